This design comes from an exercise in tuning for small area, a short achievable clock period and few clock cycles per item on the open sky130 flow, not from production work. At most, simulation tests tie the RTL to the original design; equivalence was not proved. The runs stand in the order in which they began. Some may have run side by side, so a run need not build on the results above it, and the first need not be the original design. The series may have gaps, and a smaller design here may also do less where the tests do not look. For runs 3 to 7, 11 to 16, 25 and 26, only the layout was checked, not whether the RTL still works.

--- design/flow/design.v ---
module mlp_sequencer #(
   parameter int N1        = 98,
   parameter int N2        = 10,
   parameter int W_K       = 4,
   parameter int W_X       = 8,
   parameter int W_OUT     = 16,
   parameter int ACT_SHIFT = 4,
   parameter int OUT_SHIFT = 8
) (
   input  logic                         clk,
   input  logic                         rstn,
   input  logic                         s_valid,
   output logic                         s_ready,
   input  logic [W_X-1:0]               s_data,
   output logic                         m_valid,
   input  logic                         m_ready,
   output logic [W_OUT-1:0]             m_data,
   output logic                         busy,
   output logic [1:0]                   w_sel,
   output logic [$clog2(N2+1)-1:0]      w_neuron,
   output logic [$clog2(N1/2+1)-1:0]    w_idx,
   input  logic [W_K-1:0]               w_data,
   output logic [W_K-1:0]               tanh_idx,
   input  logic [W_OUT-1:0]             tanh_data
);
   localparam int HALF   = N1 / 2;
   localparam int CNT_W  = $clog2(N1);
   localparam int NEU_W  = $clog2(N2 + 1);
   localparam int IDX_W  = $clog2(N1 / 2 + 1);
   localparam int HID_W  = $clog2(N2);
   localparam int ACC1_W = W_X + W_K + $clog2(N1 + 2) + 1;
   localparam int ACC2_W = W_OUT + W_K + $clog2(N2 + 1) + 1;
   localparam logic signed [ACC1_W-1:0] T_MAX = ACC1_W'(2 ** (W_K - 1) - 1);
   localparam logic signed [ACC1_W-1:0] T_MIN = ACC1_W'(-(2 ** (W_K - 1)));
   localparam logic signed [ACC2_W-1:0] O_MAX = ACC2_W'(2 ** (W_OUT - 1) - 1);
   localparam logic signed [ACC2_W-1:0] O_MIN = ACC2_W'(-(2 ** (W_OUT - 1)));
   typedef enum logic [2:0] {
      S_LOAD, S_L1_MAC, S_L1_BIAS_M, S_L1_BIAS_P, S_L1_ACT, S_L2_MAC, S_L2_BIAS, S_OUT
   } state_t;
   state_t                     r_state, w_next;
   logic [CNT_W-1:0]           r_cnt;
   logic [NEU_W-1:0]           r_neuron;
   logic signed [ACC1_W-1:0]   r_acc1;
   logic signed [ACC2_W-1:0]   r_acc2;
   logic                       r_m_valid;
   logic [W_OUT-1:0]           r_m_data;
   logic signed [W_X-1:0]      r_x [N1];
   logic signed [W_OUT-1:0]    r_h [N2];
   logic                       w_s_hs, w_last_x, w_last_h, w_last_neuron;
   logic signed [ACC1_W-1:0]   w_w1, w_x1, w_prod1, w_shift1, w_t;
   logic signed [ACC2_W-1:0]   w_w2, w_h2, w_shift2, w_o;
   logic [W_K-1:0]             w_tanh_idx;
   logic [W_OUT-1:0]           w_sat;
   assign s_ready       = rstn && (r_state == S_LOAD);
   assign busy          = rstn && (r_state != S_LOAD);
   assign m_valid       = r_m_valid;
   assign m_data        = r_m_data;
   assign w_s_hs        = s_valid && s_ready;
   assign w_last_x      = (r_cnt == CNT_W'(N1 - 1));
   assign w_last_h      = (r_cnt == CNT_W'(N2 - 1));
   assign w_last_neuron = (r_neuron == NEU_W'(N2 - 1));
   always_comb begin
      w_w1     = ACC1_W'($signed(w_data));
      w_x1     = ACC1_W'(r_x[r_cnt]);
      w_prod1  = w_w1 * w_x1;
      w_w2     = ACC2_W'($signed(w_data));
      w_h2     = ACC2_W'(r_h[r_cnt[HID_W-1:0]]);
      w_shift1 = r_acc1 >>> ACT_SHIFT;
      if (w_shift1 > T_MAX)      w_t = T_MAX;
      else if (w_shift1 < T_MIN) w_t = T_MIN;
      else                       w_t = w_shift1;
      w_tanh_idx = W_K'(w_t - T_MIN);
      w_shift2 = r_acc2 >>> OUT_SHIFT;
      if (w_shift2 > O_MAX)      w_o = O_MAX;
      else if (w_shift2 < O_MIN) w_o = O_MIN;
      else                       w_o = w_shift2;
      w_sat = W_OUT'(w_o);
   end
   always_comb begin
      w_next = r_state;
      case (r_state)
         S_LOAD:      if (w_s_hs && w_last_x) w_next = S_L1_MAC;
         S_L1_MAC:    if (w_last_x) w_next = S_L1_BIAS_M;
         S_L1_BIAS_M: w_next = S_L1_BIAS_P;
         S_L1_BIAS_P: w_next = S_L1_ACT;
         S_L1_ACT:    w_next = w_last_neuron ? S_L2_MAC : S_L1_MAC;
         S_L2_MAC:    if (w_last_h) w_next = S_L2_BIAS;
         S_L2_BIAS:   w_next = S_OUT;
         S_OUT:       if (r_m_valid && m_ready) w_next = S_LOAD;
         default:     w_next = S_LOAD;
      endcase
   end
   always_comb begin
      w_sel    = '0;
      w_neuron = '0;
      w_idx    = '0;
      tanh_idx = '0;
      case (r_state)
         S_L1_MAC: begin
            w_neuron = r_neuron;
            if (r_cnt < CNT_W'(HALF)) begin
               w_sel = 2'd0;
               w_idx = IDX_W'(r_cnt);
            end else begin
               w_sel = 2'd1;
               w_idx = IDX_W'(r_cnt - CNT_W'(HALF));
            end
         end
         S_L1_BIAS_M: begin
            w_neuron = r_neuron;
            w_sel    = 2'd0;
            w_idx    = IDX_W'(HALF);
         end
         S_L1_BIAS_P: begin
            w_neuron = r_neuron;
            w_sel    = 2'd1;
            w_idx    = IDX_W'(HALF);
         end
         S_L1_ACT:  tanh_idx = w_tanh_idx;
         S_L2_MAC: begin
            w_sel = 2'd2;
            w_idx = IDX_W'(r_cnt);
         end
         S_L2_BIAS: begin
            w_sel = 2'd2;
            w_idx = IDX_W'(N2);
         end
         default: ;
      endcase
   end
   always_ff @(posedge clk) begin
      if (!rstn) begin
         r_state   <= S_LOAD;
         r_cnt     <= '0;
         r_neuron  <= '0;
         r_acc1    <= '0;
         r_acc2    <= '0;
         r_m_valid <= 1'b0;
         r_m_data  <= '0;
      end else begin
         r_state <= w_next;
         case (r_state)
            S_LOAD: begin
               if (w_s_hs) begin
                  r_cnt <= w_last_x ? '0 : r_cnt + 1'b1;
                  if (w_last_x) begin
                     r_neuron <= '0;
                     r_acc1   <= '0;
                     r_acc2   <= '0;
                  end
               end
            end
            S_L1_MAC: begin
               r_acc1 <= r_acc1 + w_prod1;
               r_cnt  <= w_last_x ? '0 : r_cnt + 1'b1;
            end
            S_L1_BIAS_M, S_L1_BIAS_P: r_acc1 <= r_acc1 + w_w1;
            S_L1_ACT: begin
               r_acc1   <= '0;
               r_neuron <= r_neuron + 1'b1;
            end
            S_L2_MAC: begin
               r_acc2 <= r_acc2 + w_w2 * w_h2;
               r_cnt  <= w_last_h ? '0 : r_cnt + 1'b1;
            end
            S_L2_BIAS: r_acc2 <= r_acc2 + w_w2;
            S_OUT: begin
               if (!r_m_valid) begin
                  r_m_valid <= 1'b1;
                  r_m_data  <= w_sat;
               end else if (m_ready) begin
                  r_m_valid <= 1'b0;
                  r_m_data  <= '0;
               end
            end
            default: ;
         endcase
      end
   end
   always_ff @(posedge clk) begin
      if (r_state == S_LOAD && w_s_hs) r_x[r_cnt] <= s_data;
      if (r_state == S_L1_ACT) r_h[r_neuron[HID_W-1:0]] <= tanh_data;
   end
endmodule
--- design/flow/run.sh ---
#!/bin/bash
# synth_recipe.tcl (not shown) runs the flow's synth.tcl, then flattens the netlist and writes it again
# the make line also repeats each setting of config.mk as NAME=value (left out here)
make -C /OpenROAD-flow-scripts/flow DESIGN_CONFIG=/design/flow/config.mk WORK_HOME=/design/flow/orfs CLKGATE_MAP_FILE= SYNTH_SCRIPT=/design/flow/synth_recipe.tcl finish
--- design/flow/config.mk ---
export PLATFORM = sky130hd
export DESIGN_NAME = mlp_sequencer
export DESIGN_NICKNAME = mlp_sequencer
export VERILOG_FILES = /design/flow/design.v
export SDC_FILE = /design/flow/constraint.sdc
export NUM_CORES = 4
export LEC_CHECK = 0
export CAP_MARGIN = 20
export CORE_MARGIN = 2
export CORE_UTILIZATION = 40
export SLEW_MARGIN = 20
--- design/flow/constraint.sdc ---
create_clock -name core_clock -period 8.0 [get_ports {clk}]
set_input_delay 1.6000 -clock core_clock [delete_from_list [all_inputs] [get_ports {clk}]]
set_output_delay 1.6000 -clock core_clock [all_outputs]
set_load 0.01 [all_outputs]
==> results of run 1 <==
==> synth_stat cells (all sizes together) (4+ instances only) <==
| master | n | area share (%) |
|---|---|---|
| a221oi | 6 | 0.11 |
| nor4 | 5 | 0.065 |
| and3 | 10 | 0.13 |
| nand2b | 19 | 0.25 |
| o22ai | 4 | 0.052 |
| nand3b | 4 | 0.063 |
| fa | 104 | 4.3 |
| a31oi | 14 | 0.18 |
| or3 | 16 | 0.21 |
| nand3 | 30 | 0.31 |
| o31ai | 6 | 0.10 |
| nor3b | 7 | 0.11 |
| nand2 | 110 | 0.86 |
| mux2 | 10 | 0.24 |
| a222oi | 25 | 0.52 |
| o21bai | 5 | 0.078 |
| a211oi | 38 | 0.60 |
| and2 | 84 | 1.1 |
| clkbuf | 80 | 0.63 |
| o21a | 17 | 0.27 |
| inv | 224 | 1.8 |
| buf | 49 | 0.59 |
| o211ai | 9 | 0.14 |
| nor2 | 239 | 1.9 |
| a22oi | 12 | 0.19 |
| a311oi | 4 | 0.073 |
| nor3 | 26 | 0.27 |
| a21o | 20 | 0.31 |
| nor2b | 31 | 0.41 |
| o2111ai | 4 | 0.073 |
| mux4 | 267 | 13 |
| a32oi | 5 | 0.091 |
| mux2i | 41 | 0.86 |
| xnor2 | 55 | 1.0 |
| a21oi | 98 | 1.0 |
| ha | 142 | 3.7 |
| nand4 | 10 | 0.13 |
| o21ai | 72 | 0.75 |
| xor2 | 32 | 0.59 |
| edfxtp | 944 | 59 |
| dfxtp | 83 | 3.5 |
==> worst max-delay path, delay by kind of cell, from the launching register on <==
family / cells / cell delay, ps
xor+xnor: 1 / 170
mux: 1 / 510
flops: 1 / 630
simple gates: 2 / 370
compound gates: 10 / 2520
buf+inv: 3 / 650
fa+ha+maj: 4 / 2050
==> layout make-up <==
| class | instances | area, um2 | share of cell area (%) |
|---|---|---|---|
| tap | 1600 | 2002 | 3.699 |
| timing repair buffer | 128 | 1320 | 2.439 |
| clock inverter | 66 | 668.1 | 1.235 |
| clock buffer | 128 | 2799 | 5.172 |
| multi-input combinational | 1617 | 16460 | 30.42 |
| sequential | 1027 | 30020 | 55.48 |
| inverter | 224 | 840.8 | 1.554 |
==> registers in the layout, indices dropped and copies added, names as in the netlist, named ones only <==
| name | count |
|---|---|
| r_neuron | 4 |
| r_acc2 | 25 |
| r_m_data | 16 |
| r_state | 3 |
| r_m_valid | 1 |
| r_acc1 | 20 |
| r_x | 784 |
| r_h | 160 |
| r_cnt | 7 |
==> path summary, 6_finish.rpt <==
kind	from	end	slack (ps)
worst max register to register	flop	r_acc2[24]	980
worst max-delay path	flop	r_acc2[24]	980
worst min-delay path	r_m_data[14]	r_m_data[14]	450
worst min register to register	r_m_data[14]	r_m_data[14]	450
==> per-stage QoR <==
stage	worst slack [ps]	area, um2	instances	util [%]
floorplan	1621	47870	2997	-
global placement	951.2	50590	4594	42.73
detailed placement	892.8	50590	4594	42.73
CTS	958.6	54060	4788	45.66
global route	497.4	54110	4790	45.71
finish	978.1	54110	4790	45.71
==> routing by layer <==
metal / global-route usage, % / up-vias
li1: - / 11720
met1: 25.69 / 13410
met2: 29.96 / 723
met3: 3.280 / 129
met4: 4.548 / 2
met5: 0 / -
==> logic make-up after synthesis <==
logic type	share of synthesized area [%]
flip-flops	62.69
AND/OR/NAND/NOR	5.944
AO/OA/AOI/OAI	5.086
buffers and inverters	2.969
multiplexers	13.66
adder cells (fa/ha/maj)	8.061
XOR/XNOR	1.592
==> impl_metrics.tcl, run 1 <==
set metrics [dict create \
    status "finished clean" \
    slew_violations 0 \
    cts_resized 0 \
    postCtsSetupRepairBufs 0 \
    syn-cell-area_mm2 0.04787 \
    drc 0 \
    drt_iter0_drc 2333 \
    gr-total-overflow 0 \
    ys_seq_elements 1027 \
    r2r.worst_path.cells 21 \
    wl_per_cell_um 23.17 \
    ys_seq_area_share_pct 62.69 \
    dr_wl_met2_um 53310 \
    io_pins 67 \
    critical_path_class "reg -> reg" \
    setup_violations 0 \
    final_hold_viol_count 0 \
    wirelength_um 111000 \
    synth_cells 2997 \
    whs_path_depth 2 \
    fmax_mhz 142.4 \
    cts-buffers-inserted 107 \
    ys_warn_count 1 \
    grt_max_degree 99 \
    slowest_stage "dfxtp_4" \
    rsz0062_at_grt "false" \
    yosysUniqueCellTypes 71 \
    synth_area_per_cell_um2 15.97 \
    grt_pass1_wl_um 169200 \
    initial_core_util_pct 40.43 \
    cts.sinks 1027 \
    routabilityCongestion 0.8190 \
    viasPerCell 5.425 \
    vias 25990 \
    crit_chain "buf_12 -> buf_12 -> mux4_2 -> nor2b_1 -> a211oi_1 -> a21oi_1 -> nand2b_1 -> fa_1 -> fa_1 -> fa_1 -> inv_1 -> fa_1 -> a21o_1 -> a311oi_1 -> o311ai_1 -> a31oi_1 -> o21ai_0 -> a21oi_1 -> xor2_1 -> a22oi_1 -> a31oi_1" \
    finalHoldWorstSlack_ps 449.6 \
    min_period_ps 7022 \
    drive_above_1_share_pct 16.05 \
    final_antenna_net_count 0 \
    cts_tree "built" \
    nNetsFinal 3383 \
    critPathMostFrequentCell "fa_1" \
    top_layer_used "met5" \
    tightestPinTransition_ps 1088 \
    path_clk_slew_ps 60 \
    cp.arrival_ps 7640 \
    skew_ps 73.62 \
    h-tree-depth 3 \
    layout_common_cells "edfxtp_1, mux4_2, nor2_1, inv_1, ha_1" \
    rows 126 \
    die_area_mm2 0.1225 \
    crit_required_ps 8620 \
    place_hpwl_um 72270 \
    max_slew_margin_pct 27.18 \
    die_w_um 349.9 \
    synth_edf_count 944 \
    track_usage_pct 18.40 \
    area_growth_pct 13.04 \
    final_common_cell "edfxtp_1" \
    cts_buffer_depth 3 \
    met1_length_um 48870 \
    io_buffers 66 \
    synth-main-ff-cell "edfxtp_1" \
    dr_wl_met3_um 6620 \
    cts_hold_buf 0 \
    hold_class "reg -> reg" \
    antenna_found_initial 2 \
    critPathMaxFanout 32 \
    finalCritPeriodShare_pct 87.77 \
    fp.dieH_um 349.9 \
    root_buffer "clkbuf_16" \
    fillers 10260 \
    clock_latency_ps 720 \
    first_global_vias 26430 \
    setup.worst_path.end_class "flop" \
    maxCapViolations 0 \
    drtPass1Iterations 7 \
    slowest_delay_ps 630 \
    core-area_mm2 0.1184 \
    diodes 0 \
    async_flop_share_pct 0 \
    fin_setup_tns_ps 0 \
    synth_nets 3275 \
    startpoint_type "flop" \
]
Testbench counts, summed over its fixed seeds: cycles 107,616, items 96.
Power of run 1 is not shown: the default activity estimate is doubtful for this run.
==> run 2: changes to the inputs <==
==> design/flow/design.v (replaced) <==
module mlp_sequencer #(
   parameter int N1        = 98,
   parameter int N2        = 10,
   parameter int W_K       = 4,
   parameter int W_X       = 8,
   parameter int W_OUT     = 16,
   parameter int ACT_SHIFT = 4,
   parameter int OUT_SHIFT = 8
) (
   input  logic                         clk,
   input  logic                         rstn,
   input  logic                         s_valid,
   output logic                         s_ready,
   input  logic [W_X-1:0]               s_data,
   output logic                         m_valid,
   input  logic                         m_ready,
   output logic [W_OUT-1:0]             m_data,
   output logic                         busy,
   output logic [1:0]                   w_sel,
   output logic [$clog2(N2+1)-1:0]      w_neuron,
   output logic [$clog2(N1/2+1)-1:0]    w_idx,
   input  logic [W_K-1:0]               w_data,
   output logic [W_K-1:0]               tanh_idx,
   input  logic [W_OUT-1:0]             tanh_data
);
   localparam int HALF   = N1 / 2;
   localparam int NEU_W  = $clog2(N2 + 1);
   localparam int IDX_W  = $clog2(N1 / 2 + 1);
   localparam int ACC1_W = W_X + W_K + $clog2(N1 + 2) - 1;    
   localparam int ACC2_W = W_OUT + W_K + $clog2(N2 + 1) - 1;  
   localparam int XW     = (W_OUT > W_X) ? W_OUT : W_X;
   localparam int PW     = XW + W_K;
   localparam int P1W    = W_X + W_K;
   localparam logic signed [ACC1_W-1:0] T_MAX = ACC1_W'(2 ** (W_K - 1) - 1);
   localparam logic signed [ACC1_W-1:0] T_MIN = ACC1_W'(-(2 ** (W_K - 1)));
   localparam logic [1:0] PH_L1 = 2'd0, PH_L2 = 2'd1, PH_CLR = 2'd2;
   logic [1:0]              r_ph;
   logic                    r_act;      
   logic [3:0]              r_pcnt;     
   logic                    r_fresh;    
   logic                    r_fin;      
   logic [1:0]              r_sel;
   logic [NEU_W-1:0]        r_neu;      
   logic [IDX_W-1:0]        r_idx;
   logic signed [XW-1:0]    r_x;
   logic signed [PW-1:0]    r_prod;
   logic [W_K-1:0]          r_t;
   logic signed [ACC2_W-1:0] r_acc2;
   logic                    r_m_valid;
   logic [N2*ACC1_W-1:0]    r_ring;
   logic                    w_free, w_bias_end, w_bias_start, w_rdy, w_acc, w_clr;
   logic signed [ACC1_W-1:0] w_head, w_sum, w_sh;
   logic signed [ACC2_W-1:0] w_p2;
   logic [W_K-1:0]          r_t_next;
   assign w_head = r_ring[ACC1_W-1:0];
   assign w_free       = !r_act || r_pcnt == 4'd9;
   assign w_bias_end   = r_act && r_idx == IDX_W'(HALF);
   assign w_bias_start = r_idx == IDX_W'(HALF - 1) && !r_fresh;
   always_comb begin
      case (r_ph)
         PH_L1:   w_rdy = w_free && !w_bias_start && !(w_bias_end && r_sel[0]);
         PH_L2:   w_rdy = r_pcnt == 4'd12;
         PH_CLR:  w_rdy = r_pcnt == 4'd9;
         default: w_rdy = 1'b0;
      endcase
   end
   assign s_ready = rstn && w_rdy;
   assign busy    = rstn && !w_rdy;
   assign w_acc   = s_valid && w_rdy;
   assign w_sel    = r_sel;
   assign w_neuron = r_neu;
   assign w_idx    = r_idx;
   assign tanh_idx = r_t;
   assign m_valid  = r_m_valid;
   assign m_data   = W_OUT'(r_acc2 >>> OUT_SHIFT);
   assign w_clr = r_ph == PH_CLR || (r_ph == PH_L2 && r_pcnt != 4'd15) || r_fin;
   assign w_sum = w_clr ? '0 : w_head + ACC1_W'($signed(r_prod[P1W-1:0]));
   assign w_p2  = ACC2_W'(r_prod);
   always_comb begin
      w_sh = w_head >>> ACT_SHIFT;
      if (w_sh > T_MAX)      r_t_next = W_K'(2 ** W_K - 1);
      else if (w_sh < T_MIN) r_t_next = '0;
      else                                      r_t_next = W_K'(w_sh) ^ W_K'(2 ** (W_K - 1));
   end
   always_ff @(posedge clk) begin
      r_ring <= {w_sum, r_ring[N2*ACC1_W-1:ACC1_W]};
      r_prod <= $signed(w_data) * r_x;
      r_t    <= r_t_next;
      if ((r_ph == PH_L2 && r_pcnt >= 4'd3 && r_pcnt <= 4'd12) || r_fin)
         r_acc2 <= (r_ph == PH_L2 && r_pcnt == 4'd3 ? '0 : r_acc2) + w_p2;
   end
   always_ff @(posedge clk) begin
      if (!rstn) begin
         r_ph      <= PH_CLR;
         r_act     <= 1'b0;
         r_pcnt    <= '0;
         r_fresh   <= 1'b1;
         r_fin     <= 1'b0;
         r_sel     <= '0;
         r_neu     <= '0;
         r_idx     <= '0;
         r_x       <= '0;
         r_m_valid <= 1'b0;
      end else begin
         r_neu <= (r_neu == NEU_W'(N2 - 1)) ? '0 : r_neu + 1'b1;
         r_fin <= r_ph == PH_L2 && r_pcnt == 4'd12;
         if (r_fin) r_m_valid <= 1'b1;
         else if (m_ready) r_m_valid <= 1'b0;
         if (w_rdy) begin
            r_act  <= 1'b0;
            r_x    <= '0;
            r_pcnt <= '0;
            if (r_ph != PH_L1) begin
               r_ph    <= PH_L1;
               r_sel   <= '0;
               r_idx   <= '0;
               r_fresh <= 1'b1;
            end else if (w_bias_end) begin
               r_sel   <= 2'd1;
               r_idx   <= '0;
               r_fresh <= 1'b1;
            end
            if (w_acc) begin
               r_fresh <= 1'b0;
               if (!r_fresh && r_ph == PH_L1 && !w_bias_end) r_idx <= r_idx + 1'b1;
               if (r_ph == PH_L1 && w_bias_end) r_sel <= 2'd1;
               r_x   <= XW'($signed(s_data));
               r_act <= |s_data;
            end
         end else begin
            case (r_ph)
               PH_L1: begin
                  if (!w_free) r_pcnt <= r_pcnt + 1'b1;
                  else if (w_bias_start) begin
                     r_act   <= 1'b1;
                     r_pcnt  <= '0;
                     r_idx   <= IDX_W'(HALF);
                     r_x     <= XW'(1);
                     r_fresh <= 1'b1;
                  end else begin
                     r_act  <= 1'b0;
                     r_x    <= '0;
                     r_ph   <= PH_L2;
                     r_pcnt <= 4'd15;
                     r_sel  <= 2'd2;
                  end
               end
               PH_L2: begin
                  if (r_pcnt == 4'd15) begin
                     r_idx <= IDX_W'(r_neu);
                     if (!r_m_valid) r_pcnt <= '0;
                  end else begin
                     r_pcnt <= r_pcnt + 1'b1;
                     if (r_pcnt >= 4'd2 && r_pcnt <= 4'd10)
                        r_idx <= (r_idx == IDX_W'(N2 - 1)) ? '0 : r_idx + 1'b1;
                     else if (r_pcnt == 4'd11)
                        r_idx <= IDX_W'(N2);
                     if (r_pcnt >= 4'd1 && r_pcnt <= 4'd10) r_x <= $signed(tanh_data);
                     else if (r_pcnt == 4'd11)             r_x <= XW'(1);
                     else                                  r_x <= '0;
                  end
               end
               default: r_pcnt <= r_pcnt + 1'b1;    
            endcase
         end
      end
   end
endmodule
==> run 2 against run 1 <==
  * Still clean
  * Critical path depth fell by 5
  * Maximum frequency grew 23%
  * Via count decreased by 71%
  * Count of clock-buffer cells in the layout down 96
  * Utilization up 2.0 points
  * Wire length is 81% lower
  * Cell area shrank 75%
  * Non-clock buffer count fell by 61
  * First-iteration DRC count fell by 85%
==> impl_metrics.tcl, run 2 <==
set metrics [dict create \
    yosysUniqueCellTypes 81 \
    wirelength_um 21310 \
    yosys-top-cells-area "dfxtp_1, ha_1, fa_1" \
    viasPerCell 4.921 \
    final_antenna_net_count 0 \
    core-area_mm2 0.02786 \
    setup.worst_path.start "w_data[2]" \
    multi_input_comb_area_mm2 0.005404 \
    slowest_delay_ps 770 \
    gr-total-overflow 0 \
    grt_pass1_wl_um 36020 \
    vias 7519 \
    synth-main-ff-cell "dfxtp_1" \
    ys_seq_area_share_pct 48.73 \
    drive_above_1_share_pct 6.087 \
    slowest_stage "clkdlybuf4s50_1" \
    status "finished clean" \
    postLayoutCoreUtil_pct 47.67 \
    skew_ps 23.00 \
    synth_common_cells "dfxtp_1, ha_1, nor2_1" \
    rsz0062_at_grt "false" \
    regArea_mm2 0.005535 \
    async_flop_share_pct 0 \
    yosys.area.top_type "dfxtp_1" \
    slew_violations 0 \
    min_period_ps 5712 \
    syn-cell-area_mm2 0.01136 \
    final_common_cell "dfxtp_1" \
    drtPass1Iterations 5 \
    crit_chain "clkdlybuf4s50_1 -> nand2_1 -> fa_1 -> fa_1 -> fa_1 -> inv_1 -> ha_1 -> inv_1 -> fa_1 -> nor2b_1 -> o21a_1 -> o21ai_0 -> a2111oi_0 -> nor4b_1 -> o21bai_1 -> xnor2_1" \
    routabilityCongestion 0.8189 \
    regMostFlops "r_ring" \
    grt_max_degree 24 \
    fin_setup_tns_ps 0 \
    rows 61 \
    synth_nets 1223 \
    r2r.worst_path.cells 11 \
    die_area_mm2 0.02976 \
    wl_per_cell_um 13.94 \
    critPathMostFrequentCell "fa_1" \
    clock_latency_ps 550 \
    cts.sinks 265 \
    synth.top_cell.area_share_pct 42.65 \
    critPathTopFamily "adder cells" \
    finalHoldWorstSlack_ps 317.2 \
    ys_warn_count 1 \
    synth_area_per_cell_um2 10.61 \
    fp.dieH_um 172.5 \
    first_global_vias 7370 \
    critPathMaxFanout 16 \
    postCtsSetupRepairBufs 0 \
    area_growth_pct 16.90 \
    diodes 0 \
    final_hold_viol_count 0 \
    critical_path_class "in -> reg" \
    crit_required_ps 8470 \
    startpoint_type "input pin" \
    whs_path_depth 0 \
    cts_hold_buf 0 \
    antenna_found_initial 0 \
    setup_violations 0 \
    max_slew_margin_pct 42.95 \
    r2r-start "r_ph[0]" \
    cts_tree "built" \
    ys_seq_elements 265 \
    track_usage_pct 14.35 \
    layout_common_cells "dfxtp_1, ha_1, nor2_1, and2_1, clkdlybuf4s50_1" \
    crit_path_end "r_prod[19]" \
    synth_most_common_cell "dfxtp_1" \
    crit_buf_inv 3 \
    cts_resized 0 \
    hold_class "reg -> reg" \
    crit_cells 16 \
    die_w_um 172.5 \
    maxCapViolations 0 \
    cts-buffers-inserted 27 \
    rrSetupSlack_ps 3560 \
    drt_iter0_drc 354 \
    io_pins 67 \
    initial_core_util_pct 40.78 \
    cp.arrival_ps 6190 \
    r2r-end "r_acc2[21]" \
    path_clk_slew_ps 60 \
    largest_reg_flops 180 \
    place_hpwl_um 15550 \
    setup.worst_path.end_class "flop" \
    io_buffers 66 \
    fmax_mhz 175.1 \
    drc 0 \
    fillers 2562 \
    root_buffer "clkbuf_16" \
    synth_cells 1071 \
    h-tree-depth 1 \
    tightestPinTransition_ps 853.3 \
    finalCritPeriodShare_pct 71.41 \
    nNetsFinal 1281 \
    cts_buffer_depth 3 \
    synth_edf_count 23 \
]
run 2: changes by cell type after synthesis, moves of 39 or more:
| cell | previous run | this run |
|---|---|---|
| edfxtp_1 | 944 | 23 |
| nor2_1 | 239 | 70 |
| fa_1 | 104 | 35 |
| clkbuf_1 | 80 | 13 |
| ha_1 | 142 | 85 |
| mux4_2 | 266 | 0 |
| mux2i_1 | 41 | 2 |
| nand2_1 | 110 | 62 |
| dfxtp_1 | 83 | 242 |
| inv_1 | 221 | 51 |
run 2: per-stage QoR:
stage,cell area (um2),setup WS (ps),std cells
2_1_floorplan,11360,2745,1071
3_3_place_gp,12280,1719,1478
3_5_place_dp,12280,1681,1478
4_1_cts,13280,2265,1528
5_1_grt,13280,1964,1528
6_report,13280,2288,1528
run 2: how the worst min path moves through the flow:
stage | startpoint | end | slack (ps)
after CTS | r_ring[104] | r_ring[86] | 320
after detailed placement | r_ring[24] | r_ring[6] | 310
final | r_ring[104] | r_ring[86] | 320
after global routing | r_ring[80] | r_ring[62] | 330
after floorplan | r_ring[18] | r_ring[0] | 310
after global placement | r_ring[20] | r_ring[2] | 310
run 2: area by class of cell:
cell class	instances	share of cell area, %
flip-flops and latches	265	41.68
multi-input cells	715	40.70
well taps	378	3.562
inverters	53	1.536
clock inverters	18	1.715
clock buffers	32	5.776
repair buffers	67	5.032
run 2: worst reg2reg max path, cell delays in order, from the launching register on:
cell	delay (ps)
dfxtp_1	560
nor2b_2	370
nand3_1	670
and2_1	480
ha_1	280
a21o_1	170
a21oi_1	320
o31ai_1	140
or4b_1	510
and2_4	180
a21oi_2	180
mux2_1	350
run 2: kinds of logic (layout without fill, tap and decap cells):
logic type	after synthesis	in the layout	synth area share (%)
buf+inv	91	170	3.712
compound gates	236	236	13.83
xor+xnor	54	54	4.163
mux	4	4	0.3745
flops	265	265	48.73
fa+ha+maj	120	120	15.53
simple gates	301	301	13.66
run 2: per-layer routing:
| metal | global-route usage [%] | wire length [um] | vias up |
|---|---|---|---|
| met2 | 22.94 | 9173 | 138 |
| met5 | 0 | 0 | - |
| li1 | - | - | 3851 |
| met3 | 2.630 | 965 | 37 |
| met4 | 3.917 | 488 | 0 |
| met1 | 19.94 | 10680 | 3493 |
Testbench counts for the RTL of run 2, summed over its fixed seeds: cycles 89,862, items 96.
Power of run 2 is not shown: the default activity estimate is doubtful for this run.
==> run 3: changes to the inputs <==
==> design/flow/design.v (replaced) <==
module mlp_sequencer #(
   parameter int N1        = 98,
   parameter int N2        = 10,
   parameter int W_K       = 4,
   parameter int W_X       = 8,
   parameter int W_OUT     = 16,
   parameter int ACT_SHIFT = 4,
   parameter int OUT_SHIFT = 8
) (
   input  logic                         clk,
   input  logic                         rstn,
   input  logic                         s_valid,
   output logic                         s_ready,
   input  logic [W_X-1:0]               s_data,
   output logic                         m_valid,
   input  logic                         m_ready,
   output logic [W_OUT-1:0]             m_data,
   output logic                         busy,
   output logic [1:0]                   w_sel,
   output logic [$clog2(N2+1)-1:0]      w_neuron,
   output logic [$clog2(N1/2+1)-1:0]    w_idx,
   input  logic [W_K-1:0]               w_data,
   output logic [W_K-1:0]               tanh_idx,
   input  logic [W_OUT-1:0]             tanh_data
);
   localparam int HALF   = N1 / 2;
   localparam int NEU_W  = $clog2(N2 + 1);
   localparam int IDX_W  = $clog2(N1 / 2 + 1);
   localparam int ACC1_W = W_X + W_K + $clog2(N1 + 2) - 1;    
   localparam int ACC2_W = W_OUT + W_K + $clog2(N2 + 1) - 1;  
   localparam int XW     = (W_OUT > W_X) ? W_OUT : W_X;
   localparam int PW     = XW + W_K;
   localparam int P1W    = W_X + W_K;
   localparam int TAP    = 2;    
   localparam logic signed [ACC1_W-1:0] T_MAX = ACC1_W'(2 ** (W_K - 1) - 1);
   localparam logic signed [ACC1_W-1:0] T_MIN = ACC1_W'(-(2 ** (W_K - 1)));
   localparam logic [1:0] PH_L1 = 2'd0, PH_L2 = 2'd1, PH_CLR = 2'd2;
   logic [1:0]               r_ph;
   logic                     r_act;      
   logic [3:0]               r_pcnt;     
   logic                     r_fin;      
   logic [1:0]               r_sel;
   logic [NEU_W-1:0]         r_neu;      
   logic [IDX_W-1:0]         r_idx;
   logic signed [XW-1:0]     r_x;
   logic signed [W_K-1:0]    r_w;
   logic [W_K-1:0]           r_t;
   logic signed [ACC2_W-1:0] r_acc2;
   logic                     r_m_valid;
   logic [N2*ACC1_W-1:0]     r_ring;
   logic                     w_bias, w_rdy, w_acc, w_clr, w_last;
   logic [NEU_W-1:0]         w_neu_n;
   logic signed [PW-1:0]     w_prod;
   logic signed [ACC1_W-1:0] w_head, w_tap, w_sum, w_sh;
   logic [W_K-1:0]           w_t;
   assign w_head  = r_ring[ACC1_W-1:0];
   assign w_tap   = r_ring[TAP*ACC1_W +: ACC1_W];
   assign w_bias  = r_idx == IDX_W'(HALF);
   assign w_rdy   = r_ph == PH_L1 && !r_act && !w_bias;
   assign w_acc   = s_valid && w_rdy;
   assign w_last  = r_pcnt == 4'd9;
   assign w_neu_n = (r_neu == NEU_W'(N2 - 1)) ? '0 : r_neu + 1'b1;
   assign s_ready  = rstn && w_rdy;
   assign busy     = rstn && !w_rdy;
   assign w_sel    = r_sel;
   assign w_neuron = r_neu;
   assign w_idx    = r_idx;
   assign tanh_idx = r_t;
   assign m_valid  = r_m_valid;
   assign m_data   = W_OUT'(r_acc2 >>> OUT_SHIFT);
   assign w_prod = r_w * r_x;
   assign w_clr  = r_ph == PH_CLR || (r_ph == PH_L2 && r_pcnt != 4'd15 && r_pcnt != 4'd0) || r_fin;
   assign w_sum  = w_clr ? '0 : w_head + ACC1_W'($signed(w_prod[P1W-1:0]));
   always_comb begin
      w_sh = w_tap >>> ACT_SHIFT;
      if (w_sh > T_MAX)      w_t = W_K'(2 ** W_K - 1);
      else if (w_sh < T_MIN) w_t = '0;
      else                   w_t = W_K'(w_sh) ^ W_K'(2 ** (W_K - 1));
   end
   always_ff @(posedge clk) begin
      r_ring <= {w_sum, r_ring[N2*ACC1_W-1:ACC1_W]};
      r_w    <= w_data;
      r_t    <= w_t;
      if ((r_ph == PH_L2 && r_pcnt != 4'd15 && r_pcnt != 4'd0) || r_fin)
         r_acc2 <= (r_ph == PH_L2 && r_pcnt == 4'd1 ? '0 : r_acc2) + ACC2_W'(w_prod);
   end
   always_ff @(posedge clk) begin
      if (!rstn) begin
         r_ph      <= PH_CLR;
         r_act     <= 1'b0;
         r_pcnt    <= '0;
         r_fin     <= 1'b0;
         r_sel     <= '0;
         r_neu     <= '0;
         r_idx     <= '0;
         r_x       <= '0;
         r_m_valid <= 1'b0;
      end else begin
         r_neu <= w_neu_n;
         r_fin <= r_ph == PH_L2 && r_pcnt == 4'd10;
         if (r_fin) r_m_valid <= 1'b1;
         else if (m_ready) r_m_valid <= 1'b0;
         case (r_ph)
            PH_L1: begin
               if (!r_act) begin
                  r_pcnt <= 4'd1;
                  if (w_bias) begin
                     r_x   <= XW'(1);
                     r_act <= 1'b1;
                  end else if (w_acc) begin
                     r_x <= XW'($signed(s_data));
                     if (|s_data) r_act <= 1'b1;
                     else r_idx <= r_idx + 1'b1;
                  end else begin
                     r_x <= '0;
                  end
               end else begin
                  r_pcnt <= r_pcnt + 1'b1;
                  if (w_last) begin
                     r_act <= 1'b0;
                     if (!w_bias) r_idx <= r_idx + 1'b1;
                     else if (r_sel == 2'd0) begin
                        r_sel <= 2'd1;
                        r_idx <= '0;
                     end else begin
                        r_ph   <= PH_L2;
                        r_sel  <= 2'd2;
                        r_idx  <= IDX_W'(w_neu_n);
                        r_pcnt <= r_m_valid ? 4'd15 : 4'd0;
                     end
                  end
               end
            end
            PH_L2: begin
               r_idx <= IDX_W'(w_neu_n);
               if (r_pcnt == 4'd15) begin
                  r_x <= '0;
                  if (!r_m_valid) r_pcnt <= '0;
               end else begin
                  r_pcnt <= r_pcnt + 1'b1;
                  r_x    <= $signed(tanh_data);
                  if (r_pcnt == 4'd9) begin
                     r_idx <= IDX_W'(N2);
                  end else if (r_pcnt == 4'd10) begin
                     r_x   <= XW'(1);
                     r_ph  <= PH_L1;
                     r_sel <= '0;
                     r_idx <= '0;
                  end
               end
            end
            default: begin    
               r_pcnt <= r_pcnt + 1'b1;
               if (r_pcnt == 4'd9) begin
                  r_ph  <= PH_L1;
                  r_sel <= '0;
                  r_idx <= '0;
               end
            end
         endcase
      end
   end
endmodule
--- a/design/flow/config.mk
+++ b/design/flow/config.mk
@@ -5,7 +5,9 @@
 export SDC_FILE = /design/flow/constraint.sdc
 export NUM_CORES = 4
 export LEC_CHECK = 0
+export ABC_CLOCK_PERIOD_IN_PS = 3000
 export CAP_MARGIN = 20
 export CORE_MARGIN = 2
 export CORE_UTILIZATION = 40
+export CTS_BUF_LIST = sky130_fd_sc_hd__clkbuf_4 sky130_fd_sc_hd__clkbuf_8
 export SLEW_MARGIN = 20
==> run 3 against run 2 <==
  * Still clean on timing, DRC and antenna
  * Flip-flop and latch count fell by 17
  * Via count shrank 7.0%
  * Utilization is 0.11 points lower
  * Highest routed layer unchanged
==> impl_metrics.tcl, run 3 <==
set metrics [dict create \
    setup_violations 0 \
    wl_per_cell_um 13.91 \
    first_global_vias 7021 \
    cts.sinks 248 \
    ys_seq_elements 248 \
    die_area_mm2 0.02776 \
    critical_path_class "reg -> reg" \
    tightestPinTransition_ps 992.1 \
    yosysUniqueCellTypes 69 \
    min_period_ps 6317 \
    path_clk_slew_ps 60 \
    initial_core_util_pct 40.71 \
    routabilityCongestion 0.7952 \
    rows 59 \
    diodes 0 \
    grt_max_degree 26 \
    drt_iter0_drc 306 \
    skew_ps 33.22 \
    syn-cell-area_mm2 0.01058 \
    synth_nets 1123 \
    setup.worst_path.end_class "flop" \
    startpoint_type "flop" \
    preCtsSetupSlack_ps 1707 \
    synth_area_per_cell_um2 10.87 \
    fillers 2392 \
    gr-total-overflow 0 \
    cts_resized 0 \
    cp.arrival_ps 6680 \
    cts_hold_buf 0 \
    io_pins 67 \
    synth_edf_count 23 \
    fmax_mhz 158.3 \
    postCtsSetupRepairBufs 0 \
    ys_warn_count 1 \
    finalCritPeriodShare_pct 78.96 \
    place_hpwl_um 14420 \
    hp-start "r_ring[73]" \
    finalHoldWorstSlack_ps 304.4 \
    critPathMaxFanout 17 \
    max_slew_margin_pct 33.86 \
    root_buffer "clkbuf_8" \
    crit_required_ps 8360 \
    cts_buffer_depth 3 \
    slew_violations 0 \
    h-tree-depth 2 \
    clock_latency_ps 550 \
    drtPass1Iterations 5 \
    maxCapViolations 0 \
    vias 6994 \
    fin_setup_tns_ps 0 \
    io_buffers 66 \
    drc 0 \
    setup.worst_path.start "r_w[3]" \
    final_antenna_net_count 0 \
    drive_above_1_share_pct 8.279 \
    fp.dieH_um 166.6 \
    die_w_um 166.6 \
    nNetsFinal 1200 \
    area_growth_pct 16.81 \
    r2r.worst_path.cells 24 \
    layout_common_cells "dfxtp_1, ha_1, and2_1, nor2_1" \
    yosys-top-cells-area "dfxtp_1, ha_1, fa_1" \
    regMostFlops "r_ring" \
    final_hold_viol_count 0 \
    async_flop_share_pct 0 \
    hold_class "reg -> reg" \
    synth_common_cells "dfxtp_1, ha_1, and2_1" \
    yosys.area.top_type "dfxtp_1" \
    cts-buffers-inserted 40 \
    viasPerCell 4.960 \
    status "finished clean" \
    setup_slack_ps 1683 \
    grt_pass1_wl_um 33870 \
    r2r-start "r_w[3]" \
    synth_most_common_cell "dfxtp_1" \
    crit_path_end "r_acc2[22]" \
    rrSetupSlack_ps 1680 \
    synth_cells 973 \
    r2r-end "r_acc2[22]" \
    final_common_cell "dfxtp_1" \
    antenna_found_initial 0 \
    core-area_mm2 0.02598 \
    synth-main-ff-cell "dfxtp_1" \
    cts_tree "built" \
    track_usage_pct 14.50 \
    wirelength_um 19610 \
    ys_seq_area_share_pct 49.11 \
    synth.top_cell.area_share_pct 42.58 \
    largest_reg_flops 180 \
    rsz0062_at_grt "false" \
]
-- run 3: cell count changes after synthesis, sizes merged, moves of 5 or more --
cell and change:
inv -19, o21a -6, and3 +5, nand2 -18, a31oi -8, xnor2 -7, nor2b +14, a21o -7
dfxtp -17, buf -6, nor3 -5, nand3 -5, or2 +5
-- run 3: cell families after synthesis --
kind of cell | after synthesis | share of synthesized area, %
flip-flops | 248 | 49.11
AND/OR/NAND/NOR | 290 | 14.48
adder cells (fa/ha/maj) | 118 | 16.44
multiplexers | 7 | 0.6742
buffers and inverters | 64 | 2.850
XOR/XNOR | 52 | 4.435
AO/OA/AOI/OAI | 194 | 12.02
-- run 3: critical path, stage by stage (launching register included) --
cell      delay (ps)
dfxtp_1          660
nand2b_1         150
fa_1             530
fa_1             540
inv_1             50
fa_1             450
ha_1             220
inv_1             70
fa_1             260
nor2b_4           60
o31a_4           290
o22a_4           220
a21oi_1          220
xnor2_1          140
buf_4            190
ha_1             290
a21o_1           200
a211oi_1         220
a21oi_1          110
a21oi_2          180
o21ai_1          140
a31o_2           290
nand4b_1         200
o211a_1          170
nor4_1           270
-- run 3: layout make-up --
cell class,instances,area (um2),share of cell area [%]
repair buffers,67,668.1,5.407
multi-input cells,661,5082,41.13
well taps,335,419.2,3.392
inverters,32,120.1,0.9720
clock inverters,11,157.7,1.276
flip-flops and latches,248,5195,42.04
clock buffers,56,714.4,5.782
-- run 3: how the worst min path moves through the flow --
stage,end,cells after the start
6_report,r_ring[55],0
5_1_grt,r_ring[55],0
4_1_cts,r_ring[55],0
3_5_place_dp,r_ring[127],0
3_3_place_gp,r_ring[1],0
2_1_floorplan,r_ring[0],0
-- run 3: per-layer routing --
metal	GRT usage [%]	part of all wire (%)	vias up
met5	0	0	-
met2	22.26	43	135
met1	20.42	50	3279
met4	4.685	2.3	0
li1	-	-	3542
met3	3.113	4.4	38
-- run 3: per-stage QoR --
step / cells / utilization [%] / area, um2
floorplan: 973 / - / 10580
global placement: 1343 / 44.20 / 11480
detailed placement: 1343 / 44.20 / 11480
CTS: 1410 / 47.55 / 12360
global route: 1410 / 47.55 / 12360
finish: 1410 / 47.55 / 12360
Power of run 3 is not shown: the default activity estimate is doubtful for this run.
==> run 4: changes to the inputs <==
==> design/flow/config.mk (replaced) <==
export PLATFORM = sky130hd
export DESIGN_NAME = mlp_sequencer
export DESIGN_NICKNAME = mlp_sequencer
export VERILOG_FILES = /design/flow/design.v
export SDC_FILE = /design/flow/constraint.sdc
export NUM_CORES = 4
export LEC_CHECK = 0
export CAP_MARGIN = 20
export CORE_MARGIN = 2
export CORE_UTILIZATION = 40
export SLEW_MARGIN = 20
==> run 4 against run 3 <==
  * Utilization is 0.13 points higher
  * Wire length is 0.99% lower
  * Maximum frequency rose by 0.33%
  * Clock skew fell by 26 ps
  * Critical endpoint unchanged
==> impl_metrics.tcl, run 4 <==
set metrics [dict create \
    syn-cell-area_mm2 0.01058 \
    drtPass1Iterations 7 \
    root_buffer "clkbuf_16" \
    path_clk_slew_ps 60 \
    hold_class "reg -> reg" \
    cts.sinks 248 \
    status "finished clean" \
    io_buffers 66 \
    yosys.area.top_type "dfxtp_1" \
    min_to "r_ring[46]" \
    routabilityCongestion 0.7952 \
    grt_pass1_wl_um 33550 \
    slew_violations 0 \
    synth_nets 1123 \
    synth_most_common_cell "dfxtp_1" \
    diodes 0 \
    wirelength_um 19410 \
    fmax_mhz 158.8 \
    synth_edf_count 23 \
    async_flop_share_pct 0 \
    h-tree-depth 1 \
    yosys-top-cells-area "dfxtp_1, ha_1, fa_1" \
    min_period_ps 6296 \
    crit_required_ps 8340 \
    rows 59 \
    io_pins 67 \
    postCtsSetupRepairBufs 0 \
    synth_area_per_cell_um2 10.87 \
    final_hold_viol_count 0 \
    setup.worst_path.end_class "flop" \
    ys_warn_count 1 \
    fp.dieH_um 166.6 \
    initial_core_util_pct 40.71 \
    wl_per_cell_um 13.96 \
    synth_common_cells "dfxtp_1, ha_1, and2_1" \
    rrSetupSlack_ps 1700 \
    preCtsSetupSlack_ps 1707 \
    whs_path_depth 0 \
    r2r-end "r_acc2[22]" \
    finalCritPeriodShare_pct 78.70 \
    hp-start "r_ring[64]" \
    synth.top_cell.area_share_pct 42.58 \
    core-area_mm2 0.02598 \
    yosysUniqueCellTypes 69 \
    largest_reg_flops 180 \
    vias 6878 \
    cts_hold_buf 0 \
    first_global_vias 6846 \
    startpoint_type "flop" \
    area_growth_pct 17.11 \
    setup_slack_ps 1704 \
    grt_max_degree 26 \
    rsz0062_at_grt "false" \
    cts_buffer_depth 3 \
    drive_above_1_share_pct 6.250 \
    die_w_um 166.6 \
    r2r.worst_path.cells 24 \
    r2r-start "r_w[3]" \
    finalHoldWorstSlack_ps 317.8 \
    cts-buffers-inserted 26 \
    cts_tree "built" \
    gr-total-overflow 0 \
    viasPerCell 4.945 \
    tightestPinTransition_ps 992.6 \
    drc 0 \
    place_hpwl_um 14420 \
    final_common_cell "dfxtp_1" \
    ys_seq_area_share_pct 49.11 \
    cts_resized 0 \
    fin_setup_tns_ps 0 \
    maxCapViolations 0 \
    drt_iter0_drc 319 \
    ys_seq_elements 248 \
    skew_ps 7.317 \
    antenna_found_initial 0 \
    cp.arrival_ps 6640 \
    critical_path_class "reg -> reg" \
    max_slew_margin_pct 33.83 \
    final_antenna_net_count 0 \
    clock_latency_ps 520 \
    setup_violations 0 \
    critPathMaxFanout 17 \
    layout_common_cells "dfxtp_1, ha_1, and2_1, nor2_1" \
    track_usage_pct 14.22 \
    synth-main-ff-cell "dfxtp_1" \
    nNetsFinal 1186 \
    regMostFlops "r_ring" \
    die_area_mm2 0.02776 \
    synth_cells 973 \
]
run 4: stage by stage:
| stage | utilization [%] | std cells | instance area (um2) |
|---|---|---|---|
| after global routing | 47.68 | 1391 | 12390 |
| final | 47.68 | 1391 | 12390 |
| after CTS | 47.68 | 1391 | 12390 |
| after detailed placement | 44.20 | 1343 | 11480 |
| after global placement | 44.20 | 1343 | 11480 |
| after floorplan | - | 973 | 10580 |
run 4: how the worst max path moves through the flow:
stage	start	endpoint	slack (ps)
2_1_floorplan	r_w[2]	r_acc2[22]	2060
3_3_place_gp	r_w[3]	r_acc2[22]	1800
3_5_place_dp	r_w[3]	r_acc2[22]	1710
4_1_cts	r_w[3]	r_acc2[22]	1680
5_1_grt	r_w[3]	r_acc2[22]	1200
6_report	r_w[3]	r_acc2[22]	1700
run 4: logic make-up (layout without fill, tap and decap cells):
| logic type | Yosys count | after routing | synth area share, % |
|---|---|---|---|
| and+or+nand+nor | 290 | 290 | 14.48 |
| buffers and inverters | 64 | 147 | 2.850 |
| AOI/OAI and AO/OA | 194 | 194 | 12.02 |
| xor gates and xnor gates | 52 | 52 | 4.435 |
| DFF | 248 | 248 | 49.11 |
| adders and majority gates | 118 | 118 | 16.44 |
| muxes | 7 | 7 | 0.6742 |
run 4: layout make-up:
cell class | instances | area (um2)
Multi-Input combinational cell | 661 | 5082
Fill cell | 2384 | 13600
Tap cell | 335 | 419.2
Inverter | 32 | 120.1
Sequential cell | 248 | 5195
Clock buffer | 35 | 745.7
Timing Repair Buffer | 67 | 668.1
Clock inverter | 13 | 158.9
run 4: worst max-delay path, cell delays in order (launching register included):
cell,delay (ps)
dfxtp_1,660
nand2b_1,150
fa_1,530
fa_1,540
inv_1,50
fa_1,450
ha_1,220
inv_1,70
fa_1,260
nor2b_4,60
o31a_4,290
o22a_4,220
a21oi_1,220
xnor2_1,140
buf_4,190
ha_1,290
a21o_1,200
a211oi_1,220
a21oi_1,110
a21oi_2,180
o21ai_1,140
a31o_2,290
nand4b_1,200
o211a_1,170
nor4_1,250
run 4: routing by layer:
metal  vias to the layer above  global-route usage, %  share of wire, %
met5                         -                      0                 0
met4                         0                  3.373               2.0
met3                        32                  2.424               4.0
met2                       110                  22.17                44
met1                      3225                  20.64                50
li1                       3511                      -                 -
Power of run 4 is not shown: the default activity estimate is doubtful for this run.
==> run 5: changes to the inputs <==
==> design/flow/design.v (replaced) <==
module mlp_sequencer #(
   parameter int N1        = 98,
   parameter int N2        = 10,
   parameter int W_K       = 4,
   parameter int W_X       = 8,
   parameter int W_OUT     = 16,
   parameter int ACT_SHIFT = 4,
   parameter int OUT_SHIFT = 8
) (
   input  logic                         clk,
   input  logic                         rstn,
   input  logic                         s_valid,
   output logic                         s_ready,
   input  logic [W_X-1:0]               s_data,
   output logic                         m_valid,
   input  logic                         m_ready,
   output logic [W_OUT-1:0]             m_data,
   output logic                         busy,
   output logic [1:0]                   w_sel,
   output logic [$clog2(N2+1)-1:0]      w_neuron,
   output logic [$clog2(N1/2+1)-1:0]    w_idx,
   input  logic [W_K-1:0]               w_data,
   output logic [W_K-1:0]               tanh_idx,
   input  logic [W_OUT-1:0]             tanh_data
);
   localparam int HALF   = N1 / 2;
   localparam int NEU_W  = $clog2(N2 + 1);
   localparam int IDX_W  = $clog2(N1 / 2 + 1);
   localparam int ACC1_W = W_X + W_K + $clog2(N1 + 2) - 1;    
   localparam int ACC2_W = W_OUT + W_K + $clog2(N2 + 1) - 1;  
   localparam int XW     = (W_OUT > W_X) ? W_OUT : W_X;
   localparam int TAP    = 2;    
   localparam logic signed [ACC1_W-1:0] T_MAX = ACC1_W'(2 ** (W_K - 1) - 1);
   localparam logic signed [ACC1_W-1:0] T_MIN = ACC1_W'(-(2 ** (W_K - 1)));
   logic                     r_l2;       
   logic                     r_act;      
   logic [3:0]               r_pcnt;     
   logic                     r_first;    
   logic [1:0]               r_sel;
   logic [NEU_W-1:0]         r_neu;      
   logic [IDX_W-1:0]         r_idx;
   logic signed [XW-1:0]     r_x;
   logic [W_K-1:0]           r_w;
   logic [W_K-1:0]           r_t;
   logic signed [ACC2_W-1:0] r_acc2;
   logic                     r_m_valid;
   logic [N2*ACC1_W-1:0]     r_ring;
   logic                     r_mz, r_m2, r_men2, r_fin;
   logic                     w_bias, w_rdy, w_acc, w_last;
   logic [NEU_W-1:0]         w_neu_n;
   logic signed [ACC1_W-1:0] w_head, w_tap, w_sh;
   logic signed [ACC2_W-1:0] w_a, w_sum;
   logic [W_K-1:0]           w_t;
   assign w_head  = r_ring[ACC1_W-1:0];
   assign w_tap   = r_ring[TAP*ACC1_W +: ACC1_W];
   assign w_bias  = r_idx == IDX_W'(HALF);
   assign w_rdy   = !r_l2 && !r_act && !w_bias;
   assign w_acc   = s_valid && w_rdy;
   assign w_last  = r_pcnt == 4'd9;
   assign w_neu_n = (r_neu == NEU_W'(N2 - 1)) ? '0 : r_neu + 1'b1;
   assign s_ready  = rstn && w_rdy;
   assign busy     = rstn && !w_rdy;
   assign w_sel    = r_sel;
   assign w_neuron = r_neu;
   assign w_idx    = r_idx;
   assign tanh_idx = r_t;
   assign m_valid  = r_m_valid;
   assign m_data   = W_OUT'(r_acc2 >>> OUT_SHIFT);
   logic             b_neg0, b_one0, b_two0, b_neg1, b_one1, b_two1;
   logic [XW:0]      b_x, b_x2, b_pp0, b_pp1;
   assign b_neg0 = r_w[1];
   assign b_one0 = r_w[0];
   assign b_two0 = r_w[1] & ~r_w[0];
   assign b_neg1 = r_w[3] & ~(r_w[2] & r_w[1]);
   assign b_one1 = r_w[2] ^ r_w[1];
   assign b_two1 = (r_w[3] & ~r_w[2] & ~r_w[1]) | (~r_w[3] & r_w[2] & r_w[1]);
   assign b_x    = {r_x[XW-1], r_x};
   assign b_x2   = {r_x, 1'b0};
   assign b_pp0  = (({(XW+1){b_one0}} & b_x) | ({(XW+1){b_two0}} & b_x2)) ^ {(XW+1){b_neg0}};
   assign b_pp1  = (({(XW+1){b_one1}} & b_x) | ({(XW+1){b_two1}} & b_x2)) ^ {(XW+1){b_neg1}};
   assign w_a    = r_mz ? '0 : r_m2 ? r_acc2 : ACC2_W'(w_head);
   assign w_sum  = w_a + ACC2_W'($signed(b_pp0)) + ACC2_W'($signed({b_pp1, 2'b00}))
                 + ACC2_W'({b_neg1, 1'b0, b_neg0});
   always_comb begin
      w_sh = w_tap >>> ACT_SHIFT;
      if (w_sh > T_MAX)      w_t = W_K'(2 ** W_K - 1);
      else if (w_sh < T_MIN) w_t = '0;
      else                   w_t = W_K'(w_sh) ^ W_K'(2 ** (W_K - 1));
   end
   always_ff @(posedge clk) begin
      r_ring <= {w_sum[ACC1_W-1:0], r_ring[N2*ACC1_W-1:ACC1_W]};
      r_w    <= w_data;
      r_t    <= w_t;
      if (r_men2) r_acc2 <= w_sum;
   end
   always_ff @(posedge clk) begin
      if (!rstn) begin
         r_l2      <= 1'b0;
         r_act     <= 1'b0;
         r_pcnt    <= '0;
         r_first   <= 1'b1;
         r_sel     <= '0;
         r_neu     <= '0;
         r_idx     <= '0;
         r_x       <= '0;
         r_m_valid <= 1'b0;
         r_mz      <= 1'b1;
         r_m2      <= 1'b0;
         r_men2    <= 1'b0;
         r_fin     <= 1'b0;
      end else begin
         r_neu  <= w_neu_n;
         r_mz   <= r_l2 ? r_pcnt == 4'd0 : r_first;
         r_m2   <= r_l2 && r_pcnt != 4'd15;
         r_men2 <= r_l2 && r_pcnt != 4'd15;
         r_fin  <= r_l2 && r_pcnt == 4'd10;
         if (r_fin) r_m_valid <= 1'b1;
         else if (m_ready) r_m_valid <= 1'b0;
         if (!r_l2) begin
            if (!r_act) begin
               r_pcnt <= 4'd1;
               if (w_bias) begin
                  r_x   <= XW'(1);
                  r_act <= 1'b1;
               end else if (w_acc) begin
                  r_x <= XW'($signed(s_data));
                  if (|s_data) r_act <= 1'b1;
                  else r_idx <= r_idx + 1'b1;
               end else begin
                  r_x <= '0;
               end
            end else begin
               r_pcnt <= r_pcnt + 1'b1;
               if (w_last) begin
                  r_act   <= 1'b0;
                  r_first <= 1'b0;
                  if (!w_bias) r_idx <= r_idx + 1'b1;
                  else if (r_sel == 2'd0) begin
                     r_sel <= 2'd1;
                     r_idx <= '0;
                  end else begin
                     r_l2   <= 1'b1;
                     r_sel  <= 2'd2;
                     r_idx  <= IDX_W'(w_neu_n);
                     r_pcnt <= r_m_valid ? 4'd15 : 4'd0;
                  end
               end
            end
         end else begin
            r_idx <= IDX_W'(w_neu_n);
            if (r_pcnt == 4'd15) begin
               r_x <= '0;
               if (!r_m_valid) r_pcnt <= '0;
            end else begin
               r_pcnt <= r_pcnt + 1'b1;
               r_x    <= $signed(tanh_data);
               if (r_pcnt == 4'd9) begin
                  r_idx <= IDX_W'(N2);
               end else if (r_pcnt == 4'd10) begin
                  r_x     <= XW'(1);
                  r_l2    <= 1'b0;
                  r_first <= 1'b1;
                  r_sel   <= '0;
                  r_idx   <= '0;
               end
            end
         end
      end
   end
endmodule
--- a/design/flow/config.mk
+++ b/design/flow/config.mk
@@ -8,4 +8,5 @@
 export CAP_MARGIN = 20
 export CORE_MARGIN = 2
 export CORE_UTILIZATION = 40
+export SETUP_SLACK_MARGIN = 4.2
 export SLEW_MARGIN = 20
==> run 5 against run 4 <==
  * Still clean
  * Cell area is 3.7% lower
  * Area after synthesis is 12% lower
  * Critical path depth is 21 lower
  * Utilization is 4.7 points higher
  * Final cell count is 12% lower
  * Register-to-register slack better by 2600 ps
  * Synthesized cell count is 17% lower
  * Flip-flop and latch count is 2 higher
  * First-iteration DRC count is 1.9% higher
  * Wire length is 4.1% lower
  * Die area is 12% lower
  * Count of clock-buffer cells in the layout is 3 lower
  * Largest cell class unchanged
  * Highest routed layer unchanged
==> impl_metrics.tcl, run 5 <==
set metrics [dict create \
    ys_seq_elements 250 \
    area_growth_pct 27.97 \
    tightestPinTransition_ps 968.6 \
    cts_hold_buf 0 \
    vias 6002 \
    async_flop_share_pct 0 \
    nNetsFinal 996 \
    ys_seq_area_share_pct 56.15 \
    synth_edf_count 23 \
    layout_common_cells "dfxtp_1, clkdlybuf4s50_1, nor2_1, nand2_1, mux2i_1" \
    synth_nets 909 \
    min_period_ps 3705 \
    initial_core_util_pct 40.93 \
    path_clk_slew_ps 60 \
    cts.sinks 250 \
    gr-total-overflow 0 \
    design_area_mm2 0.01193 \
    antenna_found_initial 0 \
    setup.worst_path.end_class "output port" \
    finalCritPeriodShare_pct 46.32 \
    grt_max_degree 31 \
    setup_violations 0 \
    fp.dieH_um 156.7 \
    io_buffers 66 \
    io_pins 67 \
    drc 0 \
    cts_tree "built" \
    die_area_mm2 0.02455 \
    post_dp_cell_area_mm2 0.01014 \
    synth_most_common_cell "dfxtp_1" \
    final_hold_viol_count 0 \
    ys_warn_count 1 \
    fin_setup_tns_ps 0 \
    critical_path_class "in -> out" \
    drt_iter0_drc 325 \
    yosys-top-cells-area "dfxtp_1, edfxtp_1, ha_1" \
    die_w_um 156.7 \
    slew_violations 0 \
    startpoint_type "input pin" \
    finalNonFillerCells 1225 \
    wl_per_cell_um 15.20 \
    critPathMaxFanout 15 \
    track_usage_pct 15.04 \
    largest_reg_flops 180 \
    diodes 0 \
    synth_common_cells "dfxtp_1, ha_1, nor2_1" \
    rows 55 \
    final_common_cell "dfxtp_1" \
    slowest_stage "dlygate4sd2_1" \
    yosys.area.top_type "dfxtp_1" \
    drive_above_1_share_pct 19.52 \
    synth_cells 807 \
    synth_area_per_cell_um2 11.55 \
    slowest_delay_ps 280 \
    grt_pass1_wl_um 29330 \
    drtPass1Iterations 5 \
    clock_latency_ps 520 \
    root_buffer "clkbuf_16" \
    preCtsSetupSlack_ps 2317 \
    wirelength_um 18620 \
    crit_buf_inv 2 \
    first_global_vias 5726 \
    cts_buffer_depth 3 \
    final_antenna_net_count 0 \
    placed_cells 1139 \
    fmax_mhz 269.9 \
    skew_ps 15.94 \
    synth.top_cell.area_share_pct 48.74 \
    cp.arrival_ps 2110 \
    critPathTopFamily "buffers and inverters" \
    hold_class "reg -> reg" \
    synth-main-ff-cell "dfxtp_1" \
    cts-buffers-inserted 24 \
    syn-cell-area_mm2 0.009324 \
    h-tree-depth 1 \
    yosysUniqueCellTypes 57 \
    regMostFlops "r_ring" \
    max_slew_margin_pct 35.19 \
    viasPerCell 4.900 \
    crit_required_ps 6400 \
    routabilityCongestion 0.8361 \
    maxCapViolations 0 \
    setup_slack_ps 4295 \
    place_hpwl_um 12240 \
    core-area_mm2 0.02278 \
    rsz0062_at_grt "true" \
    status "finished clean" \
    crit_chain "buf_16 -> o31a_1 -> dlygate4sd2_1" \
]
==> run 5: changes by cell type in the layout (fill, tap and decap cells not counted), moves of 27 or more <==
| cell | delta |
|---|---|
| nor2_1 | -27 |
| buf_4 | +31 |
| and2_1 | -66 |
| mux2i_1 | +30 |
| ha_1 | -58 |
| a21oi_1 | -33 |
==> run 5: stage by stage <==
stage               hold slack (ps)  utilization, %
finish                        320.6           52.38
global route                  327.6           52.38
CTS                           322.9           50.05
detailed placement            312.1           44.52
global placement              309.7           44.52
floorplan                     309.6               -
==> run 5: what timing repair did <==
item | CTS | global route
gates cloned | 0 | 1
resized for setup | 47 | 79
pin swaps | 13 | 39
endpoints found under the setup margin | 30 | 20
endpoints found under the hold margin | 0 | 0
setup buffers | 33 | 8
==> run 5: layout make-up <==
class | count | area (um2)
fillers | 1959 | 10850
flip-flops and latches | 250 | 5259
multi-input cells | 481 | 4265
repair buffers | 109 | 1089
clock buffers | 32 | 701.9
well taps | 313 | 391.6
inverters | 28 | 116.4
clock inverters | 12 | 108.9
==> run 5: final timing paths <==
kind,startpoint,to,slack [ps],depth (start not counted)
min,r_ring[141],r_ring[123],320,0
max reg2reg,r_w[0],r_acc2[20],4310,17
max,rstn,busy,4290,3
min reg2reg,r_ring[141],r_ring[123],320,0
==> run 5: kinds of logic (layout without fill, tap and decap cells) <==
logic type / Yosys count / after routing / share of synthesized area, %
AO/OA/AOI/OAI: 164 / 164 / 11.55
XOR/XNOR: 39 / 39 / 3.663
multiplexers: 38 / 38 / 4.093
AND/OR/NAND/NOR: 170 / 170 / 9.487
buffers and inverters: 76 / 181 / 3.892
flip-flops: 250 / 250 / 56.15
adder cells (fa/ha/maj): 70 / 70 / 11.16
==> run 5: per-layer routing <==
layer | up-vias | routed length (um) | global-route usage (%)
li1 | 2982 | - | -
met1 | 2825 | 9078 | 21.18
met2 | 166 | 8022 | 23.10
met3 | 29 | 997 | 3.157
met4 | 0 | 519 | 4.937
met5 | - | 0 | 0
Power of run 5 is not shown: the default activity estimate is doubtful for this run.
==> run 6: changes to the inputs <==
--- a/design/flow/config.mk
+++ b/design/flow/config.mk
@@ -8,5 +8,4 @@
 export CAP_MARGIN = 20
 export CORE_MARGIN = 2
 export CORE_UTILIZATION = 40
-export SETUP_SLACK_MARGIN = 4.2
 export SLEW_MARGIN = 20
==> run 6 against run 5 <==
  * Still clean
  * Sequential share of layout area increased by 3.0 points
  * Wire length decreased by 5.0%
  * Clock skew down 5.8 ps
  * First-iteration DRC count shrank 4.0%
  * Flip-flop and latch count unchanged
  * Count of clock-buffer cells in the layout is 2 lower
  * Maximum frequency fell by 35%
  * Area after synthesis unchanged
  * Global-route usage shrank 0.29 points
  * Hold slack lost 1.9 ps
  * Largest cell class unchanged
==> impl_metrics.tcl, run 6 <==
set metrics [dict create \
    grt_max_degree 31 \
    async_flop_share_pct 0 \
    r2r-end "r_acc2[22]" \
    path_clk_slew_ps 70 \
    r2r.worst_path.cells 16 \
    synth_compound_area_share_pct 11.55 \
    postLayoutCoreUtil_pct 48.82 \
    synth_most_common_cell "dfxtp_1" \
    yosys-mux-area-fraction_pct 4.093 \
    critPathMaxFanout 30 \
    cts_resized 0 \
    cts-buffers-inserted 25 \
    whs_path_depth 0 \
    io_buffers 66 \
    postCtsSetupRepairBufs 0 \
    startpoint_type "input pin" \
    synth_comb_area_leader "compound AO/OA/AOI/OAI gates" \
    setup_violations 0 \
    yosys-top-cells-area "dfxtp_1, edfxtp_1, ha_1" \
    tightestPinTransition_ps 1006 \
    slew_violations 0 \
    largest_reg_flops 180 \
    cts_buffer_depth 3 \
    synth-main-ff-cell "dfxtp_1" \
    rows 55 \
    nNetsFinal 957 \
    ys_seq_area_share_pct 56.15 \
    hp-start "r_ring[129]" \
    wirelength_um 17690 \
    final_hold_viol_count 0 \
    maxCapViolations 0 \
    design_area_mm2 0.01112 \
    root_buffer "clkbuf_16" \
    post_dp_cell_area_mm2 0.01014 \
    drive_above_1_share_pct 6.636 \
    finalCritPeriodShare_pct 71.40 \
    place_hpwl_um 12380 \
    cts_tree "built" \
    drt_iter0_drc 312 \
    max_slew_margin_pct 32.48 \
    io_pins 67 \
    final_common_cell "dfxtp_1" \
    yosysUniqueCellTypes 57 \
    status "finished clean" \
    synth_common_cells "dfxtp_1, ha_1, nor2_1" \
    ys_warn_count 1 \
    core-area_mm2 0.02278 \
    viasPerCell 4.890 \
    hold_class "reg -> reg" \
    setup_slack_ps 2288 \
    final_antenna_net_count 0 \
    area_growth_pct 19.27 \
    rrSetupSlack_ps 2990 \
    grt_pass1_wl_um 28880 \
    synth_cells 807 \
    preCtsSetupSlack_ps 2331 \
    syn-cell-area_mm2 0.009324 \
    wl_per_cell_um 14.90 \
    setup.worst_path.end_class "output port" \
    skew_ps 10.12 \
    critical_path_class "in -> out" \
    layout_common_cells "dfxtp_1, clkdlybuf4s50_1, ha_1, nor2_1, nand2_1" \
    synth_nets 909 \
    antenna_found_initial 0 \
    clock_latency_ps 530 \
    regMostFlops "r_ring" \
    track_usage_pct 14.76 \
    gr-total-overflow 0 \
    yosys.area_share.xor_xnor_pct 3.663 \
    cts.sinks 250 \
    h-tree-depth 1 \
    diodes 0 \
    min_period_ps 5712 \
    synth_area_per_cell_um2 11.55 \
    initial_core_util_pct 40.93 \
    vias 5805 \
    fin_setup_tns_ps 0 \
    fp.dieH_um 156.7 \
    cp.arrival_ps 4110 \
    synth.top_cell.area_share_pct 48.74 \
    yosys.area.top_type "dfxtp_1" \
    synth_edf_count 23 \
    drc 0 \
    synthSimpleGateAreaFrac_pct 9.487 \
    fmax_mhz 175.1 \
    cts_hold_buf 0 \
    min_to "r_ring[111]" \
    routabilityCongestion 0.7926 \
    die_w_um 156.7 \
    r2r-start "r_w[1]" \
    drtPass1Iterations 6 \
    ys_seq_elements 250 \
    rsz0062_at_grt "false" \
    die_area_mm2 0.02455 \
    crit_required_ps 6400 \
    synth-adder-area-share_pct 11.16 \
    first_global_vias 5648 \
]
run 6: changes by cell type in the layout (fill, tap and decap cells not counted), moves of 6 or more:
cell and change:
ha_4 -20, buf_4 -29, a21oi_1 +7, a22oi_1 +8, ha_1 +23, a22oi_2 -8, dfxtp_1 +8, bufinv_16 +6
run 6: cells by family after synthesis:
logic type               count (synthesis)
AO/OA/AOI/OAI                          164
XOR/XNOR                                39
adder cells (fa/ha/maj)                 70
buffers and inverters                   76
flip-flops                             250
multiplexers                            38
AND/OR/NAND/NOR                        170
run 6: worst max-delay path, stage by stage:
cell	delay, ps
clkdlybuf4s50_1	1090
inv_1	450
nor4_1	360
clkdlybuf4s50_1	590
run 6: metal layers:
metal  GRT usage, %  vias to the layer above  share of wire (%)
met5              0                        -                  0
met4          3.801                        0                1.8
met3          3.434                       28                4.9
met2          22.70                      130                 43
met1          20.94                     2743                 51
li1               -                     2904                  -
run 6: worst max-delay path by stage:
stage          start          to  slack (ps)  cells past startpoint
2_1_floorplan   r_m2  r_acc2[22]        3210                     17
3_3_place_gp    rstn     s_ready        2310                      4
3_5_place_dp    rstn     s_ready        2330                      4
4_1_cts         rstn     s_ready        2310                      4
5_1_grt         rstn     s_ready        2100                      4
6_report        rstn     s_ready        2290                      4
run 6: area by class of cell:
cell class	instances	area (um2)
timing repair buffer	69	683.2
tap	313	391.6
clock inverter	16	276.5
sequential	250	5236
fill	2059	11660
multi-input combinational	481	3731
inverter	28	105.1
clock buffer	30	696.9
run 6: per-stage QoR:
step | cells | hold WS, ps
4_1_cts | 1187 | 317.6
3_3_place_gp | 1141 | 309.9
2_1_floorplan | 807 | 309.6
6_report | 1187 | 318.7
3_5_place_dp | 1141 | 312.1
5_1_grt | 1187 | 329.6
Power of run 6 is not shown: the default activity estimate is doubtful for this run.
==> run 7: changes to the inputs <==
--- a/design/flow/config.mk
+++ b/design/flow/config.mk
@@ -8,4 +8,5 @@
 export CAP_MARGIN = 20
 export CORE_MARGIN = 2
 export CORE_UTILIZATION = 40
+export SETUP_SLACK_MARGIN = 4.45
 export SLEW_MARGIN = 20
==> run 7 against run 6 <==
  * Global-route usage rose by 1.9 points
  * Sequential share of layout area fell by 4.2 points
  * Via count rose by 5.8%
  * Setup slack improved by 2000 ps
  * Utilization rose by 4.9 points
  * Still clean
  * Die area did not move
  * Maximum frequency rose by 54%
  * Final cell count rose by 3.7%
  * Critical path type is now reg -> reg
  * Count of clock-buffer cells in the layout fell by 2
  * Critical endpoint is now r_acc2[12]
  * Largest cell class unchanged
==> impl_metrics.tcl, run 7 <==
set metrics [dict create \
    slowest_stage "fa_1" \
    antenna_found_initial 0 \
    drive_above_1_share_pct 22.22 \
    core-area_mm2 0.02278 \
    critPathMaxFanout 8 \
    setup.worst_path.end_class "flop" \
    cts_buffer_depth 3 \
    cts.sinks 250 \
    multi_input_comb_area_mm2 0.004493 \
    cp.arrival_ps 3970 \
    fmax_mhz 269.6 \
    drtPass1Iterations 5 \
    grt_pass1_wl_um 32490 \
    drt_iter0_drc 311 \
    root_buffer "clkbuf_16" \
    final_hold_viol_count 0 \
    path_clk_slew_ps 60 \
    routabilityCongestion 0.8469 \
    synth_nets 909 \
    cts-buffers-inserted 25 \
    initial_core_util_pct 40.93 \
    first_global_vias 6273 \
    nNetsFinal 1001 \
    async_flop_share_pct 0 \
    crit_chain "ha_4 -> buf_8 -> a22oi_2 -> xnor2_2 -> fa_1 -> ha_4 -> ha_4 -> buf_4 -> nor2b_4 -> o21bai_4 -> a21oi_2 -> o31a_1 -> o311ai_2" \
    startpoint_type "flop" \
    cts_tree "built" \
    crit_buf_inv 2 \
    synth_cells 807 \
    max_slew_margin_pct 40.47 \
    tightestPinTransition_ps 891.7 \
    skew_ps 22.92 \
    h-tree-depth 1 \
    critPathMostFrequentCell "ha_4" \
    finalCritPeriodShare_pct 46.37 \
    hold_class "reg -> reg" \
    diodes 0 \
    regMostFlops "r_ring" \
    syn-cell-area_mm2 0.009324 \
    drc 0 \
    cts_hold_buf 0 \
    setup_violations 0 \
    synth.top_cell.area_share_pct 48.74 \
    maxCapViolations 0 \
    yosysUniqueCellTypes 57 \
    final_antenna_net_count 0 \
    io_pins 67 \
    largest_reg_flops 180 \
    status "finished clean" \
    rows 55 \
    critPathTopFamily "adder cells" \
    ys_seq_elements 250 \
    min_period_ps 3709 \
    regArea_mm2 0.005255 \
    io_buffers 66 \
    hp-start "r_ring[93]" \
    final_common_cell "dfxtp_1" \
    r2r-start "r_w[1]" \
    ys_seq_area_share_pct 56.15 \
    synth_most_common_cell "dfxtp_1" \
    fin_setup_tns_ps 0 \
    die_w_um 156.7 \
    synth_area_per_cell_um2 11.55 \
    slew_violations 0 \
    vias 6143 \
    die_area_mm2 0.02455 \
    synth_edf_count 23 \
    wl_per_cell_um 16.19 \
    fp.dieH_um 156.7 \
    fillers 1920 \
    place_hpwl_um 12440 \
    yosys.area.top_type "dfxtp_1" \
    grt_max_degree 26 \
    rsz0062_at_grt "true" \
    viasPerCell 4.990 \
    yosys-top-cells-area "dfxtp_1, edfxtp_1, ha_1" \
    ys_warn_count 1 \
    slowest_delay_ps 470 \
    clock_latency_ps 520 \
    critical_path_class "reg -> reg" \
    wirelength_um 19930 \
    layout_common_cells "dfxtp_1, clkdlybuf4s50_1, nor2_1, nand2_1" \
    track_usage_pct 16.66 \
    crit_required_ps 8260 \
    synth_common_cells "dfxtp_1, ha_1, nor2_1" \
    synth-main-ff-cell "dfxtp_1" \
    gr-total-overflow 0 \
    area_growth_pct 31.35 \
    setup.worst_path.start "r_w[1]" \
]
## run 7: cell count changes in the layout (fill, tap and decap cells not counted), sizes merged
cell           before  now
buf                 3   48
bufbuf              0    1
bufinv              7    3
clkbuf             30   28
clkdlybuf4s50      66   63
clkinv              6    4
clkinvlp            1    3
inv                30   36
o21ai              36   37
## run 7: kinds of logic (layout without fill, tap and decap cells)
| kind of cell | Yosys count | after routing | synth area share (%) |
|---|---|---|---|
| buf+inv | 76 | 186 | 3.892 |
| compound gates | 164 | 165 | 11.55 |
| xor+xnor | 39 | 39 | 3.663 |
| mux | 38 | 38 | 4.093 |
| simple gates | 170 | 170 | 9.487 |
| fa+ha+maj | 70 | 70 | 11.16 |
| flops | 250 | 250 | 56.15 |
## run 7: worst paths after layout
kind                                    to  slack, ps  cells after the start
worst max-delay path            r_acc2[12]       4290                     13
worst min-delay path            r_ring[75]        320                      0
worst max register to register  r_acc2[12]       4290                     13
worst min register to register  r_ring[75]        320                      0
## run 7: per-stage QoR
| step | cell area [um2] | instances | util [%] | hold slack [ps] | worst slack, ps |
|---|---|---|---|---|---|
| floorplan | 9497 | 807 | - | 309.6 | 4284 |
| global placement | 10220 | 1139 | 44.87 | 309.6 | 2326 |
| detailed placement | 10220 | 1139 | 44.87 | 312.1 | 2326 |
| CTS | 12110 | 1230 | 53.18 | 325.8 | 4334 |
| global route | 12250 | 1231 | 53.77 | 327.2 | 4192 |
| finish | 12250 | 1231 | 53.77 | 321.3 | 4291 |
## run 7: area by class of cell
| class | count | area share, % |
|---|---|---|
| multi-input combinational | 482 | 36.69 |
| clock inverter | 18 | 1.676 |
| sequential | 250 | 42.91 |
| tap | 313 | 3.198 |
| inverter | 28 | 0.9501 |
| clock buffer | 28 | 5.548 |
| timing repair buffer | 112 | 9.031 |
## run 7: routing by layer
layer  vias up  GRT usage [%]  share of wire (%)
met4         0          5.111                2.5
met5         -              0                  0
met3        34          3.157                5.2
met2       167          27.12                 45
met1      2945          22.52                 47
li1       2997              -                  -
## run 7: what timing repair did
action / CTS / global route
resized for setup: 122 / 20
setup buffers: 43 / 1
cloned: 2 / 0
pin swaps: 49 / 7
endpoints found under the setup margin: 39 / 23
## run 7: worst register-to-register path: stages (launching register included)
cell      delay, ps
dfxtp_4         390
ha_4            300
buf_8           150
a22oi_2         230
xnor2_2         150
fa_1            470
ha_4            270
ha_4            240
buf_4           140
nor2b_4         130
o21bai_4        180
a21oi_2         100
o31a_1          310
o311ai_2        410
Power of run 7 is not shown: the default activity estimate is doubtful for this run.
==> run 8: changes to the inputs <==
--- a/design/flow/design.v
+++ b/design/flow/design.v
@@ -40,12 +40,13 @@
    logic [NEU_W-1:0]         r_neu;      
    logic [IDX_W-1:0]         r_idx;
    logic signed [XW-1:0]     r_x;
-   logic [W_K-1:0]           r_w;
    logic [W_K-1:0]           r_t;
    logic signed [ACC2_W-1:0] r_acc2;
    logic                     r_m_valid;
    logic [N2*ACC1_W-1:0]     r_ring;
    logic                     r_mz, r_m2, r_men2, r_fin;
+   logic                     r_rdy;      
+   logic                     r_neg0, r_one0, r_two0, r_neg1, r_one1, r_two1;
    logic                     w_bias, w_rdy, w_acc, w_last;
    logic [NEU_W-1:0]         w_neu_n;
    logic signed [ACC1_W-1:0] w_head, w_tap, w_sh;
@@ -54,7 +55,7 @@
    assign w_head  = r_ring[ACC1_W-1:0];
    assign w_tap   = r_ring[TAP*ACC1_W +: ACC1_W];
    assign w_bias  = r_idx == IDX_W'(HALF);
-   assign w_rdy   = !r_l2 && !r_act && !w_bias;
+   assign w_rdy   = r_rdy;
    assign w_acc   = s_valid && w_rdy;
    assign w_last  = r_pcnt == 4'd9;
    assign w_neu_n = (r_neu == NEU_W'(N2 - 1)) ? '0 : r_neu + 1'b1;
@@ -68,12 +69,12 @@
    assign m_data   = W_OUT'(r_acc2 >>> OUT_SHIFT);
    logic             b_neg0, b_one0, b_two0, b_neg1, b_one1, b_two1;
    logic [XW:0]      b_x, b_x2, b_pp0, b_pp1;
-   assign b_neg0 = r_w[1];
-   assign b_one0 = r_w[0];
-   assign b_two0 = r_w[1] & ~r_w[0];
-   assign b_neg1 = r_w[3] & ~(r_w[2] & r_w[1]);
-   assign b_one1 = r_w[2] ^ r_w[1];
-   assign b_two1 = (r_w[3] & ~r_w[2] & ~r_w[1]) | (~r_w[3] & r_w[2] & r_w[1]);
+   assign b_neg0 = r_neg0;
+   assign b_one0 = r_one0;
+   assign b_two0 = r_two0;
+   assign b_neg1 = r_neg1;
+   assign b_one1 = r_one1;
+   assign b_two1 = r_two1;
    assign b_x    = {r_x[XW-1], r_x};
    assign b_x2   = {r_x, 1'b0};
    assign b_pp0  = (({(XW+1){b_one0}} & b_x) | ({(XW+1){b_two0}} & b_x2)) ^ {(XW+1){b_neg0}};
@@ -89,7 +90,12 @@
    end
    always_ff @(posedge clk) begin
       r_ring <= {w_sum[ACC1_W-1:0], r_ring[N2*ACC1_W-1:ACC1_W]};
-      r_w    <= w_data;
+      r_neg0 <= w_data[1];
+      r_one0 <= w_data[0];
+      r_two0 <= w_data[1] & ~w_data[0];
+      r_neg1 <= w_data[3] & ~(w_data[2] & w_data[1]);
+      r_one1 <= w_data[2] ^ w_data[1];
+      r_two1 <= (w_data[3] & ~w_data[2] & ~w_data[1]) | (~w_data[3] & w_data[2] & w_data[1]);
       r_t    <= w_t;
       if (r_men2) r_acc2 <= w_sum;
    end
@@ -108,6 +114,7 @@
          r_m2      <= 1'b0;
          r_men2    <= 1'b0;
          r_fin     <= 1'b0;
+         r_rdy     <= 1'b1;
       end else begin
          r_neu  <= w_neu_n;
          r_mz   <= r_l2 ? r_pcnt == 4'd0 : r_first;
@@ -122,10 +129,16 @@
                if (w_bias) begin
                   r_x   <= XW'(1);
                   r_act <= 1'b1;
+                  r_rdy <= 1'b0;
                end else if (w_acc) begin
                   r_x <= XW'($signed(s_data));
-                  if (|s_data) r_act <= 1'b1;
-                  else r_idx <= r_idx + 1'b1;
+                  if (|s_data) begin
+                     r_act <= 1'b1;
+                     r_rdy <= 1'b0;
+                  end else begin
+                     r_idx <= r_idx + 1'b1;
+                     r_rdy <= r_idx != IDX_W'(HALF - 1);
+                  end
                end else begin
                   r_x <= '0;
                end
@@ -134,10 +147,13 @@
                if (w_last) begin
                   r_act   <= 1'b0;
                   r_first <= 1'b0;
-                  if (!w_bias) r_idx <= r_idx + 1'b1;
-                  else if (r_sel == 2'd0) begin
+                  if (!w_bias) begin
+                     r_idx <= r_idx + 1'b1;
+                     r_rdy <= r_idx != IDX_W'(HALF - 1);
+                  end else if (r_sel == 2'd0) begin
                      r_sel <= 2'd1;
                      r_idx <= '0;
+                     r_rdy <= 1'b1;
                   end else begin
                      r_l2   <= 1'b1;
                      r_sel  <= 2'd2;
@@ -158,6 +174,7 @@
                   r_idx <= IDX_W'(N2);
                end else if (r_pcnt == 4'd10) begin
                   r_x     <= XW'(1);
+                  r_rdy   <= 1'b1;
                   r_l2    <= 1'b0;
                   r_first <= 1'b1;
                   r_sel   <= '0;
==> design/flow/flow/run.sh (new file) <==
#!/bin/bash
# Standard layout, with port buffers of a small plain buffer instead of the
# default delay buffer.
cp standard.sh standard_sh_copy.log
export BUFFER_PORTS_ARGS="-buffer_cell sky130_fd_sc_hd__buf_2"
bash standard.sh > standard.log 2>&1
==> design/flow/standard.sh (new file) <==
#!/bin/bash
# synth_recipe.tcl (not shown) runs the flow's synth.tcl, then flattens the netlist and writes it again
# the make line also repeats each setting of config.mk as NAME=value (left out here)
make -C /OpenROAD-flow-scripts/flow DESIGN_CONFIG=/design/flow/config.mk WORK_HOME=/design/flow/orfs CLKGATE_MAP_FILE= SYNTH_SCRIPT=/design/flow/synth_recipe.tcl "${@:-finish}"
--- a/design/flow/config.mk
+++ b/design/flow/config.mk
@@ -8,5 +8,5 @@
 export CAP_MARGIN = 20
 export CORE_MARGIN = 2
 export CORE_UTILIZATION = 40
-export SETUP_SLACK_MARGIN = 4.45
+export SETUP_SLACK_MARGIN = 4.2
 export SLEW_MARGIN = 20
removed: design/flow/run.sh
==> run 8 against run 7 <==
  * Area after synthesis grew 0.13%
  * Flip-flop and latch count grew 3
  * Utilization down 5.8 points
  * Cell area fell by 11%
  * First-iteration DRC count is 5.1% higher
  * Setup slack worse by 25 ps
  * Maximum frequency fell by 0.67%
  * Count of clock-buffer cells in the layout up 7
  * Clock skew decreased by 7.1 ps
  * Global-route usage is 1.9 points lower
  * Synthesized cell count did not move
  * Sequential share of layout area grew 5.8 points
==> impl_metrics.tcl, run 8 <==
set metrics [dict create \
    status "finished clean" \
    clock_latency_ps 530 \
    h-tree-depth 1 \
    drtPass1Iterations 5 \
    final_antenna_net_count 0 \
    routabilityCongestion 0.8016 \
    hp-start "r_ring[97]" \
    die_area_mm2 0.02458 \
    cts_tree "built" \
    yosysUniqueCellTypes 55 \
    largest_reg_flops 180 \
    synth_cells 807 \
    yosys.area.top_type "dfxtp_1" \
    skew_ps 15.81 \
    grt_pass1_wl_um 29060 \
    regMostFlops "r_ring" \
    final_common_cell "dfxtp_1" \
    placed_cells 1138 \
    wl_per_cell_um 14.97 \
    syn-cell-area_mm2 0.009336 \
    synth_nets 910 \
    path_clk_slew_ps 60 \
    fmax_mhz 267.8 \
    cts-buffers-inserted 25 \
    cts_buffer_depth 3 \
    wirelength_um 17870 \
    io_buffers 66 \
    yosys-top-cells-area "dfxtp_1, edfxtp_1, ha_1" \
    layout_common_cells "dfxtp_1, buf_2, nand2_1, xnor2_1, ha_1" \
    viasPerCell 4.802 \
    synth_area_per_cell_um2 11.57 \
    area_growth_pct 16.91 \
    ys_seq_area_share_pct 56.71 \
    critPathTopFamily "buffers and inverters" \
    crit_required_ps 6400 \
    ys_seq_elements 253 \
    cp.arrival_ps 2130 \
    setup.worst_path.end_class "output port" \
    tightestPinTransition_ps 920.1 \
    root_buffer "clkbuf_16" \
    async_flop_share_pct 0 \
    drive_above_1_share_pct 17.03 \
    design_area_mm2 0.01092 \
    r2r-end "r_acc2[20]" \
    cts.sinks 253 \
    slowest_delay_ps 240 \
    rrSetupSlack_ps 4350 \
    finalCritPeriodShare_pct 46.68 \
    synth_edf_count 23 \
    setup_violations 0 \
    slowest_stage "buf_6" \
    rsz0062_at_grt "false" \
    final_hold_viol_count 0 \
    place_hpwl_um 12400 \
    ys_warn_count 1 \
    postLayoutCoreUtil_pct 47.92 \
    post_dp_cell_area_mm2 0.009852 \
    critical_path_class "in -> out" \
    fin_setup_tns_ps 0 \
    max_slew_margin_pct 38.66 \
    min_to "r_ring[79]" \
    drc 0 \
    crit_chain "buf_6 -> nor2b_1 -> buf_2" \
    synth-main-ff-cell "dfxtp_1" \
    nNetsFinal 965 \
    critPathMaxFanout 40 \
    slew_violations 0 \
    synth.top_cell.area_share_pct 49.32 \
    crit_buf_inv 2 \
    initial_core_util_pct 40.99 \
    cts_hold_buf 0 \
    vias 5733 \
    setup.worst_path.start "rstn" \
    die_w_um 156.8 \
    whs_path_depth 0 \
    min_period_ps 3734 \
    r2r.worst_path.cells 13 \
    gr-total-overflow 0 \
    finalNonFillerCells 1194 \
    core-area_mm2 0.02278 \
    fp.dieH_um 156.8 \
    synth_most_common_cell "dfxtp_1" \
    startpoint_type "input pin" \
    rows 55 \
    r2r-start "r_mz" \
    maxCapViolations 0 \
    grt_max_degree 41 \
    io_pins 67 \
    drt_iter0_drc 327 \
    synth_common_cells "dfxtp_1, nand2_1, ha_1, xnor2_1, o21ai_0" \
    diodes 0 \
    fillers 2089 \
    track_usage_pct 14.79 \
    hold_class "reg -> reg" \
    antenna_found_initial 0 \
    first_global_vias 5536 \
]
-- run 8: cell count changes in the layout (fill, tap and decap cells not counted), moves of 13 or more --
| cell | previous run | this run |
|---|---|---|
| ha_1 | 19 | 48 |
| nand2_1 | 41 | 54 |
| mux2i_1 | 36 | 18 |
| a22oi_1 | 7 | 39 |
| ha_4 | 28 | 0 |
| xnor2_1 | 26 | 48 |
| a22o_1 | 15 | 1 |
| buf_2 | 2 | 65 |
| clkdlybuf4s50_1 | 63 | 0 |
| buf_4 | 36 | 8 |
-- run 8: logic make-up after synthesis --
group,Yosys count,synth area share (%)
multiplexers,19,2.050
AND/OR/NAND/NOR,151,7.866
XOR/XNOR,59,5.535
adder cells (fa/ha/maj),71,11.28
AO/OA/AOI/OAI,182,12.93
buffers and inverters,72,3.618
flip-flops,253,56.71
-- run 8: area by class of cell --
cell class / count / area [um2] / share of cell area, %
sequential: 253 / 5318 / 48.72
multi-input combinational: 482 / 3787 / 34.70
clock buffer: 35 / 755.7 / 6.923
timing repair buffer: 77 / 439.2 / 4.023
tap: 313 / 391.6 / 3.588
clock inverter: 11 / 137.6 / 1.261
inverter: 23 / 86.33 / 0.7909
-- run 8: metal layers --
metal / track usage (%) / routed length, um / vias up
met5: 0 / 0 / -
met3: 3.323 / 954 / 28
met2: 23.16 / 7721 / 120
met4: 3.408 / 356 / 0
met1: 20.84 / 8837 / 2679
li1: - / - / 2906
-- run 8: repair_timing --
item | 4_1_cts | 5_1_grt
setup endpoints to repair | 18 | 11
resized for setup | 13 | 11
pin swaps | 3 | 6
setup buffers | 5 | 5
-- run 8: how the worst max path moves through the flow --
stage                             to  depth (start not counted)
after floorplan           r_acc2[20]                         14
after global placement    r_acc2[20]                         13
after detailed placement  r_acc2[21]                         12
after CTS                 r_acc2[20]                         13
after global routing      r_acc2[20]                         13
final                           busy                          3
-- run 8: per-stage QoR --
step / setup WS [ps] / hold WS, ps
6_report: 4266 / 318.2
5_1_grt: 4203 / 328.5
4_1_cts: 4220 / 318.7
3_5_place_dp: 3705 / 312.1
3_3_place_gp: 3795 / 309.8
2_1_floorplan: 4183 / 309.6
Testbench counts for the RTL of run 8, summed over its fixed seeds: cycles 89,494, items 96.
Power of run 8 is not shown: the default activity estimate is doubtful for this run.
==> run 9: changes to the inputs <==
==> design/flow/run.sh (new file) <==
#!/bin/bash
# synth_recipe.tcl (not shown) runs the flow's synth.tcl, then flattens the netlist and writes it again
# the make line also repeats each setting of config.mk as NAME=value (left out here)
make -C /OpenROAD-flow-scripts/flow DESIGN_CONFIG=/design/flow/config.mk WORK_HOME=/design/flow/orfs CLKGATE_MAP_FILE= SYNTH_SCRIPT=/design/flow/synth_recipe.tcl finish
removed: design/flow/flow/run.sh
removed: design/flow/standard.sh
==> run 9 against run 8 <==
  * Critical path depth stayed put
  * Register-to-register slack worse by 40 ps
  * Global-route usage decreased by 0.34 points
  * Wire length decreased by 2.3%
  * Non-clock buffer count increased by 4
  * Maximum frequency up 0.18%
  * Cell area is 3.2% higher
  * Utilization increased by 1.5 points
  * Critical endpoint is now s_ready
  * Highest routed layer unchanged
==> impl_metrics.tcl, run 9 <==
set metrics [dict create \
    antenna_found_initial 0 \
    die_w_um 156.8 \
    tightestPinTransition_ps 1001 \
    skew_ps 7.269 \
    io_buffers 66 \
    diodes 0 \
    routabilityCongestion 0.7762 \
    status "finished clean" \
    vias 5696 \
    nNetsFinal 968 \
    layout_common_cells "dfxtp_1, clkdlybuf4s50_1, nand2_1, xnor2_1, ha_1" \
    io_pins 67 \
    fmax_mhz 268.3 \
    cp.arrival_ps 2130 \
    critical_path_class "in -> out" \
    drc 0 \
    rrSetupSlack_ps 4310 \
    h-tree-depth 1 \
    min_period_ps 3728 \
    r2r-end "r_acc2[20]" \
    wl_per_cell_um 14.60 \
    drive_above_1_share_pct 10.65 \
    cts.sinks 253 \
    largest_reg_flops 180 \
    startpoint_type "input pin" \
    hold_class "reg -> reg" \
    cts_tree "built" \
    initial_core_util_pct 40.99 \
    finalCritPeriodShare_pct 46.59 \
    place_hpwl_um 12130 \
    synth_nets 910 \
    syn-cell-area_mm2 0.009336 \
    cts_buffer_depth 3 \
    ys_warn_count 1 \
    core-area_mm2 0.02278 \
    ys_seq_area_share_pct 56.71 \
    grt_max_degree 39 \
    regMostFlops "r_ring" \
    yosys.area.top_type "dfxtp_1" \
    root_buffer "clkbuf_16" \
    setup.worst_path.end_class "output port" \
    first_global_vias 5475 \
    rsz0062_at_grt "true" \
    min_to "r_ring[148]" \
    viasPerCell 4.763 \
    final_hold_viol_count 0 \
    synth_edf_count 23 \
    synth_most_common_cell "dfxtp_1" \
    clock_latency_ps 510 \
    ys_seq_elements 253 \
    synth_area_per_cell_um2 11.57 \
    cts_hold_buf 0 \
    grt_pass1_wl_um 28220 \
    synth.top_cell.area_share_pct 49.32 \
    drtPass1Iterations 6 \
    async_flop_share_pct 0 \
    whs_path_depth 0 \
    fp.dieH_um 156.8 \
    cts-buffers-inserted 24 \
    path_clk_slew_ps 60 \
    synth_common_cells "dfxtp_1, nand2_1, ha_1, xnor2_1, o21ai_0" \
    crit_required_ps 6400 \
    r2r-start "r_one0" \
    max_slew_margin_pct 33.28 \
    r2r.worst_path.cells 13 \
    die_area_mm2 0.02458 \
    slew_violations 0 \
    drt_iter0_drc 245 \
    synth_cells 807 \
    critPathMaxFanout 3 \
    yosys-top-cells-area "dfxtp_1, edfxtp_1, ha_1" \
    setup_violations 0 \
    area_growth_pct 20.69 \
    synth-main-ff-cell "dfxtp_1" \
    hp-start "r_ring[166]" \
    final_antenna_net_count 0 \
    track_usage_pct 14.45 \
    gr-total-overflow 0 \
    wirelength_um 17470 \
    rows 55 \
    yosysUniqueCellTypes 55 \
    final_common_cell "dfxtp_1" \
    fin_setup_tns_ps 0 \
    maxCapViolations 0 \
]
[run 9: layout make-up]
cell class | instances | area, um2
well taps | 313 | 391.6
multi-input cells | 482 | 3840
clock buffers | 35 | 744.5
fillers | 2059 | 11510
inverters | 23 | 86.33
flip-flops and latches | 253 | 5319
repair buffers | 81 | 775.7
clock inverters | 9 | 111.4
[run 9: worst max-delay path by stage]
stage                 from         end
global route        r_one0  r_acc2[20]
global placement      rstn        busy
detailed placement    rstn        busy
floorplan           r_men2  r_acc2[20]
CTS                 r_one0  r_acc2[16]
finish                rstn     s_ready
[run 9: critical path, stage by stage]
cell and delay (ps):
dlygate4sd2_1 250, and2_1 150, buf_2 130
[run 9: cell families after synthesis]
| kind of cell | after synthesis | synth area share (%) |
|---|---|---|
| DFF | 253 | 56.71 |
| AOI/OAI and AO/OA | 182 | 12.93 |
| and+or+nand+nor | 151 | 7.866 |
| buffers and inverters | 72 | 3.618 |
| adders and majority gates | 71 | 11.28 |
| xor gates and xnor gates | 59 | 5.535 |
| muxes | 19 | 2.050 |
[run 9: metrics by stage]
| stage | hold slack [ps] | worst slack, ps | instance area, um2 | instances | util, % |
|---|---|---|---|---|---|
| after global routing | 327.4 | 4131 | 11270 | 1196 | 49.47 |
| after detailed placement | 312.1 | 3637 | 10190 | 1139 | 44.74 |
| after global placement | 309.5 | 3654 | 10190 | 1139 | 44.74 |
| final | 320.0 | 4272 | 11270 | 1196 | 49.47 |
| after floorplan | 309.6 | 4183 | 9387 | 807 | - |
| after CTS | 320.8 | 4209 | 11150 | 1190 | 48.93 |
[run 9: routing by layer]
layer	global-route usage, %	vias to the layer above	part of all wire, %
met5	0	-	0
met4	3.320	0	1.8
met3	3.212	24	4.5
met2	22.66	105	44
met1	20.38	2664	50
li1	-	2903	-
[run 9: repair_timing]
action | CTS | global route
setup endpoints to repair | 21 | 12
pin swaps | 4 | 9
setup buffers | 7 | 6
resized for setup | 21 | 20
Power of run 9 is not shown: the default activity estimate is doubtful for this run.
==> run 10: changes to the inputs <==
==> design/flow/flow/run.sh (new file) <==
#!/bin/bash
# Standard layout, with port buffers of a small plain buffer instead of the
# default delay buffer.
cp standard.sh standard_sh_copy.log
export BUFFER_PORTS_ARGS="-buffer_cell sky130_fd_sc_hd__buf_2"
bash standard.sh > standard.log 2>&1
==> design/flow/standard.sh (new file) <==
#!/bin/bash
# synth_recipe.tcl (not shown) runs the flow's synth.tcl, then flattens the netlist and writes it again
# the make line also repeats each setting of config.mk as NAME=value (left out here)
make -C /OpenROAD-flow-scripts/flow DESIGN_CONFIG=/design/flow/config.mk WORK_HOME=/design/flow/orfs CLKGATE_MAP_FILE= SYNTH_SCRIPT=/design/flow/synth_recipe.tcl "${@:-finish}"
--- a/design/flow/config.mk
+++ b/design/flow/config.mk
@@ -8,5 +8,8 @@
 export CAP_MARGIN = 20
 export CORE_MARGIN = 2
 export CORE_UTILIZATION = 40
+export CTS_BUF_LIST = sky130_fd_sc_hd__clkbuf_16
+export CTS_CLUSTER_DIAMETER = 150
+export CTS_CLUSTER_SIZE = 30
 export SETUP_SLACK_MARGIN = 4.2
 export SLEW_MARGIN = 20
removed: design/flow/run.sh
==> run 10 against run 9 <==
  * Area after synthesis did not move
  * Maximum frequency is 0.38% lower
  * Wire length is essentially flat
  * Count of clock-buffer cells in the layout is 22 lower
  * Non-clock buffer count fell by 6
  * Sequential share of layout area rose by 4.1 points
  * Utilization is 3.9 points lower
  * Hold slack is essentially flat
  * Global-route usage grew 0.10 points
  * Flip-flop and latch count did not move
  * Critical path type unchanged
==> impl_metrics.tcl, run 10 <==
set metrics [dict create \
    cts.sinks 253 \
    slowest_delay_ps 240 \
    syn-cell-area_mm2 0.009336 \
    io_pins 67 \
    slew_violations 0 \
    nNetsFinal 950 \
    crit_path_end "busy" \
    rows 55 \
    fp.dieH_um 156.8 \
    cts_buffer_depth 3 \
    whs_path_depth 0 \
    final_hold_viol_count 0 \
    drive_above_1_share_pct 13.72 \
    largest_reg_flops 180 \
    vias 5645 \
    synth_compound_area_share_pct 12.93 \
    fmax_mhz 267.2 \
    critical_path_class "in -> out" \
    post_dp_cell_area_mm2 0.009852 \
    crit_required_ps 6400 \
    r2r-start "r_men2" \
    synth_comb_area_leader "compound AO/OA/AOI/OAI gates" \
    wirelength_um 17470 \
    first_global_vias 5370 \
    wl_per_cell_um 14.98 \
    multi_input_comb_area_mm2 0.003775 \
    cts_tree "built" \
    final_common_cell "dfxtp_1" \
    synth.top_cell.area_share_pct 49.32 \
    routabilityCongestion 0.8016 \
    track_usage_pct 14.56 \
    status "finished clean" \
    hold_class "reg -> reg" \
    area_growth_pct 11.12 \
    synth_nets 910 \
    antenna_found_initial 0 \
    die_area_mm2 0.02458 \
    diodes 0 \
    synth_common_cells "dfxtp_1, nand2_1, ha_1, xnor2_1, o21ai_0" \
    startpoint_type "input pin" \
    io_buffers 66 \
    synth_cells 807 \
    final_antenna_net_count 0 \
    synth_most_common_cell "dfxtp_1" \
    drtPass1Iterations 5 \
    setup.worst_path.end_class "output port" \
    yosys-top-cells-area "dfxtp_1, edfxtp_1, ha_1" \
    gr-total-overflow 0 \
    crit_chain "buf_6 -> nor2b_1 -> buf_2" \
    critPathMaxFanout 40 \
    place_hpwl_um 12400 \
    yosys.area_share.xor_xnor_pct 5.535 \
    maxCapViolations 0 \
    synth-adder-area-share_pct 11.28 \
    r2r-end "r_acc2[20]" \
    drc 0 \
    fillers 2124 \
    finalCritPeriodShare_pct 46.77 \
    yosysUniqueCellTypes 55 \
    cts-buffers-inserted 12 \
    synthSimpleGateAreaFrac_pct 7.867 \
    regMostFlops "r_ring" \
    path_clk_slew_ps 110 \
    skew_ps 14.23 \
    regArea_mm2 0.005318 \
    min_period_ps 3742 \
    h-tree-depth 1 \
    core-area_mm2 0.02278 \
    clock_latency_ps 480 \
    cp.arrival_ps 2140 \
    fin_setup_tns_ps 0 \
    setup.worst_path.start "rstn" \
    grt_pass1_wl_um 28470 \
    ys_seq_area_share_pct 56.71 \
    async_flop_share_pct 0 \
    slowest_stage "buf_6" \
    synth_area_per_cell_um2 11.57 \
    initial_core_util_pct 40.99 \
    r2r.worst_path.cells 12 \
    design_area_mm2 0.01038 \
    viasPerCell 4.841 \
    rrSetupSlack_ps 4340 \
    setup_violations 0 \
    tightestPinTransition_ps 937.1 \
    ys_seq_elements 253 \
    layout_common_cells "dfxtp_1, buf_2, nand2_1, xnor2_1, ha_1" \
    ys_warn_count 1 \
    yosys-mux-area-fraction_pct 2.050 \
    drt_iter0_drc 364 \
    synth-main-ff-cell "dfxtp_1" \
    root_buffer "clkbuf_16" \
    yosys.area.top_type "dfxtp_1" \
    max_slew_margin_pct 37.53 \
    grt_max_degree 41 \
    die_w_um 156.8 \
    rsz0062_at_grt "false" \
    synth_edf_count 23 \
]
-- run 10: cell counts after synthesis --
Identical to the previous run, type by type.
-- run 10: logic make-up (layout without fill, tap and decap cells) --
| group | count (synthesis) | in the layout |
|---|---|---|
| AO/OA/AOI/OAI | 182 | 182 |
| AND/OR/NAND/NOR | 151 | 151 |
| multiplexers | 19 | 19 |
| XOR/XNOR | 59 | 59 |
| adder cells (fa/ha/maj) | 71 | 71 |
| buffers and inverters | 72 | 118 |
| flip-flops | 253 | 253 |
-- run 10: repair_timing --
item | in CTS | in global routing
endpoints found under the setup margin | 21 | 12
pin swaps | 2 | 6
setup buffers | 6 | 2
cloned | 0 | 0
gates resized for setup | 15 | 8
hold buffers | 0 | 0
-- run 10: routing by layer --
metal	vias up	wire length (um)	GRT usage, %
met5	-	0	0
met4	0	367	3.364
met3	25	842	2.437
met2	140	7492	22.66
met1	2621	8766	21.15
li1	2859	-	-
-- run 10: cell type report --
type / instances / share of cell area [%]
Clock buffer: 13 / 3.136
Clock inverter: 7 / 0.4100
Inverter: 23 / 0.8321
Multi-Input combinational cell: 482 / 36.38
Sequential cell: 253 / 51.25
Tap cell: 313 / 3.775
Timing Repair Buffer: 75 / 4.209
-- run 10: critical path, delay by kind of cell --
family | cells | cell delay [ps]
buf+inv | 2 | 370
simple gates | 1 | 160
-- run 10: worst min path at each step --
stage / start / endpoint
floorplan: r_ring[18] / r_ring[0]
global placement: r_ring[136] / r_ring[118]
detailed placement: r_ring[175] / r_ring[157]
CTS: r_ring[110] / r_ring[92]
global route: r_ring[106] / r_ring[88]
finish: r_ring[106] / r_ring[88]
-- run 10: stage by stage --
step | util, % | cells | worst slack [ps] | hold WS [ps]
6_report | 45.55 | 1166 | 4258 | 320.1
5_1_grt | 45.55 | 1166 | 4202 | 338.3
4_1_cts | 45.33 | 1164 | 4210 | 332.3
3_5_place_dp | 43.25 | 1138 | 3705 | 312.1
3_3_place_gp | 43.25 | 1138 | 3795 | 309.8
2_1_floorplan | - | 807 | 4183 | 309.6
Power of run 10 is not shown: the default activity estimate is doubtful for this run.
==> run 11: changes to the inputs <==
--- a/design/flow/design.v
+++ b/design/flow/design.v
@@ -47,7 +47,9 @@
    logic                     r_mz, r_m2, r_men2, r_fin;
    logic                     r_rdy;      
    logic                     r_neg0, r_one0, r_two0, r_neg1, r_one1, r_two1;
-   logic                     w_bias, w_rdy, w_acc, w_last;
+   logic                     w_bias, w_rdy, w_acc, w_last, w_mac, w_xld;
+   logic [3:0]               w_pcnt;
+   logic signed [XW-1:0]     w_x;
    logic [NEU_W-1:0]         w_neu_n;
    logic signed [ACC1_W-1:0] w_head, w_tap, w_sh;
    logic signed [ACC2_W-1:0] w_a, w_sum;
@@ -58,6 +60,28 @@
    assign w_rdy   = r_rdy;
    assign w_acc   = s_valid && w_rdy;
    assign w_last  = r_pcnt == 4'd9;
+   assign w_mac   = r_l2 ? r_pcnt != 4'd15 : (r_act || w_bias || w_acc);
+   always_comb begin
+      if (!r_l2) begin
+         if (!r_act) w_pcnt = 4'd1;
+         else if (w_last && w_bias && r_sel != 2'd0) w_pcnt = r_m_valid ? 4'd15 : 4'd0;
+         else w_pcnt = r_pcnt + 1'b1;
+      end else if (r_pcnt == 4'd15) begin
+         w_pcnt = r_m_valid ? 4'd15 : 4'd0;
+      end else begin
+         w_pcnt = r_pcnt + 1'b1;
+      end
+   end
+   always_comb begin
+      w_xld = 1'b1;
+      w_x   = $signed(tanh_data);
+      if (!r_l2) begin
+         w_xld = !r_act;
+         w_x   = w_bias ? XW'(1) : XW'($signed(s_data));
+      end else if (r_pcnt == 4'd10) begin
+         w_x   = XW'(1);
+      end
+   end
    assign w_neu_n = (r_neu == NEU_W'(N2 - 1)) ? '0 : r_neu + 1'b1;
    assign s_ready  = rstn && w_rdy;
    assign busy     = rstn && !w_rdy;
@@ -90,12 +114,17 @@
    end
    always_ff @(posedge clk) begin
       r_ring <= {w_sum[ACC1_W-1:0], r_ring[N2*ACC1_W-1:ACC1_W]};
-      r_neg0 <= w_data[1];
-      r_one0 <= w_data[0];
-      r_two0 <= w_data[1] & ~w_data[0];
-      r_neg1 <= w_data[3] & ~(w_data[2] & w_data[1]);
-      r_one1 <= w_data[2] ^ w_data[1];
-      r_two1 <= (w_data[3] & ~w_data[2] & ~w_data[1]) | (~w_data[3] & w_data[2] & w_data[1]);
+      r_neg0 <= w_mac & w_data[1];
+      r_one0 <= w_mac & w_data[0];
+      r_two0 <= w_mac & w_data[1] & ~w_data[0];
+      r_neg1 <= w_mac & w_data[3] & ~(w_data[2] & w_data[1]);
+      r_one1 <= w_mac & (w_data[2] ^ w_data[1]);
+      r_two1 <= w_mac & ((w_data[3] & ~w_data[2] & ~w_data[1]) | (~w_data[3] & w_data[2] & w_data[1]));
+      r_pcnt <= w_pcnt;
+      r_mz   <= r_l2 ? r_pcnt == 4'd0 : r_first;
+      r_m2   <= r_l2 && r_pcnt != 4'd15;
+      r_men2 <= r_l2 && r_pcnt != 4'd15;
+      if (w_xld) r_x <= w_x;
       r_t    <= w_t;
       if (r_men2) r_acc2 <= w_sum;
    end
@@ -103,35 +132,24 @@
       if (!rstn) begin
          r_l2      <= 1'b0;
          r_act     <= 1'b0;
-         r_pcnt    <= '0;
          r_first   <= 1'b1;
          r_sel     <= '0;
          r_neu     <= '0;
          r_idx     <= '0;
-         r_x       <= '0;
          r_m_valid <= 1'b0;
-         r_mz      <= 1'b1;
-         r_m2      <= 1'b0;
-         r_men2    <= 1'b0;
          r_fin     <= 1'b0;
          r_rdy     <= 1'b1;
       end else begin
          r_neu  <= w_neu_n;
-         r_mz   <= r_l2 ? r_pcnt == 4'd0 : r_first;
-         r_m2   <= r_l2 && r_pcnt != 4'd15;
-         r_men2 <= r_l2 && r_pcnt != 4'd15;
          r_fin  <= r_l2 && r_pcnt == 4'd10;
          if (r_fin) r_m_valid <= 1'b1;
          else if (m_ready) r_m_valid <= 1'b0;
          if (!r_l2) begin
             if (!r_act) begin
-               r_pcnt <= 4'd1;
                if (w_bias) begin
-                  r_x   <= XW'(1);
                   r_act <= 1'b1;
                   r_rdy <= 1'b0;
                end else if (w_acc) begin
-                  r_x <= XW'($signed(s_data));
                   if (|s_data) begin
                      r_act <= 1'b1;
                      r_rdy <= 1'b0;
@@ -139,11 +157,8 @@
                      r_idx <= r_idx + 1'b1;
                      r_rdy <= r_idx != IDX_W'(HALF - 1);
                   end
-               end else begin
-                  r_x <= '0;
                end
             end else begin
-               r_pcnt <= r_pcnt + 1'b1;
                if (w_last) begin
                   r_act   <= 1'b0;
                   r_first <= 1'b0;
@@ -158,22 +173,15 @@
                      r_l2   <= 1'b1;
                      r_sel  <= 2'd2;
                      r_idx  <= IDX_W'(w_neu_n);
-                     r_pcnt <= r_m_valid ? 4'd15 : 4'd0;
                   end
                end
             end
          end else begin
             r_idx <= IDX_W'(w_neu_n);
-            if (r_pcnt == 4'd15) begin
-               r_x <= '0;
-               if (!r_m_valid) r_pcnt <= '0;
-            end else begin
-               r_pcnt <= r_pcnt + 1'b1;
-               r_x    <= $signed(tanh_data);
+            if (r_pcnt != 4'd15) begin
                if (r_pcnt == 4'd9) begin
                   r_idx <= IDX_W'(N2);
                end else if (r_pcnt == 4'd10) begin
-                  r_x     <= XW'(1);
                   r_rdy   <= 1'b1;
                   r_l2    <= 1'b0;
                   r_first <= 1'b1;
==> run 11 against run 10 <==
  * Global-route usage decreased by 0.30 points
  * Area after synthesis increased by 1.6%
  * Die area up 1.5%
  * Register-to-register slack lost 50 ps
  * Critical path depth rose by 1
  * Flip-flop and latch count did not move
  * First-iteration DRC count increased by 6.9%
  * Non-clock buffer count increased by 1
  * Setup slack improved by 7.6 ps
  * Critical path type unchanged
  * Critical endpoint unchanged
==> impl_metrics.tcl, run 11 <==
set metrics [dict create \
    status "finished clean" \
    slowest_stage "buf_2" \
    diodes 0 \
    crit_buf_inv 3 \
    grt_pass1_wl_um 28280 \
    gr-total-overflow 0 \
    drt_iter0_drc 389 \
    slew_violations 0 \
    place_hpwl_um 12310 \
    hold_class "reg -> reg" \
    track_usage_pct 14.25 \
    wirelength_um 17240 \
    die_w_um 158.0 \
    fmax_mhz 267.8 \
    synth_most_common_cell "dfxtp_1" \
    synth-main-ff-cell "dfxtp_1" \
    cp.arrival_ps 2130 \
    critPathMaxFanout 6 \
    min_period_ps 3734 \
    synth.top_cell.area_share_pct 45.17 \
    first_global_vias 5491 \
    wl_per_cell_um 14.84 \
    rows 56 \
    root_buffer "clkbuf_16" \
    multi_input_comb_area_mm2 0.003772 \
    fin_setup_tns_ps 0 \
    drc 0 \
    synth_cells 790 \
    critical_path_class "in -> out" \
    ys_seq_area_share_pct 57.52 \
    async_flop_share_pct 0 \
    setup_violations 0 \
    final_antenna_net_count 0 \
    drtPass1Iterations 4 \
    regMostFlops "r_ring" \
    tightestPinTransition_ps 683.9 \
    max_slew_margin_pct 54.36 \
    fillers 2227 \
    cts-buffers-inserted 12 \
    nNetsFinal 941 \
    h-tree-depth 1 \
    path_clk_slew_ps 110 \
    grt_max_degree 32 \
    clock_latency_ps 490 \
    syn-cell-area_mm2 0.009484 \
    final_hold_viol_count 0 \
    io_pins 67 \
    critPathMostFrequentCell "buf_2" \
    cts_buffer_depth 3 \
    synth_nets 893 \
    postLayoutCoreUtil_pct 45.19 \
    maxCapViolations 0 \
    synth_common_cells "dfxtp_1, ha_1, xnor2_1" \
    synth_area_per_cell_um2 12.01 \
    crit_required_ps 6400 \
    setup.worst_path.start "rstn" \
    yosys.area.top_type "dfxtp_1" \
    routabilityCongestion 0.8924 \
    cts.sinks 253 \
    rsz0062_at_grt "true" \
    placed_cells 1134 \
    dr_wl_met2_um 7362 \
    initial_core_util_pct 40.53 \
    finalHoldWorstSlack_ps 319.8 \
    hp-start "r_ring[161]" \
    fp.dieH_um 158.0 \
    setup.worst_path.end_class "output port" \
    core-area_mm2 0.02340 \
    finalNonFillerCells 1162 \
    vias 5638 \
    io_buffers 66 \
    cts_tree "built" \
    startpoint_type "input pin" \
    ys_seq_elements 253 \
    critPathTopFamily "buffers and inverters" \
    crit_chain "buf_2 -> clkinvlp_4 -> nor2_1 -> buf_2" \
    antenna_found_initial 0 \
    die_area_mm2 0.02496 \
    area_growth_pct 11.52 \
    final_common_cell "dfxtp_1" \
    yosys-top-cells-area "dfxtp_1, edfxtp_1, ha_1" \
    finalCritPeriodShare_pct 46.68 \
    r2r-start "r_x[1]" \
    regArea_mm2 0.005479 \
    drive_above_1_share_pct 15.78 \
    met1_length_um 8795 \
    yosysUniqueCellTypes 71 \
    layout_common_cells "dfxtp_1, buf_2, nor2_1, xnor2_1, ha_1" \
    top_layer_used "met4" \
    largest_reg_flops 180 \
    viasPerCell 4.852 \
    ys_warn_count 1 \
    slowest_delay_ps 180 \
    dr_wl_met3_um 713 \
    skew_ps 21.06 \
    synth_edf_count 39 \
]
## run 11: cell count changes after synthesis, sizes merged, moves of 10 or more
cell | previous run | this run
dfxtp | 230 | 214
edfxtp | 23 | 39
inv | 23 | 33
nand2 | 54 | 42
nor2 | 36 | 47
nor2b | 13 | 3
o21ai | 45 | 22
## run 11: through the flow
stage	cell area (um2)	worst slack, ps
2_1_floorplan	9524	4241
3_3_place_gp	10010	3736
3_5_place_dp	10010	3648
4_1_cts	10470	4223
5_1_grt	10580	4168
6_report	10580	4266
## run 11: kinds of logic (layout without fill, tap and decap cells)
group	Yosys count	in the layout	synth area share, %
AOI/OAI and AO/OA	168	168	12.52
muxes	21	21	2.230
and+or+nand+nor	143	143	7.520
buffers and inverters	75	128	3.654
xor gates and xnor gates	59	59	5.448
DFF	253	253	57.52
adders and majority gates	71	71	11.11
## run 11: final cells by class
type	count	area share [%]
timing repair buffer	76	4.105
clock buffer	13	3.076
tap	319	3.774
sequential	253	51.80
inverter	33	1.207
clock inverter	6	0.3667
multi-input combinational	462	35.67
## run 11: worst paths after layout
| check | endpoint | slack [ps] | cells past startpoint |
|---|---|---|---|
| max | busy | 4270 | 4 |
| min | r_ring[143] | 320 | 0 |
| max reg2reg | r_acc2[20] | 4290 | 12 |
| min reg2reg | r_ring[143] | 320 | 0 |
## run 11: what timing repair did
item / in CTS / in global routing
pin swaps: 0 / 4
endpoints found under the setup margin: 19 / 10
gates resized for setup: 8 / 20
hold buffers: 0 / 0
setup buffers: 6 / 3
## run 11: per-layer routing
metal | GRT usage, % | vias to the layer above
met5 | 0 | -
met4 | 3.732 | 0
met3 | 2.135 | 24
met2 | 22.11 | 115
met1 | 20.82 | 2666
li1 | - | 2833
## run 11: worst register-to-register path: stages, from the launching register on
cell and delay (ps):
edfxtp_1 470, a22oi_2 220, xnor2_1 150, fa_1 460
fa_1 490, ha_1 240, fa_2 370, a21oi_2 140
nand4b_1 260, a21oi_2 120, o21ai_2 220, a41oi_1 170
xor2_1 160
Power of run 11 is not shown: the default activity estimate is doubtful for this run.
==> run 12: changes to the inputs <==
--- a/design/flow/design.v
+++ b/design/flow/design.v
@@ -41,10 +41,11 @@
    logic [IDX_W-1:0]         r_idx;
    logic signed [XW-1:0]     r_x;
    logic [W_K-1:0]           r_t;
-   logic signed [ACC2_W-1:0] r_acc2;
+   logic [ACC2_W-ACC1_W-1:0] r_yh;       
+   logic [W_OUT-2:0]         r_md;       
    logic                     r_m_valid;
    logic [N2*ACC1_W-1:0]     r_ring;
-   logic                     r_mz, r_m2, r_men2, r_fin;
+   logic                     r_mz, r_m2, r_fin, r_fin2;
    logic                     r_rdy;      
    logic                     r_neg0, r_one0, r_two0, r_neg1, r_one1, r_two1;
    logic                     w_bias, w_rdy, w_acc, w_last, w_mac, w_xld;
@@ -52,9 +53,11 @@
    logic signed [XW-1:0]     w_x;
    logic [NEU_W-1:0]         w_neu_n;
    logic signed [ACC1_W-1:0] w_head, w_tap, w_sh;
+   logic signed [ACC2_W-1:0] w_y;
    logic signed [ACC2_W-1:0] w_a, w_sum;
    logic [W_K-1:0]           w_t;
    assign w_head  = r_ring[ACC1_W-1:0];
+   assign w_y     = {r_yh, r_ring[N2*ACC1_W-1 -: ACC1_W]};
    assign w_tap   = r_ring[TAP*ACC1_W +: ACC1_W];
    assign w_bias  = r_idx == IDX_W'(HALF);
    assign w_rdy   = r_rdy;
@@ -90,7 +93,7 @@
    assign w_idx    = r_idx;
    assign tanh_idx = r_t;
    assign m_valid  = r_m_valid;
-   assign m_data   = W_OUT'(r_acc2 >>> OUT_SHIFT);
+   assign m_data   = {r_md[W_OUT-2], r_md};
    logic             b_neg0, b_one0, b_two0, b_neg1, b_one1, b_two1;
    logic [XW:0]      b_x, b_x2, b_pp0, b_pp1;
    assign b_neg0 = r_neg0;
@@ -103,7 +106,7 @@
    assign b_x2   = {r_x, 1'b0};
    assign b_pp0  = (({(XW+1){b_one0}} & b_x) | ({(XW+1){b_two0}} & b_x2)) ^ {(XW+1){b_neg0}};
    assign b_pp1  = (({(XW+1){b_one1}} & b_x) | ({(XW+1){b_two1}} & b_x2)) ^ {(XW+1){b_neg1}};
-   assign w_a    = r_mz ? '0 : r_m2 ? r_acc2 : ACC2_W'(w_head);
+   assign w_a    = r_mz ? '0 : r_m2 ? w_y : ACC2_W'(w_head);
    assign w_sum  = w_a + ACC2_W'($signed(b_pp0)) + ACC2_W'($signed({b_pp1, 2'b00}))
                  + ACC2_W'({b_neg1, 1'b0, b_neg0});
    always_comb begin
@@ -123,10 +126,10 @@
       r_pcnt <= w_pcnt;
       r_mz   <= r_l2 ? r_pcnt == 4'd0 : r_first;
       r_m2   <= r_l2 && r_pcnt != 4'd15;
-      r_men2 <= r_l2 && r_pcnt != 4'd15;
       if (w_xld) r_x <= w_x;
       r_t    <= w_t;
-      if (r_men2) r_acc2 <= w_sum;
+      r_yh   <= w_sum[ACC2_W-1:ACC1_W];
+      if (r_fin2) r_md <= w_y[OUT_SHIFT +: W_OUT-1];
    end
    always_ff @(posedge clk) begin
       if (!rstn) begin
@@ -138,11 +141,13 @@
          r_idx     <= '0;
          r_m_valid <= 1'b0;
          r_fin     <= 1'b0;
+         r_fin2    <= 1'b0;
          r_rdy     <= 1'b1;
       end else begin
          r_neu  <= w_neu_n;
          r_fin  <= r_l2 && r_pcnt == 4'd10;
-         if (r_fin) r_m_valid <= 1'b1;
+         r_fin2 <= r_fin;
+         if (r_fin2) r_m_valid <= 1'b1;
          else if (m_ready) r_m_valid <= 1'b0;
          if (!r_l2) begin
             if (!r_act) begin
==> run 12 against run 11 <==
  * Hold slack gained 3.7 ps
  * First-iteration DRC count shrank 34%
  * Wire length shrank 6.0%
  * Critical endpoint unchanged
==> impl_metrics.tcl, run 12 <==
set metrics [dict create \
    cp.arrival_ps 2120 \
    diodes 0 \
    synth_cells 767 \
    met1_length_um 8654 \
    synth_common_cells "dfxtp_1, ha_1, xnor2_1" \
    fillers 2133 \
    place_hpwl_um 11790 \
    ys_warn_count 1 \
    setup.worst_path.end_class "output port" \
    ys_seq_area_share_pct 58.30 \
    clock_latency_ps 480 \
    synth-main-ff-cell "dfxtp_1" \
    final_hold_viol_count 0 \
    final_common_cell "dfxtp_1" \
    hold_class "reg -> reg" \
    synth.top_cell.area_share_pct 48.13 \
    dr_wl_met2_um 6678 \
    critPathMaxFanout 12 \
    io_buffers 66 \
    yosys-top-cells-area "dfxtp_1, edfxtp_1, ha_1" \
    top_layer_used "met4" \
    cts_hold_buf 0 \
    syn-cell-area_mm2 0.009151 \
    slew_violations 0 \
    crit_chain "buf_6 -> clkinv_8 -> nor2_1 -> buf_2" \
    slowest_delay_ps 150 \
    critPathTopFamily "buffers and inverters" \
    status "finished clean" \
    ys_seq_elements 251 \
    track_usage_pct 13.51 \
    first_global_vias 5198 \
    regMostFlops "r_ring" \
    finalCritPeriodShare_pct 46.44 \
    regArea_mm2 0.005351 \
    yosys.area.top_type "dfxtp_1" \
    largest_reg_flops 180 \
    layout_common_cells "dfxtp_1, buf_2, ha_1, xnor2_1, nor2_1" \
    cts-buffers-inserted 12 \
    slowest_stage "buf_6" \
    initial_core_util_pct 40.54 \
    drive_above_1_share_pct 13.05 \
    placed_cells 1095 \
    wirelength_um 16200 \
    skew_ps 17.22 \
    routabilityCongestion 0.8807 \
    min_period_ps 3715 \
    antenna_found_initial 0 \
    yosysUniqueCellTypes 52 \
    cts.sinks 251 \
    dr_wl_met3_um 615 \
    maxCapViolations 0 \
    core-area_mm2 0.02257 \
    synth_nets 870 \
    multi_input_comb_area_mm2 0.003646 \
    grt_pass1_wl_um 26500 \
    async_flop_share_pct 0 \
    fp.dieH_um 155.3 \
    root_buffer "clkbuf_16" \
    nNetsFinal 933 \
    crit_buf_inv 3 \
    crit_required_ps 6400 \
    tightestPinTransition_ps 870.5 \
    synth_most_common_cell "dfxtp_1" \
    die_w_um 155.3 \
    drt_iter0_drc 255 \
    area_growth_pct 11.94 \
    finalNonFillerCells 1120 \
    rsz0062_at_grt "true" \
    io_pins 67 \
    startpoint_type "input pin" \
    cts_buffer_depth 3 \
    final_antenna_net_count 0 \
    gr-total-overflow 0 \
    path_clk_slew_ps 110 \
    cts_tree "built" \
    drtPass1Iterations 4 \
    wl_per_cell_um 14.46 \
    h-tree-depth 1 \
    vias 5452 \
    drc 0 \
    rows 55 \
    max_slew_margin_pct 41.18 \
    synth_area_per_cell_um2 11.93 \
    critical_path_class "in -> out" \
    viasPerCell 4.868 \
    setup_violations 0 \
    grt_max_degree 32 \
    fin_setup_tns_ps 0 \
    fmax_mhz 269.2 \
    synth_edf_count 31 \
    die_area_mm2 0.02410 \
]
## run 12: layout make-up
cell class,count,area share (%)
clock buffers,13,3.176
flip-flops and latches,251,52.24
multi-input cells,461,35.59
clock inverters,6,0.3786
well taps,285,3.481
inverters,30,1.221
repair buffers,74,3.909
## run 12: cell families after synthesis
kind of cell	count (synthesis)	share of synthesized area, %
mux	20	2.201
buf+inv	55	2.297
fa+ha+maj	71	11.51
compound gates	169	12.25
simple gates	144	7.985
flops	251	58.30
xor+xnor	57	5.455
## run 12: routing by layer
metal / GRT usage, % / up-vias
met1: 20.60 / 2534
li1: - / 2804
met3: 2.033 / 15
met2: 20.40 / 99
met4: 2.796 / 0
met5: 0 / -
## run 12: worst paths after layout
check / startpoint / cells past startpoint / slack, ps / endpoint
worst max register to register: r_x[1] / 13 / 4340 / r_yh[4]
worst min-delay path: r_ring[111] / 0 / 320 / r_ring[93]
worst max-delay path: rstn / 4 / 4280 / busy
worst min register to register: r_ring[111] / 0 / 320 / r_ring[93]
## run 12: per-stage QoR
step           hold slack [ps]  utilization (%)  setup WS [ps]  cell area, um2
5_1_grt                  339.7            45.38           4178           10240
2_1_floorplan            309.6                -           4221            9164
3_5_place_dp             312.1            43.25           3353            9763
3_3_place_gp             309.7            43.25           3491            9763
4_1_cts                  330.6            45.17           4204           10190
6_report                 323.6            45.38           4285           10240
## run 12: worst register-to-register path, stage by stage (launching register included)
cell and delay [ps]:
edfxtp_1 440, a22oi_1 260, xnor2_1 170, fa_1 470, fa_1 490, ha_1 240, fa_1 420, a21oi_2 160
nand4b_1 170, a21boi_2 110, a41oi_2 250, buf_4 160, o21ai_0 90, xnor2_1 130
## run 12: repair_timing
| item | in CTS | in global routing |
|---|---|---|
| pin swaps | 2 | 4 |
| cloned | 0 | 0 |
| setup buffers | 3 | 3 |
| endpoints found under the setup margin | 16 | 10 |
| resized for setup | 14 | 9 |
Power of run 12 is not shown: the default activity estimate is doubtful for this run.
==> run 13: changes to the inputs <==
==> design/flow/flow/run.sh (replaced) <==
#!/bin/bash
# Standard layout with two changes: port buffers are plain buf_2 cells, and
# after placement the reset port buffer keeps only the gates of s_ready and
# busy, while a new buffer drives the rest of the reset net (flow/iso.tcl).
set -e
export BUFFER_PORTS_ARGS="-buffer_cell sky130_fd_sc_hd__buf_2"
bash standard.sh place > standard_place.log 2>&1
RES=$PWD/orfs/results/sky130hd/mlp_sequencer/base
RES=$RES OUT=$RES/3_place.odb openroad -no_init -exit flow/iso.tcl > iso.log 2>&1
bash standard.sh finish > standard_finish.log 2>&1
==> design/flow/flow/iso.tcl (new file) <==
# Give the reset port's fast path to s_ready/busy a buffer of its own: the
# port buffer keeps only the gates that feed those two outputs, and a new
# buffer drives the rest of the reset net.
set res $::env(RES)
read_db $res/3_place.odb
read_liberty /OpenROAD-flow-scripts/flow/platforms/sky130hd/lib/sky130_fd_sc_hd__tt_025C_1v80.lib
set block [ord::get_db_block]
set rport [$block findBTerm rstn]
set rnet [$rport getNet]
# port buffer: the one instance on the port net
set ib ""
foreach it [$rnet getITerms] { set ib [$it getInst] }
set onet ""
foreach it [$ib getITerms] { if {[$it isOutputSignal]} { set onet [$it getNet] } }
puts "reset port buffer [$ib getName] drives [$onet getName] with [llength [$onet getITerms]] pins"
# gates feeding the output buffers of s_ready and busy
set keep {}
foreach p {s_ready busy} {
  set pn [[$block findBTerm $p] getNet]
  foreach it [$pn getITerms] {
    set ob [$it getInst]
    foreach oit [$ob getITerms] {
      if {[$oit isInputSignal]} {
        set gnet [$oit getNet]
        foreach git [$gnet getITerms] {
          if {[$git isOutputSignal]} { lappend keep [[$git getInst] getName] }
        }
      }
    }
  }
}
puts "keep on port buffer: $keep"
set loads {}
set bx 0; set by 0; set n 0
foreach it [$onet getITerms] {
  if {[$it isInputSignal]} {
    set in [[$it getInst] getName]
    if {[lsearch $keep $in] < 0} {
      lappend loads "$in/[[$it getMTerm] getName]"
    }
  }
}
puts "moving [llength $loads] loads"
set loc [[$ib getBBox] xMin]
set x [expr {[[$ib getBBox] xMin] / 1000.0}]
set y [expr {[[$ib getBBox] yMin] / 1000.0}]
insert_buffer -buffer_cell sky130_fd_sc_hd__buf_4 -net [$onet getName] -load_pins $loads -location [list $x $y] -buffer_name rst_tree_buf
detailed_placement
check_placement
write_db $::env(OUT)
==> run 13 against run 12 <==
  * Still clean
  * Count of clock-buffer cells in the layout did not move
  * Critical path depth grew 1
  * Highest routed layer unchanged
  * Die area stayed put
  * Flip-flop and latch count stayed put
==> impl_metrics.tcl, run 13 <==
set metrics [dict create \
    synth_area_per_cell_um2 11.93 \
    layout_common_cells "dfxtp_1, buf_2, ha_1, xnor2_1" \
    syn-cell-area_mm2 0.009151 \
    yosys-top-cells-area "dfxtp_1, edfxtp_1, ha_1" \
    drt_iter0_drc 235 \
    cts-buffers-inserted 12 \
    rows 55 \
    drive_above_1_share_pct 13.37 \
    finalCritPeriodShare_pct 46.75 \
    fillers 2136 \
    synth_comb_area_leader "compound AO/OA/AOI/OAI gates" \
    critical_path_class "in -> out" \
    ys_seq_area_share_pct 58.30 \
    drtPass1Iterations 4 \
    wl_per_cell_um 14.33 \
    max_slew_margin_pct 40.91 \
    tightestPinTransition_ps 874.4 \
    synth_cells 767 \
    place_hpwl_um 11790 \
    critPathMostFrequentCell "buf_2" \
    core-area_mm2 0.02257 \
    vias 5431 \
    gr-total-overflow 0 \
    slowest_stage "buf_2" \
    routabilityCongestion 0.8807 \
    slew_violations 0 \
    slowest_delay_ps 140 \
    area_growth_pct 12.18 \
    startpoint_type "input pin" \
    synthSimpleGateAreaFrac_pct 7.985 \
    fin_setup_tns_ps 0 \
    grt_pass1_wl_um 26540 \
    synth-main-ff-cell "dfxtp_1" \
    cts_hold_buf 0 \
    path_clk_slew_ps 110 \
    die_area_mm2 0.02410 \
    setup.worst_path.end_class "output port" \
    synth-adder-area-share_pct 11.51 \
    cts.sinks 251 \
    cts_buffer_depth 3 \
    synth_edf_count 31 \
    min_period_ps 3740 \
    clock_latency_ps 490 \
    status "finished clean" \
    fp.dieH_um 155.3 \
    first_global_vias 5219 \
    hold_class "reg -> reg" \
    cts_tree "built" \
    die_w_um 155.3 \
    diodes 0 \
    yosys.area.top_type "dfxtp_1" \
    h-tree-depth 1 \
    final_hold_viol_count 0 \
    grt_max_degree 32 \
    synth_most_common_cell "dfxtp_1" \
    io_pins 67 \
    yosysUniqueCellTypes 52 \
    rsz0062_at_grt "true" \
    drc 0 \
    final_common_cell "dfxtp_1" \
    crit_chain "buf_2 -> buf_8 -> clkinv_8 -> nor2_2 -> buf_2" \
    ys_seq_elements 251 \
    crit_required_ps 6400 \
    synth_common_cells "dfxtp_1, ha_1, xnor2_1" \
    yosys-mux-area-fraction_pct 2.201 \
    skew_ps 21.99 \
    viasPerCell 4.836 \
    async_flop_share_pct 0 \
    largest_reg_flops 180 \
    root_buffer "clkbuf_16" \
    io_buffers 66 \
    synth_nets 870 \
    wirelength_um 16100 \
    synth_compound_area_share_pct 12.25 \
    antenna_found_initial 0 \
    initial_core_util_pct 40.54 \
    fmax_mhz 267.4 \
    track_usage_pct 13.51 \
    regMostFlops "r_ring" \
    final_antenna_net_count 0 \
    ys_warn_count 1 \
    setup_violations 0 \
    cp.arrival_ps 2140 \
    critPathMaxFanout 10 \
    maxCapViolations 0 \
    yosys.area_share.xor_xnor_pct 5.455 \
    synth.top_cell.area_share_pct 48.13 \
    nNetsFinal 936 \
]
## run 13: critical path, delay by kind of cell
kind | cells | cell delay, ps
and+or+nand+nor | 1 | 90
buffers and inverters | 4 | 440
## run 13: area by class of cell
type | count | area (um2) | share of cell area, %
clock buffers | 13 | 325.3 | 3.169
clock inverters | 6 | 38.79 | 0.3778
inverters | 30 | 125.1 | 1.219
multi-input cells | 461 | 3642 | 35.48
flip-flops and latches | 251 | 5354 | 52.15
well taps | 285 | 356.6 | 3.473
repair buffers | 77 | 424.2 | 4.132
## run 13: final timing paths
check	from	end	slack [ps]	cells after the start
setup / recovery	rstn	busy	4260	5
hold / removal	r_ring[144]	r_ring[126]	320	0
setup reg to reg	r_x[2]	r_yh[2]	4360	12
hold reg to reg	r_ring[144]	r_ring[126]	320	0
## run 13: cell families (layout without fill, tap and decap cells)
kind of cell | Yosys count | count (layout)
flip-flops | 251 | 251
AO/OA/AOI/OAI | 169 | 169
AND/OR/NAND/NOR | 144 | 144
adder cells (fa/ha/maj) | 71 | 71
XOR/XNOR | 57 | 57
buffers and inverters | 55 | 126
multiplexers | 20 | 20
## run 13: per-stage QoR
| step | utilization (%) | worst slack (ps) | instance area (um2) | hold slack (ps) | std cells |
|---|---|---|---|---|---|
| 2_1_floorplan | - | 4221 | 9164 | 309.6 | 767 |
| 3_3_place_gp | 43.25 | 3491 | 9763 | 309.7 | 1095 |
| 3_5_place_dp | 43.25 | 3353 | 9763 | 312.1 | 1095 |
| 4_1_cts | 45.27 | 4204 | 10220 | 328.2 | 1119 |
| 5_1_grt | 45.48 | 4171 | 10270 | 328.9 | 1123 |
| 6_report | 45.48 | 4260 | 10270 | 323.5 | 1123 |
## run 13: routing by layer
layer | vias to the layer above | track usage (%) | routed length, um
met4 | 0 | 3.014 | 224
met5 | - | 0 | 0
met2 | 79 | 20.23 | 6672
met3 | 17 | 2.033 | 548
li1 | 2811 | - | -
met1 | 2524 | 20.63 | 8650
## run 13: timing repair
action	4_1_cts	5_1_grt
pin swaps	2	2
gates resized for setup	16	7
setup endpoints to repair	16	10
setup buffers	4	4
Power of run 13 is not shown: the default activity estimate is doubtful for this run.
==> run 14: changes to the inputs <==
--- a/design/flow/config.mk
+++ b/design/flow/config.mk
@@ -11,5 +11,5 @@
 export CTS_BUF_LIST = sky130_fd_sc_hd__clkbuf_16
 export CTS_CLUSTER_DIAMETER = 150
 export CTS_CLUSTER_SIZE = 30
-export SETUP_SLACK_MARGIN = 4.2
+export SETUP_SLACK_MARGIN = 4.45
 export SLEW_MARGIN = 20
==> run 14 against run 13 <==
  * Non-clock buffer count grew 10
  * Highest routed layer unchanged
  * Synthesized cell count is the same
  * Global-route usage grew 0.55 points
==> impl_metrics.tcl, run 14 <==
set metrics [dict create \
    final_antenna_net_count 0 \
    clock_latency_ps 490 \
    critPathMaxFanout 2 \
    fillers 2066 \
    post_dp_cell_area_mm2 0.009783 \
    critical_path_class "in -> out" \
    regArea_mm2 0.005353 \
    synth_cells 767 \
    root_buffer "clkbuf_16" \
    layout_common_cells "dfxtp_1, buf_2, xnor2_1, ha_1" \
    drc 0 \
    drt_iter0_drc 228 \
    cp.arrival_ps 2020 \
    hold_class "reg -> reg" \
    synth_common_cells "dfxtp_1, ha_1, xnor2_1" \
    diodes 0 \
    cts_hold_buf 0 \
    wirelength_um 16960 \
    first_global_vias 5149 \
    ys_seq_area_share_pct 58.30 \
    multi_input_comb_area_mm2 0.003829 \
    rsz0062_at_grt "true" \
    cts-buffers-inserted 12 \
    grt_pass1_wl_um 27250 \
    routabilityCongestion 0.8465 \
    initial_core_util_pct 40.54 \
    synth-main-ff-cell "dfxtp_1" \
    yosys-top-cells-area "dfxtp_1, edfxtp_1, ha_1" \
    yosys.area.top_type "dfxtp_1" \
    core-area_mm2 0.02257 \
    setup_violations 0 \
    skew_ps 19.03 \
    drtPass1Iterations 5 \
    fp.dieH_um 155.3 \
    cts_tree "built" \
    cts.sinks 251 \
    syn-cell-area_mm2 0.009151 \
    synth.top_cell.area_share_pct 48.13 \
    cts_buffer_depth 3 \
    status "finished clean" \
    path_clk_slew_ps 110 \
    rows 55 \
    slew_violations 0 \
    h-tree-depth 1 \
    viasPerCell 4.905 \
    die_area_mm2 0.02410 \
    setup.worst_path.end_class "output port" \
    wl_per_cell_um 14.97 \
    largest_reg_flops 180 \
    setup_slack_ps 4375 \
    min_period_ps 3625 \
    async_flop_share_pct 0 \
    yosysUniqueCellTypes 52 \
    ys_warn_count 1 \
    finalCritPeriodShare_pct 45.31 \
    place_hpwl_um 12050 \
    final_hold_viol_count 0 \
    final_common_cell "dfxtp_1" \
    fin_setup_tns_ps 0 \
    fmax_mhz 275.9 \
    grt_max_degree 32 \
    crit_required_ps 6400 \
    synth_nets 870 \
    preCtsSetupSlack_ps 3983 \
    gr-total-overflow 0 \
    synth_edf_count 31 \
    synth_area_per_cell_um2 11.93 \
    ys_seq_elements 251 \
    area_growth_pct 16.05 \
    nNetsFinal 946 \
    io_buffers 66 \
    max_slew_margin_pct 38.16 \
    synth_most_common_cell "dfxtp_1" \
    die_w_um 155.3 \
    io_pins 67 \
    tightestPinTransition_ps 926.4 \
    vias 5557 \
    maxCapViolations 0 \
    startpoint_type "input pin" \
    regMostFlops "r_ring" \
    track_usage_pct 14.06 \
    antenna_found_initial 0 \
    drive_above_1_share_pct 18.75 \
    design_area_mm2 0.01062 \
]
[run 14: cell counts after synthesis]
No cell type changed its count.
[run 14: cell type report]
class                           count  share of cell area (%)
Sequential cell                   251                   50.40
Multi-Input combinational cell    461                   36.05
Timing Repair Buffer               87                   5.584
Tap cell                          285                   3.358
Clock buffer                       13                   3.063
Inverter                           30                   1.178
Clock inverter                      6                  0.3652
[run 14: worst paths after layout]
kind	startpoint	to	slack, ps	cells after the start
min reg2reg	r_ring[72]	r_ring[54]	320	0
max	rstn	busy	4380	5
min	r_ring[72]	r_ring[54]	320	0
max reg2reg	r_x[1]	r_yh[2]	4470	12
[run 14: metrics by stage]
step	std cells	hold slack, ps	util [%]
after floorplan	767	309.6	-
after global placement	1095	309.7	43.34
after detailed placement	1095	312.1	43.34
after CTS	1127	326.6	46.03
after global routing	1133	335.3	47.05
final	1133	320.5	47.05
[run 14: timing repair]
action	4_1_cts	5_1_grt
endpoints found under the setup margin	14	13
resized for setup	29	40
gates cloned	2	0
pin swaps	6	14
setup buffers	10	6
[run 14: per-layer routing]
metal / vias to the layer above / routed length [um] / track usage [%]
met3: 25 / 684 / 2.006
met1: 2576 / 8862 / 21.84
met5: - / 0 / 0
met4: 0 / 410 / 4.019
met2: 128 / 7001 / 20.32
li1: 2828 / - / -
[run 14: kinds of logic (layout without fill, tap and decap cells)]
| family | Yosys count | count (layout) | share of synthesized area [%] |
|---|---|---|---|
| and+or+nand+nor | 144 | 144 | 7.985 |
| buffers and inverters | 55 | 136 | 2.297 |
| AOI/OAI and AO/OA | 169 | 169 | 12.25 |
| xor gates and xnor gates | 57 | 57 | 5.455 |
| adders and majority gates | 71 | 71 | 11.51 |
| DFF | 251 | 251 | 58.30 |
| muxes | 20 | 20 | 2.201 |
[run 14: critical path, stage by stage]
cell      delay [ps]
buf_8             80
buf_8            110
clkinv_8          40
nor2_4            90
buf_6            110
Power of run 14 is not shown: the default activity estimate is doubtful for this run.
==> run 15: changes to the inputs <==
==> design/flow/design.v (replaced) <==
module mlp_sequencer #(
   parameter int N1        = 98,
   parameter int N2        = 10,
   parameter int W_K       = 4,
   parameter int W_X       = 8,
   parameter int W_OUT     = 16,
   parameter int ACT_SHIFT = 4,
   parameter int OUT_SHIFT = 8
) (
   input  logic                         clk,
   input  logic                         rstn,
   input  logic                         s_valid,
   output logic                         s_ready,
   input  logic [W_X-1:0]               s_data,
   output logic                         m_valid,
   input  logic                         m_ready,
   output logic [W_OUT-1:0]             m_data,
   output logic                         busy,
   output logic [1:0]                   w_sel,
   output logic [$clog2(N2+1)-1:0]      w_neuron,
   output logic [$clog2(N1/2+1)-1:0]    w_idx,
   input  logic [W_K-1:0]               w_data,
   output logic [W_K-1:0]               tanh_idx,
   input  logic [W_OUT-1:0]             tanh_data
);
   localparam int HALF   = N1 / 2;
   localparam int NEU_W  = $clog2(N2 + 1);
   localparam int IDX_W  = $clog2(N1 / 2 + 1);
   localparam int ACC1_W = W_X + W_K + $clog2(N1 + 2) - 1;    
   localparam int ACC2_W = W_OUT + W_K + $clog2(N2 + 1) - 1;  
   localparam int XW     = (W_OUT > W_X) ? W_OUT : W_X;
   localparam int TAP    = 2;    
   localparam logic signed [ACC1_W-1:0] T_MAX = ACC1_W'(2 ** (W_K - 1) - 1);
   localparam logic signed [ACC1_W-1:0] T_MIN = ACC1_W'(-(2 ** (W_K - 1)));
   logic                     r_l2;       
   logic                     r_out;      
   logic                     r_act;      
   logic [3:0]               r_pcnt;     
   logic                     r_first;    
   logic [1:0]               r_sel;
   logic [NEU_W-1:0]         r_neu;      
   logic [IDX_W-1:0]         r_idx;
   logic signed [XW-1:0]     r_x;        
   logic [W_K-1:0]           r_t;
   logic [ACC2_W-ACC1_W-1:0] r_yh;       
   logic                     r_m_valid;
   logic [N2*ACC1_W-1:0]     r_ring;
   logic                     r_mz, r_m2;  
   logic                     r_rdy;      
   logic                     r_neg0, r_one0, r_two0, r_neg1, r_one1, r_two1;
   logic                     w_bias, w_rdy, w_acc, w_last, w_mac, w_xld;
   logic [3:0]               w_pcnt;
   logic signed [XW-1:0]     w_x;
   logic [NEU_W-1:0]         w_neu_n;
   logic signed [ACC1_W-1:0] w_head, w_tap, w_sh;
   logic signed [ACC2_W-1:0] w_y;
   logic signed [ACC2_W-1:0] w_a, w_sum;
   logic [W_K-1:0]           w_t;
   assign w_head  = r_ring[ACC1_W-1:0];
   assign w_y     = {r_yh, r_ring[N2*ACC1_W-1 -: ACC1_W]};
   assign w_tap   = r_ring[TAP*ACC1_W +: ACC1_W];
   assign w_bias  = r_idx == IDX_W'(HALF);
   assign w_rdy   = r_rdy;
   assign w_acc   = s_valid && w_rdy;
   assign w_last  = r_pcnt == 4'd9;
   assign w_mac   = r_l2 || (!r_out && (r_act || w_bias || w_acc));
   always_comb begin
      if (r_l2 || r_out) w_pcnt = (r_pcnt == 4'd13) ? r_pcnt : r_pcnt + 1'b1;
      else if (!r_act) w_pcnt = 4'd1;
      else if (w_last && w_bias && r_sel != 2'd0) w_pcnt = '0;
      else w_pcnt = r_pcnt + 1'b1;
   end
   always_comb begin
      w_xld = 1'b1;
      w_x   = $signed(tanh_data);
      if (r_out) begin
         w_xld = r_pcnt == 4'd12;
         w_x   = XW'(w_y >>> OUT_SHIFT);
      end else if (!r_l2) begin
         w_xld = !r_act;
         w_x   = w_bias ? XW'(1) : XW'($signed(s_data));
      end else if (r_pcnt == 4'd10) begin
         w_x   = XW'(1);
      end
   end
   assign w_neu_n = (r_neu == NEU_W'(N2 - 1)) ? '0 : r_neu + 1'b1;
   assign s_ready  = rstn && w_rdy;
   assign busy     = rstn && !w_rdy;
   assign w_sel    = r_sel;
   assign w_neuron = r_neu;
   assign w_idx    = r_idx;
   assign tanh_idx = r_t;
   assign m_valid  = r_m_valid;
   assign m_data   = r_x;
   logic [XW:0]      b_x, b_x2, b_pp0, b_pp1;
   assign b_x    = {r_x[XW-1], r_x};
   assign b_x2   = {r_x, 1'b0};
   assign b_pp0  = (({(XW+1){r_one0}} & b_x) | ({(XW+1){r_two0}} & b_x2)) ^ {(XW+1){r_neg0}};
   assign b_pp1  = (({(XW+1){r_one1}} & b_x) | ({(XW+1){r_two1}} & b_x2)) ^ {(XW+1){r_neg1}};
   assign w_a    = r_mz ? '0 : r_m2 ? w_y : ACC2_W'(w_head);
   assign w_sum  = w_a + ACC2_W'($signed(b_pp0)) + ACC2_W'($signed({b_pp1, 2'b00}))
                 + ACC2_W'({r_neg1, 1'b0, r_neg0});
   always_comb begin
      w_sh = w_tap >>> ACT_SHIFT;
      if (w_sh > T_MAX)      w_t = W_K'(2 ** W_K - 1);
      else if (w_sh < T_MIN) w_t = '0;
      else                   w_t = W_K'(w_sh) ^ W_K'(2 ** (W_K - 1));
   end
   always_ff @(posedge clk) begin
      r_ring <= {w_sum[ACC1_W-1:0], r_ring[N2*ACC1_W-1:ACC1_W]};
      r_neg0 <= w_mac & w_data[1];
      r_one0 <= w_mac & w_data[0];
      r_two0 <= w_mac & w_data[1] & ~w_data[0];
      r_neg1 <= w_mac & w_data[3] & ~(w_data[2] & w_data[1]);
      r_one1 <= w_mac & (w_data[2] ^ w_data[1]);
      r_two1 <= w_mac & ((w_data[3] & ~w_data[2] & ~w_data[1]) | (~w_data[3] & w_data[2] & w_data[1]));
      r_pcnt <= w_pcnt;
      r_mz   <= r_l2 ? r_pcnt == 4'd0 : r_first;
      r_m2   <= r_l2;
      if (w_xld) r_x <= w_x;
      r_t    <= w_t;
      r_yh   <= w_sum[ACC2_W-1:ACC1_W];
   end
   always_ff @(posedge clk) begin
      if (!rstn) begin
         r_l2      <= 1'b0;
         r_out     <= 1'b0;
         r_act     <= 1'b0;
         r_first   <= 1'b1;
         r_sel     <= '0;
         r_neu     <= '0;
         r_idx     <= '0;
         r_m_valid <= 1'b0;
         r_rdy     <= 1'b1;
      end else begin
         r_neu <= w_neu_n;
         if (r_out && r_pcnt == 4'd12) r_m_valid <= 1'b1;
         else if (m_ready) r_m_valid <= 1'b0;
         if (r_out) begin
            if (r_pcnt == 4'd13 && m_ready) begin
               r_out <= 1'b0;
               r_rdy <= 1'b1;
            end
         end else if (r_l2) begin
            r_idx <= IDX_W'(w_neu_n);
            if (r_pcnt == 4'd9) begin
               r_idx <= IDX_W'(N2);
            end else if (r_pcnt == 4'd10) begin
               r_l2    <= 1'b0;
               r_out   <= 1'b1;
               r_first <= 1'b1;
               r_sel   <= '0;
               r_idx   <= '0;
            end
         end else if (!r_act) begin
            if (w_bias) begin
               r_act <= 1'b1;
               r_rdy <= 1'b0;
            end else if (w_acc) begin
               if (|s_data) begin
                  r_act <= 1'b1;
                  r_rdy <= 1'b0;
               end else begin
                  r_idx <= r_idx + 1'b1;
                  r_rdy <= r_idx != IDX_W'(HALF - 1);
               end
            end
         end else if (w_last) begin
            r_act   <= 1'b0;
            r_first <= 1'b0;
            if (!w_bias) begin
               r_idx <= r_idx + 1'b1;
               r_rdy <= r_idx != IDX_W'(HALF - 1);
            end else if (r_sel == 2'd0) begin
               r_sel <= 2'd1;
               r_idx <= '0;
               r_rdy <= 1'b1;
            end else begin
               r_l2  <= 1'b1;
               r_sel <= 2'd2;
               r_idx <= IDX_W'(w_neu_n);
            end
         end
      end
   end
endmodule
--- a/design/flow/flow/iso.tcl
+++ b/design/flow/flow/iso.tcl
@@ -13,22 +13,28 @@
 set onet ""
 foreach it [$ib getITerms] { if {[$it isOutputSignal]} { set onet [$it getNet] } }
 puts "reset port buffer [$ib getName] drives [$onet getName] with [llength [$onet getITerms]] pins"
-# gates feeding the output buffers of s_ready and busy
-set keep {}
-foreach p {s_ready busy} {
-  set pn [[$block findBTerm $p] getNet]
-  foreach it [$pn getITerms] {
-    set ob [$it getInst]
-    foreach oit [$ob getITerms] {
-      if {[$oit isInputSignal]} {
-        set gnet [$oit getNet]
-        foreach git [$gnet getITerms] {
-          if {[$git isOutputSignal]} { lappend keep [[$git getInst] getName] }
+# cells in the fan-in of the s_ready and busy ports, a few levels deep
+proc fanin_insts {net depth} {
+  set res {}
+  if {$depth == 0} { return $res }
+  foreach it [$net getITerms] {
+    if {[$it isOutputSignal]} {
+      set inst [$it getInst]
+      lappend res [$inst getName]
+      foreach iit [$inst getITerms] {
+        if {[$iit isInputSignal] && [$iit getNet] ne "NULL"} {
+          set res [concat $res [fanin_insts [$iit getNet] [expr {$depth - 1}]]]
         }
       }
     }
   }
+  return $res
 }
+set keep {}
+foreach p {s_ready busy} {
+  set keep [concat $keep [fanin_insts [[$block findBTerm $p] getNet] 3]]
+}
+set keep [lsort -unique $keep]
 puts "keep on port buffer: $keep"
 set loads {}
 set bx 0; set by 0; set n 0
--- a/design/flow/config.mk
+++ b/design/flow/config.mk
@@ -11,5 +11,5 @@
 export CTS_BUF_LIST = sky130_fd_sc_hd__clkbuf_16
 export CTS_CLUSTER_DIAMETER = 150
 export CTS_CLUSTER_SIZE = 30
-export SETUP_SLACK_MARGIN = 4.45
+export SETUP_SLACK_MARGIN = 4.2
 export SLEW_MARGIN = 20
==> run 15 against run 14 <==
  * Count of clock-buffer cells in the layout down 2
  * Synthesized cell count up 3.1%
  * Critical path depth is 2 lower
  * Wire length increased by 7.8%
  * Critical path type unchanged
==> impl_metrics.tcl, run 15 <==
set metrics [dict create \
    placed_cells 1108 \
    layout_common_cells "dfxtp_1, buf_2, nand2_1, ha_1, xnor2_1" \
    h-tree-depth 1 \
    cts.sinks 235 \
    yosys-top-cells-area "dfxtp_1, ha_1, edfxtp_1" \
    synth_nets 896 \
    multi_input_comb_area_mm2 0.003827 \
    nNetsFinal 958 \
    synth.top_cell.area_share_pct 48.42 \
    cts_hold_buf 0 \
    finalNonFillerCells 1133 \
    critical_path_class "in -> out" \
    viasPerCell 5.026 \
    maxCapViolations 0 \
    antenna_found_initial 0 \
    yosysUniqueCellTypes 57 \
    yosys.area.top_type "dfxtp_1" \
    drc 0 \
    crit_required_ps 6400 \
    die_area_mm2 0.02343 \
    drive_above_1_share_pct 14.42 \
    wirelength_um 18270 \
    syn-cell-area_mm2 0.008890 \
    core-area_mm2 0.02182 \
    final_antenna_net_count 0 \
    initial_core_util_pct 40.74 \
    path_clk_slew_ps 100 \
    fillers 2050 \
    track_usage_pct 15.28 \
    cts-buffers-inserted 11 \
    ys_seq_elements 235 \
    min_period_ps 3666 \
    io_buffers 66 \
    setup_violations 0 \
    regArea_mm2 0.004928 \
    synth_cells 791 \
    vias 5695 \
    skew_ps 27.51 \
    clock_latency_ps 470 \
    die_w_um 153.1 \
    wl_per_cell_um 16.13 \
    synth-main-ff-cell "dfxtp_1" \
    critPathMaxFanout 3 \
    tightestPinTransition_ps 611.1 \
    ys_warn_count 1 \
    hold_class "reg -> reg" \
    fin_setup_tns_ps 0 \
    cts_tree "built" \
    cp.arrival_ps 2070 \
    diodes 0 \
    grt_max_degree 39 \
    status "finished clean" \
    first_global_vias 5279 \
    synth_most_common_cell "dfxtp_1" \
    ys_seq_area_share_pct 55.17 \
    place_hpwl_um 13440 \
    root_buffer "clkbuf_16" \
    final_hold_viol_count 0 \
    synth_common_cells "dfxtp_1, nand2_1, ha_1" \
    setup.worst_path.end_class "output port" \
    rows 54 \
    async_flop_share_pct 0 \
    synth_edf_count 20 \
    finalCritPeriodShare_pct 45.83 \
    gr-total-overflow 0 \
    grt_pass1_wl_um 28790 \
    fmax_mhz 272.8 \
    routabilityCongestion 0.8614 \
    slew_violations 0 \
    startpoint_type "input pin" \
    largest_reg_flops 180 \
    cts_buffer_depth 3 \
    io_pins 67 \
    r2r.worst_path.cells 15 \
    rsz0062_at_grt "false" \
    synth_area_per_cell_um2 11.24 \
    whs_path_depth 0 \
    area_growth_pct 12.54 \
    drt_iter0_drc 408 \
    final_common_cell "dfxtp_1" \
    max_slew_margin_pct 59.26 \
    regMostFlops "r_ring" \
    fp.dieH_um 153.1 \
    drtPass1Iterations 7 \
]
[run 15: logic make-up after synthesis]
kind of cell             share of synthesized area [%]
AO/OA/AOI/OAI                                    12.05
XOR/XNOR                                         5.517
adder cells (fa/ha/maj)                          12.13
buffers and inverters                            2.745
flip-flops                                       55.17
multiplexers                                     2.505
AND/OR/NAND/NOR                                  9.880
[run 15: cell type report]
class	count	area share, %
well taps	280	3.502
repair buffers	82	5.002
clock inverters	2	0.1000
flip-flops and latches	235	49.26
clock buffers	11	2.751
inverters	30	1.126
multi-input cells	493	38.26
[run 15: per-layer routing]
layer  up-vias  track usage, %  routed length, um
met3        20           2.552                945
met1      2684           21.51               8775
li1       2861               -                  -
met2       130           24.98               8251
met5         -               0                  0
met4         0           3.042                301
[run 15: critical path, stage by stage]
cell and delay (ps):
buf_2 90, nor2b_1 210, buf_2 170
[run 15: worst paths after layout]
kind                   start          to  slack [ps]
hold reg to reg   r_ring[78]  r_ring[60]         320
setup / recovery        rstn        busy        4330
setup reg to reg        r_m2     r_yh[2]        4360
hold / removal    r_ring[78]  r_ring[60]         320
[run 15: through the flow]
step / setup WS, ps / hold slack (ps) / utilization [%] / area, um2
2_1_floorplan: 4239 / 309.6 / - / 8905
3_3_place_gp: 3772 / 309.8 / 43.46 / 9484
3_5_place_dp: 3675 / 312.1 / 43.46 / 9484
4_1_cts: 4208 / 327.7 / 45.17 / 9858
5_1_grt: 4194 / 331.4 / 45.84 / 10000
6_report: 4334 / 319.3 / 45.84 / 10000
[run 15: repair_timing]
| item | CTS | global route |
|---|---|---|
| gates resized for setup | 15 | 16 |
| setup buffers | 1 | 9 |
| cloned | 1 | 0 |
| endpoints found under the setup margin | 10 | 6 |
| pin swaps | 1 | 4 |
Power of run 15 is not shown: the default activity estimate is doubtful for this run.
==> run 16: changes to the inputs <==
--- a/design/flow/config.mk
+++ b/design/flow/config.mk
@@ -11,5 +11,5 @@
 export CTS_BUF_LIST = sky130_fd_sc_hd__clkbuf_16
 export CTS_CLUSTER_DIAMETER = 150
 export CTS_CLUSTER_SIZE = 30
-export SETUP_SLACK_MARGIN = 4.2
+export SETUP_SLACK_MARGIN = 4.45
 export SLEW_MARGIN = 20
==> run 16 against run 15 <==
  * Still clean
  * Final cell count increased by 1.8%
  * Die area unchanged
  * Utilization increased by 1.2 points
  * Sequential share of layout area decreased by 1.3 points
  * Setup slack improved by 110 ps
  * Synthesized cell count unchanged
  * Count of clock-buffer cells in the layout unchanged
  * Area after synthesis unchanged
  * Critical path type unchanged
  * Highest routed layer is now met5
==> impl_metrics.tcl, run 16 <==
set metrics [dict create \
    status "finished clean" \
    slowest_delay_ps 150 \
    tightestPinTransition_ps 640.6 \
    diodes 0 \
    drc 0 \
    fillers 2040 \
    yosys.area.top_type "dfxtp_1" \
    regArea_mm2 0.004923 \
    fmax_mhz 281.2 \
    synth_edf_count 20 \
    min_period_ps 3557 \
    setup_violations 0 \
    max_slew_margin_pct 57.24 \
    cts.sinks 235 \
    skew_ps 18.40 \
    slew_violations 0 \
    yosysUniqueCellTypes 57 \
    core-area_mm2 0.02182 \
    antenna_found_initial 1 \
    finalCritPeriodShare_pct 44.46 \
    ys_warn_count 1 \
    synth_nets 896 \
    wl_per_cell_um 17.38 \
    async_flop_share_pct 0 \
    critical_path_class "in -> out" \
    yosys.area_share.xor_xnor_pct 5.517 \
    layout_common_cells "dfxtp_1, buf_2, nand2_1, xnor2_1, ha_1" \
    synth_compound_area_share_pct 12.05 \
    cts_buffer_depth 3 \
    yosys-top-cells-area "dfxtp_1, ha_1, edfxtp_1" \
    synthSimpleGateAreaFrac_pct 9.880 \
    first_global_vias 5695 \
    root_buffer "clkbuf_16" \
    io_buffers 66 \
    drt_iter0_drc 371 \
    final_common_cell "dfxtp_1" \
    place_hpwl_um 14640 \
    vias 5910 \
    die_area_mm2 0.02343 \
    path_clk_slew_ps 110 \
    nNetsFinal 977 \
    crit_buf_inv 2 \
    slowest_stage "and2_4" \
    rows 54 \
    maxCapViolations 0 \
    final_antenna_net_count 0 \
    crit_required_ps 6400 \
    synth_cells 791 \
    drtPass1Iterations 8 \
    setup.worst_path.end_class "output port" \
    cts_tree "built" \
    initial_core_util_pct 40.74 \
    area_growth_pct 15.58 \
    final_hold_viol_count 0 \
    synth_area_per_cell_um2 11.24 \
    hold_class "reg -> reg" \
    ys_seq_elements 235 \
    fp.dieH_um 153.1 \
    crit_chain "buf_8 -> and2_4 -> buf_6" \
    grt_pass1_wl_um 31770 \
    synth.top_cell.area_share_pct 48.42 \
    wirelength_um 20040 \
    synth_most_common_cell "dfxtp_1" \
    ys_seq_area_share_pct 55.17 \
    startpoint_type "input pin" \
    largest_reg_flops 180 \
    critPathMaxFanout 3 \
    yosys-mux-area-fraction_pct 2.505 \
    track_usage_pct 17.03 \
    rsz0062_at_grt "true" \
    multi_input_comb_area_mm2 0.003954 \
    cts-buffers-inserted 11 \
    fin_setup_tns_ps 0 \
    rrSetupSlack_ps 4460 \
    io_pins 67 \
    die_w_um 153.1 \
    h-tree-depth 1 \
    cp.arrival_ps 1960 \
    syn-cell-area_mm2 0.008890 \
    drive_above_1_share_pct 18.44 \
    routabilityCongestion 0.8687 \
    synth-adder-area-share_pct 12.13 \
    gr-total-overflow 0 \
    critPathTopFamily "buffers and inverters" \
    viasPerCell 5.126 \
    regMostFlops "r_ring" \
    clock_latency_ps 470 \
    grt_max_degree 32 \
    synth_common_cells "dfxtp_1, nand2_1, ha_1" \
    synth-main-ff-cell "dfxtp_1" \
    synth_comb_area_leader "adder cells" \
]
==> run 16: cell counts after synthesis <==
No cell type changed its count.
==> run 16: layer usage <==
layer	share of wire [%]	routed length (um)	GRT usage [%]
met3	6.8	1354	2.807
met5	0.055	11	0
met2	44	8846	26.49
met4	1.2	244	3.219
met1	48	9584	25.20
==> run 16: cell type report <==
| class | instances | area share, % |
|---|---|---|
| Clock buffer | 11 | 2.679 |
| Clock inverter | 3 | 0.1461 |
| Inverter | 30 | 1.132 |
| Multi-Input combinational cell | 493 | 38.48 |
| Sequential cell | 235 | 47.92 |
| Tap cell | 280 | 3.410 |
| Timing Repair Buffer | 101 | 6.235 |
==> run 16: per-stage QoR <==
stage                     hold slack, ps  utilization (%)  area (um2)  instances  worst slack, ps
final                              322.1            47.08       10270       1153             4443
after global routing               337.2            47.08       10270       1153             4311
after CTS                          321.7            46.09       10060       1138             4443
after detailed placement           312.1            43.75        9547       1110             3964
after global placement             310.0            43.75        9547       1110             4008
after floorplan                    309.6                -        8974        791             4397
==> run 16: final timing paths <==
path,from,end,cells past startpoint
worst min register to register,r_ring[92],r_ring[74],0
worst max register to register,r_m2,r_yh[2],15
worst max-delay path,rstn,s_ready,3
worst min-delay path,r_ring[92],r_ring[74],0
==> run 16: kinds of logic after synthesis <==
family,after synthesis
AO/OA/AOI/OAI,165
XOR/XNOR,56
adder cells (fa/ha/maj),73
buffers and inverters,63
flip-flops,235
multiplexers,22
AND/OR/NAND/NOR,177
==> run 16: what timing repair did <==
action	CTS	global route
gates resized for setup	29	22
hold buffers	0	0
hold endpoints to repair	0	0
setup endpoints to repair	16	12
setup buffers	13	15
pin swaps	4	20
Power of run 16 is not shown: the default activity estimate is doubtful for this run.
==> run 17: changes to the inputs <==
--- a/design/flow/design.v
+++ b/design/flow/design.v
@@ -92,14 +92,20 @@
    assign tanh_idx = r_t;
    assign m_valid  = r_m_valid;
    assign m_data   = r_x;
-   logic [XW:0]      b_x, b_x2, b_pp0, b_pp1;
+   logic [XW:0]          b_x, b_x2, b_pp0, b_pp1;
+   logic [ACC2_W-1:0]    c_r1, c_r2, c_s, c_c;
    assign b_x    = {r_x[XW-1], r_x};
    assign b_x2   = {r_x, 1'b0};
    assign b_pp0  = (({(XW+1){r_one0}} & b_x) | ({(XW+1){r_two0}} & b_x2)) ^ {(XW+1){r_neg0}};
    assign b_pp1  = (({(XW+1){r_one1}} & b_x) | ({(XW+1){r_two1}} & b_x2)) ^ {(XW+1){r_neg1}};
    assign w_a    = r_mz ? '0 : r_m2 ? w_y : ACC2_W'(w_head);
-   assign w_sum  = w_a + ACC2_W'($signed(b_pp0)) + ACC2_W'($signed({b_pp1, 2'b00}))
-                 + ACC2_W'({r_neg1, 1'b0, r_neg0});
+   assign c_r1   = {4'b1111, ~b_pp0[XW], b_pp0[XW], b_pp0[XW], b_pp0[XW-1:0]};
+   assign c_r2   = {4'b0000, ~b_pp1[XW], b_pp1[XW-1:0], r_neg1, r_neg0};
+   assign c_s    = w_a ^ c_r1 ^ c_r2;
+   assign c_c    = (w_a & c_r1) | (w_a & c_r2) | (c_r1 & c_r2);
+   logic [ACC2_W:0] c_sum;
+   assign c_sum  = {c_s, r_neg1} + {c_c[ACC2_W-2:0], r_neg1, r_neg1};
+   assign w_sum  = c_sum[ACC2_W:1];
    always_comb begin
       w_sh = w_tap >>> ACT_SHIFT;
       if (w_sh > T_MAX)      w_t = W_K'(2 ** W_K - 1);
==> run 17 against run 16 <==
  * Register-to-register slack improved by 120 ps
  * Global-route usage decreased by 1.1 points
  * Clock skew increased by 14 ps
  * Still clean
==> impl_metrics.tcl, run 17 <==
set metrics [dict create \
    cts-buffers-inserted 11 \
    fp.dieH_um 153.2 \
    critPathMaxFanout 3 \
    fillers 2049 \
    slowest_stage "and2_4" \
    critical_path_class "in -> out" \
    cts.sinks 235 \
    track_usage_pct 15.95 \
    layout_common_cells "dfxtp_1, buf_2, inv_1, nand2_1, xor2_1" \
    synth_most_common_cell "dfxtp_1" \
    critPathMostFrequentCell "buf_6" \
    r2r-end "r_yh[0]" \
    max_slew_margin_pct 45.70 \
    grt_pass1_wl_um 30350 \
    io_buffers 66 \
    antenna_found_initial 0 \
    syn-cell-area_mm2 0.008909 \
    drc 0 \
    h-tree-depth 1 \
    first_global_vias 5704 \
    largest_reg_flops 180 \
    ys_seq_area_share_pct 55.06 \
    tightestPinTransition_ps 807.0 \
    io_pins 67 \
    synth_edf_count 20 \
    routabilityCongestion 0.8710 \
    finalCritPeriodShare_pct 44.40 \
    drive_above_1_share_pct 16.55 \
    place_hpwl_um 13480 \
    fmax_mhz 281.5 \
    slew_violations 0 \
    final_antenna_net_count 0 \
    skew_ps 32.03 \
    rows 54 \
    viasPerCell 5.086 \
    cp.arrival_ps 1950 \
    synth_cells 818 \
    drtPass1Iterations 5 \
    synth_common_cells "dfxtp_1, nand2_1, inv_1" \
    crit_cells 3 \
    vias 5879 \
    regMostFlops "r_ring" \
    cts_tree "built" \
    clock_latency_ps 480 \
    path_clk_slew_ps 120 \
    drt_iter0_drc 332 \
    gr-total-overflow 0 \
    rrSetupSlack_ps 4580 \
    cts_buffer_depth 3 \
    rsz0062_at_grt "true" \
    ys_seq_elements 235 \
    grt_max_degree 45 \
    slowest_delay_ps 150 \
    status "finished clean" \
    synth.top_cell.area_share_pct 48.31 \
    wl_per_cell_um 16.24 \
    r2r.worst_path.cells 13 \
    min_period_ps 3552 \
    ys_warn_count 1 \
    setup.worst_path.start "rstn" \
    synth_nets 902 \
    area_growth_pct 12.34 \
    yosysUniqueCellTypes 62 \
    die_area_mm2 0.02348 \
    crit_chain "buf_6 -> and2_4 -> buf_6" \
    core-area_mm2 0.02182 \
    maxCapViolations 0 \
    nNetsFinal 959 \
    synth_area_per_cell_um2 10.89 \
    yosys.area.top_type "dfxtp_1" \
    setup.worst_path.end_class "output port" \
    crit_buf_inv 2 \
    die_w_um 153.2 \
    async_flop_share_pct 0 \
    diodes 0 \
    setup_violations 0 \
    crit_required_ps 6400 \
    initial_core_util_pct 40.82 \
    final_common_cell "dfxtp_1" \
    critPathTopFamily "buffers and inverters" \
    fin_setup_tns_ps 0 \
    wirelength_um 18770 \
    yosys-top-cells-area "dfxtp_1, edfxtp_1, ha_1" \
    r2r-start "r_m2" \
    final_hold_viol_count 0 \
    root_buffer "clkbuf_16" \
    hold_class "reg -> reg" \
    synth-main-ff-cell "dfxtp_1" \
    crit_path_end "s_ready" \
    startpoint_type "input pin" \
]
## run 17: timing repair
| action | CTS | global route |
|---|---|---|
| hold buffers | 0 | 0 |
| endpoints found under the setup margin | 16 | 10 |
| setup buffers | 2 | 6 |
| pin swaps | 0 | 5 |
| gates resized for setup | 17 | 24 |
| cloned | 0 | 0 |
## run 17: area by class of cell
class | count | area, um2 | area share (%)
inverter | 54 | 202.7 | 2.025
tap | 280 | 350.3 | 3.500
multi-input combinational | 495 | 3802 | 37.99
clock buffer | 11 | 275.3 | 2.750
timing repair buffer | 78 | 440.4 | 4.401
clock inverter | 3 | 13.76 | 0.1375
sequential | 235 | 4923 | 49.19
## run 17: worst reg2reg max path, stage by stage (launching register included)
cell	delay, ps
dfxtp_4	380
buf_8	160
mux2i_1	120
or2_2	290
fa_1	550
inv_1	50
ha_2	320
a21oi_2	200
o211ai_1	150
a221oi_2	400
nand2_1	160
a31oi_2	230
o221ai_1	140
xor2_1	160
## run 17: cell families (layout without fill, tap and decap cells)
| family | Yosys count | in the layout | share of synthesized area, % |
|---|---|---|---|
| AO/OA/AOI/OAI | 188 | 188 | 14.24 |
| XOR/XNOR | 61 | 61 | 5.997 |
| adder cells (fa/ha/maj) | 52 | 52 | 8.820 |
| buffers and inverters | 88 | 146 | 3.862 |
| flip-flops | 235 | 235 | 55.06 |
| multiplexers | 18 | 18 | 2.022 |
| AND/OR/NAND/NOR | 176 | 176 | 10.00 |
## run 17: how the worst min path moves through the flow
stage | startpoint | endpoint | slack, ps | depth (start not counted)
global route | r_ring[160] | r_ring[142] | 330 | 0
floorplan | r_ring[18] | r_ring[0] | 310 | 0
global placement | r_ring[121] | r_ring[103] | 310 | 0
CTS | r_ring[160] | r_ring[142] | 330 | 0
finish | r_ring[160] | r_ring[142] | 320 | 0
detailed placement | r_ring[24] | r_ring[6] | 310 | 0
## run 17: per-stage QoR
stage / util, % / worst slack (ps) / instance area (um2) / hold WS (ps) / std cells
6_report: 45.86 / 4448 / 10010 / 321.4 / 1156
5_1_grt: 45.86 / 4394 / 10010 / 333.9 / 1156
4_1_cts: 45.10 / 4437 / 9843 / 325.3 / 1150
3_5_place_dp: 43.43 / 3905 / 9478 / 312.1 / 1133
3_3_place_gp: 43.43 / 4006 / 9478 / 310.0 / 1133
2_1_floorplan: - / 4394 / 8920 / 309.6 / 818
## run 17: per-layer routing
metal,part of all wire (%),routed length (um),track usage (%),vias up
met5,0,0,0,-
met4,1.3,250,3.704,0
met3,4.9,925,2.098,16
met2,45,8493,25.28,146
met1,48,9099,23.29,2802
li1,-,-,-,2915
Testbench counts for the RTL of run 17, summed over its fixed seeds: cycles 89,766, items 96.
Power of run 17 is not shown: the default activity estimate is doubtful for this run.
==> run 18: changes to the inputs <==
--- a/design/flow/config.mk
+++ b/design/flow/config.mk
@@ -9,7 +9,7 @@
 export CORE_MARGIN = 2
 export CORE_UTILIZATION = 40
 export CTS_BUF_LIST = sky130_fd_sc_hd__clkbuf_16
-export CTS_CLUSTER_DIAMETER = 150
-export CTS_CLUSTER_SIZE = 30
+export CTS_CLUSTER_DIAMETER = 120
+export CTS_CLUSTER_SIZE = 25
 export SETUP_SLACK_MARGIN = 4.45
 export SLEW_MARGIN = 20
==> run 18 against run 17 <==
  * Register-to-register slack is essentially flat
  * Critical path depth did not move
  * Critical path type unchanged
  * Synthesized cell count stayed put
  * Maximum frequency is essentially flat
  * Die area is the same
  * Wire length grew 0.24%
==> impl_metrics.tcl, run 18 <==
set metrics [dict create \
    routabilityCongestion 0.8710 \
    design_area_mm2 0.009998 \
    critPathMostFrequentCell "buf_6" \
    rows 54 \
    drc 0 \
    crit_cells 3 \
    io_buffers 66 \
    fp.dieH_um 153.2 \
    area_growth_pct 12.23 \
    final_antenna_net_count 0 \
    cts.sinks 235 \
    setup_violations 0 \
    synth_edf_count 20 \
    slew_violations 0 \
    ys_seq_area_share_pct 55.06 \
    startpoint_type "input pin" \
    grt_pass1_wl_um 30700 \
    fmax_mhz 281.5 \
    min_to "r_ring[62]" \
    async_flop_share_pct 0 \
    synth_cells 818 \
    rrSetupSlack_ps 4590 \
    yosys-top-cells-area "dfxtp_1, edfxtp_1, ha_1" \
    critPathMaxFanout 3 \
    yosys.area.top_type "dfxtp_1" \
    crit_buf_inv 2 \
    core-area_mm2 0.02182 \
    nNetsFinal 957 \
    crit_chain "buf_6 -> and2_4 -> buf_6" \
    r2r-start "r_m2" \
    maxCapViolations 0 \
    largest_reg_flops 180 \
    final_common_cell "dfxtp_1" \
    cp.arrival_ps 1950 \
    io_pins 67 \
    gr-total-overflow 0 \
    r2r-end "r_yh[4]" \
    multi_input_comb_area_mm2 0.003764 \
    root_buffer "clkbuf_16" \
    viasPerCell 5.117 \
    synth_most_common_cell "dfxtp_1" \
    ys_warn_count 1 \
    critPathTopFamily "buffers and inverters" \
    die_w_um 153.2 \
    diodes 0 \
    yosysUniqueCellTypes 62 \
    die_area_mm2 0.02348 \
    final_hold_viol_count 0 \
    wirelength_um 18810 \
    slowest_delay_ps 150 \
    ys_seq_elements 235 \
    cts_tree "built" \
    regMostFlops "r_ring" \
    crit_required_ps 6400 \
    initial_core_util_pct 40.82 \
    path_clk_slew_ps 90 \
    status "finished clean" \
    clock_latency_ps 490 \
    synth_common_cells "dfxtp_1, nand2_1, inv_1" \
    hp-start "r_ring[80]" \
    hold_class "reg -> reg" \
    whs_path_depth 0 \
    track_usage_pct 16.15 \
    skew_ps 34.45 \
    setup_slack_ps 4448 \
    place_hpwl_um 13480 \
    synth-main-ff-cell "dfxtp_1" \
    drt_iter0_drc 243 \
    r2r.worst_path.cells 13 \
    max_slew_margin_pct 48.41 \
    antenna_found_initial 0 \
    layout_common_cells "dfxtp_1, buf_2, inv_1, nand2_1" \
    setup.worst_path.end_class "output port" \
    h-tree-depth 1 \
    cts_hold_buf 0 \
    drtPass1Iterations 4 \
    finalCritPeriodShare_pct 44.40 \
    fillers 2046 \
    cts-buffers-inserted 13 \
    drive_above_1_share_pct 15.64 \
    preCtsSetupSlack_ps 3905 \
    first_global_vias 5750 \
    post_dp_cell_area_mm2 0.009478 \
    wl_per_cell_um 16.28 \
    postLayoutCoreUtil_pct 45.81 \
    regArea_mm2 0.004918 \
    cts_buffer_depth 3 \
    min_period_ps 3552 \
    tightestPinTransition_ps 766.8 \
    fin_setup_tns_ps 0 \
    vias 5915 \
    slowest_stage "and2_4" \
    grt_max_degree 45 \
    critical_path_class "in -> out" \
    rsz0062_at_grt "true" \
    synth_nets 902 \
    syn-cell-area_mm2 0.008909 \
    synth.top_cell.area_share_pct 48.31 \
    synth_area_per_cell_um2 10.89 \
]
-- run 18: cell counts after synthesis --
No cell type changed its count.
-- run 18: through the flow --
stage / cells / hold slack (ps)
2_1_floorplan: 818 / 309.6
3_3_place_gp: 1133 / 310.0
3_5_place_dp: 1133 / 312.1
4_1_cts: 1154 / 325.2
5_1_grt: 1156 / 334.3
6_report: 1156 / 323.2
-- run 18: how the worst max path moves through the flow --
stage / start / slack (ps) / end
finish: rstn / 4450 / s_ready
global route: r_m2 / 4420 / r_yh[4]
CTS: rstn / 4440 / s_ready
detailed placement: r_m2 / 3910 / r_yh[1]
global placement: r_m2 / 4010 / r_yh[1]
floorplan: r_neg1 / 4390 / r_yh[4]
-- run 18: timing repair --
action,CTS,global route
resized for setup,16,16
pin swaps,1,3
setup buffers,2,2
setup endpoints to repair,16,9
-- run 18: area by class of cell --
type	count	share of cell area [%]
sequential	235	49.19
multi-input combinational	495	37.64
timing repair buffer	74	4.067
tap	280	3.504
clock buffer	13	3.254
inverter	54	2.027
clock inverter	5	0.3129
-- run 18: kinds of logic after synthesis --
logic type	count (synthesis)	synth area share (%)
flip-flops	235	55.06
adder cells (fa/ha/maj)	52	8.820
AO/OA/AOI/OAI	188	14.24
multiplexers	18	2.022
XOR/XNOR	61	5.997
AND/OR/NAND/NOR	176	10.00
buffers and inverters	88	3.862
-- run 18: routing by layer --
layer	global-route usage [%]	vias up	wire, um
met3	2.212	24	794
li1	-	2915	-
met2	25.77	114	8556
met5	0	-	0
met1	23.23	2862	9158
met4	4.056	0	305
Power of run 18 is not shown: the default activity estimate is doubtful for this run.
==> run 19: changes to the inputs <==
--- a/design/flow/design.v
+++ b/design/flow/design.v
@@ -29,7 +29,7 @@
    localparam int ACC1_W = W_X + W_K + $clog2(N1 + 2) - 1;    
    localparam int ACC2_W = W_OUT + W_K + $clog2(N2 + 1) - 1;  
    localparam int XW     = (W_OUT > W_X) ? W_OUT : W_X;
-   localparam int TAP    = 2;    
+   localparam int TAP    = 1;    
    localparam logic signed [ACC1_W-1:0] T_MAX = ACC1_W'(2 ** (W_K - 1) - 1);
    localparam logic signed [ACC1_W-1:0] T_MIN = ACC1_W'(-(2 ** (W_K - 1)));
    logic                     r_l2;       
@@ -41,7 +41,6 @@
    logic [NEU_W-1:0]         r_neu;      
    logic [IDX_W-1:0]         r_idx;
    logic signed [XW-1:0]     r_x;        
-   logic [W_K-1:0]           r_t;
    logic [ACC2_W-ACC1_W-1:0] r_yh;       
    logic                     r_m_valid;
    logic [N2*ACC1_W-1:0]     r_ring;
@@ -89,7 +88,7 @@
    assign w_sel    = r_sel;
    assign w_neuron = r_neu;
    assign w_idx    = r_idx;
-   assign tanh_idx = r_t;
+   assign tanh_idx = w_t;
    assign m_valid  = r_m_valid;
    assign m_data   = r_x;
    logic [XW:0]          b_x, b_x2, b_pp0, b_pp1;
@@ -124,7 +123,6 @@
       r_mz   <= r_l2 ? r_pcnt == 4'd0 : r_first;
       r_m2   <= r_l2;
       if (w_xld) r_x <= w_x;
-      r_t    <= w_t;
       r_yh   <= w_sum[ACC2_W-1:ACC1_W];
    end
    always_ff @(posedge clk) begin
==> run 19 against run 18 <==
  * Wire length shrank 4.4%
  * Clock skew grew 5.2 ps
  * Area after synthesis shrank 1.9%
  * Cell area shrank 1.2%
==> impl_metrics.tcl, run 19 <==
set metrics [dict create \
    vias 5747 \
    max_slew_margin_pct 56.93 \
    grt_max_degree 31 \
    startpoint_type "flop" \
    synth-main-ff-cell "dfxtp_1" \
    status "finished clean" \
    fin_setup_tns_ps 0 \
    yosysUniqueCellTypes 67 \
    crit_required_ps 8370 \
    path_clk_slew_ps 100 \
    synth_most_common_cell "dfxtp_1" \
    synth.top_cell.area_share_pct 48.34 \
    cts_buffer_depth 3 \
    io_pins 67 \
    syn-cell-area_mm2 0.008738 \
    critical_path_class "reg -> reg" \
    die_w_um 151.8 \
    diodes 0 \
    die_area_mm2 0.02304 \
    drtPass1Iterations 5 \
    grt_pass1_wl_um 29410 \
    finalCritPeriodShare_pct 44.59 \
    synth_area_per_cell_um2 10.91 \
    fp.dieH_um 151.8 \
    maxCapViolations 0 \
    final_hold_viol_count 0 \
    slew_violations 0 \
    gr-total-overflow 0 \
    multi_input_comb_area_mm2 0.003680 \
    setup_violations 0 \
    skew_ps 39.67 \
    cts-buffers-inserted 13 \
    nNetsFinal 949 \
    synth_common_cells "dfxtp_1, nand2_1, inv_1" \
    ys_seq_area_share_pct 55.21 \
    place_hpwl_um 13190 \
    postLayoutCoreUtil_pct 45.68 \
    wirelength_um 17980 \
    final_common_cell "dfxtp_1" \
    drive_above_1_share_pct 15.57 \
    regMostFlops "r_ring" \
    first_global_vias 5532 \
    fillers 2046 \
    rows 54 \
    track_usage_pct 15.59 \
    root_buffer "clkbuf_16" \
    regArea_mm2 0.004836 \
    drc 0 \
    layout_common_cells "dfxtp_1, nand2_1, buf_2, inv_1, a22oi_1" \
    cts.sinks 231 \
    ys_seq_elements 231 \
    setup.worst_path.end_class "flop" \
    cts_tree "built" \
    tightestPinTransition_ps 637.4 \
    largest_reg_flops 180 \
    async_flop_share_pct 0 \
    min_period_ps 3567 \
    core-area_mm2 0.02162 \
    area_growth_pct 13.03 \
    antenna_found_initial 0 \
    wl_per_cell_um 15.68 \
    h-tree-depth 1 \
    synth_cells 801 \
    viasPerCell 5.010 \
    critPathMaxFanout 16 \
    clock_latency_ps 480 \
    io_buffers 66 \
    cp.arrival_ps 3940 \
    drt_iter0_drc 271 \
    rsz0062_at_grt "true" \
    ys_warn_count 1 \
    yosys.area.top_type "dfxtp_1" \
    final_antenna_net_count 0 \
    synth_edf_count 20 \
    routabilityCongestion 0.8943 \
    fmax_mhz 280.4 \
    hold_class "reg -> reg" \
    initial_core_util_pct 40.42 \
    yosys-top-cells-area "dfxtp_1, edfxtp_1, ha_1" \
    synth_nets 885 \
]
run 19: metal layers:
metal  up-vias  share of wire [%]  GRT usage (%)  wire length, um
li1       2874                  -              -                -
met1      2727                 48          21.97             8562
met2       122                 46          25.16             8279
met3        24                4.5          2.282              801
met4         0                1.9          4.317              342
met5         -                  0              0                0
run 19: critical path: stages (launching register included):
cell and delay [ps]:
dfxtp_2 540, o21ai_0 230, xnor2_2 340, fa_1 470, ha_1 350, a21oi_1 230, o21ai_0 180, a221oi_2 340
o21a_1 160, o41ai_2 80, a2111oi_2 450, nor4_2 100
run 19: worst paths after layout:
| check | start | to | slack, ps | cells after the start |
|---|---|---|---|---|
| worst max-delay path | r_two0 | r_yh[4] | 4430 | 11 |
| worst max register to register | r_two0 | r_yh[4] | 4430 | 11 |
| worst min register to register | r_ring[62] | r_ring[44] | 320 | 0 |
| worst min-delay path | r_ring[62] | r_ring[44] | 320 | 0 |
run 19: logic make-up after synthesis:
group | after synthesis | share of synthesized area, %
compound gates | 178 | 13.56
xor+xnor | 59 | 5.913
fa+ha+maj | 52 | 8.992
buf+inv | 82 | 3.594
flops | 231 | 55.21
mux | 21 | 2.420
simple gates | 178 | 10.31
run 19: area by class of cell:
| cell class | count | area share, % |
|---|---|---|
| Inverter | 52 | 1.976 |
| Clock buffer | 13 | 3.294 |
| Clock inverter | 4 | 0.3167 |
| Tap cell | 280 | 3.547 |
| Sequential cell | 231 | 48.96 |
| Timing Repair Buffer | 79 | 4.649 |
| Multi-Input combinational cell | 488 | 37.26 |
run 19: through the flow:
| step | instances | instance area, um2 | hold slack [ps] | setup WS [ps] |
|---|---|---|---|---|
| floorplan | 801 | 8753 | 309.6 | 4464 |
| global placement | 1122 | 9345 | 309.6 | 3813 |
| detailed placement | 1122 | 9345 | 312.1 | 3844 |
| CTS | 1141 | 9772 | 326.1 | 4393 |
| global route | 1147 | 9877 | 334.8 | 4286 |
| finish | 1147 | 9877 | 319.4 | 4433 |
run 19: timing repair:
item | in CTS | in global routing
setup buffers | 1 | 6
hold buffers | 0 | 0
pin swaps | 0 | 2
resized for setup | 16 | 11
endpoints found under the setup margin | 21 | 12
Testbench counts for the RTL of run 19, summed over its fixed seeds: cycles 89,766, items 96.
Power of run 19 is not shown: the default activity estimate is doubtful for this run.
==> run 20: changes to the inputs <==
==> design/flow/flow/run.sh (replaced) <==
#!/bin/bash
# Standard layout with two changes: port buffers are plain buf_2 cells, and
# after placement the reset port buffer keeps only the gates of s_ready and
# busy, while a new buffer drives the rest of the reset net (flow/iso.tcl).
set -e
export BUFFER_PORTS_ARGS="-buffer_cell sky130_fd_sc_hd__buf_1"
bash standard.sh place > standard_place.log 2>&1
RES=$PWD/orfs/results/sky130hd/mlp_sequencer/base
RES=$RES OUT=$RES/3_place.odb openroad -no_init -exit flow/iso.tcl > iso.log 2>&1
bash standard.sh finish > standard_finish.log 2>&1
==> run 20 against run 19 <==
  * Area after synthesis unchanged
  * First-iteration DRC count increased by 28%
  * Flip-flop and latch count unchanged
  * Register-to-register slack improved by 170 ps
  * Sequential share of layout area increased by 0.28 points
  * Critical path depth decreased by 8
  * Wire length about the same
  * Largest cell class unchanged
==> impl_metrics.tcl, run 20 <==
set metrics [dict create \
    rsz0062_at_grt "true" \
    io_pins 67 \
    r2r-end "r_yh[2]" \
    slowest_stage "and2_4" \
    vias 5724 \
    critPathMaxFanout 3 \
    finalCritPeriodShare_pct 44.44 \
    regMostFlops "r_ring" \
    clock_latency_ps 480 \
    tightestPinTransition_ps 609.6 \
    path_clk_slew_ps 90 \
    drc 0 \
    cts.sinks 231 \
    die_w_um 151.8 \
    rrSetupSlack_ps 4600 \
    synth_compound_area_share_pct 13.56 \
    yosys-mux-area-fraction_pct 2.420 \
    setup_violations 0 \
    yosys.area_share.xor_xnor_pct 5.914 \
    synthSimpleGateAreaFrac_pct 10.31 \
    max_slew_margin_pct 58.81 \
    min_period_ps 3555 \
    diodes 0 \
    cts-buffers-inserted 13 \
    drt_iter0_drc 348 \
    antenna_found_initial 0 \
    r2r-start "r_m2" \
    syn-cell-area_mm2 0.008738 \
    yosysUniqueCellTypes 67 \
    ys_seq_area_share_pct 55.21 \
    core-area_mm2 0.02162 \
    whs_path_depth 0 \
    area_growth_pct 12.51 \
    min_to "r_ring[80]" \
    grt_pass1_wl_um 29260 \
    crit_chain "buf_8 -> and2_4 -> buf_6" \
    gr-total-overflow 0 \
    placed_cells 1122 \
    layout_common_cells "dfxtp_1, nand2_1, buf_1, inv_1, a22oi_1" \
    viasPerCell 4.977 \
    wirelength_um 18000 \
    drive_above_1_share_pct 8.391 \
    final_hold_viol_count 0 \
    track_usage_pct 15.52 \
    largest_reg_flops 180 \
    fp.dieH_um 151.8 \
    synth_nets 885 \
    routabilityCongestion 0.9160 \
    async_flop_share_pct 0 \
    hold_class "reg -> reg" \
    wl_per_cell_um 15.65 \
    die_area_mm2 0.02304 \
    fillers 2019 \
    crit_buf_inv 2 \
    critical_path_class "in -> out" \
    yosys-top-cells-area "dfxtp_1, edfxtp_1, ha_1" \
    initial_core_util_pct 40.42 \
    synth_comb_area_leader "compound AO/OA/AOI/OAI gates" \
    crit_cells 3 \
    ys_warn_count 1 \
    fmax_mhz 281.3 \
    grt_max_degree 32 \
    cp.arrival_ps 1960 \
    final_antenna_net_count 0 \
    status "finished clean" \
    setup.worst_path.end_class "output port" \
    ys_seq_elements 231 \
    finalHoldWorstSlack_ps 329.6 \
    finalNonFillerCells 1150 \
    synth_most_common_cell "dfxtp_1" \
    critPathTopFamily "buffers and inverters" \
    cts_tree "built" \
    slowest_delay_ps 150 \
    hp-start "r_ring[98]" \
    first_global_vias 5624 \
    synth_common_cells "dfxtp_1, nand2_1, inv_1" \
    maxCapViolations 0 \
    synth-main-ff-cell "dfxtp_1" \
    synth.top_cell.area_share_pct 48.34 \
    h-tree-depth 1 \
    startpoint_type "input pin" \
    fin_setup_tns_ps 0 \
    final_common_cell "dfxtp_1" \
    synth_area_per_cell_um2 10.91 \
    synth-adder-area-share_pct 8.992 \
    synth_edf_count 20 \
    setup.worst_path.start "rstn" \
    rows 54 \
    slew_violations 0 \
    synth_cells 801 \
    root_buffer "clkbuf_16" \
    cts_buffer_depth 3 \
    skew_ps 31.10 \
    r2r.worst_path.cells 13 \
    drtPass1Iterations 5 \
    yosys.area.top_type "dfxtp_1" \
    io_buffers 66 \
    nNetsFinal 951 \
    place_hpwl_um 13280 \
    crit_required_ps 6400 \
]
## run 20: cell counts after synthesis
Identical to the previous run, type by type.
## run 20: cells by family after synthesis
family / count (synthesis)
AOI/OAI and AO/OA: 178
adders and majority gates: 52
buffers and inverters: 82
and+or+nand+nor: 178
DFF: 231
muxes: 21
xor gates and xnor gates: 59
## run 20: worst max path at each step
stage | slack, ps | end
3_3_place_gp | 3830 | busy
4_1_cts | 4430 | r_yh[4]
5_1_grt | 4440 | s_ready
6_report | 4440 | s_ready
3_5_place_dp | 3810 | busy
2_1_floorplan | 4460 | r_yh[4]
## run 20: layer usage
layer	vias up	track usage, %	routed length (um)
li1	2880	-	-
met1	2675	21.55	8379
met2	141	25.03	8265
met3	28	2.367	926
met4	0	4.940	431
met5	-	0	0
## run 20: area by class of cell
class	instances	area [um2]	area share (%)
Clock buffer	13	325.3	3.309
Clock inverter	5	35.03	0.3563
Inverter	52	195.2	1.985
Multi-Input combinational cell	488	3686	37.49
Sequential cell	231	4841	49.24
Tap cell	280	350.3	3.563
Timing Repair Buffer	81	399.1	4.060
## run 20: worst register-to-register path, delay by kind of cell (launching register included)
| family | cells | cell delay [ps] |
|---|---|---|
| adders and majority gates | 2 | 870 |
| buffers and inverters | 2 | 220 |
| DFF | 1 | 420 |
| AOI/OAI and AO/OA | 6 | 1290 |
| muxes | 1 | 100 |
| xor gates and xnor gates | 1 | 150 |
| and+or+nand+nor | 1 | 290 |
## run 20: stage by stage
| stage | utilization [%] | setup slack, ps | area [um2] |
|---|---|---|---|
| 2_1_floorplan | - | 4464 | 8753 |
| 3_3_place_gp | 42.84 | 3827 | 9263 |
| 3_5_place_dp | 42.84 | 3810 | 9263 |
| 4_1_cts | 44.92 | 4435 | 9712 |
| 5_1_grt | 45.47 | 4438 | 9832 |
| 6_report | 45.47 | 4445 | 9832 |
## run 20: timing repair
item                                    CTS  global route
pin swaps                                 0             2
hold buffers                              0             0
endpoints found under the setup margin   20            11
setup buffers                             1             8
resized for setup                        19            14
cloned                                    0             0
Power of run 20 is not shown: the default activity estimate is doubtful for this run.
==> run 21: changes to the inputs <==
--- a/design/flow/flow/run.sh
+++ b/design/flow/flow/run.sh
@@ -1,5 +1,5 @@
 #!/bin/bash
-# Standard layout with two changes: port buffers are plain buf_2 cells, and
+# Standard layout with two changes: port buffers are plain buf_1 cells, and
 # after placement the reset port buffer keeps only the gates of s_ready and
 # busy, while a new buffer drives the rest of the reset net (flow/iso.tcl).
 set -e
--- a/design/flow/config.mk
+++ b/design/flow/config.mk
@@ -11,5 +11,6 @@
 export CTS_BUF_LIST = sky130_fd_sc_hd__clkbuf_16
 export CTS_CLUSTER_DIAMETER = 120
 export CTS_CLUSTER_SIZE = 25
+export PLACE_DENSITY = 0.8
 export SETUP_SLACK_MARGIN = 4.45
 export SLEW_MARGIN = 20
==> run 21 against run 20 <==
  * Sequential share of layout area is 0.35 points higher
  * Flip-flop and latch count stayed put
  * Global-route usage is 0.34 points lower
  * Critical path depth stayed put
  * Critical path type unchanged
  * Synthesized cell count stayed put
  * Still clean
  * Cell area is 0.75% lower
  * Maximum frequency is 0.13% higher
  * Via count is 3.4% higher
  * Final cell count is 0.52% lower
  * Die area stayed put
  * Count of clock-buffer cells in the layout stayed put
==> impl_metrics.tcl, run 21 <==
set metrics [dict create \
    skew_ps 25.55 \
    finalCritPeriodShare_pct 44.38 \
    critPathMostFrequentCell "buf_6" \
    synth_cells 801 \
    slew_violations 0 \
    ys_seq_area_share_pct 55.21 \
    largest_reg_flops 180 \
    yosysUniqueCellTypes 67 \
    antenna_found_initial 0 \
    fillers 1985 \
    routabilityCongestion 0.9387 \
    synth-main-ff-cell "dfxtp_1" \
    clock_latency_ps 480 \
    io_pins 67 \
    critPathTopFamily "buffers and inverters" \
    startpoint_type "input pin" \
    max_slew_margin_pct 46.89 \
    drtPass1Iterations 5 \
    rsz0062_at_grt "true" \
    root_buffer "clkbuf_16" \
    viasPerCell 5.176 \
    yosys-top-cells-area "dfxtp_1, edfxtp_1, ha_1" \
    fin_setup_tns_ps 0 \
    area_growth_pct 11.67 \
    grt_max_degree 31 \
    rows 54 \
    tightestPinTransition_ps 791.3 \
    critical_path_class "in -> out" \
    drive_above_1_share_pct 7.870 \
    first_global_vias 5712 \
    grt_pass1_wl_um 28890 \
    async_flop_share_pct 0 \
    cts_buffer_depth 3 \
    setup.worst_path.end_class "output port" \
    gr-total-overflow 0 \
    synth_edf_count 20 \
    final_common_cell "dfxtp_1" \
    cp.arrival_ps 1950 \
    initial_core_util_pct 40.42 \
    postLayoutCoreUtil_pct 45.13 \
    drc 0 \
    synth_nets 885 \
    core-area_mm2 0.02162 \
    status "finished clean" \
    path_clk_slew_ps 90 \
    synth.top_cell.area_share_pct 48.34 \
    die_area_mm2 0.02304 \
    final_antenna_net_count 0 \
    synth_most_common_cell "dfxtp_1" \
    ys_seq_elements 231 \
    critPathMaxFanout 3 \
    cts_tree "built" \
    crit_chain "buf_6 -> and2_4 -> buf_6" \
    slowest_stage "and2_4" \
    regMostFlops "r_ring" \
    yosys.area.top_type "dfxtp_1" \
    maxCapViolations 0 \
    h-tree-depth 1 \
    vias 5921 \
    synth_common_cells "dfxtp_1, nand2_1, inv_1" \
    track_usage_pct 15.17 \
    layout_common_cells "dfxtp_1, nand2_1, buf_1, inv_1, a22oi_1" \
    cts.sinks 231 \
    wl_per_cell_um 15.78 \
    syn-cell-area_mm2 0.008738 \
    cts-buffers-inserted 13 \
    synth_area_per_cell_um2 10.91 \
    crit_buf_inv 2 \
    hold_class "reg -> reg" \
    fmax_mhz 281.6 \
    fp.dieH_um 151.8 \
    min_period_ps 3551 \
    setup_violations 0 \
    ys_warn_count 1 \
    slowest_delay_ps 140 \
    place_hpwl_um 13080 \
    nNetsFinal 945 \
    final_hold_viol_count 0 \
    crit_required_ps 6400 \
    wirelength_um 18050 \
    diodes 0 \
    die_w_um 151.8 \
    io_buffers 66 \
    drt_iter0_drc 339 \
]
==> run 21: through the flow <==
| step | cells | area, um2 | hold slack, ps | setup slack, ps |
|---|---|---|---|---|
| detailed placement | 1122 | 9263 | 312.1 | 3827 |
| CTS | 1142 | 9717 | 311.1 | 4448 |
| floorplan | 801 | 8753 | 309.6 | 4464 |
| finish | 1144 | 9758 | 314.0 | 4449 |
| global placement | 1122 | 9263 | 309.6 | 3827 |
| global route | 1144 | 9758 | 316.0 | 4375 |
==> run 21: kinds of logic (layout without fill, tap and decap cells) <==
logic type	after synthesis	count (layout)	share of synthesized area (%)
buf+inv	82	145	3.594
mux	21	21	2.420
flops	231	231	55.21
simple gates	178	178	10.31
compound gates	178	178	13.56
xor+xnor	59	59	5.913
fa+ha+maj	52	52	8.992
==> run 21: worst reg2reg max path, stage by stage, from the launching register on <==
cell and delay (ps):
dfxtp_4 370, buf_8 160, mux2i_1 120, or2_2 300, fa_1 540, inv_1 40
ha_1 360, a21o_1 220, o21bai_1 170, a221oi_1 320, o21a_1 170, o41ai_2 80
a2111oi_2 410, nor4_2 100
==> run 21: path summary, 6_finish.rpt <==
kind                    start     endpoint  slack, ps  depth (start not counted)
hold / removal    r_ring[126]  r_ring[108]        310                          0
setup / recovery         rstn      s_ready       4450                          3
hold reg to reg   r_ring[126]  r_ring[108]        310                          0
setup reg to reg         r_m2      r_yh[4]       4530                         13
==> run 21: area by class of cell <==
cell class,instances,area [um2],area share (%)
flip-flops and latches,231,4838,49.58
multi-input cells,488,3664,37.54
well taps,280,350.3,3.590
repair buffers,75,345.3,3.539
clock buffers,13,325.3,3.334
inverters,52,195.2,2.000
clock inverters,5,40.04,0.4103
==> run 21: repair_timing <==
item,4_1_cts,5_1_grt
setup buffers,1,2
gates resized for setup,21,7
pin swaps,0,2
endpoints found under the setup margin,16,10
hold buffers,0,0
==> run 21: layer usage <==
| layer | global-route usage [%] | part of all wire [%] |
|---|---|---|
| met2 | 25.55 | 47 |
| met3 | 2.596 | 7.2 |
| met5 | 0 | 0 |
| met1 | 20.14 | 44 |
| met4 | 4.495 | 2.2 |
Power of run 21 is not shown: the default activity estimate is doubtful for this run.
==> run 22: changes to the inputs <==
--- a/design/flow/config.mk
+++ b/design/flow/config.mk
@@ -7,10 +7,10 @@
 export LEC_CHECK = 0
 export CAP_MARGIN = 20
 export CORE_MARGIN = 2
-export CORE_UTILIZATION = 40
+export CORE_UTILIZATION = 60
 export CTS_BUF_LIST = sky130_fd_sc_hd__clkbuf_16
 export CTS_CLUSTER_DIAMETER = 120
 export CTS_CLUSTER_SIZE = 25
-export PLACE_DENSITY = 0.8
+export PLACE_DENSITY = 0.75
 export SETUP_SLACK_MARGIN = 4.45
 export SLEW_MARGIN = 20
==> run 22 against run 21 <==
  * Clock skew decreased by 5.4 ps
  * Hold slack gained 12 ps
  * Wire length shrank 2.3%
  * Highest routed layer unchanged
  * Still clean on timing, DRC and antenna
  * Sequential share of layout area increased by 0.52 points
  * Synthesized cell count is the same
  * Utilization grew 22 points
  * Final cell count fell by 8.7%
  * Die area fell by 33%
  * Critical path depth is the same
==> impl_metrics.tcl, run 22 <==
set metrics [dict create \
    status "finished clean" \
    fmax_mhz 281.4 \
    wirelength_um 17640 \
    vias 5891 \
    wl_per_cell_um 16.89 \
    tightestPinTransition_ps 640.5 \
    min_period_ps 3554 \
    synth_area_per_cell_um2 10.91 \
    fillers 1080 \
    path_clk_slew_ps 90 \
    ys_seq_elements 231 \
    synth_common_cells "dfxtp_1, nand2_1, inv_1" \
    use_met2_pct 37.09 \
    io_buffers 66 \
    die_area_mm2 0.01555 \
    root_buffer "clkbuf_16" \
    final_hold_viol_count 0 \
    yosysUniqueCellTypes 67 \
    cts_hold_buf 0 \
    first_global_vias 5743 \
    layout_common_cells "dfxtp_1, nand2_1, buf_1, inv_1, a22oi_1" \
    h-tree-depth 1 \
    slew_violations 0 \
    yosys.area.top_type "dfxtp_1" \
    clock_latency_ps 470 \
    rows 44 \
    antenna_found_initial 0 \
    drive_above_1_share_pct 7.791 \
    drtPass1Iterations 8 \
    core-area_mm2 0.01437 \
    syn-cell-area_mm2 0.008738 \
    setup_violations 0 \
    fin_setup_tns_ps 0 \
    skew_ps 20.17 \
    die_w_um 124.7 \
    async_flop_share_pct 0 \
    regMostFlops "r_ring" \
    final_antenna_net_count 0 \
    cp.arrival_ps 1950 \
    cts.sinks 231 \
    hold_class "reg -> reg" \
    diodes 0 \
    gr-total-overflow 0 \
    crit_chain "buf_6 -> and2_4 -> buf_6" \
    met3_usage_pct 3.608 \
    track_usage_pct 22.49 \
    nNetsFinal 943 \
    ys_seq_area_share_pct 55.21 \
    place_hpwl_um 12750 \
    initial_core_util_pct 60.82 \
    synth_most_common_cell "dfxtp_1" \
    drt_iter0_drc 413 \
    critPathMaxFanout 3 \
    finalCritPeriodShare_pct 44.43 \
    synth-main-ff-cell "dfxtp_1" \
    slowest_delay_ps 150 \
    io_pins 67 \
    slowest_stage "and2_4" \
    use_met1_pct 30.56 \
    critPathMostFrequentCell "buf_6" \
    crit_required_ps 6400 \
    setup.worst_path.end_class "output port" \
    viasPerCell 5.643 \
    cts_buffer_depth 3 \
    largest_reg_flops 180 \
    regArea_mm2 0.004840 \
    ys_warn_count 1 \
    routabilityCongestion 0.8808 \
    yosys-top-cells-area "dfxtp_1, edfxtp_1, ha_1" \
    grt_pass1_wl_um 28570 \
    synth.top_cell.area_share_pct 48.34 \
    maxCapViolations 0 \
    cts_tree "built" \
    synth_edf_count 20 \
    synth_cells 801 \
    max_slew_margin_pct 57.30 \
    cts-buffers-inserted 13 \
    synth_nets 885 \
    startpoint_type "input pin" \
    critical_path_class "in -> out" \
    fp.dieH_um 124.7 \
    grt_max_degree 27 \
    drc 0 \
    rsz0062_at_grt "true" \
    area_growth_pct 10.54 \
    final_common_cell "dfxtp_1" \
    grt_busiest_layer "met2" \
    multi_input_comb_area_mm2 0.003689 \
]
-- run 22: logic make-up after synthesis --
kind of cell	share of synthesized area [%]
xor+xnor	5.913
simple gates	10.31
fa+ha+maj	8.992
compound gates	13.56
flops	55.21
mux	2.420
buf+inv	3.594
-- run 22: repair_timing --
item | CTS | global route
setup buffers | 0 | 1
pin swaps | 0 | 2
gates resized for setup | 19 | 14
setup endpoints to repair | 14 | 11
endpoints found under the hold margin | 0 | 0
cloned | 0 | 1
-- run 22: per-stage QoR --
stage / cells / utilization, % / instance area (um2) / hold slack (ps) / setup WS [ps]
finish: 1044 / 67.22 / 9659 / 325.8 / 4446
global route: 1044 / 67.22 / 9659 / 336.5 / 4367
CTS: 1042 / 66.56 / 9564 / 329.3 / 4415
detailed placement: 1025 / 63.58 / 9135 / 312.1 / 3817
global placement: 1025 / 63.58 / 9135 / 309.9 / 3837
floorplan: 801 / - / 8753 / 309.6 / 4464
-- run 22: final timing paths --
check,slack [ps],cells past startpoint,from,to
max,4450,3,rstn,s_ready
min,330,0,r_ring[120],r_ring[102]
max reg2reg,4530,13,r_m2,r_yh[4]
min reg2reg,330,0,r_ring[120],r_ring[102]
-- run 22: critical path, delay by kind of cell --
| kind | cells | cell delay [ps] |
|---|---|---|
| buf+inv | 2 | 210 |
| simple gates | 1 | 150 |
-- run 22: layout make-up --
cell class	instances	share of cell area (%)
sequential	231	50.10
timing repair buffer	73	3.653
inverter	52	2.021
multi-input combinational	488	38.19
clock buffer	13	3.368
clock inverter	3	0.2850
tap	184	2.383
-- run 22: metal layers --
metal / up-vias / share of wire, %
met5: - / 0
met4: 0 / 2.3
met3: 34 / 6.2
met2: 194 / 47
met1: 2799 / 44
li1: 2864 / -
Power of run 22 is not shown: the default activity estimate is doubtful for this run.
==> run 23: changes to the inputs <==
--- a/design/flow/config.mk
+++ b/design/flow/config.mk
@@ -7,10 +7,11 @@
 export LEC_CHECK = 0
 export CAP_MARGIN = 20
 export CORE_MARGIN = 2
-export CORE_UTILIZATION = 60
+export CORE_UTILIZATION = 40
 export CTS_BUF_LIST = sky130_fd_sc_hd__clkbuf_16
 export CTS_CLUSTER_DIAMETER = 120
 export CTS_CLUSTER_SIZE = 25
-export PLACE_DENSITY = 0.75
+export GPL_TIMING_DRIVEN = 0
+export PLACE_DENSITY = 0.8
 export SETUP_SLACK_MARGIN = 4.45
 export SLEW_MARGIN = 20
==> run 23 against run 22 <==
  * Clock skew up 5.2 ps
  * Global-route usage is 6.8 points lower
  * Area after synthesis did not move
  * Hold slack lost 0.88 ps
  * Via count is 0.71% higher
  * Maximum frequency hardly changed
  * First-iteration DRC count grew 7.5%
  * Critical path depth stayed put
  * Die area up 48%
  * Largest cell class unchanged
  * Critical path type unchanged
  * Synthesized cell count did not move
  * Still clean on timing, DRC and antenna
==> impl_metrics.tcl, run 23 <==
set metrics [dict create \
    status "finished clean" \
    largest_reg_flops 180 \
    multi_input_comb_area_mm2 0.003752 \
    antenna_found_initial 0 \
    min_period_ps 3551 \
    synth-main-ff-cell "dfxtp_1" \
    place_hpwl_um 13750 \
    synth_most_common_cell "dfxtp_1" \
    path_clk_slew_ps 90 \
    critical_path_class "in -> out" \
    viasPerCell 5.058 \
    setup.worst_path.end_class "output port" \
    grt_pass1_wl_um 29550 \
    slowest_delay_ps 140 \
    synth_common_cells "dfxtp_1, nand2_1, inv_1" \
    drc 0 \
    slowest_stage "and2_4" \
    fp.dieH_um 151.8 \
    maxCapViolations 0 \
    final_hold_viol_count 0 \
    layout_common_cells "dfxtp_1, nand2_1, buf_1, inv_1" \
    rsz0062_at_grt "true" \
    post_dp_cell_area_mm2 0.009363 \
    top_layer_used "met4" \
    gr-total-overflow 0 \
    crit_chain "buf_8 -> and2_4 -> buf_6" \
    regArea_mm2 0.004830 \
    core-area_mm2 0.02162 \
    cts_hold_buf 0 \
    io_buffers 65 \
    die_area_mm2 0.02304 \
    wl_per_cell_um 15.82 \
    area_growth_pct 14.96 \
    finalCritPeriodShare_pct 44.39 \
    vias 5933 \
    io_pins 67 \
    yosys.area.top_type "dfxtp_1" \
    yosys-top-cells-area "dfxtp_1, edfxtp_1, ha_1" \
    die_w_um 151.8 \
    dr_wl_met2_um 8778 \
    ys_seq_elements 231 \
    slew_violations 0 \
    cts_buffer_depth 3 \
    ys_seq_area_share_pct 55.21 \
    synth_nets 885 \
    design_area_mm2 0.01005 \
    drive_above_1_share_pct 10.64 \
    drtPass1Iterations 5 \
    synth_area_per_cell_um2 10.91 \
    root_buffer "clkbuf_16" \
    max_slew_margin_pct 56.55 \
    setup_slack_ps 4449 \
    syn-cell-area_mm2 0.008738 \
    crit_required_ps 6400 \
    skew_ps 25.33 \
    fillers 1960 \
    clock_latency_ps 480 \
    rows 54 \
    startpoint_type "input pin" \
    preCtsSetupSlack_ps 3899 \
    initial_core_util_pct 40.42 \
    critPathMaxFanout 3 \
    h-tree-depth 1 \
    track_usage_pct 15.73 \
    synth.top_cell.area_share_pct 48.34 \
    first_global_vias 5918 \
    wirelength_um 18560 \
    dr_wl_met3_um 1225 \
    ys_warn_count 1 \
    grt_max_degree 27 \
    fin_setup_tns_ps 0 \
    routabilityCongestion 0.9558 \
    async_flop_share_pct 0 \
    regMostFlops "r_ring" \
    diodes 0 \
    final_common_cell "dfxtp_1" \
    final_antenna_net_count 0 \
    synth_edf_count 20 \
    cp.arrival_ps 1950 \
    synth_cells 801 \
    nNetsFinal 975 \
    yosysUniqueCellTypes 67 \
    tightestPinTransition_ps 643.0 \
    drt_iter0_drc 444 \
    cts-buffers-inserted 13 \
    cts.sinks 231 \
    setup_violations 0 \
    fmax_mhz 281.6 \
    cts_tree "built" \
    hold_class "reg -> reg" \
    met1_length_um 7955 \
]
## run 23: changes by cell type in the layout (fill, tap and decap cells not counted), moves of 3 or more
cell	delta
buf_2	+4
buf_4	+6
clkbuf_1	+11
buf_8	+3
a22oi_2	+3
buf_6	+4
clkbuf_2	+4
a22oi_1	-3
ha_1	-3
dfxtp_1	+4
## run 23: layout make-up
cell class	instances	share of cell area, %
multi-input cells	488	37.35
plain buffers	30	2.180
well taps	280	3.487
repair buffers	75	3.363
inverters	52	1.943
clock buffers	13	3.238
clock inverters	4	0.3612
flip-flops and latches	231	48.08
## run 23: critical path, delay by kind of cell
family / cells / cell delay, ps
buffers and inverters: 2 / 210
and+or+nand+nor: 1 / 140
## run 23: repair_timing
item,CTS,global route
setup buffers,3,5
endpoints found under the setup margin,12,11
hold endpoints to repair,0,0
pin swaps,6,11
resized for setup,28,49
## run 23: final timing paths
path                     from    endpoint  slack (ps)  depth (start not counted)
setup / recovery         rstn     s_ready        4450                          3
hold / removal    r_ring[102]  r_ring[84]         320                          0
setup reg to reg         r_m2     r_yh[4]        4530                         15
hold reg to reg   r_ring[102]  r_ring[84]         320                          0
## run 23: kinds of logic after synthesis
kind of cell | synth area share [%]
compound gates | 13.56
flops | 55.21
simple gates | 10.31
mux | 2.420
fa+ha+maj | 8.992
buf+inv | 3.594
xor+xnor | 5.913
## run 23: through the flow
| step | utilization (%) | hold WS, ps | cells |
|---|---|---|---|
| 2_1_floorplan | - | 309.6 | 801 |
| 4_1_cts | 45.64 | 331.8 | 1168 |
| 5_1_grt | 46.46 | 336.1 | 1173 |
| 6_report | 46.46 | 324.9 | 1173 |
| 3_5_place_dp | 43.30 | 312.1 | 1147 |
| 3_3_place_gp | 43.24 | 310.2 | 1146 |
## run 23: routing by layer
metal  GRT usage, %  up-vias
li1               -     2936
met1          20.73     2764
met2          26.45      190
met3          2.539       43
met4          5.340        0
met5              0        -
Power of run 23 is not shown: the default activity estimate is doubtful for this run.
==> run 24: changes to the inputs <==
--- a/design/flow/config.mk
+++ b/design/flow/config.mk
@@ -11,7 +11,6 @@
 export CTS_BUF_LIST = sky130_fd_sc_hd__clkbuf_16
 export CTS_CLUSTER_DIAMETER = 120
 export CTS_CLUSTER_SIZE = 25
-export GPL_TIMING_DRIVEN = 0
 export PLACE_DENSITY = 0.8
-export SETUP_SLACK_MARGIN = 4.45
+export SETUP_SLACK_MARGIN = 4.5
 export SLEW_MARGIN = 20
==> run 24 against run 23 <==
  * Still clean on timing, DRC and antenna
  * Die area is the same
  * Register-to-register slack gained 20 ps
  * Count of clock-buffer cells in the layout is the same
  * Sequential share of layout area grew 1.4 points
  * Critical path depth is the same
  * Final cell count shrank 2.2%
  * Critical path type unchanged
==> impl_metrics.tcl, run 24 <==
set metrics [dict create \
    status "finished clean" \
    diodes 0 \
    async_flop_share_pct 0 \
    wl_per_cell_um 15.44 \
    ys_seq_area_share_pct 55.21 \
    routabilityCongestion 0.9569 \
    ys_seq_elements 231 \
    area_growth_pct 12.01 \
    final_hold_viol_count 0 \
    grt_pass1_wl_um 28660 \
    hold_class "reg -> reg" \
    synth-main-ff-cell "dfxtp_1" \
    ys_warn_count 1 \
    regArea_mm2 0.004841 \
    min_period_ps 3555 \
    final_antenna_net_count 0 \
    synth_most_common_cell "dfxtp_1" \
    synth.top_cell.area_share_pct 48.34 \
    h-tree-depth 1 \
    max_slew_margin_pct 53.50 \
    syn-cell-area_mm2 0.008738 \
    setup.worst_path.end_class "output port" \
    rows 54 \
    yosysUniqueCellTypes 67 \
    drt_iter0_drc 438 \
    maxCapViolations 0 \
    clock_latency_ps 480 \
    crit_required_ps 6400 \
    startpoint_type "input pin" \
    tightestPinTransition_ps 697.4 \
    track_usage_pct 14.86 \
    fmax_mhz 281.3 \
    largest_reg_flops 180 \
    fillers 1962 \
    fin_setup_tns_ps 0 \
    slew_violations 0 \
    yosys.area.top_type "dfxtp_1" \
    antenna_found_initial 0 \
    yosys-top-cells-area "dfxtp_1, edfxtp_1, ha_1" \
    critPathMaxFanout 3 \
    cts-buffers-inserted 13 \
    root_buffer "clkbuf_16" \
    cts_buffer_depth 3 \
    path_clk_slew_ps 90 \
    nNetsFinal 948 \
    io_pins 67 \
    r2r.worst_path.cells 13 \
    rsz0062_at_grt "true" \
    cts_tree "built" \
    vias 5923 \
    critical_path_class "in -> out" \
    io_buffers 66 \
    drtPass1Iterations 6 \
    synth_common_cells "dfxtp_1, nand2_1, inv_1" \
    setup_violations 0 \
    wirelength_um 17710 \
    cts_hold_buf 0 \
    fp.dieH_um 151.8 \
    final_common_cell "dfxtp_1" \
    place_hpwl_um 12780 \
    layout_common_cells "dfxtp_1, nand2_1, buf_1, inv_1, a22oi_1" \
    regMostFlops "r_ring" \
    multi_input_comb_area_mm2 0.003656 \
    synth_area_per_cell_um2 10.91 \
    gr-total-overflow 0 \
    die_area_mm2 0.02304 \
    grt_max_degree 31 \
    finalCritPeriodShare_pct 44.43 \
    skew_ps 21.40 \
    initial_core_util_pct 40.42 \
    synth_edf_count 20 \
    cp.arrival_ps 1950 \
    viasPerCell 5.164 \
    core-area_mm2 0.02162 \
    die_w_um 151.8 \
    drive_above_1_share_pct 7.958 \
    synth_nets 885 \
    cts.sinks 231 \
    drc 0 \
    first_global_vias 5699 \
    whs_path_depth 0 \
    synth_cells 801 \
]
## run 24: cell counts after synthesis
Identical to the previous run, type by type.
## run 24: timing repair
action | CTS | global route
cloned | 0 | 0
resized for setup | 17 | 7
pin swaps | 0 | 1
setup buffers | 3 | 3
setup endpoints to repair | 19 | 9
## run 24: cell families after synthesis
logic type / share of synthesized area (%)
AOI/OAI and AO/OA: 13.56
xor gates and xnor gates: 5.913
adders and majority gates: 8.992
buffers and inverters: 3.594
DFF: 55.21
muxes: 2.420
and+or+nand+nor: 10.31
## run 24: per-layer routing
metal / GRT usage [%] / vias up / share of wire [%]
li1: - / 2882 / -
met1: 20.26 / 2772 / 44
met2: 24.58 / 228 / 46
met3: 2.567 / 41 / 7.1
met4: 3.872 / 0 / 2.4
met5: 0 / - / 0
## run 24: area by class of cell
type / count / share of cell area (%)
Sequential cell: 231 / 49.46
Multi-Input combinational cell: 488 / 37.35
Timing Repair Buffer: 78 / 3.886
Tap cell: 280 / 3.579
Clock buffer: 13 / 3.324
Inverter: 52 / 1.994
Clock inverter: 5 / 0.4091
## run 24: worst paths after layout
| path | from | endpoint | slack, ps |
|---|---|---|---|
| worst min register to register | r_ring[110] | r_ring[92] | 310 |
| worst max register to register | r_m2 | r_ring[173] | 4550 |
| worst min-delay path | r_ring[110] | r_ring[92] | 310 |
| worst max-delay path | rstn | s_ready | 4450 |
## run 24: critical path, cell delays in order
cell and delay, ps:
buf_8 100, and2_4 150, buf_6 110
## run 24: metrics by stage
stage / cells / hold WS [ps] / util, % / instance area (um2) / worst slack, ps
after floorplan: 801 / 309.6 / - / 8771 / 4499
after global placement: 1121 / 309.6 / 42.88 / 9270 / 3845
after detailed placement: 1122 / 312.1 / 42.91 / 9278 / 3834
after CTS: 1144 / 311.5 / 45.04 / 9738 / 4446
after global routing: 1147 / 311.6 / 45.27 / 9788 / 4393
final: 1147 / 312.4 / 45.27 / 9788 / 4445
Power of run 24 is not shown: the default activity estimate is doubtful for this run.
==> run 25: changes to the inputs <==
--- a/design/flow/design.v
+++ b/design/flow/design.v
@@ -103,7 +103,32 @@
    assign c_s    = w_a ^ c_r1 ^ c_r2;
    assign c_c    = (w_a & c_r1) | (w_a & c_r2) | (c_r1 & c_r2);
    logic [ACC2_W:0] c_sum;
-   assign c_sum  = {c_s, r_neg1} + {c_c[ACC2_W-2:0], r_neg1, r_neg1};
+   localparam int CPA_W = ACC2_W + 1;
+   logic [CPA_W-1:0] k_a, k_b, k_g0, k_p0;
+   logic [CPA_W-1:0] k_G, k_P;
+   assign k_a  = {c_s, r_neg1};
+   assign k_b  = {c_c[ACC2_W-2:0], r_neg1, r_neg1};
+   assign k_g0 = k_a & k_b;
+   assign k_p0 = k_a ^ k_b;
+   always_comb begin
+      k_G = k_g0;
+      k_P = k_p0;
+      for (int i = 1; i < CPA_W; i = i + 2) begin
+         k_G[i] = k_G[i] | (k_P[i] & k_G[i - 1]);
+         k_P[i] = k_P[i] & k_P[i - 1];
+      end
+      for (int d = 2; d < CPA_W; d = d * 2)
+         for (int i = CPA_W - 1; i >= 0; i--)
+            if (i % 2 == 1 && i - d >= 0) begin
+               k_G[i] = k_G[i] | (k_P[i] & k_G[i - d]);
+               k_P[i] = k_P[i] & k_P[i - d];
+            end
+      for (int i = 2; i < CPA_W; i = i + 2) begin
+         k_G[i] = k_G[i] | (k_P[i] & k_G[i - 1]);
+         k_P[i] = k_P[i] & k_P[i - 1];
+      end
+   end
+   assign c_sum  = k_p0 ^ {k_G[CPA_W-2:0], 1'b0};
    assign w_sum  = c_sum[ACC2_W:1];
    always_comb begin
       w_sh = w_tap >>> ACT_SHIFT;
--- a/design/flow/config.mk
+++ b/design/flow/config.mk
@@ -12,5 +12,5 @@
 export CTS_CLUSTER_DIAMETER = 120
 export CTS_CLUSTER_SIZE = 25
 export PLACE_DENSITY = 0.8
-export SETUP_SLACK_MARGIN = 4.5
+export SETUP_SLACK_MARGIN = 4.45
 export SLEW_MARGIN = 20
==> run 25 against run 24 <==
  * Hold slack lost 8.1 ps
  * Critical endpoint is now r_ring[179]
  * Count of clock-buffer cells in the layout is the same
  * Critical path type is now reg -> reg
  * Global-route usage rose by 0.66 points
  * Non-clock buffer count increased by 19
  * First-iteration DRC count shrank 41%
  * Via count shrank 7.1%
  * Still clean
==> impl_metrics.tcl, run 25 <==
set metrics [dict create \
    viasPerCell 4.995 \
    path_clk_slew_ps 100 \
    cts_buffer_depth 3 \
    critPathMaxFanout 4 \
    maxCapViolations 0 \
    r2r-end "r_ring[179]" \
    area_growth_pct 17.06 \
    synth_nets 831 \
    drc 0 \
    yosys.area.top_type "dfxtp_1" \
    gr-total-overflow 0 \
    routabilityCongestion 0.8547 \
    fillers 1787 \
    cts_tree "built" \
    yosys-top-cells-area "dfxtp_1, edfxtp_1, fa_1" \
    cp.arrival_ps 3960 \
    setup.worst_path.start "r_x[2]" \
    place_hpwl_um 11900 \
    met1_length_um 7525 \
    hold_class "reg -> reg" \
    rsz0062_at_grt "true" \
    clock_latency_ps 470 \
    rows 53 \
    slew_violations 0 \
    async_flop_share_pct 0 \
    wl_per_cell_um 16.18 \
    multi_input_comb_area_mm2 0.003670 \
    critical_path_class "reg -> reg" \
    top_layer_used "met4" \
    synth_most_common_cell "dfxtp_1" \
    regArea_mm2 0.004850 \
    track_usage_pct 15.51 \
    tightestPinTransition_ps 775.1 \
    startpoint_type "flop" \
    grt_pass1_wl_um 27820 \
    synth_cells 740 \
    dr_wl_met2_um 8924 \
    postLayoutCoreUtil_pct 47.66 \
    initial_core_util_pct 40.71 \
    max_slew_margin_pct 47.98 \
    wirelength_um 17830 \
    synth-main-ff-cell "dfxtp_1" \
    synth_area_per_cell_um2 11.57 \
    crit_required_ps 8370 \
    core-area_mm2 0.02102 \
    fmax_mhz 278.6 \
    die_w_um 150.3 \
    first_global_vias 5433 \
    finalCritPeriodShare_pct 44.87 \
    root_buffer "clkbuf_16" \
    diodes 0 \
    r2r.worst_path.cells 14 \
    largest_reg_flops 180 \
    crit_path_end "r_ring[179]" \
    synth_common_cells "dfxtp_1, inv_1, nand2_1" \
    syn-cell-area_mm2 0.008558 \
    cts.sinks 231 \
    io_buffers 66 \
    layout_common_cells "dfxtp_1, buf_1, inv_1, nand2_1, a22oi_1" \
    design_area_mm2 0.01002 \
    nNetsFinal 914 \
    post_dp_cell_area_mm2 0.009055 \
    synth.top_cell.area_share_pct 49.36 \
    cts_hold_buf 0 \
    rrSetupSlack_ps 4410 \
    dr_wl_met3_um 785 \
    setup.worst_path.end_class "flop" \
    ys_seq_elements 231 \
    ys_warn_count 1 \
    yosysUniqueCellTypes 63 \
    skew_ps 24.70 \
    antenna_found_initial 0 \
    drtPass1Iterations 5 \
    finalHoldWorstSlack_ps 304.3 \
    vias 5504 \
    regMostFlops "r_ring" \
    setup_violations 0 \
    io_pins 67 \
    die_area_mm2 0.02258 \
    fp.dieH_um 150.3 \
    cts-buffers-inserted 13 \
    status "finished clean" \
    r2r-start "r_x[2]" \
    final_common_cell "dfxtp_1" \
    final_antenna_net_count 0 \
    min_period_ps 3590 \
    fin_setup_tns_ps 0 \
    final_hold_viol_count 0 \
    grt_max_degree 39 \
    drt_iter0_drc 259 \
    drive_above_1_share_pct 15.36 \
    synth_edf_count 20 \
    ys_seq_area_share_pct 56.37 \
    h-tree-depth 1 \
]
## run 25: kinds of logic after synthesis
family | count (synthesis) | synth area share (%)
flip-flops | 231 | 56.37
AO/OA/AOI/OAI | 154 | 12.09
AND/OR/NAND/NOR | 131 | 8.275
buffers and inverters | 91 | 4.269
adder cells (fa/ha/maj) | 59 | 11.08
XOR/XNOR | 52 | 5.322
multiplexers | 22 | 2.588
## run 25: worst min-delay path by stage
stage / startpoint / endpoint / slack, ps / cells past startpoint
4_1_cts: r_ring[160] / r_ring[142] / 310 / 0
5_1_grt: r_ring[160] / r_ring[142] / 330 / 0
3_3_place_gp: r_ring[156] / r_ring[138] / 310 / 0
6_report: r_ring[160] / r_ring[142] / 300 / 0
2_1_floorplan: r_ring[18] / r_ring[0] / 310 / 0
3_5_place_dp: r_ring[125] / r_ring[107] / 310 / 0
## run 25: critical path: stages, from the launching register on
cell      delay (ps)
edfxtp_1         460
buf_4            190
a22oi_2          210
xnor2_1          130
fa_1             560
inv_2             50
ha_4             270
nand2_1           60
a21oi_2          180
a31oi_4          130
o31a_1           320
buf_6            160
a31o_4           220
fa_2             530
inv_2             30
## run 25: area by class of cell
| class | count | area share, % |
|---|---|---|
| repair buffers | 97 | 5.545 |
| well taps | 275 | 3.434 |
| multi-input cells | 418 | 36.63 |
| flip-flops and latches | 231 | 48.41 |
| clock buffers | 13 | 3.247 |
| clock inverters | 6 | 0.3872 |
| inverters | 62 | 2.348 |
## run 25: per-layer routing
| metal | GRT usage (%) | vias to the layer above |
|---|---|---|
| met5 | 0 | - |
| met4 | 4.623 | 0 |
| met3 | 1.970 | 39 |
| met2 | 27.48 | 140 |
| met1 | 19.78 | 2649 |
| li1 | - | 2676 |
## run 25: metrics by stage
stage               setup slack [ps]  instances
CTS                             4393       1094
global route                    4303       1102
global placement                3823       1056
floorplan                       4473        740
detailed placement              3795       1056
finish                          4410       1102
## run 25: repair_timing
action	CTS	global route
gates cloned	1	0
gates resized for setup	45	41
setup buffers	17	8
pin swaps	16	21
endpoints found under the setup margin	14	14
Power of run 25 is not shown: the default activity estimate is doubtful for this run.
==> run 26: changes to the inputs <==
--- a/design/flow/design.v
+++ b/design/flow/design.v
@@ -113,20 +113,16 @@
    always_comb begin
       k_G = k_g0;
       k_P = k_p0;
-      for (int i = 1; i < CPA_W; i = i + 2) begin
-         k_G[i] = k_G[i] | (k_P[i] & k_G[i - 1]);
-         k_P[i] = k_P[i] & k_P[i - 1];
-      end
-      for (int d = 2; d < CPA_W; d = d * 2)
-         for (int i = CPA_W - 1; i >= 0; i--)
-            if (i % 2 == 1 && i - d >= 0) begin
-               k_G[i] = k_G[i] | (k_P[i] & k_G[i - d]);
-               k_P[i] = k_P[i] & k_P[i - d];
-            end
-      for (int i = 2; i < CPA_W; i = i + 2) begin
-         k_G[i] = k_G[i] | (k_P[i] & k_G[i - 1]);
-         k_P[i] = k_P[i] & k_P[i - 1];
-      end
+      for (int d = 1; d < CPA_W; d = d * 2)
+         for (int i = 2 * d - 1; i < CPA_W; i = i + 2 * d) begin
+            k_G[i] = k_G[i] | (k_P[i] & k_G[i - d]);
+            k_P[i] = k_P[i] & k_P[i - d];
+         end
+      for (int d = 16; d >= 1; d = d / 2)
+         for (int i = 3 * d - 1; i < CPA_W; i = i + 2 * d) begin
+            k_G[i] = k_G[i] | (k_P[i] & k_G[i - d]);
+            k_P[i] = k_P[i] & k_P[i - d];
+         end
    end
    assign c_sum  = k_p0 ^ {k_G[CPA_W-2:0], 1'b0};
    assign w_sum  = c_sum[ACC2_W:1];
==> run 26 against run 25 <==
  * Die area down 0.92%
  * Count of clock-buffer cells in the layout unchanged
  * Register-to-register slack about the same
  * Critical path type unchanged
  * Critical path depth down 1
  * Non-clock buffer count down 8
  * Cell area down 2.7%
  * Via count down 1.5%
==> impl_metrics.tcl, run 26 <==
set metrics [dict create \
    syn-cell-area_mm2 0.008477 \
    gr-total-overflow 0 \
    initial_core_util_pct 40.58 \
    place_hpwl_um 12080 \
    synth_area_per_cell_um2 11.56 \
    core-area_mm2 0.02089 \
    fmax_mhz 279.7 \
    crit_buf_inv 3 \
    drive_above_1_share_pct 12.73 \
    io_buffers 66 \
    ys_warn_count 1 \
    root_buffer "clkbuf_16" \
    die_area_mm2 0.02237 \
    grt_pass1_wl_um 27380 \
    ys_seq_area_share_pct 56.92 \
    cp.arrival_ps 3950 \
    vias 5419 \
    wirelength_um 17250 \
    synth_most_common_cell "dfxtp_1" \
    setup_violations 0 \
    skew_ps 26.95 \
    crit_required_ps 8370 \
    status "finished clean" \
    first_global_vias 5369 \
    antenna_found_initial 0 \
    crit_chain "buf_12 -> mux2i_1 -> or2_2 -> fa_1 -> inv_1 -> ha_1 -> a21o_1 -> or4_4 -> a31oi_4 -> buf_4 -> o21ai_2 -> fa_2 -> xor2_1" \
    die_w_um 149.6 \
    setup.worst_path.end_class "flop" \
    track_usage_pct 15.46 \
    use_met1_pct 20.23 \
    synth_cells 733 \
    routabilityCongestion 0.8580 \
    critPathTopFamily "adder cells" \
    cts.sinks 231 \
    maxCapViolations 0 \
    synth_common_cells "dfxtp_1, inv_1, nand2_1" \
    final_antenna_net_count 0 \
    clock_latency_ps 480 \
    critical_path_class "reg -> reg" \
    cts-buffers-inserted 13 \
    slowest_stage "fa_1" \
    fp.dieH_um 149.6 \
    io_pins 67 \
    async_flop_share_pct 0 \
    layout_common_cells "dfxtp_1, buf_1, inv_1, nand2_1, xnor2_1" \
    tightestPinTransition_ps 649.7 \
    nNetsFinal 896 \
    area_growth_pct 14.94 \
    drc 0 \
    postLayoutCoreUtil_pct 46.64 \
    drt_iter0_drc 283 \
    grt_busiest_layer "met2" \
    synth_nets 822 \
    diodes 0 \
    fin_setup_tns_ps 0 \
    final_common_cell "dfxtp_1" \
    hold_class "reg -> reg" \
    path_clk_slew_ps 100 \
    ys_seq_elements 231 \
    slowest_delay_ps 570 \
    finalCritPeriodShare_pct 44.69 \
    grt_max_degree 42 \
    rows 53 \
    rsz0062_at_grt "true" \
    met3_usage_pct 2.622 \
    regMostFlops "r_ring" \
    yosysUniqueCellTypes 65 \
    synth.top_cell.area_share_pct 49.83 \
    final_hold_viol_count 0 \
    h-tree-depth 1 \
    cts_tree "built" \
    drtPass1Iterations 5 \
    min_period_ps 3575 \
    synth_edf_count 20 \
    critPathMaxFanout 8 \
    startpoint_type "flop" \
    use_met2_pct 25.80 \
    max_slew_margin_pct 56.63 \
    largest_reg_flops 180 \
    yosys-top-cells-area "dfxtp_1, edfxtp_1, fa_1" \
    cts_buffer_depth 3 \
    yosys.area.top_type "dfxtp_1" \
    wl_per_cell_um 15.92 \
    slew_violations 0 \
    viasPerCell 4.999 \
    synth-main-ff-cell "dfxtp_1" \
]
==> run 26: final cells by class <==
| cell class | instances | area [um2] |
|---|---|---|
| clock inverter | 4 | 36.28 |
| clock buffer | 13 | 325.3 |
| timing repair buffer | 89 | 484.2 |
| fill | 1846 | 11150 |
| multi-input combinational | 418 | 3498 |
| tap | 275 | 344.1 |
| sequential | 231 | 4847 |
| inverter | 54 | 207.7 |
==> run 26: kinds of logic (layout without fill, tap and decap cells) <==
kind of cell	Yosys count	after routing	share of synthesized area, %
xor+xnor	50	50	5.166
simple gates	147	147	9.151
flops	231	231	56.92
compound gates	143	143	11.42
fa+ha+maj	57	57	10.89
mux	21	21	2.509
buf+inv	84	160	3.941
==> run 26: worst paths after layout <==
kind | cells past startpoint | start | end | slack, ps
min reg2reg | 0 | r_ring[142] | r_ring[124] | 320
max reg2reg | 13 | r_m2 | r_yh[0] | 4420
max | 13 | r_m2 | r_yh[0] | 4420
min | 0 | r_ring[142] | r_ring[124] | 320
==> run 26: through the flow <==
step                instances  setup slack [ps]  area (um2)  hold slack, ps
detailed placement       1047              3801        8960           312.1
finish                   1084              4425        9743           322.5
global route             1084              4313        9743           332.4
CTS                      1075              4431        9614           327.0
floorplan                 733              4435        8491           309.6
global placement         1047              3862        8960           309.6
==> run 26: timing repair <==
action / 4_1_cts / 5_1_grt
resized for setup: 45 / 15
endpoints found under the hold margin: 0 / 0
hold buffers: 0 / 0
setup endpoints to repair: 19 / 8
setup buffers: 9 / 9
pin swaps: 10 / 11
gates cloned: 1 / 0
==> run 26: routing by layer <==
metal  vias to the layer above  wire length (um)  share of wire [%]
met5                         -                 0                  0
met4                         0               631                3.7
met3                        32               966                5.6
met2                       174              8132                 47
met1                      2594              7522                 44
li1                       2619                 -                  -
Power of run 26 is not shown: the default activity estimate is doubtful for this run.
==> run 27: changes to the inputs <==
--- a/design/flow/design.v
+++ b/design/flow/design.v
@@ -114,15 +114,11 @@
       k_G = k_g0;
       k_P = k_p0;
       for (int d = 1; d < CPA_W; d = d * 2)
-         for (int i = 2 * d - 1; i < CPA_W; i = i + 2 * d) begin
-            k_G[i] = k_G[i] | (k_P[i] & k_G[i - d]);
-            k_P[i] = k_P[i] & k_P[i - d];
-         end
-      for (int d = 16; d >= 1; d = d / 2)
-         for (int i = 3 * d - 1; i < CPA_W; i = i + 2 * d) begin
-            k_G[i] = k_G[i] | (k_P[i] & k_G[i - d]);
-            k_P[i] = k_P[i] & k_P[i - d];
-         end
+         for (int i = 0; i < CPA_W; i++)
+            if ((i / d) % 2 == 1) begin
+               k_G[i] = k_G[i] | (k_P[i] & k_G[(i / d) * d - 1]);
+               k_P[i] = k_P[i] & k_P[(i / d) * d - 1];
+            end
    end
    assign c_sum  = k_p0 ^ {k_G[CPA_W-2:0], 1'b0};
    assign w_sum  = c_sum[ACC2_W:1];
--- a/design/flow/config.mk
+++ b/design/flow/config.mk
@@ -12,5 +12,5 @@
 export CTS_CLUSTER_DIAMETER = 120
 export CTS_CLUSTER_SIZE = 25
 export PLACE_DENSITY = 0.8
-export SETUP_SLACK_MARGIN = 4.45
+export SETUP_SLACK_MARGIN = 4.5
 export SLEW_MARGIN = 20
==> run 27 against run 26 <==
  * Still clean
  * Global-route usage rose by 0.49 points
  * Critical endpoint is now s_ready
  * Utilization fell by 0.54 points
  * Hold slack improved by 8.8 ps
  * Non-clock buffer count fell by 12
  * Cell area fell by 0.85%
  * Via count rose by 5.4%
  * Highest routed layer unchanged
  * Synthesized cell count rose by 4.1%
==> impl_metrics.tcl, run 27 <==
set metrics [dict create \
    rsz0062_at_grt "true" \
    wl_per_cell_um 16.42 \
    cts_hold_buf 0 \
    drive_above_1_share_pct 10.04 \
    min_to "r_ring[35]" \
    min_period_ps 3566 \
    skew_ps 25.34 \
    slew_violations 0 \
    track_usage_pct 15.95 \
    final_hold_viol_count 0 \
    h-tree-depth 1 \
    cts-buffers-inserted 13 \
    regMostFlops "r_ring" \
    syn-cell-area_mm2 0.008508 \
    cp.arrival_ps 1970 \
    r2r.worst_path.cells 13 \
    synth-main-ff-cell "dfxtp_1" \
    top_layer_used "met4" \
    synth_area_per_cell_um2 11.15 \
    crit_chain "buf_8 -> and2_4 -> buf_6" \
    ys_seq_elements 231 \
    hp-start "r_ring[53]" \
    cts_tree "built" \
    critPathMaxFanout 3 \
    setup_violations 0 \
    whs_path_depth 0 \
    synth_most_common_cell "dfxtp_1" \
    fp.dieH_um 149.8 \
    yosysUniqueCellTypes 58 \
    wirelength_um 18090 \
    fmax_mhz 280.4 \
    ys_seq_area_share_pct 56.71 \
    ys_warn_count 1 \
    drtPass1Iterations 5 \
    synth_common_cells "dfxtp_1, nand2_1, inv_1" \
    first_global_vias 5539 \
    grt_max_degree 27 \
    slowest_delay_ps 150 \
    synth.top_cell.area_share_pct 49.65 \
    cts_buffer_depth 3 \
    tightestPinTransition_ps 782.1 \
    diodes 0 \
    final_common_cell "dfxtp_1" \
    synth_edf_count 20 \
    startpoint_type "input pin" \
    initial_core_util_pct 40.60 \
    setup.worst_path.end_class "output port" \
    path_clk_slew_ps 90 \
    rrSetupSlack_ps 4600 \
    antenna_found_initial 0 \
    synth_cells 763 \
    dr_wl_met3_um 1354 \
    die_w_um 149.8 \
    r2r-start "r_x[1]" \
    fin_setup_tns_ps 0 \
    nNetsFinal 908 \
    r2r-end "r_ring[170]" \
    clock_latency_ps 480 \
    critical_path_class "in -> out" \
    io_pins 67 \
    drt_iter0_drc 506 \
    yosys.area.top_type "dfxtp_1" \
    root_buffer "clkbuf_16" \
    drc 0 \
    async_flop_share_pct 0 \
    fillers 1902 \
    max_slew_margin_pct 47.79 \
    crit_required_ps 6400 \
    dr_wl_met2_um 8454 \
    slowest_stage "and2_4" \
    viasPerCell 5.185 \
    vias 5714 \
    place_hpwl_um 12450 \
    io_buffers 66 \
    grt_pass1_wl_um 28360 \
    rows 53 \
    layout_common_cells "dfxtp_1, buf_1, nand2_1, inv_1, a22oi_1" \
    area_growth_pct 13.54 \
    routabilityCongestion 0.9189 \
    setup.worst_path.start "rstn" \
    synth_nets 846 \
    cts.sinks 231 \
    finalCritPeriodShare_pct 44.58 \
    core-area_mm2 0.02096 \
    hold_class "reg -> reg" \
    met1_length_um 7763 \
    gr-total-overflow 0 \
    largest_reg_flops 180 \
    maxCapViolations 0 \
    yosys-top-cells-area "dfxtp_1, edfxtp_1, fa_1" \
    status "finished clean" \
    die_area_mm2 0.02245 \
    final_antenna_net_count 0 \
]
[run 27: worst max-delay path by stage]
stage                        endpoint  cells past startpoint
after floorplan           r_ring[170]                     16
after global placement        r_yh[4]                     11
after detailed placement      r_yh[4]                     11
after CTS                     s_ready                      3
after global routing          s_ready                      3
final                         s_ready                      3
[run 27: logic make-up after synthesis]
logic type / share of synthesized area [%]
fa+ha+maj: 9.353
xor+xnor: 5.559
mux: 2.853
buf+inv: 3.500
simple gates: 9.780
flops: 56.71
compound gates: 12.25
[run 27: what timing repair did]
action,in CTS,in global routing
cloned,0,1
pin swaps,0,7
setup buffers,3,3
resized for setup,30,21
setup endpoints to repair,19,15
[run 27: area by class of cell]
class	count	area, um2	area share (%)
clock inverter	4	36.28	0.3756
tap	275	344.1	3.562
clock buffer	13	325.3	3.367
multi-input combinational	453	3521	36.45
sequential	231	4850	50.20
inverter	49	193.9	2.008
timing repair buffer	77	390.4	4.041
[run 27: critical path, delay by kind of cell]
kind	cells	cell delay [ps]
AND/OR/NAND/NOR	1	150
buffers and inverters	2	220
[run 27: metrics by stage]
stage	instance area, um2	worst slack, ps	cells	hold WS, ps	util, %
floorplan	8528	4405	763	309.6	-
global placement	9016	3834	1077	309.5	43.03
detailed placement	9016	3825	1077	312.1	43.03
CTS	9485	4426	1098	331.4	45.27
global route	9661	4426	1102	335.3	46.10
finish	9661	4434	1102	331.3	46.10
[run 27: layer usage]
layer	vias up	global-route usage, %
li1	2708	-
met1	2713	21.29
met2	247	26.23
met3	46	2.927
met4	0	5.142
met5	-	0
Testbench counts for the RTL of run 27, summed over its fixed seeds: cycles 89,766, items 96.
Power of run 27 is not shown: the default activity estimate is doubtful for this run.
==> run 28: changes to the inputs <==
--- a/design/flow/config.mk
+++ b/design/flow/config.mk
@@ -12,5 +12,5 @@
 export CTS_CLUSTER_DIAMETER = 120
 export CTS_CLUSTER_SIZE = 25
 export PLACE_DENSITY = 0.8
-export SETUP_SLACK_MARGIN = 4.5
+export SETUP_SLACK_MARGIN = 4.45
 export SLEW_MARGIN = 20
==> run 28 against run 27 <==
  * First-iteration DRC count is 43% lower
  * Non-clock buffer count is 2 lower
  * Still clean
  * Clock skew is 3.2 ps higher
  * Sequential share of layout area is 0.51 points higher
  * Utilization is 0.51 points lower
  * Die area stayed put
==> impl_metrics.tcl, run 28 <==
set metrics [dict create \
    yosys.area.top_type "dfxtp_1" \
    hp-start "r_ring[76]" \
    rsz0062_at_grt "true" \
    initial_core_util_pct 40.60 \
    critical_path_class "in -> out" \
    final_common_cell "dfxtp_1" \
    fillers 1949 \
    rows 53 \
    antenna_found_initial 0 \
    crit_path_end "s_ready" \
    cts_buffer_depth 3 \
    cts_tree "built" \
    cp.arrival_ps 1970 \
    drive_above_1_share_pct 8.970 \
    slowest_delay_ps 140 \
    critPathMaxFanout 3 \
    routabilityCongestion 0.9517 \
    ys_seq_elements 231 \
    vias 5559 \
    viasPerCell 5.054 \
    r2r.worst_path.cells 13 \
    fmax_mhz 280.3 \
    final_antenna_net_count 0 \
    multi_input_comb_area_mm2 0.003447 \
    synth_common_cells "dfxtp_1, nand2_1, inv_1" \
    drc 0 \
    synth-main-ff-cell "dfxtp_1" \
    io_pins 67 \
    regMostFlops "r_ring" \
    async_flop_share_pct 0 \
    place_hpwl_um 12400 \
    r2r-end "r_ring[170]" \
    cts.sinks 231 \
    setup_slack_ps 4432 \
    wl_per_cell_um 15.79 \
    slowest_stage "and2_1" \
    finalHoldWorstSlack_ps 330.8 \
    first_global_vias 5446 \
    synth_cells 763 \
    crit_required_ps 6400 \
    grt_max_degree 43 \
    cts-buffers-inserted 13 \
    wirelength_um 17370 \
    finalCritPeriodShare_pct 44.60 \
    area_growth_pct 12.28 \
    setup_violations 0 \
    synth_nets 846 \
    yosys-top-cells-area "dfxtp_1, edfxtp_1, fa_1" \
    clock_latency_ps 480 \
    slew_violations 0 \
    preCtsSetupSlack_ps 3834 \
    io_buffers 66 \
    max_slew_margin_pct 47.11 \
    nNetsFinal 906 \
    min_period_ps 3568 \
    synth.top_cell.area_share_pct 49.65 \
    skew_ps 28.56 \
    hold_class "reg -> reg" \
    crit_chain "buf_8 -> and2_1 -> clkbuf_2" \
    die_w_um 149.8 \
    maxCapViolations 0 \
    tightestPinTransition_ps 792.3 \
    drtPass1Iterations 5 \
    ys_seq_area_share_pct 56.71 \
    fin_setup_tns_ps 0 \
    status "finished clean" \
    ys_warn_count 1 \
    final_hold_viol_count 0 \
    track_usage_pct 15.51 \
    setup.worst_path.end_class "output port" \
    die_area_mm2 0.02245 \
    largest_reg_flops 180 \
    synth_area_per_cell_um2 11.15 \
    diodes 0 \
    path_clk_slew_ps 80 \
    gr-total-overflow 0 \
    postLayoutCoreUtil_pct 45.59 \
    drt_iter0_drc 287 \
    grt_pass1_wl_um 27740 \
    setup.worst_path.start "rstn" \
    root_buffer "clkbuf_16" \
    layout_common_cells "dfxtp_1, buf_1, nand2_1, inv_1, a22oi_1" \
    yosysUniqueCellTypes 58 \
    fp.dieH_um 149.8 \
    syn-cell-area_mm2 0.008508 \
    core-area_mm2 0.02096 \
    r2r-start "r_x[1]" \
    synth_most_common_cell "dfxtp_1" \
    startpoint_type "input pin" \
    h-tree-depth 1 \
    rrSetupSlack_ps 4560 \
    regArea_mm2 0.004845 \
    synth_edf_count 20 \
]
-- run 28: cell types whose count changed in the layout (fill, tap and decap cells not counted), moves of 2 or more --
cell     change
buf_4        -2
buf_6        -2
dfxtp_4      -2
ha_1         +3
ha_4         -3
dfxtp_2      +2
-- run 28: layer usage --
layer	up-vias	routed length, um	share of wire, %	global-route usage, %
met1	2625	7820	45	20.70
met2	186	8109	47	25.68
li1	2715	-	-	-
met4	0	505	2.9	4.811
met5	-	0	0	0
met3	33	928	5.3	2.713
-- run 28: critical path, delay by kind of cell --
family                 cells  cell delay [ps]
buffers and inverters      2              220
AND/OR/NAND/NOR            1              140
-- run 28: cell families (layout without fill, tap and decap cells) --
kind of cell,after synthesis,after routing,synth area share (%)
AND/OR/NAND/NOR,166,166,9.780
AO/OA/AOI/OAI,158,158,12.25
flip-flops,231,231,56.71
buffers and inverters,79,141,3.500
adder cells (fa/ha/maj),51,51,9.353
XOR/XNOR,54,54,5.559
multiplexers,24,24,2.853
-- run 28: how the worst min path moves through the flow --
stage	to	cells after the start
2_1_floorplan	r_ring[0]	0
3_3_place_gp	r_ring[121]	0
3_5_place_dp	r_ring[116]	0
4_1_cts	r_ring[22]	0
5_1_grt	r_ring[1]	0
6_report	r_ring[58]	0
-- run 28: what timing repair did --
action | CTS | global route
setup buffers | 3 | 1
pin swaps | 1 | 7
setup endpoints to repair | 15 | 13
gates resized for setup | 18 | 20
hold buffers | 0 | 0
cloned | 0 | 1
-- run 28: cell type report --
class | instances | share of cell area [%]
sequential | 231 | 50.71
clock inverter | 4 | 0.3798
multi-input combinational | 453 | 36.08
timing repair buffer | 75 | 3.798
tap | 275 | 3.602
inverter | 49 | 2.017
clock buffer | 13 | 3.405
-- run 28: through the flow --
step	instances	cell area [um2]
finish	1100	9553
global route	1100	9553
CTS	1098	9443
detailed placement	1077	9011
global placement	1077	9011
floorplan	763	8517
Power of run 28 is not shown: the default activity estimate is doubtful for this run.
==> run 29: changes to the inputs <==
--- a/design/flow/config.mk
+++ b/design/flow/config.mk
@@ -14,3 +14,4 @@
 export PLACE_DENSITY = 0.8
 export SETUP_SLACK_MARGIN = 4.45
 export SLEW_MARGIN = 20
+export TNS_END_PERCENT = 5
==> run 29 against run 28 <==
  * Critical path depth up 1
  * Setup slack lost 25 ps
  * Flip-flop and latch count unchanged
  * Global-route usage grew 0.81 points
  * Register-to-register slack worse by 120 ps
  * Critical endpoint is now busy
==> impl_metrics.tcl, run 29 <==
set metrics [dict create \
    wl_per_cell_um 16.50 \
    antenna_found_initial 0 \
    synth_area_per_cell_um2 11.15 \
    layout_common_cells "dfxtp_1, buf_1, nand2_1, inv_1, a22oi_1" \
    final_antenna_net_count 0 \
    setup_violations 0 \
    hold_class "reg -> reg" \
    startpoint_type "input pin" \
    fmax_mhz 278.3 \
    finalHoldWorstSlack_ps 328.5 \
    io_buffers 66 \
    synth_most_common_cell "dfxtp_1" \
    synth_cells 763 \
    drive_above_1_share_pct 8.959 \
    vias 5768 \
    ys_seq_elements 231 \
    viasPerCell 5.239 \
    cts.sinks 231 \
    fillers 1933 \
    synth_edf_count 20 \
    status "finished clean" \
    max_slew_margin_pct 50.91 \
    yosys-top-cells-area "dfxtp_1, edfxtp_1, fa_1" \
    grt_max_degree 43 \
    core-area_mm2 0.02096 \
    first_global_vias 5722 \
    synth_nets 846 \
    cts_tree "built" \
    die_area_mm2 0.02245 \
    yosysUniqueCellTypes 58 \
    rows 53 \
    cts-buffers-inserted 13 \
    final_hold_viol_count 0 \
    root_buffer "clkbuf_16" \
    fin_setup_tns_ps 0 \
    setup.worst_path.end_class "output port" \
    clock_latency_ps 480 \
    nNetsFinal 906 \
    wirelength_um 18170 \
    finalCritPeriodShare_pct 44.91 \
    synth_common_cells "dfxtp_1, nand2_1, inv_1" \
    critPathMaxFanout 3 \
    fp.dieH_um 149.8 \
    async_flop_share_pct 0 \
    drt_iter0_drc 481 \
    maxCapViolations 0 \
    path_clk_slew_ps 90 \
    largest_reg_flops 180 \
    synth.top_cell.area_share_pct 49.65 \
    regMostFlops "r_ring" \
    final_common_cell "dfxtp_1" \
    setup_slack_ps 4407 \
    cp.arrival_ps 1990 \
    gr-total-overflow 0 \
    slew_violations 0 \
    preCtsSetupSlack_ps 3708 \
    rsz0062_at_grt "true" \
    crit_required_ps 6400 \
    initial_core_util_pct 40.60 \
    h-tree-depth 1 \
    place_hpwl_um 12580 \
    critical_path_class "in -> out" \
    area_growth_pct 12.32 \
    track_usage_pct 16.31 \
    skew_ps 23.48 \
    synth-main-ff-cell "dfxtp_1" \
    tightestPinTransition_ps 735.3 \
    syn-cell-area_mm2 0.008508 \
    grt_pass1_wl_um 29150 \
    drtPass1Iterations 5 \
    cts_buffer_depth 3 \
    ys_seq_area_share_pct 56.71 \
    routabilityCongestion 0.9350 \
    min_period_ps 3593 \
    ys_warn_count 1 \
    yosys.area.top_type "dfxtp_1" \
    drc 0 \
    diodes 0 \
    io_pins 67 \
    die_w_um 149.8 \
]
==> run 29: cell counts after synthesis <==
No cell type changed its count.
==> run 29: metrics by stage <==
step	instances	instance area, um2	utilization [%]
3_3_place_gp	1077	9009	42.99
5_1_grt	1101	9557	45.61
2_1_floorplan	763	8512	-
3_5_place_dp	1077	9009	42.99
4_1_cts	1099	9454	45.12
6_report	1101	9557	45.61
==> run 29: critical path, cell delays in order <==
cell	delay, ps
buf_8	90
clkinvlp_4	90
nor2_1	80
buf_2	130
==> run 29: cell families after synthesis <==
logic type / count (synthesis) / share of synthesized area, %
AND/OR/NAND/NOR: 166 / 9.780
multiplexers: 24 / 2.853
adder cells (fa/ha/maj): 51 / 9.353
buffers and inverters: 79 / 3.500
XOR/XNOR: 54 / 5.559
flip-flops: 231 / 56.71
AO/OA/AOI/OAI: 158 / 12.25
==> run 29: path summary, 6_finish.rpt <==
check,cells past startpoint,from,to,slack [ps]
hold reg to reg,0,r_ring[113],r_ring[95],330
setup / recovery,4,rstn,busy,4410
hold / removal,0,r_ring[113],r_ring[95],330
setup reg to reg,13,r_x[1],r_ring[170],4440
==> run 29: cell type report <==
class                           count  area (um2)  share of cell area (%)
Clock inverter                      5       40.04                  0.4190
Clock buffer                       13       325.3                   3.404
Timing Repair Buffer               75       357.8                   3.744
Sequential cell                   231        4845                   50.69
Tap cell                          275       344.1                   3.600
Inverter                           49       192.7                   2.016
Multi-Input combinational cell    453        3452                   36.12
==> run 29: what timing repair did <==
item | CTS | global route
resized for setup | 23 | 15
endpoints found under the setup margin | 16 | 12
pin swaps | 1 | 6
setup buffers | 3 | 1
cloned | 0 | 1
hold buffers | 0 | 0
==> run 29: per-layer routing <==
metal | track usage, % | vias to the layer above | part of all wire, %
met3 | 2.378 | 46 | 6.8
met4 | 4.764 | 0 | 2.9
met2 | 27.28 | 247 | 47
li1 | - | 2710 | -
met1 | 21.99 | 2765 | 43
met5 | 0 | - | 0
Power of run 29 is not shown: the default activity estimate is doubtful for this run.
==> run 30: changes to the inputs <==
--- a/design/flow/config.mk
+++ b/design/flow/config.mk
@@ -14,4 +14,4 @@
 export PLACE_DENSITY = 0.8
 export SETUP_SLACK_MARGIN = 4.45
 export SLEW_MARGIN = 20
-export TNS_END_PERCENT = 5
+export TNS_END_PERCENT = 50
==> run 30 against run 29 <==
  * Flip-flop and latch count did not move
  * Sequential share of layout area rose by 0.073 points
  * Final cell count barely moved
  * Non-clock buffer count did not move
  * Critical path depth did not move
  * Utilization fell by 0.066 points
==> impl_metrics.tcl, run 30 <==
set metrics [dict create \
    nNetsFinal 906 \
    layout_common_cells "dfxtp_1, buf_1, nand2_1, inv_1, a22oi_1" \
    h-tree-depth 1 \
    tightestPinTransition_ps 789.6 \
    synth_most_common_cell "dfxtp_1" \
    initial_core_util_pct 40.60 \
    critPathMaxFanout 3 \
    synth.top_cell.area_share_pct 49.65 \
    startpoint_type "input pin" \
    synth-main-ff-cell "dfxtp_1" \
    hold_class "reg -> reg" \
    maxCapViolations 0 \
    wl_per_cell_um 15.81 \
    area_growth_pct 12.16 \
    cts-buffers-inserted 13 \
    grt_max_degree 43 \
    final_common_cell "dfxtp_1" \
    status "finished clean" \
    async_flop_share_pct 0 \
    wirelength_um 17390 \
    routabilityCongestion 0.9517 \
    io_pins 67 \
    syn-cell-area_mm2 0.008508 \
    max_slew_margin_pct 47.29 \
    critical_path_class "in -> out" \
    ys_seq_area_share_pct 56.71 \
    cts_tree "built" \
    viasPerCell 5.052 \
    place_hpwl_um 12400 \
    multi_input_comb_area_mm2 0.003438 \
    crit_buf_inv 3 \
    finalHoldWorstSlack_ps 330.8 \
    gr-total-overflow 0 \
    track_usage_pct 15.51 \
    setup.worst_path.end_class "output port" \
    cts.sinks 231 \
    regArea_mm2 0.004845 \
    synth_area_per_cell_um2 11.15 \
    crit_chain "buf_8 -> clkinvlp_4 -> nor2_2 -> buf_2" \
    largest_reg_flops 180 \
    setup_violations 0 \
    fin_setup_tns_ps 0 \
    synth_nets 846 \
    yosysUniqueCellTypes 58 \
    finalCritPeriodShare_pct 44.89 \
    fmax_mhz 278.4 \
    path_clk_slew_ps 80 \
    clock_latency_ps 480 \
    min_period_ps 3592 \
    die_w_um 149.8 \
    antenna_found_initial 0 \
    yosys-top-cells-area "dfxtp_1, edfxtp_1, fa_1" \
    synth_edf_count 20 \
    regMostFlops "r_ring" \
    final_hold_viol_count 0 \
    final_antenna_net_count 0 \
    core-area_mm2 0.02096 \
    root_buffer "clkbuf_16" \
    ys_warn_count 1 \
    cts_buffer_depth 3 \
    slew_violations 0 \
    synth_common_cells "dfxtp_1, nand2_1, inv_1" \
    vias 5557 \
    crit_required_ps 6400 \
    io_buffers 66 \
    drt_iter0_drc 281 \
    slowest_delay_ps 130 \
    fillers 1952 \
    rows 53 \
    cp.arrival_ps 1990 \
    fp.dieH_um 149.8 \
    critPathTopFamily "buffers and inverters" \
    ys_seq_elements 231 \
    yosys.area.top_type "dfxtp_1" \
    first_global_vias 5446 \
    skew_ps 28.57 \
    synth_cells 763 \
    drc 0 \
    diodes 0 \
    die_area_mm2 0.02245 \
    slowest_stage "buf_2" \
    grt_pass1_wl_um 27740 \
    rsz0062_at_grt "true" \
    drive_above_1_share_pct 8.606 \
    drtPass1Iterations 5 \
    postLayoutCoreUtil_pct 45.54 \
]
run 30: cell types whose count changed in the layout (fill, tap and decap cells not counted):
| cell | previous run | this run |
|---|---|---|
| buf_6 | 0 | 1 |
| a22oi_1 | 36 | 37 |
| buf_4 | 7 | 6 |
| a22oi_2 | 2 | 1 |
| o21ai_1 | 1 | 2 |
| inv_1 | 50 | 49 |
| o21ai_2 | 1 | 0 |
| a2111oi_1 | 0 | 1 |
| a2111oi_2 | 1 | 0 |
run 30: metal layers:
layer / wire [um] / GRT usage (%) / vias to the layer above / part of all wire (%)
met5: 0 / 0 / - / 0
met4: 550 / 4.811 / 0 / 3.2
met3: 999 / 2.713 / 41 / 5.7
met2: 8094 / 25.68 / 176 / 47
met1: 7745 / 20.70 / 2621 / 45
li1: - / - / 2719 / -
run 30: worst register-to-register path, cell delays in order, from the launching register on:
cell and delay, ps:
edfxtp_1 510, buf_6 190, a22oi_1 210, xnor2_1 200
fa_1 460, ha_1 330, a21oi_2 180, nor2_1 60
or3_4 340, a21o_1 210, nand2_1 60, nand2_1 60
fa_1 370, xor2_1 160
run 30: timing repair:
action	CTS	global route
hold buffers	0	0
resized for setup	18	17
pin swaps	1	6
cloned	0	1
endpoints found under the setup margin	15	13
setup buffers	3	1
run 30: final timing paths:
kind                                  from          end  slack [ps]  depth (start not counted)
worst max-delay path                  rstn         busy        4410                          4
worst min-delay path            r_ring[76]   r_ring[58]         330                          0
worst max register to register      r_x[1]  r_ring[170]        4550                         13
worst min register to register  r_ring[76]   r_ring[58]         330                          0
run 30: logic make-up (layout without fill, tap and decap cells):
kind of cell	count (synthesis)	in the layout	synth area share, %
buffers and inverters	79	141	3.500
muxes	24	24	2.853
DFF	231	231	56.71
xor gates and xnor gates	54	54	5.559
AOI/OAI and AO/OA	158	158	12.25
and+or+nand+nor	166	166	9.780
adders and majority gates	51	51	9.353
run 30: stage by stage:
stage | setup WS, ps | instances | instance area (um2)
2_1_floorplan | 4405 | 763 | 8517
3_3_place_gp | 3978 | 1077 | 9011
3_5_place_dp | 3834 | 1077 | 9011
4_1_cts | 4404 | 1098 | 9443
5_1_grt | 4375 | 1100 | 9543
6_report | 4408 | 1100 | 9543
run 30: area by class of cell:
cell class	count	area share, %
Sequential cell	231	50.77
Tap cell	275	3.606
Clock inverter	4	0.3802
Timing Repair Buffer	75	3.789
Clock buffer	13	3.409
Multi-Input combinational cell	453	36.03
Inverter	49	2.019
Power of run 30 is not shown: the default activity estimate is doubtful for this run.
==> run 31: changes to the inputs <==
--- a/design/flow/config.mk
+++ b/design/flow/config.mk
@@ -8,10 +8,10 @@
 export CAP_MARGIN = 20
 export CORE_MARGIN = 2
 export CORE_UTILIZATION = 40
-export CTS_BUF_LIST = sky130_fd_sc_hd__clkbuf_16
+export CTS_BUF_LIST = sky130_fd_sc_hd__clkbuf_8 sky130_fd_sc_hd__clkbuf_16
 export CTS_CLUSTER_DIAMETER = 120
 export CTS_CLUSTER_SIZE = 25
 export PLACE_DENSITY = 0.8
 export SETUP_SLACK_MARGIN = 4.45
 export SLEW_MARGIN = 20
-export TNS_END_PERCENT = 50
+export TNS_END_PERCENT = 20
==> run 31 against run 30 <==
  * Clock skew hardly changed
  * Final cell count is 0.18% lower
  * Hold slack got worse by 2.0 ps
  * Register-to-register slack lost 20 ps
  * Sequential share of layout area up 0.28 points
  * Critical path depth fell by 1
  * Synthesized cell count unchanged
  * Non-clock buffer count shrank 2
  * Cell area is 0.72% lower
  * Largest cell class unchanged
  * Wire length is 2.4% lower
  * Area after synthesis stayed put
==> impl_metrics.tcl, run 31 <==
set metrics [dict create \
    status "finished clean" \
    die_w_um 149.8 \
    path_clk_slew_ps 90 \
    regArea_mm2 0.004836 \
    wirelength_um 16970 \
    drt_iter0_drc 326 \
    synth_common_cells "dfxtp_1, nand2_1, inv_1" \
    setup.worst_path.start "rstn" \
    hold_class "reg -> reg" \
    root_buffer "clkbuf_16" \
    multi_input_comb_area_mm2 0.003415 \
    critical_path_class "in -> out" \
    rows 53 \
    slowest_delay_ps 140 \
    yosys-top-cells-area "dfxtp_1, edfxtp_1, fa_1" \
    critPathMaxFanout 3 \
    h-tree-depth 1 \
    core-area_mm2 0.02096 \
    gr-total-overflow 0 \
    tightestPinTransition_ps 765.8 \
    io_buffers 66 \
    drtPass1Iterations 7 \
    drc 0 \
    fillers 1959 \
    initial_core_util_pct 40.60 \
    ys_seq_area_share_pct 56.71 \
    clock_latency_ps 480 \
    final_hold_viol_count 0 \
    slowest_stage "and2_1" \
    cp.arrival_ps 1970 \
    drive_above_1_share_pct 7.898 \
    synth_area_per_cell_um2 11.15 \
    max_slew_margin_pct 48.88 \
    cts_tree "built" \
    grt_max_degree 43 \
    cts-buffers-inserted 13 \
    finalCritPeriodShare_pct 44.61 \
    crit_required_ps 6400 \
    ys_seq_elements 231 \
    synth_edf_count 20 \
    synth_most_common_cell "dfxtp_1" \
    antenna_found_initial 0 \
    async_flop_share_pct 0 \
    ys_warn_count 1 \
    final_common_cell "dfxtp_1" \
    skew_ps 28.36 \
    wl_per_cell_um 15.46 \
    io_pins 67 \
    synth_cells 763 \
    synth_nets 846 \
    startpoint_type "input pin" \
    cts.sinks 231 \
    fmax_mhz 280.2 \
    critPathTopFamily "buffers and inverters" \
    crit_chain "buf_8 -> and2_1 -> buf_1" \
    r2r-start "r_x[1]" \
    syn-cell-area_mm2 0.008508 \
    fin_setup_tns_ps 0 \
    place_hpwl_um 12400 \
    crit_buf_inv 2 \
    fp.dieH_um 149.8 \
    hp-start "r_ring[67]" \
    yosys.area.top_type "dfxtp_1" \
    cts_buffer_depth 3 \
    setup.worst_path.end_class "output port" \
    layout_common_cells "dfxtp_1, buf_1, nand2_1, inv_1, a22oi_1" \
    synth-main-ff-cell "dfxtp_1" \
    yosysUniqueCellTypes 58 \
    maxCapViolations 0 \
    post_dp_cell_area_mm2 0.009011 \
    diodes 0 \
    min_period_ps 3569 \
    rsz0062_at_grt "true" \
    die_area_mm2 0.02245 \
    track_usage_pct 15.43 \
    regMostFlops "r_ring" \
    nNetsFinal 904 \
    routabilityCongestion 0.9517 \
    slew_violations 0 \
    vias 5505 \
    final_antenna_net_count 0 \
    grt_pass1_wl_um 27620 \
    first_global_vias 5422 \
    setup_violations 0 \
    synth.top_cell.area_share_pct 49.65 \
    largest_reg_flops 180 \
    area_growth_pct 11.35 \
    design_area_mm2 0.009474 \
    viasPerCell 5.014 \
]
## run 31: cell counts after synthesis
No cell type changed its count.
## run 31: final cells by class
type                       instances  area share [%]
clock inverter                     4          0.3830
tap                              275           3.632
clock buffer                      13           3.434
timing repair buffer              73           3.434
inverter                          49           2.034
multi-input combinational        453           36.04
sequential                       231           51.04
## run 31: cells by family after synthesis
family | count (synthesis) | share of synthesized area [%]
buf+inv | 79 | 3.500
xor+xnor | 54 | 5.559
fa+ha+maj | 51 | 9.353
flops | 231 | 56.71
simple gates | 166 | 9.780
compound gates | 158 | 12.25
mux | 24 | 2.853
## run 31: per-layer routing
layer / track usage [%] / wire length, um / up-vias
met5: 0 / 0 / -
met4: 4.811 / 462 / 0
met3: 2.713 / 951 / 29
met2: 25.62 / 7887 / 165
met1: 20.53 / 7670 / 2606
li1: - / - / 2705
## run 31: per-stage QoR
stage	std cells	worst slack (ps)	hold slack (ps)	utilization, %
floorplan	763	4405	309.6	-
global placement	1077	3978	309.6	43.00
detailed placement	1077	3834	312.1	43.00
CTS	1096	4404	332.4	44.97
global route	1098	4399	335.9	45.21
finish	1098	4431	328.9	45.21
## run 31: worst paths after layout
| kind | end | slack [ps] | cells past startpoint |
|---|---|---|---|
| max | s_ready | 4430 | 3 |
| min | r_ring[49] | 330 | 0 |
| max reg2reg | r_ring[170] | 4530 | 14 |
| min reg2reg | r_ring[49] | 330 | 0 |
## run 31: what timing repair did
item	in CTS	in global routing
gates resized for setup	17	10
setup endpoints to repair	15	13
pin swaps	1	3
hold buffers	0	0
setup buffers	1	2
Power of run 31 is not shown: the default activity estimate is doubtful for this run.
==> run 32: changes to the inputs <==
--- a/design/flow/config.mk
+++ b/design/flow/config.mk
@@ -8,9 +8,9 @@
 export CAP_MARGIN = 20
 export CORE_MARGIN = 2
 export CORE_UTILIZATION = 40
-export CTS_BUF_LIST = sky130_fd_sc_hd__clkbuf_8 sky130_fd_sc_hd__clkbuf_16
-export CTS_CLUSTER_DIAMETER = 120
-export CTS_CLUSTER_SIZE = 25
+export CTS_BUF_LIST = sky130_fd_sc_hd__clkbuf_16
+export CTS_CLUSTER_DIAMETER = 150
+export CTS_CLUSTER_SIZE = 28
 export PLACE_DENSITY = 0.8
 export SETUP_SLACK_MARGIN = 4.45
 export SLEW_MARGIN = 20
==> run 32 against run 31 <==
  * Still clean on timing, DRC and antenna
  * Clock skew fell by 1.7 ps
  * Setup slack barely moved
  * Die area unchanged
  * Area after synthesis is the same
  * Final cell count is essentially flat
  * Register-to-register slack better by 50 ps
  * Wire length grew 0.90%
  * Synthesized cell count is the same
  * Non-clock buffer count unchanged
  * Flip-flop and latch count unchanged
  * Critical path type unchanged
  * Largest cell class unchanged
==> impl_metrics.tcl, run 32 <==
set metrics [dict create \
    cts_buffer_depth 3 \
    whs_path_depth 0 \
    cts-buffers-inserted 12 \
    final_hold_viol_count 0 \
    vias 5549 \
    rows 53 \
    first_global_vias 5453 \
    fmax_mhz 280.2 \
    syn-cell-area_mm2 0.008508 \
    min_to "r_ring[137]" \
    finalCritPeriodShare_pct 44.60 \
    tightestPinTransition_ps 757.8 \
    synth_cells 763 \
    setup_violations 0 \
    max_slew_margin_pct 49.41 \
    post_dp_cell_area_mm2 0.009011 \
    rrSetupSlack_ps 4580 \
    antenna_found_initial 0 \
    h-tree-depth 1 \
    critical_path_class "in -> out" \
    ys_warn_count 1 \
    largest_reg_flops 180 \
    synth-adder-area-share_pct 9.353 \
    min_period_ps 3568 \
    wl_per_cell_um 15.61 \
    cts_tree "built" \
    synth_edf_count 20 \
    nNetsFinal 903 \
    place_hpwl_um 12400 \
    drtPass1Iterations 5 \
    yosysUniqueCellTypes 58 \
    regMostFlops "r_ring" \
    synth-main-ff-cell "dfxtp_1" \
    synth_common_cells "dfxtp_1, nand2_1, inv_1" \
    cp.arrival_ps 1970 \
    postLayoutCoreUtil_pct 45.31 \
    yosys-mux-area-fraction_pct 2.853 \
    area_growth_pct 11.60 \
    gr-total-overflow 0 \
    async_flop_share_pct 0 \
    hp-start "r_ring[155]" \
    drt_iter0_drc 304 \
    viasPerCell 5.058 \
    hold_class "reg -> reg" \
    startpoint_type "input pin" \
    slew_violations 0 \
    slowest_stage "and2_1" \
    final_antenna_net_count 0 \
    ys_seq_elements 231 \
    routabilityCongestion 0.9517 \
    root_buffer "clkbuf_16" \
    die_w_um 149.8 \
    r2r-end "r_ring[170]" \
    yosys-top-cells-area "dfxtp_1, edfxtp_1, fa_1" \
    fin_setup_tns_ps 0 \
    path_clk_slew_ps 100 \
    crit_chain "buf_8 -> and2_1 -> buf_1" \
    critPathMaxFanout 3 \
    rsz0062_at_grt "true" \
    r2r.worst_path.cells 14 \
    synth.top_cell.area_share_pct 49.65 \
    clock_latency_ps 490 \
    die_area_mm2 0.02245 \
    crit_required_ps 6400 \
    slowest_delay_ps 140 \
    r2r-start "r_m2" \
    drc 0 \
    initial_core_util_pct 40.60 \
    grt_max_degree 43 \
    maxCapViolations 0 \
    layout_common_cells "dfxtp_1, buf_1, nand2_1, inv_1, a22oi_1" \
    core-area_mm2 0.02096 \
    ys_seq_area_share_pct 56.71 \
    synth_most_common_cell "dfxtp_1" \
    synthSimpleGateAreaFrac_pct 9.779 \
    yosys.area_share.xor_xnor_pct 5.559 \
    io_pins 67 \
    synth_comb_area_leader "compound AO/OA/AOI/OAI gates" \
    io_buffers 66 \
    yosys.area.top_type "dfxtp_1" \
    fillers 1947 \
    setup.worst_path.end_class "output port" \
    skew_ps 26.66 \
    track_usage_pct 15.44 \
    diodes 0 \
    fp.dieH_um 149.8 \
    design_area_mm2 0.009495 \
    grt_pass1_wl_um 27660 \
    status "finished clean" \
    synth_area_per_cell_um2 11.15 \
    drive_above_1_share_pct 8.029 \
    synth_compound_area_share_pct 12.25 \
    synth_nets 846 \
    wirelength_um 17130 \
    final_common_cell "dfxtp_1" \
    cts.sinks 231 \
]
==> run 32: what timing repair did <==
item	in CTS	in global routing
cloned	0	0
gates resized for setup	17	12
hold endpoints to repair	0	0
setup buffers	1	2
pin swaps	1	4
setup endpoints to repair	15	13
hold buffers	0	0
==> run 32: worst max path at each step <==
stage            from          end  slack [ps]  cells past startpoint
2_1_floorplan    r_m2  r_ring[170]        4410                     16
5_1_grt          rstn         busy        4400                      4
3_3_place_gp   r_neg1      r_yh[4]        3980                     11
4_1_cts          rstn         busy        4400                      4
3_5_place_dp   r_neg1      r_yh[4]        3830                     11
6_report         rstn      s_ready        4430                      3
==> run 32: cell type report <==
type                    instances  area, um2  area share (%)
flip-flops and latches        231       4836           50.93
well taps                     275      344.1           3.624
inverters                      49      192.7           2.029
clock buffers                  13      325.3           3.426
multi-input cells             453       3435           36.17
clock inverters                 3      37.54          0.3953
repair buffers                 73      325.3           3.426
==> run 32: metrics by stage <==
stage | hold WS [ps] | cells | setup WS (ps)
floorplan | 309.6 | 763 | 4405
global placement | 309.6 | 1077 | 3978
detailed placement | 312.1 | 1077 | 3834
CTS | 334.2 | 1095 | 4404
global route | 336.0 | 1097 | 4399
finish | 326.9 | 1097 | 4432
==> run 32: kinds of logic after synthesis <==
| kind of cell | Yosys count |
|---|---|
| flops | 231 |
| simple gates | 166 |
| compound gates | 158 |
| buf+inv | 79 |
| xor+xnor | 54 |
| fa+ha+maj | 51 |
| mux | 24 |
==> run 32: worst max-delay path: cells and delay by family <==
kind                   cells  cell delay, ps
buffers and inverters      2             220
AND/OR/NAND/NOR            1             140
==> run 32: layer usage <==
layer / GRT usage, % / vias to the layer above / share of wire (%)
li1: - / 2699 / -
met1: 20.20 / 2643 / 45
met2: 25.91 / 174 / 47
met3: 2.774 / 33 / 5.4
met4: 5.000 / 0 / 2.8
met5: 0 / - / 0
Power of run 32 is not shown: the default activity estimate is doubtful for this run.
==> run 33: changes to the inputs <==
--- a/design/flow/config.mk
+++ b/design/flow/config.mk
@@ -9,8 +9,8 @@
 export CORE_MARGIN = 2
 export CORE_UTILIZATION = 40
 export CTS_BUF_LIST = sky130_fd_sc_hd__clkbuf_16
-export CTS_CLUSTER_DIAMETER = 150
-export CTS_CLUSTER_SIZE = 28
+export CTS_CLUSTER_DIAMETER = 120
+export CTS_CLUSTER_SIZE = 25
 export PLACE_DENSITY = 0.8
 export SETUP_SLACK_MARGIN = 4.45
 export SLEW_MARGIN = 20
==> run 33 against run 32 <==
  * Clock skew increased by 1.7 ps
  * Flip-flop and latch count unchanged
  * Hold slack improved by 2.0 ps
  * Critical path depth unchanged
  * Non-clock buffer count unchanged
  * Via count decreased by 0.79%
  * Register-to-register slack got worse by 50 ps
  * Area after synthesis unchanged
  * Final cell count about the same
  * Count of clock-buffer cells in the layout unchanged
  * Sequential share of layout area increased by 0.11 points
  * Synthesized cell count unchanged
  * Largest cell class unchanged
==> impl_metrics.tcl, run 33 <==
set metrics [dict create \
    status "finished clean" \
    drtPass1Iterations 7 \
    crit_buf_inv 2 \
    final_antenna_net_count 0 \
    drc 0 \
    die_area_mm2 0.02245 \
    final_hold_viol_count 0 \
    r2r-end "r_ring[170]" \
    fp.dieH_um 149.8 \
    synth-main-ff-cell "dfxtp_1" \
    synth_area_per_cell_um2 11.15 \
    yosys-top-cells-area "dfxtp_1, edfxtp_1, fa_1" \
    root_buffer "clkbuf_16" \
    final_common_cell "dfxtp_1" \
    wl_per_cell_um 15.46 \
    slowest_stage "and2_1" \
    ys_seq_area_share_pct 56.71 \
    largest_reg_flops 180 \
    crit_chain "buf_8 -> and2_1 -> buf_1" \
    setup_violations 0 \
    nNetsFinal 904 \
    grt_pass1_wl_um 27620 \
    cts-buffers-inserted 13 \
    core-area_mm2 0.02096 \
    viasPerCell 5.014 \
    cts_tree "built" \
    cts.sinks 231 \
    yosys.area.top_type "dfxtp_1" \
    synth_most_common_cell "dfxtp_1" \
    async_flop_share_pct 0 \
    critPathTopFamily "buffers and inverters" \
    tightestPinTransition_ps 765.8 \
    hold_class "reg -> reg" \
    regArea_mm2 0.004836 \
    ys_seq_elements 231 \
    min_period_ps 3569 \
    critPathMaxFanout 3 \
    diodes 0 \
    io_pins 67 \
    setup.worst_path.end_class "output port" \
    finalCritPeriodShare_pct 44.61 \
    h-tree-depth 1 \
    maxCapViolations 0 \
    synth_edf_count 20 \
    rsz0062_at_grt "true" \
    yosysUniqueCellTypes 58 \
    slew_violations 0 \
    rows 53 \
    drt_iter0_drc 326 \
    cts_buffer_depth 3 \
    critical_path_class "in -> out" \
    track_usage_pct 15.43 \
    routabilityCongestion 0.9517 \
    path_clk_slew_ps 90 \
    layout_common_cells "dfxtp_1, buf_1, nand2_1, inv_1, a22oi_1" \
    wirelength_um 16970 \
    regMostFlops "r_ring" \
    clock_latency_ps 480 \
    whs_path_depth 0 \
    synth_common_cells "dfxtp_1, nand2_1, inv_1" \
    gr-total-overflow 0 \
    place_hpwl_um 12400 \
    die_w_um 149.8 \
    synth_nets 846 \
    fin_setup_tns_ps 0 \
    fmax_mhz 280.2 \
    synth_cells 763 \
    cp.arrival_ps 1970 \
    skew_ps 28.36 \
    vias 5505 \
    max_slew_margin_pct 48.88 \
    multi_input_comb_area_mm2 0.003415 \
    synth.top_cell.area_share_pct 49.65 \
    initial_core_util_pct 40.60 \
    io_buffers 66 \
    r2r.worst_path.cells 14 \
    ys_warn_count 1 \
    fillers 1959 \
    r2r-start "r_x[1]" \
    hp-start "r_ring[67]" \
    area_growth_pct 11.35 \
    first_global_vias 5422 \
    crit_required_ps 6400 \
    grt_max_degree 43 \
    rrSetupSlack_ps 4530 \
    startpoint_type "input pin" \
    slowest_delay_ps 140 \
    antenna_found_initial 0 \
    drive_above_1_share_pct 7.898 \
    min_to "r_ring[49]" \
    syn-cell-area_mm2 0.008508 \
]
==> run 33: worst max path at each step <==
stage | start | end | slack (ps) | depth (start not counted)
global placement | r_neg1 | r_yh[4] | 3980 | 11
CTS | rstn | busy | 4400 | 4
detailed placement | r_neg1 | r_yh[4] | 3830 | 11
finish | rstn | s_ready | 4430 | 3
floorplan | r_m2 | r_ring[170] | 4410 | 16
global route | rstn | busy | 4400 | 4
==> run 33: cell type report <==
| type | instances | area share [%] |
|---|---|---|
| tap | 275 | 3.632 |
| clock buffer | 13 | 3.434 |
| timing repair buffer | 73 | 3.434 |
| clock inverter | 4 | 0.3830 |
| sequential | 231 | 51.04 |
| inverter | 49 | 2.034 |
| multi-input combinational | 453 | 36.04 |
==> run 33: worst reg2reg max path, stage by stage (launching register included) <==
cell	delay (ps)
edfxtp_1	540
a22oi_2	220
xnor2_1	160
inv_1	90
fa_1	490
inv_1	40
ha_1	320
a21oi_2	170
nor2_2	90
or3_4	380
a21o_1	210
nand2_1	60
nand2_1	60
fa_1	370
xor2_1	160
==> run 33: cell families after synthesis <==
kind of cell	count (synthesis)	share of synthesized area [%]
AO/OA/AOI/OAI	158	12.25
XOR/XNOR	54	5.559
adder cells (fa/ha/maj)	51	9.353
buffers and inverters	79	3.500
flip-flops	231	56.71
multiplexers	24	2.853
AND/OR/NAND/NOR	166	9.780
==> run 33: per-layer routing <==
layer | part of all wire [%] | global-route usage (%)
met2 | 46 | 25.62
met5 | 0 | 0
met3 | 5.6 | 2.713
met1 | 45 | 20.53
met4 | 2.7 | 4.811
==> run 33: stage by stage <==
stage	std cells	cell area [um2]	hold WS, ps	setup WS, ps	utilization (%)
after global placement	1077	9011	309.6	3978	43.00
after detailed placement	1077	9011	312.1	3834	43.00
after global routing	1098	9474	335.9	4399	45.21
after floorplan	763	8517	309.6	4405	-
after CTS	1096	9424	332.4	4404	44.97
final	1098	9474	328.9	4431	45.21
==> run 33: repair_timing <==
action | 4_1_cts | 5_1_grt
setup endpoints to repair | 15 | 13
setup buffers | 1 | 2
gates resized for setup | 17 | 10
hold buffers | 0 | 0
pin swaps | 1 | 3
Power of run 33 is not shown: the default activity estimate is doubtful for this run.
==> run 34: changes to the inputs <==
--- a/design/flow/config.mk
+++ b/design/flow/config.mk
@@ -7,11 +7,11 @@
 export LEC_CHECK = 0
 export CAP_MARGIN = 20
 export CORE_MARGIN = 2
-export CORE_UTILIZATION = 40
+export CORE_UTILIZATION = 55
 export CTS_BUF_LIST = sky130_fd_sc_hd__clkbuf_16
 export CTS_CLUSTER_DIAMETER = 120
 export CTS_CLUSTER_SIZE = 25
-export PLACE_DENSITY = 0.8
+export PLACE_DENSITY = 0.85
 export SETUP_SLACK_MARGIN = 4.45
 export SLEW_MARGIN = 20
 export TNS_END_PERCENT = 20
==> run 34 against run 33 <==
  * Final cell count shrank 7.7%
  * Clock skew shrank 8.2 ps
  * Maximum frequency shrank 0.96%
  * Largest cell class unchanged
  * Non-clock buffer count grew 3
  * Area after synthesis is the same
  * Hold slack gained 0.63 ps
  * Sequential share of layout area grew 0.49 points
  * Die area shrank 27%
  * Cell area shrank 0.77%
  * Count of clock-buffer cells in the layout is the same
  * Critical path depth grew 1
  * Wire length shrank 1.8%
==> impl_metrics.tcl, run 34 <==
set metrics [dict create \
    async_flop_share_pct 0 \
    synth_nets 846 \
    cts_hold_buf 0 \
    cts_buffer_depth 3 \
    yosys-top-cells-area "dfxtp_1, edfxtp_1, fa_1" \
    slew_violations 0 \
    grt_pass1_wl_um 26570 \
    fp.dieH_um 128.4 \
    synth_edf_count 20 \
    final_common_cell "dfxtp_1" \
    hold_class "reg -> reg" \
    nNetsFinal 907 \
    synth_common_cells "dfxtp_1, nand2_1, inv_1" \
    multi_input_comb_area_mm2 0.003420 \
    synth_area_per_cell_um2 11.15 \
    drc 0 \
    critical_path_class "in -> out" \
    critPathMaxFanout 3 \
    area_growth_pct 10.50 \
    placed_cells 990 \
    antenna_found_initial 0 \
    crit_chain "buf_8 -> clkinvlp_4 -> nor2_2 -> buf_2" \
    layout_common_cells "dfxtp_1, buf_1, nand2_1, inv_1, a22oi_1" \
    die_area_mm2 0.01648 \
    skew_ps 20.21 \
    vias 5534 \
    ys_seq_area_share_pct 56.71 \
    setup_violations 0 \
    routabilityCongestion 0.9643 \
    regMostFlops "r_ring" \
    h-tree-depth 1 \
    die_w_um 128.4 \
    ys_seq_elements 231 \
    drt_iter0_drc 441 \
    initial_core_util_pct 56.18 \
    syn-cell-area_mm2 0.008508 \
    finalHoldWorstSlack_ps 329.5 \
    diodes 0 \
    setup.worst_path.end_class "output port" \
    ys_warn_count 1 \
    yosys.area.top_type "dfxtp_1" \
    whs_path_depth 0 \
    maxCapViolations 0 \
    gr-total-overflow 0 \
    rsz0062_at_grt "true" \
    final_antenna_net_count 0 \
    drive_above_1_share_pct 8.354 \
    io_buffers 66 \
    synth_cells 763 \
    first_global_vias 5273 \
    grt_max_degree 43 \
    regArea_mm2 0.004845 \
    clock_latency_ps 470 \
    fmax_mhz 277.5 \
    synth_most_common_cell "dfxtp_1" \
    max_slew_margin_pct 44.66 \
    tightestPinTransition_ps 829.0 \
    final_hold_viol_count 0 \
    wl_per_cell_um 16.43 \
    slowest_stage "buf_2" \
    track_usage_pct 20.36 \
    synth-main-ff-cell "dfxtp_1" \
    root_buffer "clkbuf_16" \
    viasPerCell 5.458 \
    cts_tree "built" \
    wirelength_um 16660 \
    status "finished clean" \
    fin_setup_tns_ps 0 \
    largest_reg_flops 180 \
    crit_required_ps 6400 \
    path_clk_slew_ps 90 \
    startpoint_type "input pin" \
    r2r.worst_path.cells 10 \
    drtPass1Iterations 5 \
    core-area_mm2 0.01515 \
    min_period_ps 3603 \
    post_dp_cell_area_mm2 0.008902 \
    design_area_mm2 0.009402 \
    cts-buffers-inserted 13 \
    synth.top_cell.area_share_pct 49.65 \
    slowest_delay_ps 130 \
    io_pins 67 \
    place_hpwl_um 11820 \
    yosysUniqueCellTypes 58 \
    cp.arrival_ps 2000 \
    rows 45 \
    finalCritPeriodShare_pct 45.04 \
    finalNonFillerCells 1014 \
    cts.sinks 231 \
    fillers 1160 \
]
==> run 34: changes by cell type in the layout (fill, tap and decap cells not counted) <==
cell / change
nor2_1: +1
buf_4: +3
xnor2_2: +1
dfxtp_2: -2
dfxtp_1: -1
nor2_2: -1
xnor2_1: -1
dfxtp_4: +3
==> run 34: cell families after synthesis <==
logic type	Yosys count	share of synthesized area, %
buffers and inverters	79	3.500
xor gates and xnor gates	54	5.559
and+or+nand+nor	166	9.780
DFF	231	56.71
adders and majority gates	51	9.353
muxes	24	2.853
AOI/OAI and AO/OA	158	12.25
==> run 34: area by class of cell <==
| cell class | instances | area share [%] |
|---|---|---|
| sequential | 231 | 51.53 |
| multi-input combinational | 453 | 36.37 |
| timing repair buffer | 76 | 3.700 |
| clock buffer | 13 | 3.460 |
| tap | 188 | 2.502 |
| inverter | 49 | 2.050 |
| clock inverter | 4 | 0.3859 |
==> run 34: worst paths after layout <==
check	endpoint	slack, ps	startpoint
max	busy	4400	rstn
max reg2reg	r_ring[178]	4510	r_one1
min reg2reg	r_ring[24]	330	r_ring[42]
min	r_ring[24]	330	r_ring[42]
==> run 34: timing repair <==
action / CTS / global route
setup buffers: 2 / 4
endpoints found under the setup margin: 15 / 12
endpoints found under the hold margin: 0 / 0
pin swaps: 0 / 3
resized for setup: 19 / 12
==> run 34: per-layer routing <==
layer,track usage [%],part of all wire (%)
met1,27.91,45
met2,34.32,47
met3,2.869,5.7
met4,5.171,2.3
met5,0,0
==> run 34: metrics by stage <==
stage	util, %	setup WS [ps]
after floorplan	-	4405
after global placement	58.78	3998
after detailed placement	58.78	3888
after CTS	61.57	4407
after global routing	62.07	4381
final	62.07	4397
==> run 34: worst max-delay path: cells and delay by family <==
family                 cells  cell delay [ps]
AND/OR/NAND/NOR            1              100
buffers and inverters      3              290
Power of run 34 is not shown: the default activity estimate is doubtful for this run.
==> run 35: changes to the inputs <==
--- a/design/flow/config.mk
+++ b/design/flow/config.mk
@@ -7,11 +7,11 @@
 export LEC_CHECK = 0
 export CAP_MARGIN = 20
 export CORE_MARGIN = 2
-export CORE_UTILIZATION = 55
+export CORE_UTILIZATION = 40
 export CTS_BUF_LIST = sky130_fd_sc_hd__clkbuf_16
 export CTS_CLUSTER_DIAMETER = 120
 export CTS_CLUSTER_SIZE = 25
-export PLACE_DENSITY = 0.85
-export SETUP_SLACK_MARGIN = 4.45
+export PLACE_DENSITY = 0.8
+export SETUP_SLACK_MARGIN = 4.4
 export SLEW_MARGIN = 20
 export TNS_END_PERCENT = 20
==> run 35 against run 34 <==
  * Maximum frequency is 0.52% lower
  * Still clean
  * Critical endpoint unchanged
  * Final cell count grew 8.6%
  * Non-clock buffer count is the same
  * Wire length up 9.5%
  * Global-route usage decreased by 4.2 points
  * Flip-flop and latch count is the same
==> impl_metrics.tcl, run 35 <==
set metrics [dict create \
    tightestPinTransition_ps 760.3 \
    path_clk_slew_ps 90 \
    ys_warn_count 1 \
    synth_area_per_cell_um2 11.15 \
    setup.worst_path.end_class "output port" \
    setup_slack_ps 4378 \
    crit_chain "buf_8 -> clkinvlp_4 -> nor2_2 -> buf_2" \
    cp.arrival_ps 2020 \
    final_hold_viol_count 0 \
    startpoint_type "input pin" \
    grt_max_degree 43 \
    synth-adder-area-share_pct 9.353 \
    fp.dieH_um 149.8 \
    wl_per_cell_um 16.57 \
    layout_common_cells "dfxtp_1, buf_1, nand2_1, inv_1, a22oi_1" \
    area_growth_pct 12.15 \
    first_global_vias 5522 \
    hp-start "r_ring[91]" \
    die_w_um 149.8 \
    r2r-end "r_ring[170]" \
    slowest_stage "buf_2" \
    place_hpwl_um 12570 \
    yosys.area.top_type "dfxtp_1" \
    critical_path_class "in -> out" \
    setup_violations 0 \
    wirelength_um 18240 \
    h-tree-depth 1 \
    track_usage_pct 16.20 \
    rows 53 \
    placed_cells 1077 \
    cts_buffer_depth 3 \
    syn-cell-area_mm2 0.008508 \
    root_buffer "clkbuf_16" \
    synth-main-ff-cell "dfxtp_1" \
    slowest_delay_ps 130 \
    nNetsFinal 907 \
    fmax_mhz 276.1 \
    yosys-top-cells-area "dfxtp_1, edfxtp_1, fa_1" \
    synth_compound_area_share_pct 12.25 \
    yosys-mux-area-fraction_pct 2.853 \
    synth_cells 763 \
    gr-total-overflow 0 \
    core-area_mm2 0.02096 \
    antenna_found_initial 0 \
    r2r-start "r_x[1]" \
    regMostFlops "r_ring" \
    drt_iter0_drc 496 \
    critPathTopFamily "buffers and inverters" \
    crit_buf_inv 3 \
    rsz0062_at_grt "true" \
    maxCapViolations 0 \
    die_area_mm2 0.02245 \
    initial_core_util_pct 40.60 \
    async_flop_share_pct 0 \
    largest_reg_flops 180 \
    fin_setup_tns_ps 0 \
    preCtsSetupSlack_ps 3757 \
    ys_seq_area_share_pct 56.71 \
    grt_pass1_wl_um 28720 \
    cts.sinks 231 \
    drtPass1Iterations 7 \
    whs_path_depth 0 \
    synth_common_cells "dfxtp_1, nand2_1, inv_1" \
    synth_edf_count 20 \
    viasPerCell 5.182 \
    cts-buffers-inserted 13 \
    clock_latency_ps 480 \
    drc 0 \
    r2r.worst_path.cells 14 \
    yosys.area_share.xor_xnor_pct 5.559 \
    synthSimpleGateAreaFrac_pct 9.779 \
    yosysUniqueCellTypes 58 \
    cts_hold_buf 0 \
    routabilityCongestion 0.9255 \
    skew_ps 26.49 \
    synth_nets 846 \
    finalNonFillerCells 1101 \
    max_slew_margin_pct 49.24 \
    synth_most_common_cell "dfxtp_1" \
    vias 5705 \
    crit_required_ps 6400 \
    io_buffers 66 \
    io_pins 67 \
    final_common_cell "dfxtp_1" \
    cts_tree "built" \
    min_period_ps 3622 \
    crit_cells 4 \
    finalCritPeriodShare_pct 45.28 \
    slew_violations 0 \
    min_to "r_ring[73]" \
    synth.top_cell.area_share_pct 49.65 \
    drive_above_1_share_pct 8.717 \
    final_antenna_net_count 0 \
    hold_class "reg -> reg" \
    rrSetupSlack_ps 4440 \
    status "finished clean" \
    diodes 0 \
    critPathMaxFanout 3 \
    ys_seq_elements 231 \
    synth_comb_area_leader "compound AO/OA/AOI/OAI gates" \
]
-- run 35: cell counts after synthesis --
No cell type changed its count.
-- run 35: worst max path at each step --
stage,startpoint,endpoint,slack [ps]
finish,rstn,busy,4380
global route,r_m2,r_yh[0],4300
CTS,r_m2,r_ring[170],4360
detailed placement,r_neg1,r_yh[4],3760
global placement,r_neg1,r_yh[4],3830
floorplan,rstn,busy,4320
-- run 35: per-stage QoR --
stage          utilization (%)  hold WS [ps]  area [um2]
2_1_floorplan                -         309.6        8509
3_3_place_gp             42.99         309.6        9009
3_5_place_dp             42.99         312.1        9009
4_1_cts                  45.07         330.1        9444
5_1_grt                  45.53         337.1        9542
6_report                 45.53         331.2        9542
-- run 35: logic make-up after synthesis --
group | after synthesis
AOI/OAI and AO/OA | 158
xor gates and xnor gates | 54
adders and majority gates | 51
buffers and inverters | 79
DFF | 231
muxes | 24
and+or+nand+nor | 166
-- run 35: area by class of cell --
class	count	area, um2
clock inverter	4	36.28
timing repair buffer	76	365.4
tap	275	344.1
clock buffer	13	325.3
fill	1934	11410
sequential	231	4845
inverter	49	192.7
multi-input combinational	453	3433
-- run 35: worst reg2reg max path: stages, from the launching register on --
cell and delay [ps]:
edfxtp_1 510, a22oi_2 260, xnor2_2 150, inv_1 70, fa_1 480, inv_1 50
ha_1 330, a21oi_2 210, nor2_2 90, or3_1 380, a21o_1 210, nand2_1 80
nand2_1 70, fa_1 390, xor2_1 180
-- run 35: timing repair --
action	in CTS	in global routing
setup buffers	5	0
resized for setup	15	20
pin swaps	0	5
cloned	0	1
setup endpoints to repair	14	12
-- run 35: metal layers --
layer | track usage [%] | wire length, um
met5 | 0 | 0
met4 | 4.009 | 414
met3 | 2.561 | 1385
met2 | 27.49 | 8667
met1 | 21.66 | 7772
Power of run 35 is not shown: the default activity estimate is doubtful for this run.

what the ideal ports hide:
The results above use ideal ports. As a check the final layouts listed here were re-extracted and re-timed, cells and wires unchanged.
Step 1: set_driving_cell puts a clkbuf_16 on clk and a buf_2 on each other input, an assumption about the parent block.
Step 2 also shifts input and output timing later by t, the mid clock arrival at the registers, as if the neighbouring blocks saw the same clock.
Slacks: no drivers / after step 1 / after step 2; pairs: no drivers / after step 1.
run	shift t [ns]	slack for setup (ns)	worst register clock-pin slew, ns	pins driven straight from the clock port
run 1	0.756	0.978 / 0.978 / 0.765	0.06 / 0.06	1
run 2	0.583	2.288 / 2.310 / 1.726	0.07 / 0.07	1
run 3	0.575	1.683 / 1.683 / 1.683	0.07 / 0.07	1
run 4	0.564	1.704 / 1.704 / 1.704	0.06 / 0.06	1
run 5	0.562	4.295 / 4.161 / 4.161	0.06 / 0.06	1
run 6	0.573	2.288 / 2.265 / 2.265	0.07 / 0.07	1
run 7	0.558	4.291 / 4.226 / 4.189	0.07 / 0.07	1
run 8	0.563	4.266 / 4.229 / 4.229	0.07 / 0.07	1
run 9	0.554	4.272 / 4.256 / 4.256	0.06 / 0.06	1
run 10	0.522	4.258 / 4.221 / 4.221	0.11 / 0.11	1
run 11	0.518	4.266 / 4.246 / 4.246	0.11 / 0.11	1
run 12	0.522	4.285 / 4.246 / 4.246	0.12 / 0.12	1
run 13	0.522	4.260 / 4.237 / 4.237	0.12 / 0.12	1
run 14	0.524	4.375 / 4.323 / 4.323	0.11 / 0.11	1
run 15	0.504	4.334 / 4.312 / 4.312	0.11 / 0.11	1
run 16	0.512	4.443 / 4.403 / 4.380	0.12 / 0.12	1
run 17	0.512	4.448 / 4.414 / 4.414	0.12 / 0.12	1
run 18	0.518	4.448 / 4.414 / 4.414	0.10 / 0.10	1
run 19	0.509	4.433 / 4.417 / 4.290	0.10 / 0.10	1
run 20	0.508	4.445 / 4.402 / 4.277	0.10 / 0.10	1
run 21	0.512	4.449 / 4.417 / 4.174	0.11 / 0.11	1
run 22	0.500	4.446 / 4.413 / 4.167	0.10 / 0.10	1
run 23	0.514	4.449 / 4.393 / 4.191	0.10 / 0.10	1
run 24	0.510	4.445 / 4.403 / 4.184	0.10 / 0.10	1
run 25	0.497	4.410 / 4.410 / 4.410	0.10 / 0.10	1
run 26	0.510	4.425 / 4.409 / 4.409	0.10 / 0.10	1
run 27	0.512	4.434 / 4.392 / 4.392	0.10 / 0.10	1
run 28	0.514	4.432 / 4.385 / 4.385	0.11 / 0.11	1
run 29	0.508	4.407 / 4.351 / 4.351	0.10 / 0.10	1
run 30	0.514	4.408 / 4.358 / 4.358	0.11 / 0.11	1
run 31	0.514	4.431 / 4.384 / 4.384	0.11 / 0.11	1
run 32	0.518	4.432 / 4.384 / 4.384	0.11 / 0.11	1
run 33	0.514	4.431 / 4.384 / 4.384	0.11 / 0.11	1
run 34	0.507	4.397 / 4.344 / 4.344	0.10 / 0.10	1
run 35	0.508	4.378 / 4.325 / 4.325	0.10 / 0.10	1
After both steps every run listed still meets setup and hold. The setup slack of run 2, which loses most, moves by +0.022 ns with the drivers and by -0.562 ns with both steps.
